What follows belongs to an exercise in optimizing a design on an open flow for small area, a short achievable clock period and few clock cycles per item; a production flow would make more cautious choices. Where RTL was checked, it was by simulation tests only, not by an equivalence proof against the original. The runs stand in the order in which they began. Some may have run side by side, so a run need not build on the results above it, and the first need not be the original design. Some runs may be left out. An edit can pass the tests and still lose a function that they never use. Only the layout flow was run in runs 12, 16, 18, 19, 23 and 29; the RTL was not checked for function there. No activity file was given, so power comes from the tool's default toggle rates.

==> design.v <==
localparam int DATA_W     = 64;
localparam int HALF_W     = 32;  
localparam int TAG_W      = 4;
localparam int NUM_LANES  = 4;
localparam int LANE_IDX_W = 2;
localparam int FL_C = 3;
localparam int FL_V = 2;
localparam int FL_N = 1;
localparam int FL_Z = 0;
localparam logic [3:0] OP_ADD = 4'd0;
localparam logic [3:0] OP_SUB = 4'd1;
localparam logic [3:0] OP_AND = 4'd2;
localparam logic [3:0] OP_OR  = 4'd3;
localparam logic [3:0] OP_XOR = 4'd4;
localparam logic [3:0] OP_SHL = 4'd5;
localparam logic [3:0] OP_SHR = 4'd6;
localparam logic [3:0] OP_SAR = 4'd7;
localparam logic [3:0] OP_SXT = 4'd8;
localparam logic [1:0] SXT_BYTE = 2'd0;
localparam logic [1:0] SXT_HALF = 2'd1;
localparam logic [1:0] SXT_WORD = 2'd2;
localparam int REQ_W   = 146;
localparam int RQ_TAG  = 0;
localparam int RQ_B    = 4;
localparam int RQ_A    = 68;
localparam int RQ_FIN  = 132;
localparam int RQ_SXT  = 136;
localparam int RQ_COND = 138;
localparam int RQ_OP   = 142;
localparam int RSP_W   = 73;
localparam int RS_TAG  = 0;
localparam int RS_TK   = 4;
localparam int RS_FL   = 5;
localparam int RS_RES  = 9;
`timescale 1ns/1ps
module flag_cond_eval (
  input  logic [3:0] cond,
  input  logic [3:0] flags,
  output logic       taken
);
localparam int DATA_W     = 64;
localparam int HALF_W     = 32;  
localparam int TAG_W      = 4;
localparam int NUM_LANES  = 4;
localparam int LANE_IDX_W = 2;
localparam int FL_C = 3;
localparam int FL_V = 2;
localparam int FL_N = 1;
localparam int FL_Z = 0;
localparam logic [3:0] OP_ADD = 4'd0;
localparam logic [3:0] OP_SUB = 4'd1;
localparam logic [3:0] OP_AND = 4'd2;
localparam logic [3:0] OP_OR  = 4'd3;
localparam logic [3:0] OP_XOR = 4'd4;
localparam logic [3:0] OP_SHL = 4'd5;
localparam logic [3:0] OP_SHR = 4'd6;
localparam logic [3:0] OP_SAR = 4'd7;
localparam logic [3:0] OP_SXT = 4'd8;
localparam logic [1:0] SXT_BYTE = 2'd0;
localparam logic [1:0] SXT_HALF = 2'd1;
localparam logic [1:0] SXT_WORD = 2'd2;
localparam int REQ_W   = 146;
localparam int RQ_TAG  = 0;
localparam int RQ_B    = 4;
localparam int RQ_A    = 68;
localparam int RQ_FIN  = 132;
localparam int RQ_SXT  = 136;
localparam int RQ_COND = 138;
localparam int RQ_OP   = 142;
localparam int RSP_W   = 73;
localparam int RS_TAG  = 0;
localparam int RS_TK   = 4;
localparam int RS_FL   = 5;
localparam int RS_RES  = 9;
  logic fc;
  logic fv;
  logic fn;
  logic fz;
  assign fc = flags[FL_C];
  assign fv = flags[FL_V];
  assign fn = flags[FL_N];
  assign fz = flags[FL_Z];
  always_comb begin
    case (cond)
      4'd0:    taken = fz;
      4'd1:    taken = ~fz;
      4'd2:    taken = fc;
      4'd3:    taken = ~fc;
      4'd4:    taken = fn;
      4'd5:    taken = ~fn;
      4'd6:    taken = fv;
      4'd7:    taken = ~fv;
      4'd8:    taken = fc & ~fz;          
      4'd9:    taken = ~fc | fz;          
      4'd10:   taken = (fn == fv);        
      4'd11:   taken = (fn != fv);
      4'd12:   taken = (fn == fv) & ~fz;  
      4'd13:   taken = (fn != fv) | fz;
      4'd14:   taken = 1'b1;
      default: taken = 1'b0;
    endcase
  end
endmodule
`timescale 1ns/1ps
module alu_lane (
  input  logic [145:0]  req,
  output logic [72:0]   rsp
);
localparam int DATA_W     = 64;
localparam int HALF_W     = 32;  
localparam int TAG_W      = 4;
localparam int NUM_LANES  = 4;
localparam int LANE_IDX_W = 2;
localparam int FL_C = 3;
localparam int FL_V = 2;
localparam int FL_N = 1;
localparam int FL_Z = 0;
localparam logic [3:0] OP_ADD = 4'd0;
localparam logic [3:0] OP_SUB = 4'd1;
localparam logic [3:0] OP_AND = 4'd2;
localparam logic [3:0] OP_OR  = 4'd3;
localparam logic [3:0] OP_XOR = 4'd4;
localparam logic [3:0] OP_SHL = 4'd5;
localparam logic [3:0] OP_SHR = 4'd6;
localparam logic [3:0] OP_SAR = 4'd7;
localparam logic [3:0] OP_SXT = 4'd8;
localparam logic [1:0] SXT_BYTE = 2'd0;
localparam logic [1:0] SXT_HALF = 2'd1;
localparam logic [1:0] SXT_WORD = 2'd2;
localparam int REQ_W   = 146;
localparam int RQ_TAG  = 0;
localparam int RQ_B    = 4;
localparam int RQ_A    = 68;
localparam int RQ_FIN  = 132;
localparam int RQ_SXT  = 136;
localparam int RQ_COND = 138;
localparam int RQ_OP   = 142;
localparam int RSP_W   = 73;
localparam int RS_TAG  = 0;
localparam int RS_TK   = 4;
localparam int RS_FL   = 5;
localparam int RS_RES  = 9;
  logic [3:0]        op;
  logic [3:0]        cond;
  logic [1:0]        sxt;
  logic [3:0]        fin;
  logic [DATA_W-1:0] a;
  logic [DATA_W-1:0] b;
  logic [TAG_W-1:0]  tag;
  logic              taken;
  assign op   = req[RQ_OP   +: 4];
  assign cond = req[RQ_COND +: 4];
  assign sxt  = req[RQ_SXT  +: 2];
  assign fin  = req[RQ_FIN  +: 4];
  assign a    = req[RQ_A    +: DATA_W];
  assign b    = req[RQ_B    +: DATA_W];
  assign tag  = req[RQ_TAG  +: TAG_W];
  flag_cond_eval cond_i (
    .cond  (cond),
    .flags (fin),
    .taken (taken)
  );
  logic              is_sub;
  logic [DATA_W-1:0] bx;
  logic [DATA_W+1:0] sum_w;
  logic [DATA_W-1:0] sum;
  logic              cout;
  logic [5:0]        sh;
  logic [DATA_W-1:0] sh_in;
  logic [DATA_W-1:0] sh_out;
  logic [DATA_W-1:0] sh_rev;
  logic              fill;
  logic [DATA_W-1:0] sx;
  logic [DATA_W-1:0] res;
  logic [DATA_W-1:0] res_t;
  logic              fc;
  logic              fv;
  assign is_sub = (op == OP_SUB);
  assign bx     = b ^ {DATA_W{is_sub}};
  assign sum_w  = {1'b0, a, 1'b1} + {1'b0, bx, is_sub};
  assign sum    = sum_w[DATA_W:1];
  assign cout   = sum_w[DATA_W+1];
  assign sh   = b[5:0];
  assign fill = (op == OP_SAR) & a[DATA_W-1];
  always_comb begin
    for (int i = 0; i < DATA_W; i++)
      sh_in[i] = (op == OP_SHL) ? a[DATA_W-1-i] : a[i];
  end
  assign sh_out = DATA_W'($signed({fill, sh_in}) >>> sh);
  always_comb begin
    for (int i = 0; i < DATA_W; i++)
      sh_rev[i] = sh_out[DATA_W-1-i];
  end
  always_comb begin
    case (sxt)
      SXT_BYTE: sx = {{(DATA_W-8){a[7]}}, a[7:0]};
      SXT_HALF: sx = {{(DATA_W-16){a[15]}}, a[15:0]};
      default:  sx = {{(DATA_W-32){a[31]}}, a[31:0]};
    endcase
  end
  always_comb begin
    case (op)
      OP_ADD, OP_SUB: res_t = sum;
      OP_AND: res_t = a & b;
      OP_OR:  res_t = a | b;
      OP_XOR: res_t = a ^ b;
      OP_SHL: res_t = sh_rev;
      OP_SHR, OP_SAR: res_t = sh_out;
      OP_SXT: res_t = sx;
      default: res_t = '0;
    endcase
  end
  assign res = taken ? res_t : a;
  always_comb begin
    fc = 1'b0;
    fv = 1'b0;
    if (op == OP_ADD || op == OP_SUB) begin
      fc = cout;
      fv = (a[DATA_W-1] == bx[DATA_W-1]) && (sum[DATA_W-1] != a[DATA_W-1]);
    end
  end
  assign rsp[RS_RES +: DATA_W] = res;
  assign rsp[RS_FL + FL_C]     = taken ? fc : fin[FL_C];
  assign rsp[RS_FL + FL_V]     = taken ? fv : fin[FL_V];
  assign rsp[RS_FL + FL_N]     = taken ? res_t[DATA_W-1] : fin[FL_N];
  assign rsp[RS_FL + FL_Z]     = fin[FL_Z];
  assign rsp[RS_TK]            = taken;
  assign rsp[RS_TAG +: TAG_W]  = tag;
endmodule
`timescale 1ns/1ps
module issue_dispatch (
  input  logic       in_valid,
  output logic       in_ready,
  input  logic [3:0] lane_ready,
  output logic [3:0] lane_valid
);
localparam int DATA_W     = 64;
localparam int HALF_W     = 32;  
localparam int TAG_W      = 4;
localparam int NUM_LANES  = 4;
localparam int LANE_IDX_W = 2;
localparam int FL_C = 3;
localparam int FL_V = 2;
localparam int FL_N = 1;
localparam int FL_Z = 0;
localparam logic [3:0] OP_ADD = 4'd0;
localparam logic [3:0] OP_SUB = 4'd1;
localparam logic [3:0] OP_AND = 4'd2;
localparam logic [3:0] OP_OR  = 4'd3;
localparam logic [3:0] OP_XOR = 4'd4;
localparam logic [3:0] OP_SHL = 4'd5;
localparam logic [3:0] OP_SHR = 4'd6;
localparam logic [3:0] OP_SAR = 4'd7;
localparam logic [3:0] OP_SXT = 4'd8;
localparam logic [1:0] SXT_BYTE = 2'd0;
localparam logic [1:0] SXT_HALF = 2'd1;
localparam logic [1:0] SXT_WORD = 2'd2;
localparam int REQ_W   = 146;
localparam int RQ_TAG  = 0;
localparam int RQ_B    = 4;
localparam int RQ_A    = 68;
localparam int RQ_FIN  = 132;
localparam int RQ_SXT  = 136;
localparam int RQ_COND = 138;
localparam int RQ_OP   = 142;
localparam int RSP_W   = 73;
localparam int RS_TAG  = 0;
localparam int RS_TK   = 4;
localparam int RS_FL   = 5;
localparam int RS_RES  = 9;
  logic found;
  always_comb begin
    lane_valid = '0;
    found      = 1'b0;
    for (int i = 0; i < NUM_LANES; i++) begin
      if (lane_ready[i] && !found) begin
        lane_valid[i] = in_valid;
        found         = 1'b1;
      end
    end
  end
  assign in_ready = |lane_ready;  
endmodule
`timescale 1ns/1ps
module result_collect (
  input  logic            clk,
  input  logic            rst,
  input  logic [3:0]      rsp_valid,
  output logic [3:0]      rsp_ready,
  input  logic [4*73-1:0] rsp_in,    
  output logic            out_valid,
  input  logic            out_ready,
  output logic [72:0]     out_rsp
);
localparam int DATA_W     = 64;
localparam int HALF_W     = 32;  
localparam int TAG_W      = 4;
localparam int NUM_LANES  = 4;
localparam int LANE_IDX_W = 2;
localparam int FL_C = 3;
localparam int FL_V = 2;
localparam int FL_N = 1;
localparam int FL_Z = 0;
localparam logic [3:0] OP_ADD = 4'd0;
localparam logic [3:0] OP_SUB = 4'd1;
localparam logic [3:0] OP_AND = 4'd2;
localparam logic [3:0] OP_OR  = 4'd3;
localparam logic [3:0] OP_XOR = 4'd4;
localparam logic [3:0] OP_SHL = 4'd5;
localparam logic [3:0] OP_SHR = 4'd6;
localparam logic [3:0] OP_SAR = 4'd7;
localparam logic [3:0] OP_SXT = 4'd8;
localparam logic [1:0] SXT_BYTE = 2'd0;
localparam logic [1:0] SXT_HALF = 2'd1;
localparam logic [1:0] SXT_WORD = 2'd2;
localparam int REQ_W   = 146;
localparam int RQ_TAG  = 0;
localparam int RQ_B    = 4;
localparam int RQ_A    = 68;
localparam int RQ_FIN  = 132;
localparam int RQ_SXT  = 136;
localparam int RQ_COND = 138;
localparam int RQ_OP   = 142;
localparam int RSP_W   = 73;
localparam int RS_TAG  = 0;
localparam int RS_TK   = 4;
localparam int RS_FL   = 5;
localparam int RS_RES  = 9;
  logic [LANE_IDX_W-1:0] rr_ptr;
  logic [LANE_IDX_W-1:0] scan_idx;
  logic [LANE_IDX_W-1:0] grant_idx;
  logic                  grant_any;
  logic [NUM_LANES-1:0]  grant;
  logic                  slot_free;
  assign slot_free = ~out_valid | out_ready;
  always_comb begin
    grant_any = 1'b0;
    grant_idx = '0;
    scan_idx  = '0;
    for (int k = 0; k < NUM_LANES; k++) begin
      scan_idx = rr_ptr + LANE_IDX_W'(k);
      if (!grant_any && rsp_valid[scan_idx]) begin
        grant_any = 1'b1;
        grant_idx = scan_idx;
      end
    end
    grant = NUM_LANES'(grant_any) << grant_idx;
  end
  assign rsp_ready = grant & {NUM_LANES{slot_free}};
  always_ff @(posedge clk) begin
    if (rst) begin
      out_valid <= 1'b0;
      rr_ptr    <= '0;
    end else if (slot_free) begin
      out_valid <= grant_any;
      if (grant_any)
        rr_ptr <= grant_idx + 1'b1;  
    end
  end
  always_ff @(posedge clk) begin
    if (slot_free && grant_any)
      out_rsp <= rsp_in[grant_idx*RSP_W +: RSP_W];
  end
endmodule
`timescale 1ns/1ps
module alu_cluster (
  input  logic          clk,
  input  logic          rst,
  input  logic          in_valid,
  output logic          in_ready,
  input  logic [145:0]  in_req,
  output logic          out_valid,
  input  logic          out_ready,
  output logic [72:0]   out_rsp
);
localparam int DATA_W     = 64;
localparam int HALF_W     = 32;  
localparam int TAG_W      = 4;
localparam int NUM_LANES  = 4;
localparam int LANE_IDX_W = 2;
localparam int FL_C = 3;
localparam int FL_V = 2;
localparam int FL_N = 1;
localparam int FL_Z = 0;
localparam logic [3:0] OP_ADD = 4'd0;
localparam logic [3:0] OP_SUB = 4'd1;
localparam logic [3:0] OP_AND = 4'd2;
localparam logic [3:0] OP_OR  = 4'd3;
localparam logic [3:0] OP_XOR = 4'd4;
localparam logic [3:0] OP_SHL = 4'd5;
localparam logic [3:0] OP_SHR = 4'd6;
localparam logic [3:0] OP_SAR = 4'd7;
localparam logic [3:0] OP_SXT = 4'd8;
localparam logic [1:0] SXT_BYTE = 2'd0;
localparam logic [1:0] SXT_HALF = 2'd1;
localparam logic [1:0] SXT_WORD = 2'd2;
localparam int REQ_W   = 146;
localparam int RQ_TAG  = 0;
localparam int RQ_B    = 4;
localparam int RQ_A    = 68;
localparam int RQ_FIN  = 132;
localparam int RQ_SXT  = 136;
localparam int RQ_COND = 138;
localparam int RQ_OP   = 142;
localparam int RSP_W   = 73;
localparam int RS_TAG  = 0;
localparam int RS_TK   = 4;
localparam int RS_FL   = 5;
localparam int RS_RES  = 9;
  logic              slot_free;
  logic [RSP_W-1:0]  rsp_d;
  logic [RSP_W-1:0]  rsp_q;
  alu_lane lane_i (
    .req (in_req),
    .rsp (rsp_d)
  );
  assign slot_free = ~out_valid | out_ready;
  assign in_ready  = slot_free;
  always_ff @(posedge clk) begin
    if (rst)
      out_valid <= 1'b0;
    else if (slot_free)
      out_valid <= in_valid;
  end
  always_ff @(posedge clk) begin
    if (slot_free)
      rsp_q <= rsp_d;
  end
  always_comb begin
    out_rsp = rsp_q;
    if (rsp_q[RS_TK])
      out_rsp[RS_FL + FL_Z] = ~|rsp_q[RS_RES +: DATA_W];
  end
endmodule
==> run.sh <==
#!/bin/bash
# synth_recipe.tcl (not shown) runs the flow's synth.tcl, then flattens the netlist and writes it again
# the make line also repeats each setting of config.mk as NAME=value (left out here)
make -C /OpenROAD-flow-scripts/flow DESIGN_CONFIG=/design/flow/config.mk WORK_HOME=/design/flow/orfs CLKGATE_MAP_FILE= SYNTH_SCRIPT=/design/flow/synth_recipe.tcl finish
==> config.mk <==
export PLATFORM = sky130hd
export DESIGN_NAME = alu_cluster
export DESIGN_NICKNAME = alu_cluster
export VERILOG_FILES = /design/flow/design.v
export SDC_FILE = /design/flow/constraint.sdc
export NUM_CORES = 4
export LEC_CHECK = 0
export ABC_AREA = 1
export CAP_MARGIN = 20
export CORE_MARGIN = 2
export CORE_UTILIZATION = 40
export PLACE_DENSITY = 0.6
export SLEW_MARGIN = 20
==> constraint.sdc <==
create_clock -name core_clock -period 6.0 [get_ports {clk}]
set_input_delay 1.2000 -clock core_clock [delete_from_list [all_inputs] [get_ports {clk}]]
set_output_delay 1.2000 -clock core_clock [all_outputs]
set_load 0.01 [all_outputs]
==> impl_metrics.env, run 1 <==
export IMPL_status="timing/DRC/antenna clean"
export IMPL_min_period_ps=5540
export IMPL_hold_depth=2
export IMPL_max_cap_violations=0
export IMPL_cts_sinks=74
export IMPL_cp_start_kind="primary input"
export IMPL_vias_per_cell=6.53
export IMPL_drive_gt1_share_pct=3.23
export IMPL_grt_max_degree=70
export IMPL_avgRoutedWirePerCell_um=30.1
export IMPL_fmax_mhz=180
export IMPL_gp_congestion=1.18
export IMPL_h_tree_depth=3
export IMPL_placed_area_um2=21600
export IMPL_synth_area_um2=19400
export IMPL_critical_path_peak_fanout=63
export IMPL_postCtsSetupRepairBufs=0
export IMPL_async_flop_share_pct=0
export IMPL_drc=0
export IMPL_holdBufCountCts=0
export IMPL_num_nets_final=3786
export IMPL_drt_initial_drc_count=4268
export IMPL_p_seq_share_pct=20.0
export IMPL_swShare_pct=51.6
export IMPL_min_path_type="register to register"
export IMPL_synth_edff_count=73
export IMPL_synthDominantAreaCellType="nand3_1"
export IMPL_stdcell_area_um2=22000
export IMPL_cts_resized=0
export IMPL_synth_nets=3741
export IMPL_critPathRequiredTime_ps=6280
export IMPL_fin_crit_sh_pct=92.4
export IMPL_final_max_slew_viol_count=0
export IMPL_grtUsageTotal_pct=47.5
export IMPL_syn_area_per_cell_um2=5.73
export IMPL_worstSetupEndpointType="register"
export IMPL_grt_pass1_vias=24743
export IMPL_tightest_slew_ps=1150
export IMPL_yosysTopAreaCellShare_pct=22.9
export IMPL_layout_commonest_cell="nand3_1"
export IMPL_synthTopCellsByArea="nand3_1 23%, nand2_1 16%, ha_1 13%"
export IMPL_setup_tns_ps=0
export IMPL_clk_pin_slew_ps=80
export IMPL_die_area_um2=50300
export IMPL_io_buffers=224
export IMPL_area_delta_synth_final_pct=13.3
export IMPL_cts_tree="built"
export IMPL_r2r_cells=3
export IMPL_rsz0062_at_grt="no"
export IMPL_hpwl_um=98100
export IMPL_initial_core_util_pct=40.6
export IMPL_fin_worst_skew_ps=13.2
export IMPL_seq_area_frac_synth_pct=11.4
export IMPL_fill_cells=5182
export IMPL_maxSlewHeadroom_pct=23.5
export IMPL_die_h_um=224
export IMPL_synth_ff_type="edfxtp_1"
export IMPL_powerDensity_nw_per_um2=164
export IMPL_utilization_pct=46.0
export IMPL_vias=26450
export IMPL_yosysUniqueCellTypes=43
export IMPL_die_w_um=224
export IMPL_ys_warn_count=3
export IMPL_ys_ff_latch=74
export IMPL_antenna_found_initial=7
export IMPL_first_pass_iters=9
export IMPL_p_leak_nw=10.2
export IMPL_criticalPathCategory="primary input to register"
export IMPL_num_rows=80
export IMPL_io_pin_count=225
export IMPL_design_core_area_um2=47700
export IMPL_syn_inst=3384
export IMPL_vdd_drop_max_v=0.000170
export IMPL_cts_path_max_buffers=2
export IMPL_setup_viol=0
export IMPL_grt_pass1_wl_um=172000
export IMPL_final_cell_mix="887 x nand3_1, 844 x nand2_1, 307 x inv_1, 219 x clkdlybuf4s50_1, 207 x ha_1"
export IMPL_dp_cells=4033
export IMPL_stdcell_count=4053
export IMPL_p_int_mw=1.75
export IMPL_cts_root_buf="clkbuf_16"
export IMPL_finalHoldViolations=0
export IMPL_combPwrFrac_pct=61.2
export IMPL_arrival_ps=5820
export IMPL_wl_um=122000
export IMPL_grt_overflow=0
export IMPL_cts_buffers=9
export IMPL_p_switching_mw=1.86
export IMPL_clockPowerShare_pct=18.8
export IMPL_clock_latency_ps=410
export IMPL_postRouteAntennaNets=0
-- worst paths after layout --
| kind | start | to | slack [ps] |
|---|---|---|---|
| worst max-delay path | in_req[142] | rsp_q[62] | 460 |
| worst min-delay path | out_valid | rsp_q[62] | 1070 |
| worst max register to register | out_valid | rsp_q[30] | 3900 |
| worst min register to register | out_valid | rsp_q[62] | 1070 |
-- cell usage after synthesis (2+ instances only) --
| master | count |
|---|---|
| a21oi_1 | 130 |
| buf_1 | 46 |
| nand3b_1 | 13 |
| and3_1 | 2 |
| buf_4 | 72 |
| ha_1 | 207 |
| o21ai_1 | 12 |
| edfxtp_1 | 73 |
| nand2_2 | 3 |
| o22ai_1 | 3 |
| o21bai_1 | 12 |
| a21o_1 | 8 |
| nand3_1 | 887 |
| inv_2 | 8 |
| o21ai_0 | 150 |
| xor2_1 | 63 |
| nor2_1 | 188 |
| nand2_1 | 845 |
| nand3_2 | 2 |
| clkbuf_1 | 96 |
| buf_2 | 30 |
| a221oi_1 | 4 |
| clkinv_1 | 4 |
| o211ai_1 | 5 |
| a31oi_1 | 7 |
| nor4_1 | 26 |
| nand4_1 | 68 |
| nor3_2 | 2 |
| nor3_1 | 14 |
| a21oi_2 | 2 |
| o21a_1 | 9 |
| a21boi_0 | 6 |
| inv_1 | 310 |
| a211oi_1 | 58 |
| or2_2 | 11 |
-- cell type report --
cell class                      instances  area, µm²  share of cell area [%]
Timing Repair Buffer                  278       2650                    12.0
Sequential cell                        74       2210                    10.1
Tap cell                              615        769                    3.50
Multi-Input combinational cell       2744      14800                    67.3
Inverter                              322       1210                    5.50
Antenna cell                            4       10.0                  0.0456
Clock buffer                           12        267                    1.21
Clock inverter                          4       72.6                   0.330
-- layer usage --
metal  GRT usage [%]  up-vias  routed length [µm]
met4            36.5       12               11400
met1            57.9    12375               44900
met2            70.6     1999               50400
met3            13.5      505               15200
met5               0        -                  90
li1                -    11559                   -
-- sequential cells by signal, summed over array words and instances (netlist names) --
name,cells
rsp_q,73
out_valid,1
-- stage by stage --
stage / setup slack [ps] / hold WS (ps) / power (mW)
6_report: 459 / 1070 / 3.60
5_1_grt: 441 / 1090 / 3.74
3_5_place_dp: 377 / 1050 / 2.82
2_1_floorplan: 1950 / 1270 / 1.95
4_1_cts: 786 / 1060 / 3.49
3_3_place_gp: 361 / 1030 / 2.80
-- power groups by stage --
stage | Sequential (mW) | Clock (mW) | Combinational [mW]
floorplan | 0.700 | 0 | 1.25
global placement | 0.727 | 0 | 2.07
detailed placement | 0.730 | 0 | 2.09
CTS | 0.719 | 0.673 | 2.10
global route | 0.726 | 0.694 | 2.32
finish | 0.722 | 0.676 | 2.21
-- cells by family (layout without fill, tap and decap cells) --
logic type	Yosys count	after routing	synth area share (%)
AO/OA/AOI/OAI	408	408	12.0
XOR/XNOR	64	64	2.89
adder cells (fa/ha/maj)	207	207	13.4
buffers and inverters	566	616	12.5
flip-flops	74	74	11.4
multiplexers	1	1	0.0581
other	0	4	0
AND/OR/NAND/NOR	2064	2064	47.7
-- worst max-delay path: stages --
cell and delay (ps):
clkdlybuf4s50_1 630, inv_2 110, nor2_8 110, buf_4 620, nand2_4 190, buf_12 250
buf_4 180, o21ai_1 610, nand2_1 150, nand3_1 150, nand2_1 70, nand2_1 70
nand2_1 70, nand2_1 70, nand3_1 170, nand3_1 290, nand3_1 460, nand4_1 210
nand2_1 80, nand2_1 90
==> run 2: changes to the inputs <==
--- a/config.mk
+++ b/config.mk
@@ -6,8 +6,9 @@
 export NUM_CORES = 4
 export LEC_CHECK = 0
 export ABC_AREA = 1
-export CAP_MARGIN = 20
+export CAP_MARGIN = 30
 export CORE_MARGIN = 2
 export CORE_UTILIZATION = 40
 export PLACE_DENSITY = 0.6
+export SETUP_SLACK_MARGIN = 2.0
 export SLEW_MARGIN = 20
==> impl_metrics.env, run 2 <==
export IMPL_drc=0
export IMPL_multi_input_area_um2=17900
export IMPL_hp_start="out_valid"
export IMPL_final_cell_mix="820 x nand3_1, 723 x nand2_1, 241 x inv_1, 208 x clkdlybuf4s50_1, 162 x ha_1"
export IMPL_setup_tns_ps=0
export IMPL_clock_latency_ps=390
export IMPL_initial_core_util_pct=40.6
export IMPL_placed_area_um2=21700
export IMPL_arrival_ps=4220
export IMPL_min_period_ps=4110
export IMPL_yosysMostFrequentCell="nand3_1"
export IMPL_worstSetupEndpointType="register"
export IMPL_die_h_um=224
export IMPL_min_path_type="register to register"
export IMPL_layout_commonest_cell="nand3_1"
export IMPL_drt_initial_drc_count=4509
export IMPL_finalHoldViolations=0
export IMPL_stdcell_count=4178
export IMPL_cts_sinks=74
export IMPL_vias=28233
export IMPL_syn_area_per_cell_um2=5.73
export IMPL_die_w_um=224
export IMPL_timing_rr_start="out_valid"
export IMPL_ys_ff_latch=74
export IMPL_h_tree_depth=3
export IMPL_design_core_area_um2=47700
export IMPL_vias_per_cell=6.76
export IMPL_setup_viol=0
export IMPL_die_area_um2=50300
export IMPL_cts_tree="built"
export IMPL_drive_gt1_share_pct=23.1
export IMPL_io_pin_count=225
export IMPL_async_flop_share_pct=0
export IMPL_tightest_slew_ps=1040
export IMPL_cp_start_kind="primary input"
export IMPL_io_buffers=224
export IMPL_fin_worst_skew_ps=8.43
export IMPL_vdd_drop_max_v=0.000156
export IMPL_critPathRequiredTime_ps=6110
export IMPL_setup_worst_path_start="in_req[142]"
export IMPL_fmax_mhz=243
export IMPL_powerDensity_nw_per_um2=158
export IMPL_stdcell_area_um2=26400
export IMPL_wl_um=132000
export IMPL_num_rows=80
export IMPL_synthDominantAreaCellType="nand3_1"
export IMPL_synth_commonest_cells="887 x nand3_1, 845 x nand2_1, 310 x inv_1, 207 x ha_1, 188 x nor2_1"
export IMPL_cts_buffers=9
export IMPL_synth_area_um2=19400
export IMPL_grtUsageTotal_pct=49.8
export IMPL_largest_register_ffs=73
export IMPL_registers_top_by_ff_count="rsp_q"
export IMPL_reg_top3="rsp_q x73, out_valid x1"
export IMPL_status="timing/DRC/antenna clean"
export IMPL_ys_warn_count=3
export IMPL_grt_pass1_wl_um=180000
export IMPL_area_delta_synth_final_pct=36.3
export IMPL_synth_ff_type="edfxtp_1"
export IMPL_cts_root_buf="clkbuf_16"
export IMPL_hpwl_um=101000
export IMPL_grt_pass1_vias=25533
export IMPL_cts_path_max_buffers=2
export IMPL_clk_pin_slew_ps=70
export IMPL_yosysTopAreaCellShare_pct=22.9
export IMPL_synth_nets=3741
export IMPL_critical_path_peak_fanout=59
export IMPL_layout_area_seq_um2=2210
export IMPL_fill_cells=4638
export IMPL_antenna_found_initial=4
export IMPL_maxSlewHeadroom_pct=30.4
export IMPL_avgRoutedWirePerCell_um=31.6
export IMPL_rsz0062_at_grt="yes"
export IMPL_grt_max_degree=70
export IMPL_num_nets_final=3909
export IMPL_seq_area_frac_synth_pct=11.4
export IMPL_criticalPathCategory="primary input to register"
export IMPL_synth_edff_count=73
export IMPL_yosysUniqueCellTypes=43
export IMPL_grt_overflow=0
export IMPL_final_max_slew_viol_count=0
export IMPL_p_leak_nw=11.4
export IMPL_synthTopCellsByArea="nand3_1 23%, nand2_1 16%, ha_1 13%"
export IMPL_first_pass_iters=8
export IMPL_dp_cells=4040
export IMPL_holdBufCountCts=0
export IMPL_postRouteAntennaNets=0
export IMPL_syn_inst=3384
export IMPL_fin_crit_sh_pct=68.5
export IMPL_gp_congestion=1.16
export IMPL_max_cap_violations=0
## run 2: stage by stage
stage / hold WS (ps) / power [mW] / worst slack [ps] / utilization [%]
after global placement: 976 / 2.84 / 347 / 45.5
final: 861 / 4.18 / 1890 / 55.3
after floorplan: 1270 / 1.95 / 2020 / -
after detailed placement: 1010 / 2.86 / 297 / 45.5
after CTS: 851 / 3.66 / 1920 / 48.7
after global routing: 890 / 4.28 / 1840 / 55.3
## run 2: power by group
group | internal (mW) | switching (mW) | total [mW]
registers | 0.663 | 0.0655 | 0.728
logic | 0.963 | 1.84 | 2.80
clock network | 0.364 | 0.285 | 0.649
## run 2: repair_timing
item	4_1_cts	5_1_grt
cloned	2	7
setup buffers	26	81
endpoints found under the setup margin	69	65
pin swaps	52	202
hold endpoints to repair	0	0
gates resized for setup	302	578
## run 2: cells by family (layout without fill, tap and decap cells)
logic type,Yosys count,in the layout,share of synthesized area [%]
adders and majority gates,207,207,13.4
xor gates and xnor gates,64,64,2.89
DFF,74,74,11.4
AOI/OAI and AO/OA,408,408,12.0
and+or+nand+nor,2064,2065,47.7
buffers and inverters,566,738,12.5
other,0,6,0
muxes,1,1,0.0581
## run 2: layer usage
layer  wire (µm)  GRT usage [%]  up-vias
li1            -              -    11816
met1       45800           59.0    13251
met2       54700           74.5     2436
met3       16900           14.2      730
met4       14800           41.4        0
met5           0              0        -
## run 2: final cells by class
| type | count | share of cell area, % |
|---|---|---|
| sequential | 74 | 8.37 |
| tap | 615 | 2.91 |
| antenna | 6 | 0.0568 |
| timing repair buffer | 400 | 15.0 |
| clock buffer | 9 | 0.852 |
| multi-input combinational | 2745 | 67.8 |
| inverter | 322 | 4.69 |
| clock inverter | 7 | 0.355 |
## run 2: path summary, 6_finish.rpt
path	slack [ps]	cells past startpoint	end
min reg2reg	860	2	out_valid
max reg2reg	4230	2	rsp_q[17]
min	860	2	out_valid
max	1890	18	rsp_q[43]
## run 2: worst max-delay path: stages
cell and delay, ps:
buf_6 110, inv_4 70, nor2_8 50, buf_12 130, buf_16 160, nand2_4 90, buf_16 240, nand2_1 240
nand3_1 240, nand3_1 130, nand3_1 160, nand3_1 110, nand3_1 160, nand3_1 370, nand3_1 270, nand4_1 120
nand2_1 80, nand2_1 160
==> run 3: changes to the inputs <==
--- a/config.mk
+++ b/config.mk
@@ -10,5 +10,5 @@
 export CORE_MARGIN = 2
 export CORE_UTILIZATION = 40
 export PLACE_DENSITY = 0.6
-export SETUP_SLACK_MARGIN = 2.0
+export SETUP_SLACK_MARGIN = 3.0
 export SLEW_MARGIN = 20
==> impl_metrics.env, run 3 <==
export IMPL_num_nets_final=4047
export IMPL_final_cell_mix="617 x nand3_1, 617 x nand2_1, 224 x inv_1, 206 x nand3_2, 189 x buf_4"
export IMPL_async_flop_share_pct=0
export IMPL_arrival_ps=4150
export IMPL_clk_pin_slew_ps=70
export IMPL_critPathRequiredTime_ps=6140
export IMPL_grtUsageTotal_pct=50.1
export IMPL_hpwl_um=94500
export IMPL_synth_nets=3741
export IMPL_avgRoutedWirePerCell_um=30.9
export IMPL_grt_pass1_wl_um=182000
export IMPL_tightest_slew_ps=1140
export IMPL_gp_congestion=1.11
export IMPL_crit_slowest_cell="nor2_4"
export IMPL_final_max_slew_viol_count=0
export IMPL_grt_max_degree=71
export IMPL_synthTopCellsByArea="nand3_1 23%, nand2_1 16%, ha_1 13%"
export IMPL_yosysTopAreaCellShare_pct=22.9
export IMPL_ys_ff_latch=74
export IMPL_die_h_um=224
export IMPL_max_cap_violations=0
export IMPL_layout_area_seq_um2=2210
export IMPL_finalHoldViolations=0
export IMPL_design_core_area_um2=47700
export IMPL_drc=0
export IMPL_seq_area_frac_synth_pct=11.4
export IMPL_vias_per_cell=6.63
export IMPL_antenna_found_initial=4
export IMPL_synthDominantAreaCellType="nand3_1"
export IMPL_yosysUniqueCellTypes=43
export IMPL_cts_root_buf="clkbuf_16"
export IMPL_reg_top3="rsp_q x73, out_valid x1"
export IMPL_postRouteAntennaNets=0
export IMPL_fmax_mhz=249
export IMPL_grt_pass1_vias=26088
export IMPL_setup_tns_ps=0
export IMPL_min_period_ps=4010
export IMPL_io_buffers=224
export IMPL_io_pin_count=225
export IMPL_powerDensity_nw_per_um2=153
export IMPL_h_tree_depth=3
export IMPL_met2WireLength_um=52900
export IMPL_status="timing/DRC/antenna clean"
export IMPL_num_rows=80
export IMPL_fin_worst_skew_ps=10.7
export IMPL_synth_edff_count=73
export IMPL_drt_initial_drc_count=4269
export IMPL_stdcell_count=4313
export IMPL_rsz0062_at_grt="yes"
export IMPL_vdd_drop_max_v=0.000159
export IMPL_setup_viol=0
export IMPL_ys_warn_count=3
export IMPL_area_delta_synth_final_pct=59.7
export IMPL_maxSlewHeadroom_pct=24.1
export IMPL_cts_sinks=74
export IMPL_synth_ff_type="edfxtp_1"
export IMPL_routedLengthMet1_um=48900
export IMPL_critical_path_max_stage_delay_ps=390
export IMPL_largest_register_ffs=73
export IMPL_criticalPathCategory="primary input to register"
export IMPL_yosysMostFrequentCell="nand3_1"
export IMPL_fill_cells=4118
export IMPL_cts_path_max_buffers=2
export IMPL_clock_latency_ps=410
export IMPL_routed_top_layer="met4"
export IMPL_min_path_type="register to register"
export IMPL_die_area_um2=50300
export IMPL_cp_start_kind="primary input"
export IMPL_critical_path_peak_fanout=6
export IMPL_first_pass_iters=8
export IMPL_wl_met3_um=19400
export IMPL_worstSetupEndpointType="register"
export IMPL_wl_um=133000
export IMPL_die_w_um=224
export IMPL_initial_core_util_pct=40.6
export IMPL_dp_cells=4032
export IMPL_syn_inst=3384
export IMPL_fin_crit_sh_pct=66.8
export IMPL_registers_top_by_ff_count="rsp_q"
export IMPL_utilization_pct=64.8
export IMPL_synth_area_um2=19400
export IMPL_syn_area_per_cell_um2=5.73
export IMPL_cts_tree="built"
export IMPL_grt_overflow=0
export IMPL_multi_input_area_um2=20700
export IMPL_path_cells="buf_12, nor2_4, nand2_8, buf_12, buf_16, xor2_2, ha_4, nand2_1, nor2_4, nand2_2, o21ai_4, nand2_1, nand2_2, nand2_2, nand3_1, nand2_1, nand3_2, nand4_1, nand2_1, nand2_2"
export IMPL_drive_gt1_share_pct=36.8
export IMPL_cts_buffers=9
export IMPL_p_leak_nw=13.3
export IMPL_synth_commonest_cells="887 x nand3_1, 845 x nand2_1, 310 x inv_1, 207 x ha_1, 188 x nor2_1"
export IMPL_vias=28616
## run 3: area by class of cell
class                   count  share of cell area (%)
inverters                 322                    4.18
clock buffers               9                   0.727
flip-flops and latches     74                    7.14
well taps                 615                    2.49
repair buffers            538                    18.2
multi-input cells        2745                    67.0
diodes                      3                  0.0242
clock inverters             7                   0.267
## run 3: metal layers
metal | vias to the layer above | GRT usage, %
li1 | 12087 | -
met5 | - | 0
met1 | 13473 | 63.3
met3 | 598 | 17.2
met4 | 0 | 36.3
met2 | 2458 | 70.5
## run 3: what timing repair did
action,CTS,global route
pin swaps,357,230
cloned,18,1
resized for setup,1120,413
endpoints found under the setup margin,69,69
setup buffers,181,61
hold buffers,0,0
## run 3: per-stage QoR
| stage | hold WS, ps | setup slack, ps | power (mW) | instance area, µm² |
|---|---|---|---|---|
| floorplan | 1270 | 2340 | 2.00 | 19800 |
| global placement | 987 | 413 | 2.83 | 21900 |
| detailed placement | 1030 | 426 | 2.84 | 21900 |
| CTS | 896 | 2080 | 4.23 | 28500 |
| global route | 915 | 1950 | 4.82 | 31000 |
| finish | 942 | 1990 | 4.72 | 31000 |
## run 3: cells by family (layout without fill, tap and decap cells)
kind of cell | count (synthesis) | in the layout | synth area share, %
and+or+nand+nor | 2064 | 2065 | 47.7
AOI/OAI and AO/OA | 408 | 408 | 12.0
buffers and inverters | 566 | 876 | 12.5
xor gates and xnor gates | 64 | 64 | 2.89
muxes | 1 | 1 | 0.0581
other | 0 | 3 | 0
DFF | 74 | 74 | 11.4
adders and majority gates | 207 | 207 | 13.4
## run 3: worst paths after layout
path               startpoint   endpoint  slack [ps]  cells past startpoint
setup reg to reg    out_valid  rsp_q[32]        3740                      3
hold / removal      out_valid  rsp_q[46]         940                      1
setup / recovery  in_req[145]  rsp_q[61]        1990                     20
hold reg to reg     out_valid  rsp_q[46]         940                      1
## run 3: worst max-delay path: cells and delay by family
| family | cells | cell delay [ps] |
|---|---|---|
| adders and majority gates | 1 | 320 |
| xor gates and xnor gates | 1 | 160 |
| buffers and inverters | 3 | 410 |
| AOI/OAI and AO/OA | 1 | 200 |
| and+or+nand+nor | 14 | 1830 |
## run 3: power breakdown
group | total [mW] | switching (mW) | internal (mW)
Clock | 0.657 | 0.326 | 0.331
Sequential | 0.734 | 0.0709 | 0.663
Combinational | 3.33 | 2.08 | 1.25
==> run 4: changes to the inputs <==
--- a/design.v
+++ b/design.v
@@ -160,69 +160,95 @@
     .flags (fin),
     .taken (taken)
   );
-  logic              is_sub;
+  logic is_add, is_sub, is_and, is_or, is_xor, is_shl, is_shr, is_sar, is_sxt;
+  assign is_add = (op == OP_ADD);
+  assign is_sub = (op == OP_SUB);
+  assign is_and = (op == OP_AND);
+  assign is_or  = (op == OP_OR);
+  assign is_xor = (op == OP_XOR);
+  assign is_shl = (op == OP_SHL);
+  assign is_shr = (op == OP_SHR);
+  assign is_sar = (op == OP_SAR);
+  assign is_sxt = (op == OP_SXT);
   logic [DATA_W-1:0] bx;
-  logic [DATA_W+1:0] sum_w;
+  logic [DATA_W-1:0] p;
+  logic [DATA_W-1:0] g;
+  logic [DATA_W-1:0] gg;    
+  logic [DATA_W-1:0] gp;    
+  logic [DATA_W:0]   c;     
   logic [DATA_W-1:0] sum;
-  logic              cout;
+  assign bx = b ^ {DATA_W{is_sub}};
+  assign p  = a ^ bx;
+  assign g  = a & bx;
+  always_comb begin
+    gg = g;
+    gp = p;
+    gg[0] = g[0] | (p[0] & is_sub);
+    for (int l = 0; l < 6; l++) begin
+      for (int j = 0; j < DATA_W; j++) begin
+        if (((j >> l) & 1) == 1) begin
+          gg[j] = gg[j] | (gp[j] & gg[((j >> l) << l) - 1]);
+          gp[j] = gp[j] & gp[((j >> l) << l) - 1];
+        end
+      end
+    end
+  end
+  assign c   = {gg, is_sub};
+  assign sum = p ^ c[DATA_W-1:0];
   logic [5:0]        sh;
   logic [DATA_W-1:0] sh_in;
   logic [DATA_W-1:0] sh_out;
   logic [DATA_W-1:0] sh_rev;
   logic              fill;
-  logic [DATA_W-1:0] sx;
-  logic [DATA_W-1:0] res;
-  logic [DATA_W-1:0] res_t;
-  logic              fc;
-  logic              fv;
-  assign is_sub = (op == OP_SUB);
-  assign bx     = b ^ {DATA_W{is_sub}};
-  assign sum_w  = {1'b0, a, 1'b1} + {1'b0, bx, is_sub};
-  assign sum    = sum_w[DATA_W:1];
-  assign cout   = sum_w[DATA_W+1];
   assign sh   = b[5:0];
-  assign fill = (op == OP_SAR) & a[DATA_W-1];
+  assign fill = is_sar & a[DATA_W-1];
   always_comb begin
     for (int i = 0; i < DATA_W; i++)
-      sh_in[i] = (op == OP_SHL) ? a[DATA_W-1-i] : a[i];
+      sh_in[i] = is_shl ? a[DATA_W-1-i] : a[i];
   end
   assign sh_out = DATA_W'($signed({fill, sh_in}) >>> sh);
   always_comb begin
     for (int i = 0; i < DATA_W; i++)
       sh_rev[i] = sh_out[DATA_W-1-i];
   end
+  logic              s_fill;
+  logic [DATA_W-1:0] keep_a;
+  logic [DATA_W-1:0] ext;
+  assign s_fill = (sxt == SXT_BYTE) ? a[7] : (sxt == SXT_HALF) ? a[15] : a[31];
   always_comb begin
-    case (sxt)
-      SXT_BYTE: sx = {{(DATA_W-8){a[7]}}, a[7:0]};
-      SXT_HALF: sx = {{(DATA_W-16){a[15]}}, a[15:0]};
-      default:  sx = {{(DATA_W-32){a[31]}}, a[31:0]};
-    endcase
-  end
-  always_comb begin
-    case (op)
-      OP_ADD, OP_SUB: res_t = sum;
-      OP_AND: res_t = a & b;
-      OP_OR:  res_t = a | b;
-      OP_XOR: res_t = a ^ b;
-      OP_SHL: res_t = sh_rev;
-      OP_SHR, OP_SAR: res_t = sh_out;
-      OP_SXT: res_t = sx;
-      default: res_t = '0;
-    endcase
-  end
-  assign res = taken ? res_t : a;
-  always_comb begin
-    fc = 1'b0;
-    fv = 1'b0;
-    if (op == OP_ADD || op == OP_SUB) begin
-      fc = cout;
-      fv = (a[DATA_W-1] == bx[DATA_W-1]) && (sum[DATA_W-1] != a[DATA_W-1]);
+    for (int i = 0; i < DATA_W; i++) begin
+      if (i < 8)
+        keep_a[i] = ~taken | is_sxt;
+      else if (i < 16)
+        keep_a[i] = ~taken | (is_sxt & (sxt != SXT_BYTE));
+      else if (i < 32)
+        keep_a[i] = ~taken | (is_sxt & sxt[1]);
+      else
+        keep_a[i] = ~taken;
+      ext[i] = taken & is_sxt & ~keep_a[i];
     end
   end
+  logic t_arith, t_p, t_g, t_shr, t_shl;
+  assign t_arith = taken & (is_add | is_sub);
+  assign t_p     = taken & (is_xor | is_or);
+  assign t_g     = taken & (is_and | is_or);
+  assign t_shr   = taken & (is_shr | is_sar);
+  assign t_shl   = taken & is_shl;
+  logic [DATA_W-1:0] res;
+  always_comb begin
+    for (int i = 0; i < DATA_W; i++)
+      res[i] = (t_arith & sum[i]) | (t_p & p[i]) | (t_g & g[i]) |
+               (t_shr & sh_out[i]) | (t_shl & sh_rev[i]) |
+               (keep_a[i] & a[i]) | (ext[i] & s_fill);
+  end
+  logic fc, fv;
+  assign fc = (is_add | is_sub) & c[DATA_W];
+  assign fv = (is_add | is_sub) & (a[DATA_W-1] == bx[DATA_W-1]) &&
+              (sum[DATA_W-1] != a[DATA_W-1]);
   assign rsp[RS_RES +: DATA_W] = res;
   assign rsp[RS_FL + FL_C]     = taken ? fc : fin[FL_C];
   assign rsp[RS_FL + FL_V]     = taken ? fv : fin[FL_V];
-  assign rsp[RS_FL + FL_N]     = taken ? res_t[DATA_W-1] : fin[FL_N];
+  assign rsp[RS_FL + FL_N]     = fin[FL_N];
   assign rsp[RS_FL + FL_Z]     = fin[FL_Z];
   assign rsp[RS_TK]            = taken;
   assign rsp[RS_TAG +: TAG_W]  = tag;
@@ -428,7 +454,9 @@
   end
   always_comb begin
     out_rsp = rsp_q;
-    if (rsp_q[RS_TK])
+    if (rsp_q[RS_TK]) begin
+      out_rsp[RS_FL + FL_N] = rsp_q[RS_RES + DATA_W - 1];
       out_rsp[RS_FL + FL_Z] = ~|rsp_q[RS_RES +: DATA_W];
+    end
   end
 endmodule
--- a/config.mk
+++ b/config.mk
@@ -5,10 +5,9 @@
 export SDC_FILE = /design/flow/constraint.sdc
 export NUM_CORES = 4
 export LEC_CHECK = 0
-export ABC_AREA = 1
 export CAP_MARGIN = 30
 export CORE_MARGIN = 2
 export CORE_UTILIZATION = 40
 export PLACE_DENSITY = 0.6
-export SETUP_SLACK_MARGIN = 3.0
+export SETUP_SLACK_MARGIN = 2.0
 export SLEW_MARGIN = 20
==> impl_metrics.env, run 4 <==
export IMPL_ys_warn_count=3
export IMPL_fmax_mhz=218
export IMPL_finalHoldViolations=0
export IMPL_synth_mux_area_share_pct=26.6
export IMPL_registers_top_by_ff_count="rsp_q"
export IMPL_seq_area_frac_synth_pct=15.4
export IMPL_io_pin_count=225
export IMPL_final_cell_mix="229 x buf_4, 213 x clkdlybuf4s50_1, 136 x nand2_1, 106 x mux2i_1, 84 x mux4_2"
export IMPL_whs_endpoint="out_valid"
export IMPL_cp_start_kind="primary input"
export IMPL_wl_um=76900
export IMPL_arrival_ps=4670
export IMPL_area_delta_synth_final_pct=48.8
export IMPL_hp_start="out_valid"
export IMPL_grt_overflow=0
export IMPL_maxSlewHeadroom_pct=36.2
export IMPL_postRouteAntennaNets=0
export IMPL_synthDominantAreaCellType="edfxtp_1"
export IMPL_yosysMostFrequentCell="mux2i_1"
export IMPL_critPathRequiredTime_ps=6080
export IMPL_drt_initial_drc_count=2223
export IMPL_yosysUniqueCellTypes=89
export IMPL_synth_xor_area_share_pct=5.41
export IMPL_drive_gt1_share_pct=36.1
export IMPL_status="timing/DRC/antenna clean"
export IMPL_yosysTopAreaCellShare_pct=15.2
export IMPL_final_max_slew_viol_count=0
export IMPL_stdcell_count=2431
export IMPL_synth_simple_gate_area_share_pct=13.7
export IMPL_rsz0062_at_grt="yes"
export IMPL_drc=0
export IMPL_hold_depth=3
export IMPL_timing_rr_start="out_valid"
export IMPL_criticalPathCategory="primary input to register"
export IMPL_grtUsageTotal_pct=39.1
export IMPL_ys_ff_latch=74
export IMPL_stdcell_area_um2=21400
export IMPL_reg2reg_slack_ps=4670
export IMPL_async_flop_share_pct=0
export IMPL_first_pass_iters=8
export IMPL_die_area_um2=37500
export IMPL_cts_path_max_buffers=2
export IMPL_synth_edff_count=73
export IMPL_syn_area_per_cell_um2=8.88
export IMPL_min_period_ps=4590
export IMPL_r2r_end="rsp_q[51]"
export IMPL_io_buffers=224
export IMPL_largest_register_ffs=73
export IMPL_p_leak_nw=8.22
export IMPL_fin_worst_skew_ps=8.31
export IMPL_reg_top3="rsp_q x73, out_valid x1"
export IMPL_avgRoutedWirePerCell_um=31.6
export IMPL_synth_fa_ha_area_share_pct=6.39
export IMPL_antenna_found_initial=5
export IMPL_setup_viol=0
export IMPL_r2r_cells=3
export IMPL_dp_cells=2212
export IMPL_synth_ff_type="edfxtp_1"
export IMPL_initial_core_util_pct=40.6
export IMPL_powerDensity_nw_per_um2=172
export IMPL_fin_crit_sh_pct=76.6
export IMPL_grt_max_degree=75
export IMPL_die_w_um=194
export IMPL_synth_commonest_cells="173 x mux2i_1, 142 x nand2_1, 93 x nor2_1, 84 x mux4_2, 81 x a21oi_1"
export IMPL_synth_area_um2=14400
export IMPL_cts_sinks=74
export IMPL_max_cap_violations=0
export IMPL_vdd_drop_max_v=0.000167
export IMPL_synth_compound_area_share_pct=24.0
export IMPL_vias_per_cell=6.86
export IMPL_cts_root_buf="clkbuf_16"
export IMPL_placed_area_um2=17300
export IMPL_vias=16679
export IMPL_grt_pass1_vias=15736
export IMPL_setup_tns_ps=0
export IMPL_tightest_slew_ps=958
export IMPL_num_rows=69
export IMPL_worstSetupEndpointType="register"
export IMPL_hpwl_um=57400
export IMPL_cts_buffers=9
export IMPL_design_core_area_um2=35500
export IMPL_setup_worst_path_start="in_req[143]"
export IMPL_clk_pin_slew_ps=60
export IMPL_die_h_um=194
export IMPL_synthTopCellsByArea="edfxtp_1 15%, mux4_2 13%, mux2i_1 12%"
export IMPL_synth_comb_area_leader="multiplexers"
export IMPL_synth_nets=1842
export IMPL_cts_tree="built"
export IMPL_holdBufCountCts=0
export IMPL_gp_congestion=1.02
export IMPL_h_tree_depth=3
export IMPL_utilization_pct=60.4
export IMPL_preCtsSetupSlack_ps=283
export IMPL_critical_path_peak_fanout=6
export IMPL_fin_ws_ps=1410
export IMPL_min_path_type="register to register"
export IMPL_grt_pass1_wl_um=109000
export IMPL_num_nets_final=2183
export IMPL_syn_inst=1622
export IMPL_layout_commonest_cell="buf_4"
export IMPL_clock_latency_ps=350
run 4: changes by cell type after synthesis, moves of 95 or more:
cell / before / now
nand3_1: 887 / 22
nand2_1: 845 / 142
inv_1: 310 / 29
mux2i_1: 0 / 173
o21ai_0: 150 / 50
nor2_1: 188 / 93
ha_1: 207 / 64
run 4: power breakdown:
part | internal (mW) | switching, mW
Clock | 0.322 | 0.215
Combinational | 1.11 | 1.29
Sequential | 0.675 | 0.0628
run 4: cells by family (layout without fill, tap and decap cells):
group	count (synthesis)	count (layout)
AO/OA/AOI/OAI	474	474
XOR/XNOR	89	89
adder cells (fa/ha/maj)	70	70
buffers and inverters	233	578
flip-flops	74	74
multiplexers	275	275
other	0	2
AND/OR/NAND/NOR	407	408
run 4: per-layer routing:
metal  GRT usage [%]  wire, µm  vias to the layer above
met3            10.1     10100                      205
met4            16.1      3880                        0
li1                -         -                     7055
met2            58.2     32700                     1252
met1            54.0     30300                     8167
met5               0         0                        -
run 4: per-stage QoR:
stage | power, mW | hold WS (ps)
after floorplan | 1.84 | 1270
after global placement | 2.55 | 1110
after detailed placement | 2.56 | 1120
after CTS | 3.42 | 1140
after global routing | 3.79 | 836
final | 3.68 | 789
run 4: layout make-up:
cell class | instances | area, µm²
fill | 3036 | 14100
multi-input combinational | 1316 | 13000
timing repair buffer | 528 | 5190
sequential | 74 | 2210
tap | 461 | 577
clock buffer | 10 | 229
inverter | 34 | 133
clock inverter | 6 | 68.8
antenna | 2 | 5.00
run 4: worst max-delay path by stage:
stage | slack, ps | to
floorplan | 1300 | rsp_q[7]
global placement | 350 | rsp_q[33]
detailed placement | 280 | rsp_q[7]
CTS | 1470 | rsp_q[70]
global route | 1270 | rsp_q[7]
finish | 1410 | rsp_q[70]
run 4: worst max-delay path, stage by stage:
cell and delay, ps:
buf_8 110, nor2_4 100, and3_4 300, buf_12 170, clkbuf_16 160, buf_4 100, xor2_1 60, ha_1 370
and4_1 270, and2_1 210, nand2_1 70, nor2_1 230, a211oi_4 70, buf_6 160, a2111oi_4 360, a211oi_2 80
mux2i_1 130, or4_1 510
run 4: timing repair:
item                       CTS  global route
setup endpoints to repair   67            67
pin swaps                   88            81
gates resized for setup    301           130
setup buffers              137            53
cloned                       8             1
Testbench counts for the RTL of run 4, summed over its fixed seeds: cycles 27,441, items 24,000.
==> run 5: changes to the inputs <==
--- a/config.mk
+++ b/config.mk
@@ -5,6 +5,7 @@
 export SDC_FILE = /design/flow/constraint.sdc
 export NUM_CORES = 4
 export LEC_CHECK = 0
+export ABC_AREA = 1
 export CAP_MARGIN = 30
 export CORE_MARGIN = 2
 export CORE_UTILIZATION = 40
==> impl_metrics.env, run 5 <==
export IMPL_status="timing/DRC/antenna clean"
export IMPL_finalPower_mw=3.45
export IMPL_drc=0
export IMPL_met1_usage_pct=54.7
export IMPL_vias=21008
export IMPL_h_tree_depth=3
export IMPL_synth_nets=2960
export IMPL_grt_overflow=0
export IMPL_area_delta_synth_final_pct=29.4
export IMPL_cts_root_buf="clkbuf_16"
export IMPL_reg2reg_slack_ps=4420
export IMPL_grt_pass1_wl_um=121000
export IMPL_cts_buffers=9
export IMPL_fin_ws_ps=1990
export IMPL_cp_top_family="simple AND/OR/NAND/NOR gates"
export IMPL_grt_max_degree=70
export IMPL_critPathRequiredTime_ps=6120
export IMPL_max_cap_violations=0
export IMPL_cts_path_max_buffers=2
export IMPL_synth_edff_count=73
export IMPL_crit_slowest_cell="ha_1"
export IMPL_layout_commonest_cell="nand3_1"
export IMPL_cts_sinks=74
export IMPL_min_period_ps=4010
export IMPL_io_pin_count=225
export IMPL_die_area_um2=40300
export IMPL_grt_use_met2_pct=58.5
export IMPL_ys_ff_latch=74
export IMPL_postRouteAntennaNets=0
export IMPL_hpwl_um=63400
export IMPL_arrival_ps=4130
export IMPL_avgRoutedWirePerCell_um=25.0
export IMPL_finalHoldViolations=0
export IMPL_cp_start_kind="primary input"
export IMPL_yosysMostFrequentCell="nand3_1"
export IMPL_final_cell_mix="1,050 x nand3_1, 509 x nand2_1, 215 x clkdlybuf4s50_1, 197 x inv_1, 145 x nor2_1"
export IMPL_maxSlewHeadroom_pct=33.1
export IMPL_critical_path_max_stage_delay_ps=330
export IMPL_clock_latency_ps=390
export IMPL_setup_tns_ps=0
export IMPL_initial_core_util_pct=40.2
export IMPL_gp_congestion=1.03
export IMPL_min_path_type="register to register"
export IMPL_wl_um=84900
export IMPL_first_pass_iters=6
export IMPL_powerDensity_nw_per_um2=172
export IMPL_yosysTopAreaCellShare_pct=34.6
export IMPL_path_cells="buf_2, nor2_4, buf_12, nand2_8, buf_6, xnor2_1, ha_1, buf_4, a21oi_2, nand2_2, a21oi_4, nand2_4, a21oi_2, nand3_1, nand3_1, nand2_2, inv_1, nand3_1"
export IMPL_crit_buf_inv=5
export IMPL_ys_warn_count=3
export IMPL_synth_area_um2=15500
export IMPL_drt_initial_drc_count=2858
export IMPL_diodes=0
export IMPL_fmax_mhz=249
export IMPL_drive_gt1_share_pct=13.9
export IMPL_worstSetupEndpointType="register"
export IMPL_vdd_drop_max_v=0.000143
export IMPL_seq_area_frac_synth_pct=14.3
export IMPL_yosysUniqueCellTypes=39
export IMPL_final_max_slew_viol_count=0
export IMPL_synthDominantAreaCellType="nand3_1"
export IMPL_registers_top_by_ff_count="rsp_q"
export IMPL_grt_use_met3_pct=9.66
export IMPL_async_flop_share_pct=0
export IMPL_crit_top_cell="nand3_1"
export IMPL_p_leak_nw=8.95
export IMPL_setup_viol=0
export IMPL_fin_crit_sh_pct=66.9
export IMPL_synth_commonest_cells="1,070 x nand3_1, 562 x nand2_1, 216 x inv_1, 181 x nor2_1, 103 x a21oi_1"
export IMPL_syn_area_per_cell_um2=5.65
export IMPL_design_core_area_um2=38500
export IMPL_criticalPathCategory="primary input to register"
export IMPL_num_nets_final=3087
export IMPL_clk_pin_slew_ps=60
export IMPL_vias_per_cell=6.20
export IMPL_dp_cells=3294
export IMPL_fill_cells=4038
export IMPL_syn_inst=2740
export IMPL_io_buffers=224
export IMPL_die_w_um=201
export IMPL_antenna_found_initial=1
export IMPL_die_h_um=201
export IMPL_fin_worst_skew_ps=17.1
export IMPL_preCtsSetupSlack_ps=444
export IMPL_reg_top3="rsp_q x73, out_valid x1"
export IMPL_num_rows=72
export IMPL_rsz0062_at_grt="yes"
export IMPL_largest_register_ffs=73
export IMPL_synthTopCellsByArea="nand3_1 35%, edfxtp_1 14%, nand2_1 14%"
export IMPL_grtUsageTotal_pct=40.0
export IMPL_grt_pass1_vias=18691
export IMPL_grt_busiest_layer="met2"
export IMPL_synth_ff_type="edfxtp_1"
export IMPL_tightest_slew_ps=1000
export IMPL_cts_tree="built"
export IMPL_stdcell_count=3390
export IMPL_critical_path_peak_fanout=5
-- run 5: tightest hold or removal path, delay by kind of cell, from the launching register on --
| kind | cells | cell delay, ps |
|---|---|---|
| AOI/OAI and AO/OA | 1 | 70 |
| and+or+nand+nor | 1 | 120 |
| DFF | 1 | 340 |
-- run 5: power by group --
group	total, mW	leakage (nW)	switching [mW]	internal, mW
Sequential	0.746	0.794	0.0702	0.676
Clock	0.554	0.127	0.275	0.279
Combinational	2.15	8.03	1.34	0.802
Total	3.45	8.95	1.69	1.76
-- run 5: metal layers --
layer / up-vias / share of wire (%)
met5: - / 0.015
met4: 2 / 5.6
met3: 192 / 12
met2: 1468 / 42
met1: 9765 / 40
li1: 9581 / -
-- run 5: what timing repair did --
item / in CTS / in global routing
setup buffers: 33 / 32
hold buffers: 0 / 0
endpoints found under the setup margin: 67 / 62
pin swaps: 58 / 71
resized for setup: 129 / 186
gates cloned: 9 / 6
-- run 5: through the flow --
stage                     instance area [µm²]  utilization, %  hold slack, ps
after floorplan                         15700               -            1270
after CTS                               18800            49.0             569
after global placement                  17600            45.8             540
final                                   20000            52.1             564
after global routing                    20000            52.1             602
after detailed placement                17700            45.9             554
-- run 5: kinds of logic after synthesis --
group	synth area share (%)
compound gates	5.24
xor+xnor	4.47
flops	14.3
simple gates	56.5
fa+ha+maj	5.95
buf+inv	13.6
-- run 5: cell type report --
| cell class | instances | area, µm² | area share (%) |
|---|---|---|---|
| Clock buffer | 9 | 225 | 1.12 |
| Clock inverter | 7 | 45.0 | 0.225 |
| Inverter | 223 | 856 | 4.27 |
| Multi-Input combinational cell | 2221 | 12700 | 63.4 |
| Sequential cell | 74 | 2210 | 11.0 |
| Tap cell | 518 | 648 | 3.24 |
| Timing Repair Buffer | 338 | 3350 | 16.7 |
-- run 5: final timing paths --
| kind | from | end | cells past startpoint |
|---|---|---|---|
| worst max-delay path | in_req[144] | rsp_q[62] | 18 |
| worst min-delay path | out_valid | out_valid | 2 |
| worst max register to register | out_valid | rsp_q[10] | 3 |
| worst min register to register | out_valid | out_valid | 2 |
==> run 6: changes to the inputs <==
--- a/config.mk
+++ b/config.mk
@@ -10,5 +10,5 @@
 export CORE_MARGIN = 2
 export CORE_UTILIZATION = 40
 export PLACE_DENSITY = 0.6
-export SETUP_SLACK_MARGIN = 2.0
+export SETUP_SLACK_MARGIN = 2.5
 export SLEW_MARGIN = 20
==> impl_metrics.env, run 6 <==
export IMPL_synth_edff_count=73
export IMPL_fin_ws_ps=1970
export IMPL_layout_commonest_cell="nand3_1"
export IMPL_drive_gt1_share_pct=26.5
export IMPL_design_core_area_um2=38500
export IMPL_grt_max_degree=72
export IMPL_synth_nets=2960
export IMPL_combPwrFrac_pct=63.9
export IMPL_seq_area_frac_synth_pct=14.3
export IMPL_io_pin_count=225
export IMPL_setup_tns_ps=0
export IMPL_synthTopCellsByArea="nand3_1 35%, edfxtp_1 14%, nand2_1 14%"
export IMPL_whs_ps=848
export IMPL_synthDominantAreaCellType="nand3_1"
export IMPL_stdcell_area_um2=22500
export IMPL_ys_ff_latch=74
export IMPL_antenna_found_initial=1
export IMPL_avgRoutedWirePerCell_um=25.8
export IMPL_worstSetupEndpointType="register"
export IMPL_diodes=0
export IMPL_grt_pass1_vias=19429
export IMPL_io_buffers=224
export IMPL_vdd_drop_max_v=0.000142
export IMPL_cts_path_max_buffers=2
export IMPL_rsz0062_at_grt="yes"
export IMPL_num_rows=72
export IMPL_p_switching_mw=1.85
export IMPL_min_path_type="register to register"
export IMPL_crit_buf_inv=6
export IMPL_crit_slowest_cell="fa_2"
export IMPL_status="timing/DRC/antenna clean"
export IMPL_gp_congestion=1.04
export IMPL_postRouteAntennaNets=0
export IMPL_yosysUniqueCellTypes=39
export IMPL_fin_worst_skew_ps=18.0
export IMPL_initial_core_util_pct=40.2
export IMPL_synth_area_um2=15500
export IMPL_registers_top_by_ff_count="rsp_q"
export IMPL_preCtsSetupSlack_ps=511
export IMPL_placed_area_um2=17600
export IMPL_min_period_ps=4030
export IMPL_path_cells="buf_12, inv_12, nor2_4, buf_12, nand2_8, buf_16, xnor2_4, ha_4, nand2_2, inv_2, nand3_2, inv_2, and2_4, nand2_2, nand2_4, nand2_4, nand2_8, fa_2, xor2_1, nand2_1, nand3_2, nor2_4, nand3_2"
export IMPL_yosysTopAreaCellShare_pct=34.6
export IMPL_clk_pin_slew_ps=80
export IMPL_critical_path_peak_fanout=8
export IMPL_critPathRequiredTime_ps=6140
export IMPL_ys_warn_count=3
export IMPL_h_tree_depth=3
export IMPL_finalHoldViolations=0
export IMPL_fin_crit_sh_pct=67.1
export IMPL_max_cap_violations=0
export IMPL_grt_pass1_wl_um=125000
export IMPL_cp_top_family="simple AND/OR/NAND/NOR gates"
export IMPL_final_cell_mix="896 x nand3_1, 439 x nand2_1, 205 x clkdlybuf4s50_1, 183 x inv_1, 164 x nand3_2"
export IMPL_grtUsageTotal_pct=41.4
export IMPL_hpwl_um=62400
export IMPL_maxSlewHeadroom_pct=36.7
export IMPL_cts_root_buf="clkbuf_16"
export IMPL_fmax_mhz=248
export IMPL_setup_viol=0
export IMPL_cp_start_kind="primary input"
export IMPL_synth_ff_type="edfxtp_1"
export IMPL_vias=21853
export IMPL_final_max_slew_viol_count=0
export IMPL_swShare_pct=48.4
export IMPL_cts_buffers=9
export IMPL_p_seq_share_pct=19.8
export IMPL_criticalPathCategory="primary input to register"
export IMPL_syn_inst=2740
export IMPL_reg_top3="rsp_q x73, out_valid x1"
export IMPL_largest_register_ffs=73
export IMPL_fill_cells=3667
export IMPL_drt_initial_drc_count=2978
export IMPL_die_w_um=201
export IMPL_clock_latency_ps=380
export IMPL_cts_sinks=74
export IMPL_tightest_slew_ps=950
export IMPL_stdcell_count=3465
export IMPL_wl_um=89400
export IMPL_vias_per_cell=6.31
export IMPL_clockPowerShare_pct=16.3
export IMPL_grt_overflow=0
export IMPL_dp_cells=3291
export IMPL_die_h_um=201
export IMPL_area_delta_synth_final_pct=45.5
export IMPL_yosysMostFrequentCell="nand3_1"
export IMPL_syn_area_per_cell_um2=5.65
export IMPL_arrival_ps=4170
export IMPL_drc=0
export IMPL_die_area_um2=40300
export IMPL_crit_top_cell="nand3_2"
export IMPL_p_leak_nw=10.1
export IMPL_synth_commonest_cells="1,070 x nand3_1, 562 x nand2_1, 216 x inv_1, 181 x nor2_1, 103 x a21oi_1"
export IMPL_num_nets_final=3162
export IMPL_cts_tree="built"
export IMPL_first_pass_iters=8
export IMPL_critical_path_max_stage_delay_ps=400
export IMPL_async_flop_share_pct=0
export IMPL_powerDensity_nw_per_um2=169
export IMPL_p_int_mw=1.97
## run 6: cell count changes in the layout (fill, tap and decap cells not counted), sizes merged
cell and change:
clkinvlp +1, dlygate4sd2 +8, nand2 -5, nor2 -1, dlymetal6s2s +1, clkbuf +3, inv -2, buf +78
clkinv -1, clkdlybuf4s50 -10, bufinv +1, bufbuf +2
## run 6: what timing repair did
item,4_1_cts,5_1_grt
pin swaps,173,174
endpoints found under the setup margin,68,67
gates cloned,12,4
setup buffers,76,66
hold buffers,0,0
resized for setup,394,366
## run 6: metrics by stage
stage / util, % / power [mW]
floorplan: - / 1.88
global placement: 45.8 / 2.53
detailed placement: 45.8 / 2.54
CTS: 52.4 / 3.44
global route: 58.5 / 3.96
finish: 58.5 / 3.82
## run 6: worst min-delay path: cells and delay by family (launching register included)
| family | cells | cell delay, ps |
|---|---|---|
| DFF | 1 | 420 |
| and+or+nand+nor | 1 | 290 |
| AOI/OAI and AO/OA | 1 | 100 |
## run 6: kinds of logic (layout without fill, tap and decap cells)
| family | count (synthesis) | after routing | synth area share [%] |
|---|---|---|---|
| AO/OA/AOI/OAI | 152 | 152 | 5.24 |
| XOR/XNOR | 79 | 79 | 4.47 |
| adder cells (fa/ha/maj) | 70 | 70 | 5.95 |
| buffers and inverters | 457 | 658 | 13.6 |
| flip-flops | 74 | 74 | 14.3 |
| AND/OR/NAND/NOR | 1908 | 1914 | 56.5 |
## run 6: area by class of cell
cell class                      instances  area (µm²)  area share [%]
Multi-Input combinational cell       2215       14200            63.1
Timing Repair Buffer                  419        4250            18.9
Sequential cell                        74        2210            9.82
Inverter                              223         877            3.89
Tap cell                              518         648            2.88
Clock buffer                           10         239            1.06
Clock inverter                          6        72.6           0.322
## run 6: final timing paths
path	from	end	slack [ps]	cells after the start
hold reg to reg	out_valid	out_valid	850	2
hold / removal	out_valid	out_valid	850	2
setup / recovery	in_req[142]	rsp_q[42]	1970	23
setup reg to reg	out_valid	rsp_q[14]	4130	3
## run 6: per-layer routing
| metal | track usage, % | vias to the layer above | wire [µm] |
|---|---|---|---|
| met5 | 0 | - | 0 |
| met4 | 20.9 | 0 | 5660 |
| met3 | 10.9 | 291 | 11700 |
| met2 | 62.4 | 1588 | 38300 |
| met1 | 54.5 | 10249 | 33800 |
| li1 | - | 9725 | - |
## run 6: power groups by stage
stage	sequential, mW	clock (mW)	combinational (mW)
final	0.755	0.621	2.44
after floorplan	0.715	0	1.17
after global placement	0.752	0	1.78
after CTS	0.749	0.618	2.07
after detailed placement	0.753	0	1.79
after global routing	0.762	0.633	2.56
==> run 7: changes to the inputs <==
--- a/config.mk
+++ b/config.mk
@@ -10,5 +10,5 @@
 export CORE_MARGIN = 2
 export CORE_UTILIZATION = 40
 export PLACE_DENSITY = 0.6
-export SETUP_SLACK_MARGIN = 2.5
+export SETUP_SLACK_MARGIN = 1.5
 export SLEW_MARGIN = 20
==> impl_metrics.env, run 7 <==
export IMPL_status="timing/DRC/antenna clean"
export IMPL_postRouteAntennaNets=0
export IMPL_grt_use_met2_pct=56.6
export IMPL_cts_tree="built"
export IMPL_combPwrFrac_pct=58.9
export IMPL_min_path_type="register to register"
export IMPL_antenna_found_initial=1
export IMPL_final_cell_mix="1,069 x nand3_1, 538 x nand2_1, 216 x clkdlybuf4s50_1, 214 x inv_1, 159 x nor2_1"
export IMPL_ys_ff_latch=74
export IMPL_registers_top_by_ff_count="rsp_q"
export IMPL_fin_crit_sh_pct=73.4
export IMPL_fin_worst_skew_ps=11.5
export IMPL_grt_pass1_vias=18234
export IMPL_r2r_end="rsp_q[40]"
export IMPL_drive_gt1_share_pct=6.33
export IMPL_grt_busiest_layer="met2"
export IMPL_drt_initial_drc_count=2706
export IMPL_rsz0062_at_grt="no"
export IMPL_design_core_area_um2=38500
export IMPL_cts_path_max_buffers=2
export IMPL_grtUsageTotal_pct=38.1
export IMPL_synth_comb_area_leader="simple AND/OR/NAND/NOR gates"
export IMPL_yosysUniqueCellTypes=39
export IMPL_syn_area_per_cell_um2=5.65
export IMPL_die_h_um=201
export IMPL_grt_use_met3_pct=8.98
export IMPL_max_cap_violations=0
export IMPL_avgRoutedWirePerCell_um=23.8
export IMPL_gp_congestion=1.08
export IMPL_critical_path_peak_fanout=13
export IMPL_h_tree_depth=3
export IMPL_ys_warn_count=3
export IMPL_powerDensity_nw_per_um2=177
export IMPL_finalPower_mw=3.23
export IMPL_setup_worst_path_start="in_req[143]"
export IMPL_setup_viol=0
export IMPL_stdcell_area_um2=18300
export IMPL_area_delta_synth_final_pct=18.1
export IMPL_holdBufCountCts=0
export IMPL_io_pin_count=225
export IMPL_vias_per_cell=6.08
export IMPL_endpoint="rsp_q[26]"
export IMPL_fin_ws_ps=1600
export IMPL_largest_register_ffs=73
export IMPL_io_buffers=224
export IMPL_reg_top3="rsp_q x73, out_valid x1"
export IMPL_met1_usage_pct=52.5
export IMPL_synth_simple_gate_area_share_pct=56.5
export IMPL_tightest_slew_ps=964
export IMPL_reg2reg_slack_ps=4300
export IMPL_vias=20238
export IMPL_num_nets_final=3025
export IMPL_yosysMostFrequentCell="nand3_1"
export IMPL_syn_inst=2740
export IMPL_layout_commonest_cell="nand3_1"
export IMPL_die_w_um=201
export IMPL_first_pass_iters=8
export IMPL_grt_pass1_wl_um=116000
export IMPL_seq_area_frac_synth_pct=14.3
export IMPL_synth_area_um2=15500
export IMPL_preCtsSetupSlack_ps=549
export IMPL_final_max_slew_viol_count=0
export IMPL_maxSlewHeadroom_pct=35.6
export IMPL_setup_tns_ps=0
export IMPL_hp_start="out_valid"
export IMPL_vdd_drop_max_v=0.000142
export IMPL_timing_rr_start="out_valid"
export IMPL_cts_sinks=74
export IMPL_grt_max_degree=70
export IMPL_criticalPathCategory="primary input to register"
export IMPL_fill_cells=4219
export IMPL_critPathRequiredTime_ps=6080
export IMPL_wl_um=79200
export IMPL_synthTopCellsByArea="nand3_1 35%, edfxtp_1 14%, nand2_1 14%"
export IMPL_synth_edff_count=73
export IMPL_initial_core_util_pct=40.2
export IMPL_synth_ff_type="edfxtp_1"
export IMPL_worstSetupEndpointType="register"
export IMPL_r2r_cells=2
export IMPL_fmax_mhz=227
export IMPL_min_period_ps=4400
export IMPL_clk_pin_slew_ps=80
export IMPL_yosysTopAreaCellShare_pct=34.6
export IMPL_num_rows=72
export IMPL_synth_fa_ha_area_share_pct=5.95
export IMPL_arrival_ps=4480
export IMPL_finalHoldViolations=0
export IMPL_p_leak_nw=8.32
export IMPL_p_switching_mw=1.55
export IMPL_clockPowerShare_pct=18.5
export IMPL_cts_buffers=9
export IMPL_placed_area_um2=17500
export IMPL_die_area_um2=40300
export IMPL_swShare_pct=48.0
export IMPL_drc=0
export IMPL_p_seq_share_pct=22.6
export IMPL_grt_overflow=0
export IMPL_synth_xor_area_share_pct=4.47
export IMPL_cts_root_buf="clkbuf_16"
export IMPL_async_flop_share_pct=0
export IMPL_p_int_mw=1.68
export IMPL_synth_compound_area_share_pct=5.24
export IMPL_synth_mux_area_share_pct=0
export IMPL_synth_commonest_cells="1,070 x nand3_1, 562 x nand2_1, 216 x inv_1, 181 x nor2_1, 103 x a21oi_1"
export IMPL_synthDominantAreaCellType="nand3_1"
export IMPL_synth_nets=2960
export IMPL_cp_start_kind="primary input"
export IMPL_hpwl_um=61900
export IMPL_clock_latency_ps=370
run 7: logic make-up (layout without fill, tap and decap cells):
group                    count (synthesis)  after routing
other                                    0              1
XOR/XNOR                                79             79
buffers and inverters                  457            526
AO/OA/AOI/OAI                          152            152
adder cells (fa/ha/maj)                 70             70
flip-flops                              74             74
AND/OR/NAND/NOR                       1908           1909
run 7: what timing repair did:
action                     in CTS  in global routing
gates resized for setup        44                 47
setup buffers                   6                  6
setup endpoints to repair      54                 64
pin swaps                       8                 16
gates cloned                    2                  1
run 7: how the worst min path moves through the flow:
stage / endpoint / slack [ps] / depth (start not counted)
after global placement: rsp_q[21] / 1000 / 1
final: rsp_q[21] / 1000 / 1
after global routing: rsp_q[21] / 1050 / 1
after CTS: rsp_q[21] / 1010 / 1
after floorplan: out_valid / 1270 / 1
after detailed placement: rsp_q[21] / 1010 / 1
run 7: power groups by stage:
stage | clock (mW) | sequential, mW | combinational, mW
after global placement | 0 | 0.740 | 1.78
after CTS | 0.603 | 0.732 | 1.82
after floorplan | 0 | 0.716 | 1.14
after detailed placement | 0 | 0.743 | 1.78
final | 0.597 | 0.731 | 1.90
after global routing | 0.622 | 0.741 | 2.04
run 7: layout make-up:
| cell class | count | area (µm²) | area share (%) |
|---|---|---|---|
| repair buffers | 287 | 2790 | 15.3 |
| diodes | 1 | 2.50 | 0.0137 |
| inverters | 223 | 837 | 4.58 |
| multi-input cells | 2210 | 11500 | 62.8 |
| clock inverters | 7 | 82.6 | 0.452 |
| flip-flops and latches | 74 | 2210 | 12.1 |
| well taps | 518 | 648 | 3.54 |
| clock buffers | 9 | 225 | 1.23 |
run 7: critical path, stage by stage:
cell and delay, ps:
dlygate4sd2_1 320, nor2_4 180, nand2_8 150, bufbuf_16 330, xnor2_1 130, ha_1 370
a21oi_2 160, nand2_2 120, a21oi_2 160, nand2_2 110, buf_6 170, fa_1 410
xnor2_1 150, o21ai_0 110, nor2_1 220, nand3_1 180
run 7: metrics by stage:
| step | cells | utilization, % | hold slack, ps |
|---|---|---|---|
| 6_report | 3329 | 47.5 | 996 |
| 5_1_grt | 3328 | 47.5 | 1050 |
| 4_1_cts | 3321 | 47.0 | 1010 |
| 3_5_place_dp | 3297 | 45.5 | 1010 |
| 3_3_place_gp | 3296 | 45.5 | 1000 |
| 2_1_floorplan | 2740 | - | 1270 |
run 7: layer usage:
metal,vias to the layer above,routed length [µm]
li1,9441,-
met1,9394,32700
met2,1243,33400
met3,160,9260
met4,0,3830
met5,-,0
==> run 8: changes to the inputs <==
--- a/config.mk
+++ b/config.mk
@@ -10,5 +10,5 @@
 export CORE_MARGIN = 2
 export CORE_UTILIZATION = 40
 export PLACE_DENSITY = 0.6
-export SETUP_SLACK_MARGIN = 1.5
+export SETUP_SLACK_MARGIN = 1.0
 export SLEW_MARGIN = 20
==> impl_metrics.env, run 8 <==
export IMPL_syn_inst=2740
export IMPL_vias_per_cell=6.04
export IMPL_gp_congestion=1.04
export IMPL_p_switching_mw=1.47
export IMPL_drive_gt1_share_pct=3.69
export IMPL_p_seq_share_pct=23.6
export IMPL_timing_rr_start="out_valid"
export IMPL_grt_max_degree=72
export IMPL_io_buffers=224
export IMPL_die_w_um=201
export IMPL_drt_initial_drc_count=2544
export IMPL_ys_ff_latch=74
export IMPL_postCtsSetupRepairBufs=0
export IMPL_fin_crit_sh_pct=81.7
export IMPL_cts_tree="built"
export IMPL_antenna_found_initial=2
export IMPL_die_area_um2=40300
export IMPL_min_period_ps=4900
export IMPL_die_h_um=201
export IMPL_final_max_slew_viol_count=0
export IMPL_h_tree_depth=3
export IMPL_synth_commonest_cells="1,070 x nand3_1, 562 x nand2_1, 216 x inv_1, 181 x nor2_1, 103 x a21oi_1"
export IMPL_async_flop_share_pct=0
export IMPL_reg_top3="rsp_q x73, out_valid x1"
export IMPL_avgRoutedWirePerCell_um=23.4
export IMPL_setup_tns_ps=0
export IMPL_synth_nets=2960
export IMPL_synthDominantAreaCellType="nand3_1"
export IMPL_grt_use_met3_pct=7.01
export IMPL_ys_warn_count=3
export IMPL_postRouteAntennaNets=0
export IMPL_diodes=0
export IMPL_powerDensity_nw_per_um2=172
export IMPL_finalHoldViolations=0
export IMPL_final_cell_mix="1,070 x nand3_1, 556 x nand2_1, 220 x clkdlybuf4s50_1, 216 x inv_1, 171 x nor2_1"
export IMPL_vdd_drop_max_v=0.000104
export IMPL_grtUsageTotal_pct=37.2
export IMPL_holdBufCountCts=0
export IMPL_grt_overflow=0
export IMPL_critical_path_peak_fanout=29
export IMPL_syn_area_per_cell_um2=5.65
export IMPL_finalPower_mw=3.07
export IMPL_registers_top_by_ff_count="rsp_q"
export IMPL_arrival_ps=5010
export IMPL_grt_use_met2_pct=56.9
export IMPL_io_pin_count=225
export IMPL_grt_pass1_vias=18021
export IMPL_setup_viol=0
export IMPL_criticalPathCategory="primary input to register"
export IMPL_seq_area_frac_synth_pct=14.3
export IMPL_rsz0062_at_grt="yes"
export IMPL_p_int_mw=1.60
export IMPL_swShare_pct=47.9
export IMPL_clock_latency_ps=360
export IMPL_yosysUniqueCellTypes=39
export IMPL_worstSetupEndpointType="register"
export IMPL_grt_busiest_layer="met2"
export IMPL_synth_area_um2=15500
export IMPL_yosysMostFrequentCell="nand3_1"
export IMPL_synthTopCellsByArea="nand3_1 35%, edfxtp_1 14%, nand2_1 14%"
export IMPL_yosysTopAreaCellShare_pct=34.6
export IMPL_combPwrFrac_pct=60.2
export IMPL_largest_register_ffs=73
export IMPL_cts_path_max_buffers=2
export IMPL_clockPowerShare_pct=16.3
export IMPL_critPathRequiredTime_ps=6110
export IMPL_synth_edff_count=73
export IMPL_synth_ff_type="edfxtp_1"
export IMPL_clk_pin_slew_ps=70
export IMPL_num_nets_final=3005
export IMPL_wl_um=77400
export IMPL_fmax_mhz=204
export IMPL_fin_worst_skew_ps=12.8
export IMPL_cts_buffers=9
export IMPL_hp_start="out_valid"
export IMPL_grt_pass1_wl_um=114000
export IMPL_min_path_type="register to register"
export IMPL_met1_usage_pct=51.3
export IMPL_first_pass_iters=6
export IMPL_vias=19981
export IMPL_drc=0
export IMPL_area_delta_synth_final_pct=15.1
export IMPL_status="timing/DRC/antenna clean"
export IMPL_design_core_area_um2=38500
export IMPL_max_cap_violations=0
export IMPL_layout_commonest_cell="nand3_1"
export IMPL_tightest_slew_ps=988
export IMPL_cp_start_kind="primary input"
export IMPL_p_leak_nw=8.09
export IMPL_num_rows=72
export IMPL_initial_core_util_pct=40.2
export IMPL_setup_worst_path_start="in_req[145]"
export IMPL_hpwl_um=60900
export IMPL_maxSlewHeadroom_pct=34.0
export IMPL_cts_root_buf="clkbuf_16"
export IMPL_cts_sinks=74
-- run 8: cell count changes in the layout (fill, tap and decap cells not counted), moves of 4 or more --
cell	previous run	this run
nand2_1	538	556
buf_4	57	41
nand2_2	25	10
nor2_1	159	171
a21oi_2	11	0
a21oi_1	92	102
nor2_2	18	9
clkdlybuf4s50_1	216	220
nand2_4	7	3
xnor2_1	64	68
-- run 8: metrics by stage --
| step | setup slack (ps) | hold WS [ps] | instance area (µm²) | cells | utilization (%) |
|---|---|---|---|---|---|
| finish | 1100 | 972 | 17800 | 3308 | 46.3 |
| CTS | 1010 | 997 | 17800 | 3308 | 46.2 |
| detailed placement | 318 | 991 | 17500 | 3292 | 45.4 |
| global route | 913 | 1040 | 17800 | 3308 | 46.3 |
| global placement | 417 | 956 | 17500 | 3292 | 45.4 |
| floorplan | 1370 | 1270 | 15500 | 2740 | - |
-- run 8: final cells by class --
type	instances	area, µm²
multi-input cells	2209	11300
well taps	518	648
fillers	4189	20600
repair buffers	268	2580
flip-flops and latches	74	2210
inverters	223	837
clock buffers	10	229
clock inverters	6	41.3
-- run 8: cell families after synthesis --
logic type / count (synthesis) / synth area share, %
fa+ha+maj: 70 / 5.95
xor+xnor: 79 / 4.47
simple gates: 1908 / 56.5
flops: 74 / 14.3
buf+inv: 457 / 13.6
compound gates: 152 / 5.24
-- run 8: path summary, 6_finish.rpt --
path,endpoint,slack [ps],cells after the start
max,rsp_q[42],1100,17
min,rsp_q[59],970,1
max reg2reg,rsp_q[37],4370,2
min reg2reg,rsp_q[59],970,1
-- run 8: repair_timing --
item / in CTS / in global routing
cloned: 0 / 0
pin swaps: 0 / 0
endpoints found under the setup margin: 20 / 35
resized for setup: 3 / 17
-- run 8: layer usage --
layer,vias to the layer above,share of wire (%),wire length [µm]
met5,-,0.017,13
met4,2,4.7,3640
met3,145,11,8700
met2,1239,43,33000
met1,9197,41,32000
li1,9398,-,-
-- run 8: power by group through the flow --
stage / clock network (mW) / logic, mW / registers (mW)
finish: 0.499 / 1.85 / 0.723
global route: 0.525 / 1.98 / 0.736
CTS: 0.508 / 1.79 / 0.725
detailed placement: 0 / 1.78 / 0.735
global placement: 0 / 1.77 / 0.733
floorplan: 0 / 1.14 / 0.716
-- run 8: critical path, cell delays in order --
cell and delay, ps:
clkdlybuf4s50_1 530, nor2_4 220, nand2_4 130, buf_12 190, xnor2_1 170, ha_1 350, a21oi_1 270, o21a_1 170
nand2_1 240, a21oi_4 260, nand2_8 160, fa_1 440, xor2_1 150, nand2_1 70, nand3_1 90, nor2_2 210
nand3_1 110
==> run 9: changes to the inputs <==
==> flow/run.sh (new file) <==
#!/bin/bash
# The standard layout, with plain buf_1 cells as the port buffers (the resizer
# upsizes them where timing needs it).
set -euo pipefail
export BUFFER_PORTS_ARGS="-buffer_cell sky130_fd_sc_hd__buf_1"
bash standard.sh > standard.log 2>&1
==> standard.sh (new file) <==
#!/bin/bash
# synth_recipe.tcl (not shown) runs the flow's synth.tcl, then flattens the netlist and writes it again
# the make line also repeats each setting of config.mk as NAME=value (left out here)
make -C /OpenROAD-flow-scripts/flow DESIGN_CONFIG=/design/flow/config.mk WORK_HOME=/design/flow/orfs CLKGATE_MAP_FILE= SYNTH_SCRIPT=/design/flow/synth_recipe.tcl "${@:-finish}"
--- a/config.mk
+++ b/config.mk
@@ -10,5 +10,5 @@
 export CORE_MARGIN = 2
 export CORE_UTILIZATION = 40
 export PLACE_DENSITY = 0.6
-export SETUP_SLACK_MARGIN = 1.0
+export SETUP_SLACK_MARGIN = 2.0
 export SLEW_MARGIN = 20
removed: run.sh
==> impl_metrics.env, run 9 <==
export IMPL_clk_pin_slew_ps=70
export IMPL_synth_area_um2=15500
export IMPL_powerDensity_nw_per_um2=176
export IMPL_critical_path_peak_fanout=5
export IMPL_setup_worst_path_start="in_req[144]"
export IMPL_io_buffers=224
export IMPL_arrival_ps=4180
export IMPL_die_w_um=201
export IMPL_setup_viol=0
export IMPL_num_nets_final=3093
export IMPL_cp_start_kind="primary input"
export IMPL_hpwl_um=61200
export IMPL_vdd_drop_max_v=0.000121
export IMPL_io_pin_count=225
export IMPL_cts_path_max_buffers=2
export IMPL_initial_core_util_pct=40.2
export IMPL_registers_top_by_ff_count="rsp_q"
export IMPL_layout_commonest_cell="nand3_1"
export IMPL_p_leak_nw=8.32
export IMPL_reg_top3="rsp_q x73, out_valid x1"
export IMPL_synth_ff_type="edfxtp_1"
export IMPL_ys_warn_count=3
export IMPL_maxSlewHeadroom_pct=40.1
export IMPL_design_core_area_um2=38500
export IMPL_syn_area_per_cell_um2=5.65
export IMPL_avgRoutedWirePerCell_um=24.2
export IMPL_grt_overflow=0
export IMPL_die_area_um2=40300
export IMPL_final_cell_mix="1,050 x nand3_1, 503 x nand2_1, 215 x buf_1, 200 x inv_1, 147 x nor2_1"
export IMPL_ys_ff_latch=74
export IMPL_cts_root_buf="clkbuf_16"
export IMPL_fin_crit_sh_pct=68.2
export IMPL_yosysTopAreaCellShare_pct=34.6
export IMPL_final_max_slew_viol_count=0
export IMPL_min_path_type="register to register"
export IMPL_timing_rr_start="out_valid"
export IMPL_gp_congestion=1.06
export IMPL_finalHoldViolations=0
export IMPL_setup_tns_ps=0
export IMPL_holdBufCountCts=0
export IMPL_cts_tree="built"
export IMPL_stdcell_area_um2=18500
export IMPL_synth_nets=2960
export IMPL_synth_commonest_cells="1,070 x nand3_1, 562 x nand2_1, 216 x inv_1, 181 x nor2_1, 103 x a21oi_1"
export IMPL_yosysUniqueCellTypes=39
export IMPL_largest_register_ffs=73
export IMPL_die_h_um=201
export IMPL_drc=0
export IMPL_critPathRequiredTime_ps=6090
export IMPL_min_period_ps=4090
export IMPL_syn_inst=2740
export IMPL_num_rows=72
export IMPL_grt_pass1_wl_um=120000
export IMPL_first_pass_iters=7
export IMPL_reg2reg_slack_ps=4140
export IMPL_status="timing/DRC/antenna clean"
export IMPL_preCtsSetupSlack_ps=696
export IMPL_wl_um=82400
export IMPL_fmax_mhz=244
export IMPL_clock_latency_ps=360
export IMPL_placed_area_um2=16200
export IMPL_drive_gt1_share_pct=13.7
export IMPL_grt_pass1_vias=18754
export IMPL_criticalPathCategory="primary input to register"
export IMPL_fin_worst_skew_ps=10.0
export IMPL_synthTopCellsByArea="nand3_1 35%, edfxtp_1 14%, nand2_1 14%"
export IMPL_synth_edff_count=73
export IMPL_vias=21088
export IMPL_grtUsageTotal_pct=39.3
export IMPL_synth_fa_ha_area_share_pct=5.95
export IMPL_synth_compound_area_share_pct=5.24
export IMPL_synth_xor_area_share_pct=4.47
export IMPL_h_tree_depth=3
export IMPL_rsz0062_at_grt="yes"
export IMPL_antenna_found_initial=2
export IMPL_vias_per_cell=6.21
export IMPL_postRouteAntennaNets=0
export IMPL_tightest_slew_ps=895
export IMPL_synth_comb_area_leader="simple AND/OR/NAND/NOR gates"
export IMPL_async_flop_share_pct=0
export IMPL_area_delta_synth_final_pct=19.6
export IMPL_worstSetupEndpointType="register"
export IMPL_cts_buffers=9
export IMPL_synthDominantAreaCellType="nand3_1"
export IMPL_drt_initial_drc_count=2816
export IMPL_seq_area_frac_synth_pct=14.3
export IMPL_endpoint="rsp_q[26]"
export IMPL_max_cap_violations=0
export IMPL_fin_ws_ps=1910
export IMPL_yosysMostFrequentCell="nand3_1"
export IMPL_synth_mux_area_share_pct=0
export IMPL_grt_max_degree=72
export IMPL_r2r_cells=2
export IMPL_r2r_end="rsp_q[70]"
export IMPL_cts_sinks=74
export IMPL_synth_simple_gate_area_share_pct=56.5
run 9: cell counts after synthesis:
Identical to the previous run, type by type.
run 9: cell families after synthesis:
family	after synthesis
xor gates and xnor gates	79
adders and majority gates	70
and+or+nand+nor	1908
AOI/OAI and AO/OA	152
DFF	74
buffers and inverters	457
run 9: power breakdown:
group | switching (mW) | internal, mW | leakage [nW]
registers | 0.0636 | 0.675 | 0.794
clock network | 0.271 | 0.287 | 0.131
logic | 1.33 | 0.636 | 7.40
run 9: metrics by stage:
stage               util, %  total power [mW]  cells  hold slack [ps]
finish                 48.1              3.26   3398              942
global route           48.1              3.41   3396              978
CTS                    45.0              3.02   3353              948
detailed placement     42.1              2.36   3285              938
global placement       42.1              2.35   3284              923
floorplan                 -              1.88   2740             1270
run 9: metal layers:
metal | wire length [µm] | vias to the layer above | track usage [%]
met3 | 10900 | 204 | 8.38
met5 | 0 | - | 0
met4 | 4830 | 0 | 21.0
met2 | 34200 | 1486 | 57.1
met1 | 32500 | 9817 | 54.2
li1 | - | 9581 | -
run 9: critical path: stages:
cell and delay, ps:
buf_8 100, nor2_4 140, buf_12 120, nand2_8 60, buf_12 160, buf_8 140
xor2_2 150, ha_1 330, nand2_2 110, nand2_2 70, a21oi_4 170, nand2_4 90
nand2_4 90, nand2_8 90, buf_8 160, fa_2 400, xnor2_2 130, o21ai_1 70
nor2_1 230, nand3_1 150
run 9: worst min-delay path by stage:
stage,start,endpoint,slack [ps],depth (start not counted)
2_1_floorplan,rst,out_valid,1270,1
3_3_place_gp,out_valid,out_valid,920,2
3_5_place_dp,out_valid,out_valid,940,2
4_1_cts,out_valid,out_valid,950,2
5_1_grt,rst,out_valid,980,2
6_report,out_valid,out_valid,940,2
run 9: final cells by class:
type / count / area [µm²]
Tap cell: 518 / 648
Fill cell: 4102 / 19900
Antenna cell: 2 / 5.00
Multi-Input combinational cell: 2217 / 12400
Clock buffer: 9 / 225
Clock inverter: 7 / 60.1
Sequential cell: 74 / 2210
Inverter: 223 / 860
Timing Repair Buffer: 348 / 2080
run 9: repair_timing:
item / in CTS / in global routing
setup buffers: 45 / 39
gates cloned: 7 / 2
pin swaps: 46 / 87
resized for setup: 91 / 200
endpoints found under the setup margin: 65 / 62
==> run 10: changes to the inputs <==
--- a/flow/run.sh
+++ b/flow/run.sh
@@ -3,4 +3,5 @@
 # upsizes them where timing needs it).
 set -euo pipefail
 export BUFFER_PORTS_ARGS="-buffer_cell sky130_fd_sc_hd__buf_1"
+
 bash standard.sh > standard.log 2>&1
--- a/config.mk
+++ b/config.mk
@@ -8,7 +8,7 @@
 export ABC_AREA = 1
 export CAP_MARGIN = 30
 export CORE_MARGIN = 2
-export CORE_UTILIZATION = 40
-export PLACE_DENSITY = 0.6
+export CORE_UTILIZATION = 65
+export PLACE_DENSITY = 0.75
 export SETUP_SLACK_MARGIN = 2.0
 export SLEW_MARGIN = 20
==> impl_metrics.env, run 10 <==
export IMPL_largest_register_ffs=73
export IMPL_min_period_ps=4220
export IMPL_grt_pass1_wl_um=106000
export IMPL_p_seq_share_pct=22.8
export IMPL_synth_edff_count=73
export IMPL_drc=0
export IMPL_async_flop_share_pct=0
export IMPL_max_cap_violations=0
export IMPL_p_int_mw=1.62
export IMPL_h_tree_depth=3
export IMPL_num_rows=56
export IMPL_synth_nets=2960
export IMPL_clk_pin_slew_ps=90
export IMPL_crit_buf_inv=5
export IMPL_timing_rr_start="out_valid"
export IMPL_hold_depth=3
export IMPL_cts_path_max_buffers=2
export IMPL_grt_pass1_vias=18495
export IMPL_cts_tree="built"
export IMPL_worstSetupEndpointType="register"
export IMPL_maxSlewHeadroom_pct=28.6
export IMPL_gp_congestion=1.14
export IMPL_combPwrFrac_pct=57.2
export IMPL_cts_root_buf="clkbuf_16"
export IMPL_fin_worst_skew_ps=16.4
export IMPL_status="timing/DRC/antenna clean"
export IMPL_fin_crit_sh_pct=70.3
export IMPL_layout_commonest_cell="nand3_1"
export IMPL_die_h_um=158
export IMPL_hpwl_um=50500
export IMPL_postRouteAntennaNets=0
export IMPL_initial_core_util_pct=66.2
export IMPL_hp_start="out_valid"
export IMPL_ys_ff_latch=74
export IMPL_synthDominantAreaCellType="nand3_1"
export IMPL_grtUsageTotal_pct=56.6
export IMPL_critical_path_max_stage_delay_ps=380
export IMPL_grt_overflow=0
export IMPL_wl_um=75000
export IMPL_clock_latency_ps=370
export IMPL_area_delta_synth_final_pct=12.9
export IMPL_grt_max_degree=75
export IMPL_multi_input_area_um2=11900
export IMPL_avgRoutedWirePerCell_um=23.8
export IMPL_reg_top3="rsp_q x73, out_valid x1"
export IMPL_final_max_slew_viol_count=0
export IMPL_design_core_area_um2=23400
export IMPL_setup_tns_ps=0
export IMPL_synth_ff_type="edfxtp_1"
export IMPL_fmax_mhz=237
export IMPL_die_area_um2=25100
export IMPL_syn_area_per_cell_um2=5.65
export IMPL_min_path_type="register to register"
export IMPL_num_nets_final=3046
export IMPL_finalPower_mw=3.25
export IMPL_syn_inst=2740
export IMPL_arrival_ps=4310
export IMPL_die_w_um=158
export IMPL_finalHoldViolations=0
export IMPL_p_switching_mw=1.63
export IMPL_holdBufCountCts=0
export IMPL_antenna_found_initial=6
export IMPL_layout_area_seq_um2=2210
export IMPL_whs_endpoint="out_valid"
export IMPL_critPathRequiredTime_ps=6090
export IMPL_fill_cells=1910
export IMPL_drive_gt1_share_pct=9.82
export IMPL_path_cells="buf_12, inv_12, nor2_4, buf_6, nand2_4, xnor2_1, ha_1, nand2_1, nor2_1, nand2_1, nor3_2, nand2_4, nand2_4, buf_12, clkbuf_16, nand2_1, a21oi_1, nor2_1, nor2_2, nand3_1"
export IMPL_tightest_slew_ps=1070
export IMPL_io_pin_count=225
export IMPL_r2r_cells=3
export IMPL_vias=22365
export IMPL_first_pass_iters=17
export IMPL_setup_viol=0
export IMPL_reg2reg_slack_ps=4600
export IMPL_seq_area_frac_synth_pct=14.3
export IMPL_powerDensity_nw_per_um2=186
export IMPL_cp_start_kind="primary input"
export IMPL_synth_commonest_cells="1,070 x nand3_1, 562 x nand2_1, 216 x inv_1, 181 x nor2_1, 103 x a21oi_1"
export IMPL_criticalPathCategory="primary input to register"
export IMPL_p_leak_nw=8.03
export IMPL_critical_path_peak_fanout=9
export IMPL_drt_initial_drc_count=6020
export IMPL_crit_slowest_cell="ha_1"
export IMPL_cp_top_family="simple AND/OR/NAND/NOR gates"
export IMPL_r2r_end="rsp_q[4]"
export IMPL_yosysTopAreaCellShare_pct=34.6
export IMPL_cts_sinks=74
export IMPL_vias_per_cell=7.09
export IMPL_vdd_drop_max_v=0.000127
export IMPL_synth_area_um2=15500
export IMPL_io_buffers=224
export IMPL_yosysUniqueCellTypes=39
export IMPL_yosysMostFrequentCell="nand3_1"
export IMPL_swShare_pct=50.2
export IMPL_cts_buffers=9
export IMPL_ys_warn_count=3
export IMPL_clockPowerShare_pct=20.0
export IMPL_rsz0062_at_grt="yes"
export IMPL_final_cell_mix="1,051 x nand3_1, 525 x nand2_1, 215 x buf_1, 205 x inv_1, 152 x nor2_1"
export IMPL_synthTopCellsByArea="nand3_1 35%, edfxtp_1 14%, nand2_1 14%"
export IMPL_registers_top_by_ff_count="rsp_q"
==> run 10: cell counts after synthesis <==
No cell type changed its count.
==> run 10: cell type report <==
type	instances	area share (%)
clock buffer	10	1.31
antenna	4	0.0573
inverter	223	4.94
multi-input combinational	2213	68.3
sequential	74	12.7
tap	319	2.28
clock inverter	6	0.515
timing repair buffer	305	9.96
==> run 10: power groups by stage <==
stage	sequential [mW]	clock (mW)	combinational (mW)
floorplan	0.715	0	1.16
global placement	0.743	0	1.49
detailed placement	0.746	0	1.52
CTS	0.735	0.622	1.57
global route	0.748	0.643	1.95
finish	0.741	0.649	1.86
==> run 10: worst max-delay path by stage <==
stage               cells after the start        start        end
floorplan                              23  in_req[142]  rsp_q[42]
global placement                       21  in_req[142]  rsp_q[50]
detailed placement                     21  in_req[142]  rsp_q[50]
CTS                                    22  in_req[143]  rsp_q[50]
global route                           20  in_req[142]  rsp_q[56]
finish                                 20  in_req[142]  rsp_q[51]
==> run 10: cell families after synthesis <==
family	synth area share [%]
AO/OA/AOI/OAI	5.24
flip-flops	14.3
AND/OR/NAND/NOR	56.5
adder cells (fa/ha/maj)	5.95
buffers and inverters	13.6
XOR/XNOR	4.47
==> run 10: repair_timing <==
item                                   CTS  global route
endpoints found under the hold margin    0             0
setup buffers                           18            26
gates cloned                             3             5
gates resized for setup                 46           138
pin swaps                               18            48
setup endpoints to repair               66            66
==> run 10: per-stage QoR <==
stage                     hold slack [ps]  setup WS [ps]  utilization [%]  cell area, µm²  cells
after floorplan                      1270           1870                -           15700   2740
after global placement               1110            868             67.7           15800   3078
after detailed placement             1130            775             67.8           15900   3079
after CTS                             991           1960             70.9           16600   3116
after global routing                  883           1720             74.7           17500   3151
final                                 829           1780             74.7           17500   3154
==> run 10: per-layer routing <==
| metal | wire, µm | up-vias | global-route usage (%) |
|---|---|---|---|
| li1 | - | 9510 | - |
| met4 | 7550 | 10 | 36.5 |
| met2 | 27800 | 2359 | 73.3 |
| met3 | 15100 | 716 | 33.5 |
| met5 | 122 | - | 9.52 |
| met1 | 24400 | 9770 | 69.0 |
==> run 10: worst min-delay path, stage by stage, from the launching register on <==
cell	delay (ps)
dfxtp_1	340
nand2_4	80
buf_4	260
a21oi_1	100
==> run 11: changes to the inputs <==
--- a/flow/run.sh
+++ b/flow/run.sh
@@ -3,5 +3,5 @@
 # upsizes them where timing needs it).
 set -euo pipefail
 export BUFFER_PORTS_ARGS="-buffer_cell sky130_fd_sc_hd__buf_1"
-
+export RECOVER_POWER=100
 bash standard.sh > standard.log 2>&1
--- a/config.mk
+++ b/config.mk
@@ -8,7 +8,7 @@
 export ABC_AREA = 1
 export CAP_MARGIN = 30
 export CORE_MARGIN = 2
-export CORE_UTILIZATION = 65
-export PLACE_DENSITY = 0.75
+export CORE_UTILIZATION = 40
+export PLACE_DENSITY = 0.6
 export SETUP_SLACK_MARGIN = 2.0
 export SLEW_MARGIN = 20
==> impl_metrics.env, run 11 <==
export IMPL_status="complete, but fails checks"
export IMPL_check_faults="max-capacitance violations, max-slew violations"
export IMPL_vias=21084
export IMPL_syn_area_per_cell_um2=5.65
export IMPL_num_rows=72
export IMPL_antenna_found_initial=2
export IMPL_synthTopCellsByArea="nand3_1 35%, edfxtp_1 14%, nand2_1 14%"
export IMPL_critPathRequiredTime_ps=6080
export IMPL_grt_max_degree=72
export IMPL_cts_root_buf="clkbuf_16"
export IMPL_registers_top_by_ff_count="rsp_q"
export IMPL_fin_worst_skew_ps=11.5
export IMPL_async_flop_share_pct=0
export IMPL_clock_latency_ps=360
export IMPL_synth_comb_area_leader="simple AND/OR/NAND/NOR gates"
export IMPL_synth_mux_area_share_pct=0
export IMPL_layout_commonest_cell="nand3_1"
export IMPL_final_max_slew_viol_count=30
export IMPL_drive_gt1_share_pct=12.0
export IMPL_reg_top3="rsp_q x73, out_valid x1"
export IMPL_yosysUniqueCellTypes=39
export IMPL_cts_buffers=9
export IMPL_worstSetupEndpointType="register"
export IMPL_holdBufCountCts=0
export IMPL_fin_crit_sh_pct=82.9
export IMPL_drc=0
export IMPL_die_area_um2=40300
export IMPL_die_h_um=201
export IMPL_wl_um=82200
export IMPL_setup_tns_ps=0
export IMPL_clk_pin_slew_ps=70
export IMPL_io_buffers=224
export IMPL_syn_inst=2740
export IMPL_ys_warn_count=3
export IMPL_grtUsageTotal_pct=39.3
export IMPL_vias_per_cell=6.20
export IMPL_cp_start_kind="primary input"
export IMPL_synth_nets=2960
export IMPL_p_leak_nw=8.28
export IMPL_final_cell_mix="1,051 x nand3_1, 519 x nand2_1, 215 x buf_1, 204 x inv_1, 168 x nor2_1"
export IMPL_design_core_area_um2=38500
export IMPL_area_delta_synth_final_pct=18.3
export IMPL_num_nets_final=3093
export IMPL_fmax_mhz=201
export IMPL_largest_register_ffs=73
export IMPL_ys_ff_latch=74
export IMPL_avgRoutedWirePerCell_um=24.2
export IMPL_seq_area_frac_synth_pct=14.3
export IMPL_vdd_drop_max_v=0.000121
export IMPL_finalHoldViolations=0
export IMPL_synth_ff_type="edfxtp_1"
export IMPL_synth_area_um2=15500
export IMPL_synth_commonest_cells="1,070 x nand3_1, 562 x nand2_1, 216 x inv_1, 181 x nor2_1, 103 x a21oi_1"
export IMPL_tightest_slew_ps=1780
export IMPL_cts_tree="built"
export IMPL_maxSlewHeadroom_pct=-18.8
export IMPL_grt_overflow=0
export IMPL_criticalPathCategory="primary input to register"
export IMPL_grt_pass1_vias=18754
export IMPL_synthDominantAreaCellType="nand3_1"
export IMPL_min_period_ps=4970
export IMPL_postRouteAntennaNets=0
export IMPL_synth_simple_gate_area_share_pct=56.5
export IMPL_critical_path_peak_fanout=5
export IMPL_yosysTopAreaCellShare_pct=34.6
export IMPL_synth_compound_area_share_pct=5.24
export IMPL_synth_edff_count=73
export IMPL_io_pin_count=225
export IMPL_drt_initial_drc_count=2781
export IMPL_whs_ps=974
export IMPL_synth_fa_ha_area_share_pct=5.95
export IMPL_initial_core_util_pct=40.2
export IMPL_cts_sinks=74
export IMPL_yosysMostFrequentCell="nand3_1"
export IMPL_cts_path_max_buffers=2
export IMPL_min_path_type="primary input to register"
export IMPL_hpwl_um=61200
export IMPL_gp_congestion=1.06
export IMPL_max_cap_violations=1
export IMPL_powerDensity_nw_per_um2=176
export IMPL_h_tree_depth=3
export IMPL_grt_pass1_wl_um=120000
export IMPL_synth_xor_area_share_pct=4.47
export IMPL_rsz0062_at_grt="yes"
export IMPL_setup_viol=0
export IMPL_first_pass_iters=8
export IMPL_arrival_ps=5050
export IMPL_die_w_um=201
run 11: cell count changes in the layout (fill, tap and decap cells not counted), moves of 6 or more:
cell	change
buf_4	+38
xnor2_1	-7
nand2_1	-6
ha_1	-8
a21oi_1	-11
nor2_1	+16
nor2_2	-16
a21oi_2	+7
buf_8	+6
run 11: worst paths after layout:
| path | from | to | slack [ps] | cells past startpoint |
|---|---|---|---|---|
| hold / removal | rst | out_valid | 970 | 2 |
| hold reg to reg | out_valid | out_valid | 1740 | 2 |
| setup reg to reg | out_valid | rsp_q[5] | 3250 | 2 |
| setup / recovery | in_req[142] | rsp_q[18] | 1030 | 18 |
run 11: where the power goes:
part           internal [mW]  switching [mW]
registers              0.676          0.0634
clock network          0.287           0.272
logic                  0.622            1.31
run 11: repair_timing:
| item | in CTS | in global routing |
|---|---|---|
| gates resized for setup | 91 | 200 |
| setup buffers | 45 | 39 |
| setup endpoints to repair | 65 | 62 |
| pin swaps | 46 | 87 |
| gates cloned | 7 | 2 |
run 11: final cells by class:
cell class                 instances  area, µm²
tap                              518        648
multi-input combinational       2217      12300
fill                            4144      20100
inverter                         223        860
clock buffer                       9        225
antenna                            2       5.00
sequential                        74       2210
timing repair buffer             348       2060
clock inverter                     7       60.1
run 11: per-layer routing:
metal	track usage [%]	up-vias	part of all wire (%)
met2	57.1	1519	41
li1	-	9587	-
met5	0	-	0
met3	8.38	201	13
met4	21.0	0	5.9
met1	54.2	9777	40
run 11: cells by family after synthesis:
logic type / Yosys count
buf+inv: 457
xor+xnor: 79
flops: 74
compound gates: 152
simple gates: 1908
fa+ha+maj: 70
run 11: per-stage QoR:
stage	setup slack [ps]	power (mW)	area, µm²	utilization (%)	cells
after global placement	778	2.35	16200	42.1	3284
after CTS	1990	3.02	17300	45.0	3353
after floorplan	1870	1.88	15700	-	2740
after detailed placement	696	2.36	16200	42.1	3285
final	1030	3.23	18300	47.6	3398
after global routing	944	3.38	18300	47.6	3396
run 11: worst max-delay path, stage by stage:
cell and delay [ps]:
buf_12 90, inv_12 20, nor2_1 420, nand2_8 90
clkbuf_1 400, xor2_1 300, fa_1 490, inv_1 110
nand3_2 70, nand2_1 230, nand3_1 120, nand2_1 180
clkbuf_1 260, fa_2 270, xnor2_2 110, o21ai_1 80
nor2_1 430, nand3_2 160
==> run 12: changes to the inputs <==
--- a/design.v
+++ b/design.v
@@ -184,14 +184,16 @@
     gg = g;
     gp = p;
     gg[0] = g[0] | (p[0] & is_sub);
-    for (int l = 0; l < 6; l++) begin
-      for (int j = 0; j < DATA_W; j++) begin
-        if (((j >> l) & 1) == 1) begin
-          gg[j] = gg[j] | (gp[j] & gg[((j >> l) << l) - 1]);
-          gp[j] = gp[j] & gp[((j >> l) << l) - 1];
-        end
+    for (int l = 0; l < 6; l++)
+      for (int j = (2 << l) - 1; j < DATA_W; j += (2 << l)) begin
+        gg[j] = gg[j] | (gp[j] & gg[j - (1 << l)]);
+        gp[j] = gp[j] & gp[j - (1 << l)];
+      end
+    for (int l = 4; l >= 0; l--)
+      for (int j = 3 * (1 << l) - 1; j < DATA_W; j += (2 << l)) begin
+        gg[j] = gg[j] | (gp[j] & gg[j - (1 << l)]);
+        gp[j] = gp[j] & gp[j - (1 << l)];
       end
-    end
   end
   assign c   = {gg, is_sub};
   assign sum = p ^ c[DATA_W-1:0];
--- a/flow/run.sh
+++ b/flow/run.sh
@@ -3,5 +3,5 @@
 # upsizes them where timing needs it).
 set -euo pipefail
 export BUFFER_PORTS_ARGS="-buffer_cell sky130_fd_sc_hd__buf_1"
-export RECOVER_POWER=100
+
 bash standard.sh > standard.log 2>&1
==> impl_metrics.env, run 12 <==
export IMPL_critical_path_peak_fanout=8
export IMPL_final_cell_mix="930 x nand3_1, 430 x nand2_1, 215 x buf_1, 173 x inv_1, 91 x buf_4"
export IMPL_critPathRequiredTime_ps=6090
export IMPL_reg_top3="rsp_q x73, out_valid x1"
export IMPL_wl_um=76200
export IMPL_rsz0062_at_grt="yes"
export IMPL_design_core_area_um2=36600
export IMPL_holdBufCountCts=0
export IMPL_async_flop_share_pct=0
export IMPL_status="timing/DRC/antenna clean"
export IMPL_yosysUniqueCellTypes=45
export IMPL_largest_register_ffs=73
export IMPL_fin_crit_sh_pct=76.2
export IMPL_grt_max_degree=76
export IMPL_cp_start_kind="primary input"
export IMPL_synth_area_um2=14900
export IMPL_stdcell_area_um2=18000
export IMPL_synth_edff_count=73
export IMPL_cts_root_buf="clkbuf_16"
export IMPL_synth_ff_type="edfxtp_1"
export IMPL_ys_warn_count=3
export IMPL_tightest_slew_ps=771
export IMPL_worstSetupEndpointType="register"
export IMPL_drt_initial_drc_count=2791
export IMPL_synth_commonest_cells="971 x nand3_1, 455 x nand2_1, 182 x inv_1, 133 x nor2_1, 78 x buf_4"
export IMPL_drc=0
export IMPL_io_buffers=224
export IMPL_grt_pass1_vias=17484
export IMPL_cts_sinks=74
export IMPL_grt_overflow=0
export IMPL_crit_slowest_cell="fa_2"
export IMPL_grtUsageTotal_pct=38.0
export IMPL_swShare_pct=48.2
export IMPL_yosysMostFrequentCell="nand3_1"
export IMPL_cts_buffers=9
export IMPL_finalHoldViolations=0
export IMPL_first_pass_iters=10
export IMPL_synthTopCellsByArea="nand3_1 33%, edfxtp_1 15%, nand2_1 11%"
export IMPL_placed_area_um2=15500
export IMPL_synth_fa_ha_area_share_pct=9.70
export IMPL_arrival_ps=4660
export IMPL_grt_pass1_wl_um=110000
export IMPL_cts_tree="built"
export IMPL_path_cells="buf_8, nor2_4, buf_12, nand2_8, buf_12, buf_16, xnor2_4, ha_4, inv_2, nor4_4, nand2_1, buf_4, buf_6, nand3_4, a21oi_4, nor2_1, nor2_1, fa_2, xnor2_1, nand3_1, nand4_1, nor2_4, nand3_1"
export IMPL_synth_compound_area_share_pct=3.79
export IMPL_syn_inst=2458
export IMPL_seq_area_frac_synth_pct=14.9
export IMPL_crit_buf_inv=7
export IMPL_ys_ff_latch=74
export IMPL_cts_path_max_buffers=2
export IMPL_initial_core_util_pct=40.6
export IMPL_h_tree_depth=3
export IMPL_min_period_ps=4570
export IMPL_drive_gt1_share_pct=15.2
export IMPL_setup_viol=0
export IMPL_p_int_mw=1.65
export IMPL_synth_simple_gate_area_share_pct=52.6
export IMPL_clock_latency_ps=350
export IMPL_layout_commonest_cell="nand3_1"
export IMPL_maxSlewHeadroom_pct=48.6
export IMPL_area_delta_synth_final_pct=20.8
export IMPL_num_nets_final=2828
export IMPL_vias=19269
export IMPL_synth_nets=2704
export IMPL_synthDominantAreaCellType="nand3_1"
export IMPL_registers_top_by_ff_count="rsp_q"
export IMPL_p_switching_mw=1.53
export IMPL_io_pin_count=225
export IMPL_vdd_drop_max_v=0.000105
export IMPL_gp_congestion=1.07
export IMPL_powerDensity_nw_per_um2=177
export IMPL_cp_top_family="simple AND/OR/NAND/NOR gates"
export IMPL_synth_xor_area_share_pct=5.66
export IMPL_min_path_type="register to register"
export IMPL_p_leak_nw=7.97
export IMPL_die_w_um=197
export IMPL_stdcell_count=3056
export IMPL_die_h_um=197
export IMPL_vias_per_cell=6.31
export IMPL_die_area_um2=38700
export IMPL_syn_area_per_cell_um2=6.05
export IMPL_avgRoutedWirePerCell_um=24.9
export IMPL_postRouteAntennaNets=0
export IMPL_p_seq_share_pct=22.9
export IMPL_critical_path_max_stage_delay_ps=390
export IMPL_hpwl_um=57400
export IMPL_max_cap_violations=0
export IMPL_synth_comb_area_leader="simple AND/OR/NAND/NOR gates"
export IMPL_yosysTopAreaCellShare_pct=32.7
export IMPL_antenna_found_initial=2
export IMPL_combPwrFrac_pct=59.6
export IMPL_synth_mux_area_share_pct=0
export IMPL_setup_tns_ps=0
export IMPL_utilization_pct=49.0
export IMPL_fin_worst_skew_ps=12.7
export IMPL_fmax_mhz=219
export IMPL_clk_pin_slew_ps=70
export IMPL_criticalPathCategory="primary input to register"
export IMPL_final_max_slew_viol_count=0
export IMPL_clockPowerShare_pct=17.5
export IMPL_num_rows=70
export IMPL_whs_ps=844
export IMPL_dp_cells=2962
-- run 12: power by group through the flow --
stage | Sequential, mW | Combinational, mW | Clock (mW)
3_5_place_dp | 0.742 | 1.54 | 0
5_1_grt | 0.739 | 2.02 | 0.581
3_3_place_gp | 0.741 | 1.52 | 0
4_1_cts | 0.731 | 1.71 | 0.566
2_1_floorplan | 0.716 | 1.09 | 0
6_report | 0.730 | 1.90 | 0.557
-- run 12: per-stage QoR --
step           setup WS, ps  power (mW)
2_1_floorplan          1450        1.80
3_3_place_gp            643        2.26
3_5_place_dp            517        2.28
4_1_cts                1570        3.01
5_1_grt                1320        3.34
6_report               1430        3.18
-- run 12: kinds of logic after synthesis --
kind of cell               after synthesis
AOI/OAI and AO/OA                       98
DFF                                     74
and+or+nand+nor                       1670
buffers and inverters                  424
adders and majority gates               96
xor gates and xnor gates                96
-- run 12: worst paths after layout --
kind                    start         to  slack [ps]  depth (start not counted)
setup / recovery  in_req[144]  rsp_q[56]        1430                         23
hold / removal      out_valid  out_valid         840                          2
setup reg to reg    out_valid   rsp_q[1]        4640                          2
hold reg to reg     out_valid  out_valid         840                          2
-- run 12: repair_timing --
| item | CTS | global route |
|---|---|---|
| setup buffers | 46 | 26 |
| pin swaps | 105 | 126 |
| endpoints found under the setup margin | 65 | 65 |
| gates cloned | 3 | 1 |
| gates resized for setup | 210 | 129 |
-- run 12: area by class of cell --
| class | count | area (µm²) |
|---|---|---|
| Antenna cell | 1 | 2.50 |
| Clock buffer | 9 | 225 |
| Clock inverter | 7 | 82.6 |
| Fill cell | 3718 | 18700 |
| Inverter | 191 | 717 |
| Multi-Input combinational cell | 1964 | 12200 |
| Sequential cell | 74 | 2210 |
| Tap cell | 468 | 586 |
| Timing Repair Buffer | 342 | 1980 |
-- run 12: per-layer routing --
metal  GRT usage [%]  vias to the layer above  part of all wire (%)
met2            56.1                     1334                    42
met4            28.1                        2                   9.0
li1                -                     8670                     -
met3            9.03                      289                    11
met1            48.1                     8974                    38
met5               0                        -                 0.018
-- run 12: tightest hold or removal path, stage by stage (launching register included) --
cell and delay [ps]:
dfxtp_1 330, nand2_4 350, a21oi_1 110
==> run 13: changes to the inputs <==
--- a/design.v
+++ b/design.v
@@ -184,16 +184,14 @@
     gg = g;
     gp = p;
     gg[0] = g[0] | (p[0] & is_sub);
-    for (int l = 0; l < 6; l++)
-      for (int j = (2 << l) - 1; j < DATA_W; j += (2 << l)) begin
-        gg[j] = gg[j] | (gp[j] & gg[j - (1 << l)]);
-        gp[j] = gp[j] & gp[j - (1 << l)];
-      end
-    for (int l = 4; l >= 0; l--)
-      for (int j = 3 * (1 << l) - 1; j < DATA_W; j += (2 << l)) begin
-        gg[j] = gg[j] | (gp[j] & gg[j - (1 << l)]);
-        gp[j] = gp[j] & gp[j - (1 << l)];
+    for (int l = 0; l < 6; l++) begin
+      for (int j = 0; j < DATA_W; j++) begin
+        if (((j >> l) & 1) == 1) begin
+          gg[j] = gg[j] | (gp[j] & gg[((j >> l) << l) - 1]);
+          gp[j] = gp[j] & gp[((j >> l) << l) - 1];
+        end
       end
+    end
   end
   assign c   = {gg, is_sub};
   assign sum = p ^ c[DATA_W-1:0];
==> flow/run.sh (replaced) <==
#!/bin/bash
set -euo pipefail
export BUFFER_PORTS_ARGS="-buffer_cell sky130_fd_sc_hd__buf_1"

rm -rf scripts_abc
cp -r "$FLOW_HOME/scripts" scripts_abc
cp flow/abc_area.script scripts_abc/abc_area.script
SCRIPTS_DIR="$PWD/scripts_abc" bash standard.sh synth > synth.log 2>&1
bash standard.sh > standard.log 2>&1
==> flow/abc_area.script (new file) <==
strash
dch -f
map -a
amap
==> impl_metrics.env, run 13 <==
export IMPL_status="timing/DRC/antenna clean"
export IMPL_antenna_found_initial=1
export IMPL_min_path_type="register to register"
export IMPL_vias=16090
export IMPL_grt_pass1_wl_um=86500
export IMPL_async_flop_share_pct=0
export IMPL_grt_use_met2_pct=55.0
export IMPL_die_w_um=179
export IMPL_critical_path_peak_fanout=5
export IMPL_gp_congestion=1.02
export IMPL_synth_nets=1935
export IMPL_criticalPathCategory="primary input to register"
export IMPL_crit_slowest_cell="or4_4"
export IMPL_combPwrFrac_pct=56.3
export IMPL_die_h_um=179
export IMPL_cts_tree="built"
export IMPL_initial_core_util_pct=40.3
export IMPL_powerDensity_nw_per_um2=186
export IMPL_p_switching_mw=1.36
export IMPL_yosysMostFrequentCell="o21ai_0"
export IMPL_io_pin_count=225
export IMPL_ys_warn_count=3
export IMPL_syn_inst=1715
export IMPL_h_tree_depth=3
export IMPL_wl_um=60200
export IMPL_hpwl_um=44000
export IMPL_vias_per_cell=6.67
export IMPL_placed_area_um2=13900
export IMPL_fin_ws_ps=730
export IMPL_clk_pin_slew_ps=60
export IMPL_setup_viol=0
export IMPL_synth_area_um2=12200
export IMPL_final_max_slew_viol_count=0
export IMPL_layout_commonest_cell="buf_1"
export IMPL_cts_sinks=74
export IMPL_finalHoldViolations=0
export IMPL_avgRoutedWirePerCell_um=25.0
export IMPL_cts_path_max_buffers=2
export IMPL_holdBufCountCts=0
export IMPL_stdcell_area_um2=16200
export IMPL_grtUsageTotal_pct=35.8
export IMPL_rsz0062_at_grt="yes"
export IMPL_worstSetupEndpointType="register"
export IMPL_preCtsSetupSlack_ps=-255
export IMPL_grt_busiest_layer="met2"
export IMPL_design_core_area_um2=30300
export IMPL_area_delta_synth_final_pct=32.7
export IMPL_p_seq_share_pct=23.7
export IMPL_reg2reg_slack_ps=3950
export IMPL_drive_gt1_share_pct=20.9
export IMPL_cts_root_buf="clkbuf_16"
export IMPL_synth_ff_type="edfxtp_1"
export IMPL_cp_start_kind="primary input"
export IMPL_synthDominantAreaCellType="edfxtp_1"
export IMPL_ys_ff_latch=74
export IMPL_synth_edff_count=73
export IMPL_critical_path_max_stage_delay_ps=570
export IMPL_drc=0
export IMPL_yosysTopAreaCellShare_pct=17.9
export IMPL_fmax_mhz=190
export IMPL_io_buffers=224
export IMPL_setup_tns_ps=0
export IMPL_final_cell_mix="214 x buf_1, 182 x clkinv_1, 142 x nor2_1, 138 x o21ai_0, 134 x nand2_1"
export IMPL_met1_usage_pct=49.6
export IMPL_cts_buffers=9
export IMPL_grt_max_degree=74
export IMPL_drt_initial_drc_count=1812
export IMPL_maxSlewHeadroom_pct=40.0
export IMPL_clockPowerShare_pct=20.0
export IMPL_synthTopCellsByArea="edfxtp_1 18%, o22ai_1 8.5%, o21ai_0 8.4%"
export IMPL_path_cells="buf_6, buf_12, clkinv_16, nor2_4, clkinv_8, o22ai_4, clkinv_2, fa_2, o31ai_4, and3_4, a31oi_4, or3_4, o221ai_4, clkinv_4, nor3_4, nand3_2, o311ai_4, clkinv_4, or4_4, o2111ai_2, nand2_1, o211ai_1, o211ai_1"
export IMPL_registers_top_by_ff_count="rsp_q"
export IMPL_seq_area_frac_synth_pct=18.1
export IMPL_fin_crit_sh_pct=87.8
export IMPL_fin_worst_skew_ps=8.76
export IMPL_min_period_ps=5270
export IMPL_die_area_um2=32000
export IMPL_synth_commonest_cells="205 x o21ai_0, 204 x clkinv_1, 166 x o22ai_1, 154 x nor2_1, 141 x nand2_1"
export IMPL_max_cap_violations=0
export IMPL_postRouteAntennaNets=0
export IMPL_first_pass_iters=6
export IMPL_vdd_drop_max_v=0.000147
export IMPL_diodes=0
export IMPL_clock_latency_ps=370
export IMPL_grt_use_met3_pct=6.96
export IMPL_swShare_pct=45.1
export IMPL_grt_pass1_vias=14481
export IMPL_num_nets_final=2230
export IMPL_tightest_slew_ps=899
export IMPL_yosysUniqueCellTypes=49
export IMPL_syn_area_per_cell_um2=7.14
export IMPL_num_rows=64
export IMPL_reg_top3="rsp_q x73, out_valid x1"
export IMPL_largest_register_ffs=73
export IMPL_p_leak_nw=5.48
export IMPL_grt_overflow=0
export IMPL_p_int_mw=1.66
export IMPL_critPathRequiredTime_ps=6090
export IMPL_arrival_ps=5360
## run 13: logic make-up (layout without fill, tap and decap cells)
family,count (synthesis),in the layout,synth area share (%)
AND/OR/NAND/NOR,407,407,14.5
adder cells (fa/ha/maj),70,70,7.52
AO/OA/AOI/OAI,889,889,49.3
flip-flops,74,74,18.1
buffers and inverters,275,575,10.6
## run 13: worst paths after layout
| check | start | end | cells after the start |
|---|---|---|---|
| max | in_req[142] | rsp_q[70] | 23 |
| min | out_valid | out_valid | 3 |
| min reg2reg | out_valid | out_valid | 3 |
| max reg2reg | out_valid | rsp_q[12] | 3 |
## run 13: per-layer routing
metal  wire [µm]  up-vias
met5          18        -
met4        2300        2
met3        5820      134
met2       26400      911
met1       25600     7609
li1            -     7434
## run 13: area by class of cell
class	count	area [µm²]
clock buffer	9	225
clock inverter	7	83.8
fill	3046	14100
inverter	204	876
multi-input combinational	1366	10200
sequential	74	2210
tap	396	495
timing repair buffer	355	2110
## run 13: power groups by stage
stage | logic, mW | registers, mW | clock network [mW]
2_1_floorplan | 0.943 | 0.708 | 0
3_3_place_gp | 1.36 | 0.725 | 0
3_5_place_dp | 1.37 | 0.726 | 0
4_1_cts | 1.53 | 0.716 | 0.610
5_1_grt | 1.82 | 0.723 | 0.633
6_report | 1.70 | 0.715 | 0.604
## run 13: repair_timing
action / 4_1_cts / 5_1_grt
setup endpoints to repair: 67 / 66
setup buffers: 48 / 18
gates cloned: 0 / 2
pin swaps: 70 / 55
gates resized for setup: 186 / 177
## run 13: through the flow
stage / hold slack [ps] / utilization, % / cells / power (mW)
after floorplan: 616 / - / 1715 / 1.65
after global placement: 592 / 45.7 / 2327 / 2.09
after detailed placement: 614 / 45.7 / 2327 / 2.09
after CTS: 624 / 50.4 / 2391 / 2.85
after global routing: 667 / 53.5 / 2411 / 3.18
final: 618 / 53.5 / 2411 / 3.02
## run 13: worst max-delay path: cells and delay by family
family | cells | cell delay (ps)
AND/OR/NAND/NOR | 7 | 1810
AO/OA/AOI/OAI | 8 | 1170
buffers and inverters | 7 | 720
adder cells (fa/ha/maj) | 1 | 420
Testbench counts for the RTL of run 13, summed over its fixed seeds: cycles 27,441, items 24,000.
==> run 14: changes to the inputs <==
==> flow/abc_area.script (replaced) <==
strash
dch
map -a
topo
stime -c
buffer -c
upsize -c
dnsize -c
==> impl_metrics.env, run 14 <==
export IMPL_multi_input_area_um2=11100
export IMPL_clk_pin_slew_ps=80
export IMPL_synth_ff_type="edfxtp_1"
export IMPL_final_cell_mix="489 x nand2_1, 232 x inv_1, 214 x buf_1, 155 x nor2_1, 155 x o21ai_1"
export IMPL_min_period_ps=4900
export IMPL_die_w_um=190
export IMPL_syn_area_per_cell_um2=6.13
export IMPL_die_h_um=190
export IMPL_vdd_drop_max_v=0.000148
export IMPL_yosysMostFrequentCell="nand2_1"
export IMPL_fmax_mhz=204
export IMPL_layout_commonest_cell="nand2_1"
export IMPL_critical_path_peak_fanout=7
export IMPL_worstSetupEndpointType="register"
export IMPL_antenna_found_initial=1
export IMPL_seq_area_frac_synth_pct=16.0
export IMPL_vias_per_cell=6.06
export IMPL_reg_top3="rsp_q x73, out_valid x1"
export IMPL_fin_worst_skew_ps=17.2
export IMPL_vias=17439
export IMPL_cts_sinks=74
export IMPL_clock_latency_ps=390
export IMPL_largest_register_ffs=73
export IMPL_first_pass_iters=6
export IMPL_hold_depth=2
export IMPL_stdcell_area_um2=17500
export IMPL_synth_edff_count=73
export IMPL_max_cap_violations=0
export IMPL_setup_viol=0
export IMPL_critPathRequiredTime_ps=6100
export IMPL_die_area_um2=36000
export IMPL_yosysTopAreaCellShare_pct=15.9
export IMPL_num_rows=68
export IMPL_fin_crit_sh_pct=81.6
export IMPL_stdcell_count=2877
export IMPL_gp_congestion=0.998
export IMPL_finalPower_mw=3.12
export IMPL_r2r_cells=2
export IMPL_setup_tns_ps=0
export IMPL_registers_top_by_ff_count="rsp_q"
export IMPL_status="timing/DRC/antenna clean"
export IMPL_io_buffers=224
export IMPL_p_leak_nw=7.21
export IMPL_drt_initial_drc_count=2158
export IMPL_cts_tree="built"
export IMPL_grt_max_degree=71
export IMPL_synthDominantAreaCellType="edfxtp_1"
export IMPL_async_flop_share_pct=0
export IMPL_maxSlewHeadroom_pct=41.6
export IMPL_cts_root_buf="clkbuf_16"
export IMPL_num_nets_final=2637
export IMPL_diodes=0
export IMPL_grtUsageTotal_pct=37.9
export IMPL_arrival_ps=5000
export IMPL_h_tree_depth=3
export IMPL_design_core_area_um2=34300
export IMPL_ys_ff_latch=74
export IMPL_grt_overflow=0
export IMPL_hpwl_um=53500
export IMPL_grt_pass1_wl_um=101000
export IMPL_rsz0062_at_grt="yes"
export IMPL_wl_um=71100
export IMPL_drive_gt1_share_pct=18.6
export IMPL_tightest_slew_ps=866
export IMPL_placed_area_um2=14700
export IMPL_synth_area_um2=13800
export IMPL_dp_cells=2769
export IMPL_drc=0
export IMPL_cts_path_max_buffers=2
export IMPL_cts_buffers=9
export IMPL_io_pin_count=225
export IMPL_cp_start_kind="primary input"
export IMPL_synth_commonest_cells="495 x nand2_1, 258 x inv_1, 191 x nor2_1, 180 x a21oi_1, 174 x o21ai_0"
export IMPL_powerDensity_nw_per_um2=178
export IMPL_criticalPathCategory="primary input to register"
export IMPL_syn_inst=2251
export IMPL_min_path_type="register to register"
export IMPL_yosysUniqueCellTypes=57
export IMPL_fill_cells=3560
export IMPL_initial_core_util_pct=40.3
export IMPL_grt_pass1_vias=15704
export IMPL_synthTopCellsByArea="edfxtp_1 16%, nand2_1 13%, inv_1 7.0%"
export IMPL_area_delta_synth_final_pct=26.5
export IMPL_postRouteAntennaNets=0
export IMPL_layout_area_seq_um2=2210
export IMPL_ys_warn_count=3
export IMPL_final_max_slew_viol_count=0
export IMPL_finalHoldViolations=0
export IMPL_synth_nets=2471
export IMPL_avgRoutedWirePerCell_um=24.7
## run 14: stage by stage
step	setup WS [ps]	hold slack [ps]	util, %
global placement	575	797	42.8
floorplan	1320	1270	-
finish	1100	825	51.0
CTS	1250	828	47.6
detailed placement	498	817	42.8
global route	887	857	51.0
## run 14: worst max-delay path, stage by stage
cell and delay [ps]:
buf_8 100, nor2_4 90, inv_2 50, nor2_4 90, inv_2 60, nor2_4 140
buf_12 130, buf_16 130, buf_12 140, xor2_2 70, ha_1 350, nand2_2 80
o21ai_2 200, nand3_2 140, nor2_4 150, nor2_4 70, nor3_4 150, nor2_4 80
nor3_4 200, nor2_4 80, buf_8 140, buf_4 150, buf_6 130, buf_4 130
buf_6 110, o31ai_4 230, xor2_2 250, o2111ai_2 140
## run 14: cell families after synthesis
family                     synth area share [%]
and+or+nand+nor                            23.8
AOI/OAI and AO/OA                          30.7
buffers and inverters                      15.3
xor gates and xnor gates                   5.07
DFF                                        16.0
adders and majority gates                  6.67
muxes                                      2.39
## run 14: what timing repair did
item                                    in CTS  in global routing
pin swaps                                   61                 65
gates resized for setup                    206                170
hold buffers                                 0                  0
endpoints found under the setup margin      66                 66
setup buffers                               39                 44
cloned                                       5                  2
## run 14: cell type report
cell class / instances / share of cell area (%)
clock buffer: 9 / 1.29
clock inverter: 7 / 0.344
inverter: 275 / 6.12
multi-input combinational: 1697 / 63.4
sequential: 74 / 12.7
tap: 455 / 3.26
timing repair buffer: 360 / 13.0
## run 14: metal layers
| metal | share of wire [%] | track usage (%) |
|---|---|---|
| met1 | 42 | 52.4 |
| met2 | 43 | 56.4 |
| met3 | 11 | 9.35 |
| met4 | 4.4 | 14.9 |
| met5 | 0.038 | 0 |
## run 14: power by group
part	leakage [nW]	switching [mW]	internal, mW	total (mW)
clock network	0.131	0.294	0.289	0.582
logic	6.29	1.19	0.615	1.80
registers	0.794	0.0616	0.673	0.735
## run 14: final timing paths
| path | from | end | slack (ps) |
|---|---|---|---|
| worst max-delay path | in_req[144] | rsp_q[70] | 1100 |
| worst min register to register | out_valid | out_valid | 820 |
| worst max register to register | out_valid | rsp_q[47] | 4160 |
| worst min-delay path | out_valid | out_valid | 820 |
==> run 15: changes to the inputs <==
==> flow/run.sh (replaced) <==
#!/bin/bash
# The standard layout, with plain buf_1 cells as the port buffers (the resizer
# upsizes them where timing needs it).
set -euo pipefail
export BUFFER_PORTS_ARGS="-buffer_cell sky130_fd_sc_hd__buf_1"
export ADDER_MAP_FILE=
bash standard.sh > standard.log 2>&1
--- a/config.mk
+++ b/config.mk
@@ -10,5 +10,5 @@
 export CORE_MARGIN = 2
 export CORE_UTILIZATION = 40
 export PLACE_DENSITY = 0.6
-export SETUP_SLACK_MARGIN = 2.0
+export SETUP_SLACK_MARGIN = 2.5
 export SLEW_MARGIN = 20
removed: flow/abc_area.script
==> impl_metrics.env, run 15 <==
export IMPL_h_tree_depth=3
export IMPL_synthDominantAreaCellType="nand2_1"
export IMPL_holdBufCountCts=0
export IMPL_p_leak_nw=10.3
export IMPL_critical_path_peak_fanout=2
export IMPL_stdcell_count=3872
export IMPL_grt_max_degree=86
export IMPL_synth_nets=3327
export IMPL_cts_sinks=74
export IMPL_largest_register_ffs=73
export IMPL_clk_pin_slew_ps=70
export IMPL_async_flop_share_pct=0
export IMPL_layout_commonest_cell="nand2_1"
export IMPL_cts_path_max_buffers=2
export IMPL_die_h_um=205
export IMPL_max_cap_violations=0
export IMPL_crit_slowest_cell="nor4_1"
export IMPL_die_area_um2=42100
export IMPL_vdd_drop_max_v=0.000143
export IMPL_finalHoldViolations=0
export IMPL_grtUsageTotal_pct=37.2
export IMPL_path_cells="nor4_1, nand4_1, o41ai_2, buf_2"
export IMPL_yosysUniqueCellTypes=49
export IMPL_reg_top3="rsp_q x73, out_valid x1"
export IMPL_cp_top_family="simple AND/OR/NAND/NOR gates"
export IMPL_cts_tree="built"
export IMPL_setup_tns_ps=0
export IMPL_grt_pass1_vias=19492
export IMPL_drt_initial_drc_count=3237
export IMPL_registers_top_by_ff_count="rsp_q"
export IMPL_synth_commonest_cells="1,135 x nand2_1, 756 x nand3_1, 284 x nor2_1, 232 x inv_1, 160 x o21ai_0"
export IMPL_rsz0062_at_grt="yes"
export IMPL_cts_buffers=9
export IMPL_num_rows=73
export IMPL_preCtsSetupSlack_ps=1360
export IMPL_fin_ws_ps=2400
export IMPL_arrival_ps=2400
export IMPL_synth_edff_count=73
export IMPL_final_max_slew_viol_count=0
export IMPL_design_core_area_um2=39800
export IMPL_syn_inst=3177
export IMPL_stdcell_area_um2=21100
export IMPL_min_path_type="register to register"
export IMPL_final_cell_mix="906 x nand2_1, 623 x nand3_1, 242 x nor2_1, 220 x inv_1, 211 x buf_1"
export IMPL_wl_um=86900
export IMPL_syn_area_per_cell_um2=5.09
export IMPL_crit_buf_inv=1
export IMPL_grt_pass1_wl_um=118000
export IMPL_ys_warn_count=3
export IMPL_cp_start_kind="register"
export IMPL_vias_per_cell=6.03
export IMPL_num_nets_final=3489
export IMPL_hpwl_um=58600
export IMPL_status="timing/DRC/antenna clean"
export IMPL_critPathRequiredTime_ps=4800
export IMPL_criticalPathCategory="register to output port"
export IMPL_io_pin_count=225
export IMPL_io_buffers=224
export IMPL_clock_latency_ps=350
export IMPL_die_w_um=205
export IMPL_seq_area_frac_synth_pct=13.7
export IMPL_critical_path_max_stage_delay_ps=690
export IMPL_dp_cells=3721
export IMPL_synth_ff_type="edfxtp_1"
export IMPL_worstSetupEndpointType="output port"
export IMPL_maxSlewHeadroom_pct=40.2
export IMPL_ys_ff_latch=74
export IMPL_antenna_found_initial=3
export IMPL_tightest_slew_ps=897
export IMPL_fin_worst_skew_ps=3.82
export IMPL_first_pass_iters=10
export IMPL_initial_core_util_pct=40.6
export IMPL_synthTopCellsByArea="nand2_1 26%, nand3_1 23%, edfxtp_1 14%"
export IMPL_min_period_ps=3600
export IMPL_drc=0
export IMPL_synth_area_um2=16200
export IMPL_area_delta_synth_final_pct=30.2
export IMPL_yosysMostFrequentCell="nand2_1"
export IMPL_fin_crit_sh_pct=60.0
export IMPL_powerDensity_nw_per_um2=160
export IMPL_avgRoutedWirePerCell_um=22.4
export IMPL_drive_gt1_share_pct=22.3
export IMPL_postRouteAntennaNets=0
export IMPL_fmax_mhz=278
export IMPL_setup_viol=0
export IMPL_cts_root_buf="clkbuf_16"
export IMPL_vias=23367
export IMPL_yosysTopAreaCellShare_pct=26.3
export IMPL_utilization_pct=52.9
export IMPL_grt_overflow=0
export IMPL_placed_area_um2=16700
export IMPL_gp_congestion=1.04
run 15: final timing paths:
kind,startpoint,endpoint,slack (ps),cells past startpoint
max,rsp_q[30],out_rsp[5],2400,4
min,out_valid,rsp_q[43],970,2
max reg2reg,out_valid,rsp_q[12],4440,3
min reg2reg,out_valid,rsp_q[43],970,2
run 15: worst reg2reg max path: stages, from the launching register on:
cell     delay [ps]
dfxtp_1         340
nand2_4          70
buf_4           480
buf_12          330
run 15: timing repair:
item                                    4_1_cts  5_1_grt
setup buffers                                33       69
pin swaps                                    34      131
gates resized for setup                     236      524
endpoints found under the setup margin       67       67
gates cloned                                 12       17
run 15: layout make-up:
type / instances / area (µm²)
Antenna cell: 3 / 7.51
Sequential cell: 74 / 2210
Timing Repair Buffer: 380 / 2650
Multi-Input combinational cell: 2619 / 14200
Inverter: 255 / 992
Clock buffer: 10 / 229
Tap cell: 525 / 657
Clock inverter: 6 / 82.6
Fill cell: 4223 / 18800
run 15: stage by stage:
step | power, mW | hold WS [ps]
finish | 3.36 | 973
global route | 3.50 | 1000
CTS | 3.00 | 985
detailed placement | 2.25 | 971
global placement | 2.24 | 1150
floorplan | 1.82 | 1270
run 15: logic make-up (layout without fill, tap and decap cells):
group                     count (synthesis)  after routing  share of synthesized area (%)
AOI/OAI and AO/OA                       280            280                           9.60
xor gates and xnor gates                 15             15                          0.859
buffers and inverters                   499            651                           14.0
DFF                                      74             74                           13.7
muxes                                     5              5                          0.309
other                                     0              3                              0
and+or+nand+nor                        2304           2319                           61.6
run 15: where the power goes:
part	total, mW	switching (mW)	internal, mW
Sequential	0.752	0.0774	0.675
Clock	0.608	0.245	0.363
Combinational	2.00	1.37	0.631
run 15: layer usage:
metal  share of wire, %  GRT usage (%)  vias to the layer above
met1                 36           49.4                    10452
li1                   -              -                    10773
met2                 42           55.7                     1760
met4                7.0           18.8                        0
met5                  0              0                        -
met3                 15           9.42                      382
==> run 16: changes to the inputs <==
--- a/design.v
+++ b/design.v
@@ -184,14 +184,16 @@
     gg = g;
     gp = p;
     gg[0] = g[0] | (p[0] & is_sub);
-    for (int l = 0; l < 6; l++) begin
-      for (int j = 0; j < DATA_W; j++) begin
-        if (((j >> l) & 1) == 1) begin
-          gg[j] = gg[j] | (gp[j] & gg[((j >> l) << l) - 1]);
-          gp[j] = gp[j] & gp[((j >> l) << l) - 1];
-        end
+    for (int l = 0; l < 6; l++)
+      for (int j = (2 << l) - 1; j < DATA_W; j += (2 << l)) begin
+        gg[j] = gg[j] | (gp[j] & gg[j - (1 << l)]);
+        gp[j] = gp[j] & gp[j - (1 << l)];
+      end
+    for (int l = 4; l >= 0; l--)
+      for (int j = 3 * (1 << l) - 1; j < DATA_W; j += (2 << l)) begin
+        gg[j] = gg[j] | (gp[j] & gg[j - (1 << l)]);
+        gp[j] = gp[j] & gp[j - (1 << l)];
       end
-    end
   end
   assign c   = {gg, is_sub};
   assign sum = p ^ c[DATA_W-1:0];
--- a/config.mk
+++ b/config.mk
@@ -10,5 +10,5 @@
 export CORE_MARGIN = 2
 export CORE_UTILIZATION = 40
 export PLACE_DENSITY = 0.6
-export SETUP_SLACK_MARGIN = 2.5
+export SETUP_SLACK_MARGIN = 2.0
 export SLEW_MARGIN = 20
==> impl_metrics.env, run 16 <==
export IMPL_status="timing/DRC/antenna clean"
export IMPL_min_path_type="register to register"
export IMPL_multi_input_area_um2=10600
export IMPL_fin_crit_sh_pct=66.8
export IMPL_async_flop_share_pct=0
export IMPL_placed_area_um2=14500
export IMPL_hp_start="out_valid"
export IMPL_initial_core_util_pct=40.4
export IMPL_drive_gt1_share_pct=15.6
export IMPL_crit_top_cell="o21ai_1"
export IMPL_tightest_slew_ps=974
export IMPL_io_buffers=224
export IMPL_final_cell_mix="721 x nand2_1, 254 x inv_1, 212 x buf_1, 172 x o21ai_0, 157 x o21ai_1"
export IMPL_routed_top_layer="met5"
export IMPL_io_pin_count=225
export IMPL_swShare_pct=48.2
export IMPL_antenna_found_initial=1
export IMPL_largest_register_ffs=73
export IMPL_cts_buffers=9
export IMPL_holdBufCountCts=0
export IMPL_setup_tns_ps=0
export IMPL_area_delta_synth_final_pct=19.7
export IMPL_met2WireLength_um=27900
export IMPL_seq_area_frac_synth_pct=15.9
export IMPL_layout_area_seq_um2=2210
export IMPL_p_int_mw=1.44
export IMPL_synthTopCellsByArea="nand2_1 21%, edfxtp_1 16%, o21ai_0 13%"
export IMPL_worstSetupEndpointType="register"
export IMPL_min_period_ps=4010
export IMPL_stdcell_area_um2=16600
export IMPL_hpwl_um=50200
export IMPL_clockPowerShare_pct=18.4
export IMPL_synth_ff_type="edfxtp_1"
export IMPL_wl_met3_um=8180
export IMPL_fmax_mhz=250
export IMPL_die_w_um=190
export IMPL_grt_overflow=0
export IMPL_yosysMostFrequentCell="nand2_1"
export IMPL_postRouteAntennaNets=0
export IMPL_synthDominantAreaCellType="nand2_1"
export IMPL_timing_rr_start="out_valid"
export IMPL_rsz0062_at_grt="yes"
export IMPL_grt_pass1_wl_um=96300
export IMPL_critPathRequiredTime_ps=6140
export IMPL_first_pass_iters=8
export IMPL_ys_warn_count=3
export IMPL_vias=18296
export IMPL_syn_inst=2474
export IMPL_setup_viol=0
export IMPL_setup_worst_path_start="in_req[131]"
export IMPL_synth_commonest_cells="767 x nand2_1, 373 x o21ai_0, 262 x inv_1, 162 x nor2_1, 149 x nand3_1"
export IMPL_avgRoutedWirePerCell_um=22.4
export IMPL_grt_max_degree=75
export IMPL_p_leak_nw=7.48
export IMPL_cts_path_max_buffers=2
export IMPL_die_h_um=190
export IMPL_cp_start_kind="primary input"
export IMPL_grtUsageTotal_pct=35.6
export IMPL_vdd_drop_max_v=0.000188
export IMPL_num_nets_final=2758
export IMPL_yosysUniqueCellTypes=56
export IMPL_maxSlewHeadroom_pct=34.5
export IMPL_wl_um=68600
export IMPL_fin_worst_skew_ps=12.9
export IMPL_gp_congestion=1.01
export IMPL_design_core_area_um2=34400
export IMPL_diodes=0
export IMPL_layout_commonest_cell="nand2_1"
export IMPL_syn_area_per_cell_um2=5.61
export IMPL_p_seq_share_pct=25.8
export IMPL_h_tree_depth=3
export IMPL_num_rows=68
export IMPL_yosysTopAreaCellShare_pct=20.7
export IMPL_combPwrFrac_pct=55.8
export IMPL_cts_sinks=74
export IMPL_criticalPathCategory="primary input to register"
export IMPL_p_switching_mw=1.34
export IMPL_routedLengthMet1_um=28600
export IMPL_drt_initial_drc_count=2578
export IMPL_crit_slowest_cell="o2111ai_1"
export IMPL_critical_path_max_stage_delay_ps=410
export IMPL_drc=0
export IMPL_synth_edff_count=73
export IMPL_ys_ff_latch=74
export IMPL_path_cells="buf_1, inv_1, nor3_4, inv_1, o21ai_0, nand2_1, o21ai_0, nand2_1, o21ai_1, o21ai_1, a21oi_1, o21ai_1, o2111ai_1"
export IMPL_fill_cells=3707
export IMPL_max_cap_violations=0
export IMPL_final_max_slew_viol_count=0
export IMPL_registers_top_by_ff_count="rsp_q"
export IMPL_cts_tree="built"
export IMPL_synth_area_um2=13900
export IMPL_clock_latency_ps=360
export IMPL_critical_path_peak_fanout=4
export IMPL_die_area_um2=36200
export IMPL_vias_per_cell=5.96
export IMPL_arrival_ps=4140
export IMPL_cts_root_buf="clkbuf_16"
export IMPL_finalHoldViolations=0
export IMPL_clk_pin_slew_ps=60
export IMPL_powerDensity_nw_per_um2=168
export IMPL_reg_top3="rsp_q x73, out_valid x1"
export IMPL_grt_pass1_vias=15712
export IMPL_synth_nets=2624
==> run 16: per-layer routing <==
layer	vias to the layer above	global-route usage [%]
li1	8517	-
met5	-	0
met4	2	16.3
met1	8380	50.7
met2	1193	51.1
met3	204	7.51
==> run 16: power groups by stage <==
stage / clock network [mW] / registers, mW / logic (mW)
after detailed placement: 0 / 0.731 / 1.29
after global placement: 0 / 0.728 / 1.29
after floorplan: 0 / 0.713 / 0.935
final: 0.513 / 0.720 / 1.56
after global routing: 0.541 / 0.726 / 1.67
after CTS: 0.521 / 0.720 / 1.36
==> run 16: area by class of cell <==
type / instances / share of cell area [%]
Timing Repair Buffer: 328 / 11.6
Tap cell: 455 / 3.43
Multi-Input combinational cell: 1925 / 63.8
Clock inverter: 5 / 0.188
Inverter: 270 / 6.22
Sequential cell: 74 / 13.3
Clock buffer: 11 / 1.46
==> run 16: stage by stage <==
step	cells	utilization [%]	hold WS [ps]	setup slack, ps	power (mW)
after floorplan	2474	-	1270	2240	1.65
after global placement	2984	42.2	1100	832	2.02
after detailed placement	2985	42.2	1130	951	2.03
after CTS	3035	44.6	982	1960	2.60
after global routing	3068	48.4	894	1940	2.93
final	3068	48.4	845	1990	2.79
==> run 16: final timing paths <==
| path | to | slack [ps] | cells past startpoint |
|---|---|---|---|
| worst max-delay path | rsp_q[66] | 1990 | 13 |
| worst min-delay path | out_valid | 850 | 3 |
| worst max register to register | rsp_q[7] | 4620 | 3 |
| worst min register to register | out_valid | 850 | 3 |
==> run 16: critical path: cells and delay by family <==
kind / cells / cell delay [ps]
buf+inv: 3 / 660
simple gates: 3 / 540
compound gates: 7 / 1720
==> run 16: cell families (layout without fill, tap and decap cells) <==
group                  count (synthesis)  in the layout  synth area share (%)
AND/OR/NAND/NOR                     1221           1229                  37.6
AO/OA/AOI/OAI                        631            631                  26.4
buffers and inverters                483            614                  15.7
flip-flops                            74             74                  15.9
XOR/XNOR                              43             43                  2.77
multiplexers                          22             22                  1.59
==> run 16: timing repair <==
item	in CTS	in global routing
pin swaps	14	63
setup endpoints to repair	66	66
cloned	6	8
gates resized for setup	128	353
setup buffers	28	24
==> run 17: changes to the inputs <==
--- a/design.v
+++ b/design.v
@@ -184,16 +184,14 @@
     gg = g;
     gp = p;
     gg[0] = g[0] | (p[0] & is_sub);
-    for (int l = 0; l < 6; l++)
-      for (int j = (2 << l) - 1; j < DATA_W; j += (2 << l)) begin
-        gg[j] = gg[j] | (gp[j] & gg[j - (1 << l)]);
-        gp[j] = gp[j] & gp[j - (1 << l)];
-      end
-    for (int l = 4; l >= 0; l--)
-      for (int j = 3 * (1 << l) - 1; j < DATA_W; j += (2 << l)) begin
-        gg[j] = gg[j] | (gp[j] & gg[j - (1 << l)]);
-        gp[j] = gp[j] & gp[j - (1 << l)];
+    for (int l = 0; l < 6; l++) begin
+      for (int j = 0; j < DATA_W; j++) begin
+        if (((j >> l) & 1) == 1) begin
+          gg[j] = gg[j] | (gp[j] & gg[((j >> l) << l) - 1]);
+          gp[j] = gp[j] & gp[((j >> l) << l) - 1];
+        end
       end
+    end
   end
   assign c   = {gg, is_sub};
   assign sum = p ^ c[DATA_W-1:0];
==> impl_metrics.env, run 17 <==
export IMPL_status="timing/DRC/antenna clean"
export IMPL_r2r_cells=3
export IMPL_synthTopCellsByArea="nand2_1 26%, nand3_1 23%, edfxtp_1 14%"
export IMPL_cts_tree="built"
export IMPL_final_max_slew_viol_count=0
export IMPL_grt_overflow=0
export IMPL_layout_area_seq_um2=2210
export IMPL_drive_gt1_share_pct=5.20
export IMPL_maxSlewHeadroom_pct=32.9
export IMPL_synth_nets=3327
export IMPL_synth_mux_area_share_pct=0.309
export IMPL_num_rows=73
export IMPL_avgRoutedWirePerCell_um=20.9
export IMPL_ys_warn_count=3
export IMPL_postRouteAntennaNets=0
export IMPL_first_pass_iters=6
export IMPL_grt_pass1_vias=18775
export IMPL_vdd_drop_max_v=0.000132
export IMPL_utilization_pct=44.0
export IMPL_seq_area_frac_synth_pct=13.7
export IMPL_io_pin_count=225
export IMPL_num_nets_final=3374
export IMPL_yosysTopAreaCellShare_pct=26.3
export IMPL_grt_pass1_wl_um=112000
export IMPL_tightest_slew_ps=1010
export IMPL_cts_root_buf="clkbuf_16"
export IMPL_synth_ff_type="edfxtp_1"
export IMPL_drc=0
export IMPL_worstSetupEndpointType="register"
export IMPL_reg2reg_slack_ps=4450
export IMPL_final_cell_mix="1,127 x nand2_1, 748 x nand3_1, 278 x nor2_1, 229 x inv_1, 217 x buf_1"
export IMPL_io_buffers=224
export IMPL_die_h_um=205
export IMPL_synth_edff_count=73
export IMPL_h_tree_depth=3
export IMPL_layout_commonest_cell="nand2_1"
export IMPL_critPathRequiredTime_ps=6110
export IMPL_vias_per_cell=5.79
export IMPL_clock_latency_ps=360
export IMPL_grtUsageTotal_pct=35.2
export IMPL_finalPower_mw=2.97
export IMPL_stdcell_area_um2=17500
export IMPL_critical_path_peak_fanout=30
export IMPL_grt_max_degree=86
export IMPL_fmax_mhz=257
export IMPL_max_cap_violations=0
export IMPL_cts_path_max_buffers=2
export IMPL_ys_ff_latch=74
export IMPL_drt_initial_drc_count=3274
export IMPL_hpwl_um=58600
export IMPL_multi_input_area_um2=12000
export IMPL_synth_commonest_cells="1,135 x nand2_1, 756 x nand3_1, 284 x nor2_1, 232 x inv_1, 160 x o21ai_0"
export IMPL_initial_core_util_pct=40.6
export IMPL_r2r_end="rsp_q[71]"
export IMPL_synthDominantAreaCellType="nand2_1"
export IMPL_synth_fa_ha_area_share_pct=0
export IMPL_cp_start_kind="primary input"
export IMPL_synth_xor_area_share_pct=0.859
export IMPL_rsz0062_at_grt="no"
export IMPL_design_core_area_um2=39800
export IMPL_cts_buffers=9
export IMPL_arrival_ps=3990
export IMPL_setup_tns_ps=0
export IMPL_largest_register_ffs=73
export IMPL_placed_area_um2=16700
export IMPL_synth_compound_area_share_pct=9.60
export IMPL_synth_simple_gate_area_share_pct=61.6
export IMPL_timing_rr_start="out_valid"
export IMPL_setup_viol=0
export IMPL_whs_endpoint="rsp_q[37]"
export IMPL_criticalPathCategory="primary input to register"
export IMPL_powerDensity_nw_per_um2=169
export IMPL_hp_start="out_valid"
export IMPL_dp_cells=3721
export IMPL_stdcell_count=3755
export IMPL_synth_comb_area_leader="simple AND/OR/NAND/NOR gates"
export IMPL_yosysUniqueCellTypes=49
export IMPL_wl_um=78400
export IMPL_min_period_ps=3880
export IMPL_antenna_found_initial=1
export IMPL_clk_pin_slew_ps=70
export IMPL_async_flop_share_pct=0
export IMPL_cts_sinks=74
export IMPL_synth_area_um2=16200
export IMPL_die_area_um2=42100
export IMPL_finalHoldViolations=0
export IMPL_fin_worst_skew_ps=5.23
export IMPL_fill_cells=4701
export IMPL_die_w_um=205
export IMPL_area_delta_synth_final_pct=8.29
export IMPL_syn_inst=3177
export IMPL_yosysMostFrequentCell="nand2_1"
export IMPL_reg_top3="rsp_q x73, out_valid x1"
export IMPL_min_path_type="register to register"
export IMPL_fin_crit_sh_pct=64.7
export IMPL_vias=21750
export IMPL_registers_top_by_ff_count="rsp_q"
export IMPL_hold_depth=2
export IMPL_p_leak_nw=8.93
export IMPL_gp_congestion=1.04
export IMPL_syn_area_per_cell_um2=5.09
run 17: metrics by stage:
step	hold slack (ps)	setup WS (ps)
floorplan	1270	2640
global placement	1150	1370
detailed placement	971	1360
CTS	985	2010
global route	1000	2000
finish	973	2120
run 17: final cells by class:
| class | count | share of cell area (%) |
|---|---|---|
| tap | 525 | 3.75 |
| sequential | 74 | 12.6 |
| multi-input combinational | 2610 | 68.4 |
| clock inverter | 6 | 0.472 |
| clock buffer | 10 | 1.31 |
| inverter | 255 | 5.47 |
| timing repair buffer | 274 | 7.92 |
| antenna | 1 | 0.0143 |
run 17: logic make-up after synthesis:
logic type	after synthesis
simple gates	2304
compound gates	280
buf+inv	499
xor+xnor	15
mux	5
flops	74
run 17: worst max-delay path, cell delays in order:
cell and delay (ps):
clkbuf_2 130, inv_1 70, nor2_4 170, buf_12 190, nand2_8 160, nand2_1 100
o21ai_0 70, o21ai_0 530, nand2_1 150, nand3_1 140, nand3_1 150, nand2_1 110
nand2_1 50, nand2_1 120, nand2_1 170, nand2_1 160, nor2_1 70, nor2_1 150
nand2_1 80
run 17: power by group:
part           internal (mW)  leakage [nW]  switching [mW]  total (mW)
combinational          0.452          7.99            1.16        1.61
sequential             0.675         0.792          0.0730       0.748
clock                  0.363         0.152           0.246       0.609
run 17: layer usage:
| layer | share of wire, % | up-vias | GRT usage [%] |
|---|---|---|---|
| li1 | - | 10495 | - |
| met1 | 39 | 9746 | 46.3 |
| met2 | 42 | 1311 | 52.1 |
| met3 | 14 | 198 | 10.8 |
| met4 | 4.9 | 0 | 16.7 |
| met5 | 0 | - | 0 |
run 17: how the worst max path moves through the flow:
stage	from	to	slack [ps]
finish	in_req[142]	rsp_q[48]	2120
global placement	in_req[144]	rsp_q[72]	1370
detailed placement	in_req[145]	rsp_q[72]	1360
CTS	in_req[134]	rsp_q[72]	2010
floorplan	out_ready	in_ready	2640
global route	in_req[145]	rsp_q[57]	2000
run 17: repair_timing:
action | CTS | global route
hold buffers | 0 | 0
setup endpoints to repair | 49 | 63
setup buffers | 2 | 7
cloned | 2 | 6
pin swaps | 1 | 5
gates resized for setup | 10 | 62
Testbench counts for the RTL of run 17, summed over its fixed seeds: cycles 27,441, items 24,000.
==> run 18: changes to the inputs <==
--- a/design.v
+++ b/design.v
@@ -184,14 +184,16 @@
     gg = g;
     gp = p;
     gg[0] = g[0] | (p[0] & is_sub);
-    for (int l = 0; l < 6; l++) begin
-      for (int j = 0; j < DATA_W; j++) begin
-        if (((j >> l) & 1) == 1) begin
-          gg[j] = gg[j] | (gp[j] & gg[((j >> l) << l) - 1]);
-          gp[j] = gp[j] & gp[((j >> l) << l) - 1];
-        end
+    for (int l = 0; l < 6; l++)
+      for (int j = (2 << l) - 1; j < DATA_W; j += (2 << l)) begin
+        gg[j] = gg[j] | (gp[j] & gg[j - (1 << l)]);
+        gp[j] = gp[j] & gp[j - (1 << l)];
+      end
+    for (int l = 4; l >= 0; l--)
+      for (int j = 3 * (1 << l) - 1; j < DATA_W; j += (2 << l)) begin
+        gg[j] = gg[j] | (gp[j] & gg[j - (1 << l)]);
+        gp[j] = gp[j] & gp[j - (1 << l)];
       end
-    end
   end
   assign c   = {gg, is_sub};
   assign sum = p ^ c[DATA_W-1:0];
--- a/config.mk
+++ b/config.mk
@@ -10,5 +10,5 @@
 export CORE_MARGIN = 2
 export CORE_UTILIZATION = 40
 export PLACE_DENSITY = 0.6
-export SETUP_SLACK_MARGIN = 2.0
+export SETUP_SLACK_MARGIN = 1.5
 export SLEW_MARGIN = 20
==> impl_metrics.env, run 18 <==
export IMPL_synth_nets=2624
export IMPL_yosysMostFrequentCell="nand2_1"
export IMPL_drive_gt1_share_pct=7.28
export IMPL_criticalPathCategory="primary input to register"
export IMPL_setup_viol=0
export IMPL_postRouteAntennaNets=0
export IMPL_cts_path_max_buffers=2
export IMPL_synthTopCellsByArea="nand2_1 21%, edfxtp_1 16%, o21ai_0 13%"
export IMPL_cts_buffers=9
export IMPL_grt_max_degree=64
export IMPL_worstSetupEndpointType="register"
export IMPL_diodes=0
export IMPL_die_h_um=190
export IMPL_vias_per_cell=5.93
export IMPL_avgRoutedWirePerCell_um=22.1
export IMPL_grt_pass1_vias=15378
export IMPL_arrival_ps=4570
export IMPL_num_nets_final=2712
export IMPL_synthDominantAreaCellType="nand2_1"
export IMPL_max_cap_violations=0
export IMPL_first_pass_iters=6
export IMPL_holdBufCountCts=0
export IMPL_fill_cells=3849
export IMPL_fmax_mhz=226
export IMPL_vias=17919
export IMPL_grt_use_met3_pct=8.17
export IMPL_finalHoldViolations=0
export IMPL_clk_pin_slew_ps=60
export IMPL_area_delta_synth_final_pct=9.14
export IMPL_critical_path_peak_fanout=20
export IMPL_p_leak_nw=6.92
export IMPL_h_tree_depth=3
export IMPL_largest_register_ffs=73
export IMPL_tightest_slew_ps=879
export IMPL_grt_busiest_layer="met2"
export IMPL_rsz0062_at_grt="yes"
export IMPL_syn_inst=2474
export IMPL_grt_pass1_wl_um=94400
export IMPL_io_buffers=224
export IMPL_cts_root_buf="clkbuf_16"
export IMPL_die_area_um2=36200
export IMPL_antenna_found_initial=2
export IMPL_grt_overflow=0
export IMPL_seq_area_frac_synth_pct=15.9
export IMPL_status="timing/DRC/antenna clean"
export IMPL_whs_ps=783
export IMPL_drc=0
export IMPL_num_rows=68
export IMPL_ys_warn_count=3
export IMPL_final_max_slew_viol_count=0
export IMPL_ys_ff_latch=74
export IMPL_design_core_area_um2=34400
export IMPL_gp_congestion=1.05
export IMPL_min_period_ps=4430
export IMPL_drt_initial_drc_count=2556
export IMPL_synth_edff_count=73
export IMPL_met1_usage_pct=49.3
export IMPL_synth_ff_type="edfxtp_1"
export IMPL_layout_commonest_cell="nand2_1"
export IMPL_initial_core_util_pct=40.4
export IMPL_vdd_drop_max_v=0.000153
export IMPL_cp_start_kind="primary input"
export IMPL_fin_worst_skew_ps=11.4
export IMPL_min_path_type="register to register"
export IMPL_hpwl_um=50900
export IMPL_setup_tns_ps=0
export IMPL_powerDensity_nw_per_um2=177
export IMPL_io_pin_count=225
export IMPL_syn_area_per_cell_um2=5.61
export IMPL_registers_top_by_ff_count="rsp_q"
export IMPL_synth_commonest_cells="767 x nand2_1, 373 x o21ai_0, 262 x inv_1, 162 x nor2_1, 149 x nand3_1"
export IMPL_reg_top3="rsp_q x73, out_valid x1"
export IMPL_cts_tree="built"
export IMPL_maxSlewHeadroom_pct=40.9
export IMPL_critPathRequiredTime_ps=6150
export IMPL_synth_area_um2=13900
export IMPL_fin_crit_sh_pct=73.8
export IMPL_async_flop_share_pct=0
export IMPL_die_w_um=190
export IMPL_wl_um=66700
export IMPL_grtUsageTotal_pct=34.7
export IMPL_final_cell_mix="762 x nand2_1, 337 x o21ai_0, 260 x inv_1, 217 x buf_1, 159 x nor2_1"
export IMPL_yosysTopAreaCellShare_pct=20.7
export IMPL_cts_sinks=74
export IMPL_grt_use_met2_pct=50.9
export IMPL_yosysUniqueCellTypes=56
export IMPL_clock_latency_ps=360
-- run 18: area by class of cell --
cell class | count | area (µm²) | share of cell area, %
multi-input combinational | 1922 | 9670 | 63.8
sequential | 74 | 2210 | 14.6
timing repair buffer | 285 | 1380 | 9.13
inverter | 270 | 1020 | 6.76
tap | 455 | 569 | 3.76
clock buffer | 14 | 254 | 1.68
clock inverter | 2 | 38.8 | 0.256
-- run 18: routing by layer --
metal / wire length [µm] / part of all wire [%] / up-vias
li1: - / - / 8420
met1: 27800 / 42 / 8150
met2: 26900 / 40 / 1157
met3: 8640 / 13 / 190
met4: 3340 / 5.0 / 2
met5: 7 / 0.010 / -
-- run 18: repair_timing --
action,CTS,global route
resized for setup,9,54
pin swaps,1,10
setup buffers,3,15
gates cloned,1,4
setup endpoints to repair,17,66
-- run 18: through the flow --
stage               total power [mW]  setup WS, ps  utilization, %  cells  instance area [µm²]
floorplan                       1.65          1950               -   2474                13900
global placement                2.03           915            42.3   2983                14500
detailed placement              2.03           985            42.3   2983                14500
CTS                             2.61          1450            43.3   3003                14900
global route                    2.82          1450            44.1   3022                15100
finish                          2.68          1570            44.1   3022                15100
-- run 18: kinds of logic (layout without fill, tap and decap cells) --
family / after synthesis / in the layout / share of synthesized area (%)
AO/OA/AOI/OAI: 631 / 631 / 26.4
buffers and inverters: 483 / 571 / 15.7
multiplexers: 22 / 22 / 1.59
flip-flops: 74 / 74 / 15.9
AND/OR/NAND/NOR: 1221 / 1226 / 37.6
XOR/XNOR: 43 / 43 / 2.77
-- run 18: power breakdown --
part	leakage, nW	total, mW	internal (mW)	switching, mW
Combinational	5.98	1.39	0.399	0.990
Clock	0.141	0.568	0.336	0.233
Sequential	0.793	0.721	0.673	0.0485
Total	6.92	2.68	1.41	1.27
-- run 18: critical path: stages --
cell and delay (ps):
buf_1 190, inv_1 130, nor2_4 190, buf_4 180
nand2_4 180, o21ai_0 620, nand2_1 90, o21ai_0 140
o21ai_0 140, o21ai_0 410, nand2_1 170, o211ai_1 160
o21ai_1 160, nand2_1 140, o21ai_1 140, o21a_1 230
o221ai_1 110
-- run 18: path summary, 6_finish.rpt --
| check | endpoint | cells past startpoint | slack, ps | startpoint |
|---|---|---|---|---|
| max | rsp_q[20] | 17 | 1570 | in_req[144] |
| max reg2reg | rsp_q[45] | 3 | 4080 | out_valid |
| min reg2reg | out_valid | 2 | 780 | out_valid |
| min | out_valid | 2 | 780 | out_valid |
==> run 19: changes to the inputs <==
--- a/design.v
+++ b/design.v
@@ -170,6 +170,7 @@
   assign is_shr = (op == OP_SHR);
   assign is_sar = (op == OP_SAR);
   assign is_sxt = (op == OP_SXT);
+  logic              inv_b;
   logic [DATA_W-1:0] bx;
   logic [DATA_W-1:0] p;
   logic [DATA_W-1:0] g;
@@ -177,25 +178,24 @@
   logic [DATA_W-1:0] gp;    
   logic [DATA_W:0]   c;     
   logic [DATA_W-1:0] sum;
-  assign bx = b ^ {DATA_W{is_sub}};
+  assign inv_b = op[0];
+  assign bx = b ^ {DATA_W{inv_b}};
   assign p  = a ^ bx;
   assign g  = a & bx;
   always_comb begin
     gg = g;
     gp = p;
-    gg[0] = g[0] | (p[0] & is_sub);
-    for (int l = 0; l < 6; l++)
-      for (int j = (2 << l) - 1; j < DATA_W; j += (2 << l)) begin
-        gg[j] = gg[j] | (gp[j] & gg[j - (1 << l)]);
-        gp[j] = gp[j] & gp[j - (1 << l)];
-      end
-    for (int l = 4; l >= 0; l--)
-      for (int j = 3 * (1 << l) - 1; j < DATA_W; j += (2 << l)) begin
-        gg[j] = gg[j] | (gp[j] & gg[j - (1 << l)]);
-        gp[j] = gp[j] & gp[j - (1 << l)];
+    gg[0] = g[0] | (p[0] & inv_b);
+    for (int l = 0; l < 6; l++) begin
+      for (int j = 0; j < DATA_W; j++) begin
+        if (((j >> l) & 1) == 1) begin
+          gg[j] = gg[j] | (gp[j] & gg[((j >> l) << l) - 1]);
+          gp[j] = gp[j] & gp[((j >> l) << l) - 1];
+        end
       end
+    end
   end
-  assign c   = {gg, is_sub};
+  assign c   = {gg, inv_b};
   assign sum = p ^ c[DATA_W-1:0];
   logic [5:0]        sh;
   logic [DATA_W-1:0] sh_in;
@@ -230,16 +230,17 @@
       ext[i] = taken & is_sxt & ~keep_a[i];
     end
   end
-  logic t_arith, t_p, t_g, t_shr, t_shl;
+  logic t_arith, t_p, t_g, t_b, t_shr, t_shl;
   assign t_arith = taken & (is_add | is_sub);
-  assign t_p     = taken & (is_xor | is_or);
+  assign t_p     = taken & is_xor;
+  assign t_b     = taken & is_or;
   assign t_g     = taken & (is_and | is_or);
   assign t_shr   = taken & (is_shr | is_sar);
   assign t_shl   = taken & is_shl;
   logic [DATA_W-1:0] res;
   always_comb begin
     for (int i = 0; i < DATA_W; i++)
-      res[i] = (t_arith & sum[i]) | (t_p & p[i]) | (t_g & g[i]) |
+      res[i] = (t_arith & sum[i]) | (t_p & p[i]) | (t_g & g[i]) | (t_b & b[i]) |
                (t_shr & sh_out[i]) | (t_shl & sh_rev[i]) |
                (keep_a[i] & a[i]) | (ext[i] & s_fill);
   end
--- a/config.mk
+++ b/config.mk
@@ -10,5 +10,5 @@
 export CORE_MARGIN = 2
 export CORE_UTILIZATION = 40
 export PLACE_DENSITY = 0.6
-export SETUP_SLACK_MARGIN = 1.5
+export SETUP_SLACK_MARGIN = 2.0
 export SLEW_MARGIN = 20
==> impl_metrics.env, run 19 <==
export IMPL_status="timing/DRC/antenna clean"
export IMPL_fin_ws_ps=2100
export IMPL_synth_fa_ha_area_share_pct=0
export IMPL_initial_core_util_pct=40.8
export IMPL_crit_slowest_cell="clkinv_1"
export IMPL_finalHoldViolations=0
export IMPL_syn_inst=3160
export IMPL_fin_crit_sh_pct=65.1
export IMPL_synth_comb_area_leader="simple AND/OR/NAND/NOR gates"
export IMPL_setup_viol=0
export IMPL_finalPower_mw=2.88
export IMPL_path_cells="buf_1, xor2_1, nand2_1, nand2_1, o21ai_0, nor2_1, nand2_4, nand2_2, clkinv_1, nand2_1, o211ai_1, a21oi_1, o211ai_1"
export IMPL_final_max_slew_viol_count=0
export IMPL_synth_edff_count=73
export IMPL_largest_register_ffs=73
export IMPL_maxSlewHeadroom_pct=36.9
export IMPL_worstSetupEndpointType="register"
export IMPL_tightest_slew_ps=947
export IMPL_async_flop_share_pct=0
export IMPL_hpwl_um=60800
export IMPL_cts_tree="built"
export IMPL_critical_path_peak_fanout=13
export IMPL_min_path_type="primary input to register"
export IMPL_cts_sinks=74
export IMPL_crit_top_cell="nand2_1"
export IMPL_criticalPathCategory="primary input to register"
export IMPL_io_buffers=224
export IMPL_drive_gt1_share_pct=4.66
export IMPL_synth_nets=3310
export IMPL_synth_compound_area_share_pct=8.40
export IMPL_ys_ff_latch=74
export IMPL_grt_pass1_wl_um=114000
export IMPL_drc=0
export IMPL_h_tree_depth=3
export IMPL_syn_area_per_cell_um2=5.16
export IMPL_grt_overflow=0
export IMPL_num_nets_final=3340
export IMPL_fmax_mhz=256
export IMPL_avgRoutedWirePerCell_um=21.0
export IMPL_synth_mux_area_share_pct=0
export IMPL_wl_um=78000
export IMPL_arrival_ps=3910
export IMPL_synth_xor_area_share_pct=0.0537
export IMPL_grt_pass1_vias=18953
export IMPL_synthDominantAreaCellType="nand3_1"
export IMPL_synth_simple_gate_area_share_pct=64.5
export IMPL_synth_commonest_cells="1,000 x nand3_1, 961 x nand2_1, 215 x nor2_1, 209 x inv_1, 113 x a21oi_1"
export IMPL_io_pin_count=225
export IMPL_num_rows=73
export IMPL_area_delta_synth_final_pct=6.28
export IMPL_critPathRequiredTime_ps=6010
export IMPL_clock_latency_ps=350
export IMPL_clk_pin_slew_ps=60
export IMPL_die_h_um=206
export IMPL_setup_tns_ps=0
export IMPL_die_area_um2=42400
export IMPL_vias=22415
export IMPL_grtUsageTotal_pct=35.3
export IMPL_yosysUniqueCellTypes=46
export IMPL_seq_area_frac_synth_pct=13.6
export IMPL_cts_buffers=9
export IMPL_gp_congestion=1.05
export IMPL_grt_max_degree=77
export IMPL_preCtsSetupSlack_ps=1160
export IMPL_drt_initial_drc_count=4054
export IMPL_synthTopCellsByArea="nand3_1 31%, nand2_1 22%, edfxtp_1 13%"
export IMPL_reg_top3="rsp_q x73, out_valid x1"
export IMPL_vias_per_cell=6.02
export IMPL_rsz0062_at_grt="no"
export IMPL_max_cap_violations=0
export IMPL_cts_root_buf="clkbuf_16"
export IMPL_holdBufCountCts=0
export IMPL_synth_ff_type="edfxtp_1"
export IMPL_cp_top_family="simple AND/OR/NAND/NOR gates"
export IMPL_p_leak_nw=8.49
export IMPL_design_core_area_um2=40000
export IMPL_yosysTopAreaCellShare_pct=30.7
export IMPL_vdd_drop_max_v=0.000102
export IMPL_min_period_ps=3900
export IMPL_powerDensity_nw_per_um2=166
export IMPL_postRouteAntennaNets=0
export IMPL_crit_buf_inv=2
export IMPL_antenna_found_initial=2
export IMPL_die_w_um=206
export IMPL_synth_area_um2=16300
export IMPL_first_pass_iters=9
export IMPL_final_cell_mix="1,000 x nand3_1, 956 x nand2_1, 218 x buf_1, 211 x nor2_1, 207 x inv_1"
export IMPL_fin_worst_skew_ps=8.84
export IMPL_registers_top_by_ff_count="rsp_q"
export IMPL_cts_path_max_buffers=2
export IMPL_cp_start_kind="primary input"
export IMPL_ys_warn_count=3
export IMPL_critical_path_max_stage_delay_ps=440
export IMPL_layout_commonest_cell="nand3_1"
export IMPL_yosysMostFrequentCell="nand3_1"
==> run 19: final cells by class <==
cell class                      instances  area, µm²
Antenna cell                            1       2.50
Clock inverter                          6       41.3
Timing Repair Buffer                  262       1290
Fill cell                            4644      22700
Clock buffer                           10        229
Sequential cell                        74       2210
Inverter                              235        891
Multi-Input combinational cell       2608      12000
Tap cell                              525        657
==> run 19: cells by family after synthesis <==
group | count (synthesis)
AND/OR/NAND/NOR | 2357
buffers and inverters | 479
AO/OA/AOI/OAI | 249
flip-flops | 74
XOR/XNOR | 1
==> run 19: path summary, 6_finish.rpt <==
path               startpoint   endpoint  slack [ps]  cells after the start
setup / recovery  in_req[134]  rsp_q[15]        2100                     13
hold / removal            rst  out_valid        1000                      2
setup reg to reg    out_valid  rsp_q[65]        4440                      2
hold reg to reg     out_valid  out_valid        1090                      3
==> run 19: report_power, final <==
part | internal (mW) | switching [mW] | total, mW
Sequential | 0.675 | 0.0507 | 0.726
Combinational | 0.457 | 1.19 | 1.65
Clock | 0.280 | 0.220 | 0.500
==> run 19: routing by layer <==
layer | part of all wire [%] | vias up | track usage [%]
li1 | - | 10675 | -
met1 | 40 | 10064 | 48.7
met5 | 0 | - | 0
met3 | 13 | 188 | 6.09
met2 | 41 | 1488 | 53.4
met4 | 5.7 | 0 | 16.8
==> run 19: worst reg2reg max path, stage by stage (launching register included) <==
cell	delay, ps
dfxtp_1	330
nand2_4	70
buf_4	700
==> run 19: stage by stage <==
step           hold WS, ps  std cells  util [%]  area [µm²]
2_1_floorplan         1270       3160         -       16300
3_3_place_gp          1110       3700      42.1       16800
3_5_place_dp          1110       3700      42.1       16800
4_1_cts                984       3716      42.8       17100
5_1_grt               1020       3721      43.3       17300
6_report               997       3721      43.3       17300
==> run 19: repair_timing <==
action / CTS / global route
gates resized for setup: 10 / 26
endpoints found under the setup margin: 64 / 65
gates cloned: 0 / 3
setup buffers: 0 / 1
==> run 20: changes to the inputs <==
--- a/design.v
+++ b/design.v
@@ -186,14 +186,16 @@
     gg = g;
     gp = p;
     gg[0] = g[0] | (p[0] & inv_b);
-    for (int l = 0; l < 6; l++) begin
-      for (int j = 0; j < DATA_W; j++) begin
-        if (((j >> l) & 1) == 1) begin
-          gg[j] = gg[j] | (gp[j] & gg[((j >> l) << l) - 1]);
-          gp[j] = gp[j] & gp[((j >> l) << l) - 1];
-        end
+    for (int l = 0; l < 6; l++)
+      for (int j = (2 << l) - 1; j < DATA_W; j += (2 << l)) begin
+        gg[j] = gg[j] | (gp[j] & gg[j - (1 << l)]);
+        gp[j] = gp[j] & gp[j - (1 << l)];
+      end
+    for (int l = 4; l >= 0; l--)
+      for (int j = 3 * (1 << l) - 1; j < DATA_W; j += (2 << l)) begin
+        gg[j] = gg[j] | (gp[j] & gg[j - (1 << l)]);
+        gp[j] = gp[j] & gp[j - (1 << l)];
       end
-    end
   end
   assign c   = {gg, inv_b};
   assign sum = p ^ c[DATA_W-1:0];
--- a/config.mk
+++ b/config.mk
@@ -12,3 +12,4 @@
 export PLACE_DENSITY = 0.6
 export SETUP_SLACK_MARGIN = 2.0
 export SLEW_MARGIN = 20
+export TNS_END_PERCENT = 30
==> impl_metrics.env, run 20 <==
export IMPL_grt_use_met3_pct=5.32
export IMPL_grt_overflow=0
export IMPL_synthTopCellsByArea="nand2_1 21%, edfxtp_1 15%, o21ai_1 8.8%"
export IMPL_grtUsageTotal_pct=35.3
export IMPL_die_h_um=193
export IMPL_vdd_drop_max_v=0.000119
export IMPL_setup_tns_ps=0
export IMPL_utilization_pct=44.7
export IMPL_final_cell_mix="806 x nand2_1, 239 x o21ai_1, 216 x buf_1, 202 x inv_1, 160 x nand3_1"
export IMPL_grt_max_degree=75
export IMPL_worstSetupEndpointType="register"
export IMPL_synth_area_um2=14300
export IMPL_critical_path_max_stage_delay_ps=450
export IMPL_setup_viol=0
export IMPL_grt_pass1_wl_um=98000
export IMPL_cts_sinks=74
export IMPL_drc=0
export IMPL_reg_top3="rsp_q x73, out_valid x1"
export IMPL_h_tree_depth=3
export IMPL_registers_top_by_ff_count="rsp_q"
export IMPL_drt_initial_drc_count=2536
export IMPL_tightest_slew_ps=984
export IMPL_placed_area_um2=14800
export IMPL_antenna_found_initial=0
export IMPL_num_rows=69
export IMPL_fmax_mhz=249
export IMPL_async_flop_share_pct=0
export IMPL_fill_cells=4008
export IMPL_preCtsSetupSlack_ps=904
export IMPL_vias_per_cell=5.98
export IMPL_fin_crit_sh_pct=66.9
export IMPL_r2r_cells=2
export IMPL_endpoint="rsp_q[33]"
export IMPL_grt_use_met2_pct=52.9
export IMPL_largest_register_ffs=73
export IMPL_ys_ff_latch=74
export IMPL_rsz0062_at_grt="yes"
export IMPL_area_delta_synth_final_pct=10.6
export IMPL_clock_latency_ps=360
export IMPL_initial_core_util_pct=40.4
export IMPL_syn_inst=2550
export IMPL_io_pin_count=225
export IMPL_cp_top_family="compound AO/OA/AOI/OAI gates"
export IMPL_vias=18536
export IMPL_seq_area_frac_synth_pct=15.5
export IMPL_crit_top_cell="nand2_1"
export IMPL_yosysMostFrequentCell="nand2_1"
export IMPL_critPathRequiredTime_ps=6040
export IMPL_finalPower_mw=2.83
export IMPL_critical_path_peak_fanout=17
export IMPL_synth_edff_count=73
export IMPL_wl_um=69200
export IMPL_crit_slowest_cell="a311oi_1"
export IMPL_drive_gt1_share_pct=10.1
export IMPL_avgRoutedWirePerCell_um=22.3
export IMPL_path_cells="buf_1, xor2_1, o31ai_1, nand2_1, nand2_1, nor2_1, nand2_4, o21ai_2, nor2_2, buf_4, inv_1, o211ai_1, a311oi_1, o221ai_1"
export IMPL_cts_root_buf="clkbuf_16"
export IMPL_num_nets_final=2784
export IMPL_cts_tree="built"
export IMPL_min_path_type="register to register"
export IMPL_arrival_ps=4050
export IMPL_grt_pass1_vias=15776
export IMPL_cts_buffers=9
export IMPL_layout_commonest_cell="nand2_1"
export IMPL_yosysUniqueCellTypes=58
export IMPL_cts_path_max_buffers=2
export IMPL_r2r_end="rsp_q[1]"
export IMPL_final_max_slew_viol_count=0
export IMPL_min_period_ps=4010
export IMPL_fin_ws_ps=1990
export IMPL_max_cap_violations=0
export IMPL_timing_rr_start="out_valid"
export IMPL_status="timing/DRC/antenna clean"
export IMPL_fin_worst_skew_ps=17.1
export IMPL_holdBufCountCts=0
export IMPL_stdcell_area_um2=15800
export IMPL_synth_ff_type="edfxtp_1"
export IMPL_reg2reg_slack_ps=4270
export IMPL_design_core_area_um2=35400
export IMPL_cp_start_kind="primary input"
export IMPL_synth_nets=2700
export IMPL_met1_usage_pct=51.5
export IMPL_finalHoldViolations=0
export IMPL_io_buffers=224
export IMPL_syn_area_per_cell_um2=5.61
export IMPL_synthDominantAreaCellType="nand2_1"
export IMPL_grt_busiest_layer="met2"
export IMPL_synth_commonest_cells="810 x nand2_1, 252 x o21ai_1, 205 x inv_1, 161 x nand3_1, 155 x nor2_1"
export IMPL_ys_warn_count=3
export IMPL_crit_buf_inv=3
export IMPL_yosysTopAreaCellShare_pct=21.2
export IMPL_postRouteAntennaNets=0
export IMPL_die_area_um2=37300
export IMPL_clk_pin_slew_ps=70
export IMPL_p_leak_nw=7.15
export IMPL_crit_cells=14
export IMPL_gp_congestion=1.02
export IMPL_first_pass_iters=6
export IMPL_diodes=0
export IMPL_setup_worst_path_start="in_req[134]"
export IMPL_maxSlewHeadroom_pct=33.8
export IMPL_hpwl_um=53900
export IMPL_criticalPathCategory="primary input to register"
export IMPL_powerDensity_nw_per_um2=179
export IMPL_die_w_um=193
==> run 20: metal layers <==
metal,vias up,wire length (µm)
met5,-,0
met4,0,2420
met3,139,8040
met2,1117,29500
met1,8547,29300
li1,8733,-
==> run 20: worst reg2reg max path: stages (launching register included) <==
cell and delay (ps):
dfxtp_1 340, nand2_4 230, buf_4 740
==> run 20: what timing repair did <==
item	4_1_cts	5_1_grt
pin swaps	3	18
gates resized for setup	19	102
gates cloned	1	6
setup buffers	2	12
setup endpoints to repair	65	59
==> run 20: worst min path at each step <==
stage               cells past startpoint        end  slack (ps)      start
floorplan                               1  out_valid        1270        rst
global placement                        1  rsp_q[56]         740  out_valid
detailed placement                      1  rsp_q[56]         750  out_valid
CTS                                     1  rsp_q[43]         760  out_valid
global route                            1  rsp_q[43]         780  out_valid
finish                                  1  rsp_q[43]         740  out_valid
==> run 20: final cells by class <==
class / instances / area [µm²] / share of cell area, %
well taps: 461 / 577 / 3.64
flip-flops and latches: 74 / 2210 / 14.0
repair buffers: 284 / 1550 / 9.78
clock inverters: 7 / 93.8 / 0.593
multi-input cells: 2037 / 10300 / 65.1
clock buffers: 9 / 225 / 1.42
inverters: 228 / 868 / 5.48
==> run 20: logic make-up after synthesis <==
kind of cell	Yosys count	synth area share, %
muxes	19	1.33
DFF	74	15.5
and+or+nand+nor	1337	41.1
xor gates and xnor gates	18	1.15
AOI/OAI and AO/OA	660	26.1
buffers and inverters	442	14.8
==> run 20: power breakdown <==
| group | total, mW | internal (mW) | switching [mW] |
|---|---|---|---|
| sequential | 0.719 | 0.671 | 0.0478 |
| clock | 0.604 | 0.364 | 0.241 |
| combinational | 1.51 | 0.448 | 1.06 |
==> run 20: per-stage QoR <==
stage          hold WS [ps]  instances
3_3_place_gp            743       3063
5_1_grt                 776       3100
4_1_cts                 763       3082
6_report                742       3100
3_5_place_dp            755       3063
2_1_floorplan          1270       2550
Testbench counts for the RTL of run 20, summed over its fixed seeds: cycles 27,441, items 24,000.
==> run 21: changes to the inputs <==
--- a/config.mk
+++ b/config.mk
@@ -12,4 +12,3 @@
 export PLACE_DENSITY = 0.6
 export SETUP_SLACK_MARGIN = 2.0
 export SLEW_MARGIN = 20
-export TNS_END_PERCENT = 30
==> impl_metrics.env, run 21 <==
export IMPL_fmax_mhz=251
export IMPL_first_pass_iters=6
export IMPL_hpwl_um=53900
export IMPL_reg2reg_slack_ps=4270
export IMPL_rsz0062_at_grt="yes"
export IMPL_whs_endpoint="rsp_q[43]"
export IMPL_syn_inst=2550
export IMPL_grt_pass1_vias=15776
export IMPL_timing_rr_start="out_valid"
export IMPL_cts_sinks=74
export IMPL_grtUsageTotal_pct=35.3
export IMPL_vias=18485
export IMPL_holdBufCountCts=0
export IMPL_yosysMostFrequentCell="nand2_1"
export IMPL_avgRoutedWirePerCell_um=22.4
export IMPL_reg_top3="rsp_q x73, out_valid x1"
export IMPL_min_period_ps=3980
export IMPL_die_w_um=193
export IMPL_yosysTopAreaCellShare_pct=21.2
export IMPL_synth_ff_type="edfxtp_1"
export IMPL_cts_path_max_buffers=2
export IMPL_critical_path_max_stage_delay_ps=530
export IMPL_powerDensity_nw_per_um2=179
export IMPL_max_cap_violations=0
export IMPL_whs_ps=745
export IMPL_clock_latency_ps=360
export IMPL_hold_depth=1
export IMPL_hp_start="out_valid"
export IMPL_die_h_um=193
export IMPL_drc=0
export IMPL_io_buffers=224
export IMPL_critical_path_peak_fanout=22
export IMPL_grt_pass1_wl_um=98000
export IMPL_async_flop_share_pct=0
export IMPL_postRouteAntennaNets=0
export IMPL_final_max_slew_viol_count=0
export IMPL_fin_crit_sh_pct=66.3
export IMPL_gp_congestion=1.02
export IMPL_synthDominantAreaCellType="nand2_1"
export IMPL_p_leak_nw=7.19
export IMPL_cts_tree="built"
export IMPL_ys_ff_latch=74
export IMPL_num_nets_final=2787
export IMPL_r2r_end="rsp_q[5]"
export IMPL_cts_root_buf="clkbuf_16"
export IMPL_synth_area_um2=14300
export IMPL_synth_edff_count=73
export IMPL_r2r_cells=2
export IMPL_final_cell_mix="805 x nand2_1, 235 x o21ai_1, 215 x buf_1, 202 x inv_1, 159 x nand3_1"
export IMPL_registers_top_by_ff_count="rsp_q"
export IMPL_synth_commonest_cells="810 x nand2_1, 252 x o21ai_1, 205 x inv_1, 161 x nand3_1, 155 x nor2_1"
export IMPL_h_tree_depth=3
export IMPL_fin_worst_skew_ps=19.0
export IMPL_synthTopCellsByArea="nand2_1 21%, edfxtp_1 15%, o21ai_1 8.8%"
export IMPL_drt_initial_drc_count=2384
export IMPL_critPathRequiredTime_ps=6040
export IMPL_vias_per_cell=5.96
export IMPL_finalHoldViolations=0
export IMPL_initial_core_util_pct=40.4
export IMPL_path_cells="buf_12, buf_8, nor2_1, nand3_1, o21ai_2, nor2_2, buf_4, inv_1, o211ai_1, a311oi_1, o221ai_1"
export IMPL_cp_start_kind="primary input"
export IMPL_largest_register_ffs=73
export IMPL_worstSetupEndpointType="register"
export IMPL_arrival_ps=4010
export IMPL_crit_slowest_cell="o21ai_2"
export IMPL_setup_tns_ps=0
export IMPL_wl_um=69500
export IMPL_setup_viol=0
export IMPL_grt_overflow=0
export IMPL_diodes=0
export IMPL_drive_gt1_share_pct=10.6
export IMPL_yosysUniqueCellTypes=58
export IMPL_area_delta_synth_final_pct=11.2
export IMPL_ys_warn_count=3
export IMPL_min_path_type="register to register"
export IMPL_design_core_area_um2=35400
export IMPL_layout_commonest_cell="nand2_1"
export IMPL_maxSlewHeadroom_pct=29.5
export IMPL_num_rows=69
export IMPL_die_area_um2=37300
export IMPL_grt_max_degree=75
export IMPL_vdd_drop_max_v=0.000120
export IMPL_io_pin_count=225
export IMPL_antenna_found_initial=0
export IMPL_criticalPathCategory="primary input to register"
export IMPL_cts_buffers=9
export IMPL_syn_area_per_cell_um2=5.61
export IMPL_status="timing/DRC/antenna clean"
export IMPL_tightest_slew_ps=1050
export IMPL_seq_area_frac_synth_pct=15.5
export IMPL_synth_nets=2700
export IMPL_clk_pin_slew_ps=70
==> run 21: cell counts after synthesis <==
Identical to the previous run, type by type.
==> run 21: cells by family (layout without fill, tap and decap cells) <==
family                 Yosys count  after routing  share of synthesized area, %
AO/OA/AOI/OAI                  660            660                          26.1
multiplexers                    19             19                          1.33
AND/OR/NAND/NOR               1337           1341                          41.1
buffers and inverters          442            530                          14.8
flip-flops                      74             74                          15.5
XOR/XNOR                        18             18                          1.15
==> run 21: area by class of cell <==
| type | instances | area, µm² |
|---|---|---|
| fillers | 4000 | 19500 |
| inverters | 228 | 868 |
| multi-input cells | 2038 | 10400 |
| well taps | 461 | 577 |
| clock inverters | 7 | 93.8 |
| clock buffers | 9 | 225 |
| flip-flops and latches | 74 | 2210 |
| repair buffers | 286 | 1580 |
==> run 21: timing repair <==
action | CTS | global route
gates cloned | 1 | 7
endpoints found under the setup margin | 65 | 59
setup buffers | 2 | 14
gates resized for setup | 19 | 115
pin swaps | 3 | 20
==> run 21: worst max-delay path: cells and delay by family <==
family / cells / cell delay, ps
buf+inv: 4 / 770
compound gates: 4 / 1450
simple gates: 3 / 530
==> run 21: worst max-delay path by stage <==
stage / start / end / slack, ps / cells after the start
3_3_place_gp: in_req[142] / rsp_q[32] / 940 / 19
3_5_place_dp: in_req[142] / rsp_q[32] / 900 / 19
5_1_grt: in_req[144] / rsp_q[32] / 1920 / 20
2_1_floorplan: in_req[142] / rsp_q[72] / 2550 / 25
6_report: in_req[142] / rsp_q[33] / 2020 / 11
4_1_cts: in_req[144] / rsp_q[32] / 1970 / 20
==> run 21: routing by layer <==
layer,global-route usage (%),routed length [µm],part of all wire [%],vias to the layer above
met1,51.5,29600,43,8516
met5,0,0,0,-
met2,52.9,29400,42,1102
li1,-,-,-,8729
met4,11.6,2470,3.6,0
met3,5.32,7980,11,138
==> run 21: stage by stage <==
| stage | util (%) | setup WS [ps] | cells | power, mW | instance area (µm²) |
|---|---|---|---|---|---|
| floorplan | - | 2550 | 2550 | 1.74 | 14300 |
| global placement | 41.9 | 939 | 3063 | 2.12 | 14800 |
| detailed placement | 41.9 | 904 | 3063 | 2.13 | 14800 |
| CTS | 43.1 | 1970 | 3082 | 2.74 | 15300 |
| global route | 45.0 | 1920 | 3103 | 3.01 | 15900 |
| finish | 45.0 | 2020 | 3103 | 2.84 | 15900 |
==> run 21: power by group <==
| group | leakage, nW | total, mW | switching [mW] | internal [mW] |
|---|---|---|---|---|
| logic | 6.24 | 1.52 | 1.07 | 0.452 |
| registers | 0.793 | 0.719 | 0.0478 | 0.671 |
| clock network | 0.153 | 0.602 | 0.238 | 0.364 |
| total | 7.19 | 2.84 | 1.36 | 1.49 |
==> run 22: changes to the inputs <==
--- a/config.mk
+++ b/config.mk
@@ -10,5 +10,5 @@
 export CORE_MARGIN = 2
 export CORE_UTILIZATION = 40
 export PLACE_DENSITY = 0.6
-export SETUP_SLACK_MARGIN = 2.0
+export SETUP_SLACK_MARGIN = 2.5
 export SLEW_MARGIN = 20
==> impl_metrics.env, run 22 <==
export IMPL_critical_path_max_stage_delay_ps=300
export IMPL_avgRoutedWirePerCell_um=23.0
export IMPL_path_cells="clkbuf_16, inv_16, nor2_4, buf_12, buf_4, nand2_4, o21ai_1, nand2_1, nand2_1, nand2_1, o21ai_2, nor2_1, a31oi_2, o21ai_2, or2_1, a31oi_4, nor2_1, nor2_1, o21ai_1"
export IMPL_reg_top3="rsp_q x73, out_valid x1"
export IMPL_holdBufCountCts=0
export IMPL_critPathRequiredTime_ps=6090
export IMPL_grt_pass1_wl_um=102000
export IMPL_fin_crit_sh_pct=61.9
export IMPL_setup_tns_ps=0
export IMPL_fmax_mhz=269
export IMPL_cts_buffers=9
export IMPL_grt_overflow=0
export IMPL_stdcell_count=3153
export IMPL_gp_congestion=1.02
export IMPL_grt_pass1_vias=16448
export IMPL_clock_latency_ps=360
export IMPL_combPwrFrac_pct=56.7
export IMPL_status="timing/DRC/antenna clean"
export IMPL_finalHoldViolations=0
export IMPL_hpwl_um=53900
export IMPL_io_buffers=224
export IMPL_syn_inst=2550
export IMPL_initial_core_util_pct=40.4
export IMPL_p_int_mw=1.60
export IMPL_yosysMostFrequentCell="nand2_1"
export IMPL_powerDensity_nw_per_um2=174
export IMPL_tightest_slew_ps=885
export IMPL_die_area_um2=37300
export IMPL_critical_path_peak_fanout=5
export IMPL_synthDominantAreaCellType="nand2_1"
export IMPL_synthTopCellsByArea="nand2_1 21%, edfxtp_1 15%, o21ai_1 8.8%"
export IMPL_drt_initial_drc_count=2397
export IMPL_final_max_slew_viol_count=0
export IMPL_cp_start_kind="primary input"
export IMPL_synth_xor_area_share_pct=1.15
export IMPL_wl_um=72600
export IMPL_finalPower_mw=3.07
export IMPL_synth_fa_ha_area_share_pct=0
export IMPL_syn_area_per_cell_um2=5.61
export IMPL_stdcell_area_um2=17700
export IMPL_min_path_type="register to register"
export IMPL_vias=19094
export IMPL_die_h_um=193
export IMPL_drive_gt1_share_pct=21.8
export IMPL_r2r_cells=2
export IMPL_area_delta_synth_final_pct=23.7
export IMPL_h_tree_depth=3
export IMPL_grt_max_degree=75
export IMPL_first_pass_iters=6
export IMPL_synth_compound_area_share_pct=26.1
export IMPL_cts_path_max_buffers=2
export IMPL_grtUsageTotal_pct=36.8
export IMPL_synth_mux_area_share_pct=1.33
export IMPL_worstSetupEndpointType="register"
export IMPL_largest_register_ffs=73
export IMPL_io_pin_count=225
export IMPL_cts_sinks=74
export IMPL_synth_commonest_cells="810 x nand2_1, 252 x o21ai_1, 205 x inv_1, 161 x nand3_1, 155 x nor2_1"
export IMPL_fill_cells=3786
export IMPL_utilization_pct=50.0
export IMPL_min_period_ps=3710
export IMPL_layout_commonest_cell="nand2_1"
export IMPL_num_nets_final=2836
export IMPL_swShare_pct=48.1
export IMPL_num_rows=69
export IMPL_fin_worst_skew_ps=15.9
export IMPL_reg2reg_slack_ps=4260
export IMPL_registers_top_by_ff_count="rsp_q"
export IMPL_yosysUniqueCellTypes=58
export IMPL_p_leak_nw=7.85
export IMPL_design_core_area_um2=35400
export IMPL_postRouteAntennaNets=0
export IMPL_synth_simple_gate_area_share_pct=41.1
export IMPL_setup_viol=0
export IMPL_synth_edff_count=73
export IMPL_synth_ff_type="edfxtp_1"
export IMPL_antenna_found_initial=1
export IMPL_drc=0
export IMPL_criticalPathCategory="primary input to register"
export IMPL_vias_per_cell=6.06
export IMPL_async_flop_share_pct=0
export IMPL_clockPowerShare_pct=19.6
export IMPL_crit_slowest_cell="a31oi_2"
export IMPL_placed_area_um2=14800
export IMPL_r2r_end="rsp_q[4]"
export IMPL_die_w_um=193
export IMPL_setup_worst_path_start="in_req[142]"
export IMPL_cts_root_buf="clkbuf_16"
export IMPL_cts_tree="built"
export IMPL_ys_warn_count=3
export IMPL_endpoint="rsp_q[44]"
export IMPL_max_cap_violations=0
export IMPL_rsz0062_at_grt="yes"
export IMPL_ys_ff_latch=74
export IMPL_synth_nets=2700
export IMPL_vdd_drop_max_v=0.000123
export IMPL_synth_comb_area_leader="simple AND/OR/NAND/NOR gates"
export IMPL_p_switching_mw=1.48
export IMPL_yosysTopAreaCellShare_pct=21.2
export IMPL_clk_pin_slew_ps=70
export IMPL_arrival_ps=3810
export IMPL_synth_area_um2=14300
export IMPL_seq_area_frac_synth_pct=15.5
export IMPL_p_seq_share_pct=23.7
export IMPL_final_cell_mix="762 x nand2_1, 210 x buf_1, 195 x inv_1, 152 x o21ai_1, 147 x o21ai_2"
export IMPL_maxSlewHeadroom_pct=41.0
export IMPL_timing_rr_start="out_valid"
export IMPL_dp_cells=3063
## run 22: cell counts after synthesis
No cell type changed its count.
## run 22: cell type report
cell class,count,area [µm²],share of cell area (%)
Multi-Input combinational cell,2041,11600,65.4
Sequential cell,74,2210,12.5
Timing Repair Buffer,332,2140,12.1
Inverter,228,882,4.98
Tap cell,461,577,3.26
Clock buffer,9,225,1.27
Clock inverter,7,93.8,0.530
Antenna cell,1,2.50,0.0141
## run 22: worst min-delay path by stage
stage                      to       from  cells after the start  slack, ps
floorplan           out_valid        rst                      1       1270
global placement    rsp_q[56]  out_valid                      1        740
detailed placement  rsp_q[56]  out_valid                      1        750
CTS                 rsp_q[43]  out_valid                      1        760
global route        rsp_q[43]  out_valid                      1        770
finish              rsp_q[43]  out_valid                      1        740
## run 22: critical path: cells and delay by family
family	cells	cell delay (ps)
AND/OR/NAND/NOR	9	1050
AO/OA/AOI/OAI	6	1030
buffers and inverters	4	510
## run 22: layer usage
metal,routed length [µm],track usage (%),vias up
li1,-,-,8855
met1,29900,51.7,8858
met2,30700,55.4,1168
met3,8190,7.06,213
met4,3770,13.9,0
met5,0,0,-
## run 22: power groups by stage
stage	Sequential, mW	Combinational [mW]	Clock [mW]
3_3_place_gp	0.728	1.39	0
4_1_cts	0.726	1.56	0.606
6_report	0.729	1.74	0.603
3_5_place_dp	0.731	1.39	0
2_1_floorplan	0.711	1.03	0
5_1_grt	0.738	1.87	0.630
## run 22: cell families (layout without fill, tap and decap cells)
family | Yosys count | after routing
flip-flops | 74 | 74
AND/OR/NAND/NOR | 1337 | 1344
XOR/XNOR | 18 | 18
AO/OA/AOI/OAI | 660 | 660
multiplexers | 19 | 19
other | 0 | 1
buffers and inverters | 442 | 576
## run 22: through the flow
step | hold slack [ps] | setup slack, ps
after detailed placement | 755 | 904
after global routing | 770 | 2190
after global placement | 743 | 939
after floorplan | 1270 | 2550
after CTS | 763 | 2380
final | 743 | 2290
## run 22: what timing repair did
action | in CTS | in global routing
gates resized for setup | 252 | 241
pin swaps | 49 | 72
cloned | 9 | 7
hold endpoints to repair | 0 | 0
setup buffers | 40 | 17
setup endpoints to repair | 67 | 67
==> run 23: changes to the inputs <==
--- a/design.v
+++ b/design.v
@@ -222,30 +222,32 @@
   always_comb begin
     for (int i = 0; i < DATA_W; i++) begin
       if (i < 8)
-        keep_a[i] = ~taken | is_sxt;
+        keep_a[i] = is_sxt;
       else if (i < 16)
-        keep_a[i] = ~taken | (is_sxt & (sxt != SXT_BYTE));
+        keep_a[i] = is_sxt & (sxt != SXT_BYTE);
       else if (i < 32)
-        keep_a[i] = ~taken | (is_sxt & sxt[1]);
+        keep_a[i] = is_sxt & sxt[1];
       else
-        keep_a[i] = ~taken;
-      ext[i] = taken & is_sxt & ~keep_a[i];
+        keep_a[i] = 1'b0;
+      ext[i] = is_sxt & ~keep_a[i];
     end
   end
-  logic t_arith, t_p, t_g, t_b, t_shr, t_shl;
-  assign t_arith = taken & (is_add | is_sub);
-  assign t_p     = taken & is_xor;
-  assign t_b     = taken & is_or;
-  assign t_g     = taken & (is_and | is_or);
-  assign t_shr   = taken & (is_shr | is_sar);
-  assign t_shl   = taken & is_shl;
+  logic s_arith, s_p, s_g, s_b, s_shr, s_shl;
+  assign s_arith = is_add | is_sub;
+  assign s_p     = is_xor;
+  assign s_g     = is_and | is_or;
+  assign s_b     = is_or;
+  assign s_shr   = is_shr | is_sar;
+  assign s_shl   = is_shl;
+  logic [DATA_W-1:0] res_op;
   logic [DATA_W-1:0] res;
   always_comb begin
     for (int i = 0; i < DATA_W; i++)
-      res[i] = (t_arith & sum[i]) | (t_p & p[i]) | (t_g & g[i]) | (t_b & b[i]) |
-               (t_shr & sh_out[i]) | (t_shl & sh_rev[i]) |
-               (keep_a[i] & a[i]) | (ext[i] & s_fill);
+      res_op[i] = (s_arith & sum[i]) | (s_p & p[i]) | (s_g & g[i]) | (s_b & b[i]) |
+                  (s_shr & sh_out[i]) | (s_shl & sh_rev[i]) |
+                  (keep_a[i] & a[i]) | (ext[i] & s_fill);
   end
+  assign res = taken ? res_op : a;
   logic fc, fv;
   assign fc = (is_add | is_sub) & c[DATA_W];
   assign fv = (is_add | is_sub) & (a[DATA_W-1] == bx[DATA_W-1]) &&
--- a/config.mk
+++ b/config.mk
@@ -10,5 +10,5 @@
 export CORE_MARGIN = 2
 export CORE_UTILIZATION = 40
 export PLACE_DENSITY = 0.6
-export SETUP_SLACK_MARGIN = 2.5
+export SETUP_SLACK_MARGIN = 2.0
 export SLEW_MARGIN = 20
==> impl_metrics.env, run 23 <==
export IMPL_status="timing/DRC/antenna clean"
export IMPL_yosysTopAreaCellShare_pct=21.9
export IMPL_num_nets_final=2901
export IMPL_grt_pass1_wl_um=107000
export IMPL_arrival_ps=4070
export IMPL_wl_um=76400
export IMPL_whs_endpoint="out_valid"
export IMPL_vdd_drop_max_v=0.000124
export IMPL_hp_start="rst"
export IMPL_worstSetupEndpointType="register"
export IMPL_maxSlewHeadroom_pct=43.0
export IMPL_tightest_slew_ps=855
export IMPL_min_path_type="primary input to register"
export IMPL_max_cap_violations=0
export IMPL_p_leak_nw=7.46
export IMPL_powerDensity_nw_per_um2=180
export IMPL_syn_area_per_cell_um2=5.42
export IMPL_r2r_cells=3
export IMPL_critPathRequiredTime_ps=6100
export IMPL_num_rows=69
export IMPL_io_pin_count=225
export IMPL_routedLengthMet1_um=32000
export IMPL_seq_area_frac_synth_pct=15.3
export IMPL_synth_commonest_cells="843 x nand2_1, 343 x o21ai_0, 289 x nand3_1, 233 x inv_1, 179 x nor2_1"
export IMPL_first_pass_iters=6
export IMPL_die_h_um=194
export IMPL_drt_initial_drc_count=2810
export IMPL_initial_core_util_pct=40.6
export IMPL_die_w_um=194
export IMPL_stdcell_count=3218
export IMPL_hold_depth=2
export IMPL_grt_max_degree=74
export IMPL_synth_area_um2=14400
export IMPL_layout_commonest_cell="nand2_1"
export IMPL_yosysUniqueCellTypes=55
export IMPL_swShare_pct=49.2
export IMPL_area_delta_synth_final_pct=12.5
export IMPL_finalPower_mw=2.92
export IMPL_fin_crit_sh_pct=66.2
export IMPL_timing_rr_start="out_valid"
export IMPL_p_int_mw=1.48
export IMPL_routed_top_layer="met4"
export IMPL_setup_worst_path_start="in_req[142]"
export IMPL_p_seq_share_pct=25.1
export IMPL_vias_per_cell=6.03
export IMPL_die_area_um2=37600
export IMPL_async_flop_share_pct=0
export IMPL_finalHoldViolations=0
export IMPL_ys_ff_latch=74
export IMPL_cts_buffers=9
export IMPL_reg_top3="rsp_q x73, out_valid x1"
export IMPL_drive_gt1_share_pct=9.58
export IMPL_r2r_end="rsp_q[1]"
export IMPL_rsz0062_at_grt="yes"
export IMPL_reg2reg_slack_ps=4050
export IMPL_hpwl_um=58100
export IMPL_criticalPathCategory="primary input to register"
export IMPL_synthTopCellsByArea="nand2_1 22%, edfxtp_1 15%, o21ai_0 12%"
export IMPL_cp_start_kind="primary input"
export IMPL_cts_sinks=74
export IMPL_largest_register_ffs=73
export IMPL_gp_congestion=1.07
export IMPL_met2WireLength_um=31400
export IMPL_synthDominantAreaCellType="nand2_1"
export IMPL_combPwrFrac_pct=55.0
export IMPL_cts_root_buf="clkbuf_16"
export IMPL_grt_pass1_vias=16697
export IMPL_final_max_slew_viol_count=0
export IMPL_clk_pin_slew_ps=60
export IMPL_p_switching_mw=1.44
export IMPL_grt_overflow=0
export IMPL_clockPowerShare_pct=19.9
export IMPL_preCtsSetupSlack_ps=1120
export IMPL_holdBufCountCts=0
export IMPL_yosysMostFrequentCell="nand2_1"
export IMPL_cts_tree="built"
export IMPL_final_cell_mix="834 x nand2_1, 262 x nand3_1, 248 x o21ai_0, 229 x inv_1, 217 x buf_1"
export IMPL_clock_latency_ps=370
export IMPL_syn_inst=2663
export IMPL_synth_ff_type="edfxtp_1"
export IMPL_h_tree_depth=3
export IMPL_cts_path_max_buffers=2
export IMPL_ys_warn_count=3
export IMPL_setup_viol=0
export IMPL_critical_path_peak_fanout=44
export IMPL_fmax_mhz=252
export IMPL_antenna_found_initial=3
export IMPL_design_core_area_um2=35600
export IMPL_fin_worst_skew_ps=8.57
export IMPL_dp_cells=3174
export IMPL_registers_top_by_ff_count="rsp_q"
export IMPL_setup_tns_ps=0
export IMPL_synth_edff_count=73
export IMPL_io_buffers=224
export IMPL_fin_ws_ps=2030
export IMPL_wl_met3_um=10300
export IMPL_synth_nets=2813
export IMPL_min_period_ps=3970
export IMPL_avgRoutedWirePerCell_um=23.8
export IMPL_vias=19403
export IMPL_postRouteAntennaNets=0
export IMPL_grtUsageTotal_pct=38.1
export IMPL_drc=0
## run 23: cell count changes after synthesis, sizes merged, moves of 15 or more
cell | previous run | this run
nand3 | 187 | 296
nor2 | 168 | 189
inv | 226 | 246
o2111ai | 22 | 3
or2 | 52 | 33
o22ai | 28 | 10
xor2 | 2 | 19
clkbuf | 72 | 87
o21ai | 385 | 400
## run 23: power by group through the flow
stage	logic, mW	clock network [mW]	registers, mW
after global placement	1.44	0	0.741
after detailed placement	1.45	0	0.745
after global routing	1.73	0.605	0.745
final	1.61	0.583	0.733
after CTS	1.48	0.594	0.734
after floorplan	1.04	0	0.727
## run 23: cells by family after synthesis
kind of cell | Yosys count | share of synthesized area [%]
mux | 19 | 1.32
compound gates | 620 | 23.7
buf+inv | 472 | 14.9
xor+xnor | 36 | 2.29
flops | 74 | 15.3
simple gates | 1442 | 42.4
## run 23: through the flow
step                      utilization, %  hold WS, ps  cell area [µm²]
after floorplan                        -         1270            14400
after global placement              42.3         1000            15000
after detailed placement            42.3         1020            15100
after CTS                           43.8          961            15600
after global routing                45.6         1010            16200
final                               45.6          978            16200
## run 23: layer usage
metal	vias to the layer above	GRT usage, %
li1	9018	-
met1	8924	55.4
met2	1329	55.6
met3	132	8.68
met4	0	11.6
met5	-	0
## run 23: timing repair
action,4_1_cts,5_1_grt
setup buffers,5,14
pin swaps,6,26
cloned,3,5
endpoints found under the setup margin,66,66
gates resized for setup,48,178
## run 23: layout make-up
class,count,area (µm²)
Antenna cell,1,2.50
Tap cell,461,577
Clock inverter,6,65.1
Sequential cell,74,2210
Clock buffer,10,239
Inverter,251,961
Timing Repair Buffer,296,1640
Multi-Input combinational cell,2119,10500
Fill cell,3980,19300
## run 23: worst max-delay path by stage
stage / cells past startpoint / to
final: 19 / rsp_q[65]
after global placement: 18 / rsp_q[70]
after floorplan: 25 / rsp_q[72]
after CTS: 12 / rsp_q[71]
after detailed placement: 18 / rsp_q[70]
after global routing: 19 / rsp_q[44]
## run 23: critical path, cell delays in order
cell and delay, ps:
buf_12 170, inv_8 80, nor2_4 170, nand2_8 130, buf_16 210, nand2_1 70, o21ai_0 110, nand2_1 80
o21ai_0 110, nand2_1 80, o21ai_0 180, nand2_1 120, o21ai_1 200, o211ai_1 500, nand3_1 180, nand3_1 120
nand3_1 70, o21ai_0 150, nand2_1 100
==> run 24: changes to the inputs <==
--- a/design.v
+++ b/design.v
@@ -222,32 +222,30 @@
   always_comb begin
     for (int i = 0; i < DATA_W; i++) begin
       if (i < 8)
-        keep_a[i] = is_sxt;
+        keep_a[i] = ~taken | is_sxt;
       else if (i < 16)
-        keep_a[i] = is_sxt & (sxt != SXT_BYTE);
+        keep_a[i] = ~taken | (is_sxt & (sxt != SXT_BYTE));
       else if (i < 32)
-        keep_a[i] = is_sxt & sxt[1];
+        keep_a[i] = ~taken | (is_sxt & sxt[1]);
       else
-        keep_a[i] = 1'b0;
-      ext[i] = is_sxt & ~keep_a[i];
+        keep_a[i] = ~taken;
+      ext[i] = taken & is_sxt & ~keep_a[i];
     end
   end
-  logic s_arith, s_p, s_g, s_b, s_shr, s_shl;
-  assign s_arith = is_add | is_sub;
-  assign s_p     = is_xor;
-  assign s_g     = is_and | is_or;
-  assign s_b     = is_or;
-  assign s_shr   = is_shr | is_sar;
-  assign s_shl   = is_shl;
-  logic [DATA_W-1:0] res_op;
+  logic t_arith, t_p, t_g, t_b, t_shr, t_shl;
+  assign t_arith = taken & (is_add | is_sub);
+  assign t_p     = taken & is_xor;
+  assign t_b     = taken & is_or;
+  assign t_g     = taken & (is_and | is_or);
+  assign t_shr   = taken & (is_shr | is_sar);
+  assign t_shl   = taken & is_shl;
   logic [DATA_W-1:0] res;
   always_comb begin
     for (int i = 0; i < DATA_W; i++)
-      res_op[i] = (s_arith & sum[i]) | (s_p & p[i]) | (s_g & g[i]) | (s_b & b[i]) |
-                  (s_shr & sh_out[i]) | (s_shl & sh_rev[i]) |
-                  (keep_a[i] & a[i]) | (ext[i] & s_fill);
+      res[i] = (t_arith & sum[i]) | (t_p & p[i]) | (t_g & g[i]) | (t_b & b[i]) |
+               (t_shr & sh_out[i]) | (t_shl & sh_rev[i]) |
+               (keep_a[i] & a[i]) | (ext[i] & s_fill);
   end
-  assign res = taken ? res_op : a;
   logic fc, fv;
   assign fc = (is_add | is_sub) & c[DATA_W];
   assign fv = (is_add | is_sub) & (a[DATA_W-1] == bx[DATA_W-1]) &&
==> flow/run.sh (replaced) <==
#!/bin/bash
set -euo pipefail
export BUFFER_PORTS_ARGS="-buffer_cell sky130_fd_sc_hd__buf_1"
export ADDER_MAP_FILE=
rm -rf scripts_abc
cp -r "$FLOW_HOME/scripts" scripts_abc
cp flow/abc_area.script scripts_abc/abc_area.script
SCRIPTS_DIR="$PWD/scripts_abc" bash standard.sh synth > synth.log 2>&1
bash standard.sh > standard.log 2>&1
==> flow/abc_area.script (new file) <==
strash
balance
rewrite
refactor
balance
rewrite
rewrite -z
balance
refactor -z
rewrite -z
balance
dch
map -B 0.9
topo
stime -c
buffer -c
upsize -c
dnsize -c
==> impl_metrics.env, run 24 <==
export IMPL_wl_um=70900
export IMPL_num_rows=68
export IMPL_final_cell_mix="794 x nand2_1, 219 x inv_1, 216 x buf_1, 202 x o21ai_1, 166 x nor2_1"
export IMPL_maxSlewHeadroom_pct=43.4
export IMPL_tightest_slew_ps=841
export IMPL_whs_ps=815
export IMPL_worstSetupEndpointType="register"
export IMPL_yosysTopAreaCellShare_pct=21.3
export IMPL_area_delta_synth_final_pct=14.2
export IMPL_fmax_mhz=252
export IMPL_drc=0
export IMPL_design_core_area_um2=34600
export IMPL_fin_crit_sh_pct=66.2
export IMPL_critical_path_peak_fanout=16
export IMPL_initial_core_util_pct=40.8
export IMPL_synth_ff_type="edfxtp_1"
export IMPL_grt_pass1_vias=15994
export IMPL_cp_start_kind="primary input"
export IMPL_grt_pass1_wl_um=100000
export IMPL_clock_latency_ps=350
export IMPL_layout_commonest_cell="nand2_1"
export IMPL_cts_tree="built"
export IMPL_grtUsageTotal_pct=36.8
export IMPL_gp_congestion=1.06
export IMPL_finalHoldViolations=0
export IMPL_yosysMostFrequentCell="nand2_1"
export IMPL_ys_ff_latch=74
export IMPL_preCtsSetupSlack_ps=1110
export IMPL_synth_area_um2=14100
export IMPL_clk_pin_slew_ps=60
export IMPL_cts_buffers=9
export IMPL_reg_top3="rsp_q x73, out_valid x1"
export IMPL_synth_edff_count=73
export IMPL_io_buffers=224
export IMPL_antenna_found_initial=4
export IMPL_final_max_slew_viol_count=0
export IMPL_synth_nets=2709
export IMPL_powerDensity_nw_per_um2=185
export IMPL_ys_warn_count=3
export IMPL_h_tree_depth=3
export IMPL_seq_area_frac_synth_pct=15.7
export IMPL_max_cap_violations=0
export IMPL_syn_area_per_cell_um2=5.52
export IMPL_async_flop_share_pct=0
export IMPL_avgRoutedWirePerCell_um=22.7
export IMPL_min_path_type="register to register"
export IMPL_setup_tns_ps=0
export IMPL_num_nets_final=2807
export IMPL_setup_viol=0
export IMPL_dp_cells=3064
export IMPL_first_pass_iters=6
export IMPL_syn_inst=2559
export IMPL_vias_per_cell=5.89
export IMPL_hpwl_um=55500
export IMPL_status="timing/DRC/antenna clean"
export IMPL_io_pin_count=225
export IMPL_synthDominantAreaCellType="nand2_1"
export IMPL_vias=18362
export IMPL_grt_max_degree=76
export IMPL_yosysUniqueCellTypes=57
export IMPL_registers_top_by_ff_count="rsp_q"
export IMPL_rsz0062_at_grt="yes"
export IMPL_cts_sinks=74
export IMPL_min_period_ps=3970
export IMPL_fin_worst_skew_ps=10.7
export IMPL_synthTopCellsByArea="nand2_1 21%, edfxtp_1 16%, o21ai_1 7.1%"
export IMPL_cts_root_buf="clkbuf_16"
export IMPL_die_area_um2=36800
export IMPL_vdd_drop_max_v=0.000216
export IMPL_die_w_um=192
export IMPL_drive_gt1_share_pct=11.1
export IMPL_arrival_ps=4020
export IMPL_die_h_um=192
export IMPL_grt_overflow=0
export IMPL_diodes=0
export IMPL_criticalPathCategory="primary input to register"
export IMPL_drt_initial_drc_count=2551
export IMPL_critPathRequiredTime_ps=6050
export IMPL_largest_register_ffs=73
export IMPL_stdcell_count=3117
export IMPL_fin_ws_ps=2030
export IMPL_cts_path_max_buffers=2
export IMPL_p_leak_nw=7.41
export IMPL_postRouteAntennaNets=0
export IMPL_synth_commonest_cells="802 x nand2_1, 225 x inv_1, 200 x o21ai_1, 196 x o21ai_0, 170 x nor2_1"
[run 24: cell types whose count changed in the layout (fill, tap and decap cells not counted), moves of 11 or more]
| cell | before | now |
|---|---|---|
| nand3_1 | 262 | 145 |
| o21ai_0 | 248 | 150 |
| o21ai_1 | 118 | 202 |
| nand2_1 | 834 | 794 |
| a21oi_1 | 100 | 132 |
| nand3_2 | 34 | 8 |
| inv_2 | 13 | 36 |
| o22ai_1 | 10 | 31 |
| o21ai_2 | 31 | 46 |
| or2_1 | 14 | 25 |
[run 24: critical path, stage by stage]
cell       delay [ps]
clkbuf_2          100
inv_2              50
nor2_4            250
buf_4             180
nand3_4           180
o21ai_0           420
mux2i_1           190
o21ai_1           240
mux2i_2           120
buf_4             170
nand2_1            50
o21ai_1            90
o21ai_1           260
nand2_1           150
o21ai_1           220
o2111ai_1         150
[run 24: cell type report]
type                    instances  area [µm²]
repair buffers                300        1740
clock buffers                  10         229
fillers                      3820       18500
inverters                     261        1010
multi-input cells            2011       10200
flip-flops and latches         74        2210
clock inverters                 6         138
well taps                     455         569
[run 24: final timing paths]
| path | startpoint | to | slack [ps] | cells after the start |
|---|---|---|---|---|
| worst min register to register | out_valid | out_valid | 810 | 3 |
| worst max register to register | out_valid | rsp_q[71] | 4640 | 3 |
| worst max-delay path | in_req[144] | rsp_q[20] | 2030 | 16 |
| worst min-delay path | out_valid | out_valid | 810 | 3 |
[run 24: logic make-up (layout without fill, tap and decap cells)]
kind of cell / Yosys count / after routing / synth area share (%)
buffers and inverters: 476 / 577 / 15.5
DFF: 74 / 74 / 15.7
AOI/OAI and AO/OA: 685 / 685 / 27.1
muxes: 30 / 30 / 2.13
xor gates and xnor gates: 22 / 22 / 1.37
and+or+nand+nor: 1272 / 1274 / 38.2
[run 24: report_power, final]
part           internal (mW)  leakage, nW  switching (mW)
Sequential             0.675        0.795          0.0622
Clock                  0.451        0.177           0.225
Combinational          0.471         6.44            1.10
[run 24: stage by stage]
step | util [%] | area, µm² | total power [mW]
5_1_grt | 46.5 | 16100 | 3.15
4_1_cts | 44.1 | 15300 | 2.85
3_5_place_dp | 42.4 | 14700 | 2.16
2_1_floorplan | - | 14100 | 1.73
3_3_place_gp | 42.4 | 14700 | 2.15
6_report | 46.5 | 16100 | 2.99
[run 24: repair_timing]
action	CTS	global route
setup buffers	4	20
hold buffers	0	0
resized for setup	40	153
pin swaps	1	20
setup endpoints to repair	66	66
cloned	2	8
[run 24: routing by layer]
metal / vias up / global-route usage, % / wire length (µm)
met3: 135 / 7.86 / 7890
met5: - / 0 / 35
met1: 8424 / 51.6 / 30300
li1: 8739 / - / -
met2: 1062 / 55.6 / 30000
met4: 2 / 12.1 / 2720
Testbench counts for the RTL of run 24, summed over its fixed seeds: cycles 27,441, items 24,000.
==> run 25: changes to the inputs <==
==> flow/run.sh (replaced) <==
#!/bin/bash
# The standard layout, with plain buf_1 cells as the port buffers (the resizer
# upsizes them where timing needs it).
set -euo pipefail
export BUFFER_PORTS_ARGS="-buffer_cell sky130_fd_sc_hd__buf_1"
export ADDER_MAP_FILE=
bash standard.sh > standard.log 2>&1
--- a/config.mk
+++ b/config.mk
@@ -8,7 +8,7 @@
 export ABC_AREA = 1
 export CAP_MARGIN = 30
 export CORE_MARGIN = 2
-export CORE_UTILIZATION = 40
-export PLACE_DENSITY = 0.6
+export CORE_UTILIZATION = 50
+export PLACE_DENSITY = 0.65
 export SETUP_SLACK_MARGIN = 2.0
 export SLEW_MARGIN = 20
removed: flow/abc_area.script
==> impl_metrics.env, run 25 <==
export IMPL_status="timing/DRC/antenna clean"
export IMPL_fill_cells=3044
export IMPL_holdBufCountCts=0
export IMPL_vias_per_cell=6.17
export IMPL_synth_commonest_cells="810 x nand2_1, 252 x o21ai_1, 205 x inv_1, 161 x nand3_1, 155 x nor2_1"
export IMPL_synth_area_um2=14300
export IMPL_hpwl_um=50900
export IMPL_synthDominantAreaCellType="nand2_1"
export IMPL_fmax_mhz=248
export IMPL_grt_overflow=0
export IMPL_grt_pass1_vias=15848
export IMPL_ys_ff_latch=74
export IMPL_fin_crit_sh_pct=67.3
export IMPL_area_delta_synth_final_pct=8.65
export IMPL_clk_pin_slew_ps=60
export IMPL_critical_path_max_stage_delay_ps=440
export IMPL_path_cells="clkbuf_2, xor2_1, nand2_1, nand2_1, o211ai_1, nand2_1, nand2_2, nand3_1, buf_4, buf_6, o22ai_1, nor3_1, o21ai_0, a21oi_2, o21ai_1"
export IMPL_setup_tns_ps=0
export IMPL_synth_edff_count=73
export IMPL_io_pin_count=225
export IMPL_critPathRequiredTime_ps=6080
export IMPL_vias=18589
export IMPL_tightest_slew_ps=865
export IMPL_largest_register_ffs=73
export IMPL_registers_top_by_ff_count="rsp_q"
export IMPL_cts_buffers=9
export IMPL_h_tree_depth=3
export IMPL_io_buffers=224
export IMPL_async_flop_share_pct=0
export IMPL_vdd_drop_max_v=0.000140
export IMPL_cts_tree="built"
export IMPL_antenna_found_initial=1
export IMPL_grt_pass1_wl_um=94800
export IMPL_seq_area_frac_synth_pct=15.5
export IMPL_setup_viol=0
export IMPL_cp_top_family="simple AND/OR/NAND/NOR gates"
export IMPL_arrival_ps=4120
export IMPL_synth_ff_type="edfxtp_1"
export IMPL_worstSetupEndpointType="register"
export IMPL_criticalPathCategory="primary input to register"
export IMPL_preCtsSetupSlack_ps=1180
export IMPL_finalHoldViolations=0
export IMPL_cts_root_buf="clkbuf_16"
export IMPL_layout_commonest_cell="nand2_1"
export IMPL_powerDensity_nw_per_um2=175
export IMPL_design_core_area_um2=28000
export IMPL_finalPower_mw=2.72
export IMPL_wl_um=65800
export IMPL_cts_sinks=74
export IMPL_clock_latency_ps=350
export IMPL_crit_slowest_cell="nor3_1"
export IMPL_yosysUniqueCellTypes=58
export IMPL_maxSlewHeadroom_pct=41.7
export IMPL_diodes=0
export IMPL_crit_buf_inv=3
export IMPL_drt_initial_drc_count=3058
export IMPL_ys_warn_count=3
export IMPL_cp_start_kind="primary input"
export IMPL_num_nets_final=2779
export IMPL_min_period_ps=4040
export IMPL_yosysTopAreaCellShare_pct=21.2
export IMPL_postRouteAntennaNets=0
export IMPL_die_w_um=173
export IMPL_cts_path_max_buffers=2
export IMPL_grt_max_degree=71
export IMPL_fin_worst_skew_ps=10.7
export IMPL_crit_top_cell="nand2_1"
export IMPL_p_leak_nw=7.07
export IMPL_max_cap_violations=0
export IMPL_syn_area_per_cell_um2=5.61
export IMPL_die_area_um2=30000
export IMPL_avgRoutedWirePerCell_um=21.8
export IMPL_synth_nets=2700
export IMPL_rsz0062_at_grt="yes"
export IMPL_first_pass_iters=6
export IMPL_yosysMostFrequentCell="nand2_1"
export IMPL_critical_path_peak_fanout=22
export IMPL_min_path_type="register to register"
export IMPL_final_max_slew_viol_count=0
export IMPL_fin_ws_ps=1960
export IMPL_drc=0
export IMPL_drive_gt1_share_pct=9.53
export IMPL_num_rows=61
export IMPL_syn_inst=2550
export IMPL_synthTopCellsByArea="nand2_1 21%, edfxtp_1 15%, o21ai_1 8.8%"
export IMPL_gp_congestion=1.10
export IMPL_reg_top3="rsp_q x73, out_valid x1"
export IMPL_initial_core_util_pct=51.1
export IMPL_die_h_um=173
export IMPL_final_cell_mix="806 x nand2_1, 248 x o21ai_1, 216 x buf_1, 204 x inv_1, 160 x nand3_1"
export IMPL_grtUsageTotal_pct=41.0
[run 25: cell types whose count changed in the layout (fill, tap and decap cells not counted), sizes merged, moves of 11 or more]
| cell | before | now |
|---|---|---|
| a21oi | 137 | 118 |
| buf | 286 | 268 |
| inv | 258 | 227 |
| mux2i | 30 | 19 |
| nand2 | 823 | 855 |
| nand3 | 158 | 187 |
| o21ai | 398 | 385 |
| or2 | 41 | 52 |
[run 25: cell families after synthesis]
logic type	synth area share, %
multiplexers	1.33
AND/OR/NAND/NOR	41.1
flip-flops	15.5
AO/OA/AOI/OAI	26.1
XOR/XNOR	1.15
buffers and inverters	14.8
[run 25: power breakdown]
| group | leakage, nW | internal (mW) | switching (mW) |
|---|---|---|---|
| registers | 0.793 | 0.671 | 0.0488 |
| clock network | 0.125 | 0.278 | 0.216 |
| logic | 6.16 | 0.446 | 1.06 |
[run 25: worst paths after layout]
check	start	endpoint	slack, ps	depth (start not counted)
max	in_req[134]	rsp_q[32]	1960	15
min	out_valid	rsp_q[53]	970	1
max reg2reg	out_valid	rsp_q[23]	4280	2
min reg2reg	out_valid	rsp_q[53]	970	1
[run 25: per-stage QoR]
stage               hold slack [ps]  cells  util, %  instance area [µm²]
finish                          975   3012     55.5                15600
global route                   1020   3012     55.5                15600
CTS                             989   2995     53.9                15100
detailed placement              987   2978     52.5                14700
global placement                964   2978     52.5                14700
floorplan                      1270   2550        -                14300
[run 25: worst register-to-register path, cell delays in order, from the launching register on]
cell and delay, ps:
dfxtp_1 330, nand2_4 410, buf_4 590
[run 25: cell type report]
class | instances | area (µm²) | share of cell area [%]
clock buffer | 9 | 225 | 1.45
clock inverter | 7 | 45.0 | 0.290
inverter | 228 | 868 | 5.58
multi-input combinational | 2036 | 10200 | 65.8
sequential | 74 | 2210 | 14.2
tap | 378 | 473 | 3.04
timing repair buffer | 280 | 1490 | 9.58
[run 25: repair_timing]
action,in CTS,in global routing
cloned,1,7
setup endpoints to repair,66,63
pin swaps,2,11
setup buffers,0,9
resized for setup,22,69
[run 25: metal layers]
| layer | up-vias | wire (µm) | track usage [%] |
|---|---|---|---|
| li1 | 8714 | - | - |
| met1 | 8389 | 26100 | 57.6 |
| met2 | 1307 | 27300 | 61.0 |
| met3 | 179 | 9490 | 9.87 |
| met4 | 0 | 2940 | 14.6 |
| met5 | - | 0 | 0 |
==> run 26: changes to the inputs <==
--- a/flow/run.sh
+++ b/flow/run.sh
@@ -4,4 +4,5 @@
 set -euo pipefail
 export BUFFER_PORTS_ARGS="-buffer_cell sky130_fd_sc_hd__buf_1"
 export ADDER_MAP_FILE=
+export SKIP_GATE_CLONING=1
 bash standard.sh > standard.log 2>&1
==> impl_metrics.env, run 26 <==
export IMPL_criticalPathCategory="primary input to register"
export IMPL_synth_edff_count=73
export IMPL_finalHoldViolations=0
export IMPL_hold_depth=1
export IMPL_yosysTopAreaCellShare_pct=21.2
export IMPL_setup_tns_ps=0
export IMPL_maxSlewHeadroom_pct=38.5
export IMPL_yosysMostFrequentCell="nand2_1"
export IMPL_reg2reg_slack_ps=4290
export IMPL_grt_pass1_wl_um=94700
export IMPL_reg_top3="rsp_q x73, out_valid x1"
export IMPL_powerDensity_nw_per_um2=175
export IMPL_vias_per_cell=6.13
export IMPL_fill_cells=3051
export IMPL_num_nets_final=2779
export IMPL_drt_initial_drc_count=3167
export IMPL_r2r_cells=2
export IMPL_cts_path_max_buffers=2
export IMPL_final_cell_mix="803 x nand2_1, 251 x o21ai_1, 216 x buf_1, 204 x inv_1, 159 x nand3_1"
export IMPL_synthTopCellsByArea="nand2_1 21%, edfxtp_1 15%, o21ai_1 8.8%"
export IMPL_yosysUniqueCellTypes=58
export IMPL_synthDominantAreaCellType="nand2_1"
export IMPL_avgRoutedWirePerCell_um=21.7
export IMPL_timing_rr_start="out_valid"
export IMPL_fmax_mhz=249
export IMPL_wl_um=65300
export IMPL_fin_crit_sh_pct=67.0
export IMPL_critical_path_peak_fanout=36
export IMPL_utilization_pct=55.6
export IMPL_layout_commonest_cell="nand2_1"
export IMPL_grtUsageTotal_pct=41.1
export IMPL_fin_worst_skew_ps=14.2
export IMPL_p_leak_nw=7.07
export IMPL_die_area_um2=30000
export IMPL_die_h_um=173
export IMPL_async_flop_share_pct=0
export IMPL_vdd_drop_max_v=0.000141
export IMPL_critPathRequiredTime_ps=6020
export IMPL_r2r_end="rsp_q[23]"
export IMPL_synth_ff_type="edfxtp_1"
export IMPL_area_delta_synth_final_pct=8.79
export IMPL_tightest_slew_ps=918
export IMPL_hpwl_um=50900
export IMPL_registers_top_by_ff_count="rsp_q"
export IMPL_io_pin_count=225
export IMPL_arrival_ps=4040
export IMPL_cp_start_kind="primary input"
export IMPL_worstSetupEndpointType="register"
export IMPL_synth_commonest_cells="810 x nand2_1, 252 x o21ai_1, 205 x inv_1, 161 x nand3_1, 155 x nor2_1"
export IMPL_whs_ps=966
export IMPL_cts_sinks=74
export IMPL_cts_tree="built"
export IMPL_status="timing/DRC/antenna clean"
export IMPL_initial_core_util_pct=51.1
export IMPL_vias=18484
export IMPL_gp_congestion=1.10
export IMPL_final_max_slew_viol_count=0
export IMPL_io_buffers=224
export IMPL_ys_ff_latch=74
export IMPL_drc=0
export IMPL_hp_start="out_valid"
export IMPL_drive_gt1_share_pct=9.87
export IMPL_setup_viol=0
export IMPL_synth_area_um2=14300
export IMPL_syn_area_per_cell_um2=5.61
export IMPL_seq_area_frac_synth_pct=15.5
export IMPL_grt_pass1_vias=15870
export IMPL_grt_overflow=0
export IMPL_syn_inst=2550
export IMPL_die_w_um=173
export IMPL_cts_root_buf="clkbuf_16"
export IMPL_antenna_found_initial=3
export IMPL_design_core_area_um2=28000
export IMPL_holdBufCountCts=0
export IMPL_rsz0062_at_grt="yes"
export IMPL_min_period_ps=4020
export IMPL_min_path_type="register to register"
export IMPL_grt_max_degree=71
export IMPL_largest_register_ffs=73
export IMPL_synth_nets=2700
export IMPL_clk_pin_slew_ps=60
export IMPL_first_pass_iters=9
export IMPL_h_tree_depth=3
export IMPL_clock_latency_ps=350
export IMPL_ys_warn_count=3
export IMPL_postRouteAntennaNets=0
export IMPL_whs_endpoint="rsp_q[54]"
export IMPL_cts_buffers=9
export IMPL_max_cap_violations=0
export IMPL_num_rows=61
-- run 26: cell counts after synthesis --
Identical to the previous run, type by type.
-- run 26: critical path: stages --
cell and delay [ps]:
clkbuf_4 160, buf_16 190, buf_12 190, nor2_1 150, nand3_1 180, o21ai_2 470, nor2_2 110, inv_1 270
o21ai_0 140, a211oi_1 630, o2111ai_1 310
-- run 26: how the worst max path moves through the flow --
stage,startpoint,end,slack [ps]
final,in_req[142],rsp_q[28],1980
after global routing,in_req[144],rsp_q[48],1930
after CTS,in_req[134],rsp_q[32],2030
after detailed placement,in_req[134],rsp_q[60],1180
after global placement,in_req[134],rsp_q[60],1250
after floorplan,in_req[142],rsp_q[72],2550
-- run 26: area by class of cell --
class	instances	area [µm²]	share of cell area, %
Clock inverter	7	45.0	0.289
Timing Repair Buffer	282	1490	9.58
Clock buffer	9	225	1.45
Multi-Input combinational cell	2034	10300	65.9
Tap cell	378	473	3.04
Inverter	228	863	5.54
Antenna cell	2	5.00	0.0321
Sequential cell	74	2210	14.2
-- run 26: logic make-up after synthesis --
family                 synth area share (%)
AND/OR/NAND/NOR                        41.1
AO/OA/AOI/OAI                          26.1
flip-flops                             15.5
XOR/XNOR                               1.15
multiplexers                           1.33
buffers and inverters                  14.8
-- run 26: per-stage QoR --
step	power, mW	setup slack [ps]	instances	area, µm²
3_3_place_gp	2.10	1250	2978	14700
3_5_place_dp	2.11	1180	2978	14700
5_1_grt	2.87	1930	3014	15600
6_report	2.72	1980	3014	15600
2_1_floorplan	1.74	2550	2550	14300
4_1_cts	2.62	2030	2995	15100
-- run 26: metal layers --
| metal | track usage (%) | vias up | routed length, µm |
|---|---|---|---|
| li1 | - | 8711 | - |
| met1 | 57.8 | 8359 | 26300 |
| met2 | 60.6 | 1233 | 27200 |
| met3 | 9.96 | 181 | 8940 |
| met4 | 15.3 | 0 | 2900 |
| met5 | 0 | - | 0 |
-- run 26: timing repair --
action | CTS | global route
gates resized for setup | 22 | 81
pin swaps | 2 | 13
gates cloned | 0 | 0
setup endpoints to repair | 66 | 62
setup buffers | 1 | 16
hold endpoints to repair | 0 | 0
-- run 26: where the power goes --
group          switching (mW)  total [mW]  internal [mW]  leakage [nW]
clock                   0.222       0.500          0.278         0.125
combinational            1.05        1.50          0.448          6.15
sequential             0.0490       0.720          0.671         0.793
total                    1.33        2.72           1.40          7.07
==> run 27: changes to the inputs <==
--- a/config.mk
+++ b/config.mk
@@ -8,7 +8,7 @@
 export ABC_AREA = 1
 export CAP_MARGIN = 30
 export CORE_MARGIN = 2
-export CORE_UTILIZATION = 50
-export PLACE_DENSITY = 0.65
+export CORE_UTILIZATION = 40
+export PLACE_DENSITY = 0.6
 export SETUP_SLACK_MARGIN = 2.0
 export SLEW_MARGIN = 20
==> impl_metrics.env, run 27 <==
export IMPL_status="timing/DRC/antenna clean"
export IMPL_h_tree_depth=3
export IMPL_p_leak_nw=7.01
export IMPL_grt_pass1_wl_um=97900
export IMPL_die_h_um=193
export IMPL_first_pass_iters=6
export IMPL_grt_pass1_vias=15738
export IMPL_fmax_mhz=253
export IMPL_yosysUniqueCellTypes=58
export IMPL_postRouteAntennaNets=0
export IMPL_layout_area_seq_um2=2210
export IMPL_grtUsageTotal_pct=35.3
export IMPL_clk_pin_slew_ps=70
export IMPL_maxSlewHeadroom_pct=32.7
export IMPL_drive_gt1_share_pct=8.88
export IMPL_rsz0062_at_grt="yes"
export IMPL_synthTopCellsByArea="nand2_1 21%, edfxtp_1 15%, o21ai_1 8.8%"
export IMPL_grt_max_degree=75
export IMPL_avgRoutedWirePerCell_um=22.1
export IMPL_whs_endpoint="rsp_q[43]"
export IMPL_setup_viol=0
export IMPL_async_flop_share_pct=0
export IMPL_synth_edff_count=73
export IMPL_initial_core_util_pct=40.4
export IMPL_drc=0
export IMPL_num_rows=69
export IMPL_r2r_end="rsp_q[5]"
export IMPL_wl_um=68300
export IMPL_io_pin_count=225
export IMPL_hpwl_um=53900
export IMPL_tightest_slew_ps=1000
export IMPL_synth_commonest_cells="810 x nand2_1, 252 x o21ai_1, 205 x inv_1, 161 x nand3_1, 155 x nor2_1"
export IMPL_timing_rr_start="out_valid"
export IMPL_antenna_found_initial=0
export IMPL_max_cap_violations=0
export IMPL_clock_latency_ps=360
export IMPL_final_max_slew_viol_count=0
export IMPL_syn_area_per_cell_um2=5.61
export IMPL_hp_start="out_valid"
export IMPL_critical_path_peak_fanout=22
export IMPL_registers_top_by_ff_count="rsp_q"
export IMPL_setup_tns_ps=0
export IMPL_min_period_ps=3960
export IMPL_hold_depth=1
export IMPL_gp_congestion=1.02
export IMPL_synth_nets=2700
export IMPL_final_cell_mix="807 x nand2_1, 248 x o21ai_1, 216 x buf_1, 203 x inv_1, 160 x nand3_1"
export IMPL_worstSetupEndpointType="register"
export IMPL_reg2reg_slack_ps=4260
export IMPL_yosysMostFrequentCell="nand2_1"
export IMPL_fin_worst_skew_ps=16.3
export IMPL_finalPower_mw=2.80
export IMPL_min_path_type="register to register"
export IMPL_cts_tree="built"
export IMPL_cts_buffers=9
export IMPL_ys_ff_latch=74
export IMPL_fill_cells=4035
export IMPL_layout_commonest_cell="nand2_1"
export IMPL_cts_root_buf="clkbuf_16"
export IMPL_cp_start_kind="primary input"
export IMPL_grt_overflow=0
export IMPL_largest_register_ffs=73
export IMPL_reg_top3="rsp_q x73, out_valid x1"
export IMPL_stdcell_count=3086
export IMPL_multi_input_area_um2=10200
export IMPL_critPathRequiredTime_ps=6040
export IMPL_fin_crit_sh_pct=65.9
export IMPL_syn_inst=2550
export IMPL_design_core_area_um2=35400
export IMPL_num_nets_final=2770
export IMPL_io_buffers=224
export IMPL_dp_cells=3063
export IMPL_arrival_ps=3990
export IMPL_vias_per_cell=5.95
export IMPL_powerDensity_nw_per_um2=181
export IMPL_criticalPathCategory="primary input to register"
export IMPL_die_area_um2=37300
export IMPL_ys_warn_count=3
export IMPL_die_w_um=193
export IMPL_synth_ff_type="edfxtp_1"
export IMPL_r2r_cells=2
export IMPL_synthDominantAreaCellType="nand2_1"
export IMPL_synth_area_um2=14300
export IMPL_vdd_drop_max_v=0.000121
export IMPL_area_delta_synth_final_pct=8.29
export IMPL_whs_ps=740
export IMPL_finalHoldViolations=0
export IMPL_yosysTopAreaCellShare_pct=21.2
export IMPL_cts_path_max_buffers=2
export IMPL_diodes=0
export IMPL_cts_sinks=74
export IMPL_vias=18367
export IMPL_drt_initial_drc_count=2405
export IMPL_seq_area_frac_synth_pct=15.5
run 27: cell counts after synthesis:
Identical to the previous run, type by type.
run 27: power by group:
group          switching [mW]  total (mW)  internal [mW]
clock                   0.241       0.605          0.364
sequential             0.0478       0.719          0.671
combinational            1.05        1.48          0.432
run 27: per-stage QoR:
| step | worst slack (ps) | instance area [µm²] | utilization (%) |
|---|---|---|---|
| finish | 2040 | 15500 | 43.8 |
| global route | 1940 | 15500 | 43.8 |
| CTS | 1980 | 15300 | 43.1 |
| detailed placement | 904 | 14800 | 41.9 |
| global placement | 939 | 14800 | 41.9 |
| floorplan | 2550 | 14300 | - |
run 27: logic make-up after synthesis:
| family | count (synthesis) | synth area share (%) |
|---|---|---|
| AO/OA/AOI/OAI | 660 | 26.1 |
| multiplexers | 19 | 1.33 |
| flip-flops | 74 | 15.5 |
| XOR/XNOR | 18 | 1.15 |
| buffers and inverters | 442 | 14.8 |
| AND/OR/NAND/NOR | 1337 | 41.1 |
run 27: area by class of cell:
type                    instances  area share (%)
inverters                     228            5.60
multi-input cells            2034            65.6
flip-flops and latches         74            14.3
clock buffers                   9            1.45
well taps                     461            3.72
clock inverters                 7           0.605
repair buffers                273            8.75
run 27: what timing repair did:
action                     CTS  global route
setup endpoints to repair   65            59
setup buffers                2             5
cloned                       0             0
pin swaps                    2             6
hold buffers                 0             0
gates resized for setup     19            60
run 27: critical path, stage by stage:
cell and delay [ps]:
buf_12 150, buf_6 190, nor2_1 160, nand3_1 310, o21ai_2 530, nor2_2 60
buf_4 210, inv_1 240, o211ai_1 140, a311oi_1 440, o221ai_1 320
run 27: worst max path at each step:
stage	to	slack, ps	start
after floorplan	rsp_q[72]	2550	in_req[142]
after global placement	rsp_q[32]	940	in_req[142]
after detailed placement	rsp_q[32]	900	in_req[142]
after CTS	rsp_q[32]	1980	in_req[142]
after global routing	rsp_q[45]	1940	in_req[144]
final	rsp_q[33]	2040	in_req[142]
run 27: layer usage:
layer	up-vias	wire length (µm)	track usage, %
met2	1080	29000	52.8
met4	0	2250	11.6
met3	122	7460	4.96
li1	8692	-	-
met1	8473	29600	51.6
met5	-	0	0
==> run 28: changes to the inputs <==
--- a/config.mk
+++ b/config.mk
@@ -10,5 +10,5 @@
 export CORE_MARGIN = 2
 export CORE_UTILIZATION = 40
 export PLACE_DENSITY = 0.6
-export SETUP_SLACK_MARGIN = 2.0
+export SETUP_SLACK_MARGIN = 2.25
 export SLEW_MARGIN = 20
==> impl_metrics.env, run 28 <==
export IMPL_status="timing/DRC/antenna clean"
export IMPL_h_tree_depth=3
export IMPL_antenna_found_initial=1
export IMPL_num_rows=69
export IMPL_die_w_um=193
export IMPL_syn_area_per_cell_um2=5.61
export IMPL_r2r_cells=2
export IMPL_fin_worst_skew_ps=12.7
export IMPL_yosysUniqueCellTypes=58
export IMPL_seq_area_frac_synth_pct=15.5
export IMPL_ys_ff_latch=74
export IMPL_async_flop_share_pct=0
export IMPL_min_path_type="register to register"
export IMPL_synth_nets=2700
export IMPL_final_max_slew_viol_count=0
export IMPL_grt_pass1_wl_um=99300
export IMPL_reg_top3="rsp_q x73, out_valid x1"
export IMPL_criticalPathCategory="primary input to register"
export IMPL_vias=18706
export IMPL_gp_congestion=1.02
export IMPL_arrival_ps=3900
export IMPL_fin_crit_sh_pct=63.4
export IMPL_registers_top_by_ff_count="rsp_q"
export IMPL_powerDensity_nw_per_um2=177
export IMPL_synthTopCellsByArea="nand2_1 21%, edfxtp_1 15%, o21ai_1 8.8%"
export IMPL_ys_warn_count=3
export IMPL_io_pin_count=225
export IMPL_cp_start_kind="primary input"
export IMPL_cts_buffers=9
export IMPL_syn_inst=2550
export IMPL_layout_commonest_cell="nand2_1"
export IMPL_die_area_um2=37300
export IMPL_grt_pass1_vias=16003
export IMPL_synth_area_um2=14300
export IMPL_vias_per_cell=5.98
export IMPL_rsz0062_at_grt="yes"
export IMPL_maxSlewHeadroom_pct=41.2
export IMPL_max_cap_violations=0
export IMPL_grt_overflow=0
export IMPL_area_delta_synth_final_pct=15.8
export IMPL_num_nets_final=2808
export IMPL_largest_register_ffs=73
export IMPL_synth_ff_type="edfxtp_1"
export IMPL_initial_core_util_pct=40.4
export IMPL_critical_path_peak_fanout=61
export IMPL_drc=0
export IMPL_yosysMostFrequentCell="nand2_1"
export IMPL_setup_tns_ps=0
export IMPL_vdd_drop_max_v=0.000122
export IMPL_grt_max_degree=75
export IMPL_drt_initial_drc_count=2353
export IMPL_fin_ws_ps=2200
export IMPL_min_period_ps=3800
export IMPL_cts_sinks=74
export IMPL_drive_gt1_share_pct=15.9
export IMPL_yosysTopAreaCellShare_pct=21.2
export IMPL_fill_cells=3917
export IMPL_io_buffers=224
export IMPL_design_core_area_um2=35400
export IMPL_hold_depth=1
export IMPL_clk_pin_slew_ps=70
export IMPL_hpwl_um=53900
export IMPL_clock_latency_ps=360
export IMPL_cts_root_buf="clkbuf_16"
export IMPL_synth_commonest_cells="810 x nand2_1, 252 x o21ai_1, 205 x inv_1, 161 x nand3_1, 155 x nor2_1"
export IMPL_finalPower_mw=2.94
export IMPL_final_cell_mix="779 x nand2_1, 214 x buf_1, 199 x inv_1, 197 x o21ai_1, 154 x nand3_1"
export IMPL_finalHoldViolations=0
export IMPL_first_pass_iters=6
export IMPL_cts_path_max_buffers=2
export IMPL_grtUsageTotal_pct=35.8
export IMPL_worstSetupEndpointType="register"
export IMPL_cts_tree="built"
export IMPL_synth_edff_count=73
export IMPL_tightest_slew_ps=882
export IMPL_postRouteAntennaNets=0
export IMPL_avgRoutedWirePerCell_um=22.4
export IMPL_p_leak_nw=7.43
export IMPL_preCtsSetupSlack_ps=904
export IMPL_synthDominantAreaCellType="nand2_1"
export IMPL_fmax_mhz=263
export IMPL_wl_um=70100
export IMPL_die_h_um=193
export IMPL_setup_viol=0
export IMPL_critPathRequiredTime_ps=6090
[run 28: kinds of logic (layout without fill, tap and decap cells)]
family	count (synthesis)	count (layout)	synth area share, %
compound gates	660	660	26.1
xor+xnor	18	18	1.15
buf+inv	442	555	14.8
flops	74	74	15.5
mux	19	19	1.33
other cells	0	2	0
simple gates	1337	1337	41.1
[run 28: layout make-up]
class / instances / area, µm² / area share (%)
Sequential cell: 74 / 2210 / 13.3
Antenna cell: 2 / 5.00 / 0.0302
Tap cell: 461 / 577 / 3.48
Inverter: 228 / 882 / 5.32
Clock inverter: 7 / 93.8 / 0.566
Multi-Input combinational cell: 2034 / 10800 / 65.3
Clock buffer: 9 / 225 / 1.36
Timing Repair Buffer: 311 / 1750 / 10.6
[run 28: path summary, 6_finish.rpt]
path	start	end	slack, ps
worst max-delay path	in_req[8]	rsp_q[44]	2200
worst min-delay path	out_valid	rsp_q[43]	740
worst max register to register	out_valid	rsp_q[5]	4260
worst min register to register	out_valid	rsp_q[43]	740
[run 28: critical path, stage by stage]
cell	delay, ps
clkbuf_4	280
inv_2	70
buf_4	350
nor2_1	580
inv_1	400
o21ai_1	220
nor2_1	140
a31oi_4	260
nor2_1	70
nor2_1	190
o21ai_1	110
[run 28: per-stage QoR]
step                area [µm²]  util [%]  cells  hold slack (ps)
finish                   16600      46.8   3126              743
detailed placement       14800      41.9   3063              755
global placement         14800      41.9   3063              743
global route             16600      46.8   3124              772
floorplan                14300         -   2550             1270
CTS                      15700      44.2   3102              763
[run 28: per-layer routing]
layer | routed length (µm) | vias up | share of wire, % | GRT usage (%)
met5 | 13 | - | 0.019 | 0
met4 | 2590 | 2 | 3.7 | 13.3
met3 | 8270 | 151 | 12 | 7.04
met2 | 30000 | 1133 | 43 | 53.6
met1 | 29200 | 8633 | 42 | 50.7
li1 | - | 8787 | - | -
[run 28: what timing repair did]
action / CTS / global route
pin swaps: 13 / 47
gates resized for setup: 76 / 217
hold buffers: 0 / 0
setup buffers: 23 / 22
endpoints found under the setup margin: 67 / 66
[run 28: power breakdown]
group,internal [mW],leakage [nW],switching [mW]
registers,0.671,0.793,0.0493
clock network,0.364,0.153,0.240
logic,0.498,6.49,1.12
==> run 29: changes to the inputs <==
--- a/design.v
+++ b/design.v
@@ -104,6 +104,8 @@
 `timescale 1ns/1ps
 module alu_lane (
   input  logic [145:0]  req,
+  input  logic          load,       
+  input  logic [63:0]   res_held,   
   output logic [72:0]   rsp
 );
 localparam int DATA_W     = 64;
@@ -222,29 +224,29 @@
   always_comb begin
     for (int i = 0; i < DATA_W; i++) begin
       if (i < 8)
-        keep_a[i] = ~taken | is_sxt;
+        keep_a[i] = load & (~taken | is_sxt);
       else if (i < 16)
-        keep_a[i] = ~taken | (is_sxt & (sxt != SXT_BYTE));
+        keep_a[i] = load & (~taken | (is_sxt & (sxt != SXT_BYTE)));
       else if (i < 32)
-        keep_a[i] = ~taken | (is_sxt & sxt[1]);
+        keep_a[i] = load & (~taken | (is_sxt & sxt[1]));
       else
-        keep_a[i] = ~taken;
-      ext[i] = taken & is_sxt & ~keep_a[i];
+        keep_a[i] = load & ~taken;
+      ext[i] = load & taken & is_sxt & ~keep_a[i];
     end
   end
   logic t_arith, t_p, t_g, t_b, t_shr, t_shl;
-  assign t_arith = taken & (is_add | is_sub);
-  assign t_p     = taken & is_xor;
-  assign t_b     = taken & is_or;
-  assign t_g     = taken & (is_and | is_or);
-  assign t_shr   = taken & (is_shr | is_sar);
-  assign t_shl   = taken & is_shl;
+  assign t_arith = load & taken & (is_add | is_sub);
+  assign t_p     = load & taken & is_xor;
+  assign t_b     = load & taken & is_or;
+  assign t_g     = load & taken & (is_and | is_or);
+  assign t_shr   = load & taken & (is_shr | is_sar);
+  assign t_shl   = load & taken & is_shl;
   logic [DATA_W-1:0] res;
   always_comb begin
     for (int i = 0; i < DATA_W; i++)
       res[i] = (t_arith & sum[i]) | (t_p & p[i]) | (t_g & g[i]) | (t_b & b[i]) |
                (t_shr & sh_out[i]) | (t_shl & sh_rev[i]) |
-               (keep_a[i] & a[i]) | (ext[i] & s_fill);
+               (keep_a[i] & a[i]) | (ext[i] & s_fill) | (~load & res_held[i]);
   end
   logic fc, fv;
   assign fc = (is_add | is_sub) & c[DATA_W];
@@ -442,8 +444,10 @@
   logic [RSP_W-1:0]  rsp_d;
   logic [RSP_W-1:0]  rsp_q;
   alu_lane lane_i (
-    .req (in_req),
-    .rsp (rsp_d)
+    .req      (in_req),
+    .load     (slot_free),
+    .res_held (rsp_q[RS_RES +: DATA_W]),
+    .rsp      (rsp_d)
   );
   assign slot_free = ~out_valid | out_ready;
   assign in_ready  = slot_free;
@@ -454,8 +458,9 @@
       out_valid <= in_valid;
   end
   always_ff @(posedge clk) begin
+    rsp_q[RS_RES +: DATA_W] <= rsp_d[RS_RES +: DATA_W];
     if (slot_free)
-      rsp_q <= rsp_d;
+      rsp_q[RS_RES-1:0] <= rsp_d[RS_RES-1:0];
   end
   always_comb begin
     out_rsp = rsp_q;
--- a/config.mk
+++ b/config.mk
@@ -10,5 +10,5 @@
 export CORE_MARGIN = 2
 export CORE_UTILIZATION = 40
 export PLACE_DENSITY = 0.6
-export SETUP_SLACK_MARGIN = 2.25
+export SETUP_SLACK_MARGIN = 2.0
 export SLEW_MARGIN = 20
==> impl_metrics.env, run 29 <==
export IMPL_ys_warn_count=3
export IMPL_syn_area_per_cell_um2=5.22
export IMPL_async_flop_share_pct=0
export IMPL_vias=19537
export IMPL_first_pass_iters=7
export IMPL_min_period_ps=4000
export IMPL_cts_buffers=9
export IMPL_die_w_um=192
export IMPL_h_tree_depth=3
export IMPL_synth_area_um2=14200
export IMPL_status="timing/DRC/antenna clean"
export IMPL_final_max_slew_viol_count=0
export IMPL_yosysMostFrequentCell="nand2_1"
export IMPL_vdd_drop_max_v=0.000133
export IMPL_synth_edff_count=9
export IMPL_cts_path_max_buffers=2
export IMPL_cts_tree="built"
export IMPL_setup_viol=0
export IMPL_synthDominantAreaCellType="nand2_1"
export IMPL_cts_sinks=74
export IMPL_grtUsageTotal_pct=37.9
export IMPL_holdBufCountCts=0
export IMPL_crit_slowest_cell="a2111oi_0"
export IMPL_grt_pass1_vias=16608
export IMPL_num_rows=68
export IMPL_criticalPathCategory="primary input to register"
export IMPL_grt_pass1_wl_um=104000
export IMPL_vias_per_cell=6.02
export IMPL_die_area_um2=36900
export IMPL_worstSetupEndpointType="register"
export IMPL_arrival_ps=4180
export IMPL_whs_ps=611
export IMPL_reg_top3="rsp_q x73, out_valid x1"
export IMPL_grt_max_degree=68
export IMPL_clock_latency_ps=360
export IMPL_gp_congestion=1.09
export IMPL_cp_start_kind="primary input"
export IMPL_syn_inst=2715
export IMPL_drt_initial_drc_count=2905
export IMPL_synth_ff_type="dfxtp_1"
export IMPL_p_leak_nw=7.26
export IMPL_synth_commonest_cells="884 x nand2_1, 242 x inv_1, 218 x o21ai_0, 202 x nor2_1, 185 x nand3_1"
export IMPL_drc=0
export IMPL_tightest_slew_ps=986
export IMPL_grt_overflow=0
export IMPL_fill_cells=3950
export IMPL_design_core_area_um2=34700
export IMPL_yosysUniqueCellTypes=57
export IMPL_num_nets_final=2934
export IMPL_seq_area_frac_synth_pct=11.1
export IMPL_maxSlewHeadroom_pct=34.2
export IMPL_yosysTopAreaCellShare_pct=23.4
export IMPL_largest_register_ffs=73
export IMPL_clk_pin_slew_ps=70
export IMPL_finalPower_mw=2.79
export IMPL_min_path_type="register to register"
export IMPL_fmax_mhz=250
export IMPL_hpwl_um=55500
export IMPL_critical_path_max_stage_delay_ps=490
export IMPL_postRouteAntennaNets=0
export IMPL_setup_tns_ps=0
export IMPL_critical_path_peak_fanout=21
export IMPL_drive_gt1_share_pct=8.72
export IMPL_powerDensity_nw_per_um2=178
export IMPL_layout_commonest_cell="nand2_1"
export IMPL_antenna_found_initial=4
export IMPL_fin_crit_sh_pct=66.7
export IMPL_final_cell_mix="860 x nand2_1, 240 x inv_1, 218 x buf_1, 192 x o21ai_0, 188 x nor2_1"
export IMPL_io_buffers=224
export IMPL_critPathRequiredTime_ps=6180
export IMPL_rsz0062_at_grt="yes"
export IMPL_ys_ff_latch=74
export IMPL_die_h_um=192
export IMPL_fin_worst_skew_ps=5.21
export IMPL_avgRoutedWirePerCell_um=22.8
export IMPL_path_cells="buf_1, xor2_1, inv_1, nor3_1, a2111oi_0, nand2_2, nand2_2, nor2_2, buf_4, inv_1, buf_6, o22ai_1, nor2_1, o2111ai_1"
export IMPL_synthTopCellsByArea="nand2_1 23%, dfxtp_1 9.2%, o21ai_0 7.7%"
export IMPL_max_cap_violations=0
export IMPL_initial_core_util_pct=40.8
export IMPL_wl_um=74100
export IMPL_finalHoldViolations=0
export IMPL_synth_nets=2865
export IMPL_registers_top_by_ff_count="rsp_q"
export IMPL_io_pin_count=225
export IMPL_cts_root_buf="clkbuf_16"
export IMPL_area_delta_synth_final_pct=10.3
[run 29: cell type report]
type,instances,area [µm²],area share [%]
multi-input combinational,2157,10700,68.7
sequential,74,1570,10.1
timing repair buffer,278,1480,9.46
inverter,264,1000,6.41
tap,455,569,3.64
clock buffer,12,246,1.58
clock inverter,3,17.5,0.112
antenna,3,7.51,0.0481
[run 29: per-layer routing]
layer / track usage [%] / share of wire [%] / vias up
li1: - / - / 9114
met1: 54.0 / 42 / 8992
met2: 52.5 / 40 / 1258
met3: 10.7 / 14 / 173
met4: 16.1 / 4.5 / 0
met5: 0 / 0 / -
[run 29: power by group]
group          internal (mW)  switching (mW)
combinational          0.458            1.10
clock                  0.289           0.255
sequential             0.591          0.0976
[run 29: cell families (layout without fill, tap and decap cells)]
group	count (synthesis)	after routing	share of synthesized area (%)
other	0	3	0
XOR/XNOR	15	15	1.14
flip-flops	74	74	11.1
AND/OR/NAND/NOR	1492	1492	45.7
AO/OA/AOI/OAI	626	626	24.7
multiplexers	24	24	1.70
buffers and inverters	484	557	15.7
[run 29: timing repair]
action	CTS	global route
pin swaps	1	10
gates resized for setup	18	108
setup buffers	3	20
endpoints found under the setup margin	64	61
hold endpoints to repair	0	0
[run 29: path summary, 6_finish.rpt]
path | startpoint | endpoint | slack (ps) | cells after the start
max | in_req[133] | rsp_q[65] | 2000 | 14
min | rsp_q[54] | rsp_q[54] | 610 | 4
max reg2reg | out_valid | rsp_q[65] | 2850 | 8
min reg2reg | rsp_q[54] | rsp_q[54] | 610 | 4
[run 29: critical path, delay by kind of cell]
family                    cells  cell delay, ps
buffers and inverters         5             980
and+or+nand+nor               5             960
xor gates and xnor gates      1             130
AOI/OAI and AO/OA             3             870
[run 29: through the flow]
stage,util [%],area (µm²),worst slack (ps),std cells
after floorplan,-,14200,2490,2715
after detailed placement,42.2,14600,1210,3204
after global placement,42.1,14600,1230,3203
after global routing,45.0,15600,1880,3245
final,45.0,15600,2000,3246
after CTS,43.3,15000,2000,3222
==> run 30: changes to the inputs <==
==> design.v: back to that of run 20 <==
--- a/config.mk
+++ b/config.mk
@@ -10,5 +10,5 @@
 export CORE_MARGIN = 2
 export CORE_UTILIZATION = 40
 export PLACE_DENSITY = 0.6
-export SETUP_SLACK_MARGIN = 2.0
+export SETUP_SLACK_MARGIN = 1.75
 export SLEW_MARGIN = 20
==> impl_metrics.env, run 30 <==
export IMPL_vias_per_cell=5.91
export IMPL_synth_commonest_cells="810 x nand2_1, 252 x o21ai_1, 205 x inv_1, 161 x nand3_1, 155 x nor2_1"
export IMPL_max_cap_violations=0
export IMPL_grt_busiest_layer="met2"
export IMPL_finalHoldViolations=0
export IMPL_utilization_pct=43.5
export IMPL_status="timing/DRC/antenna clean"
export IMPL_powerDensity_nw_per_um2=185
export IMPL_fin_worst_skew_ps=20.5
export IMPL_num_nets_final=2765
export IMPL_tightest_slew_ps=1100
export IMPL_setup_viol=0
export IMPL_setup_tns_ps=0
export IMPL_layout_commonest_cell="nand2_1"
export IMPL_first_pass_iters=7
export IMPL_largest_register_ffs=73
export IMPL_timing_rr_start="out_valid"
export IMPL_drt_initial_drc_count=2521
export IMPL_crit_top_cell="nor2_1"
export IMPL_path_cells="clkbuf_4, buf_16, buf_12, nor2_1, nand3_1, o21ai_0, nor2_1, a2111oi_0, o211ai_1"
export IMPL_die_w_um=193
export IMPL_die_h_um=193
export IMPL_diodes=0
export IMPL_critical_path_peak_fanout=28
export IMPL_yosysTopAreaCellShare_pct=21.2
export IMPL_synth_nets=2700
export IMPL_grt_overflow=0
export IMPL_setup_worst_path_start="in_req[142]"
export IMPL_synthTopCellsByArea="nand2_1 21%, edfxtp_1 15%, o21ai_1 8.8%"
export IMPL_cp_start_kind="primary input"
export IMPL_fmax_mhz=239
export IMPL_arrival_ps=4240
export IMPL_yosysUniqueCellTypes=58
export IMPL_area_delta_synth_final_pct=7.50
export IMPL_cts_root_buf="clkbuf_16"
export IMPL_cp_top_family="compound AO/OA/AOI/OAI gates"
export IMPL_clock_latency_ps=370
export IMPL_ys_warn_count=3
export IMPL_maxSlewHeadroom_pct=25.7
export IMPL_hp_start="out_valid"
export IMPL_drc=0
export IMPL_synth_area_um2=14300
export IMPL_grt_use_met3_pct=6.43
export IMPL_syn_inst=2550
export IMPL_rsz0062_at_grt="no"
export IMPL_initial_core_util_pct=40.4
export IMPL_clk_pin_slew_ps=60
export IMPL_final_max_slew_viol_count=0
export IMPL_synth_edff_count=73
export IMPL_cts_sinks=74
export IMPL_syn_area_per_cell_um2=5.61
export IMPL_h_tree_depth=3
export IMPL_critical_path_max_stage_delay_ps=690
export IMPL_cts_buffers=9
export IMPL_hpwl_um=53200
export IMPL_grt_pass1_vias=15562
export IMPL_synth_ff_type="edfxtp_1"
export IMPL_vdd_drop_max_v=0.000184
export IMPL_cts_tree="built"
export IMPL_grt_max_degree=105
export IMPL_reg_top3="rsp_q x73, out_valid x1"
export IMPL_met1_usage_pct=50.9
export IMPL_num_rows=69
export IMPL_min_path_type="register to register"
export IMPL_seq_area_frac_synth_pct=15.5
export IMPL_p_leak_nw=6.98
export IMPL_antenna_found_initial=0
export IMPL_cts_path_max_buffers=2
export IMPL_preCtsSetupSlack_ps=1090
export IMPL_fin_crit_sh_pct=69.8
export IMPL_avgRoutedWirePerCell_um=22.2
export IMPL_design_core_area_um2=35400
export IMPL_worstSetupEndpointType="register"
export IMPL_criticalPathCategory="primary input to register"
export IMPL_drive_gt1_share_pct=7.71
export IMPL_crit_buf_inv=3
export IMPL_ys_ff_latch=74
export IMPL_grtUsageTotal_pct=35.0
export IMPL_critPathRequiredTime_ps=6050
export IMPL_io_buffers=224
export IMPL_grt_use_met2_pct=51.0
export IMPL_final_cell_mix="808 x nand2_1, 253 x o21ai_1, 218 x buf_1, 204 x inv_1, 159 x nand3_1"
export IMPL_registers_top_by_ff_count="rsp_q"
export IMPL_vias=18194
export IMPL_crit_slowest_cell="o21ai_0"
export IMPL_wl_um=68500
export IMPL_gp_congestion=1.05
export IMPL_async_flop_share_pct=0
export IMPL_die_area_um2=37300
export IMPL_fin_ws_ps=1810
export IMPL_grt_pass1_wl_um=96900
export IMPL_synthDominantAreaCellType="nand2_1"
export IMPL_min_period_ps=4190
export IMPL_postRouteAntennaNets=0
export IMPL_yosysMostFrequentCell="nand2_1"
export IMPL_io_pin_count=225
export IMPL_holdBufCountCts=0
-- run 30: changes by cell type in the layout (fill, tap and decap cells not counted), moves of 20 or more --
| cell | delta |
|---|---|
| o21ai_0 | -64 |
| edfxtp_1 | +64 |
| nor2_1 | -36 |
| nand2_1 | -52 |
| nand3_1 | -20 |
| nand4_1 | -24 |
| o21ai_1 | +69 |
| dfxtp_1 | -64 |
| inv_1 | -36 |
-- run 30: where the power goes --
group | switching, mW | total (mW) | leakage [nW] | internal [mW]
clock network | 0.246 | 0.657 | 0.171 | 0.411
logic | 1.04 | 1.46 | 6.01 | 0.426
registers | 0.0496 | 0.721 | 0.793 | 0.671
total | 1.33 | 2.84 | 6.98 | 1.51
-- run 30: what timing repair did --
action,4_1_cts,5_1_grt
setup endpoints to repair,13,39
setup buffers,1,3
gates resized for setup,3,17
pin swaps,1,1
-- run 30: worst paths after layout --
path                            slack [ps]  cells after the start   endpoint
worst max-delay path                  1810                      9  rsp_q[18]
worst min-delay path                   550                      1  rsp_q[52]
worst max register to register        4540                      3   rsp_q[5]
worst min register to register         550                      1  rsp_q[52]
-- run 30: logic make-up after synthesis --
kind of cell | synth area share, %
xor+xnor | 1.15
simple gates | 41.1
buf+inv | 14.8
mux | 1.33
flops | 15.5
compound gates | 26.1
-- run 30: area by class of cell --
| class | count | area (µm²) |
|---|---|---|
| clock buffers | 9 | 225 |
| clock inverters | 7 | 125 |
| fillers | 3977 | 20000 |
| inverters | 228 | 863 |
| multi-input cells | 2034 | 10100 |
| flip-flops and latches | 74 | 2210 |
| well taps | 461 | 577 |
| repair buffers | 268 | 1330 |
-- run 30: metrics by stage --
step	instances	hold slack (ps)	total power, mW	cell area, µm²
2_1_floorplan	2550	1270	1.74	14300
3_3_place_gp	3058	541	2.12	14800
3_5_place_dp	3060	544	2.13	14800
4_1_cts	3077	558	2.79	15200
5_1_grt	3081	572	3.01	15400
6_report	3081	549	2.84	15400
-- run 30: routing by layer --
metal  wire length [µm]  share of wire [%]
met1              29700                 43
met2              28600                 42
met3               7440                 11
met4               2730                4.0
met5                  0                  0
Testbench counts for the RTL of run 30, summed over its fixed seeds: cycles 27,441, items 24,000.
==> run 31: changes to the inputs <==
==> flow/run.sh (replaced) <==
#!/bin/bash
set -euo pipefail
export BUFFER_PORTS_ARGS="-buffer_cell sky130_fd_sc_hd__buf_1"
export ADDER_MAP_FILE=
export SKIP_GATE_CLONING=1
rm -rf scripts_abc
cp -r "$FLOW_HOME/scripts" scripts_abc
cp flow/abc_area.script scripts_abc/abc_area.script
SCRIPTS_DIR="$PWD/scripts_abc" bash standard.sh synth > synth.log 2>&1
bash standard.sh > standard.log 2>&1
==> flow/abc_area.script (new file) <==
strash
dch
map -B 0.9
topo
stime -c
buffer -c
upsize -c
--- a/config.mk
+++ b/config.mk
@@ -10,5 +10,5 @@
 export CORE_MARGIN = 2
 export CORE_UTILIZATION = 40
 export PLACE_DENSITY = 0.6
-export SETUP_SLACK_MARGIN = 1.75
+export SETUP_SLACK_MARGIN = 2.0
 export SLEW_MARGIN = 20
==> impl_metrics.env, run 31 <==
export IMPL_wl_met3_um=8210
export IMPL_stdcell_area_um2=17200
export IMPL_critPathRequiredTime_ps=6050
export IMPL_holdBufCountCts=0
export IMPL_seq_area_frac_synth_pct=12.9
export IMPL_reg_top3="rsp_q x73, out_valid x1"
export IMPL_cts_root_buf="clkbuf_16"
export IMPL_postRouteAntennaNets=0
export IMPL_h_tree_depth=3
export IMPL_setup_worst_path_start="in_req[142]"
export IMPL_min_path_type="register to register"
export IMPL_synthDominantAreaCellType="nand2_1"
export IMPL_avgRoutedWirePerCell_um=23.5
export IMPL_rsz0062_at_grt="yes"
export IMPL_cp_start_kind="primary input"
export IMPL_tightest_slew_ps=971
export IMPL_hpwl_um=59400
export IMPL_yosysMostFrequentCell="nand2_1"
export IMPL_swShare_pct=49.0
export IMPL_first_pass_iters=7
export IMPL_clk_pin_slew_ps=70
export IMPL_stdcell_count=3174
export IMPL_grtUsageTotal_pct=32.6
export IMPL_clock_latency_ps=360
export IMPL_synth_edff_count=73
export IMPL_crit_slowest_cell="o21ai_4"
export IMPL_cp_top_family="compound AO/OA/AOI/OAI gates"
export IMPL_cts_path_max_buffers=2
export IMPL_num_rows=75
export IMPL_syn_area_per_cell_um2=6.70
export IMPL_min_period_ps=4010
export IMPL_arrival_ps=4060
export IMPL_routedLengthMet1_um=32500
export IMPL_ys_ff_latch=74
export IMPL_num_nets_final=2780
export IMPL_synth_nets=2700
export IMPL_grt_pass1_wl_um=107000
export IMPL_registers_top_by_ff_count="rsp_q"
export IMPL_diodes=0
export IMPL_vias_per_cell=5.77
export IMPL_largest_register_ffs=73
export IMPL_design_core_area_um2=42000
export IMPL_p_int_mw=1.55
export IMPL_r2r_cells=3
export IMPL_final_max_slew_viol_count=0
export IMPL_synth_ff_type="edfxtp_1"
export IMPL_synth_commonest_cells="716 x nand2_1, 203 x inv_1, 144 x nand3_1, 131 x nor2_1, 130 x o21ai_2"
export IMPL_timing_rr_start="out_valid"
export IMPL_maxSlewHeadroom_pct=35.0
export IMPL_crit_buf_inv=3
export IMPL_criticalPathCategory="primary input to register"
export IMPL_async_flop_share_pct=0
export IMPL_vdd_drop_max_v=0.000159
export IMPL_final_cell_mix="713 x nand2_1, 216 x buf_1, 198 x inv_1, 142 x nand3_1, 136 x o21ai_2"
export IMPL_synth_area_um2=17100
export IMPL_fin_ws_ps=1990
export IMPL_fin_crit_sh_pct=66.8
export IMPL_ys_warn_count=3
export IMPL_syn_inst=2550
export IMPL_max_cap_violations=0
export IMPL_combPwrFrac_pct=55.7
export IMPL_die_h_um=211
export IMPL_routed_top_layer="met5"
export IMPL_grt_overflow=0
export IMPL_io_buffers=224
export IMPL_preCtsSetupSlack_ps=1180
export IMPL_yosysUniqueCellTypes=72
export IMPL_finalHoldViolations=0
export IMPL_grt_max_degree=75
export IMPL_p_leak_nw=7.60
export IMPL_crit_cells=10
export IMPL_initial_core_util_pct=40.6
export IMPL_clockPowerShare_pct=20.5
export IMPL_met2WireLength_um=31300
export IMPL_worstSetupEndpointType="register"
export IMPL_wl_um=74500
export IMPL_powerDensity_nw_per_um2=176
export IMPL_gp_congestion=1.05
export IMPL_die_w_um=211
export IMPL_cts_tree="built"
export IMPL_area_delta_synth_final_pct=0.944
export IMPL_critical_path_max_stage_delay_ps=480
export IMPL_p_switching_mw=1.49
export IMPL_endpoint="rsp_q[28]"
export IMPL_dp_cells=3149
export IMPL_path_cells="clkbuf_4, buf_16, nor2_1, nand3_1, o21ai_4, nor2_2, inv_1, o21ai_0, a211oi_2, o2111ai_1"
export IMPL_r2r_end="rsp_q[50]"
export IMPL_cts_buffers=9
export IMPL_synthTopCellsByArea="nand2_1 16%, edfxtp_1 13%, clkbuf_8 8.1%"
export IMPL_setup_viol=0
export IMPL_p_seq_share_pct=23.8
export IMPL_utilization_pct=41.0
export IMPL_vias=18301
export IMPL_drc=0
export IMPL_yosysTopAreaCellShare_pct=15.7
export IMPL_status="timing/DRC/antenna clean"
export IMPL_drt_initial_drc_count=2224
export IMPL_critical_path_peak_fanout=28
export IMPL_grt_pass1_vias=16608
export IMPL_setup_tns_ps=0
export IMPL_io_pin_count=225
export IMPL_die_area_um2=44400
export IMPL_fin_worst_skew_ps=13.7
export IMPL_cts_sinks=74
export IMPL_placed_area_um2=16600
export IMPL_reg2reg_slack_ps=4540
export IMPL_layout_commonest_cell="nand2_1"
export IMPL_drive_gt1_share_pct=20.9
export IMPL_fmax_mhz=249
export IMPL_antenna_found_initial=3
[run 31: worst min path at each step]
| stage | start | end | slack [ps] | cells after the start |
|---|---|---|---|---|
| 4_1_cts | rst | out_valid | 980 | 2 |
| 5_1_grt | out_valid | rsp_q[7] | 960 | 2 |
| 3_3_place_gp | out_valid | out_valid | 1120 | 3 |
| 6_report | out_valid | rsp_q[7] | 910 | 2 |
| 3_5_place_dp | out_valid | out_valid | 1150 | 3 |
| 2_1_floorplan | rst | out_valid | 1270 | 1 |
[run 31: per-stage QoR]
stage | power [mW] | hold slack, ps
global route | 3.21 | 957
CTS | 2.99 | 982
finish | 3.04 | 910
detailed placement | 2.35 | 1150
global placement | 2.34 | 1120
floorplan | 1.97 | 1270
[run 31: cell type report]
type	instances	area (µm²)
Clock buffer	9	225
Clock inverter	7	100
Fill cell	4637	24800
Inverter	228	897
Multi-Input combinational cell	2034	11700
Sequential cell	74	2210
Tap cell	539	674
Timing Repair Buffer	283	1460
[run 31: kinds of logic (layout without fill, tap and decap cells)]
| logic type | count (synthesis) | after routing | share of synthesized area, % |
|---|---|---|---|
| and+or+nand+nor | 1337 | 1337 | 39.5 |
| DFF | 74 | 74 | 12.9 |
| buffers and inverters | 442 | 527 | 19.8 |
| xor gates and xnor gates | 18 | 18 | 1.45 |
| AOI/OAI and AO/OA | 660 | 660 | 25.2 |
| muxes | 19 | 19 | 1.14 |
[run 31: timing repair]
action                                  4_1_cts  5_1_grt
cloned                                        0        0
endpoints found under the hold margin         0        0
setup buffers                                 1        7
resized for setup                            21       45
endpoints found under the setup margin       58       64
pin swaps                                     0        2
[run 31: power groups by stage]
stage / clock, mW / sequential [mW] / combinational (mW)
after global routing: 0.648 / 0.733 / 1.83
final: 0.622 / 0.725 / 1.70
after detailed placement: 0 / 0.737 / 1.61
after floorplan: 0 / 0.711 / 1.26
after CTS: 0.630 / 0.726 / 1.63
after global placement: 0 / 0.734 / 1.61
[run 31: tightest hold or removal path: stages (launching register included)]
cell and delay [ps]:
dfxtp_1 380, nand2_4 60, buf_4 260
[run 31: metal layers]
layer,GRT usage (%),up-vias
met2,47.8,916
met5,0,-
li1,-,8743
met3,8.83,110
met1,46.0,8530
met4,10.6,2
==> run 32: changes to the inputs <==
==> flow/abc_area.script (replaced) <==
strash
dch
map -B 0.9
topo
stime -c
==> impl_metrics.env, run 32 <==
export IMPL_cp_start_kind="primary input"
export IMPL_h_tree_depth=3
export IMPL_crit_buf_inv=3
export IMPL_drive_gt1_share_pct=11.3
export IMPL_io_buffers=224
export IMPL_synth_commonest_cells="853 x nand2_1, 385 x o21ai_0, 228 x clkinv_1, 187 x nand3_1, 168 x nor2_1"
export IMPL_final_cell_mix="811 x nand2_1, 263 x o21ai_0, 217 x buf_1, 214 x clkinv_1, 166 x nand3_1"
export IMPL_status="timing/DRC/antenna clean"
export IMPL_rsz0062_at_grt="yes"
export IMPL_p_leak_nw=6.42
export IMPL_yosysTopAreaCellShare_pct=24.3
export IMPL_setup_tns_ps=0
export IMPL_synth_ff_type="edfxtp_1"
export IMPL_num_rows=66
export IMPL_synthTopCellsByArea="nand2_1 24%, edfxtp_1 17%, o21ai_0 15%"
export IMPL_grt_pass1_vias=16454
export IMPL_seq_area_frac_synth_pct=16.8
export IMPL_cts_sinks=74
export IMPL_synth_nets=2557
export IMPL_path_cells="clkbuf_16, clkinv_4, nor2_4, nand2_8, buf_12, o21ai_0, nand2_1, o21ai_1, nand2_1, o21ai_0, o21ai_1, nand2_1, o21ai_0, o21ai_1, nand2_1, o21ai_2, o21ai_0, a21oi_1, o21ai_0"
export IMPL_syn_inst=2407
export IMPL_criticalPathCategory="primary input to register"
export IMPL_syn_area_per_cell_um2=5.48
export IMPL_synthDominantAreaCellType="nand2_1"
export IMPL_gp_congestion=1.00
export IMPL_async_flop_share_pct=0
export IMPL_met2WireLength_um=28100
export IMPL_die_h_um=186
export IMPL_cp_top_family="compound AO/OA/AOI/OAI gates"
export IMPL_cts_tree="built"
export IMPL_die_area_um2=34500
export IMPL_initial_core_util_pct=40.6
export IMPL_wl_um=66500
export IMPL_fmax_mhz=246
export IMPL_critPathRequiredTime_ps=6110
export IMPL_final_max_slew_viol_count=0
export IMPL_grt_overflow=0
export IMPL_largest_register_ffs=73
export IMPL_drc=0
export IMPL_cts_root_buf="clkbuf_16"
export IMPL_registers_top_by_ff_count="rsp_q"
export IMPL_max_cap_violations=0
export IMPL_ys_warn_count=3
export IMPL_synth_edff_count=73
export IMPL_layout_commonest_cell="nand2_1"
export IMPL_routed_top_layer="met4"
export IMPL_fin_worst_skew_ps=12.1
export IMPL_cts_path_max_buffers=2
export IMPL_fin_crit_sh_pct=67.9
export IMPL_vias=18587
export IMPL_grtUsageTotal_pct=37.5
export IMPL_swShare_pct=49.0
export IMPL_tightest_slew_ps=1100
export IMPL_clk_pin_slew_ps=60
export IMPL_clockPowerShare_pct=19.2
export IMPL_design_core_area_um2=32500
export IMPL_reg_top3="rsp_q x73, out_valid x1"
export IMPL_io_pin_count=225
export IMPL_utilization_pct=48.7
export IMPL_avgRoutedWirePerCell_um=21.5
export IMPL_p_int_mw=1.41
export IMPL_setup_viol=0
export IMPL_finalHoldViolations=0
export IMPL_ys_ff_latch=74
export IMPL_antenna_found_initial=0
export IMPL_hpwl_um=48600
export IMPL_p_seq_share_pct=26.1
export IMPL_crit_slowest_cell="o21ai_0"
export IMPL_combPwrFrac_pct=54.7
export IMPL_clock_latency_ps=390
export IMPL_diodes=0
export IMPL_area_delta_synth_final_pct=20.0
export IMPL_powerDensity_nw_per_um2=175
export IMPL_vdd_drop_max_v=0.000154
export IMPL_yosysUniqueCellTypes=34
export IMPL_num_nets_final=2797
export IMPL_grt_pass1_wl_um=97200
export IMPL_arrival_ps=4180
export IMPL_postRouteAntennaNets=0
export IMPL_synth_area_um2=13200
export IMPL_drt_initial_drc_count=2151
export IMPL_wl_met3_um=7090
export IMPL_grt_max_degree=71
export IMPL_yosysMostFrequentCell="nand2_1"
export IMPL_cts_buffers=9
export IMPL_first_pass_iters=6
export IMPL_crit_top_cell="o21ai_0"
export IMPL_min_path_type="register to register"
export IMPL_critical_path_max_stage_delay_ps=250
export IMPL_worstSetupEndpointType="register"
export IMPL_routedLengthMet1_um=28100
export IMPL_holdBufCountCts=0
export IMPL_p_switching_mw=1.36
export IMPL_min_period_ps=4070
export IMPL_critical_path_peak_fanout=25
export IMPL_maxSlewHeadroom_pct=26.1
export IMPL_vias_per_cell=6.01
export IMPL_die_w_um=186
-- run 32: cell count changes in the layout (fill, tap and decap cells not counted), sizes merged --
cell / change
clkbuf: +4
bufinv: -2
inv: -217
clkinv: +215
clkinvlp: +1
buf: +16
-- run 32: final timing paths --
path,slack [ps],depth (start not counted),to,from
setup / recovery,1930,19,rsp_q[24],in_req[142]
hold / removal,860,2,out_valid,out_valid
setup reg to reg,4200,2,rsp_q[27],out_valid
hold reg to reg,860,2,out_valid,out_valid
-- run 32: stage by stage --
stage	cells	instance area [µm²]	power [mW]	setup WS (ps)	hold WS, ps
2_1_floorplan	2407	13300	1.63	2030	1270
3_3_place_gp	3047	14500	2.05	821	848
3_5_place_dp	3047	14500	2.06	726	868
4_1_cts	3073	15200	2.64	1930	870
5_1_grt	3094	15800	2.94	1840	946
6_report	3094	15800	2.77	1930	856
-- run 32: final cells by class --
class                      instances  area (µm²)
sequential                        74        2210
fill                            3633       16700
clock buffer                      12         236
tap                              442         553
clock inverter                     4        18.8
timing repair buffer             300        1680
multi-input combinational       2034       10300
inverter                         228         887
-- run 32: power by group through the flow --
stage | clock, mW | sequential, mW | combinational (mW)
6_report | 0.532 | 0.722 | 1.52
5_1_grt | 0.556 | 0.732 | 1.65
4_1_cts | 0.541 | 0.722 | 1.38
3_5_place_dp | 0 | 0.730 | 1.33
3_3_place_gp | 0 | 0.728 | 1.32
2_1_floorplan | 0 | 0.711 | 0.914
-- run 32: timing repair --
item / 4_1_cts / 5_1_grt
pin swaps: 12 / 26
endpoints found under the setup margin: 67 / 66
setup buffers: 10 / 21
resized for setup: 86 / 214
cloned: 0 / 0
-- run 32: logic make-up (layout without fill, tap and decap cells) --
kind of cell    count (synthesis)  count (layout)  synth area share, %
xor+xnor                       18              18                 1.19
flops                          74              74                 16.8
mux                            19              19                 1.44
compound gates                660             660                 28.1
simple gates                 1337            1337                 42.0
buf+inv                       299             544                 10.5
-- run 32: metal layers --
layer,track usage (%),vias to the layer above
met5,0,-
met4,17.8,0
met3,6.05,186
met2,57.0,1082
met1,51.7,8524
li1,-,8795
-- run 32: tightest hold or removal path, stage by stage (launching register included) --
cell and delay (ps):
dfxtp_1 330, nand2_4 370, a21oi_1 110
==> run 33: changes to the inputs <==
==> flow/run.sh (replaced) <==
#!/bin/bash
# The standard layout, with plain buf_1 cells as the port buffers (the resizer
# upsizes them where timing needs it).
set -euo pipefail
export BUFFER_PORTS_ARGS="-buffer_cell sky130_fd_sc_hd__buf_1"
export ADDER_MAP_FILE=
export SKIP_GATE_CLONING=1
bash standard.sh > standard.log 2>&1
--- a/config.mk
+++ b/config.mk
@@ -6,7 +6,7 @@
 export NUM_CORES = 4
 export LEC_CHECK = 0
 export ABC_AREA = 1
-export CAP_MARGIN = 30
+export CAP_MARGIN = 20
 export CORE_MARGIN = 2
 export CORE_UTILIZATION = 40
 export PLACE_DENSITY = 0.6
removed: flow/abc_area.script
==> impl_metrics.env, run 33 <==
export IMPL_status="timing/DRC/antenna clean"
export IMPL_vdd_drop_max_v=0.000121
export IMPL_grt_pass1_wl_um=97900
export IMPL_setup_tns_ps=0
export IMPL_cts_buffers=9
export IMPL_grtUsageTotal_pct=35.3
export IMPL_synthDominantAreaCellType="nand2_1"
export IMPL_fill_cells=4035
export IMPL_final_max_slew_viol_count=0
export IMPL_path_cells="buf_12, buf_6, nor2_1, nand3_1, o21ai_2, nor2_2, buf_4, inv_1, o211ai_1, a311oi_1, o221ai_1"
export IMPL_gp_congestion=1.02
export IMPL_ys_ff_latch=74
export IMPL_placed_area_um2=14800
export IMPL_maxSlewHeadroom_pct=32.7
export IMPL_initial_core_util_pct=40.4
export IMPL_worstSetupEndpointType="register"
export IMPL_reg_top3="rsp_q x73, out_valid x1"
export IMPL_drt_initial_drc_count=2405
export IMPL_largest_register_ffs=73
export IMPL_cp_top_family="compound AO/OA/AOI/OAI gates"
export IMPL_layout_commonest_cell="nand2_1"
export IMPL_rsz0062_at_grt="yes"
export IMPL_antenna_found_initial=0
export IMPL_die_area_um2=37300
export IMPL_first_pass_iters=6
export IMPL_routed_top_layer="met4"
export IMPL_avgRoutedWirePerCell_um=22.1
export IMPL_registers_top_by_ff_count="rsp_q"
export IMPL_critPathRequiredTime_ps=6040
export IMPL_holdBufCountCts=0
export IMPL_yosysMostFrequentCell="nand2_1"
export IMPL_fin_crit_sh_pct=65.9
export IMPL_grt_pass1_vias=15738
export IMPL_num_rows=69
export IMPL_synth_nets=2700
export IMPL_stdcell_area_um2=15500
export IMPL_crit_buf_inv=4
export IMPL_drive_gt1_share_pct=8.88
export IMPL_tightest_slew_ps=1000
export IMPL_critical_path_max_stage_delay_ps=530
export IMPL_async_flop_share_pct=0
export IMPL_routedLengthMet1_um=29600
export IMPL_cts_path_max_buffers=2
export IMPL_clock_latency_ps=360
export IMPL_crit_slowest_cell="o21ai_2"
export IMPL_drc=0
export IMPL_ys_warn_count=3
export IMPL_grt_overflow=0
export IMPL_area_delta_synth_final_pct=8.29
export IMPL_finalHoldViolations=0
export IMPL_synth_commonest_cells="810 x nand2_1, 252 x o21ai_1, 205 x inv_1, 161 x nand3_1, 155 x nor2_1"
export IMPL_synth_area_um2=14300
export IMPL_die_h_um=193
export IMPL_io_buffers=224
export IMPL_critical_path_peak_fanout=22
export IMPL_final_cell_mix="807 x nand2_1, 248 x o21ai_1, 216 x buf_1, 203 x inv_1, 160 x nand3_1"
export IMPL_cts_root_buf="clkbuf_16"
export IMPL_synth_edff_count=73
export IMPL_max_cap_violations=0
export IMPL_vias_per_cell=5.95
export IMPL_io_pin_count=225
export IMPL_arrival_ps=3990
export IMPL_wl_um=68300
export IMPL_cts_tree="built"
export IMPL_seq_area_frac_synth_pct=15.5
export IMPL_cts_sinks=74
export IMPL_h_tree_depth=3
export IMPL_met2WireLength_um=29000
export IMPL_synth_ff_type="edfxtp_1"
export IMPL_powerDensity_nw_per_um2=181
export IMPL_postRouteAntennaNets=0
export IMPL_vias=18367
export IMPL_min_period_ps=3960
export IMPL_yosysTopAreaCellShare_pct=21.2
export IMPL_fin_worst_skew_ps=16.3
export IMPL_hpwl_um=53900
export IMPL_min_path_type="register to register"
export IMPL_diodes=0
export IMPL_num_nets_final=2770
export IMPL_clk_pin_slew_ps=70
export IMPL_synthTopCellsByArea="nand2_1 21%, edfxtp_1 15%, o21ai_1 8.8%"
export IMPL_syn_area_per_cell_um2=5.61
export IMPL_design_core_area_um2=35400
export IMPL_p_leak_nw=7.01
export IMPL_fmax_mhz=253
export IMPL_die_w_um=193
export IMPL_setup_viol=0
export IMPL_syn_inst=2550
export IMPL_criticalPathCategory="primary input to register"
export IMPL_grt_max_degree=75
export IMPL_yosysUniqueCellTypes=58
export IMPL_cp_start_kind="primary input"
export IMPL_wl_met3_um=7460
run 33: through the flow:
step	total power, mW	std cells	setup slack [ps]	util, %	hold WS [ps]
floorplan	1.74	2550	2550	-	1270
global placement	2.12	3063	939	41.9	743
detailed placement	2.13	3063	904	41.9	755
CTS	2.74	3081	1980	43.1	763
global route	2.97	3086	1940	43.8	773
finish	2.80	3086	2040	43.8	740
run 33: path summary, 6_finish.rpt:
kind / startpoint / end / slack (ps) / cells past startpoint
worst max-delay path: in_req[142] / rsp_q[33] / 2040 / 11
worst min register to register: out_valid / rsp_q[43] / 740 / 1
worst min-delay path: out_valid / rsp_q[43] / 740 / 1
worst max register to register: out_valid / rsp_q[5] / 4260 / 2
run 33: power by group:
group | leakage [nW] | switching, mW | internal (mW)
registers | 0.793 | 0.0478 | 0.671
clock network | 0.153 | 0.241 | 0.364
logic | 6.06 | 1.05 | 0.432
total | 7.01 | 1.33 | 1.47
run 33: what timing repair did:
action	in CTS	in global routing
endpoints found under the setup margin	65	59
resized for setup	19	60
setup buffers	2	5
pin swaps	2	6
run 33: final cells by class:
| class | count | area, µm² | share of cell area, % |
|---|---|---|---|
| tap | 461 | 577 | 3.72 |
| multi-input combinational | 2034 | 10200 | 65.6 |
| timing repair buffer | 273 | 1360 | 8.75 |
| sequential | 74 | 2210 | 14.3 |
| clock buffer | 9 | 225 | 1.45 |
| inverter | 228 | 868 | 5.60 |
| clock inverter | 7 | 93.8 | 0.605 |
run 33: cell families after synthesis:
logic type / share of synthesized area [%]
and+or+nand+nor: 41.1
AOI/OAI and AO/OA: 26.1
buffers and inverters: 14.8
DFF: 15.5
muxes: 1.33
xor gates and xnor gates: 1.15
run 33: per-layer routing:
metal | global-route usage [%] | up-vias
met2 | 52.8 | 1080
met5 | 0 | -
li1 | - | 8692
met4 | 11.6 | 0
met1 | 51.6 | 8473
met3 | 4.96 | 122
==> run 34: changes to the inputs <==
--- a/config.mk
+++ b/config.mk
@@ -6,9 +6,9 @@
 export NUM_CORES = 4
 export LEC_CHECK = 0
 export ABC_AREA = 1
-export CAP_MARGIN = 20
+export CAP_MARGIN = 30
 export CORE_MARGIN = 2
 export CORE_UTILIZATION = 40
 export PLACE_DENSITY = 0.6
 export SETUP_SLACK_MARGIN = 2.0
-export SLEW_MARGIN = 20
+export SLEW_MARGIN = 5
==> impl_metrics.env, run 34 <==
export IMPL_maxSlewHeadroom_pct=32.7
export IMPL_grt_max_degree=75
export IMPL_synth_edff_count=73
export IMPL_diodes=0
export IMPL_timing_rr_start="out_valid"
export IMPL_postRouteAntennaNets=0
export IMPL_min_path_type="register to register"
export IMPL_wl_um=68300
export IMPL_grt_pass1_vias=15738
export IMPL_status="timing/DRC/antenna clean"
export IMPL_hpwl_um=53900
export IMPL_die_h_um=193
export IMPL_design_core_area_um2=35400
export IMPL_dp_cells=3063
export IMPL_io_buffers=224
export IMPL_finalHoldViolations=0
export IMPL_max_cap_violations=0
export IMPL_initial_core_util_pct=40.4
export IMPL_largest_register_ffs=73
export IMPL_whs_endpoint="rsp_q[43]"
export IMPL_synth_area_um2=14300
export IMPL_syn_inst=2550
export IMPL_vdd_drop_max_v=0.000121
export IMPL_first_pass_iters=6
export IMPL_seq_area_frac_synth_pct=15.5
export IMPL_setup_tns_ps=0
export IMPL_synthTopCellsByArea="nand2_1 21%, edfxtp_1 15%, o21ai_1 8.8%"
export IMPL_yosysUniqueCellTypes=58
export IMPL_yosysTopAreaCellShare_pct=21.2
export IMPL_registers_top_by_ff_count="rsp_q"
export IMPL_cts_tree="built"
export IMPL_area_delta_synth_final_pct=8.29
export IMPL_synth_ff_type="edfxtp_1"
export IMPL_antenna_found_initial=0
export IMPL_fin_worst_skew_ps=16.3
export IMPL_drive_gt1_share_pct=8.88
export IMPL_final_cell_mix="807 x nand2_1, 248 x o21ai_1, 216 x buf_1, 203 x inv_1, 160 x nand3_1"
export IMPL_drt_initial_drc_count=2405
export IMPL_h_tree_depth=3
export IMPL_final_max_slew_viol_count=0
export IMPL_p_leak_nw=7.01
export IMPL_critical_path_peak_fanout=22
export IMPL_num_rows=69
export IMPL_cts_root_buf="clkbuf_16"
export IMPL_rsz0062_at_grt="yes"
export IMPL_fmax_mhz=253
export IMPL_layout_commonest_cell="nand2_1"
export IMPL_grtUsageTotal_pct=35.3
export IMPL_fin_ws_ps=2040
export IMPL_vias=18367
export IMPL_grt_pass1_wl_um=97900
export IMPL_avgRoutedWirePerCell_um=22.1
export IMPL_cts_buffers=9
export IMPL_drc=0
export IMPL_holdBufCountCts=0
export IMPL_ys_ff_latch=74
export IMPL_arrival_ps=3990
export IMPL_vias_per_cell=5.95
export IMPL_critPathRequiredTime_ps=6040
export IMPL_clk_pin_slew_ps=70
export IMPL_grt_overflow=0
export IMPL_worstSetupEndpointType="register"
export IMPL_async_flop_share_pct=0
export IMPL_yosysMostFrequentCell="nand2_1"
export IMPL_reg_top3="rsp_q x73, out_valid x1"
export IMPL_fin_crit_sh_pct=65.9
export IMPL_setup_viol=0
export IMPL_r2r_end="rsp_q[5]"
export IMPL_min_period_ps=3960
export IMPL_die_w_um=193
export IMPL_synthDominantAreaCellType="nand2_1"
export IMPL_cp_start_kind="primary input"
export IMPL_ys_warn_count=3
export IMPL_preCtsSetupSlack_ps=904
export IMPL_cts_path_max_buffers=2
export IMPL_reg2reg_slack_ps=4260
export IMPL_stdcell_count=3086
export IMPL_synth_nets=2700
export IMPL_clock_latency_ps=360
export IMPL_die_area_um2=37300
export IMPL_syn_area_per_cell_um2=5.61
export IMPL_hold_depth=1
export IMPL_num_nets_final=2770
export IMPL_r2r_cells=2
export IMPL_tightest_slew_ps=1000
export IMPL_io_pin_count=225
export IMPL_criticalPathCategory="primary input to register"
export IMPL_synth_commonest_cells="810 x nand2_1, 252 x o21ai_1, 205 x inv_1, 161 x nand3_1, 155 x nor2_1"
export IMPL_cts_sinks=74
export IMPL_gp_congestion=1.02
export IMPL_hp_start="out_valid"
export IMPL_powerDensity_nw_per_um2=181
## run 34: cell counts after synthesis
Identical to the previous run, type by type.
## run 34: critical path, stage by stage
cell	delay, ps
buf_12	150
buf_6	190
nor2_1	160
nand3_1	310
o21ai_2	530
nor2_2	60
buf_4	210
inv_1	240
o211ai_1	140
a311oi_1	440
o221ai_1	320
## run 34: cell type report
class                   count  area [µm²]
multi-input cells        2034       10200
repair buffers            273        1360
clock buffers               9         225
inverters                 228         868
fillers                  4035       19900
well taps                 461         577
flip-flops and latches     74        2210
clock inverters             7        93.8
## run 34: cells by family (layout without fill, tap and decap cells)
family          count (synthesis)  in the layout  share of synthesized area [%]
simple gates                 1337           1337                           41.1
compound gates                660            660                           26.1
buf+inv                       442            517                           14.8
flops                          74             74                           15.5
mux                            19             19                           1.33
xor+xnor                       18             18                           1.15
## run 34: worst max path at each step
stage / endpoint / slack [ps] / depth (start not counted) / start
after floorplan: rsp_q[72] / 2550 / 25 / in_req[142]
after global placement: rsp_q[32] / 940 / 19 / in_req[142]
after detailed placement: rsp_q[32] / 900 / 19 / in_req[142]
after CTS: rsp_q[32] / 1980 / 20 / in_req[142]
after global routing: rsp_q[45] / 1940 / 18 / in_req[144]
final: rsp_q[33] / 2040 / 11 / in_req[142]
## run 34: timing repair
item,4_1_cts,5_1_grt
setup buffers,2,5
pin swaps,2,6
endpoints found under the setup margin,65,59
gates resized for setup,19,60
## run 34: through the flow
stage / cell area (µm²) / util [%] / hold WS [ps] / total power, mW
2_1_floorplan: 14300 / - / 1270 / 1.74
3_3_place_gp: 14800 / 41.9 / 743 / 2.12
3_5_place_dp: 14800 / 41.9 / 755 / 2.13
4_1_cts: 15300 / 43.1 / 763 / 2.74
5_1_grt: 15500 / 43.8 / 773 / 2.97
6_report: 15500 / 43.8 / 740 / 2.80
## run 34: metal layers
layer  part of all wire [%]  track usage, %
met2                     42            52.8
met5                      0               0
met4                    3.3            11.6
met1                     43            51.6
met3                     11            4.96
## run 34: power by group
group | switching [mW] | leakage (nW) | internal, mW | total (mW)
combinational | 1.05 | 6.06 | 0.432 | 1.48
clock | 0.241 | 0.153 | 0.364 | 0.605
sequential | 0.0478 | 0.793 | 0.671 | 0.719

==> port drivers added, routing unchanged <==
The flow's constraints put no driver on any port. The routed layouts listed below were extracted and timed again, unchanged, in two steps. Step 1 sets driving cells, clkbuf_16 on the clock port and buf_2 on the other inputs (assumed; they add their load-dependent delay and slew). Step 2, shift: input delay + t, output delay - t, t = (earliest + latest rising clock arrival at the registers) / 2. This alone moves slack from input paths to output paths. Three values: no drivers, after step 1, after step 2; two values: the first two.
run	t (ns)	setup WS [ns]	hold slack, ns
run 1	0.447	0.459 / 0.470 / 0.023	1.068 / 1.068 / 1.068
run 2	0.443	1.889 / 1.909 / 1.466	0.861 / 0.861 / 0.861
run 3	0.460	1.991 / 1.991 / 1.531	0.942 / 0.942 / 0.942
run 4	0.388	1.407 / 1.418 / 1.030	0.789 / 0.789 / 0.789
run 5	0.434	1.986 / 2.020 / 1.585	0.564 / 0.564 / 0.564
run 6	0.430	1.972 / 1.964 / 1.533	0.848 / 0.848 / 0.848
run 7	0.414	1.595 / 1.629 / 1.214	0.996 / 0.996 / 0.996
run 8	0.391	1.095 / 1.113 / 0.722	0.972 / 0.972 / 0.972
run 9	0.414	1.908 / 1.922 / 1.507	0.942 / 0.942 / 0.942
run 10	0.410	1.783 / 1.753 / 1.343	0.829 / 0.829 / 0.829
run 11	0.416	1.028 / 1.020 / 0.603	0.974 / 0.943 / 1.360
run 12	0.390	1.428 / 1.436 / 1.047	0.844 / 0.844 / 0.844
run 13	0.419	0.730 / 0.746 / 0.327	0.618 / 0.618 / 0.618
run 14	0.431	1.102 / 1.110 / 0.678	0.825 / 0.825 / 0.825
run 15	0.400	2.401 / 2.353 / 2.056	0.973 / 0.966 / 0.973
run 16	0.402	1.995 / 2.021 / 1.619	0.845 / 0.845 / 0.845
run 17	0.400	2.116 / 2.140 / 1.740	0.973 / 0.967 / 0.973
run 18	0.399	1.572 / 1.601 / 1.202	0.783 / 0.783 / 0.783
run 19	0.391	2.096 / 2.110 / 1.719	0.997 / 0.976 / 1.095
run 20	0.396	1.985 / 2.007 / 1.611	0.742 / 0.742 / 0.742
run 21	0.398	2.022 / 2.023 / 1.624	0.745 / 0.745 / 0.745
run 22	0.399	2.288 / 2.211 / 1.812	0.743 / 0.743 / 0.743
run 23	0.408	2.028 / 2.009 / 1.601	0.978 / 0.957 / 1.038
run 24	0.391	2.028 / 2.051 / 1.660	0.815 / 0.815 / 0.815
run 25	0.389	1.963 / 1.987 / 1.598	0.975 / 0.975 / 0.975
run 26	0.393	1.981 / 2.008 / 1.615	0.966 / 0.966 / 0.966
run 27	0.399	2.044 / 2.045 / 1.646	0.740 / 0.740 / 0.740
run 28	0.397	2.197 / 2.191 / 1.794	0.743 / 0.743 / 0.743
run 29	0.410	1.997 / 2.024 / 1.614	0.611 / 0.611 / 0.611
run 30	0.410	1.811 / 1.836 / 1.426	0.549 / 0.549 / 0.549
run 31	0.406	1.990 / 2.018 / 1.612	0.910 / 0.910 / 0.910
run 32	0.437	1.929 / 1.891 / 1.488	0.856 / 0.856 / 0.856
run 33	0.399	2.044 / 2.045 / 1.646	0.740 / 0.740 / 0.740
run 34	0.399	2.044 / 2.045 / 1.646	0.740 / 0.740 / 0.740
The setup slack of run 22, which loses most, moves by -0.077 ns with the drivers and by -0.476 ns with both steps.
